From an optimization exercise on the open Yosys and OpenROAD flow, aimed at small area, a short achievable clock period and few clock cycles per item; shortcuts taken in it are not production practice. At most, simulation tests tie the RTL to the original design; equivalence was not proved. The runs stand in the order in which they began. Some may have run side by side, so a run need not build on the results above it, and the first need not be the original design. The series may have gaps, and a smaller design here may also do less where the tests do not look. For runs 2 to 9, only the layout was checked, not whether the RTL still works.

[flow/run.sh]
#!/bin/bash
# synth_recipe.tcl (not shown) runs the flow's synth.tcl, then flattens the netlist and writes it again
# the make line also repeats each setting of config.mk as NAME=value (left out here)
make -C /OpenROAD-flow-scripts/flow DESIGN_CONFIG=/design/flow/config.mk WORK_HOME=/design/flow/orfs CLKGATE_MAP_FILE= SYNTH_SCRIPT=/design/flow/synth_recipe.tcl finish
[flow/config.mk]
export PLATFORM = sky130hd
export DESIGN_NAME = cmplx_mult_stream
export DESIGN_NICKNAME = cmplx_mult_stream
export VERILOG_FILES = /design/flow/design.v
export SDC_FILE = /design/flow/constraint.sdc
export NUM_CORES = 4
export LEC_CHECK = 0
export CAP_MARGIN = 20
export CORE_MARGIN = 2
export CORE_UTILIZATION = 40
export SLEW_MARGIN = 20
[flow/constraint.sdc]
create_clock -name core_clock -period 8.5 [get_ports {clk}]
set_input_delay 1.7000 -clock core_clock [delete_from_list [all_inputs] [get_ports {clk}]]
set_output_delay 1.7000 -clock core_clock [all_outputs]
set_load 0.01 [all_outputs]
[flow/design.v]
module cmplx_mult_stream #(
  parameter int W     = 16,
  parameter int FRAC  = 15,
  parameter int FRAME = 16,
  parameter int ROUND = 1
) (
  input  logic                    clk,
  input  logic                    rst_n,
  input  logic                    clear,
  output logic                    ovf,
  input  logic                    in_valid,
  output logic                    in_ready,
  input  logic signed [W-1:0]     a_re,
  input  logic signed [W-1:0]     a_im,
  input  logic signed [W-1:0]     b_re,
  input  logic signed [W-1:0]     b_im,
  input  logic                    conj_b,
  output logic                    out_valid,
  input  logic                    out_ready,
  output logic signed [W-1:0]     p_re,
  output logic signed [W-1:0]     p_im,
  output logic [$clog2(FRAME)-1:0] p_idx,
  output logic                    p_last
);
  localparam int IDX_W = $clog2(FRAME);
  localparam int SW    = 2 * W + 1;
  localparam logic signed [SW-1:0] SAT_MAX = {{(W + 2){1'b0}}, {(W - 1){1'b1}}};
  localparam logic signed [SW-1:0] SAT_MIN = {{(W + 2){1'b1}}, {(W - 1){1'b0}}};
  localparam int                   RND_SH  = (FRAC > 0) ? FRAC - 1 : 0;
  localparam logic signed [SW-1:0] RND_ONE = SW'(1);
  localparam logic signed [SW-1:0] RND_K   = (ROUND != 0 && FRAC > 0) ? (RND_ONE <<< RND_SH) : '0;
  logic vld_p2;
  logic adv;
  logic accept;
  assign adv          = !vld_p2 || out_ready;
  assign accept       = in_valid && adv;
  assign in_ready = adv;
  logic [IDX_W-1:0] idx_cnt;
  logic [IDX_W-1:0] idx_cur;
  logic [IDX_W-1:0] idx_next;
  logic             last_cur;
  assign idx_cur  = clear ? '0 : idx_cnt;
  assign last_cur = (idx_cur == IDX_W'(FRAME - 1));
  assign idx_next = last_cur ? '0 : idx_cur + IDX_W'(1);
  logic                   vld_p0;
  logic signed [W-1:0]    a_re_p0;
  logic signed [W-1:0]    a_im_p0;
  logic signed [W-1:0]    b_re_p0;
  logic signed [W-1:0]    b_im_p0;
  logic                   conj_p0;
  logic [IDX_W-1:0]       idx_p0;
  logic                   last_p0;
  logic                   vld_p1;
  logic signed [2*W-1:0]  prod_rr_p1;
  logic signed [2*W-1:0]  prod_ii_p1;
  logic signed [2*W-1:0]  prod_ri_p1;
  logic signed [2*W-1:0]  prod_ir_p1;
  logic                   conj_p1;
  logic [IDX_W-1:0]       idx_p1;
  logic                   last_p1;
  logic signed [W-1:0]    re_p2;
  logic signed [W-1:0]    im_p2;
  logic [IDX_W-1:0]       idx_p2;
  logic                   last_p2;
  logic signed [SW-1:0] rr_x;
  logic signed [SW-1:0] ii_x;
  logic signed [SW-1:0] ri_x;
  logic signed [SW-1:0] ir_x;
  logic signed [SW-1:0] sum_re;
  logic signed [SW-1:0] sum_im;
  logic signed [SW-1:0] scl_re;
  logic signed [SW-1:0] scl_im;
  logic                 clip_re;
  logic                 clip_im;
  assign rr_x    = SW'(prod_rr_p1);
  assign ii_x    = SW'(prod_ii_p1);
  assign ri_x    = SW'(prod_ri_p1);
  assign ir_x    = SW'(prod_ir_p1);
  assign sum_re  = conj_p1 ? (rr_x + ii_x) : (rr_x - ii_x);
  assign sum_im  = conj_p1 ? (ir_x - ri_x) : (ri_x + ir_x);
  logic signed [SW-1:0] rnd_re;
  logic signed [SW-1:0] rnd_im;
  assign rnd_re  = sum_re + RND_K;
  assign rnd_im  = sum_im + RND_K;
  assign scl_re  = rnd_re >>> FRAC;
  assign scl_im  = rnd_im >>> FRAC;
  logic signed [W-1:0] sat_re;
  logic signed [W-1:0] sat_im;
  assign clip_re = (scl_re > SAT_MAX) || (scl_re < SAT_MIN);
  assign clip_im = (scl_im > SAT_MAX) || (scl_im < SAT_MIN);
  assign sat_re  = (scl_re > SAT_MAX) ? SAT_MAX[W-1:0] :
                   (scl_re < SAT_MIN) ? SAT_MIN[W-1:0] : scl_re[W-1:0];
  assign sat_im  = (scl_im > SAT_MAX) ? SAT_MAX[W-1:0] :
                   (scl_im < SAT_MIN) ? SAT_MIN[W-1:0] : scl_im[W-1:0];
  always_ff @(posedge clk or negedge rst_n) begin
    if (!rst_n) begin
      vld_p0  <= 1'b0;
      vld_p1  <= 1'b0;
      vld_p2  <= 1'b0;
      idx_cnt <= '0;
      ovf     <= 1'b0;
      re_p2   <= '0;
      im_p2   <= '0;
      idx_p2  <= '0;
      last_p2 <= 1'b0;
    end else begin
      if (adv) begin
        vld_p0 <= accept;
        vld_p1 <= vld_p0;
        vld_p2 <= vld_p1;
      end
      if (accept)     idx_cnt <= idx_next;
      else if (clear) idx_cnt <= '0;
      if (adv && vld_p1 && (clip_re || clip_im)) ovf <= 1'b1;
      else if (clear)                            ovf <= 1'b0;
      if (adv && vld_p1) begin
        re_p2   <= sat_re;
        im_p2   <= sat_im;
        idx_p2  <= idx_p1;
        last_p2 <= last_p1;
      end
    end
  end
  always_ff @(posedge clk) begin
    if (adv) begin
      a_re_p0 <= a_re;
      a_im_p0 <= a_im;
      b_re_p0 <= b_re;
      b_im_p0 <= b_im;
      conj_p0 <= conj_b;
      idx_p0  <= idx_cur;
      last_p0 <= last_cur;
      prod_rr_p1 <= (2*W)'(a_re_p0) * (2*W)'(b_re_p0);
      prod_ii_p1 <= (2*W)'(a_im_p0) * (2*W)'(b_im_p0);
      prod_ri_p1 <= (2*W)'(a_re_p0) * (2*W)'(b_im_p0);
      prod_ir_p1 <= (2*W)'(a_im_p0) * (2*W)'(b_re_p0);
      conj_p1    <= conj_p0;
      idx_p1     <= idx_p0;
      last_p1    <= last_p0;
    end
  end
  assign out_valid = vld_p2;
  assign p_re      = re_p2;
  assign p_im      = im_p2;
  assign p_idx     = idx_p2;
  assign p_last    = last_p2;
endmodule
==> results of run 1 <==
## worst register-to-register path, delay by kind of cell (launching register included)
family | cells | cell delay [ns]
AOI/OAI and AO/OA | 7 | 2.23
xor gates and xnor gates | 1 | 0.09
adders and majority gates | 7 | 2.86
buffers and inverters | 7 | 0.69
DFF | 1 | 0.63
and+or+nand+nor | 3 | 1.01
## layout make-up
class,count,area (µm²)
multi-input cells,3798,39300
diodes,3,7.51
flip-flops and latches,249,7250
well taps,1729,2160
clock inverters,28,300
repair buffers,213,1890
fillers,12307,71700
inverters,1147,4310
clock buffers,48,1050
## sequential cells by signal (all words and copies together), names as in the netlist, 4 cells and up
register    count
a_im_p0        16
a_re_p0        16
b_im_p0        16
b_re_p0        16
idx_cnt         4
idx_p0          4
idx_p1          4
idx_p2          4
im_p2          16
prod_ii_p1     32
prod_ir_p1     32
prod_ri_p1     32
prod_rr_p1     32
re_p2          16
## per-layer routing
metal	track usage (%)	up-vias	wire, µm
met3	5.23	177	10800
met4	8.08	4	5520
met2	33.8	1081	62000
met1	28.9	18755	58200
li1	-	16613	-
met5	0	-	27
## how the worst max path moves through the flow
stage	endpoint	slack, ns
5_1_grt	prod_ri_p1[30]$_DFFE_PN_	0.35
3_3_place_gp	prod_ri_p1[30]$_DFFE_PN_	0.85
4_1_cts	prod_ri_p1[30]$_DFFE_PN_	0.72
6_report	prod_ri_p1[30]$_DFFE_PN_	0.73
3_5_place_dp	prod_ri_p1[30]$_DFFE_PN_	0.74
2_1_floorplan	prod_ri_p1[30]$_DFFE_PN_	1.69
## per-stage QoR
step                      utilization (%)  hold slack [ns]
after floorplan                         -            0.400
after global placement               42.9            0.400
after detailed placement             42.9            0.406
after CTS                            44.0            0.421
after global routing                 44.0            0.430
final                                44.0            0.418
## logic make-up (layout without fill, tap and decap cells)
kind of cell / after synthesis / after routing
XOR/XNOR: 264 / 264
flip-flops: 249 / 249
AO/OA/AOI/OAI: 491 / 491
multiplexers: 5 / 5
AND/OR/NAND/NOR: 1595 / 1595
other: 0 / 3
buffers and inverters: 1369 / 1436
adder cells (fa/ha/maj): 1443 / 1443
## cell usage in the layout (no fill, tap or decap), drive strengths merged, types with 28 or more instances in the layout
cell type      Yosys  routed
ha               395     395
clkdlybuf4s50      0     108
edfxtp           204     204
inv             1147    1156
nor2             175     175
xor2              78      78
clkbuf           215      48
buf                7     105
o21ai             85      85
fa              1048    1048
xnor2            186     186
dfrtp             45      45
nor3              66      66
a21o              63      63
and2             407     407
nor2b             28      28
nand3             44      44
nand2b            84      84
a21oi            172     172
nand2            668     668
==> flow_metrics.tcl, run 1 <==
set metrics [dict create \
    status "finished clean" \
    synth_cells 5416 \
    tns_ns 0 \
    r2r-end "prod_ri_p1[30]$_DFFE_PN_" \
    muxShareOfSynthArea_pct 0.104 \
    antenna_left 0 \
    synthToLayoutAreaGrowth_pct 8.84 \
    drc 0 \
    synth_nets 6929 \
    synth_compound_area_share_pct 6.12 \
    dr.pass1.iters 5 \
    core.rowCount 131 \
    ys_async_sr_fraction_pct 18.1 \
    cp_slowest_stage_delay_ns 0.74 \
    synth.most_common_cell "inv_1" \
    grt_max_degree 67 \
    die_width_um 364 \
    yosys-top-cells-area "fa_1 41%, edfxtp_1 12%, ha_1 9.6%" \
    hp-class "flip-flop to flip-flop" \
    fin_crit_sh_pct 91.4 \
    dp_cells 7136 \
    fin_nets 6963 \
    track_usage_pct 21.5 \
    die_area_um2 132000 \
    place_area_um2 54900 \
    grt_pass1_wl_mm 218 \
    synth-xor-area-share_pct 4.50 \
    start_util_pct 40.4 \
    r2r-start "a_re_p0[6]$_DFFE_PN_" \
    ys_seq_area_share_pct 14.0 \
    dpl.hpwl_mm 111 \
    synth-adder-area-share_pct 50.1 \
    first_global_vias 38402 \
    num_vias 36630 \
    die_h_um 364 \
    arrival_ns 8.16 \
    dp_slack_ns 0.743 \
    wl_per_cell_um 18.9 \
    dr.first_iter.drc_count 2398 \
    grt-ovfl-total 0 \
    htreeDepth 2 \
    ys_ff_latch 249 \
    finalWorstSetupSlack_ns 0.730 \
    hold_viol 0 \
    synth.largest_area_cell "fa_1" \
    final_area_um2 56300 \
    hp-start "last_p0$_DFFE_PN_" \
    finalSetupViolations 0 \
    worst-path-stages 25 \
    portBuffers 109 \
    routed_wl_mm 137 \
    clkSinkCount 249 \
    vias_per_cell 5.08 \
    r2r_slack_ns 0.73 \
    cts_buffers 41 \
    skew_ns 0.0509 \
    clk_latency_ns 0.66 \
    grt_setup_unrepaired "false" \
    maxSlewViolCount 0 \
    yosys.area_share.simple_pct 15.2 \
    critical_path_required_ns 8.89 \
    synth-main-ff-cell "edfxtp_1" \
    reg2reg_depth 25 \
    crit_buf_inv 7 \
    clk_pin_slew_worst_paths_ns 0.06 \
    synth_comb_area_leader "adder cells" \
    worstSetupEndpointType "flip-flop" \
    holdPathEnd "last_p1$_DFFE_PN_" \
    antenna_found_initial 8 \
    synth.top_cell.area_share_pct 40.6 \
    coreArea_um2 128000 \
    gp_congestion 0.906 \
    cpLargestDelayFamily "adder cells" \
    synth.avg_cell_area_um2 9.55 \
    cp_slowest_cell "a2111oi_0" \
    post_cts_buffers 0 \
    cts_resized 0 \
    synth_common_cells "1147 x inv_1, 1048 x fa_1, 668 x nand2_1, 407 x and2_1, 395 x ha_1" \
    clk_path_buf_depth 3 \
    synth-edff-count 204 \
    final_cell_count_no_fill 7215 \
    fmax_mhz 129 \
    ios 110 \
    crit_path_start_kind "flip-flop" \
    worst_pin_slew_ns 1.20 \
    min_delay_path_depth 0 \
    drv_cap 0 \
    cts_root_buffer "clkbuf_16" \
    crit_type "flip-flop to flip-flop" \
    synth_cell_types 82 \
    tritoncts "done" \
    drive_above_1_share_pct 3.88 \
    ys_warn_count 1 \
    syn_area_um2 51700 \
    crit_path_start "a_re_p0[6]$_DFFE_PN_" \
    ctsHoldBuffers 0 \
    fin_crit_ns 7.77 \
    relSlewSlack_pct 19.8 \
    crit_fanout 20 \
]
Testbench counts, summed over its fixed seeds: cycles 16,024, items 16,000.
Power of run 1 is left out: the tool's default activity adds up to more than one toggle a clock period on the data nets, which glitch-free logic cannot reach.
==> run 2: too many edits to list; what changed since run 1 <==
flow/design.v: 147 -> 3054 lines; modules unchanged: 0
  cmplx_mult_stream: edited, 147 -> 3054 lines, shown in part
==> module cmplx_mult_stream as of run 2, first 47 of 3054 lines <==
module cmplx_mult_stream #(
  parameter int W     = 16,
  parameter int FRAC  = 15,
  parameter int FRAME = 16,
  parameter int ROUND = 1
) (
  input  logic                    clk,
  input  logic                    rst_n,
  input  logic                    clear,
  output logic                    ovf,
  input  logic                    in_valid,
  output logic                    in_ready,
  input  logic signed [W-1:0]     a_re,
  input  logic signed [W-1:0]     a_im,
  input  logic signed [W-1:0]     b_re,
  input  logic signed [W-1:0]     b_im,
  input  logic                    conj_b,
  output logic                    out_valid,
  input  logic                    out_ready,
  output logic signed [W-1:0]     p_re,
  output logic signed [W-1:0]     p_im,
  output logic [$clog2(FRAME)-1:0] p_idx,
  output logic                    p_last
);
  logic adv;         
  logic accept;
  logic ov;          
  logic take;
  logic sv;          
  logic [2:0] vld;    
  assign take   = ov & out_ready;
  assign accept = in_valid & adv;
  logic [3:0] idx_cnt, idx_cur;
  assign idx_cur = clear ? 4'd0 : idx_cnt;
  logic [15:0] ar, ai;
  logic [7:0] br_one, br_two, br_neg, bi_one, bi_two, bi_nre, bi_nim;
  logic [3:0] idx_r [0:2];
  logic [7:0] e_br_one, e_br_two, e_br_neg, e_bi_one, e_bi_two, e_bi_nre, e_bi_nim;
  assign e_br_one[0] = b_re[0] ^ 1'b0;
  assign e_br_two[0] = (b_re[1] & ~b_re[0] & ~1'b0) | (~b_re[1] & b_re[0] & 1'b0);
  assign e_br_neg[0] = b_re[1];
  assign e_br_one[1] = b_re[2] ^ b_re[1];
  assign e_br_two[1] = (b_re[3] & ~b_re[2] & ~b_re[1]) | (~b_re[3] & b_re[2] & b_re[1]);
  assign e_br_neg[1] = b_re[3];
  assign e_br_one[2] = b_re[4] ^ b_re[3];
  assign e_br_two[2] = (b_re[5] & ~b_re[4] & ~b_re[3]) | (~b_re[5] & b_re[4] & b_re[3]);
  assign e_br_neg[2] = b_re[5];
==> run 2 against run 1 <==
Critical path depth decreased by 16. Critical endpoint is now r6_1669$_DFFE_PP_. Highest routed layer is now met4. Non-clock buffer count decreased by 12. Worst setup slack improved by 2.7 ns. Design area decreased by 34%. Clock skew decreased by 0.012 ns. Die area decreased by 35%. Global-route usage increased by 1.6 points. Synthesized cell count decreased by 44%. Area after synthesis decreased by 35%. First-iteration DRC count decreased by 11%.
==> flow_metrics.tcl, run 2 <==
set metrics [dict create \
    clk_pin_slew_worst_paths_ns 0.06 \
    grt_setup_unrepaired "false" \
    ys_seq_area_share_pct 27.3 \
    dp_cells 4051 \
    crit_type "flip-flop to flip-flop" \
    cts_buffers 37 \
    synth_nets 3676 \
    dr.first_iter.drc_count 2124 \
    htreeDepth 2 \
    critical_path_required_ns 8.83 \
    tritoncts "done" \
    synth-main-ff-cell "edfxtp_1" \
    antenna_found_initial 0 \
    vias_per_cell 5.69 \
    ys_async_sr_fraction_pct 3.25 \
    relSlewSlack_pct 27.6 \
    crit_path_start_kind "flip-flop" \
    synth_common_cells "482 x a22oi_1, 432 x fa_1, 352 x xor2_1, 338 x inv_1, 298 x edfxtp_1" \
    tns_ns 0 \
    clk_latency_ns 0.60 \
    portBuffers 109 \
    skew_ns 0.0392 \
    status "finished clean" \
    ys_ff_latch 308 \
    hp-class "flip-flop to flip-flop" \
    num_vias 23448 \
    clkSinkCount 308 \
    cp_slowest_stage_delay_ns 0.88 \
    fin_crit_ns 5.10 \
    synth.avg_cell_area_um2 11.0 \
    drv_cap 0 \
    cts_resized 0 \
    crit_fanout 24 \
    syn_area_um2 33700 \
    die_width_um 294 \
    gp_congestion 0.856 \
    post_cts_buffers 0 \
    critPathMostFrequentCell "fa_1" \
    dr.pass1.iters 6 \
    synth.most_common_cell "a22oi_1" \
    drc 0 \
    mostFrequentLayoutCells "482 x a22oi_1, 432 x fa_1, 352 x xor2_1" \
    wl_per_cell_um 23.9 \
    hold_viol 0 \
    synth_cells 3057 \
    arrival_ns 5.44 \
    crit_chain "inv_2 -> xnor2_1 -> fa_1 -> fa_1 -> fa_1 -> fa_1 -> fa_1 -> inv_1 -> fa_1" \
    clk_path_buf_depth 3 \
    drive_above_1_share_pct 6.75 \
    first_global_vias 24716 \
    routed_wl_mm 98.4 \
    n_antenna_cell 0 \
    final_area_um2 36900 \
    ys_warn_count 2 \
    finalSetupViolations 0 \
    grt-ovfl-total 0 \
    maxSlewViolCount 0 \
    synth_cell_types 72 \
    antenna_left 0 \
    die_area_um2 86500 \
    coreArea_um2 83600 \
    worstSetupEndpointType "flip-flop" \
    synth-edff-count 298 \
    fmax_mhz 196 \
    synth.top_cell.area_share_pct 26.6 \
    cts_root_buffer "clkbuf_16" \
    track_usage_pct 23.1 \
    grt_max_degree 80 \
    ios 110 \
    grt_pass1_wl_mm 153 \
    ctsHoldBuffers 0 \
    die_h_um 294 \
    synthToLayoutAreaGrowth_pct 9.64 \
    place_area_um2 35700 \
    final_cell_count_no_fill 4118 \
    start_util_pct 40.3 \
    fin_crit_sh_pct 60.0 \
    worst_pin_slew_ns 1.09 \
    core.rowCount 106 \
    fin_nets 3630 \
    synth.largest_area_cell "edfxtp_1" \
    dpl.hpwl_mm 66.2 \
    final_common_cell "a22oi_1" \
    yosys-top-cells-area "edfxtp_1 27%, fa_1 26%, a22oi_1 11%" \
    cp_slowest_cell "edfxtp_1" \
]
==> run 2: cell types whose count changed in the layout (fill, tap and decap cells not counted), moves of 274 or more <==
cell,previous run,this run
inv_1,1147,338
fa_1,1048,432
ha_1,395,117
a22oi_1,1,482
xor2_1,78,352
and2_1,406,8
nand2_1,668,82
==> run 2: critical path, delay by kind of cell (launching register included) <==
family	cells	cell delay, ns
buffers and inverters	2	0.63
adders and majority gates	6	2.96
DFF	1	0.88
xor gates and xnor gates	1	0.36
==> run 2: kinds of logic after synthesis <==
kind of cell | Yosys count | share of synthesized area (%)
AO/OA/AOI/OAI | 720 | 15.3
multiplexers | 53 | 1.81
AND/OR/NAND/NOR | 208 | 3.06
buffers and inverters | 625 | 7.03
adder cells (fa/ha/maj) | 550 | 30.1
XOR/XNOR | 593 | 15.4
flip-flops | 308 | 27.3
==> run 2: layout make-up <==
class                           instances  area, µm²
Inverter                              339       1270
Tap cell                             1080       1350
Multi-Input combinational cell       2124      22100
Fill cell                            7718      46600
Clock buffer                           43        948
Clock inverter                         23        230
Timing Repair Buffer                  201       1800
Sequential cell                       308       9200
==> run 2: layer usage <==
layer | global-route usage [%] | vias to the layer above | wire, µm
li1 | - | 10340 | -
met1 | 31.7 | 11867 | 42200
met2 | 36.9 | 1058 | 45600
met3 | 3.85 | 183 | 7360
met4 | 7.95 | 0 | 3160
met5 | 0 | - | 0
==> run 2: metrics by stage <==
| step | hold WS, ns | util [%] | setup slack [ns] |
|---|---|---|---|
| after floorplan | 0.400 | - | 3.29 |
| after global placement | 0.401 | 42.8 | 3.50 |
| after detailed placement | 0.409 | 42.8 | 3.41 |
| after CTS | 0.425 | 44.2 | 3.39 |
| after global routing | 0.429 | 44.2 | 3.23 |
| final | 0.424 | 44.2 | 3.40 |
==> run 2: path summary, 6_finish.rpt <==
kind                                  startpoint               endpoint  slack, ns  cells after the start
max                          br_neg[4]$_DFFE_PP_      r6_1669$_DFFE_PP_       3.40                      9
min in group asynchronous                  rst_n         ov$_DFFE_PN0P_       1.43                      1
max in group asynchronous                  rst_n   in_ready_r$_DFF_PN1_       6.72                      1
max reg2reg                  br_neg[4]$_DFFE_PP_      r6_1669$_DFFE_PP_       3.40                      9
min reg2reg                idx_r[0][2]$_DFFE_PP_  idx_r[1][2]$_DFFE_PP_       0.42                      0
min                        idx_r[0][2]$_DFFE_PP_  idx_r[1][2]$_DFFE_PP_       0.42                      0
Power of run 2 is left out for the same reason.
==> run 3: changes to the inputs <==
--- a/flow/design.v
+++ b/flow/design.v
@@ -1095,66 +1095,4 @@
   wire s1441, c1442;
   wire s1443, c1444;
-  wire s1445, c1446;
-  wire s1447, c1448;
-  wire s1449, c1450;
-  wire s1451, c1452;
-  wire s1453, c1454;
-  wire s1455, c1456;
-  wire s1457, c1458;
-  wire s1459, c1460;
-  wire s1461, c1462;
-  wire s1463, c1464;
-  wire s1465, c1466;
-  wire s1467, c1468;
-  wire s1469, c1470;
-  wire s1471, c1472;
-  wire s1473, c1474;
-  wire s1475, c1476;
-  wire s1477, c1478;
-  wire s1479, c1480;
-  wire s1481, c1482;
-  wire s1483, c1484;
-  wire s1485, c1486;
-  wire s1487, c1488;
-  wire s1489, c1490;
-  wire s1491, c1492;
-  wire s1493, c1494;
-  wire s1495, c1496;
-  wire s1497, c1498;
-  wire s1499, c1500;
-  wire s1501, c1502;
-  wire s1503, c1504;
-  wire s1505, c1506;
-  wire s1507, c1508;
-  wire s1509, c1510;
-  wire s1511, c1512;
-  wire s1513, c1514;
-  wire s1515, c1516;
-  wire s1517, c1518;
-  wire s1519, c1520;
-  wire s1521, c1522;
-  wire s1523, c1524;
-  wire s1525, c1526;
-  wire s1527, c1528;
-  wire s1529, c1530;
-  wire s1531, c1532;
-  wire s1533, c1534;
-  wire s1535, c1536;
-  wire s1537, c1538;
-  wire s1539, c1540;
-  wire s1541, c1542;
-  wire s1543, c1544;
-  wire s1545, c1546;
-  wire s1547, c1548;
-  wire s1549, c1550;
-  wire s1551, c1552;
-  wire s1553, c1554;
-  wire s1555, c1556;
-  wire s1557, c1558;
-  wire s1559, c1560;
-  wire s1561, c1562;
-  wire s1563, c1564;
-  wire s1565, c1566;
-  wire s1567, c1568;
   assign p1 = (((br_one[0] & ar[0]) | (br_two[0] & 1'b0)) ^ br_neg[0]);
   assign p2 = (((br_one[0] & ar[1]) | (br_two[0] & ar[0])) ^ br_neg[0]);
@@ -2601,392 +2539,570 @@
   assign s1443 = p408 ^ p544;
   assign c1444 = p408 & p544;
-  assign s1445 = p137 ^ bi_nre[0];
-  assign c1446 = p137 & bi_nre[0];
-  assign s1447 = p2 ^ p138 ^ c1326;
-  assign c1448 = (p2 & p138) | (p2 & c1326) | (p138 & c1326);
-  assign s1449 = bi_nre[1] ^ s1117 ^ s1327;
-  assign c1450 = (bi_nre[1] & s1117) | (bi_nre[1] & s1327) | (s1117 & s1327);
-  assign s1451 = c1118 ^ s1329 ^ c1328;
-  assign c1452 = (c1118 & s1329) | (c1118 & c1328) | (s1329 & c1328);
-  assign s1453 = c1120 ^ s1331 ^ c1330;
-  assign c1454 = (c1120 & s1331) | (c1120 & c1330) | (s1331 & c1330);
-  assign s1455 = c1124 ^ s1333 ^ c1332;
-  assign c1456 = (c1124 & s1333) | (c1124 & c1332) | (s1333 & c1332);
-  assign s1457 = c1128 ^ s1335 ^ c1334;
-  assign c1458 = (c1128 & s1335) | (c1128 & c1334) | (s1335 & c1334);
-  assign s1459 = c1132 ^ s1337 ^ c1336;
-  assign c1460 = (c1132 & s1337) | (c1132 & c1336) | (s1337 & c1336);
-  assign s1461 = c1136 ^ s1339 ^ c1338;
-  assign c1462 = (c1136 & s1339) | (c1136 & c1338) | (s1339 & c1338);
-  assign s1463 = c1140 ^ s1341 ^ c1340;
-  assign c1464 = (c1140 & s1341) | (c1140 & c1340) | (s1341 & c1340);
-  assign s1465 = c1144 ^ s1343 ^ c1342;
-  assign c1466 = (c1144 & s1343) | (c1144 & c1342) | (s1343 & c1342);
-  assign s1467 = c1148 ^ s1345 ^ c1344;
-  assign c1468 = (c1148 & s1345) | (c1148 & c1344) | (s1345 & c1344);
-  assign s1469 = c1152 ^ s1347 ^ c1346;
-  assign c1470 = (c1152 & s1347) | (c1152 & c1346) | (s1347 & c1346);
-  assign s1471 = c1156 ^ s1349 ^ c1348;
-  assign c1472 = (c1156 & s1349) | (c1156 & c1348) | (s1349 & c1348);
-  assign s1473 = c1160 ^ s1351 ^ c1350;
-  assign c1474 = (c1160 & s1351) | (c1160 & c1350) | (s1351 & c1350);
-  assign s1475 = c1164 ^ s1353 ^ c1352;
-  assign c1476 = (c1164 & s1353) | (c1164 & c1352) | (s1353 & c1352);
-  assign s1477 = c1168 ^ s1355 ^ c1354;
-  assign c1478 = (c1168 & s1355) | (c1168 & c1354) | (s1355 & c1354);
-  assign s1479 = c1172 ^ s1357 ^ c1356;
-  assign c1480 = (c1172 & s1357) | (c1172 & c1356) | (s1357 & c1356);
-  assign s1481 = c1176 ^ s1359 ^ c1358;
-  assign c1482 = (c1176 & s1359) | (c1176 & c1358) | (s1359 & c1358);
-  assign s1483 = c1180 ^ s1361 ^ c1360;
-  assign c1484 = (c1180 & s1361) | (c1180 & c1360) | (s1361 & c1360);
-  assign s1485 = c1184 ^ s1363 ^ c1362;
-  assign c1486 = (c1184 & s1363) | (c1184 & c1362) | (s1363 & c1362);
-  assign s1487 = c1188 ^ s1365 ^ c1364;
-  assign c1488 = (c1188 & s1365) | (c1188 & c1364) | (s1365 & c1364);
-  assign s1489 = c1192 ^ s1367 ^ c1366;
-  assign c1490 = (c1192 & s1367) | (c1192 & c1366) | (s1367 & c1366);
-  assign s1491 = c1196 ^ s1369 ^ c1368;
-  assign c1492 = (c1196 & s1369) | (c1196 & c1368) | (s1369 & c1368);
-  assign s1493 = c1200 ^ s1371 ^ c1370;
-  assign c1494 = (c1200 & s1371) | (c1200 & c1370) | (s1371 & c1370);
-  assign s1495 = c1204 ^ s1373 ^ c1372;
-  assign c1496 = (c1204 & s1373) | (c1204 & c1372) | (s1373 & c1372);
-  assign s1497 = c1208 ^ s1375 ^ c1374;
-  assign c1498 = (c1208 & s1375) | (c1208 & c1374) | (s1375 & c1374);
-  assign s1499 = c1212 ^ s1377 ^ c1376;
-  assign c1500 = (c1212 & s1377) | (c1212 & c1376) | (s1377 & c1376);
-  assign s1501 = c1216 ^ s1379 ^ c1378;
-  assign c1502 = (c1216 & s1379) | (c1216 & c1378) | (s1379 & c1378);
-  assign s1503 = c1220 ^ s1381 ^ c1380;
-  assign c1504 = (c1220 & s1381) | (c1220 & c1380) | (s1381 & c1380);
-  assign s1505 = 1'b1 ^ s1383 ^ c1382;
-  assign c1506 = (1'b1 & s1383) | (1'b1 & c1382) | (s1383 & c1382);
-  assign s1507 = p409 ^ bi_nim[0];
-  assign c1508 = p409 & bi_nim[0];
-  assign s1509 = p274 ^ p410 ^ c1386;
-  assign c1510 = (p274 & p410) | (p274 & c1386) | (p410 & c1386);
-  assign s1511 = bi_nim[1] ^ s1221 ^ s1387;
-  assign c1512 = (bi_nim[1] & s1221) | (bi_nim[1] & s1387) | (s1221 & s1387);
-  assign s1513 = c1222 ^ s1389 ^ c1388;
-  assign c1514 = (c1222 & s1389) | (c1222 & c1388) | (s1389 & c1388);
-  assign s1515 = c1224 ^ s1391 ^ c1390;
-  assign c1516 = (c1224 & s1391) | (c1224 & c1390) | (s1391 & c1390);
-  assign s1517 = c1228 ^ s1393 ^ c1392;
-  assign c1518 = (c1228 & s1393) | (c1228 & c1392) | (s1393 & c1392);
-  assign s1519 = c1232 ^ s1395 ^ c1394;
-  assign c1520 = (c1232 & s1395) | (c1232 & c1394) | (s1395 & c1394);
-  assign s1521 = c1236 ^ s1397 ^ c1396;
-  assign c1522 = (c1236 & s1397) | (c1236 & c1396) | (s1397 & c1396);
-  assign s1523 = c1240 ^ s1399 ^ c1398;
-  assign c1524 = (c1240 & s1399) | (c1240 & c1398) | (s1399 & c1398);
-  assign s1525 = c1244 ^ s1401 ^ c1400;
-  assign c1526 = (c1244 & s1401) | (c1244 & c1400) | (s1401 & c1400);
-  assign s1527 = c1248 ^ s1403 ^ c1402;
-  assign c1528 = (c1248 & s1403) | (c1248 & c1402) | (s1403 & c1402);
-  assign s1529 = c1252 ^ s1405 ^ c1404;
-  assign c1530 = (c1252 & s1405) | (c1252 & c1404) | (s1405 & c1404);
-  assign s1531 = c1256 ^ s1407 ^ c1406;
-  assign c1532 = (c1256 & s1407) | (c1256 & c1406) | (s1407 & c1406);
-  assign s1533 = c1260 ^ s1409 ^ c1408;
-  assign c1534 = (c1260 & s1409) | (c1260 & c1408) | (s1409 & c1408);
-  assign s1535 = c1264 ^ s1411 ^ c1410;
-  assign c1536 = (c1264 & s1411) | (c1264 & c1410) | (s1411 & c1410);
-  assign s1537 = c1268 ^ s1413 ^ c1412;
-  assign c1538 = (c1268 & s1413) | (c1268 & c1412) | (s1413 & c1412);
-  assign s1539 = c1272 ^ s1415 ^ c1414;
-  assign c1540 = (c1272 & s1415) | (c1272 & c1414) | (s1415 & c1414);
-  assign s1541 = c1276 ^ s1417 ^ c1416;
-  assign c1542 = (c1276 & s1417) | (c1276 & c1416) | (s1417 & c1416);
-  assign s1543 = c1280 ^ s1419 ^ c1418;
-  assign c1544 = (c1280 & s1419) | (c1280 & c1418) | (s1419 & c1418);
-  assign s1545 = c1284 ^ s1421 ^ c1420;
-  assign c1546 = (c1284 & s1421) | (c1284 & c1420) | (s1421 & c1420);
-  assign s1547 = c1288 ^ s1423 ^ c1422;
-  assign c1548 = (c1288 & s1423) | (c1288 & c1422) | (s1423 & c1422);
-  assign s1549 = c1292 ^ s1425 ^ c1424;
-  assign c1550 = (c1292 & s1425) | (c1292 & c1424) | (s1425 & c1424);
-  assign s1551 = c1296 ^ s1427 ^ c1426;
-  assign c1552 = (c1296 & s1427) | (c1296 & c1426) | (s1427 & c1426);
-  assign s1553 = c1300 ^ s1429 ^ c1428;
-  assign c1554 = (c1300 & s1429) | (c1300 & c1428) | (s1429 & c1428);
-  assign s1555 = c1304 ^ s1431 ^ c1430;
-  assign c1556 = (c1304 & s1431) | (c1304 & c1430) | (s1431 & c1430);
-  assign s1557 = c1308 ^ s1433 ^ c1432;
-  assign c1558 = (c1308 & s1433) | (c1308 & c1432) | (s1433 & c1432);
-  assign s1559 = c1312 ^ s1435 ^ c1434;
-  assign c1560 = (c1312 & s1435) | (c1312 & c1434) | (s1435 & c1434);
-  assign s1561 = c1316 ^ s1437 ^ c1436;
-  assign c1562 = (c1316 & s1437) | (c1316 & c1436) | (s1437 & c1436);
-  assign s1563 = c1320 ^ s1439 ^ c1438;
-  assign c1564 = (c1320 & s1439) | (c1320 & c1438) | (s1439 & c1438);
-  assign s1565 = c1324 ^ s1441 ^ c1440;
-  assign c1566 = (c1324 & s1441) | (c1324 & c1440) | (s1441 & c1440);
-  assign s1567 = 1'b1 ^ s1443 ^ c1442;
-  assign c1568 = (1'b1 & s1443) | (1'b1 & c1442) | (s1443 & c1442);
-  logic r6_1569;
-  logic r6_1570;
-  logic r6_1571;
-  logic r6_1572;
-  logic r6_1573;
-  logic r6_1574;
-  logic r6_1575;
-  logic r6_1576;
-  logic r6_1577;
-  logic r6_1578;
-  logic r6_1579;
-  logic r6_1580;
-  logic r6_1581;
-  logic r6_1582;
-  logic r6_1583;
-  logic r6_1584;
-  logic r6_1585;
-  logic r6_1586;
-  logic r6_1587;
-  logic r6_1588;
-  logic r6_1589;
-  logic r6_1590;
-  logic r6_1591;
-  logic r6_1592;
-  logic r6_1593;
-  logic r6_1594;
-  logic r6_1595;
-  logic r6_1596;
-  logic r6_1597;
-  logic r6_1598;
-  logic r6_1599;
-  logic r6_1600;
-  logic r6_1601;
-  logic r6_1602;
-  logic r6_1603;
-  logic r6_1604;
-  logic r6_1605;
-  logic r6_1606;
-  logic r6_1607;
-  logic r6_1608;
-  logic r6_1609;
-  logic r6_1610;
-  logic r6_1611;
-  logic r6_1612;
-  logic r6_1613;
-  logic r6_1614;
-  logic r6_1615;
-  logic r6_1616;
-  logic r6_1617;
-  logic r6_1618;
-  logic r6_1619;
-  logic r6_1620;
-  logic r6_1621;
-  logic r6_1622;
-  logic r6_1623;
-  logic r6_1624;
-  logic r6_1625;
-  logic r6_1626;
-  logic r6_1627;
-  logic r6_1628;
-  logic r6_1629;
-  logic r6_1630;
-  logic r6_1631;
-  logic r6_1632;
-  logic r6_1633;
-  logic r6_1634;
-  logic r6_1635;
-  logic r6_1636;
-  logic r6_1637;
-  logic r6_1638;
-  logic r6_1639;
-  logic r6_1640;
-  logic r6_1641;
-  logic r6_1642;
-  logic r6_1643;
-  logic r6_1644;
-  logic r6_1645;
-  logic r6_1646;
-  logic r6_1647;
-  logic r6_1648;
-  logic r6_1649;
-  logic r6_1650;
-  logic r6_1651;
-  logic r6_1652;
-  logic r6_1653;
-  logic r6_1654;
-  logic r6_1655;
-  logic r6_1656;
-  logic r6_1657;
-  logic r6_1658;
-  logic r6_1659;
-  logic r6_1660;
-  logic r6_1661;
-  logic r6_1662;
-  logic r6_1663;
-  logic r6_1664;
-  logic r6_1665;
-  logic r6_1666;
-  logic r6_1667;
-  logic r6_1668;
-  logic r6_1669;
-  logic r6_1670;
-  logic r6_1671;
-  logic r6_1672;
-  logic r6_1673;
-  logic r6_1674;
-  logic r6_1675;
-  logic r6_1676;
-  logic r6_1677;
-  logic r6_1678;
-  logic r6_1679;
-  logic r6_1680;
-  logic r6_1681;
-  logic r6_1682;
-  logic r6_1683;
-  logic r6_1684;
-  logic r6_1685;
-  logic r6_1686;
-  logic r6_1687;
-  logic r6_1688;
-  logic r6_1689;
-  logic r6_1690;
-  logic r6_1691;
-  logic r6_1692;
-  logic r6_1693;
-  logic r6_1694;
-  logic r6_1695;
-  logic r6_1696;
+  logic r5_1445;
+  logic r5_1446;
+  logic r5_1447;
+  logic r5_1448;
+  logic r5_1449;
+  logic r5_1450;
+  logic r5_1451;
+  logic r5_1452;
+  logic r5_1453;
+  logic r5_1454;
+  logic r5_1455;
+  logic r5_1456;
+  logic r5_1457;
+  logic r5_1458;
+  logic r5_1459;
+  logic r5_1460;
+  logic r5_1461;
+  logic r5_1462;
+  logic r5_1463;
+  logic r5_1464;
+  logic r5_1465;
+  logic r5_1466;
+  logic r5_1467;
+  logic r5_1468;
+  logic r5_1469;
+  logic r5_1470;
+  logic r5_1471;
+  logic r5_1472;
+  logic r5_1473;
+  logic r5_1474;
+  logic r5_1475;
+  logic r5_1476;
+  logic r5_1477;
+  logic r5_1478;
+  logic r5_1479;
+  logic r5_1480;
+  logic r5_1481;
+  logic r5_1482;
+  logic r5_1483;
+  logic r5_1484;
+  logic r5_1485;
+  logic r5_1486;
+  logic r5_1487;
+  logic r5_1488;
+  logic r5_1489;
+  logic r5_1490;
+  logic r5_1491;
+  logic r5_1492;
+  logic r5_1493;
+  logic r5_1494;
+  logic r5_1495;
+  logic r5_1496;
+  logic r5_1497;
+  logic r5_1498;
+  logic r5_1499;
+  logic r5_1500;
+  logic r5_1501;
+  logic r5_1502;
+  logic r5_1503;
+  logic r5_1504;
+  logic r5_1505;
+  logic r5_1506;
+  logic r5_1507;
+  logic r5_1508;
+  logic r5_1509;
+  logic r5_1510;
+  logic r5_1511;
+  logic r5_1512;
+  logic r5_1513;
+  logic r5_1514;
+  logic r5_1515;
+  logic r5_1516;
+  logic r5_1517;
+  logic r5_1518;
+  logic r5_1519;
+  logic r5_1520;
+  logic r5_1521;
+  logic r5_1522;
+  logic r5_1523;
+  logic r5_1524;
+  logic r5_1525;
+  logic r5_1526;
+  logic r5_1527;
+  logic r5_1528;
+  logic r5_1529;
+  logic r5_1530;
+  logic r5_1531;
+  logic r5_1532;
+  logic r5_1533;
+  logic r5_1534;
+  logic r5_1535;
+  logic r5_1536;
+  logic r5_1537;
+  logic r5_1538;
+  logic r5_1539;
+  logic r5_1540;
+  logic r5_1541;
+  logic r5_1542;
+  logic r5_1543;
+  logic r5_1544;
+  logic r5_1545;
+  logic r5_1546;
+  logic r5_1547;
+  logic r5_1548;
+  logic r5_1549;
+  logic r5_1550;
+  logic r5_1551;
+  logic r5_1552;
+  logic r5_1553;
+  logic r5_1554;
+  logic r5_1555;
+  logic r5_1556;
+  logic r5_1557;
+  logic r5_1558;
+  logic r5_1559;
+  logic r5_1560;
+  logic r5_1561;
+  logic r5_1562;
+  logic r5_1563;
+  logic r5_1564;
+  logic r5_1565;
+  logic r5_1566;
+  logic r5_1567;
+  logic r5_1568;
+  logic r5_1569;
+  logic r5_1570;
+  logic r5_1571;
+  logic r5_1572;
+  logic r5_1573;
+  logic r5_1574;
+  logic r5_1575;
+  logic r5_1576;
+  logic r5_1577;
+  logic r5_1578;
+  logic r5_1579;
+  logic r5_1580;
+  logic r5_1581;
+  logic r5_1582;
+  logic r5_1583;
+  logic r5_1584;
+  logic r5_1585;
+  logic r5_1586;
+  logic r5_1587;
+  logic r5_1588;
+  logic r5_1589;
+  logic r5_1590;
+  logic r5_1591;
+  logic r5_1592;
+  logic r5_1593;
+  logic r5_1594;
+  logic r5_1595;
+  logic r5_1596;
+  logic r5_1597;
+  logic r5_1598;
+  logic r5_1599;
+  logic r5_1600;
+  logic r5_1601;
+  logic r5_1602;
+  logic r5_1603;
+  logic r5_1604;
+  logic r5_1605;
+  logic r5_1606;
+  logic r5_1607;
+  logic r5_1608;
+  logic r5_1609;
+  logic r5_1610;
+  logic r5_1611;
+  logic r5_1612;
+  logic r5_1613;
+  logic r5_1614;
+  logic r5_1615;
+  logic r5_1616;
+  logic r5_1617;
+  logic r5_1618;
+  logic r5_1619;
+  logic r5_1620;
+  logic r5_1621;
+  logic r5_1622;
+  logic r5_1623;
+  logic r5_1624;
+  logic r5_1625;
+  logic r5_1626;
+  logic r5_1627;
+  logic r5_1628;
+  logic r5_1629;
+  logic r5_1630;
   always_ff @(posedge clk) begin
     if (adv) begin
-      r6_1569 <= s1325;
-      r6_1570 <= s1445;
-      r6_1571 <= s1447;
-      r6_1572 <= c1446;
-      r6_1573 <= s1449;
-      r6_1574 <= c1448;
-      r6_1575 <= s1451;
-      r6_1576 <= c1450;
-      r6_1577 <= s1453;
-      r6_1578 <= c1452;
-      r6_1579 <= s1455;
-      r6_1580 <= c1454;
-      r6_1581 <= s1457;
-      r6_1582 <= c1456;
-      r6_1583 <= s1459;
-      r6_1584 <= c1458;
-      r6_1585 <= s1461;
-      r6_1586 <= c1460;
-      r6_1587 <= s1463;
-      r6_1588 <= c1462;
-      r6_1589 <= s1465;
-      r6_1590 <= c1464;
-      r6_1591 <= s1467;
-      r6_1592 <= c1466;
-      r6_1593 <= s1469;
-      r6_1594 <= c1468;
-      r6_1595 <= s1471;
-      r6_1596 <= c1470;
-      r6_1597 <= s1473;
-      r6_1598 <= c1472;
-      r6_1599 <= s1475;
-      r6_1600 <= c1474;
-      r6_1601 <= s1477;
-      r6_1602 <= c1476;
-      r6_1603 <= s1479;
-      r6_1604 <= c1478;
-      r6_1605 <= s1481;
-      r6_1606 <= c1480;
-      r6_1607 <= s1483;
-      r6_1608 <= c1482;
-      r6_1609 <= s1485;
-      r6_1610 <= c1484;
-      r6_1611 <= s1487;
-      r6_1612 <= c1486;
-      r6_1613 <= s1489;
-      r6_1614 <= c1488;
-      r6_1615 <= s1491;
-      r6_1616 <= c1490;
-      r6_1617 <= s1493;
-      r6_1618 <= c1492;
-      r6_1619 <= s1495;
-      r6_1620 <= c1494;
-      r6_1621 <= s1497;
-      r6_1622 <= c1496;
-      r6_1623 <= s1499;
-      r6_1624 <= c1498;
-      r6_1625 <= s1501;
-      r6_1626 <= c1500;
-      r6_1627 <= s1503;
-      r6_1628 <= c1502;
-      r6_1629 <= s1505;
-      r6_1630 <= c1504;
-      r6_1631 <= c1384;
-      r6_1632 <= c1506;
-      r6_1633 <= s1385;
-      r6_1634 <= s1507;
-      r6_1635 <= s1509;
-      r6_1636 <= c1508;
-      r6_1637 <= s1511;
-      r6_1638 <= c1510;
-      r6_1639 <= s1513;
-      r6_1640 <= c1512;
-      r6_1641 <= s1515;
-      r6_1642 <= c1514;
-      r6_1643 <= s1517;
-      r6_1644 <= c1516;
-      r6_1645 <= s1519;
-      r6_1646 <= c1518;
-      r6_1647 <= s1521;
-      r6_1648 <= c1520;
-      r6_1649 <= s1523;
-      r6_1650 <= c1522;
-      r6_1651 <= s1525;
-      r6_1652 <= c1524;
-      r6_1653 <= s1527;
-      r6_1654 <= c1526;
-      r6_1655 <= s1529;
-      r6_1656 <= c1528;
-      r6_1657 <= s1531;
-      r6_1658 <= c1530;
-      r6_1659 <= s1533;
-      r6_1660 <= c1532;
-      r6_1661 <= s1535;
-      r6_1662 <= c1534;
-      r6_1663 <= s1537;
-      r6_1664 <= c1536;
-      r6_1665 <= s1539;
-      r6_1666 <= c1538;
-      r6_1667 <= s1541;
-      r6_1668 <= c1540;
-      r6_1669 <= s1543;
-      r6_1670 <= c1542;
-      r6_1671 <= s1545;
-      r6_1672 <= c1544;
-      r6_1673 <= s1547;
-      r6_1674 <= c1546;
-      r6_1675 <= s1549;
-      r6_1676 <= c1548;
-      r6_1677 <= s1551;
-      r6_1678 <= c1550;
-      r6_1679 <= s1553;
-      r6_1680 <= c1552;
-      r6_1681 <= s1555;
-      r6_1682 <= c1554;
-      r6_1683 <= s1557;
-      r6_1684 <= c1556;
-      r6_1685 <= s1559;
-      r6_1686 <= c1558;
-      r6_1687 <= s1561;
-      r6_1688 <= c1560;
-      r6_1689 <= s1563;
-      r6_1690 <= c1562;
-      r6_1691 <= s1565;
-      r6_1692 <= c1564;
-      r6_1693 <= s1567;
-      r6_1694 <= c1566;
-      r6_1695 <= c1444;
-      r6_1696 <= c1568;
+      r5_1445 <= p137;
+      r5_1446 <= bi_nre[0];
+      r5_1447 <= s1325;
+      r5_1448 <= p2;
+      r5_1449 <= p138;
+      r5_1450 <= c1326;
+      r5_1451 <= bi_nre[1];
+      r5_1452 <= s1117;
+      r5_1453 <= s1327;
+      r5_1454 <= c1118;
+      r5_1455 <= s1329;
+      r5_1456 <= c1328;
+      r5_1457 <= c1120;
+      r5_1458 <= s1331;
+      r5_1459 <= c1330;
+      r5_1460 <= c1124;
+      r5_1461 <= s1333;
+      r5_1462 <= c1332;
+      r5_1463 <= c1128;
+      r5_1464 <= s1335;
+      r5_1465 <= c1334;
+      r5_1466 <= c1132;
+      r5_1467 <= s1337;
+      r5_1468 <= c1336;
+      r5_1469 <= c1136;
+      r5_1470 <= s1339;
+      r5_1471 <= c1338;
+      r5_1472 <= c1140;
+      r5_1473 <= s1341;
+      r5_1474 <= c1340;
+      r5_1475 <= c1144;
+      r5_1476 <= s1343;
+      r5_1477 <= c1342;
+      r5_1478 <= c1148;
+      r5_1479 <= s1345;
+      r5_1480 <= c1344;
+      r5_1481 <= c1152;
+      r5_1482 <= s1347;
+      r5_1483 <= c1346;
+      r5_1484 <= c1156;
+      r5_1485 <= s1349;
+      r5_1486 <= c1348;
+      r5_1487 <= c1160;
+      r5_1488 <= s1351;
+      r5_1489 <= c1350;
+      r5_1490 <= c1164;
+      r5_1491 <= s1353;
+      r5_1492 <= c1352;
+      r5_1493 <= c1168;
+      r5_1494 <= s1355;
+      r5_1495 <= c1354;
+      r5_1496 <= c1172;
+      r5_1497 <= s1357;
+      r5_1498 <= c1356;
+      r5_1499 <= c1176;
+      r5_1500 <= s1359;
+      r5_1501 <= c1358;
+      r5_1502 <= c1180;
+      r5_1503 <= s1361;
+      r5_1504 <= c1360;
+      r5_1505 <= c1184;
+      r5_1506 <= s1363;
+      r5_1507 <= c1362;
+      r5_1508 <= c1188;
+      r5_1509 <= s1365;
+      r5_1510 <= c1364;
+      r5_1511 <= c1192;
+      r5_1512 <= s1367;
+      r5_1513 <= c1366;
+      r5_1514 <= c1196;
+      r5_1515 <= s1369;
+      r5_1516 <= c1368;
+      r5_1517 <= c1200;
+      r5_1518 <= s1371;
+      r5_1519 <= c1370;
+      r5_1520 <= c1204;
+      r5_1521 <= s1373;
+      r5_1522 <= c1372;
+      r5_1523 <= c1208;
+      r5_1524 <= s1375;
+      r5_1525 <= c1374;
+      r5_1526 <= c1212;
+      r5_1527 <= s1377;
+      r5_1528 <= c1376;
+      r5_1529 <= c1216;
+      r5_1530 <= s1379;
+      r5_1531 <= c1378;
+      r5_1532 <= c1220;
+      r5_1533 <= s1381;
+      r5_1534 <= c1380;
+      r5_1535 <= s1383;
+      r5_1536 <= c1382;
+      r5_1537 <= c1384;
+      r5_1538 <= p409;
+      r5_1539 <= bi_nim[0];
+      r5_1540 <= s1385;
+      r5_1541 <= p274;
+      r5_1542 <= p410;
+      r5_1543 <= c1386;
+      r5_1544 <= bi_nim[1];
+      r5_1545 <= s1221;
+      r5_1546 <= s1387;
+      r5_1547 <= c1222;
+      r5_1548 <= s1389;
+      r5_1549 <= c1388;
+      r5_1550 <= c1224;
+      r5_1551 <= s1391;
+      r5_1552 <= c1390;
+      r5_1553 <= c1228;
+      r5_1554 <= s1393;
+      r5_1555 <= c1392;
+      r5_1556 <= c1232;
+      r5_1557 <= s1395;
+      r5_1558 <= c1394;
+      r5_1559 <= c1236;
+      r5_1560 <= s1397;
+      r5_1561 <= c1396;
+      r5_1562 <= c1240;
+      r5_1563 <= s1399;
+      r5_1564 <= c1398;
+      r5_1565 <= c1244;
+      r5_1566 <= s1401;
+      r5_1567 <= c1400;
+      r5_1568 <= c1248;
+      r5_1569 <= s1403;
+      r5_1570 <= c1402;
+      r5_1571 <= c1252;
+      r5_1572 <= s1405;
+      r5_1573 <= c1404;
+      r5_1574 <= c1256;
+      r5_1575 <= s1407;
+      r5_1576 <= c1406;
+      r5_1577 <= c1260;
+      r5_1578 <= s1409;
+      r5_1579 <= c1408;
+      r5_1580 <= c1264;
+      r5_1581 <= s1411;
+      r5_1582 <= c1410;
+      r5_1583 <= c1268;
+      r5_1584 <= s1413;
+      r5_1585 <= c1412;
+      r5_1586 <= c1272;
+      r5_1587 <= s1415;
+      r5_1588 <= c1414;
+      r5_1589 <= c1276;
+      r5_1590 <= s1417;
+      r5_1591 <= c1416;
+      r5_1592 <= c1280;
+      r5_1593 <= s1419;
+      r5_1594 <= c1418;
+      r5_1595 <= c1284;
+      r5_1596 <= s1421;
+      r5_1597 <= c1420;
+      r5_1598 <= c1288;
+      r5_1599 <= s1423;
+      r5_1600 <= c1422;
+      r5_1601 <= c1292;
+      r5_1602 <= s1425;
+      r5_1603 <= c1424;
+      r5_1604 <= c1296;
+      r5_1605 <= s1427;
+      r5_1606 <= c1426;
+      r5_1607 <= c1300;
+      r5_1608 <= s1429;
+      r5_1609 <= c1428;
+      r5_1610 <= c1304;
+      r5_1611 <= s1431;
+      r5_1612 <= c1430;
+      r5_1613 <= c1308;
+      r5_1614 <= s1433;
+      r5_1615 <= c1432;
+      r5_1616 <= c1312;
+      r5_1617 <= s1435;
+      r5_1618 <= c1434;
+      r5_1619 <= c1316;
+      r5_1620 <= s1437;
+      r5_1621 <= c1436;
+      r5_1622 <= c1320;
+      r5_1623 <= s1439;
+      r5_1624 <= c1438;
+      r5_1625 <= c1324;
+      r5_1626 <= s1441;
+      r5_1627 <= c1440;
+      r5_1628 <= s1443;
+      r5_1629 <= c1442;
+      r5_1630 <= c1444;
       idx_r[1] <= idx_r[0];
     end
   end
+  wire s1631, c1632;
+  wire s1633, c1634;
+  wire s1635, c1636;
+  wire s1637, c1638;
+  wire s1639, c1640;
+  wire s1641, c1642;
+  wire s1643, c1644;
+  wire s1645, c1646;
+  wire s1647, c1648;
+  wire s1649, c1650;
+  wire s1651, c1652;
+  wire s1653, c1654;
+  wire s1655, c1656;
+  wire s1657, c1658;
+  wire s1659, c1660;
+  wire s1661, c1662;
+  wire s1663, c1664;
+  wire s1665, c1666;
+  wire s1667, c1668;
+  wire s1669, c1670;
+  wire s1671, c1672;
+  wire s1673, c1674;
+  wire s1675, c1676;
+  wire s1677, c1678;
+  wire s1679, c1680;
+  wire s1681, c1682;
+  wire s1683, c1684;
+  wire s1685, c1686;
+  wire s1687, c1688;
+  wire s1689, c1690;
+  wire s1691, c1692;
+  wire s1693, c1694;
+  wire s1695, c1696;
+  wire s1697, c1698;
+  wire s1699, c1700;
+  wire s1701, c1702;
+  wire s1703, c1704;
+  wire s1705, c1706;
+  wire s1707, c1708;
+  wire s1709, c1710;
+  wire s1711, c1712;
+  wire s1713, c1714;
+  wire s1715, c1716;
+  wire s1717, c1718;
+  wire s1719, c1720;
+  wire s1721, c1722;
+  wire s1723, c1724;
+  wire s1725, c1726;
+  wire s1727, c1728;
+  wire s1729, c1730;
+  wire s1731, c1732;
+  wire s1733, c1734;
+  wire s1735, c1736;
+  wire s1737, c1738;
+  wire s1739, c1740;
+  wire s1741, c1742;
+  wire s1743, c1744;
+  wire s1745, c1746;
+  wire s1747, c1748;
+  wire s1749, c1750;
+  wire s1751, c1752;
+  wire s1753, c1754;
+  assign s1631 = r5_1445 ^ r5_1446;
+  assign c1632 = r5_1445 & r5_1446;
+  assign s1633 = r5_1448 ^ r5_1449 ^ r5_1450;
+  assign c1634 = (r5_1448 & r5_1449) | (r5_1448 & r5_1450) | (r5_1449 & r5_1450);
+  assign s1635 = r5_1451 ^ r5_1452 ^ r5_1453;
+  assign c1636 = (r5_1451 & r5_1452) | (r5_1451 & r5_1453) | (r5_1452 & r5_1453);
+  assign s1637 = r5_1454 ^ r5_1455 ^ r5_1456;
+  assign c1638 = (r5_1454 & r5_1455) | (r5_1454 & r5_1456) | (r5_1455 & r5_1456);
+  assign s1639 = r5_1457 ^ r5_1458 ^ r5_1459;
+  assign c1640 = (r5_1457 & r5_1458) | (r5_1457 & r5_1459) | (r5_1458 & r5_1459);
+  assign s1641 = r5_1460 ^ r5_1461 ^ r5_1462;
+  assign c1642 = (r5_1460 & r5_1461) | (r5_1460 & r5_1462) | (r5_1461 & r5_1462);
+  assign s1643 = r5_1463 ^ r5_1464 ^ r5_1465;
+  assign c1644 = (r5_1463 & r5_1464) | (r5_1463 & r5_1465) | (r5_1464 & r5_1465);
+  assign s1645 = r5_1466 ^ r5_1467 ^ r5_1468;
+  assign c1646 = (r5_1466 & r5_1467) | (r5_1466 & r5_1468) | (r5_1467 & r5_1468);
+  assign s1647 = r5_1469 ^ r5_1470 ^ r5_1471;
+  assign c1648 = (r5_1469 & r5_1470) | (r5_1469 & r5_1471) | (r5_1470 & r5_1471);
+  assign s1649 = r5_1472 ^ r5_1473 ^ r5_1474;
+  assign c1650 = (r5_1472 & r5_1473) | (r5_1472 & r5_1474) | (r5_1473 & r5_1474);
+  assign s1651 = r5_1475 ^ r5_1476 ^ r5_1477;
+  assign c1652 = (r5_1475 & r5_1476) | (r5_1475 & r5_1477) | (r5_1476 & r5_1477);
+  assign s1653 = r5_1478 ^ r5_1479 ^ r5_1480;
+  assign c1654 = (r5_1478 & r5_1479) | (r5_1478 & r5_1480) | (r5_1479 & r5_1480);
+  assign s1655 = r5_1481 ^ r5_1482 ^ r5_1483;
+  assign c1656 = (r5_1481 & r5_1482) | (r5_1481 & r5_1483) | (r5_1482 & r5_1483);
+  assign s1657 = r5_1484 ^ r5_1485 ^ r5_1486;
+  assign c1658 = (r5_1484 & r5_1485) | (r5_1484 & r5_1486) | (r5_1485 & r5_1486);
+  assign s1659 = r5_1487 ^ r5_1488 ^ r5_1489;
+  assign c1660 = (r5_1487 & r5_1488) | (r5_1487 & r5_1489) | (r5_1488 & r5_1489);
+  assign s1661 = r5_1490 ^ r5_1491 ^ r5_1492;
+  assign c1662 = (r5_1490 & r5_1491) | (r5_1490 & r5_1492) | (r5_1491 & r5_1492);
+  assign s1663 = r5_1493 ^ r5_1494 ^ r5_1495;
+  assign c1664 = (r5_1493 & r5_1494) | (r5_1493 & r5_1495) | (r5_1494 & r5_1495);
+  assign s1665 = r5_1496 ^ r5_1497 ^ r5_1498;
+  assign c1666 = (r5_1496 & r5_1497) | (r5_1496 & r5_1498) | (r5_1497 & r5_1498);
+  assign s1667 = r5_1499 ^ r5_1500 ^ r5_1501;
+  assign c1668 = (r5_1499 & r5_1500) | (r5_1499 & r5_1501) | (r5_1500 & r5_1501);
+  assign s1669 = r5_1502 ^ r5_1503 ^ r5_1504;
+  assign c1670 = (r5_1502 & r5_1503) | (r5_1502 & r5_1504) | (r5_1503 & r5_1504);
+  assign s1671 = r5_1505 ^ r5_1506 ^ r5_1507;
+  assign c1672 = (r5_1505 & r5_1506) | (r5_1505 & r5_1507) | (r5_1506 & r5_1507);
+  assign s1673 = r5_1508 ^ r5_1509 ^ r5_1510;
+  assign c1674 = (r5_1508 & r5_1509) | (r5_1508 & r5_1510) | (r5_1509 & r5_1510);
+  assign s1675 = r5_1511 ^ r5_1512 ^ r5_1513;
+  assign c1676 = (r5_1511 & r5_1512) | (r5_1511 & r5_1513) | (r5_1512 & r5_1513);
+  assign s1677 = r5_1514 ^ r5_1515 ^ r5_1516;
+  assign c1678 = (r5_1514 & r5_1515) | (r5_1514 & r5_1516) | (r5_1515 & r5_1516);
+  assign s1679 = r5_1517 ^ r5_1518 ^ r5_1519;
+  assign c1680 = (r5_1517 & r5_1518) | (r5_1517 & r5_1519) | (r5_1518 & r5_1519);
+  assign s1681 = r5_1520 ^ r5_1521 ^ r5_1522;
+  assign c1682 = (r5_1520 & r5_1521) | (r5_1520 & r5_1522) | (r5_1521 & r5_1522);
+  assign s1683 = r5_1523 ^ r5_1524 ^ r5_1525;
+  assign c1684 = (r5_1523 & r5_1524) | (r5_1523 & r5_1525) | (r5_1524 & r5_1525);
+  assign s1685 = r5_1526 ^ r5_1527 ^ r5_1528;
+  assign c1686 = (r5_1526 & r5_1527) | (r5_1526 & r5_1528) | (r5_1527 & r5_1528);
+  assign s1687 = r5_1529 ^ r5_1530 ^ r5_1531;
+  assign c1688 = (r5_1529 & r5_1530) | (r5_1529 & r5_1531) | (r5_1530 & r5_1531);
+  assign s1689 = r5_1532 ^ r5_1533 ^ r5_1534;
+  assign c1690 = (r5_1532 & r5_1533) | (r5_1532 & r5_1534) | (r5_1533 & r5_1534);
+  assign s1691 = 1'b1 ^ r5_1535 ^ r5_1536;
+  assign c1692 = (1'b1 & r5_1535) | (1'b1 & r5_1536) | (r5_1535 & r5_1536);
+  assign s1693 = r5_1538 ^ r5_1539;
+  assign c1694 = r5_1538 & r5_1539;
+  assign s1695 = r5_1541 ^ r5_1542 ^ r5_1543;
+  assign c1696 = (r5_1541 & r5_1542) | (r5_1541 & r5_1543) | (r5_1542 & r5_1543);
+  assign s1697 = r5_1544 ^ r5_1545 ^ r5_1546;
+  assign c1698 = (r5_1544 & r5_1545) | (r5_1544 & r5_1546) | (r5_1545 & r5_1546);
+  assign s1699 = r5_1547 ^ r5_1548 ^ r5_1549;
+  assign c1700 = (r5_1547 & r5_1548) | (r5_1547 & r5_1549) | (r5_1548 & r5_1549);
+  assign s1701 = r5_1550 ^ r5_1551 ^ r5_1552;
+  assign c1702 = (r5_1550 & r5_1551) | (r5_1550 & r5_1552) | (r5_1551 & r5_1552);
+  assign s1703 = r5_1553 ^ r5_1554 ^ r5_1555;
+  assign c1704 = (r5_1553 & r5_1554) | (r5_1553 & r5_1555) | (r5_1554 & r5_1555);
+  assign s1705 = r5_1556 ^ r5_1557 ^ r5_1558;
+  assign c1706 = (r5_1556 & r5_1557) | (r5_1556 & r5_1558) | (r5_1557 & r5_1558);
+  assign s1707 = r5_1559 ^ r5_1560 ^ r5_1561;
+  assign c1708 = (r5_1559 & r5_1560) | (r5_1559 & r5_1561) | (r5_1560 & r5_1561);
+  assign s1709 = r5_1562 ^ r5_1563 ^ r5_1564;
+  assign c1710 = (r5_1562 & r5_1563) | (r5_1562 & r5_1564) | (r5_1563 & r5_1564);
+  assign s1711 = r5_1565 ^ r5_1566 ^ r5_1567;
+  assign c1712 = (r5_1565 & r5_1566) | (r5_1565 & r5_1567) | (r5_1566 & r5_1567);
+  assign s1713 = r5_1568 ^ r5_1569 ^ r5_1570;
+  assign c1714 = (r5_1568 & r5_1569) | (r5_1568 & r5_1570) | (r5_1569 & r5_1570);
+  assign s1715 = r5_1571 ^ r5_1572 ^ r5_1573;
+  assign c1716 = (r5_1571 & r5_1572) | (r5_1571 & r5_1573) | (r5_1572 & r5_1573);
+  assign s1717 = r5_1574 ^ r5_1575 ^ r5_1576;
+  assign c1718 = (r5_1574 & r5_1575) | (r5_1574 & r5_1576) | (r5_1575 & r5_1576);
+  assign s1719 = r5_1577 ^ r5_1578 ^ r5_1579;
+  assign c1720 = (r5_1577 & r5_1578) | (r5_1577 & r5_1579) | (r5_1578 & r5_1579);
+  assign s1721 = r5_1580 ^ r5_1581 ^ r5_1582;
+  assign c1722 = (r5_1580 & r5_1581) | (r5_1580 & r5_1582) | (r5_1581 & r5_1582);
+  assign s1723 = r5_1583 ^ r5_1584 ^ r5_1585;
+  assign c1724 = (r5_1583 & r5_1584) | (r5_1583 & r5_1585) | (r5_1584 & r5_1585);
+  assign s1725 = r5_1586 ^ r5_1587 ^ r5_1588;
+  assign c1726 = (r5_1586 & r5_1587) | (r5_1586 & r5_1588) | (r5_1587 & r5_1588);
+  assign s1727 = r5_1589 ^ r5_1590 ^ r5_1591;
+  assign c1728 = (r5_1589 & r5_1590) | (r5_1589 & r5_1591) | (r5_1590 & r5_1591);
+  assign s1729 = r5_1592 ^ r5_1593 ^ r5_1594;
+  assign c1730 = (r5_1592 & r5_1593) | (r5_1592 & r5_1594) | (r5_1593 & r5_1594);
+  assign s1731 = r5_1595 ^ r5_1596 ^ r5_1597;
+  assign c1732 = (r5_1595 & r5_1596) | (r5_1595 & r5_1597) | (r5_1596 & r5_1597);
+  assign s1733 = r5_1598 ^ r5_1599 ^ r5_1600;
+  assign c1734 = (r5_1598 & r5_1599) | (r5_1598 & r5_1600) | (r5_1599 & r5_1600);
+  assign s1735 = r5_1601 ^ r5_1602 ^ r5_1603;
+  assign c1736 = (r5_1601 & r5_1602) | (r5_1601 & r5_1603) | (r5_1602 & r5_1603);
+  assign s1737 = r5_1604 ^ r5_1605 ^ r5_1606;
+  assign c1738 = (r5_1604 & r5_1605) | (r5_1604 & r5_1606) | (r5_1605 & r5_1606);
+  assign s1739 = r5_1607 ^ r5_1608 ^ r5_1609;
+  assign c1740 = (r5_1607 & r5_1608) | (r5_1607 & r5_1609) | (r5_1608 & r5_1609);
+  assign s1741 = r5_1610 ^ r5_1611 ^ r5_1612;
+  assign c1742 = (r5_1610 & r5_1611) | (r5_1610 & r5_1612) | (r5_1611 & r5_1612);
+  assign s1743 = r5_1613 ^ r5_1614 ^ r5_1615;
+  assign c1744 = (r5_1613 & r5_1614) | (r5_1613 & r5_1615) | (r5_1614 & r5_1615);
+  assign s1745 = r5_1616 ^ r5_1617 ^ r5_1618;
+  assign c1746 = (r5_1616 & r5_1617) | (r5_1616 & r5_1618) | (r5_1617 & r5_1618);
+  assign s1747 = r5_1619 ^ r5_1620 ^ r5_1621;
+  assign c1748 = (r5_1619 & r5_1620) | (r5_1619 & r5_1621) | (r5_1620 & r5_1621);
+  assign s1749 = r5_1622 ^ r5_1623 ^ r5_1624;
+  assign c1750 = (r5_1622 & r5_1623) | (r5_1622 & r5_1624) | (r5_1623 & r5_1624);
+  assign s1751 = r5_1625 ^ r5_1626 ^ r5_1627;
+  assign c1752 = (r5_1625 & r5_1626) | (r5_1625 & r5_1627) | (r5_1626 & r5_1627);
+  assign s1753 = 1'b1 ^ r5_1628 ^ r5_1629;
+  assign c1754 = (1'b1 & r5_1628) | (1'b1 & r5_1629) | (r5_1628 & r5_1629);
   logic [32:0] re_a, re_b, re_sum;
-  assign re_a = {1'b1, r6_1631, r6_1629, r6_1627, r6_1625, r6_1623, r6_1621, r6_1619, r6_1617, r6_1615, r6_1613, r6_1611, r6_1609, r6_1607, r6_1605, r6_1603, r6_1601, r6_1599, r6_1597, r6_1595, r6_1593, r6_1591, r6_1589, r6_1587, r6_1585, r6_1583, r6_1581, r6_1579, r6_1577, r6_1575, r6_1573, r6_1571, r6_1569};
-  assign re_b = {1'b0, r6_1632, r6_1630, r6_1628, r6_1626, r6_1624, r6_1622, r6_1620, r6_1618, r6_1616, r6_1614, r6_1612, r6_1610, r6_1608, r6_1606, r6_1604, r6_1602, r6_1600, r6_1598, r6_1596, r6_1594, r6_1592, r6_1590, r6_1588, r6_1586, r6_1584, r6_1582, r6_1580, r6_1578, r6_1576, r6_1574, r6_1572, r6_1570};
+  assign re_a = {1'b1, r5_1537, s1691, s1689, s1687, s1685, s1683, s1681, s1679, s1677, s1675, s1673, s1671, s1669, s1667, s1665, s1663, s1661, s1659, s1657, s1655, s1653, s1651, s1649, s1647, s1645, s1643, s1641, s1639, s1637, s1635, s1633, r5_1447};
+  assign re_b = {1'b0, c1692, c1690, c1688, c1686, c1684, c1682, c1680, c1678, c1676, c1674, c1672, c1670, c1668, c1666, c1664, c1662, c1660, c1658, c1656, c1654, c1652, c1650, c1648, c1646, c1644, c1642, c1640, c1638, c1636, c1634, c1632, s1631};
   assign re_sum = re_a + re_b;
   logic re_clip;
@@ -2995,6 +3111,6 @@
   assign re_sat = re_clip ? {re_sum[32], {15{~re_sum[32]}}} : re_sum[30:15];
   logic [32:0] im_a, im_b, im_sum;
-  assign im_a = {1'b1, r6_1695, r6_1693, r6_1691, r6_1689, r6_1687, r6_1685, r6_1683, r6_1681, r6_1679, r6_1677, r6_1675, r6_1673, r6_1671, r6_1669, r6_1667, r6_1665, r6_1663, r6_1661, r6_1659, r6_1657, r6_1655, r6_1653, r6_1651, r6_1649, r6_1647, r6_1645, r6_1643, r6_1641, r6_1639, r6_1637, r6_1635, r6_1633};
-  assign im_b = {1'b0, r6_1696, r6_1694, r6_1692, r6_1690, r6_1688, r6_1686, r6_1684, r6_1682, r6_1680, r6_1678, r6_1676, r6_1674, r6_1672, r6_1670, r6_1668, r6_1666, r6_1664, r6_1662, r6_1660, r6_1658, r6_1656, r6_1654, r6_1652, r6_1650, r6_1648, r6_1646, r6_1644, r6_1642, r6_1640, r6_1638, r6_1636, r6_1634};
+  assign im_a = {1'b1, r5_1630, s1753, s1751, s1749, s1747, s1745, s1743, s1741, s1739, s1737, s1735, s1733, s1731, s1729, s1727, s1725, s1723, s1721, s1719, s1717, s1715, s1713, s1711, s1709, s1707, s1705, s1703, s1701, s1699, s1697, s1695, r5_1540};
+  assign im_b = {1'b0, c1754, c1752, c1750, c1748, c1746, c1744, c1742, c1740, c1738, c1736, c1734, c1732, c1730, c1728, c1726, c1724, c1722, c1720, c1718, c1716, c1714, c1712, c1710, c1708, c1706, c1704, c1702, c1700, c1698, c1696, c1694, s1693};
   assign im_sum = im_a + im_b;
   logic im_clip;
==> run 3 against run 2 <==
Still clean on timing, DRC and antenna. Sequential cell count increased by 58. Sequential share of layout area increased by 2.4 points. Register-to-register slack improved by 0.48 ns. Synthesized cell count increased by 8.6%. Global-route usage about the same. Critical path type unchanged.
==> flow_metrics.tcl, run 3 <==
set metrics [dict create \
    dpl.hpwl_mm 71.1 \
    wl_per_cell_um 23.7 \
    grt_setup_unrepaired "false" \
    drv_cap 0 \
    clk_pin_slew_worst_paths_ns 0.06 \
    crit_fanout 18 \
    synth_nets 3940 \
    worstSetupEndpointType "flip-flop" \
    crit_path_start "ar[11]$_DFFE_PP_" \
    synth.largest_area_cell "edfxtp_1" \
    die_h_um 305 \
    synth.top_cell.area_share_pct 29.4 \
    drc 0 \
    antenna_left 0 \
    grt_pass1_wl_mm 165 \
    fin_crit_ns 4.62 \
    final_common_cell "a22oi_1" \
    synth.avg_cell_area_um2 10.9 \
    maxSlewViolCount 0 \
    synth.most_common_cell "a22oi_1" \
    coreArea_um2 90000 \
    crit_end "r5_1494$_DFFE_PP_" \
    track_usage_pct 23.0 \
    synth_cell_types 73 \
    synth_cells 3319 \
    antenna_found_initial 1 \
    post_cts_buffers 0 \
    clkSinkCount 366 \
    clk_latency_ns 0.59 \
    die_area_um2 93200 \
    clk_path_buf_depth 3 \
    cts_buffers 45 \
    synthToLayoutAreaGrowth_pct 10.2 \
    n_antenna_cell 0 \
    num_vias 25500 \
    synth_common_cells "482 x a22oi_1, 480 x inv_1, 432 x fa_1, 356 x edfxtp_1, 306 x xor2_1" \
    dr.first_iter.drc_count 2578 \
    r2r-end "r5_1494$_DFFE_PP_" \
    finalSetupViolations 0 \
    htreeDepth 2 \
    tns_ns 0 \
    grt_max_degree 160 \
    ys_async_sr_fraction_pct 2.73 \
    portBuffers 109 \
    first_global_vias 26768 \
    ys_seq_area_share_pct 30.1 \
    mostFrequentLayoutCells "482 x a22oi_1, 480 x inv_1, 432 x fa_1" \
    drive_above_1_share_pct 6.78 \
    reg2reg_depth 11 \
    vias_per_cell 5.67 \
    routed_wl_mm 107 \
    hold_viol 0 \
    ios 110 \
    worst_pin_slew_ns 1.06 \
    dp_cells 4410 \
    start_util_pct 40.3 \
    critical_path_required_ns 8.82 \
    cts_root_buffer "clkbuf_16" \
    fmax_mhz 216 \
    status "finished clean" \
    r2r-start "ar[11]$_DFFE_PP_" \
    crit_type "flip-flop to flip-flop" \
    syn_area_um2 36300 \
    cts_resized 0 \
    core.rowCount 110 \
    synth-main-ff-cell "edfxtp_1" \
    r2r_slack_ns 3.88 \
    crit_path_start_kind "flip-flop" \
    tritoncts "done" \
    final_cell_count_no_fill 4494 \
    skew_ns 0.0172 \
    relSlewSlack_pct 29.4 \
    ctsHoldBuffers 0 \
    dr.pass1.iters 6 \
    fin_crit_sh_pct 54.4 \
    arrival_ns 4.95 \
    gp_congestion 0.854 \
    ys_ff_latch 366 \
    synth-edff-count 356 \
    fin_nets 3902 \
    grt-ovfl-total 0 \
    hp-class "flip-flop to flip-flop" \
    yosys-top-cells-area "edfxtp_1 29%, fa_1 24%, a22oi_1 10%" \
    die_width_um 305 \
    ys_warn_count 2 \
]
[run 3: cell types whose count changed after synthesis, sizes merged, moves of 22 or more]
cell,previous run,this run
inv,339,482
edfxtp,298,356
xor2,352,307
xnor2,241,285
o21ai,91,117
nand2b,12,34
[run 3: cell type report]
type	count	area [µm²]
fillers	8607	50000
multi-input cells	2179	22400
flip-flops and latches	366	10900
repair buffers	207	1840
inverters	482	1810
well taps	1176	1470
clock buffers	60	1220
clock inverters	24	285
[run 3: metrics by stage]
stage          setup WS, ns  util [%]  hold slack, ns  area (µm²)
5_1_grt                3.69      44.4           0.433       40000
4_1_cts                3.93      44.4           0.421       40000
3_3_place_gp           3.91      42.7           0.403       38500
3_5_place_dp           3.93      42.8           0.405       38500
6_report               3.88      44.4           0.423       40000
2_1_floorplan          2.63         -           0.400       36300
[run 3: layer usage]
layer  routed length (µm)  GRT usage [%]  vias to the layer above
met5                   13              0                        -
met4                 3980           8.40                        2
met3                 9110           4.71                      219
met2                49400           36.6                     1325
met1                44200           31.2                    12831
li1                     -              -                    11123
[run 3: worst min-delay path by stage]
| stage | start | to | slack [ns] | cells past startpoint |
|---|---|---|---|---|
| 6_report | idx_r[0][1]$_DFFE_PP_ | idx_r[1][1]$_DFFE_PP_ | 0.42 | 0 |
| 5_1_grt | idx_r[0][1]$_DFFE_PP_ | idx_r[1][1]$_DFFE_PP_ | 0.43 | 0 |
| 4_1_cts | idx_r[0][0]$_DFFE_PP_ | idx_r[1][0]$_DFFE_PP_ | 0.42 | 0 |
| 3_5_place_dp | idx_r[0][0]$_DFFE_PP_ | idx_r[1][0]$_DFFE_PP_ | 0.40 | 0 |
| 3_3_place_gp | idx_r[0][0]$_DFFE_PP_ | idx_r[1][0]$_DFFE_PP_ | 0.40 | 0 |
| 2_1_floorplan | idx_r[0][0]$_DFFE_PP_ | idx_r[1][0]$_DFFE_PP_ | 0.40 | 0 |
[run 3: critical path, cell delays in order (launching register included)]
cell and delay, ns:
edfxtp_1 0.81, buf_4 0.42, a22oi_1 0.13, xor2_1 0.20
fa_1 0.55, inv_1 0.06, fa_1 0.53, inv_1 0.05
fa_1 0.53, inv_1 0.06, fa_1 0.53, fa_1 0.49
[run 3: kinds of logic after synthesis]
family	count (synthesis)	synth area share, %
compound gates	753	14.8
xor+xnor	592	14.3
fa+ha+maj	551	27.9
buf+inv	774	8.11
flops	366	30.1
mux	39	1.18
simple gates	244	3.51
Power of run 3 is left out for the same reason.
==> run 4: changes to the inputs <==
--- a/flow/config.mk
+++ b/flow/config.mk
@@ -9,3 +9,4 @@
 export CORE_MARGIN = 2
 export CORE_UTILIZATION = 40
+export SETUP_SLACK_MARGIN = 5
 export SLEW_MARGIN = 20
==> run 4 against run 3 <==
Still clean on timing, DRC and antenna. Design area up 12%. Worst setup slack improved by 0.64 ns. Sequential share of layout area is 2.9 points lower. Critical path depth rose by 2. Routed wire length is 9.8% higher. Area after synthesis unchanged. Maximum frequency rose by 16%. Synthesized cell count unchanged. Core utilization increased by 5.2 points. Sequential cell count did not move.
==> flow_metrics.tcl, run 4 <==
set metrics [dict create \
    status "finished clean" \
    fill_cells 8044 \
    clk_latency_ns 0.61 \
    fin_crit_ns 3.99 \
    cts_buffers 47 \
    gp_congestion 0.889 \
    fin_crit_sh_pct 46.9 \
    drv_cap 0 \
    hold_viol 0 \
    relSlewSlack_pct 29.8 \
    die_area_um2 93200 \
    ctsHoldBuffers 0 \
    ios 110 \
    tns_ns 0 \
    crit_fanout 7 \
    num_vias 27109 \
    dr.first_iter.drc_count 2935 \
    synth.top_cell.area_share_pct 29.4 \
    synth_nets 3940 \
    clk_pin_slew_worst_paths_ns 0.06 \
    grt-ovfl-total 0 \
    clkSinkCount 366 \
    wl_per_cell_um 25.2 \
    crit_type "flip-flop to flip-flop" \
    core.rowCount 110 \
    synth.most_common_cell "a22oi_1" \
    synth_common_cells "482 x a22oi_1, 480 x inv_1, 432 x fa_1, 356 x edfxtp_1, 306 x xor2_1" \
    critPathMostFrequentCell "fa_2" \
    synth_cell_types 73 \
    ys_seq_area_share_pct 30.1 \
    synth-edff-count 356 \
    arrival_ns 4.34 \
    fmax_mhz 251 \
    coreArea_um2 90000 \
    worst_pin_slew_ns 1.05 \
    dr.pass1.iters 8 \
    finalSetupViolations 0 \
    synthToLayoutAreaGrowth_pct 23.1 \
    cp_slowest_stage_delay_ns 0.56 \
    synth.avg_cell_area_um2 10.9 \
    synth.largest_area_cell "edfxtp_1" \
    routed_wl_mm 117 \
    portBuffers 109 \
    critical_path_required_ns 8.85 \
    ys_async_sr_fraction_pct 2.73 \
    synth_cells 3319 \
    htreeDepth 2 \
    drive_above_1_share_pct 22.2 \
    hp-class "flip-flop to flip-flop" \
    skew_ns 0.0188 \
    worstSetupEndpointType "flip-flop" \
    final_common_cell "inv_1" \
    die_width_um 305 \
    yosys-top-cells-area "edfxtp_1 29%, fa_1 24%, a22oi_1 10%" \
    antenna_left 0 \
    track_usage_pct 24.8 \
    die_h_um 305 \
    drc 0 \
    reg2reg_depth 13 \
    syn_area_um2 36300 \
    cts_root_buffer "clkbuf_16" \
    cp_slowest_cell "fa_2" \
    grt_max_degree 146 \
    synth-main-ff-cell "edfxtp_1" \
    grt_pass1_wl_mm 175 \
    worst-path-stages 13 \
    crit_buf_inv 6 \
    cpLargestDelayFamily "adder cells" \
    start_util_pct 40.3 \
    first_global_vias 28058 \
    ys_warn_count 2 \
    vias_per_cell 5.82 \
    crit_path_start_kind "flip-flop" \
    antenna_found_initial 0 \
    multi_input_area_um2 24500 \
    fin_nets 4066 \
    regArea_um2 10900 \
    ys_ff_latch 366 \
    min_delay_path_depth 0 \
    mostFrequentLayoutCells "433 x inv_1, 381 x a22oi_1, 356 x edfxtp_1" \
    maxSlewViolCount 0 \
    grt_setup_unrepaired "true" \
    crit_chain "buf_6 -> buf_6 -> buf_6 -> a22oi_2 -> xnor2_2 -> fa_2 -> inv_2 -> fa_2 -> inv_2 -> fa_2 -> inv_2 -> fa_2 -> fa_2" \
    tritoncts "done" \
    clk_path_buf_depth 3 \
    dpl.hpwl_mm 70.9 \
]
## run 4: final cells by class
type | count | area share (%)
clock inverter | 28 | 0.669
tap | 1176 | 3.29
clock buffer | 56 | 2.76
antenna | 1 | 0.00560
multi-input combinational | 2179 | 54.7
timing repair buffer | 369 | 9.96
sequential | 366 | 24.5
inverter | 482 | 4.08
## run 4: through the flow
stage               worst slack [ns]  hold WS (ns)  cell area, µm²  util, %  std cells
floorplan                       4.36         0.400           37400        -       3319
finish                          4.51         0.418           44700     49.6       4657
CTS                             4.56         0.419           43100     47.8       4598
global placement                3.79         0.402           38900     43.2       4410
detailed placement              3.78         0.406           38900     43.2       4410
global route                    4.44         0.422           44700     49.6       4656
## run 4: worst paths after layout
| check | end | slack, ns | startpoint |
|---|---|---|---|
| hold reg to reg | idx_r[1][1]$_DFFE_PP_ | 0.42 | idx_r[0][1]$_DFFE_PP_ |
| setup / recovery | r5_1596$_DFFE_PP_ | 4.51 | ai[10]$_DFFE_PP_ |
| setup reg to reg | r5_1596$_DFFE_PP_ | 4.51 | ai[10]$_DFFE_PP_ |
| max in group asynchronous | in_ready_r$_DFF_PN1_ | 6.72 | rst_n |
| hold / removal | idx_r[1][1]$_DFFE_PP_ | 0.42 | idx_r[0][1]$_DFFE_PP_ |
| min in group asynchronous | idx_cnt[3]$_DFF_PN0_ | 1.43 | rst_n |
## run 4: timing repair
action	CTS	global route
setup endpoints to repair	143	133
gates cloned	16	8
setup buffers	88	50
pin swaps	137	137
gates resized for setup	324	241
hold endpoints to repair	0	0
## run 4: routing by layer
layer	track usage, %	wire length (µm)
met1	33.8	47100
met2	38.5	53200
met3	5.48	11900
met4	9.65	4940
met5	0	0
## run 4: kinds of logic after synthesis
kind of cell	Yosys count	share of synthesized area (%)
AO/OA/AOI/OAI	753	14.8
XOR/XNOR	592	14.3
adder cells (fa/ha/maj)	551	27.9
buffers and inverters	774	8.11
flip-flops	366	30.1
multiplexers	39	1.18
AND/OR/NAND/NOR	244	3.51
Power of run 4 is left out for the same reason.
==> run 5: changes to the inputs <==
==> flow/design.v: back to that of run 2 <==
==> run 5 against run 4 <==
Cell count down 5.9%. Routed wire length up 12%. Synthesized cell count down 7.9%. Sequential share of layout area down 2.9 points. Die area down 7.1%. Sequential cell count down 58. Via count up 1.3%. Worst setup slack worse by 0.41 ns. Area after synthesis down 7.2%. Non-clock buffer count up 87. Maximum frequency down 9.4%. Critical endpoint is now r6_1667$_DFFE_PP_.
==> flow_metrics.tcl, run 5 <==
set metrics [dict create \
    status "finished clean" \
    die_area_um2 86500 \
    clkSinkCount 308 \
    crit_fanout 6 \
    fmax_mhz 227 \
    synth.most_common_cell "a22oi_1" \
    synth_common_cells "482 x a22oi_1, 432 x fa_1, 352 x xor2_1, 338 x inv_1, 298 x edfxtp_1" \
    r2r_slack_ns 4.10 \
    ys_async_sr_fraction_pct 3.25 \
    maxSlewViolCount 0 \
    mostFrequentLayoutCells "334 x xor2_1, 324 x a22oi_1, 320 x fa_1" \
    hp-class "flip-flop to flip-flop" \
    dr.pass1.iters 6 \
    synth.largest_area_cell "edfxtp_1" \
    worst_pin_slew_ns 0.934 \
    reg2reg_depth 11 \
    hold_viol 0 \
    clk_latency_ns 0.60 \
    skew_ns 0.0311 \
    clk_pin_slew_worst_paths_ns 0.06 \
    synth.top_cell.area_share_pct 26.6 \
    dpl.hpwl_mm 72.3 \
    relSlewSlack_pct 37.8 \
    clk_path_buf_depth 3 \
    arrival_ns 4.73 \
    dr.first_iter.drc_count 3620 \
    synthToLayoutAreaGrowth_pct 26.7 \
    track_usage_pct 29.4 \
    ys_ff_latch 308 \
    dp_cells 4050 \
    grt-ovfl-total 0 \
    start_util_pct 40.3 \
    synth_cells 3057 \
    gp_congestion 0.904 \
    drive_above_1_share_pct 26.5 \
    die_h_um 294 \
    synth-edff-count 298 \
    num_vias 27457 \
    worstSetupEndpointType "flip-flop" \
    final_common_cell "xor2_1" \
    ys_seq_area_share_pct 27.3 \
    wl_per_cell_um 30.1 \
    coreArea_um2 83600 \
    tns_ns 0 \
    synth_nets 3676 \
    grt_pass1_wl_mm 187 \
    synth_cell_types 72 \
    cts_buffers 39 \
    critical_path_required_ns 8.83 \
    r2r-end "r6_1667$_DFFE_PP_" \
    yosys-top-cells-area "edfxtp_1 27%, fa_1 26%, a22oi_1 11%" \
    whs_ns 0.419 \
    fin_crit_sh_pct 51.8 \
    synth.avg_cell_area_um2 11.0 \
    tritoncts "done" \
    first_global_vias 28646 \
    r2r-start "ar[13]$_DFFE_PP_" \
    final_cell_count_no_fill 4383 \
    core.rowCount 106 \
    synth-main-ff-cell "edfxtp_1" \
    drc 0 \
    finalSetupViolations 0 \
    crit_type "flip-flop to flip-flop" \
    cts_root_buffer "clkbuf_16" \
    grt_max_degree 74 \
    fin_crit_ns 4.40 \
    crit_end "r6_1667$_DFFE_PP_" \
    crit_path_start_kind "flip-flop" \
    vias_per_cell 6.26 \
    ios 110 \
    syn_area_um2 33700 \
    die_width_um 294 \
    grt_setup_unrepaired "true" \
    portBuffers 109 \
    htreeDepth 2 \
    routed_wl_mm 132 \
    antenna_found_initial 4 \
    fill_cells 7202 \
    antenna_left 0 \
    crit_path_start "ar[13]$_DFFE_PP_" \
    ys_warn_count 2 \
    drv_cap 0 \
    fin_nets 3890 \
]
==> run 5: cell types whose count changed in the layout (fill, tap and decap cells not counted), moves of 42 or more <==
cell	before	now
inv_1	433	289
buf_4	124	186
xnor2_1	270	228
edfxtp_1	356	298
a22oi_1	381	324
a22oi_2	101	158
==> run 5: logic make-up (layout without fill, tap and decap cells) <==
logic type                 count (synthesis)  count (layout)  synth area share (%)
AOI/OAI and AO/OA                        720             721                  15.3
muxes                                     53              53                  1.81
DFF                                      308             308                  27.3
and+or+nand+nor                          208             210                  3.06
xor gates and xnor gates                 593             593                  15.4
adders and majority gates                550             550                  30.1
other                                      0               1                     0
buffers and inverters                    625             867                  7.03
==> run 5: layer usage <==
layer	share of wire (%)	up-vias	global-route usage, %
met2	42	2244	43.7
met4	8.2	2	18.5
met5	0.0083	-	0
met1	36	13649	36.5
met3	14	682	10.0
li1	-	10880	-
==> run 5: area by class of cell <==
class / instances / area (µm²) / area share (%)
Multi-Input combinational cell: 2127 / 23900 / 56.1
Sequential cell: 308 / 9200 / 21.6
Timing Repair Buffer: 456 / 5600 / 13.1
Tap cell: 1080 / 1350 / 3.17
Inverter: 339 / 1280 / 2.99
Clock buffer: 43 / 991 / 2.32
Clock inverter: 29 / 305 / 0.715
Antenna cell: 1 / 2.50 / 0.00586
==> run 5: worst min-delay path by stage <==
stage                          start               endpoint  slack (ns)  depth (start not counted)
2_1_floorplan  idx_r[0][0]$_DFFE_PP_  idx_r[1][0]$_DFFE_PP_        0.40                          0
3_3_place_gp   idx_r[0][3]$_DFFE_PP_  idx_r[1][3]$_DFFE_PP_        0.40                          0
3_5_place_dp   idx_r[0][0]$_DFFE_PP_  idx_r[1][0]$_DFFE_PP_        0.41                          0
4_1_cts        idx_r[0][0]$_DFFE_PP_  idx_r[1][0]$_DFFE_PP_        0.42                          0
5_1_grt        idx_r[0][0]$_DFFE_PP_  idx_r[1][0]$_DFFE_PP_        0.44                          0
6_report       idx_r[0][0]$_DFFE_PP_  idx_r[1][0]$_DFFE_PP_        0.42                          0
==> run 5: per-stage QoR <==
step	setup WS, ns	utilization (%)	area (µm²)
global route	4.00	51.1	42700
finish	4.10	51.1	42700
CTS	4.17	49.2	41100
floorplan	4.32	-	34900
global placement	3.48	43.3	36200
detailed placement	3.41	43.3	36200
==> run 5: repair_timing <==
| item | 4_1_cts | 5_1_grt |
|---|---|---|
| setup buffers | 151 | 63 |
| pin swaps | 153 | 108 |
| hold buffers | 0 | 0 |
| resized for setup | 366 | 197 |
| setup endpoints to repair | 210 | 197 |
| hold endpoints to repair | 0 | 0 |
| cloned | 33 | 13 |
==> run 5: critical path: stages (launching register included) <==
cell	delay [ns]
edfxtp_1	0.45
buf_12	0.19
a22oi_2	0.21
xnor2_2	0.12
fa_1	0.57
inv_2	0.05
fa_2	0.59
fa_2	0.46
fa_2	0.55
fa_1	0.42
inv_2	0.08
fa_2	0.43
Power of run 5 is left out for the same reason.
==> run 6: changes to the inputs <==
--- a/flow/design.v
+++ b/flow/design.v
@@ -27,5 +27,4 @@
   logic ov;          
   logic take;
-  logic sv;          
   logic [2:0] vld;    
   assign take   = ov & out_ready;
@@ -1095,66 +1094,4 @@
   wire s1441, c1442;
   wire s1443, c1444;
-  wire s1445, c1446;
-  wire s1447, c1448;
-  wire s1449, c1450;
-  wire s1451, c1452;
-  wire s1453, c1454;
-  wire s1455, c1456;
-  wire s1457, c1458;
-  wire s1459, c1460;
-  wire s1461, c1462;
-  wire s1463, c1464;
-  wire s1465, c1466;
-  wire s1467, c1468;
-  wire s1469, c1470;
-  wire s1471, c1472;
-  wire s1473, c1474;
-  wire s1475, c1476;
-  wire s1477, c1478;
-  wire s1479, c1480;
-  wire s1481, c1482;
-  wire s1483, c1484;
-  wire s1485, c1486;
-  wire s1487, c1488;
-  wire s1489, c1490;
-  wire s1491, c1492;
-  wire s1493, c1494;
-  wire s1495, c1496;
-  wire s1497, c1498;
-  wire s1499, c1500;
-  wire s1501, c1502;
-  wire s1503, c1504;
-  wire s1505, c1506;
-  wire s1507, c1508;
-  wire s1509, c1510;
-  wire s1511, c1512;
-  wire s1513, c1514;
-  wire s1515, c1516;
-  wire s1517, c1518;
-  wire s1519, c1520;
-  wire s1521, c1522;
-  wire s1523, c1524;
-  wire s1525, c1526;
-  wire s1527, c1528;
-  wire s1529, c1530;
-  wire s1531, c1532;
-  wire s1533, c1534;
-  wire s1535, c1536;
-  wire s1537, c1538;
-  wire s1539, c1540;
-  wire s1541, c1542;
-  wire s1543, c1544;
-  wire s1545, c1546;
-  wire s1547, c1548;
-  wire s1549, c1550;
-  wire s1551, c1552;
-  wire s1553, c1554;
-  wire s1555, c1556;
-  wire s1557, c1558;
-  wire s1559, c1560;
-  wire s1561, c1562;
-  wire s1563, c1564;
-  wire s1565, c1566;
-  wire s1567, c1568;
   assign p1 = (((br_one[0] & ar[0]) | (br_two[0] & 1'b0)) ^ br_neg[0]);
   assign p2 = (((br_one[0] & ar[1]) | (br_two[0] & ar[0])) ^ br_neg[0]);
@@ -2601,392 +2538,570 @@
   assign s1443 = p408 ^ p544;
   assign c1444 = p408 & p544;
-  assign s1445 = p137 ^ bi_nre[0];
-  assign c1446 = p137 & bi_nre[0];
-  assign s1447 = p2 ^ p138 ^ c1326;
-  assign c1448 = (p2 & p138) | (p2 & c1326) | (p138 & c1326);
-  assign s1449 = bi_nre[1] ^ s1117 ^ s1327;
-  assign c1450 = (bi_nre[1] & s1117) | (bi_nre[1] & s1327) | (s1117 & s1327);
-  assign s1451 = c1118 ^ s1329 ^ c1328;
-  assign c1452 = (c1118 & s1329) | (c1118 & c1328) | (s1329 & c1328);
-  assign s1453 = c1120 ^ s1331 ^ c1330;
-  assign c1454 = (c1120 & s1331) | (c1120 & c1330) | (s1331 & c1330);
-  assign s1455 = c1124 ^ s1333 ^ c1332;
-  assign c1456 = (c1124 & s1333) | (c1124 & c1332) | (s1333 & c1332);
-  assign s1457 = c1128 ^ s1335 ^ c1334;
-  assign c1458 = (c1128 & s1335) | (c1128 & c1334) | (s1335 & c1334);
-  assign s1459 = c1132 ^ s1337 ^ c1336;
-  assign c1460 = (c1132 & s1337) | (c1132 & c1336) | (s1337 & c1336);
-  assign s1461 = c1136 ^ s1339 ^ c1338;
-  assign c1462 = (c1136 & s1339) | (c1136 & c1338) | (s1339 & c1338);
-  assign s1463 = c1140 ^ s1341 ^ c1340;
-  assign c1464 = (c1140 & s1341) | (c1140 & c1340) | (s1341 & c1340);
-  assign s1465 = c1144 ^ s1343 ^ c1342;
-  assign c1466 = (c1144 & s1343) | (c1144 & c1342) | (s1343 & c1342);
-  assign s1467 = c1148 ^ s1345 ^ c1344;
-  assign c1468 = (c1148 & s1345) | (c1148 & c1344) | (s1345 & c1344);
-  assign s1469 = c1152 ^ s1347 ^ c1346;
-  assign c1470 = (c1152 & s1347) | (c1152 & c1346) | (s1347 & c1346);
-  assign s1471 = c1156 ^ s1349 ^ c1348;
-  assign c1472 = (c1156 & s1349) | (c1156 & c1348) | (s1349 & c1348);
-  assign s1473 = c1160 ^ s1351 ^ c1350;
-  assign c1474 = (c1160 & s1351) | (c1160 & c1350) | (s1351 & c1350);
-  assign s1475 = c1164 ^ s1353 ^ c1352;
-  assign c1476 = (c1164 & s1353) | (c1164 & c1352) | (s1353 & c1352);
-  assign s1477 = c1168 ^ s1355 ^ c1354;
-  assign c1478 = (c1168 & s1355) | (c1168 & c1354) | (s1355 & c1354);
-  assign s1479 = c1172 ^ s1357 ^ c1356;
-  assign c1480 = (c1172 & s1357) | (c1172 & c1356) | (s1357 & c1356);
-  assign s1481 = c1176 ^ s1359 ^ c1358;
-  assign c1482 = (c1176 & s1359) | (c1176 & c1358) | (s1359 & c1358);
-  assign s1483 = c1180 ^ s1361 ^ c1360;
-  assign c1484 = (c1180 & s1361) | (c1180 & c1360) | (s1361 & c1360);
-  assign s1485 = c1184 ^ s1363 ^ c1362;
-  assign c1486 = (c1184 & s1363) | (c1184 & c1362) | (s1363 & c1362);
-  assign s1487 = c1188 ^ s1365 ^ c1364;
-  assign c1488 = (c1188 & s1365) | (c1188 & c1364) | (s1365 & c1364);
-  assign s1489 = c1192 ^ s1367 ^ c1366;
-  assign c1490 = (c1192 & s1367) | (c1192 & c1366) | (s1367 & c1366);
-  assign s1491 = c1196 ^ s1369 ^ c1368;
-  assign c1492 = (c1196 & s1369) | (c1196 & c1368) | (s1369 & c1368);
-  assign s1493 = c1200 ^ s1371 ^ c1370;
-  assign c1494 = (c1200 & s1371) | (c1200 & c1370) | (s1371 & c1370);
-  assign s1495 = c1204 ^ s1373 ^ c1372;
-  assign c1496 = (c1204 & s1373) | (c1204 & c1372) | (s1373 & c1372);
-  assign s1497 = c1208 ^ s1375 ^ c1374;
-  assign c1498 = (c1208 & s1375) | (c1208 & c1374) | (s1375 & c1374);
-  assign s1499 = c1212 ^ s1377 ^ c1376;
-  assign c1500 = (c1212 & s1377) | (c1212 & c1376) | (s1377 & c1376);
-  assign s1501 = c1216 ^ s1379 ^ c1378;
-  assign c1502 = (c1216 & s1379) | (c1216 & c1378) | (s1379 & c1378);
-  assign s1503 = c1220 ^ s1381 ^ c1380;
-  assign c1504 = (c1220 & s1381) | (c1220 & c1380) | (s1381 & c1380);
-  assign s1505 = 1'b1 ^ s1383 ^ c1382;
-  assign c1506 = (1'b1 & s1383) | (1'b1 & c1382) | (s1383 & c1382);
-  assign s1507 = p409 ^ bi_nim[0];
-  assign c1508 = p409 & bi_nim[0];
-  assign s1509 = p274 ^ p410 ^ c1386;
-  assign c1510 = (p274 & p410) | (p274 & c1386) | (p410 & c1386);
-  assign s1511 = bi_nim[1] ^ s1221 ^ s1387;
-  assign c1512 = (bi_nim[1] & s1221) | (bi_nim[1] & s1387) | (s1221 & s1387);
-  assign s1513 = c1222 ^ s1389 ^ c1388;
-  assign c1514 = (c1222 & s1389) | (c1222 & c1388) | (s1389 & c1388);
-  assign s1515 = c1224 ^ s1391 ^ c1390;
-  assign c1516 = (c1224 & s1391) | (c1224 & c1390) | (s1391 & c1390);
-  assign s1517 = c1228 ^ s1393 ^ c1392;
-  assign c1518 = (c1228 & s1393) | (c1228 & c1392) | (s1393 & c1392);
-  assign s1519 = c1232 ^ s1395 ^ c1394;
-  assign c1520 = (c1232 & s1395) | (c1232 & c1394) | (s1395 & c1394);
-  assign s1521 = c1236 ^ s1397 ^ c1396;
-  assign c1522 = (c1236 & s1397) | (c1236 & c1396) | (s1397 & c1396);
-  assign s1523 = c1240 ^ s1399 ^ c1398;
-  assign c1524 = (c1240 & s1399) | (c1240 & c1398) | (s1399 & c1398);
-  assign s1525 = c1244 ^ s1401 ^ c1400;
-  assign c1526 = (c1244 & s1401) | (c1244 & c1400) | (s1401 & c1400);
-  assign s1527 = c1248 ^ s1403 ^ c1402;
-  assign c1528 = (c1248 & s1403) | (c1248 & c1402) | (s1403 & c1402);
-  assign s1529 = c1252 ^ s1405 ^ c1404;
-  assign c1530 = (c1252 & s1405) | (c1252 & c1404) | (s1405 & c1404);
-  assign s1531 = c1256 ^ s1407 ^ c1406;
-  assign c1532 = (c1256 & s1407) | (c1256 & c1406) | (s1407 & c1406);
-  assign s1533 = c1260 ^ s1409 ^ c1408;
-  assign c1534 = (c1260 & s1409) | (c1260 & c1408) | (s1409 & c1408);
-  assign s1535 = c1264 ^ s1411 ^ c1410;
-  assign c1536 = (c1264 & s1411) | (c1264 & c1410) | (s1411 & c1410);
-  assign s1537 = c1268 ^ s1413 ^ c1412;
-  assign c1538 = (c1268 & s1413) | (c1268 & c1412) | (s1413 & c1412);
-  assign s1539 = c1272 ^ s1415 ^ c1414;
-  assign c1540 = (c1272 & s1415) | (c1272 & c1414) | (s1415 & c1414);
-  assign s1541 = c1276 ^ s1417 ^ c1416;
-  assign c1542 = (c1276 & s1417) | (c1276 & c1416) | (s1417 & c1416);
-  assign s1543 = c1280 ^ s1419 ^ c1418;
-  assign c1544 = (c1280 & s1419) | (c1280 & c1418) | (s1419 & c1418);
-  assign s1545 = c1284 ^ s1421 ^ c1420;
-  assign c1546 = (c1284 & s1421) | (c1284 & c1420) | (s1421 & c1420);
-  assign s1547 = c1288 ^ s1423 ^ c1422;
-  assign c1548 = (c1288 & s1423) | (c1288 & c1422) | (s1423 & c1422);
-  assign s1549 = c1292 ^ s1425 ^ c1424;
-  assign c1550 = (c1292 & s1425) | (c1292 & c1424) | (s1425 & c1424);
-  assign s1551 = c1296 ^ s1427 ^ c1426;
-  assign c1552 = (c1296 & s1427) | (c1296 & c1426) | (s1427 & c1426);
-  assign s1553 = c1300 ^ s1429 ^ c1428;
-  assign c1554 = (c1300 & s1429) | (c1300 & c1428) | (s1429 & c1428);
-  assign s1555 = c1304 ^ s1431 ^ c1430;
-  assign c1556 = (c1304 & s1431) | (c1304 & c1430) | (s1431 & c1430);
-  assign s1557 = c1308 ^ s1433 ^ c1432;
-  assign c1558 = (c1308 & s1433) | (c1308 & c1432) | (s1433 & c1432);
-  assign s1559 = c1312 ^ s1435 ^ c1434;
-  assign c1560 = (c1312 & s1435) | (c1312 & c1434) | (s1435 & c1434);
-  assign s1561 = c1316 ^ s1437 ^ c1436;
-  assign c1562 = (c1316 & s1437) | (c1316 & c1436) | (s1437 & c1436);
-  assign s1563 = c1320 ^ s1439 ^ c1438;
-  assign c1564 = (c1320 & s1439) | (c1320 & c1438) | (s1439 & c1438);
-  assign s1565 = c1324 ^ s1441 ^ c1440;
-  assign c1566 = (c1324 & s1441) | (c1324 & c1440) | (s1441 & c1440);
-  assign s1567 = 1'b1 ^ s1443 ^ c1442;
-  assign c1568 = (1'b1 & s1443) | (1'b1 & c1442) | (s1443 & c1442);
-  logic r6_1569;
-  logic r6_1570;
-  logic r6_1571;
-  logic r6_1572;
-  logic r6_1573;
-  logic r6_1574;
-  logic r6_1575;
-  logic r6_1576;
-  logic r6_1577;
-  logic r6_1578;
-  logic r6_1579;
-  logic r6_1580;
-  logic r6_1581;
-  logic r6_1582;
-  logic r6_1583;
-  logic r6_1584;
-  logic r6_1585;
-  logic r6_1586;
-  logic r6_1587;
-  logic r6_1588;
-  logic r6_1589;
-  logic r6_1590;
-  logic r6_1591;
-  logic r6_1592;
-  logic r6_1593;
-  logic r6_1594;
-  logic r6_1595;
-  logic r6_1596;
-  logic r6_1597;
-  logic r6_1598;
-  logic r6_1599;
-  logic r6_1600;
-  logic r6_1601;
-  logic r6_1602;
-  logic r6_1603;
-  logic r6_1604;
-  logic r6_1605;
-  logic r6_1606;
-  logic r6_1607;
-  logic r6_1608;
-  logic r6_1609;
-  logic r6_1610;
-  logic r6_1611;
-  logic r6_1612;
-  logic r6_1613;
-  logic r6_1614;
-  logic r6_1615;
-  logic r6_1616;
-  logic r6_1617;
-  logic r6_1618;
-  logic r6_1619;
-  logic r6_1620;
-  logic r6_1621;
-  logic r6_1622;
-  logic r6_1623;
-  logic r6_1624;
-  logic r6_1625;
-  logic r6_1626;
-  logic r6_1627;
-  logic r6_1628;
-  logic r6_1629;
-  logic r6_1630;
-  logic r6_1631;
-  logic r6_1632;
-  logic r6_1633;
-  logic r6_1634;
-  logic r6_1635;
-  logic r6_1636;
-  logic r6_1637;
-  logic r6_1638;
-  logic r6_1639;
-  logic r6_1640;
-  logic r6_1641;
-  logic r6_1642;
-  logic r6_1643;
-  logic r6_1644;
-  logic r6_1645;
-  logic r6_1646;
-  logic r6_1647;
-  logic r6_1648;
-  logic r6_1649;
-  logic r6_1650;
-  logic r6_1651;
-  logic r6_1652;
-  logic r6_1653;
-  logic r6_1654;
-  logic r6_1655;
-  logic r6_1656;
-  logic r6_1657;
-  logic r6_1658;
-  logic r6_1659;
-  logic r6_1660;
-  logic r6_1661;
-  logic r6_1662;
-  logic r6_1663;
-  logic r6_1664;
-  logic r6_1665;
-  logic r6_1666;
-  logic r6_1667;
-  logic r6_1668;
-  logic r6_1669;
-  logic r6_1670;
-  logic r6_1671;
-  logic r6_1672;
-  logic r6_1673;
-  logic r6_1674;
-  logic r6_1675;
-  logic r6_1676;
-  logic r6_1677;
-  logic r6_1678;
-  logic r6_1679;
-  logic r6_1680;
-  logic r6_1681;
-  logic r6_1682;
-  logic r6_1683;
-  logic r6_1684;
-  logic r6_1685;
-  logic r6_1686;
-  logic r6_1687;
-  logic r6_1688;
-  logic r6_1689;
-  logic r6_1690;
-  logic r6_1691;
-  logic r6_1692;
-  logic r6_1693;
-  logic r6_1694;
-  logic r6_1695;
-  logic r6_1696;
+  logic r5_1445;
+  logic r5_1446;
+  logic r5_1447;
+  logic r5_1448;
+  logic r5_1449;
+  logic r5_1450;
+  logic r5_1451;
+  logic r5_1452;
+  logic r5_1453;
+  logic r5_1454;
+  logic r5_1455;
+  logic r5_1456;
+  logic r5_1457;
+  logic r5_1458;
+  logic r5_1459;
+  logic r5_1460;
+  logic r5_1461;
+  logic r5_1462;
+  logic r5_1463;
+  logic r5_1464;
+  logic r5_1465;
+  logic r5_1466;
+  logic r5_1467;
+  logic r5_1468;
+  logic r5_1469;
+  logic r5_1470;
+  logic r5_1471;
+  logic r5_1472;
+  logic r5_1473;
+  logic r5_1474;
+  logic r5_1475;
+  logic r5_1476;
+  logic r5_1477;
+  logic r5_1478;
+  logic r5_1479;
+  logic r5_1480;
+  logic r5_1481;
+  logic r5_1482;
+  logic r5_1483;
+  logic r5_1484;
+  logic r5_1485;
+  logic r5_1486;
+  logic r5_1487;
+  logic r5_1488;
+  logic r5_1489;
+  logic r5_1490;
+  logic r5_1491;
+  logic r5_1492;
+  logic r5_1493;
+  logic r5_1494;
+  logic r5_1495;
+  logic r5_1496;
+  logic r5_1497;
+  logic r5_1498;
+  logic r5_1499;
+  logic r5_1500;
+  logic r5_1501;
+  logic r5_1502;
+  logic r5_1503;
+  logic r5_1504;
+  logic r5_1505;
+  logic r5_1506;
+  logic r5_1507;
+  logic r5_1508;
+  logic r5_1509;
+  logic r5_1510;
+  logic r5_1511;
+  logic r5_1512;
+  logic r5_1513;
+  logic r5_1514;
+  logic r5_1515;
+  logic r5_1516;
+  logic r5_1517;
+  logic r5_1518;
+  logic r5_1519;
+  logic r5_1520;
+  logic r5_1521;
+  logic r5_1522;
+  logic r5_1523;
+  logic r5_1524;
+  logic r5_1525;
+  logic r5_1526;
+  logic r5_1527;
+  logic r5_1528;
+  logic r5_1529;
+  logic r5_1530;
+  logic r5_1531;
+  logic r5_1532;
+  logic r5_1533;
+  logic r5_1534;
+  logic r5_1535;
+  logic r5_1536;
+  logic r5_1537;
+  logic r5_1538;
+  logic r5_1539;
+  logic r5_1540;
+  logic r5_1541;
+  logic r5_1542;
+  logic r5_1543;
+  logic r5_1544;
+  logic r5_1545;
+  logic r5_1546;
+  logic r5_1547;
+  logic r5_1548;
+  logic r5_1549;
+  logic r5_1550;
+  logic r5_1551;
+  logic r5_1552;
+  logic r5_1553;
+  logic r5_1554;
+  logic r5_1555;
+  logic r5_1556;
+  logic r5_1557;
+  logic r5_1558;
+  logic r5_1559;
+  logic r5_1560;
+  logic r5_1561;
+  logic r5_1562;
+  logic r5_1563;
+  logic r5_1564;
+  logic r5_1565;
+  logic r5_1566;
+  logic r5_1567;
+  logic r5_1568;
+  logic r5_1569;
+  logic r5_1570;
+  logic r5_1571;
+  logic r5_1572;
+  logic r5_1573;
+  logic r5_1574;
+  logic r5_1575;
+  logic r5_1576;
+  logic r5_1577;
+  logic r5_1578;
+  logic r5_1579;
+  logic r5_1580;
+  logic r5_1581;
+  logic r5_1582;
+  logic r5_1583;
+  logic r5_1584;
+  logic r5_1585;
+  logic r5_1586;
+  logic r5_1587;
+  logic r5_1588;
+  logic r5_1589;
+  logic r5_1590;
+  logic r5_1591;
+  logic r5_1592;
+  logic r5_1593;
+  logic r5_1594;
+  logic r5_1595;
+  logic r5_1596;
+  logic r5_1597;
+  logic r5_1598;
+  logic r5_1599;
+  logic r5_1600;
+  logic r5_1601;
+  logic r5_1602;
+  logic r5_1603;
+  logic r5_1604;
+  logic r5_1605;
+  logic r5_1606;
+  logic r5_1607;
+  logic r5_1608;
+  logic r5_1609;
+  logic r5_1610;
+  logic r5_1611;
+  logic r5_1612;
+  logic r5_1613;
+  logic r5_1614;
+  logic r5_1615;
+  logic r5_1616;
+  logic r5_1617;
+  logic r5_1618;
+  logic r5_1619;
+  logic r5_1620;
+  logic r5_1621;
+  logic r5_1622;
+  logic r5_1623;
+  logic r5_1624;
+  logic r5_1625;
+  logic r5_1626;
+  logic r5_1627;
+  logic r5_1628;
+  logic r5_1629;
+  logic r5_1630;
   always_ff @(posedge clk) begin
     if (adv) begin
-      r6_1569 <= s1325;
-      r6_1570 <= s1445;
-      r6_1571 <= s1447;
-      r6_1572 <= c1446;
-      r6_1573 <= s1449;
-      r6_1574 <= c1448;
-      r6_1575 <= s1451;
-      r6_1576 <= c1450;
-      r6_1577 <= s1453;
-      r6_1578 <= c1452;
-      r6_1579 <= s1455;
-      r6_1580 <= c1454;
-      r6_1581 <= s1457;
-      r6_1582 <= c1456;
-      r6_1583 <= s1459;
-      r6_1584 <= c1458;
-      r6_1585 <= s1461;
-      r6_1586 <= c1460;
-      r6_1587 <= s1463;
-      r6_1588 <= c1462;
-      r6_1589 <= s1465;
-      r6_1590 <= c1464;
-      r6_1591 <= s1467;
-      r6_1592 <= c1466;
-      r6_1593 <= s1469;
-      r6_1594 <= c1468;
-      r6_1595 <= s1471;
-      r6_1596 <= c1470;
-      r6_1597 <= s1473;
-      r6_1598 <= c1472;
-      r6_1599 <= s1475;
-      r6_1600 <= c1474;
-      r6_1601 <= s1477;
-      r6_1602 <= c1476;
-      r6_1603 <= s1479;
-      r6_1604 <= c1478;
-      r6_1605 <= s1481;
-      r6_1606 <= c1480;
-      r6_1607 <= s1483;
-      r6_1608 <= c1482;
-      r6_1609 <= s1485;
-      r6_1610 <= c1484;
-      r6_1611 <= s1487;
-      r6_1612 <= c1486;
-      r6_1613 <= s1489;
-      r6_1614 <= c1488;
-      r6_1615 <= s1491;
-      r6_1616 <= c1490;
-      r6_1617 <= s1493;
-      r6_1618 <= c1492;
-      r6_1619 <= s1495;
-      r6_1620 <= c1494;
-      r6_1621 <= s1497;
-      r6_1622 <= c1496;
-      r6_1623 <= s1499;
-      r6_1624 <= c1498;
-      r6_1625 <= s1501;
-      r6_1626 <= c1500;
-      r6_1627 <= s1503;
-      r6_1628 <= c1502;
-      r6_1629 <= s1505;
-      r6_1630 <= c1504;
-      r6_1631 <= c1384;
-      r6_1632 <= c1506;
-      r6_1633 <= s1385;
-      r6_1634 <= s1507;
-      r6_1635 <= s1509;
-      r6_1636 <= c1508;
-      r6_1637 <= s1511;
-      r6_1638 <= c1510;
-      r6_1639 <= s1513;
-      r6_1640 <= c1512;
-      r6_1641 <= s1515;
-      r6_1642 <= c1514;
-      r6_1643 <= s1517;
-      r6_1644 <= c1516;
-      r6_1645 <= s1519;
-      r6_1646 <= c1518;
-      r6_1647 <= s1521;
-      r6_1648 <= c1520;
-      r6_1649 <= s1523;
-      r6_1650 <= c1522;
-      r6_1651 <= s1525;
-      r6_1652 <= c1524;
-      r6_1653 <= s1527;
-      r6_1654 <= c1526;
-      r6_1655 <= s1529;
-      r6_1656 <= c1528;
-      r6_1657 <= s1531;
-      r6_1658 <= c1530;
-      r6_1659 <= s1533;
-      r6_1660 <= c1532;
-      r6_1661 <= s1535;
-      r6_1662 <= c1534;
-      r6_1663 <= s1537;
-      r6_1664 <= c1536;
-      r6_1665 <= s1539;
-      r6_1666 <= c1538;
-      r6_1667 <= s1541;
-      r6_1668 <= c1540;
-      r6_1669 <= s1543;
-      r6_1670 <= c1542;
-      r6_1671 <= s1545;
-      r6_1672 <= c1544;
-      r6_1673 <= s1547;
-      r6_1674 <= c1546;
-      r6_1675 <= s1549;
-      r6_1676 <= c1548;
-      r6_1677 <= s1551;
-      r6_1678 <= c1550;
-      r6_1679 <= s1553;
-      r6_1680 <= c1552;
-      r6_1681 <= s1555;
-      r6_1682 <= c1554;
-      r6_1683 <= s1557;
-      r6_1684 <= c1556;
-      r6_1685 <= s1559;
-      r6_1686 <= c1558;
-      r6_1687 <= s1561;
-      r6_1688 <= c1560;
-      r6_1689 <= s1563;
-      r6_1690 <= c1562;
-      r6_1691 <= s1565;
-      r6_1692 <= c1564;
-      r6_1693 <= s1567;
-      r6_1694 <= c1566;
-      r6_1695 <= c1444;
-      r6_1696 <= c1568;
+      r5_1445 <= p137;
+      r5_1446 <= bi_nre[0];
+      r5_1447 <= s1325;
+      r5_1448 <= p2;
+      r5_1449 <= p138;
+      r5_1450 <= c1326;
+      r5_1451 <= bi_nre[1];
+      r5_1452 <= s1117;
+      r5_1453 <= s1327;
+      r5_1454 <= c1118;
+      r5_1455 <= s1329;
+      r5_1456 <= c1328;
+      r5_1457 <= c1120;
+      r5_1458 <= s1331;
+      r5_1459 <= c1330;
+      r5_1460 <= c1124;
+      r5_1461 <= s1333;
+      r5_1462 <= c1332;
+      r5_1463 <= c1128;
+      r5_1464 <= s1335;
+      r5_1465 <= c1334;
+      r5_1466 <= c1132;
+      r5_1467 <= s1337;
+      r5_1468 <= c1336;
+      r5_1469 <= c1136;
+      r5_1470 <= s1339;
+      r5_1471 <= c1338;
+      r5_1472 <= c1140;
+      r5_1473 <= s1341;
+      r5_1474 <= c1340;
+      r5_1475 <= c1144;
+      r5_1476 <= s1343;
+      r5_1477 <= c1342;
+      r5_1478 <= c1148;
+      r5_1479 <= s1345;
+      r5_1480 <= c1344;
+      r5_1481 <= c1152;
+      r5_1482 <= s1347;
+      r5_1483 <= c1346;
+      r5_1484 <= c1156;
+      r5_1485 <= s1349;
+      r5_1486 <= c1348;
+      r5_1487 <= c1160;
+      r5_1488 <= s1351;
+      r5_1489 <= c1350;
+      r5_1490 <= c1164;
+      r5_1491 <= s1353;
+      r5_1492 <= c1352;
+      r5_1493 <= c1168;
+      r5_1494 <= s1355;
+      r5_1495 <= c1354;
+      r5_1496 <= c1172;
+      r5_1497 <= s1357;
+      r5_1498 <= c1356;
+      r5_1499 <= c1176;
+      r5_1500 <= s1359;
+      r5_1501 <= c1358;
+      r5_1502 <= c1180;
+      r5_1503 <= s1361;
+      r5_1504 <= c1360;
+      r5_1505 <= c1184;
+      r5_1506 <= s1363;
+      r5_1507 <= c1362;
+      r5_1508 <= c1188;
+      r5_1509 <= s1365;
+      r5_1510 <= c1364;
+      r5_1511 <= c1192;
+      r5_1512 <= s1367;
+      r5_1513 <= c1366;
+      r5_1514 <= c1196;
+      r5_1515 <= s1369;
+      r5_1516 <= c1368;
+      r5_1517 <= c1200;
+      r5_1518 <= s1371;
+      r5_1519 <= c1370;
+      r5_1520 <= c1204;
+      r5_1521 <= s1373;
+      r5_1522 <= c1372;
+      r5_1523 <= c1208;
+      r5_1524 <= s1375;
+      r5_1525 <= c1374;
+      r5_1526 <= c1212;
+      r5_1527 <= s1377;
+      r5_1528 <= c1376;
+      r5_1529 <= c1216;
+      r5_1530 <= s1379;
+      r5_1531 <= c1378;
+      r5_1532 <= c1220;
+      r5_1533 <= s1381;
+      r5_1534 <= c1380;
+      r5_1535 <= s1383;
+      r5_1536 <= c1382;
+      r5_1537 <= c1384;
+      r5_1538 <= p409;
+      r5_1539 <= bi_nim[0];
+      r5_1540 <= s1385;
+      r5_1541 <= p274;
+      r5_1542 <= p410;
+      r5_1543 <= c1386;
+      r5_1544 <= bi_nim[1];
+      r5_1545 <= s1221;
+      r5_1546 <= s1387;
+      r5_1547 <= c1222;
+      r5_1548 <= s1389;
+      r5_1549 <= c1388;
+      r5_1550 <= c1224;
+      r5_1551 <= s1391;
+      r5_1552 <= c1390;
+      r5_1553 <= c1228;
+      r5_1554 <= s1393;
+      r5_1555 <= c1392;
+      r5_1556 <= c1232;
+      r5_1557 <= s1395;
+      r5_1558 <= c1394;
+      r5_1559 <= c1236;
+      r5_1560 <= s1397;
+      r5_1561 <= c1396;
+      r5_1562 <= c1240;
+      r5_1563 <= s1399;
+      r5_1564 <= c1398;
+      r5_1565 <= c1244;
+      r5_1566 <= s1401;
+      r5_1567 <= c1400;
+      r5_1568 <= c1248;
+      r5_1569 <= s1403;
+      r5_1570 <= c1402;
+      r5_1571 <= c1252;
+      r5_1572 <= s1405;
+      r5_1573 <= c1404;
+      r5_1574 <= c1256;
+      r5_1575 <= s1407;
+      r5_1576 <= c1406;
+      r5_1577 <= c1260;
+      r5_1578 <= s1409;
+      r5_1579 <= c1408;
+      r5_1580 <= c1264;
+      r5_1581 <= s1411;
+      r5_1582 <= c1410;
+      r5_1583 <= c1268;
+      r5_1584 <= s1413;
+      r5_1585 <= c1412;
+      r5_1586 <= c1272;
+      r5_1587 <= s1415;
+      r5_1588 <= c1414;
+      r5_1589 <= c1276;
+      r5_1590 <= s1417;
+      r5_1591 <= c1416;
+      r5_1592 <= c1280;
+      r5_1593 <= s1419;
+      r5_1594 <= c1418;
+      r5_1595 <= c1284;
+      r5_1596 <= s1421;
+      r5_1597 <= c1420;
+      r5_1598 <= c1288;
+      r5_1599 <= s1423;
+      r5_1600 <= c1422;
+      r5_1601 <= c1292;
+      r5_1602 <= s1425;
+      r5_1603 <= c1424;
+      r5_1604 <= c1296;
+      r5_1605 <= s1427;
+      r5_1606 <= c1426;
+      r5_1607 <= c1300;
+      r5_1608 <= s1429;
+      r5_1609 <= c1428;
+      r5_1610 <= c1304;
+      r5_1611 <= s1431;
+      r5_1612 <= c1430;
+      r5_1613 <= c1308;
+      r5_1614 <= s1433;
+      r5_1615 <= c1432;
+      r5_1616 <= c1312;
+      r5_1617 <= s1435;
+      r5_1618 <= c1434;
+      r5_1619 <= c1316;
+      r5_1620 <= s1437;
+      r5_1621 <= c1436;
+      r5_1622 <= c1320;
+      r5_1623 <= s1439;
+      r5_1624 <= c1438;
+      r5_1625 <= c1324;
+      r5_1626 <= s1441;
+      r5_1627 <= c1440;
+      r5_1628 <= s1443;
+      r5_1629 <= c1442;
+      r5_1630 <= c1444;
       idx_r[1] <= idx_r[0];
     end
   end
+  wire s1631, c1632;
+  wire s1633, c1634;
+  wire s1635, c1636;
+  wire s1637, c1638;
+  wire s1639, c1640;
+  wire s1641, c1642;
+  wire s1643, c1644;
+  wire s1645, c1646;
+  wire s1647, c1648;
+  wire s1649, c1650;
+  wire s1651, c1652;
+  wire s1653, c1654;
+  wire s1655, c1656;
+  wire s1657, c1658;
+  wire s1659, c1660;
+  wire s1661, c1662;
+  wire s1663, c1664;
+  wire s1665, c1666;
+  wire s1667, c1668;
+  wire s1669, c1670;
+  wire s1671, c1672;
+  wire s1673, c1674;
+  wire s1675, c1676;
+  wire s1677, c1678;
+  wire s1679, c1680;
+  wire s1681, c1682;
+  wire s1683, c1684;
+  wire s1685, c1686;
+  wire s1687, c1688;
+  wire s1689, c1690;
+  wire s1691, c1692;
+  wire s1693, c1694;
+  wire s1695, c1696;
+  wire s1697, c1698;
+  wire s1699, c1700;
+  wire s1701, c1702;
+  wire s1703, c1704;
+  wire s1705, c1706;
+  wire s1707, c1708;
+  wire s1709, c1710;
+  wire s1711, c1712;
+  wire s1713, c1714;
+  wire s1715, c1716;
+  wire s1717, c1718;
+  wire s1719, c1720;
+  wire s1721, c1722;
+  wire s1723, c1724;
+  wire s1725, c1726;
+  wire s1727, c1728;
+  wire s1729, c1730;
+  wire s1731, c1732;
+  wire s1733, c1734;
+  wire s1735, c1736;
+  wire s1737, c1738;
+  wire s1739, c1740;
+  wire s1741, c1742;
+  wire s1743, c1744;
+  wire s1745, c1746;
+  wire s1747, c1748;
+  wire s1749, c1750;
+  wire s1751, c1752;
+  wire s1753, c1754;
+  assign s1631 = r5_1445 ^ r5_1446;
+  assign c1632 = r5_1445 & r5_1446;
+  assign s1633 = r5_1448 ^ r5_1449 ^ r5_1450;
+  assign c1634 = (r5_1448 & r5_1449) | (r5_1448 & r5_1450) | (r5_1449 & r5_1450);
+  assign s1635 = r5_1451 ^ r5_1452 ^ r5_1453;
+  assign c1636 = (r5_1451 & r5_1452) | (r5_1451 & r5_1453) | (r5_1452 & r5_1453);
+  assign s1637 = r5_1454 ^ r5_1455 ^ r5_1456;
+  assign c1638 = (r5_1454 & r5_1455) | (r5_1454 & r5_1456) | (r5_1455 & r5_1456);
+  assign s1639 = r5_1457 ^ r5_1458 ^ r5_1459;
+  assign c1640 = (r5_1457 & r5_1458) | (r5_1457 & r5_1459) | (r5_1458 & r5_1459);
+  assign s1641 = r5_1460 ^ r5_1461 ^ r5_1462;
+  assign c1642 = (r5_1460 & r5_1461) | (r5_1460 & r5_1462) | (r5_1461 & r5_1462);
+  assign s1643 = r5_1463 ^ r5_1464 ^ r5_1465;
+  assign c1644 = (r5_1463 & r5_1464) | (r5_1463 & r5_1465) | (r5_1464 & r5_1465);
+  assign s1645 = r5_1466 ^ r5_1467 ^ r5_1468;
+  assign c1646 = (r5_1466 & r5_1467) | (r5_1466 & r5_1468) | (r5_1467 & r5_1468);
+  assign s1647 = r5_1469 ^ r5_1470 ^ r5_1471;
+  assign c1648 = (r5_1469 & r5_1470) | (r5_1469 & r5_1471) | (r5_1470 & r5_1471);
+  assign s1649 = r5_1472 ^ r5_1473 ^ r5_1474;
+  assign c1650 = (r5_1472 & r5_1473) | (r5_1472 & r5_1474) | (r5_1473 & r5_1474);
+  assign s1651 = r5_1475 ^ r5_1476 ^ r5_1477;
+  assign c1652 = (r5_1475 & r5_1476) | (r5_1475 & r5_1477) | (r5_1476 & r5_1477);
+  assign s1653 = r5_1478 ^ r5_1479 ^ r5_1480;
+  assign c1654 = (r5_1478 & r5_1479) | (r5_1478 & r5_1480) | (r5_1479 & r5_1480);
+  assign s1655 = r5_1481 ^ r5_1482 ^ r5_1483;
+  assign c1656 = (r5_1481 & r5_1482) | (r5_1481 & r5_1483) | (r5_1482 & r5_1483);
+  assign s1657 = r5_1484 ^ r5_1485 ^ r5_1486;
+  assign c1658 = (r5_1484 & r5_1485) | (r5_1484 & r5_1486) | (r5_1485 & r5_1486);
+  assign s1659 = r5_1487 ^ r5_1488 ^ r5_1489;
+  assign c1660 = (r5_1487 & r5_1488) | (r5_1487 & r5_1489) | (r5_1488 & r5_1489);
+  assign s1661 = r5_1490 ^ r5_1491 ^ r5_1492;
+  assign c1662 = (r5_1490 & r5_1491) | (r5_1490 & r5_1492) | (r5_1491 & r5_1492);
+  assign s1663 = r5_1493 ^ r5_1494 ^ r5_1495;
+  assign c1664 = (r5_1493 & r5_1494) | (r5_1493 & r5_1495) | (r5_1494 & r5_1495);
+  assign s1665 = r5_1496 ^ r5_1497 ^ r5_1498;
+  assign c1666 = (r5_1496 & r5_1497) | (r5_1496 & r5_1498) | (r5_1497 & r5_1498);
+  assign s1667 = r5_1499 ^ r5_1500 ^ r5_1501;
+  assign c1668 = (r5_1499 & r5_1500) | (r5_1499 & r5_1501) | (r5_1500 & r5_1501);
+  assign s1669 = r5_1502 ^ r5_1503 ^ r5_1504;
+  assign c1670 = (r5_1502 & r5_1503) | (r5_1502 & r5_1504) | (r5_1503 & r5_1504);
+  assign s1671 = r5_1505 ^ r5_1506 ^ r5_1507;
+  assign c1672 = (r5_1505 & r5_1506) | (r5_1505 & r5_1507) | (r5_1506 & r5_1507);
+  assign s1673 = r5_1508 ^ r5_1509 ^ r5_1510;
+  assign c1674 = (r5_1508 & r5_1509) | (r5_1508 & r5_1510) | (r5_1509 & r5_1510);
+  assign s1675 = r5_1511 ^ r5_1512 ^ r5_1513;
+  assign c1676 = (r5_1511 & r5_1512) | (r5_1511 & r5_1513) | (r5_1512 & r5_1513);
+  assign s1677 = r5_1514 ^ r5_1515 ^ r5_1516;
+  assign c1678 = (r5_1514 & r5_1515) | (r5_1514 & r5_1516) | (r5_1515 & r5_1516);
+  assign s1679 = r5_1517 ^ r5_1518 ^ r5_1519;
+  assign c1680 = (r5_1517 & r5_1518) | (r5_1517 & r5_1519) | (r5_1518 & r5_1519);
+  assign s1681 = r5_1520 ^ r5_1521 ^ r5_1522;
+  assign c1682 = (r5_1520 & r5_1521) | (r5_1520 & r5_1522) | (r5_1521 & r5_1522);
+  assign s1683 = r5_1523 ^ r5_1524 ^ r5_1525;
+  assign c1684 = (r5_1523 & r5_1524) | (r5_1523 & r5_1525) | (r5_1524 & r5_1525);
+  assign s1685 = r5_1526 ^ r5_1527 ^ r5_1528;
+  assign c1686 = (r5_1526 & r5_1527) | (r5_1526 & r5_1528) | (r5_1527 & r5_1528);
+  assign s1687 = r5_1529 ^ r5_1530 ^ r5_1531;
+  assign c1688 = (r5_1529 & r5_1530) | (r5_1529 & r5_1531) | (r5_1530 & r5_1531);
+  assign s1689 = r5_1532 ^ r5_1533 ^ r5_1534;
+  assign c1690 = (r5_1532 & r5_1533) | (r5_1532 & r5_1534) | (r5_1533 & r5_1534);
+  assign s1691 = 1'b1 ^ r5_1535 ^ r5_1536;
+  assign c1692 = (1'b1 & r5_1535) | (1'b1 & r5_1536) | (r5_1535 & r5_1536);
+  assign s1693 = r5_1538 ^ r5_1539;
+  assign c1694 = r5_1538 & r5_1539;
+  assign s1695 = r5_1541 ^ r5_1542 ^ r5_1543;
+  assign c1696 = (r5_1541 & r5_1542) | (r5_1541 & r5_1543) | (r5_1542 & r5_1543);
+  assign s1697 = r5_1544 ^ r5_1545 ^ r5_1546;
+  assign c1698 = (r5_1544 & r5_1545) | (r5_1544 & r5_1546) | (r5_1545 & r5_1546);
+  assign s1699 = r5_1547 ^ r5_1548 ^ r5_1549;
+  assign c1700 = (r5_1547 & r5_1548) | (r5_1547 & r5_1549) | (r5_1548 & r5_1549);
+  assign s1701 = r5_1550 ^ r5_1551 ^ r5_1552;
+  assign c1702 = (r5_1550 & r5_1551) | (r5_1550 & r5_1552) | (r5_1551 & r5_1552);
+  assign s1703 = r5_1553 ^ r5_1554 ^ r5_1555;
+  assign c1704 = (r5_1553 & r5_1554) | (r5_1553 & r5_1555) | (r5_1554 & r5_1555);
+  assign s1705 = r5_1556 ^ r5_1557 ^ r5_1558;
+  assign c1706 = (r5_1556 & r5_1557) | (r5_1556 & r5_1558) | (r5_1557 & r5_1558);
+  assign s1707 = r5_1559 ^ r5_1560 ^ r5_1561;
+  assign c1708 = (r5_1559 & r5_1560) | (r5_1559 & r5_1561) | (r5_1560 & r5_1561);
+  assign s1709 = r5_1562 ^ r5_1563 ^ r5_1564;
+  assign c1710 = (r5_1562 & r5_1563) | (r5_1562 & r5_1564) | (r5_1563 & r5_1564);
+  assign s1711 = r5_1565 ^ r5_1566 ^ r5_1567;
+  assign c1712 = (r5_1565 & r5_1566) | (r5_1565 & r5_1567) | (r5_1566 & r5_1567);
+  assign s1713 = r5_1568 ^ r5_1569 ^ r5_1570;
+  assign c1714 = (r5_1568 & r5_1569) | (r5_1568 & r5_1570) | (r5_1569 & r5_1570);
+  assign s1715 = r5_1571 ^ r5_1572 ^ r5_1573;
+  assign c1716 = (r5_1571 & r5_1572) | (r5_1571 & r5_1573) | (r5_1572 & r5_1573);
+  assign s1717 = r5_1574 ^ r5_1575 ^ r5_1576;
+  assign c1718 = (r5_1574 & r5_1575) | (r5_1574 & r5_1576) | (r5_1575 & r5_1576);
+  assign s1719 = r5_1577 ^ r5_1578 ^ r5_1579;
+  assign c1720 = (r5_1577 & r5_1578) | (r5_1577 & r5_1579) | (r5_1578 & r5_1579);
+  assign s1721 = r5_1580 ^ r5_1581 ^ r5_1582;
+  assign c1722 = (r5_1580 & r5_1581) | (r5_1580 & r5_1582) | (r5_1581 & r5_1582);
+  assign s1723 = r5_1583 ^ r5_1584 ^ r5_1585;
+  assign c1724 = (r5_1583 & r5_1584) | (r5_1583 & r5_1585) | (r5_1584 & r5_1585);
+  assign s1725 = r5_1586 ^ r5_1587 ^ r5_1588;
+  assign c1726 = (r5_1586 & r5_1587) | (r5_1586 & r5_1588) | (r5_1587 & r5_1588);
+  assign s1727 = r5_1589 ^ r5_1590 ^ r5_1591;
+  assign c1728 = (r5_1589 & r5_1590) | (r5_1589 & r5_1591) | (r5_1590 & r5_1591);
+  assign s1729 = r5_1592 ^ r5_1593 ^ r5_1594;
+  assign c1730 = (r5_1592 & r5_1593) | (r5_1592 & r5_1594) | (r5_1593 & r5_1594);
+  assign s1731 = r5_1595 ^ r5_1596 ^ r5_1597;
+  assign c1732 = (r5_1595 & r5_1596) | (r5_1595 & r5_1597) | (r5_1596 & r5_1597);
+  assign s1733 = r5_1598 ^ r5_1599 ^ r5_1600;
+  assign c1734 = (r5_1598 & r5_1599) | (r5_1598 & r5_1600) | (r5_1599 & r5_1600);
+  assign s1735 = r5_1601 ^ r5_1602 ^ r5_1603;
+  assign c1736 = (r5_1601 & r5_1602) | (r5_1601 & r5_1603) | (r5_1602 & r5_1603);
+  assign s1737 = r5_1604 ^ r5_1605 ^ r5_1606;
+  assign c1738 = (r5_1604 & r5_1605) | (r5_1604 & r5_1606) | (r5_1605 & r5_1606);
+  assign s1739 = r5_1607 ^ r5_1608 ^ r5_1609;
+  assign c1740 = (r5_1607 & r5_1608) | (r5_1607 & r5_1609) | (r5_1608 & r5_1609);
+  assign s1741 = r5_1610 ^ r5_1611 ^ r5_1612;
+  assign c1742 = (r5_1610 & r5_1611) | (r5_1610 & r5_1612) | (r5_1611 & r5_1612);
+  assign s1743 = r5_1613 ^ r5_1614 ^ r5_1615;
+  assign c1744 = (r5_1613 & r5_1614) | (r5_1613 & r5_1615) | (r5_1614 & r5_1615);
+  assign s1745 = r5_1616 ^ r5_1617 ^ r5_1618;
+  assign c1746 = (r5_1616 & r5_1617) | (r5_1616 & r5_1618) | (r5_1617 & r5_1618);
+  assign s1747 = r5_1619 ^ r5_1620 ^ r5_1621;
+  assign c1748 = (r5_1619 & r5_1620) | (r5_1619 & r5_1621) | (r5_1620 & r5_1621);
+  assign s1749 = r5_1622 ^ r5_1623 ^ r5_1624;
+  assign c1750 = (r5_1622 & r5_1623) | (r5_1622 & r5_1624) | (r5_1623 & r5_1624);
+  assign s1751 = r5_1625 ^ r5_1626 ^ r5_1627;
+  assign c1752 = (r5_1625 & r5_1626) | (r5_1625 & r5_1627) | (r5_1626 & r5_1627);
+  assign s1753 = 1'b1 ^ r5_1628 ^ r5_1629;
+  assign c1754 = (1'b1 & r5_1628) | (1'b1 & r5_1629) | (r5_1628 & r5_1629);
   logic [32:0] re_a, re_b, re_sum;
-  assign re_a = {1'b1, r6_1631, r6_1629, r6_1627, r6_1625, r6_1623, r6_1621, r6_1619, r6_1617, r6_1615, r6_1613, r6_1611, r6_1609, r6_1607, r6_1605, r6_1603, r6_1601, r6_1599, r6_1597, r6_1595, r6_1593, r6_1591, r6_1589, r6_1587, r6_1585, r6_1583, r6_1581, r6_1579, r6_1577, r6_1575, r6_1573, r6_1571, r6_1569};
-  assign re_b = {1'b0, r6_1632, r6_1630, r6_1628, r6_1626, r6_1624, r6_1622, r6_1620, r6_1618, r6_1616, r6_1614, r6_1612, r6_1610, r6_1608, r6_1606, r6_1604, r6_1602, r6_1600, r6_1598, r6_1596, r6_1594, r6_1592, r6_1590, r6_1588, r6_1586, r6_1584, r6_1582, r6_1580, r6_1578, r6_1576, r6_1574, r6_1572, r6_1570};
+  assign re_a = {1'b1, r5_1537, s1691, s1689, s1687, s1685, s1683, s1681, s1679, s1677, s1675, s1673, s1671, s1669, s1667, s1665, s1663, s1661, s1659, s1657, s1655, s1653, s1651, s1649, s1647, s1645, s1643, s1641, s1639, s1637, s1635, s1633, r5_1447};
+  assign re_b = {1'b0, c1692, c1690, c1688, c1686, c1684, c1682, c1680, c1678, c1676, c1674, c1672, c1670, c1668, c1666, c1664, c1662, c1660, c1658, c1656, c1654, c1652, c1650, c1648, c1646, c1644, c1642, c1640, c1638, c1636, c1634, c1632, s1631};
   assign re_sum = re_a + re_b;
   logic re_clip;
@@ -2995,6 +3110,6 @@
   assign re_sat = re_clip ? {re_sum[32], {15{~re_sum[32]}}} : re_sum[30:15];
   logic [32:0] im_a, im_b, im_sum;
-  assign im_a = {1'b1, r6_1695, r6_1693, r6_1691, r6_1689, r6_1687, r6_1685, r6_1683, r6_1681, r6_1679, r6_1677, r6_1675, r6_1673, r6_1671, r6_1669, r6_1667, r6_1665, r6_1663, r6_1661, r6_1659, r6_1657, r6_1655, r6_1653, r6_1651, r6_1649, r6_1647, r6_1645, r6_1643, r6_1641, r6_1639, r6_1637, r6_1635, r6_1633};
-  assign im_b = {1'b0, r6_1696, r6_1694, r6_1692, r6_1690, r6_1688, r6_1686, r6_1684, r6_1682, r6_1680, r6_1678, r6_1676, r6_1674, r6_1672, r6_1670, r6_1668, r6_1666, r6_1664, r6_1662, r6_1660, r6_1658, r6_1656, r6_1654, r6_1652, r6_1650, r6_1648, r6_1646, r6_1644, r6_1642, r6_1640, r6_1638, r6_1636, r6_1634};
+  assign im_a = {1'b1, r5_1630, s1753, s1751, s1749, s1747, s1745, s1743, s1741, s1739, s1737, s1735, s1733, s1731, s1729, s1727, s1725, s1723, s1721, s1719, s1717, s1715, s1713, s1711, s1709, s1707, s1705, s1703, s1701, s1699, s1697, s1695, r5_1540};
+  assign im_b = {1'b0, c1754, c1752, c1750, c1748, c1746, c1744, c1742, c1740, c1738, c1736, c1734, c1732, c1730, c1728, c1726, c1724, c1722, c1720, c1718, c1716, c1714, c1712, c1710, c1708, c1706, c1704, c1702, c1700, c1698, c1696, c1694, s1693};
   assign im_sum = im_a + im_b;
   logic im_clip;
@@ -3007,44 +3122,26 @@
   logic [3:0]  o_idx;
   logic        o_last;
-  logic [15:0] s_re, s_im;
-  logic [3:0]  s_idx;
-  logic        s_clip;
-  logic        out_en;
-  assign out_en = ~ov | out_ready;
+  assign adv = ~ov | out_ready;
   always_ff @(posedge clk) begin
     if (adv) begin
-      s_re <= re_sat; s_im <= im_sat; s_idx <= idx_r[1]; s_clip <= res_clip;
-    end
-    if (out_en) begin
-      if (sv) begin
-        o_re <= s_re; o_im <= s_im; o_idx <= s_idx; o_last <= (s_idx == 4'd15);
-      end else begin
-        o_re <= re_sat; o_im <= im_sat; o_idx <= idx_r[1]; o_last <= (idx_r[1] == 4'd15);
-      end
+      o_re <= re_sat; o_im <= im_sat; o_idx <= idx_r[1]; o_last <= (idx_r[1] == 4'd15);
     end
   end
-  logic new_clip;
-  assign new_clip = out_en & (sv ? s_clip : (vld[1] & res_clip));
-  logic in_ready_r;
   always_ff @(posedge clk or negedge rst_n) begin
     if (!rst_n) begin
-      vld <= '0; ov <= 1'b0; sv <= 1'b0; adv <= 1'b1; in_ready_r <= 1'b1;
-      idx_cnt <= '0; ovf <= 1'b0;
+      vld <= '0; ov <= 1'b0; idx_cnt <= '0; ovf <= 1'b0;
     end else begin
       if (adv) begin
         vld[0] <= in_valid;
         vld[1] <= vld[0];
+        ov <= vld[1];
       end
-      if (out_en) ov <= sv | vld[1];
-      sv <= ov & ~out_ready & (sv | vld[1]);
-      adv <= ~(ov & ~out_ready & (sv | vld[1]));
-      in_ready_r <= ~(ov & ~out_ready & (sv | vld[1]));
       if (accept) idx_cnt <= idx_cur + 4'd1;
       else if (clear) idx_cnt <= 4'd0;
-      if (new_clip) ovf <= 1'b1;
+      if (adv & vld[1] & res_clip) ovf <= 1'b1;
       else if (clear) ovf <= 1'b0;
     end
   end
-  assign in_ready = in_ready_r;
+  assign in_ready = adv;
   assign out_valid = ov;
   assign p_re      = o_re;
==> run 6 against run 5 <==
Via count decreased by 2.7%. Clock skew increased by 0.014 ns. Largest cell class unchanged. Global-route usage decreased by 2.7 points. Highest routed layer is now met4. Clock-buffer cell count increased by 7. Sequential share of layout area increased by 1.0 points.
==> flow_metrics.tcl, run 6 <==
set metrics [dict create \
    yosys-top-cells-area "edfxtp_1 28%, fa_1 25%, a22oi_1 11%" \
    worstSetupEndpointType "flip-flop" \
    dpl.hpwl_mm 67.7 \
    mostFrequentLayoutCells "432 x inv_1, 365 x a22oi_1, 348 x fa_1" \
    coreArea_um2 85300 \
    worst-path-stages 11 \
    finalWorstSetupSlack_ns 4.52 \
    fin_crit_sh_pct 46.9 \
    grt-busiest-layer "met2" \
    synthToLayoutAreaGrowth_pct 25.4 \
    synth_common_cells "484 x a22oi_1, 471 x inv_1, 432 x fa_1, 319 x edfxtp_1, 299 x xor2_1" \
    core.rowCount 107 \
    crit_path_start_kind "flip-flop" \
    grt_pass1_wl_mm 178 \
    clk_latency_ns 0.61 \
    drc 0 \
    first_global_vias 27578 \
    routed_wl_mm 121 \
    fmax_mhz 251 \
    arrival_ns 4.30 \
    synth-edff-count 319 \
    hold_viol 0 \
    track_usage_pct 26.7 \
    cpLargestDelayFamily "adder cells" \
    synth.largest_area_cell "edfxtp_1" \
    fin_crit_ns 3.98 \
    die_h_um 298 \
    synth-main-ff-cell "edfxtp_1" \
    antenna_found_initial 0 \
    dr.pass1.iters 8 \
    crit_chain "buf_12 -> a22oi_1 -> xnor2_1 -> fa_1 -> inv_1 -> fa_1 -> inv_2 -> fa_2 -> inv_2 -> fa_2 -> fa_2" \
    reg2reg_depth 11 \
    dr.first_iter.drc_count 3357 \
    wl_per_cell_um 26.5 \
    status "finished clean" \
    tns_ns 0 \
    htreeDepth 2 \
    cts_root_buffer "clkbuf_16" \
    grt-ovfl-total 0 \
    clkSinkCount 327 \
    crit_fanout 8 \
    cts_buffers 41 \
    skew_ns 0.0453 \
    dp_slack_ns 3.57 \
    die_area_um2 88600 \
    gp_congestion 0.851 \
    cp_slowest_stage_delay_ns 0.55 \
    crit_type "flip-flop to flip-flop" \
    fin_nets 4009 \
    num_vias 26715 \
    die_width_um 298 \
    grtUsageMet2_pct 41.3 \
    maxSlewViolCount 0 \
    ys_warn_count 2 \
    finalSetupViolations 0 \
    final_common_cell "inv_1" \
    portBuffers 109 \
    grt_setup_unrepaired "true" \
    hp-class "flip-flop to flip-flop" \
    synth_cells 3181 \
    ys_ff_latch 327 \
    synth.avg_cell_area_um2 10.8 \
    synth.top_cell.area_share_pct 27.8 \
    start_util_pct 40.5 \
    globalRouteMet1Util_pct 34.5 \
    use_met3_pct 6.83 \
    cp_slowest_cell "fa_1" \
    ys_seq_area_share_pct 28.3 \
    drv_cap 0 \
    drive_above_1_share_pct 23.4 \
    ctsHoldBuffers 0 \
    synth.most_common_cell "a22oi_1" \
    tritoncts "done" \
    min_delay_path_depth 0 \
    crit_buf_inv 4 \
    clk_pin_slew_worst_paths_ns 0.06 \
    grt_max_degree 118 \
    worst_pin_slew_ns 0.829 \
    clk_path_buf_depth 3 \
    ys_async_sr_fraction_pct 2.45 \
    synth_nets 3802 \
    syn_area_um2 34500 \
    relSlewSlack_pct 44.7 \
    vias_per_cell 5.86 \
    synth_cell_types 77 \
    antenna_left 0 \
    ios 110 \
    critPathMostFrequentCell "fa_2" \
    critical_path_required_ns 8.82 \
]
==> run 6: cell types whose count changed in the layout (fill, tap and decap cells not counted), moves of 19 or more <==
| cell | change |
|---|---|
| xor2_1 | -50 |
| xnor2_1 | +43 |
| a22oi_2 | -39 |
| edfxtp_1 | +21 |
| inv_1 | +143 |
| mux2_2 | -19 |
| a22oi_1 | +41 |
| fa_1 | +28 |
| fa_2 | -28 |
==> run 6: area by class of cell <==
class | count | area [µm²]
Timing Repair Buffer | 445 | 5340
Fill cell | 7524 | 42000
Inverter | 473 | 1790
Antenna cell | 1 | 2.50
Multi-Input combinational cell | 2100 | 23600
Clock buffer | 50 | 1080
Tap cell | 1144 | 1430
Sequential cell | 327 | 9780
Clock inverter | 22 | 293
==> run 6: final timing paths <==
kind	from	endpoint	slack, ns
setup / recovery	ar[9]$_DFFE_PN_	r5_1497$_DFFE_PN_	4.52
hold / removal	idx_r[0][1]$_DFFE_PN_	idx_r[1][1]$_DFFE_PN_	0.42
setup reg to reg	ar[9]$_DFFE_PN_	r5_1497$_DFFE_PN_	4.52
hold reg to reg	idx_r[0][1]$_DFFE_PN_	idx_r[1][1]$_DFFE_PN_	0.42
max in group asynchronous	rst_n	vld[0]$_DFFE_PN0N_	6.79
min in group asynchronous	rst_n	ovf$_DFFE_PN0P_	1.41
==> run 6: cells by family (layout without fill, tap and decap cells) <==
| family | Yosys count | after routing | synth area share (%) |
|---|---|---|---|
| buffers and inverters | 755 | 990 | 8.29 |
| other | 0 | 1 | 0 |
| XOR/XNOR | 594 | 594 | 15.1 |
| multiplexers | 22 | 22 | 0.718 |
| flip-flops | 327 | 327 | 28.3 |
| adder cells (fa/ha/maj) | 551 | 551 | 29.4 |
| AO/OA/AOI/OAI | 731 | 731 | 15.3 |
| AND/OR/NAND/NOR | 201 | 202 | 2.88 |
==> run 6: stage by stage <==
stage | util, % | instance area, µm² | hold slack [ns] | cells
CTS | 49.3 | 42000 | 0.419 | 4497
global route | 50.7 | 43300 | 0.425 | 4561
floorplan | - | 35600 | 0.400 | 3181
global placement | 43.5 | 37100 | 0.401 | 4244
finish | 50.7 | 43300 | 0.418 | 4562
detailed placement | 43.5 | 37100 | 0.406 | 4244
==> run 6: repair_timing <==
item	4_1_cts	5_1_grt
endpoints found under the setup margin	167	99
gates resized for setup	393	140
pin swaps	196	114
gates cloned	28	9
setup buffers	153	55
==> run 6: metal layers <==
metal / up-vias / wire, µm
met3: 475 / 14000
met4: 0 / 7260
met5: - / 0
met1: 13394 / 45600
li1: 11113 / -
met2: 1733 / 54100
==> run 6: worst reg2reg max path: stages (launching register included) <==
cell	delay [ns]
edfxtp_1	0.52
buf_12	0.21
a22oi_1	0.21
xnor2_1	0.11
fa_1	0.49
inv_1	0.06
fa_1	0.55
inv_2	0.04
fa_2	0.52
inv_2	0.04
fa_2	0.53
fa_2	0.42
Power of run 6 is left out for the same reason.
==> run 7: changes to the inputs <==
--- a/flow/design.v
+++ b/flow/design.v
@@ -27,4 +27,5 @@
   logic ov;          
   logic take;
+  logic sv;          
   logic [2:0] vld;    
   assign take   = ov & out_ready;
@@ -3122,26 +3123,44 @@
   logic [3:0]  o_idx;
   logic        o_last;
-  assign adv = ~ov | out_ready;
+  logic [15:0] s_re, s_im;
+  logic [3:0]  s_idx;
+  logic        s_clip;
+  logic        out_en;
+  assign out_en = ~ov | out_ready;
   always_ff @(posedge clk) begin
     if (adv) begin
-      o_re <= re_sat; o_im <= im_sat; o_idx <= idx_r[1]; o_last <= (idx_r[1] == 4'd15);
+      s_re <= re_sat; s_im <= im_sat; s_idx <= idx_r[1]; s_clip <= res_clip;
+    end
+    if (out_en) begin
+      if (sv) begin
+        o_re <= s_re; o_im <= s_im; o_idx <= s_idx; o_last <= (s_idx == 4'd15);
+      end else begin
+        o_re <= re_sat; o_im <= im_sat; o_idx <= idx_r[1]; o_last <= (idx_r[1] == 4'd15);
+      end
     end
   end
+  logic new_clip;
+  assign new_clip = out_en & (sv ? s_clip : (vld[1] & res_clip));
+  logic in_ready_r;
   always_ff @(posedge clk or negedge rst_n) begin
     if (!rst_n) begin
-      vld <= '0; ov <= 1'b0; idx_cnt <= '0; ovf <= 1'b0;
+      vld <= '0; ov <= 1'b0; sv <= 1'b0; adv <= 1'b1; in_ready_r <= 1'b1;
+      idx_cnt <= '0; ovf <= 1'b0;
     end else begin
       if (adv) begin
         vld[0] <= in_valid;
         vld[1] <= vld[0];
-        ov <= vld[1];
       end
+      if (out_en) ov <= sv | vld[1];
+      sv <= ov & ~out_ready & (sv | vld[1]);
+      adv <= ~(ov & ~out_ready & (sv | vld[1]));
+      in_ready_r <= ~(ov & ~out_ready & (sv | vld[1]));
       if (accept) idx_cnt <= idx_cur + 4'd1;
       else if (clear) idx_cnt <= 4'd0;
-      if (adv & vld[1] & res_clip) ovf <= 1'b1;
+      if (new_clip) ovf <= 1'b1;
       else if (clear) ovf <= 1'b0;
     end
   end
-  assign in_ready = adv;
+  assign in_ready = in_ready_r;
   assign out_valid = ov;
   assign p_re      = o_re;
--- a/flow/config.mk
+++ b/flow/config.mk
@@ -11,2 +11,3 @@
 export SETUP_SLACK_MARGIN = 5
 export SLEW_MARGIN = 20
+export TNS_END_PERCENT = 0
==> run 7 against run 6 <==
Worst setup slack worse by 0.021 ns. Design area fell by 5.1%. Maximum frequency is 0.51% lower. Worst hold slack barely moved. Global-route usage shrank 3.3 points. Area after synthesis grew 5.2%. Critical path depth did not move. Highest routed layer unchanged. Critical endpoint is now r5_1596$_DFFE_PP_. Non-clock buffer count is 180 lower. Sequential share of layout area increased by 4.0 points. Die area up 5.2%.
==> flow_metrics.tcl, run 7 <==
set metrics [dict create \
    fill_cells 8402 \
    dr.first_iter.drc_count 2793 \
    ys_warn_count 2 \
    cts_buffers 45 \
    worst_pin_slew_ns 1.18 \
    ctsHoldBuffers 0 \
    arrival_ns 4.34 \
    yosys-top-cells-area "edfxtp_1 29%, fa_1 24%, a22oi_1 10%" \
    crit_path_start_kind "flip-flop" \
    finalWorstSetupSlack_ns 4.50 \
    status "finished clean" \
    wl_met3_mm 9.83 \
    drive_above_1_share_pct 9.88 \
    synth.top_cell.area_share_pct 29.4 \
    clk_pin_slew_worst_paths_ns 0.06 \
    core.rowCount 110 \
    antenna_found_initial 0 \
    maxSlewViolCount 0 \
    relSlewSlack_pct 21.4 \
    crit_fanout 4 \
    grt_pass1_wl_mm 167 \
    multi_input_area_um2 22700 \
    coreArea_um2 90000 \
    wl_met2_mm 50.1 \
    synth_comb_area_leader "adder cells" \
    synth_compound_area_share_pct 14.8 \
    yosys.area_share.simple_pct 3.51 \
    tns_ns 0 \
    synth-main-ff-cell "edfxtp_1" \
    drv_cap 0 \
    top_layer_used "met4" \
    ys_async_sr_fraction_pct 2.73 \
    ios 110 \
    worstSetupEndpointType "flip-flop" \
    die_h_um 305 \
    htreeDepth 2 \
    clk_latency_ns 0.60 \
    portBuffers 109 \
    synth_nets 3940 \
    critical_path_required_ns 8.84 \
    synth-xor-area-share_pct 14.3 \
    synth-edff-count 356 \
    antenna_left 0 \
    synth.most_common_cell "a22oi_1" \
    ys_ff_latch 366 \
    fin_nets 3961 \
    wl_per_cell_um 23.9 \
    routed_wl_mm 109 \
    tritoncts "done" \
    gp_congestion 0.852 \
    clk_path_buf_depth 3 \
    dr.pass1.iters 6 \
    synth.largest_area_cell "edfxtp_1" \
    syn_area_um2 36300 \
    dpl.hpwl_mm 71.6 \
    final_common_cell "inv_1" \
    dp_slack_ns 3.94 \
    track_usage_pct 23.4 \
    die_width_um 305 \
    synth-adder-area-share_pct 27.9 \
    clkSinkCount 366 \
    hp-class "flip-flop to flip-flop" \
    mostFrequentLayoutCells "478 x inv_1, 462 x a22oi_1, 423 x fa_1" \
    cts_root_buffer "clkbuf_16" \
    synth_cell_types 73 \
    min_delay_path_depth 0 \
    ys_seq_area_share_pct 30.1 \
    grt-ovfl-total 0 \
    skew_ns 0.0265 \
    synthToLayoutAreaGrowth_pct 13.1 \
    fmax_mhz 250 \
    regArea_um2 10900 \
    fin_crit_ns 4.00 \
    finalSetupViolations 0 \
    synth_cells 3319 \
    synth.avg_cell_area_um2 10.9 \
    grt_max_degree 70 \
    drc 0 \
    grt_setup_unrepaired "true" \
    num_vias 25934 \
    met1Wirelength_mm 44.6 \
    hold_viol 0 \
    reg2reg_depth 11 \
    fin_crit_sh_pct 47.1 \
    muxShareOfSynthArea_pct 1.18 \
    start_util_pct 40.3 \
    synth_common_cells "482 x a22oi_1, 480 x inv_1, 432 x fa_1, 356 x edfxtp_1, 306 x xor2_1" \
    vias_per_cell 5.70 \
    die_area_um2 93200 \
    n_antenna_cell 0 \
    crit_type "flip-flop to flip-flop" \
    first_global_vias 26980 \
]
==> run 7: changes by cell type in the layout (fill, tap and decap cells not counted), moves of 31 or more <==
| cell | previous run | this run |
|---|---|---|
| a22oi_2 | 119 | 20 |
| a22oi_1 | 365 | 462 |
| buf_4 | 178 | 92 |
| fa_1 | 348 | 423 |
| fa_2 | 84 | 9 |
| inv_1 | 432 | 478 |
| buf_12 | 53 | 12 |
| edfxtp_1 | 319 | 356 |
| inv_2 | 40 | 3 |
| o21ai_0 | 59 | 90 |
==> run 7: kinds of logic (layout without fill, tap and decap cells) <==
kind of cell    after synthesis  in the layout
compound gates              753            753
buf+inv                     774            825
fa+ha+maj                   551            551
flops                       366            366
xor+xnor                    592            592
mux                          39             39
simple gates                244            245
==> run 7: critical path: stages, from the launching register on <==
cell      delay, ns
edfxtp_1       0.55
buf_6          0.20
buf_4          0.14
a22oi_2        0.13
xnor2_1        0.15
fa_1           0.46
fa_1           0.60
inv_1          0.08
fa_1           0.48
inv_1          0.05
fa_1           0.51
fa_1           0.41
==> run 7: area by class of cell <==
class / count / area share, %
Clock inverter: 25 / 0.515
Clock buffer: 53 / 3.04
Timing Repair Buffer: 265 / 6.60
Tap cell: 1176 / 3.58
Sequential cell: 366 / 26.6
Multi-Input combinational cell: 2180 / 55.2
Inverter: 482 / 4.42
==> run 7: final timing paths <==
check	startpoint	end	slack, ns
max	ai[12]$_DFFE_PP_	r5_1596$_DFFE_PP_	4.50
min	idx_r[0][0]$_DFFE_PP_	idx_r[1][0]$_DFFE_PP_	0.42
max reg2reg	ai[12]$_DFFE_PP_	r5_1596$_DFFE_PP_	4.50
min reg2reg	idx_r[0][0]$_DFFE_PP_	idx_r[1][0]$_DFFE_PP_	0.42
max in group asynchronous	rst_n	in_ready_r$_DFF_PN1_	6.73
min in group asynchronous	rst_n	ov$_DFFE_PN0P_	1.43
==> run 7: per-layer routing <==
| metal | vias up | track usage, % |
|---|---|---|
| met5 | - | 0 |
| met4 | 0 | 9.37 |
| met3 | 235 | 4.37 |
| met2 | 1390 | 36.7 |
| met1 | 13069 | 32.2 |
| li1 | 11240 | - |
==> run 7: per-stage QoR <==
| step | util, % | cell area (µm²) | hold slack [ns] | std cells |
|---|---|---|---|---|
| after CTS | 45.4 | 40900 | 0.417 | 4541 |
| after global placement | 42.7 | 38500 | 0.401 | 4408 |
| after global routing | 45.6 | 41100 | 0.430 | 4547 |
| final | 45.6 | 41100 | 0.418 | 4547 |
| after detailed placement | 42.7 | 38500 | 0.406 | 4409 |
| after floorplan | - | 36300 | 0.400 | 3319 |
==> run 7: timing repair <==
item	in CTS	in global routing
pin swaps	38	25
endpoints found under the setup margin	147	132
setup buffers	50	5
resized for setup	95	30
cloned	4	1
Power of run 7 is left out for the same reason.
==> run 8: changes to the inputs <==
--- a/flow/design.v
+++ b/flow/design.v
@@ -3120,8 +3120,11 @@
   logic res_clip;
   assign res_clip = re_clip | im_clip;
-  logic [15:0] o_re, o_im;
+  logic [17:0] re_val, im_val;
+  assign re_val = re_sum[32:15];
+  assign im_val = im_sum[32:15];
+  logic [17:0] o_re, o_im;
   logic [3:0]  o_idx;
   logic        o_last;
-  logic [15:0] s_re, s_im;
+  logic [17:0] s_re, s_im;
   logic [3:0]  s_idx;
   logic        s_clip;
@@ -3130,5 +3133,5 @@
   always_ff @(posedge clk) begin
     if (adv) begin
-      s_re <= re_sat; s_im <= im_sat; s_idx <= idx_r[1]; s_clip <= res_clip;
+      s_re <= re_val; s_im <= im_val; s_idx <= idx_r[1]; s_clip <= res_clip;
     end
     if (out_en) begin
@@ -3136,5 +3139,5 @@
         o_re <= s_re; o_im <= s_im; o_idx <= s_idx; o_last <= (s_idx == 4'd15);
       end else begin
-        o_re <= re_sat; o_im <= im_sat; o_idx <= idx_r[1]; o_last <= (idx_r[1] == 4'd15);
+        o_re <= re_val; o_im <= im_val; o_idx <= idx_r[1]; o_last <= (idx_r[1] == 4'd15);
       end
     end
@@ -3163,7 +3166,10 @@
   end
   assign in_ready = in_ready_r;
+  logic o_re_clip, o_im_clip;
+  assign o_re_clip = (o_re[17] != o_re[16]) || (o_re[16] != o_re[15]);
+  assign o_im_clip = (o_im[17] != o_im[16]) || (o_im[16] != o_im[15]);
+  assign p_re = o_re_clip ? {o_re[17], {15{~o_re[17]}}} : o_re[15:0];
+  assign p_im = o_im_clip ? {o_im[17], {15{~o_im[17]}}} : o_im[15:0];
   assign out_valid = ov;
-  assign p_re      = o_re;
-  assign p_im      = o_im;
   assign p_idx     = o_idx;
   assign p_last    = o_last;
==> run 8 against run 7 <==
Still clean. Worst hold slack gained 0.0021 ns. Area after synthesis shrank 1.4%. Synthesized cell count down 2.9%. Maximum frequency grew 0.94%. Sequential share of layout area increased by 0.64 points. Die area shrank 1.4%. Cell count decreased by 2.1%. Clock skew rose by 0.0076 ns. First-iteration DRC count grew 0.68%. Clock-buffer cell count increased by 1. Via count shrank 2.5%. Core utilization increased by 0.68 points. Critical path type unchanged. Largest cell class unchanged. Highest routed layer is now met5.
==> flow_metrics.tcl, run 8 <==
set metrics [dict create \
    crit_chain "buf_8 -> a22oi_2 -> xnor2_2 -> fa_1 -> fa_1 -> inv_1 -> fa_1 -> inv_1 -> fa_1 -> fa_1" \
    cts_root_buffer "clkbuf_16" \
    ys_seq_area_share_pct 31.2 \
    synth_nets 3845 \
    antenna_found_initial 2 \
    crit_type "flip-flop to flip-flop" \
    vias_per_cell 5.68 \
    clk_pin_slew_worst_paths_ns 0.06 \
    dp_cells 4300 \
    n_antenna_cell 0 \
    ctsHoldBuffers 0 \
    crit_buf_inv 3 \
    hold_viol 0 \
    routed_wl_mm 111 \
    portBuffers 109 \
    drive_above_1_share_pct 10.3 \
    worst_pin_slew_ns 0.971 \
    dpl.hpwl_mm 67.0 \
    grtUsageMet2_pct 38.2 \
    start_util_pct 40.4 \
    hp-class "flip-flop to flip-flop" \
    use_met3_pct 5.84 \
    clkSinkCount 374 \
    synth.most_common_cell "a22oi_1" \
    grt-busiest-layer "met2" \
    final_common_cell "a22oi_1" \
    place_area_um2 38000 \
    cp_slowest_cell "fa_1" \
    grt_max_degree 120 \
    arrival_ns 4.27 \
    htreeDepth 2 \
    maxSlewViolCount 0 \
    wl_per_cell_um 25.0 \
    status "finished clean" \
    synthToLayoutAreaGrowth_pct 14.5 \
    synth.largest_area_cell "edfxtp_1" \
    antenna_left 0 \
    clk_path_buf_depth 3 \
    fin_crit_ns 3.97 \
    ys_ff_latch 374 \
    fmax_mhz 252 \
    synth_cells 3224 \
    crit_fanout 32 \
    clk_latency_ns 0.60 \
    die_area_um2 91900 \
    syn_area_um2 35800 \
    die_width_um 303 \
    grt_pass1_wl_mm 169 \
    cts_buffers 43 \
    mostFrequentLayoutCells "460 x a22oi_1, 436 x inv_1, 421 x fa_1" \
    coreArea_um2 88500 \
    yosys-top-cells-area "edfxtp_1 31%, fa_1 24%, a22oi_1 10%" \
    ios 110 \
    relSlewSlack_pct 35.3 \
    final_cell_count_no_fill 4453 \
    synth-main-ff-cell "edfxtp_1" \
    tritoncts "done" \
    skew_ns 0.0342 \
    cp_slowest_stage_delay_ns 0.55 \
    worstSetupEndpointType "flip-flop" \
    synth.avg_cell_area_um2 11.1 \
    fin_nets 3876 \
    critical_path_required_ns 8.81 \
    synth.top_cell.area_share_pct 30.5 \
    grt-ovfl-total 0 \
    cpLargestDelayFamily "adder cells" \
    globalRouteMet1Util_pct 32.9 \
    synth-edff-count 364 \
    finalSetupViolations 0 \
    gp_congestion 0.912 \
    synth_cell_types 56 \
    crit_path_start_kind "flip-flop" \
    die_h_um 303 \
    ys_warn_count 2 \
    synth_common_cells "482 x a22oi_1, 441 x inv_1, 432 x fa_1, 364 x edfxtp_1, 310 x xor2_1" \
    dr.first_iter.drc_count 2812 \
    ys_async_sr_fraction_pct 2.67 \
    dr.pass1.iters 6 \
    core.rowCount 109 \
    grt_setup_unrepaired "true" \
    track_usage_pct 24.4 \
    drv_cap 0 \
    critPathMostFrequentCell "fa_1" \
    drc 0 \
    fin_crit_sh_pct 46.7 \
    num_vias 25275 \
    final_area_um2 41000 \
    tns_ns 0 \
    first_global_vias 26603 \
]
[run 8: cell count changes in the layout (fill, tap and decap cells not counted), sizes merged, moves of 8 or more]
cell | before | now
o21ai | 117 | 69
inv | 483 | 444
clkdlybuf4s50 | 109 | 82
dlygate4sd2 | 0 | 27
nor2 | 27 | 54
nand2b | 34 | 16
a21oi | 54 | 70
a2bb2oi | 16 | 0
nand2 | 81 | 95
nor3 | 13 | 2
edfxtp | 356 | 364
[run 8: through the flow]
step                worst slack [ns]  util, %  hold slack (ns)
finish                          4.53     46.3            0.420
global route                    4.45     46.3            0.431
global placement                4.30     42.9            0.401
detailed placement              4.22     42.9            0.405
floorplan                       4.34        -            0.400
CTS                             4.58     46.0            0.421
[run 8: worst reg2reg max path, delay by kind of cell, from the launching register on]
family | cells | cell delay, ns
adders and majority gates | 5 | 2.50
DFF | 1 | 0.40
buffers and inverters | 3 | 0.33
AOI/OAI and AO/OA | 1 | 0.31
xor gates and xnor gates | 1 | 0.15
[run 8: layer usage]
layer,up-vias,routed length [µm]
li1,10889,-
met1,12747,45300
met2,1365,49700
met3,272,11300
met4,2,5040
met5,-,13
[run 8: path summary, 6_finish.rpt]
kind | start | endpoint | slack [ns] | cells after the start
min in group asynchronous | rst_n | idx_cnt[1]$_DFF_PN0_ | 1.45 | 1
setup / recovery | ar[10]$_DFFE_PP_ | r5_1491$_DFFE_PP_ | 4.53 | 10
max in group asynchronous | rst_n | in_ready_r$_DFF_PN1_ | 6.71 | 1
hold / removal | idx_r[0][2]$_DFFE_PP_ | idx_r[1][2]$_DFFE_PP_ | 0.42 | 0
setup reg to reg | ar[10]$_DFFE_PP_ | r5_1491$_DFFE_PP_ | 4.53 | 10
hold reg to reg | idx_r[0][2]$_DFFE_PP_ | idx_r[1][2]$_DFFE_PP_ | 0.42 | 0
[run 8: area by class of cell]
| class | instances | area (µm²) |
|---|---|---|
| Clock buffer | 54 | 1160 |
| Timing Repair Buffer | 276 | 3160 |
| Fill cell | 8071 | 47500 |
| Clock inverter | 24 | 221 |
| Tap cell | 1165 | 1460 |
| Sequential cell | 374 | 11200 |
| Multi-Input combinational cell | 2117 | 22100 |
| Inverter | 443 | 1670 |
[run 8: kinds of logic after synthesis]
group	share of synthesized area, %
muxes	1.35
adders and majority gates	28.3
xor gates and xnor gates	14.7
DFF	31.2
AOI/OAI and AO/OA	13.5
buffers and inverters	7.73
and+or+nand+nor	3.23
[run 8: timing repair]
item / CTS / global route
hold endpoints to repair: 0 / 0
pin swaps: 53 / 18
gates resized for setup: 179 / 41
setup buffers: 50 / 9
cloned: 14 / 2
endpoints found under the setup margin: 210 / 216
Power of run 8 is left out for the same reason.
==> run 9: changes to the inputs <==
--- a/flow/design.v
+++ b/flow/design.v
@@ -1035,64 +1035,4 @@
   wire s1321, c1322;
   wire s1323, c1324;
-  wire s1325, c1326;
-  wire s1327, c1328;
-  wire s1329, c1330;
-  wire s1331, c1332;
-  wire s1333, c1334;
-  wire s1335, c1336;
-  wire s1337, c1338;
-  wire s1339, c1340;
-  wire s1341, c1342;
-  wire s1343, c1344;
-  wire s1345, c1346;
-  wire s1347, c1348;
-  wire s1349, c1350;
-  wire s1351, c1352;
-  wire s1353, c1354;
-  wire s1355, c1356;
-  wire s1357, c1358;
-  wire s1359, c1360;
-  wire s1361, c1362;
-  wire s1363, c1364;
-  wire s1365, c1366;
-  wire s1367, c1368;
-  wire s1369, c1370;
-  wire s1371, c1372;
-  wire s1373, c1374;
-  wire s1375, c1376;
-  wire s1377, c1378;
-  wire s1379, c1380;
-  wire s1381, c1382;
-  wire s1383, c1384;
-  wire s1385, c1386;
-  wire s1387, c1388;
-  wire s1389, c1390;
-  wire s1391, c1392;
-  wire s1393, c1394;
-  wire s1395, c1396;
-  wire s1397, c1398;
-  wire s1399, c1400;
-  wire s1401, c1402;
-  wire s1403, c1404;
-  wire s1405, c1406;
-  wire s1407, c1408;
-  wire s1409, c1410;
-  wire s1411, c1412;
-  wire s1413, c1414;
-  wire s1415, c1416;
-  wire s1417, c1418;
-  wire s1419, c1420;
-  wire s1421, c1422;
-  wire s1423, c1424;
-  wire s1425, c1426;
-  wire s1427, c1428;
-  wire s1429, c1430;
-  wire s1431, c1432;
-  wire s1433, c1434;
-  wire s1435, c1436;
-  wire s1437, c1438;
-  wire s1439, c1440;
-  wire s1441, c1442;
-  wire s1443, c1444;
   assign p1 = (((br_one[0] & ar[0]) | (br_two[0] & 1'b0)) ^ br_neg[0]);
   assign p2 = (((br_one[0] & ar[1]) | (br_two[0] & ar[0])) ^ br_neg[0]);
@@ -2419,501 +2359,522 @@
   assign s1323 = p542 ^ 1'b1;
   assign c1324 = p542 & 1'b1;
-  assign s1325 = p1 ^ br_neg[0];
-  assign c1326 = p1 & br_neg[0];
-  assign s1327 = p139 ^ p154;
-  assign c1328 = p139 & p154;
-  assign s1329 = p140 ^ p155 ^ s1119;
-  assign c1330 = (p140 & p155) | (p140 & s1119) | (p155 & s1119);
-  assign s1331 = s869 ^ s1121 ^ s1123;
-  assign c1332 = (s869 & s1121) | (s869 & s1123) | (s1121 & s1123);
-  assign s1333 = s1125 ^ s1127 ^ c1122;
-  assign c1334 = (s1125 & s1127) | (s1125 & c1122) | (s1127 & c1122);
-  assign s1335 = s1129 ^ s1131 ^ c1126;
-  assign c1336 = (s1129 & s1131) | (s1129 & c1126) | (s1131 & c1126);
-  assign s1337 = s1133 ^ s1135 ^ c1130;
-  assign c1338 = (s1133 & s1135) | (s1133 & c1130) | (s1135 & c1130);
-  assign s1339 = s1137 ^ s1139 ^ c1134;
-  assign c1340 = (s1137 & s1139) | (s1137 & c1134) | (s1139 & c1134);
-  assign s1341 = s1141 ^ s1143 ^ c1138;
-  assign c1342 = (s1141 & s1143) | (s1141 & c1138) | (s1143 & c1138);
-  assign s1343 = s1145 ^ s1147 ^ c1142;
-  assign c1344 = (s1145 & s1147) | (s1145 & c1142) | (s1147 & c1142);
-  assign s1345 = s1149 ^ s1151 ^ c1146;
-  assign c1346 = (s1149 & s1151) | (s1149 & c1146) | (s1151 & c1146);
-  assign s1347 = s1153 ^ s1155 ^ c1150;
-  assign c1348 = (s1153 & s1155) | (s1153 & c1150) | (s1155 & c1150);
-  assign s1349 = s1157 ^ s1159 ^ c1154;
-  assign c1350 = (s1157 & s1159) | (s1157 & c1154) | (s1159 & c1154);
-  assign s1351 = s1161 ^ s1163 ^ c1158;
-  assign c1352 = (s1161 & s1163) | (s1161 & c1158) | (s1163 & c1158);
-  assign s1353 = s1165 ^ s1167 ^ c1162;
-  assign c1354 = (s1165 & s1167) | (s1165 & c1162) | (s1167 & c1162);
-  assign s1355 = s1169 ^ s1171 ^ c1166;
-  assign c1356 = (s1169 & s1171) | (s1169 & c1166) | (s1171 & c1166);
-  assign s1357 = s1173 ^ s1175 ^ c1170;
-  assign c1358 = (s1173 & s1175) | (s1173 & c1170) | (s1175 & c1170);
-  assign s1359 = s1177 ^ s1179 ^ c1174;
-  assign c1360 = (s1177 & s1179) | (s1177 & c1174) | (s1179 & c1174);
-  assign s1361 = s1181 ^ s1183 ^ c1178;
-  assign c1362 = (s1181 & s1183) | (s1181 & c1178) | (s1183 & c1178);
-  assign s1363 = s1185 ^ s1187 ^ c1182;
-  assign c1364 = (s1185 & s1187) | (s1185 & c1182) | (s1187 & c1182);
-  assign s1365 = s1189 ^ s1191 ^ c1186;
-  assign c1366 = (s1189 & s1191) | (s1189 & c1186) | (s1191 & c1186);
-  assign s1367 = s1193 ^ s1195 ^ c1190;
-  assign c1368 = (s1193 & s1195) | (s1193 & c1190) | (s1195 & c1190);
-  assign s1369 = s1197 ^ s1199 ^ c1194;
-  assign c1370 = (s1197 & s1199) | (s1197 & c1194) | (s1199 & c1194);
-  assign s1371 = s1201 ^ s1203 ^ c1198;
-  assign c1372 = (s1201 & s1203) | (s1201 & c1198) | (s1203 & c1198);
-  assign s1373 = s1205 ^ s1207 ^ c1202;
-  assign c1374 = (s1205 & s1207) | (s1205 & c1202) | (s1207 & c1202);
-  assign s1375 = s1209 ^ s1211 ^ c1206;
-  assign c1376 = (s1209 & s1211) | (s1209 & c1206) | (s1211 & c1206);
-  assign s1377 = s1213 ^ s1215 ^ c1210;
-  assign c1378 = (s1213 & s1215) | (s1213 & c1210) | (s1215 & c1210);
-  assign s1379 = s1217 ^ s1219 ^ c1214;
-  assign c1380 = (s1217 & s1219) | (s1217 & c1214) | (s1219 & c1214);
-  assign s1381 = p135 ^ p271 ^ c1218;
-  assign c1382 = (p135 & p271) | (p135 & c1218) | (p271 & c1218);
-  assign s1383 = p136 ^ p272;
-  assign c1384 = p136 & p272;
-  assign s1385 = p273 ^ br_neg[0];
-  assign c1386 = p273 & br_neg[0];
-  assign s1387 = p411 ^ p426;
-  assign c1388 = p411 & p426;
-  assign s1389 = p412 ^ p427 ^ s1223;
-  assign c1390 = (p412 & p427) | (p412 & s1223) | (p427 & s1223);
-  assign s1391 = s993 ^ s1225 ^ s1227;
-  assign c1392 = (s993 & s1225) | (s993 & s1227) | (s1225 & s1227);
-  assign s1393 = s1229 ^ s1231 ^ c1226;
-  assign c1394 = (s1229 & s1231) | (s1229 & c1226) | (s1231 & c1226);
-  assign s1395 = s1233 ^ s1235 ^ c1230;
-  assign c1396 = (s1233 & s1235) | (s1233 & c1230) | (s1235 & c1230);
-  assign s1397 = s1237 ^ s1239 ^ c1234;
-  assign c1398 = (s1237 & s1239) | (s1237 & c1234) | (s1239 & c1234);
-  assign s1399 = s1241 ^ s1243 ^ c1238;
-  assign c1400 = (s1241 & s1243) | (s1241 & c1238) | (s1243 & c1238);
-  assign s1401 = s1245 ^ s1247 ^ c1242;
-  assign c1402 = (s1245 & s1247) | (s1245 & c1242) | (s1247 & c1242);
-  assign s1403 = s1249 ^ s1251 ^ c1246;
-  assign c1404 = (s1249 & s1251) | (s1249 & c1246) | (s1251 & c1246);
-  assign s1405 = s1253 ^ s1255 ^ c1250;
-  assign c1406 = (s1253 & s1255) | (s1253 & c1250) | (s1255 & c1250);
-  assign s1407 = s1257 ^ s1259 ^ c1254;
-  assign c1408 = (s1257 & s1259) | (s1257 & c1254) | (s1259 & c1254);
-  assign s1409 = s1261 ^ s1263 ^ c1258;
-  assign c1410 = (s1261 & s1263) | (s1261 & c1258) | (s1263 & c1258);
-  assign s1411 = s1265 ^ s1267 ^ c1262;
-  assign c1412 = (s1265 & s1267) | (s1265 & c1262) | (s1267 & c1262);
-  assign s1413 = s1269 ^ s1271 ^ c1266;
-  assign c1414 = (s1269 & s1271) | (s1269 & c1266) | (s1271 & c1266);
-  assign s1415 = s1273 ^ s1275 ^ c1270;
-  assign c1416 = (s1273 & s1275) | (s1273 & c1270) | (s1275 & c1270);
-  assign s1417 = s1277 ^ s1279 ^ c1274;
-  assign c1418 = (s1277 & s1279) | (s1277 & c1274) | (s1279 & c1274);
-  assign s1419 = s1281 ^ s1283 ^ c1278;
-  assign c1420 = (s1281 & s1283) | (s1281 & c1278) | (s1283 & c1278);
-  assign s1421 = s1285 ^ s1287 ^ c1282;
-  assign c1422 = (s1285 & s1287) | (s1285 & c1282) | (s1287 & c1282);
-  assign s1423 = s1289 ^ s1291 ^ c1286;
-  assign c1424 = (s1289 & s1291) | (s1289 & c1286) | (s1291 & c1286);
-  assign s1425 = s1293 ^ s1295 ^ c1290;
-  assign c1426 = (s1293 & s1295) | (s1293 & c1290) | (s1295 & c1290);
-  assign s1427 = s1297 ^ s1299 ^ c1294;
-  assign c1428 = (s1297 & s1299) | (s1297 & c1294) | (s1299 & c1294);
-  assign s1429 = s1301 ^ s1303 ^ c1298;
-  assign c1430 = (s1301 & s1303) | (s1301 & c1298) | (s1303 & c1298);
-  assign s1431 = s1305 ^ s1307 ^ c1302;
-  assign c1432 = (s1305 & s1307) | (s1305 & c1302) | (s1307 & c1302);
-  assign s1433 = s1309 ^ s1311 ^ c1306;
-  assign c1434 = (s1309 & s1311) | (s1309 & c1306) | (s1311 & c1306);
-  assign s1435 = s1313 ^ s1315 ^ c1310;
-  assign c1436 = (s1313 & s1315) | (s1313 & c1310) | (s1315 & c1310);
-  assign s1437 = s1317 ^ s1319 ^ c1314;
-  assign c1438 = (s1317 & s1319) | (s1317 & c1314) | (s1319 & c1314);
-  assign s1439 = s1321 ^ s1323 ^ c1318;
-  assign c1440 = (s1321 & s1323) | (s1321 & c1318) | (s1323 & c1318);
-  assign s1441 = p407 ^ p543 ^ c1322;
-  assign c1442 = (p407 & p543) | (p407 & c1322) | (p543 & c1322);
-  assign s1443 = p408 ^ p544;
-  assign c1444 = p408 & p544;
-  logic r5_1445;
-  logic r5_1446;
-  logic r5_1447;
-  logic r5_1448;
-  logic r5_1449;
-  logic r5_1450;
-  logic r5_1451;
-  logic r5_1452;
-  logic r5_1453;
-  logic r5_1454;
-  logic r5_1455;
-  logic r5_1456;
-  logic r5_1457;
-  logic r5_1458;
-  logic r5_1459;
-  logic r5_1460;
-  logic r5_1461;
-  logic r5_1462;
-  logic r5_1463;
-  logic r5_1464;
-  logic r5_1465;
-  logic r5_1466;
-  logic r5_1467;
-  logic r5_1468;
-  logic r5_1469;
-  logic r5_1470;
-  logic r5_1471;
-  logic r5_1472;
-  logic r5_1473;
-  logic r5_1474;
-  logic r5_1475;
-  logic r5_1476;
-  logic r5_1477;
-  logic r5_1478;
-  logic r5_1479;
-  logic r5_1480;
-  logic r5_1481;
-  logic r5_1482;
-  logic r5_1483;
-  logic r5_1484;
-  logic r5_1485;
-  logic r5_1486;
-  logic r5_1487;
-  logic r5_1488;
-  logic r5_1489;
-  logic r5_1490;
-  logic r5_1491;
-  logic r5_1492;
-  logic r5_1493;
-  logic r5_1494;
-  logic r5_1495;
-  logic r5_1496;
-  logic r5_1497;
-  logic r5_1498;
-  logic r5_1499;
-  logic r5_1500;
-  logic r5_1501;
-  logic r5_1502;
-  logic r5_1503;
-  logic r5_1504;
-  logic r5_1505;
-  logic r5_1506;
-  logic r5_1507;
-  logic r5_1508;
-  logic r5_1509;
-  logic r5_1510;
-  logic r5_1511;
-  logic r5_1512;
-  logic r5_1513;
-  logic r5_1514;
-  logic r5_1515;
-  logic r5_1516;
-  logic r5_1517;
-  logic r5_1518;
-  logic r5_1519;
-  logic r5_1520;
-  logic r5_1521;
-  logic r5_1522;
-  logic r5_1523;
-  logic r5_1524;
-  logic r5_1525;
-  logic r5_1526;
-  logic r5_1527;
-  logic r5_1528;
-  logic r5_1529;
-  logic r5_1530;
-  logic r5_1531;
-  logic r5_1532;
-  logic r5_1533;
-  logic r5_1534;
-  logic r5_1535;
-  logic r5_1536;
-  logic r5_1537;
-  logic r5_1538;
-  logic r5_1539;
-  logic r5_1540;
-  logic r5_1541;
-  logic r5_1542;
-  logic r5_1543;
-  logic r5_1544;
-  logic r5_1545;
-  logic r5_1546;
-  logic r5_1547;
-  logic r5_1548;
-  logic r5_1549;
-  logic r5_1550;
-  logic r5_1551;
-  logic r5_1552;
-  logic r5_1553;
-  logic r5_1554;
-  logic r5_1555;
-  logic r5_1556;
-  logic r5_1557;
-  logic r5_1558;
-  logic r5_1559;
-  logic r5_1560;
-  logic r5_1561;
-  logic r5_1562;
-  logic r5_1563;
-  logic r5_1564;
-  logic r5_1565;
-  logic r5_1566;
-  logic r5_1567;
-  logic r5_1568;
-  logic r5_1569;
-  logic r5_1570;
-  logic r5_1571;
-  logic r5_1572;
-  logic r5_1573;
-  logic r5_1574;
-  logic r5_1575;
-  logic r5_1576;
-  logic r5_1577;
-  logic r5_1578;
-  logic r5_1579;
-  logic r5_1580;
-  logic r5_1581;
-  logic r5_1582;
-  logic r5_1583;
-  logic r5_1584;
-  logic r5_1585;
-  logic r5_1586;
-  logic r5_1587;
-  logic r5_1588;
-  logic r5_1589;
-  logic r5_1590;
-  logic r5_1591;
-  logic r5_1592;
-  logic r5_1593;
-  logic r5_1594;
-  logic r5_1595;
-  logic r5_1596;
-  logic r5_1597;
-  logic r5_1598;
-  logic r5_1599;
-  logic r5_1600;
-  logic r5_1601;
-  logic r5_1602;
-  logic r5_1603;
-  logic r5_1604;
-  logic r5_1605;
-  logic r5_1606;
-  logic r5_1607;
-  logic r5_1608;
-  logic r5_1609;
-  logic r5_1610;
-  logic r5_1611;
-  logic r5_1612;
-  logic r5_1613;
-  logic r5_1614;
-  logic r5_1615;
-  logic r5_1616;
-  logic r5_1617;
-  logic r5_1618;
-  logic r5_1619;
-  logic r5_1620;
-  logic r5_1621;
-  logic r5_1622;
-  logic r5_1623;
-  logic r5_1624;
-  logic r5_1625;
-  logic r5_1626;
-  logic r5_1627;
-  logic r5_1628;
-  logic r5_1629;
-  logic r5_1630;
+  logic r4_1325;
+  logic r4_1326;
+  logic r4_1327;
+  logic r4_1328;
+  logic r4_1329;
+  logic r4_1330;
+  logic r4_1331;
+  logic r4_1332;
+  logic r4_1333;
+  logic r4_1334;
+  logic r4_1335;
+  logic r4_1336;
+  logic r4_1337;
+  logic r4_1338;
+  logic r4_1339;
+  logic r4_1340;
+  logic r4_1341;
+  logic r4_1342;
+  logic r4_1343;
+  logic r4_1344;
+  logic r4_1345;
+  logic r4_1346;
+  logic r4_1347;
+  logic r4_1348;
+  logic r4_1349;
+  logic r4_1350;
+  logic r4_1351;
+  logic r4_1352;
+  logic r4_1353;
+  logic r4_1354;
+  logic r4_1355;
+  logic r4_1356;
+  logic r4_1357;
+  logic r4_1358;
+  logic r4_1359;
+  logic r4_1360;
+  logic r4_1361;
+  logic r4_1362;
+  logic r4_1363;
+  logic r4_1364;
+  logic r4_1365;
+  logic r4_1366;
+  logic r4_1367;
+  logic r4_1368;
+  logic r4_1369;
+  logic r4_1370;
+  logic r4_1371;
+  logic r4_1372;
+  logic r4_1373;
+  logic r4_1374;
+  logic r4_1375;
+  logic r4_1376;
+  logic r4_1377;
+  logic r4_1378;
+  logic r4_1379;
+  logic r4_1380;
+  logic r4_1381;
+  logic r4_1382;
+  logic r4_1383;
+  logic r4_1384;
+  logic r4_1385;
+  logic r4_1386;
+  logic r4_1387;
+  logic r4_1388;
+  logic r4_1389;
+  logic r4_1390;
+  logic r4_1391;
+  logic r4_1392;
+  logic r4_1393;
+  logic r4_1394;
+  logic r4_1395;
+  logic r4_1396;
+  logic r4_1397;
+  logic r4_1398;
+  logic r4_1399;
+  logic r4_1400;
+  logic r4_1401;
+  logic r4_1402;
+  logic r4_1403;
+  logic r4_1404;
+  logic r4_1405;
+  logic r4_1406;
+  logic r4_1407;
+  logic r4_1408;
+  logic r4_1409;
+  logic r4_1410;
+  logic r4_1411;
+  logic r4_1412;
+  logic r4_1413;
+  logic r4_1414;
+  logic r4_1415;
+  logic r4_1416;
+  logic r4_1417;
+  logic r4_1418;
+  logic r4_1419;
+  logic r4_1420;
+  logic r4_1421;
+  logic r4_1422;
+  logic r4_1423;
+  logic r4_1424;
+  logic r4_1425;
+  logic r4_1426;
+  logic r4_1427;
+  logic r4_1428;
+  logic r4_1429;
+  logic r4_1430;
+  logic r4_1431;
+  logic r4_1432;
+  logic r4_1433;
+  logic r4_1434;
+  logic r4_1435;
+  logic r4_1436;
+  logic r4_1437;
+  logic r4_1438;
+  logic r4_1439;
+  logic r4_1440;
+  logic r4_1441;
+  logic r4_1442;
+  logic r4_1443;
+  logic r4_1444;
+  logic r4_1445;
+  logic r4_1446;
+  logic r4_1447;
+  logic r4_1448;
+  logic r4_1449;
+  logic r4_1450;
+  logic r4_1451;
+  logic r4_1452;
+  logic r4_1453;
+  logic r4_1454;
+  logic r4_1455;
+  logic r4_1456;
+  logic r4_1457;
+  logic r4_1458;
+  logic r4_1459;
+  logic r4_1460;
+  logic r4_1461;
+  logic r4_1462;
+  logic r4_1463;
+  logic r4_1464;
+  logic r4_1465;
+  logic r4_1466;
+  logic r4_1467;
+  logic r4_1468;
+  logic r4_1469;
+  logic r4_1470;
+  logic r4_1471;
+  logic r4_1472;
+  logic r4_1473;
+  logic r4_1474;
+  logic r4_1475;
+  logic r4_1476;
+  logic r4_1477;
+  logic r4_1478;
+  logic r4_1479;
+  logic r4_1480;
+  logic r4_1481;
+  logic r4_1482;
+  logic r4_1483;
+  logic r4_1484;
+  logic r4_1485;
+  logic r4_1486;
+  logic r4_1487;
+  logic r4_1488;
+  logic r4_1489;
+  logic r4_1490;
+  logic r4_1491;
+  logic r4_1492;
+  logic r4_1493;
+  logic r4_1494;
+  logic r4_1495;
+  logic r4_1496;
+  logic r4_1497;
+  logic r4_1498;
+  logic r4_1499;
+  logic r4_1500;
+  logic r4_1501;
+  logic r4_1502;
+  logic r4_1503;
+  logic r4_1504;
+  logic r4_1505;
+  logic r4_1506;
+  logic r4_1507;
+  logic r4_1508;
+  logic r4_1509;
+  logic r4_1510;
+  logic r4_1511;
+  logic r4_1512;
+  logic r4_1513;
+  logic r4_1514;
+  logic r4_1515;
+  logic r4_1516;
+  logic r4_1517;
+  logic r4_1518;
+  logic r4_1519;
+  logic r4_1520;
+  logic r4_1521;
+  logic r4_1522;
+  logic r4_1523;
+  logic r4_1524;
+  logic r4_1525;
+  logic r4_1526;
+  logic r4_1527;
+  logic r4_1528;
+  logic r4_1529;
+  logic r4_1530;
+  logic r4_1531;
+  logic r4_1532;
+  logic r4_1533;
+  logic r4_1534;
+  logic r4_1535;
+  logic r4_1536;
+  logic r4_1537;
+  logic r4_1538;
+  logic r4_1539;
+  logic r4_1540;
+  logic r4_1541;
+  logic r4_1542;
+  logic r4_1543;
+  logic r4_1544;
+  logic r4_1545;
+  logic r4_1546;
+  logic r4_1547;
+  logic r4_1548;
+  logic r4_1549;
+  logic r4_1550;
+  logic r4_1551;
+  logic r4_1552;
+  logic r4_1553;
+  logic r4_1554;
+  logic r4_1555;
+  logic r4_1556;
+  logic r4_1557;
+  logic r4_1558;
+  logic r4_1559;
+  logic r4_1560;
+  logic r4_1561;
+  logic r4_1562;
+  logic r4_1563;
+  logic r4_1564;
   always_ff @(posedge clk) begin
     if (adv) begin
-      r5_1445 <= p137;
-      r5_1446 <= bi_nre[0];
-      r5_1447 <= s1325;
-      r5_1448 <= p2;
-      r5_1449 <= p138;
-      r5_1450 <= c1326;
-      r5_1451 <= bi_nre[1];
-      r5_1452 <= s1117;
-      r5_1453 <= s1327;
-      r5_1454 <= c1118;
-      r5_1455 <= s1329;
-      r5_1456 <= c1328;
-      r5_1457 <= c1120;
-      r5_1458 <= s1331;
-      r5_1459 <= c1330;
-      r5_1460 <= c1124;
-      r5_1461 <= s1333;
-      r5_1462 <= c1332;
-      r5_1463 <= c1128;
-      r5_1464 <= s1335;
-      r5_1465 <= c1334;
-      r5_1466 <= c1132;
-      r5_1467 <= s1337;
-      r5_1468 <= c1336;
-      r5_1469 <= c1136;
-      r5_1470 <= s1339;
-      r5_1471 <= c1338;
-      r5_1472 <= c1140;
-      r5_1473 <= s1341;
-      r5_1474 <= c1340;
-      r5_1475 <= c1144;
-      r5_1476 <= s1343;
-      r5_1477 <= c1342;
-      r5_1478 <= c1148;
-      r5_1479 <= s1345;
-      r5_1480 <= c1344;
-      r5_1481 <= c1152;
-      r5_1482 <= s1347;
-      r5_1483 <= c1346;
-      r5_1484 <= c1156;
-      r5_1485 <= s1349;
-      r5_1486 <= c1348;
-      r5_1487 <= c1160;
-      r5_1488 <= s1351;
-      r5_1489 <= c1350;
-      r5_1490 <= c1164;
-      r5_1491 <= s1353;
-      r5_1492 <= c1352;
-      r5_1493 <= c1168;
-      r5_1494 <= s1355;
-      r5_1495 <= c1354;
-      r5_1496 <= c1172;
-      r5_1497 <= s1357;
-      r5_1498 <= c1356;
-      r5_1499 <= c1176;
-      r5_1500 <= s1359;
-      r5_1501 <= c1358;
-      r5_1502 <= c1180;
-      r5_1503 <= s1361;
-      r5_1504 <= c1360;
-      r5_1505 <= c1184;
-      r5_1506 <= s1363;
-      r5_1507 <= c1362;
-      r5_1508 <= c1188;
-      r5_1509 <= s1365;
-      r5_1510 <= c1364;
-      r5_1511 <= c1192;
-      r5_1512 <= s1367;
-      r5_1513 <= c1366;
-      r5_1514 <= c1196;
-      r5_1515 <= s1369;
-      r5_1516 <= c1368;
-      r5_1517 <= c1200;
-      r5_1518 <= s1371;
-      r5_1519 <= c1370;
-      r5_1520 <= c1204;
-      r5_1521 <= s1373;
-      r5_1522 <= c1372;
-      r5_1523 <= c1208;
-      r5_1524 <= s1375;
-      r5_1525 <= c1374;
-      r5_1526 <= c1212;
-      r5_1527 <= s1377;
-      r5_1528 <= c1376;
-      r5_1529 <= c1216;
-      r5_1530 <= s1379;
-      r5_1531 <= c1378;
-      r5_1532 <= c1220;
-      r5_1533 <= s1381;
-      r5_1534 <= c1380;
-      r5_1535 <= s1383;
-      r5_1536 <= c1382;
-      r5_1537 <= c1384;
-      r5_1538 <= p409;
-      r5_1539 <= bi_nim[0];
-      r5_1540 <= s1385;
-      r5_1541 <= p274;
-      r5_1542 <= p410;
-      r5_1543 <= c1386;
-      r5_1544 <= bi_nim[1];
-      r5_1545 <= s1221;
-      r5_1546 <= s1387;
-      r5_1547 <= c1222;
-      r5_1548 <= s1389;
-      r5_1549 <= c1388;
-      r5_1550 <= c1224;
-      r5_1551 <= s1391;
-      r5_1552 <= c1390;
-      r5_1553 <= c1228;
-      r5_1554 <= s1393;
-      r5_1555 <= c1392;
-      r5_1556 <= c1232;
-      r5_1557 <= s1395;
-      r5_1558 <= c1394;
-      r5_1559 <= c1236;
-      r5_1560 <= s1397;
-      r5_1561 <= c1396;
-      r5_1562 <= c1240;
-      r5_1563 <= s1399;
-      r5_1564 <= c1398;
-      r5_1565 <= c1244;
-      r5_1566 <= s1401;
-      r5_1567 <= c1400;
-      r5_1568 <= c1248;
-      r5_1569 <= s1403;
-      r5_1570 <= c1402;
-      r5_1571 <= c1252;
-      r5_1572 <= s1405;
-      r5_1573 <= c1404;
-      r5_1574 <= c1256;
-      r5_1575 <= s1407;
-      r5_1576 <= c1406;
-      r5_1577 <= c1260;
-      r5_1578 <= s1409;
-      r5_1579 <= c1408;
-      r5_1580 <= c1264;
-      r5_1581 <= s1411;
-      r5_1582 <= c1410;
-      r5_1583 <= c1268;
-      r5_1584 <= s1413;
-      r5_1585 <= c1412;
-      r5_1586 <= c1272;
-      r5_1587 <= s1415;
-      r5_1588 <= c1414;
-      r5_1589 <= c1276;
-      r5_1590 <= s1417;
-      r5_1591 <= c1416;
-      r5_1592 <= c1280;
-      r5_1593 <= s1419;
-      r5_1594 <= c1418;
-      r5_1595 <= c1284;
-      r5_1596 <= s1421;
-      r5_1597 <= c1420;
-      r5_1598 <= c1288;
-      r5_1599 <= s1423;
-      r5_1600 <= c1422;
-      r5_1601 <= c1292;
-      r5_1602 <= s1425;
-      r5_1603 <= c1424;
-      r5_1604 <= c1296;
-      r5_1605 <= s1427;
-      r5_1606 <= c1426;
-      r5_1607 <= c1300;
-      r5_1608 <= s1429;
-      r5_1609 <= c1428;
-      r5_1610 <= c1304;
-      r5_1611 <= s1431;
-      r5_1612 <= c1430;
-      r5_1613 <= c1308;
-      r5_1614 <= s1433;
-      r5_1615 <= c1432;
-      r5_1616 <= c1312;
-      r5_1617 <= s1435;
-      r5_1618 <= c1434;
-      r5_1619 <= c1316;
-      r5_1620 <= s1437;
-      r5_1621 <= c1436;
-      r5_1622 <= c1320;
-      r5_1623 <= s1439;
-      r5_1624 <= c1438;
-      r5_1625 <= c1324;
-      r5_1626 <= s1441;
-      r5_1627 <= c1440;
-      r5_1628 <= s1443;
-      r5_1629 <= c1442;
-      r5_1630 <= c1444;
+      r4_1325 <= p1;
+      r4_1326 <= br_neg[0];
+      r4_1327 <= p137;
+      r4_1328 <= bi_nre[0];
+      r4_1329 <= p2;
+      r4_1330 <= p138;
+      r4_1331 <= p139;
+      r4_1332 <= p154;
+      r4_1333 <= bi_nre[1];
+      r4_1334 <= s1117;
+      r4_1335 <= p140;
+      r4_1336 <= p155;
+      r4_1337 <= s1119;
+      r4_1338 <= c1118;
+      r4_1339 <= s869;
+      r4_1340 <= s1121;
+      r4_1341 <= s1123;
+      r4_1342 <= c1120;
+      r4_1343 <= s1125;
+      r4_1344 <= s1127;
+      r4_1345 <= c1122;
+      r4_1346 <= c1124;
+      r4_1347 <= s1129;
+      r4_1348 <= s1131;
+      r4_1349 <= c1126;
+      r4_1350 <= c1128;
+      r4_1351 <= s1133;
+      r4_1352 <= s1135;
+      r4_1353 <= c1130;
+      r4_1354 <= c1132;
+      r4_1355 <= s1137;
+      r4_1356 <= s1139;
+      r4_1357 <= c1134;
+      r4_1358 <= c1136;
+      r4_1359 <= s1141;
+      r4_1360 <= s1143;
+      r4_1361 <= c1138;
+      r4_1362 <= c1140;
+      r4_1363 <= s1145;
+      r4_1364 <= s1147;
+      r4_1365 <= c1142;
+      r4_1366 <= c1144;
+      r4_1367 <= s1149;
+      r4_1368 <= s1151;
+      r4_1369 <= c1146;
+      r4_1370 <= c1148;
+      r4_1371 <= s1153;
+      r4_1372 <= s1155;
+      r4_1373 <= c1150;
+      r4_1374 <= c1152;
+      r4_1375 <= s1157;
+      r4_1376 <= s1159;
+      r4_1377 <= c1154;
+      r4_1378 <= c1156;
+      r4_1379 <= s1161;
+      r4_1380 <= s1163;
+      r4_1381 <= c1158;
+      r4_1382 <= c1160;
+      r4_1383 <= s1165;
+      r4_1384 <= s1167;
+      r4_1385 <= c1162;
+      r4_1386 <= c1164;
+      r4_1387 <= s1169;
+      r4_1388 <= s1171;
+      r4_1389 <= c1166;
+      r4_1390 <= c1168;
+      r4_1391 <= s1173;
+      r4_1392 <= s1175;
+      r4_1393 <= c1170;
+      r4_1394 <= c1172;
+      r4_1395 <= s1177;
+      r4_1396 <= s1179;
+      r4_1397 <= c1174;
+      r4_1398 <= c1176;
+      r4_1399 <= s1181;
+      r4_1400 <= s1183;
+      r4_1401 <= c1178;
+      r4_1402 <= c1180;
+      r4_1403 <= s1185;
+      r4_1404 <= s1187;
+      r4_1405 <= c1182;
+      r4_1406 <= c1184;
+      r4_1407 <= s1189;
+      r4_1408 <= s1191;
+      r4_1409 <= c1186;
+      r4_1410 <= c1188;
+      r4_1411 <= s1193;
+      r4_1412 <= s1195;
+      r4_1413 <= c1190;
+      r4_1414 <= c1192;
+      r4_1415 <= s1197;
+      r4_1416 <= s1199;
+      r4_1417 <= c1194;
+      r4_1418 <= c1196;
+      r4_1419 <= s1201;
+      r4_1420 <= s1203;
+      r4_1421 <= c1198;
+      r4_1422 <= c1200;
+      r4_1423 <= s1205;
+      r4_1424 <= s1207;
+      r4_1425 <= c1202;
+      r4_1426 <= c1204;
+      r4_1427 <= s1209;
+      r4_1428 <= s1211;
+      r4_1429 <= c1206;
+      r4_1430 <= c1208;
+      r4_1431 <= s1213;
+      r4_1432 <= s1215;
+      r4_1433 <= c1210;
+      r4_1434 <= c1212;
+      r4_1435 <= s1217;
+      r4_1436 <= s1219;
+      r4_1437 <= c1214;
+      r4_1438 <= c1216;
+      r4_1439 <= p135;
+      r4_1440 <= p271;
+      r4_1441 <= c1218;
+      r4_1442 <= c1220;
+      r4_1443 <= p136;
+      r4_1444 <= p272;
+      r4_1445 <= p273;
+      r4_1446 <= br_neg[0];
+      r4_1447 <= p409;
+      r4_1448 <= bi_nim[0];
+      r4_1449 <= p274;
+      r4_1450 <= p410;
+      r4_1451 <= p411;
+      r4_1452 <= p426;
+      r4_1453 <= bi_nim[1];
+      r4_1454 <= s1221;
+      r4_1455 <= p412;
+      r4_1456 <= p427;
+      r4_1457 <= s1223;
+      r4_1458 <= c1222;
+      r4_1459 <= s993;
+      r4_1460 <= s1225;
+      r4_1461 <= s1227;
+      r4_1462 <= c1224;
+      r4_1463 <= s1229;
+      r4_1464 <= s1231;
+      r4_1465 <= c1226;
+      r4_1466 <= c1228;
+      r4_1467 <= s1233;
+      r4_1468 <= s1235;
+      r4_1469 <= c1230;
+      r4_1470 <= c1232;
+      r4_1471 <= s1237;
+      r4_1472 <= s1239;
+      r4_1473 <= c1234;
+      r4_1474 <= c1236;
+      r4_1475 <= s1241;
+      r4_1476 <= s1243;
+      r4_1477 <= c1238;
+      r4_1478 <= c1240;
+      r4_1479 <= s1245;
+      r4_1480 <= s1247;
+      r4_1481 <= c1242;
+      r4_1482 <= c1244;
+      r4_1483 <= s1249;
+      r4_1484 <= s1251;
+      r4_1485 <= c1246;
+      r4_1486 <= c1248;
+      r4_1487 <= s1253;
+      r4_1488 <= s1255;
+      r4_1489 <= c1250;
+      r4_1490 <= c1252;
+      r4_1491 <= s1257;
+      r4_1492 <= s1259;
+      r4_1493 <= c1254;
+      r4_1494 <= c1256;
+      r4_1495 <= s1261;
+      r4_1496 <= s1263;
+      r4_1497 <= c1258;
+      r4_1498 <= c1260;
+      r4_1499 <= s1265;
+      r4_1500 <= s1267;
+      r4_1501 <= c1262;
+      r4_1502 <= c1264;
+      r4_1503 <= s1269;
+      r4_1504 <= s1271;
+      r4_1505 <= c1266;
+      r4_1506 <= c1268;
+      r4_1507 <= s1273;
+      r4_1508 <= s1275;
+      r4_1509 <= c1270;
+      r4_1510 <= c1272;
+      r4_1511 <= s1277;
+      r4_1512 <= s1279;
+      r4_1513 <= c1274;
+      r4_1514 <= c1276;
+      r4_1515 <= s1281;
+      r4_1516 <= s1283;
+      r4_1517 <= c1278;
+      r4_1518 <= c1280;
+      r4_1519 <= s1285;
+      r4_1520 <= s1287;
+      r4_1521 <= c1282;
+      r4_1522 <= c1284;
+      r4_1523 <= s1289;
+      r4_1524 <= s1291;
+      r4_1525 <= c1286;
+      r4_1526 <= c1288;
+      r4_1527 <= s1293;
+      r4_1528 <= s1295;
+      r4_1529 <= c1290;
+      r4_1530 <= c1292;
+      r4_1531 <= s1297;
+      r4_1532 <= s1299;
+      r4_1533 <= c1294;
+      r4_1534 <= c1296;
+      r4_1535 <= s1301;
+      r4_1536 <= s1303;
+      r4_1537 <= c1298;
+      r4_1538 <= c1300;
+      r4_1539 <= s1305;
+      r4_1540 <= s1307;
+      r4_1541 <= c1302;
+      r4_1542 <= c1304;
+      r4_1543 <= s1309;
+      r4_1544 <= s1311;
+      r4_1545 <= c1306;
+      r4_1546 <= c1308;
+      r4_1547 <= s1313;
+      r4_1548 <= s1315;
+      r4_1549 <= c1310;
+      r4_1550 <= c1312;
+      r4_1551 <= s1317;
+      r4_1552 <= s1319;
+      r4_1553 <= c1314;
+      r4_1554 <= c1316;
+      r4_1555 <= s1321;
+      r4_1556 <= s1323;
+      r4_1557 <= c1318;
+      r4_1558 <= c1320;
+      r4_1559 <= p407;
+      r4_1560 <= p543;
+      r4_1561 <= c1322;
+      r4_1562 <= c1324;
+      r4_1563 <= p408;
+      r4_1564 <= p544;
       idx_r[1] <= idx_r[0];
     end
   end
+  wire s1565, c1566;
+  wire s1567, c1568;
+  wire s1569, c1570;
+  wire s1571, c1572;
+  wire s1573, c1574;
+  wire s1575, c1576;
+  wire s1577, c1578;
+  wire s1579, c1580;
+  wire s1581, c1582;
+  wire s1583, c1584;
+  wire s1585, c1586;
+  wire s1587, c1588;
+  wire s1589, c1590;
+  wire s1591, c1592;
+  wire s1593, c1594;
+  wire s1595, c1596;
+  wire s1597, c1598;
+  wire s1599, c1600;
+  wire s1601, c1602;
+  wire s1603, c1604;
+  wire s1605, c1606;
+  wire s1607, c1608;
+  wire s1609, c1610;
+  wire s1611, c1612;
+  wire s1613, c1614;
+  wire s1615, c1616;
+  wire s1617, c1618;
+  wire s1619, c1620;
+  wire s1621, c1622;
+  wire s1623, c1624;
+  wire s1625, c1626;
+  wire s1627, c1628;
+  wire s1629, c1630;
   wire s1631, c1632;
   wire s1633, c1634;
@@ -2978,131 +2939,278 @@
   wire s1751, c1752;
   wire s1753, c1754;
-  assign s1631 = r5_1445 ^ r5_1446;
-  assign c1632 = r5_1445 & r5_1446;
-  assign s1633 = r5_1448 ^ r5_1449 ^ r5_1450;
-  assign c1634 = (r5_1448 & r5_1449) | (r5_1448 & r5_1450) | (r5_1449 & r5_1450);
-  assign s1635 = r5_1451 ^ r5_1452 ^ r5_1453;
-  assign c1636 = (r5_1451 & r5_1452) | (r5_1451 & r5_1453) | (r5_1452 & r5_1453);
-  assign s1637 = r5_1454 ^ r5_1455 ^ r5_1456;
-  assign c1638 = (r5_1454 & r5_1455) | (r5_1454 & r5_1456) | (r5_1455 & r5_1456);
-  assign s1639 = r5_1457 ^ r5_1458 ^ r5_1459;
-  assign c1640 = (r5_1457 & r5_1458) | (r5_1457 & r5_1459) | (r5_1458 & r5_1459);
-  assign s1641 = r5_1460 ^ r5_1461 ^ r5_1462;
-  assign c1642 = (r5_1460 & r5_1461) | (r5_1460 & r5_1462) | (r5_1461 & r5_1462);
-  assign s1643 = r5_1463 ^ r5_1464 ^ r5_1465;
-  assign c1644 = (r5_1463 & r5_1464) | (r5_1463 & r5_1465) | (r5_1464 & r5_1465);
-  assign s1645 = r5_1466 ^ r5_1467 ^ r5_1468;
-  assign c1646 = (r5_1466 & r5_1467) | (r5_1466 & r5_1468) | (r5_1467 & r5_1468);
-  assign s1647 = r5_1469 ^ r5_1470 ^ r5_1471;
-  assign c1648 = (r5_1469 & r5_1470) | (r5_1469 & r5_1471) | (r5_1470 & r5_1471);
-  assign s1649 = r5_1472 ^ r5_1473 ^ r5_1474;
-  assign c1650 = (r5_1472 & r5_1473) | (r5_1472 & r5_1474) | (r5_1473 & r5_1474);
-  assign s1651 = r5_1475 ^ r5_1476 ^ r5_1477;
-  assign c1652 = (r5_1475 & r5_1476) | (r5_1475 & r5_1477) | (r5_1476 & r5_1477);
-  assign s1653 = r5_1478 ^ r5_1479 ^ r5_1480;
-  assign c1654 = (r5_1478 & r5_1479) | (r5_1478 & r5_1480) | (r5_1479 & r5_1480);
-  assign s1655 = r5_1481 ^ r5_1482 ^ r5_1483;
-  assign c1656 = (r5_1481 & r5_1482) | (r5_1481 & r5_1483) | (r5_1482 & r5_1483);
-  assign s1657 = r5_1484 ^ r5_1485 ^ r5_1486;
-  assign c1658 = (r5_1484 & r5_1485) | (r5_1484 & r5_1486) | (r5_1485 & r5_1486);
-  assign s1659 = r5_1487 ^ r5_1488 ^ r5_1489;
-  assign c1660 = (r5_1487 & r5_1488) | (r5_1487 & r5_1489) | (r5_1488 & r5_1489);
-  assign s1661 = r5_1490 ^ r5_1491 ^ r5_1492;
-  assign c1662 = (r5_1490 & r5_1491) | (r5_1490 & r5_1492) | (r5_1491 & r5_1492);
-  assign s1663 = r5_1493 ^ r5_1494 ^ r5_1495;
-  assign c1664 = (r5_1493 & r5_1494) | (r5_1493 & r5_1495) | (r5_1494 & r5_1495);
-  assign s1665 = r5_1496 ^ r5_1497 ^ r5_1498;
-  assign c1666 = (r5_1496 & r5_1497) | (r5_1496 & r5_1498) | (r5_1497 & r5_1498);
-  assign s1667 = r5_1499 ^ r5_1500 ^ r5_1501;
-  assign c1668 = (r5_1499 & r5_1500) | (r5_1499 & r5_1501) | (r5_1500 & r5_1501);
-  assign s1669 = r5_1502 ^ r5_1503 ^ r5_1504;
-  assign c1670 = (r5_1502 & r5_1503) | (r5_1502 & r5_1504) | (r5_1503 & r5_1504);
-  assign s1671 = r5_1505 ^ r5_1506 ^ r5_1507;
-  assign c1672 = (r5_1505 & r5_1506) | (r5_1505 & r5_1507) | (r5_1506 & r5_1507);
-  assign s1673 = r5_1508 ^ r5_1509 ^ r5_1510;
-  assign c1674 = (r5_1508 & r5_1509) | (r5_1508 & r5_1510) | (r5_1509 & r5_1510);
-  assign s1675 = r5_1511 ^ r5_1512 ^ r5_1513;
-  assign c1676 = (r5_1511 & r5_1512) | (r5_1511 & r5_1513) | (r5_1512 & r5_1513);
-  assign s1677 = r5_1514 ^ r5_1515 ^ r5_1516;
-  assign c1678 = (r5_1514 & r5_1515) | (r5_1514 & r5_1516) | (r5_1515 & r5_1516);
-  assign s1679 = r5_1517 ^ r5_1518 ^ r5_1519;
-  assign c1680 = (r5_1517 & r5_1518) | (r5_1517 & r5_1519) | (r5_1518 & r5_1519);
-  assign s1681 = r5_1520 ^ r5_1521 ^ r5_1522;
-  assign c1682 = (r5_1520 & r5_1521) | (r5_1520 & r5_1522) | (r5_1521 & r5_1522);
-  assign s1683 = r5_1523 ^ r5_1524 ^ r5_1525;
-  assign c1684 = (r5_1523 & r5_1524) | (r5_1523 & r5_1525) | (r5_1524 & r5_1525);
-  assign s1685 = r5_1526 ^ r5_1527 ^ r5_1528;
-  assign c1686 = (r5_1526 & r5_1527) | (r5_1526 & r5_1528) | (r5_1527 & r5_1528);
-  assign s1687 = r5_1529 ^ r5_1530 ^ r5_1531;
-  assign c1688 = (r5_1529 & r5_1530) | (r5_1529 & r5_1531) | (r5_1530 & r5_1531);
-  assign s1689 = r5_1532 ^ r5_1533 ^ r5_1534;
-  assign c1690 = (r5_1532 & r5_1533) | (r5_1532 & r5_1534) | (r5_1533 & r5_1534);
-  assign s1691 = 1'b1 ^ r5_1535 ^ r5_1536;
-  assign c1692 = (1'b1 & r5_1535) | (1'b1 & r5_1536) | (r5_1535 & r5_1536);
-  assign s1693 = r5_1538 ^ r5_1539;
-  assign c1694 = r5_1538 & r5_1539;
-  assign s1695 = r5_1541 ^ r5_1542 ^ r5_1543;
-  assign c1696 = (r5_1541 & r5_1542) | (r5_1541 & r5_1543) | (r5_1542 & r5_1543);
-  assign s1697 = r5_1544 ^ r5_1545 ^ r5_1546;
-  assign c1698 = (r5_1544 & r5_1545) | (r5_1544 & r5_1546) | (r5_1545 & r5_1546);
-  assign s1699 = r5_1547 ^ r5_1548 ^ r5_1549;
-  assign c1700 = (r5_1547 & r5_1548) | (r5_1547 & r5_1549) | (r5_1548 & r5_1549);
-  assign s1701 = r5_1550 ^ r5_1551 ^ r5_1552;
-  assign c1702 = (r5_1550 & r5_1551) | (r5_1550 & r5_1552) | (r5_1551 & r5_1552);
-  assign s1703 = r5_1553 ^ r5_1554 ^ r5_1555;
-  assign c1704 = (r5_1553 & r5_1554) | (r5_1553 & r5_1555) | (r5_1554 & r5_1555);
-  assign s1705 = r5_1556 ^ r5_1557 ^ r5_1558;
-  assign c1706 = (r5_1556 & r5_1557) | (r5_1556 & r5_1558) | (r5_1557 & r5_1558);
-  assign s1707 = r5_1559 ^ r5_1560 ^ r5_1561;
-  assign c1708 = (r5_1559 & r5_1560) | (r5_1559 & r5_1561) | (r5_1560 & r5_1561);
-  assign s1709 = r5_1562 ^ r5_1563 ^ r5_1564;
-  assign c1710 = (r5_1562 & r5_1563) | (r5_1562 & r5_1564) | (r5_1563 & r5_1564);
-  assign s1711 = r5_1565 ^ r5_1566 ^ r5_1567;
-  assign c1712 = (r5_1565 & r5_1566) | (r5_1565 & r5_1567) | (r5_1566 & r5_1567);
-  assign s1713 = r5_1568 ^ r5_1569 ^ r5_1570;
-  assign c1714 = (r5_1568 & r5_1569) | (r5_1568 & r5_1570) | (r5_1569 & r5_1570);
-  assign s1715 = r5_1571 ^ r5_1572 ^ r5_1573;
-  assign c1716 = (r5_1571 & r5_1572) | (r5_1571 & r5_1573) | (r5_1572 & r5_1573);
-  assign s1717 = r5_1574 ^ r5_1575 ^ r5_1576;
-  assign c1718 = (r5_1574 & r5_1575) | (r5_1574 & r5_1576) | (r5_1575 & r5_1576);
-  assign s1719 = r5_1577 ^ r5_1578 ^ r5_1579;
-  assign c1720 = (r5_1577 & r5_1578) | (r5_1577 & r5_1579) | (r5_1578 & r5_1579);
-  assign s1721 = r5_1580 ^ r5_1581 ^ r5_1582;
-  assign c1722 = (r5_1580 & r5_1581) | (r5_1580 & r5_1582) | (r5_1581 & r5_1582);
-  assign s1723 = r5_1583 ^ r5_1584 ^ r5_1585;
-  assign c1724 = (r5_1583 & r5_1584) | (r5_1583 & r5_1585) | (r5_1584 & r5_1585);
-  assign s1725 = r5_1586 ^ r5_1587 ^ r5_1588;
-  assign c1726 = (r5_1586 & r5_1587) | (r5_1586 & r5_1588) | (r5_1587 & r5_1588);
-  assign s1727 = r5_1589 ^ r5_1590 ^ r5_1591;
-  assign c1728 = (r5_1589 & r5_1590) | (r5_1589 & r5_1591) | (r5_1590 & r5_1591);
-  assign s1729 = r5_1592 ^ r5_1593 ^ r5_1594;
-  assign c1730 = (r5_1592 & r5_1593) | (r5_1592 & r5_1594) | (r5_1593 & r5_1594);
-  assign s1731 = r5_1595 ^ r5_1596 ^ r5_1597;
-  assign c1732 = (r5_1595 & r5_1596) | (r5_1595 & r5_1597) | (r5_1596 & r5_1597);
-  assign s1733 = r5_1598 ^ r5_1599 ^ r5_1600;
-  assign c1734 = (r5_1598 & r5_1599) | (r5_1598 & r5_1600) | (r5_1599 & r5_1600);
-  assign s1735 = r5_1601 ^ r5_1602 ^ r5_1603;
-  assign c1736 = (r5_1601 & r5_1602) | (r5_1601 & r5_1603) | (r5_1602 & r5_1603);
-  assign s1737 = r5_1604 ^ r5_1605 ^ r5_1606;
-  assign c1738 = (r5_1604 & r5_1605) | (r5_1604 & r5_1606) | (r5_1605 & r5_1606);
-  assign s1739 = r5_1607 ^ r5_1608 ^ r5_1609;
-  assign c1740 = (r5_1607 & r5_1608) | (r5_1607 & r5_1609) | (r5_1608 & r5_1609);
-  assign s1741 = r5_1610 ^ r5_1611 ^ r5_1612;
-  assign c1742 = (r5_1610 & r5_1611) | (r5_1610 & r5_1612) | (r5_1611 & r5_1612);
-  assign s1743 = r5_1613 ^ r5_1614 ^ r5_1615;
-  assign c1744 = (r5_1613 & r5_1614) | (r5_1613 & r5_1615) | (r5_1614 & r5_1615);
-  assign s1745 = r5_1616 ^ r5_1617 ^ r5_1618;
-  assign c1746 = (r5_1616 & r5_1617) | (r5_1616 & r5_1618) | (r5_1617 & r5_1618);
-  assign s1747 = r5_1619 ^ r5_1620 ^ r5_1621;
-  assign c1748 = (r5_1619 & r5_1620) | (r5_1619 & r5_1621) | (r5_1620 & r5_1621);
-  assign s1749 = r5_1622 ^ r5_1623 ^ r5_1624;
-  assign c1750 = (r5_1622 & r5_1623) | (r5_1622 & r5_1624) | (r5_1623 & r5_1624);
-  assign s1751 = r5_1625 ^ r5_1626 ^ r5_1627;
-  assign c1752 = (r5_1625 & r5_1626) | (r5_1625 & r5_1627) | (r5_1626 & r5_1627);
-  assign s1753 = 1'b1 ^ r5_1628 ^ r5_1629;
-  assign c1754 = (1'b1 & r5_1628) | (1'b1 & r5_1629) | (r5_1628 & r5_1629);
+  wire s1755, c1756;
+  wire s1757, c1758;
+  wire s1759, c1760;
+  wire s1761, c1762;
+  wire s1763, c1764;
+  wire s1765, c1766;
+  wire s1767, c1768;
+  wire s1769, c1770;
+  wire s1771, c1772;
+  wire s1773, c1774;
+  wire s1775, c1776;
+  wire s1777, c1778;
+  wire s1779, c1780;
+  wire s1781, c1782;
+  wire s1783, c1784;
+  wire s1785, c1786;
+  wire s1787, c1788;
+  wire s1789, c1790;
+  wire s1791, c1792;
+  wire s1793, c1794;
+  wire s1795, c1796;
+  wire s1797, c1798;
+  wire s1799, c1800;
+  wire s1801, c1802;
+  wire s1803, c1804;
+  wire s1805, c1806;
+  wire s1807, c1808;
+  assign s1565 = r4_1325 ^ r4_1326;
+  assign c1566 = r4_1325 & r4_1326;
+  assign s1567 = r4_1331 ^ r4_1332;
+  assign c1568 = r4_1331 & r4_1332;
+  assign s1569 = r4_1335 ^ r4_1336 ^ r4_1337;
+  assign c1570 = (r4_1335 & r4_1336) | (r4_1335 & r4_1337) | (r4_1336 & r4_1337);
+  assign s1571 = r4_1339 ^ r4_1340 ^ r4_1341;
+  assign c1572 = (r4_1339 & r4_1340) | (r4_1339 & r4_1341) | (r4_1340 & r4_1341);
+  assign s1573 = r4_1343 ^ r4_1344 ^ r4_1345;
+  assign c1574 = (r4_1343 & r4_1344) | (r4_1343 & r4_1345) | (r4_1344 & r4_1345);
+  assign s1575 = r4_1347 ^ r4_1348 ^ r4_1349;
+  assign c1576 = (r4_1347 & r4_1348) | (r4_1347 & r4_1349) | (r4_1348 & r4_1349);
+  assign s1577 = r4_1351 ^ r4_1352 ^ r4_1353;
+  assign c1578 = (r4_1351 & r4_1352) | (r4_1351 & r4_1353) | (r4_1352 & r4_1353);
+  assign s1579 = r4_1355 ^ r4_1356 ^ r4_1357;
+  assign c1580 = (r4_1355 & r4_1356) | (r4_1355 & r4_1357) | (r4_1356 & r4_1357);
+  assign s1581 = r4_1359 ^ r4_1360 ^ r4_1361;
+  assign c1582 = (r4_1359 & r4_1360) | (r4_1359 & r4_1361) | (r4_1360 & r4_1361);
+  assign s1583 = r4_1363 ^ r4_1364 ^ r4_1365;
+  assign c1584 = (r4_1363 & r4_1364) | (r4_1363 & r4_1365) | (r4_1364 & r4_1365);
+  assign s1585 = r4_1367 ^ r4_1368 ^ r4_1369;
+  assign c1586 = (r4_1367 & r4_1368) | (r4_1367 & r4_1369) | (r4_1368 & r4_1369);
+  assign s1587 = r4_1371 ^ r4_1372 ^ r4_1373;
+  assign c1588 = (r4_1371 & r4_1372) | (r4_1371 & r4_1373) | (r4_1372 & r4_1373);
+  assign s1589 = r4_1375 ^ r4_1376 ^ r4_1377;
+  assign c1590 = (r4_1375 & r4_1376) | (r4_1375 & r4_1377) | (r4_1376 & r4_1377);
+  assign s1591 = r4_1379 ^ r4_1380 ^ r4_1381;
+  assign c1592 = (r4_1379 & r4_1380) | (r4_1379 & r4_1381) | (r4_1380 & r4_1381);
+  assign s1593 = r4_1383 ^ r4_1384 ^ r4_1385;
+  assign c1594 = (r4_1383 & r4_1384) | (r4_1383 & r4_1385) | (r4_1384 & r4_1385);
+  assign s1595 = r4_1387 ^ r4_1388 ^ r4_1389;
+  assign c1596 = (r4_1387 & r4_1388) | (r4_1387 & r4_1389) | (r4_1388 & r4_1389);
+  assign s1597 = r4_1391 ^ r4_1392 ^ r4_1393;
+  assign c1598 = (r4_1391 & r4_1392) | (r4_1391 & r4_1393) | (r4_1392 & r4_1393);
+  assign s1599 = r4_1395 ^ r4_1396 ^ r4_1397;
+  assign c1600 = (r4_1395 & r4_1396) | (r4_1395 & r4_1397) | (r4_1396 & r4_1397);
+  assign s1601 = r4_1399 ^ r4_1400 ^ r4_1401;
+  assign c1602 = (r4_1399 & r4_1400) | (r4_1399 & r4_1401) | (r4_1400 & r4_1401);
+  assign s1603 = r4_1403 ^ r4_1404 ^ r4_1405;
+  assign c1604 = (r4_1403 & r4_1404) | (r4_1403 & r4_1405) | (r4_1404 & r4_1405);
+  assign s1605 = r4_1407 ^ r4_1408 ^ r4_1409;
+  assign c1606 = (r4_1407 & r4_1408) | (r4_1407 & r4_1409) | (r4_1408 & r4_1409);
+  assign s1607 = r4_1411 ^ r4_1412 ^ r4_1413;
+  assign c1608 = (r4_1411 & r4_1412) | (r4_1411 & r4_1413) | (r4_1412 & r4_1413);
+  assign s1609 = r4_1415 ^ r4_1416 ^ r4_1417;
+  assign c1610 = (r4_1415 & r4_1416) | (r4_1415 & r4_1417) | (r4_1416 & r4_1417);
+  assign s1611 = r4_1419 ^ r4_1420 ^ r4_1421;
+  assign c1612 = (r4_1419 & r4_1420) | (r4_1419 & r4_1421) | (r4_1420 & r4_1421);
+  assign s1613 = r4_1423 ^ r4_1424 ^ r4_1425;
+  assign c1614 = (r4_1423 & r4_1424) | (r4_1423 & r4_1425) | (r4_1424 & r4_1425);
+  assign s1615 = r4_1427 ^ r4_1428 ^ r4_1429;
+  assign c1616 = (r4_1427 & r4_1428) | (r4_1427 & r4_1429) | (r4_1428 & r4_1429);
+  assign s1617 = r4_1431 ^ r4_1432 ^ r4_1433;
+  assign c1618 = (r4_1431 & r4_1432) | (r4_1431 & r4_1433) | (r4_1432 & r4_1433);
+  assign s1619 = r4_1435 ^ r4_1436 ^ r4_1437;
+  assign c1620 = (r4_1435 & r4_1436) | (r4_1435 & r4_1437) | (r4_1436 & r4_1437);
+  assign s1621 = r4_1439 ^ r4_1440 ^ r4_1441;
+  assign c1622 = (r4_1439 & r4_1440) | (r4_1439 & r4_1441) | (r4_1440 & r4_1441);
+  assign s1623 = r4_1443 ^ r4_1444;
+  assign c1624 = r4_1443 & r4_1444;
+  assign s1625 = r4_1445 ^ r4_1446;
+  assign c1626 = r4_1445 & r4_1446;
+  assign s1627 = r4_1451 ^ r4_1452;
+  assign c1628 = r4_1451 & r4_1452;
+  assign s1629 = r4_1455 ^ r4_1456 ^ r4_1457;
+  assign c1630 = (r4_1455 & r4_1456) | (r4_1455 & r4_1457) | (r4_1456 & r4_1457);
+  assign s1631 = r4_1459 ^ r4_1460 ^ r4_1461;
+  assign c1632 = (r4_1459 & r4_1460) | (r4_1459 & r4_1461) | (r4_1460 & r4_1461);
+  assign s1633 = r4_1463 ^ r4_1464 ^ r4_1465;
+  assign c1634 = (r4_1463 & r4_1464) | (r4_1463 & r4_1465) | (r4_1464 & r4_1465);
+  assign s1635 = r4_1467 ^ r4_1468 ^ r4_1469;
+  assign c1636 = (r4_1467 & r4_1468) | (r4_1467 & r4_1469) | (r4_1468 & r4_1469);
+  assign s1637 = r4_1471 ^ r4_1472 ^ r4_1473;
+  assign c1638 = (r4_1471 & r4_1472) | (r4_1471 & r4_1473) | (r4_1472 & r4_1473);
+  assign s1639 = r4_1475 ^ r4_1476 ^ r4_1477;
+  assign c1640 = (r4_1475 & r4_1476) | (r4_1475 & r4_1477) | (r4_1476 & r4_1477);
+  assign s1641 = r4_1479 ^ r4_1480 ^ r4_1481;
+  assign c1642 = (r4_1479 & r4_1480) | (r4_1479 & r4_1481) | (r4_1480 & r4_1481);
+  assign s1643 = r4_1483 ^ r4_1484 ^ r4_1485;
+  assign c1644 = (r4_1483 & r4_1484) | (r4_1483 & r4_1485) | (r4_1484 & r4_1485);
+  assign s1645 = r4_1487 ^ r4_1488 ^ r4_1489;
+  assign c1646 = (r4_1487 & r4_1488) | (r4_1487 & r4_1489) | (r4_1488 & r4_1489);
+  assign s1647 = r4_1491 ^ r4_1492 ^ r4_1493;
+  assign c1648 = (r4_1491 & r4_1492) | (r4_1491 & r4_1493) | (r4_1492 & r4_1493);
+  assign s1649 = r4_1495 ^ r4_1496 ^ r4_1497;
+  assign c1650 = (r4_1495 & r4_1496) | (r4_1495 & r4_1497) | (r4_1496 & r4_1497);
+  assign s1651 = r4_1499 ^ r4_1500 ^ r4_1501;
+  assign c1652 = (r4_1499 & r4_1500) | (r4_1499 & r4_1501) | (r4_1500 & r4_1501);
+  assign s1653 = r4_1503 ^ r4_1504 ^ r4_1505;
+  assign c1654 = (r4_1503 & r4_1504) | (r4_1503 & r4_1505) | (r4_1504 & r4_1505);
+  assign s1655 = r4_1507 ^ r4_1508 ^ r4_1509;
+  assign c1656 = (r4_1507 & r4_1508) | (r4_1507 & r4_1509) | (r4_1508 & r4_1509);
+  assign s1657 = r4_1511 ^ r4_1512 ^ r4_1513;
+  assign c1658 = (r4_1511 & r4_1512) | (r4_1511 & r4_1513) | (r4_1512 & r4_1513);
+  assign s1659 = r4_1515 ^ r4_1516 ^ r4_1517;
+  assign c1660 = (r4_1515 & r4_1516) | (r4_1515 & r4_1517) | (r4_1516 & r4_1517);
+  assign s1661 = r4_1519 ^ r4_1520 ^ r4_1521;
+  assign c1662 = (r4_1519 & r4_1520) | (r4_1519 & r4_1521) | (r4_1520 & r4_1521);
+  assign s1663 = r4_1523 ^ r4_1524 ^ r4_1525;
+  assign c1664 = (r4_1523 & r4_1524) | (r4_1523 & r4_1525) | (r4_1524 & r4_1525);
+  assign s1665 = r4_1527 ^ r4_1528 ^ r4_1529;
+  assign c1666 = (r4_1527 & r4_1528) | (r4_1527 & r4_1529) | (r4_1528 & r4_1529);
+  assign s1667 = r4_1531 ^ r4_1532 ^ r4_1533;
+  assign c1668 = (r4_1531 & r4_1532) | (r4_1531 & r4_1533) | (r4_1532 & r4_1533);
+  assign s1669 = r4_1535 ^ r4_1536 ^ r4_1537;
+  assign c1670 = (r4_1535 & r4_1536) | (r4_1535 & r4_1537) | (r4_1536 & r4_1537);
+  assign s1671 = r4_1539 ^ r4_1540 ^ r4_1541;
+  assign c1672 = (r4_1539 & r4_1540) | (r4_1539 & r4_1541) | (r4_1540 & r4_1541);
+  assign s1673 = r4_1543 ^ r4_1544 ^ r4_1545;
+  assign c1674 = (r4_1543 & r4_1544) | (r4_1543 & r4_1545) | (r4_1544 & r4_1545);
+  assign s1675 = r4_1547 ^ r4_1548 ^ r4_1549;
+  assign c1676 = (r4_1547 & r4_1548) | (r4_1547 & r4_1549) | (r4_1548 & r4_1549);
+  assign s1677 = r4_1551 ^ r4_1552 ^ r4_1553;
+  assign c1678 = (r4_1551 & r4_1552) | (r4_1551 & r4_1553) | (r4_1552 & r4_1553);
+  assign s1679 = r4_1555 ^ r4_1556 ^ r4_1557;
+  assign c1680 = (r4_1555 & r4_1556) | (r4_1555 & r4_1557) | (r4_1556 & r4_1557);
+  assign s1681 = r4_1559 ^ r4_1560 ^ r4_1561;
+  assign c1682 = (r4_1559 & r4_1560) | (r4_1559 & r4_1561) | (r4_1560 & r4_1561);
+  assign s1683 = r4_1563 ^ r4_1564;
+  assign c1684 = r4_1563 & r4_1564;
+  assign s1685 = r4_1327 ^ r4_1328;
+  assign c1686 = r4_1327 & r4_1328;
+  assign s1687 = r4_1329 ^ r4_1330 ^ c1566;
+  assign c1688 = (r4_1329 & r4_1330) | (r4_1329 & c1566) | (r4_1330 & c1566);
+  assign s1689 = r4_1333 ^ r4_1334 ^ s1567;
+  assign c1690 = (r4_1333 & r4_1334) | (r4_1333 & s1567) | (r4_1334 & s1567);
+  assign s1691 = r4_1338 ^ s1569 ^ c1568;
+  assign c1692 = (r4_1338 & s1569) | (r4_1338 & c1568) | (s1569 & c1568);
+  assign s1693 = r4_1342 ^ s1571 ^ c1570;
+  assign c1694 = (r4_1342 & s1571) | (r4_1342 & c1570) | (s1571 & c1570);
+  assign s1695 = r4_1346 ^ s1573 ^ c1572;
+  assign c1696 = (r4_1346 & s1573) | (r4_1346 & c1572) | (s1573 & c1572);
+  assign s1697 = r4_1350 ^ s1575 ^ c1574;
+  assign c1698 = (r4_1350 & s1575) | (r4_1350 & c1574) | (s1575 & c1574);
+  assign s1699 = r4_1354 ^ s1577 ^ c1576;
+  assign c1700 = (r4_1354 & s1577) | (r4_1354 & c1576) | (s1577 & c1576);
+  assign s1701 = r4_1358 ^ s1579 ^ c1578;
+  assign c1702 = (r4_1358 & s1579) | (r4_1358 & c1578) | (s1579 & c1578);
+  assign s1703 = r4_1362 ^ s1581 ^ c1580;
+  assign c1704 = (r4_1362 & s1581) | (r4_1362 & c1580) | (s1581 & c1580);
+  assign s1705 = r4_1366 ^ s1583 ^ c1582;
+  assign c1706 = (r4_1366 & s1583) | (r4_1366 & c1582) | (s1583 & c1582);
+  assign s1707 = r4_1370 ^ s1585 ^ c1584;
+  assign c1708 = (r4_1370 & s1585) | (r4_1370 & c1584) | (s1585 & c1584);
+  assign s1709 = r4_1374 ^ s1587 ^ c1586;
+  assign c1710 = (r4_1374 & s1587) | (r4_1374 & c1586) | (s1587 & c1586);
+  assign s1711 = r4_1378 ^ s1589 ^ c1588;
+  assign c1712 = (r4_1378 & s1589) | (r4_1378 & c1588) | (s1589 & c1588);
+  assign s1713 = r4_1382 ^ s1591 ^ c1590;
+  assign c1714 = (r4_1382 & s1591) | (r4_1382 & c1590) | (s1591 & c1590);
+  assign s1715 = r4_1386 ^ s1593 ^ c1592;
+  assign c1716 = (r4_1386 & s1593) | (r4_1386 & c1592) | (s1593 & c1592);
+  assign s1717 = r4_1390 ^ s1595 ^ c1594;
+  assign c1718 = (r4_1390 & s1595) | (r4_1390 & c1594) | (s1595 & c1594);
+  assign s1719 = r4_1394 ^ s1597 ^ c1596;
+  assign c1720 = (r4_1394 & s1597) | (r4_1394 & c1596) | (s1597 & c1596);
+  assign s1721 = r4_1398 ^ s1599 ^ c1598;
+  assign c1722 = (r4_1398 & s1599) | (r4_1398 & c1598) | (s1599 & c1598);
+  assign s1723 = r4_1402 ^ s1601 ^ c1600;
+  assign c1724 = (r4_1402 & s1601) | (r4_1402 & c1600) | (s1601 & c1600);
+  assign s1725 = r4_1406 ^ s1603 ^ c1602;
+  assign c1726 = (r4_1406 & s1603) | (r4_1406 & c1602) | (s1603 & c1602);
+  assign s1727 = r4_1410 ^ s1605 ^ c1604;
+  assign c1728 = (r4_1410 & s1605) | (r4_1410 & c1604) | (s1605 & c1604);
+  assign s1729 = r4_1414 ^ s1607 ^ c1606;
+  assign c1730 = (r4_1414 & s1607) | (r4_1414 & c1606) | (s1607 & c1606);
+  assign s1731 = r4_1418 ^ s1609 ^ c1608;
+  assign c1732 = (r4_1418 & s1609) | (r4_1418 & c1608) | (s1609 & c1608);
+  assign s1733 = r4_1422 ^ s1611 ^ c1610;
+  assign c1734 = (r4_1422 & s1611) | (r4_1422 & c1610) | (s1611 & c1610);
+  assign s1735 = r4_1426 ^ s1613 ^ c1612;
+  assign c1736 = (r4_1426 & s1613) | (r4_1426 & c1612) | (s1613 & c1612);
+  assign s1737 = r4_1430 ^ s1615 ^ c1614;
+  assign c1738 = (r4_1430 & s1615) | (r4_1430 & c1614) | (s1615 & c1614);
+  assign s1739 = r4_1434 ^ s1617 ^ c1616;
+  assign c1740 = (r4_1434 & s1617) | (r4_1434 & c1616) | (s1617 & c1616);
+  assign s1741 = r4_1438 ^ s1619 ^ c1618;
+  assign c1742 = (r4_1438 & s1619) | (r4_1438 & c1618) | (s1619 & c1618);
+  assign s1743 = r4_1442 ^ s1621 ^ c1620;
+  assign c1744 = (r4_1442 & s1621) | (r4_1442 & c1620) | (s1621 & c1620);
+  assign s1745 = 1'b1 ^ s1623 ^ c1622;
+  assign c1746 = (1'b1 & s1623) | (1'b1 & c1622) | (s1623 & c1622);
+  assign s1747 = r4_1447 ^ r4_1448;
+  assign c1748 = r4_1447 & r4_1448;
+  assign s1749 = r4_1449 ^ r4_1450 ^ c1626;
+  assign c1750 = (r4_1449 & r4_1450) | (r4_1449 & c1626) | (r4_1450 & c1626);
+  assign s1751 = r4_1453 ^ r4_1454 ^ s1627;
+  assign c1752 = (r4_1453 & r4_1454) | (r4_1453 & s1627) | (r4_1454 & s1627);
+  assign s1753 = r4_1458 ^ s1629 ^ c1628;
+  assign c1754 = (r4_1458 & s1629) | (r4_1458 & c1628) | (s1629 & c1628);
+  assign s1755 = r4_1462 ^ s1631 ^ c1630;
+  assign c1756 = (r4_1462 & s1631) | (r4_1462 & c1630) | (s1631 & c1630);
+  assign s1757 = r4_1466 ^ s1633 ^ c1632;
+  assign c1758 = (r4_1466 & s1633) | (r4_1466 & c1632) | (s1633 & c1632);
+  assign s1759 = r4_1470 ^ s1635 ^ c1634;
+  assign c1760 = (r4_1470 & s1635) | (r4_1470 & c1634) | (s1635 & c1634);
+  assign s1761 = r4_1474 ^ s1637 ^ c1636;
+  assign c1762 = (r4_1474 & s1637) | (r4_1474 & c1636) | (s1637 & c1636);
+  assign s1763 = r4_1478 ^ s1639 ^ c1638;
+  assign c1764 = (r4_1478 & s1639) | (r4_1478 & c1638) | (s1639 & c1638);
+  assign s1765 = r4_1482 ^ s1641 ^ c1640;
+  assign c1766 = (r4_1482 & s1641) | (r4_1482 & c1640) | (s1641 & c1640);
+  assign s1767 = r4_1486 ^ s1643 ^ c1642;
+  assign c1768 = (r4_1486 & s1643) | (r4_1486 & c1642) | (s1643 & c1642);
+  assign s1769 = r4_1490 ^ s1645 ^ c1644;
+  assign c1770 = (r4_1490 & s1645) | (r4_1490 & c1644) | (s1645 & c1644);
+  assign s1771 = r4_1494 ^ s1647 ^ c1646;
+  assign c1772 = (r4_1494 & s1647) | (r4_1494 & c1646) | (s1647 & c1646);
+  assign s1773 = r4_1498 ^ s1649 ^ c1648;
+  assign c1774 = (r4_1498 & s1649) | (r4_1498 & c1648) | (s1649 & c1648);
+  assign s1775 = r4_1502 ^ s1651 ^ c1650;
+  assign c1776 = (r4_1502 & s1651) | (r4_1502 & c1650) | (s1651 & c1650);
+  assign s1777 = r4_1506 ^ s1653 ^ c1652;
+  assign c1778 = (r4_1506 & s1653) | (r4_1506 & c1652) | (s1653 & c1652);
+  assign s1779 = r4_1510 ^ s1655 ^ c1654;
+  assign c1780 = (r4_1510 & s1655) | (r4_1510 & c1654) | (s1655 & c1654);
+  assign s1781 = r4_1514 ^ s1657 ^ c1656;
+  assign c1782 = (r4_1514 & s1657) | (r4_1514 & c1656) | (s1657 & c1656);
+  assign s1783 = r4_1518 ^ s1659 ^ c1658;
+  assign c1784 = (r4_1518 & s1659) | (r4_1518 & c1658) | (s1659 & c1658);
+  assign s1785 = r4_1522 ^ s1661 ^ c1660;
+  assign c1786 = (r4_1522 & s1661) | (r4_1522 & c1660) | (s1661 & c1660);
+  assign s1787 = r4_1526 ^ s1663 ^ c1662;
+  assign c1788 = (r4_1526 & s1663) | (r4_1526 & c1662) | (s1663 & c1662);
+  assign s1789 = r4_1530 ^ s1665 ^ c1664;
+  assign c1790 = (r4_1530 & s1665) | (r4_1530 & c1664) | (s1665 & c1664);
+  assign s1791 = r4_1534 ^ s1667 ^ c1666;
+  assign c1792 = (r4_1534 & s1667) | (r4_1534 & c1666) | (s1667 & c1666);
+  assign s1793 = r4_1538 ^ s1669 ^ c1668;
+  assign c1794 = (r4_1538 & s1669) | (r4_1538 & c1668) | (s1669 & c1668);
+  assign s1795 = r4_1542 ^ s1671 ^ c1670;
+  assign c1796 = (r4_1542 & s1671) | (r4_1542 & c1670) | (s1671 & c1670);
+  assign s1797 = r4_1546 ^ s1673 ^ c1672;
+  assign c1798 = (r4_1546 & s1673) | (r4_1546 & c1672) | (s1673 & c1672);
+  assign s1799 = r4_1550 ^ s1675 ^ c1674;
+  assign c1800 = (r4_1550 & s1675) | (r4_1550 & c1674) | (s1675 & c1674);
+  assign s1801 = r4_1554 ^ s1677 ^ c1676;
+  assign c1802 = (r4_1554 & s1677) | (r4_1554 & c1676) | (s1677 & c1676);
+  assign s1803 = r4_1558 ^ s1679 ^ c1678;
+  assign c1804 = (r4_1558 & s1679) | (r4_1558 & c1678) | (s1679 & c1678);
+  assign s1805 = r4_1562 ^ s1681 ^ c1680;
+  assign c1806 = (r4_1562 & s1681) | (r4_1562 & c1680) | (s1681 & c1680);
+  assign s1807 = 1'b1 ^ s1683 ^ c1682;
+  assign c1808 = (1'b1 & s1683) | (1'b1 & c1682) | (s1683 & c1682);
   logic [32:0] re_a, re_b, re_sum;
-  assign re_a = {1'b1, r5_1537, s1691, s1689, s1687, s1685, s1683, s1681, s1679, s1677, s1675, s1673, s1671, s1669, s1667, s1665, s1663, s1661, s1659, s1657, s1655, s1653, s1651, s1649, s1647, s1645, s1643, s1641, s1639, s1637, s1635, s1633, r5_1447};
-  assign re_b = {1'b0, c1692, c1690, c1688, c1686, c1684, c1682, c1680, c1678, c1676, c1674, c1672, c1670, c1668, c1666, c1664, c1662, c1660, c1658, c1656, c1654, c1652, c1650, c1648, c1646, c1644, c1642, c1640, c1638, c1636, c1634, c1632, s1631};
+  assign re_a = {1'b1, c1624, s1745, s1743, s1741, s1739, s1737, s1735, s1733, s1731, s1729, s1727, s1725, s1723, s1721, s1719, s1717, s1715, s1713, s1711, s1709, s1707, s1705, s1703, s1701, s1699, s1697, s1695, s1693, s1691, s1689, s1687, s1565};
+  assign re_b = {1'b0, c1746, c1744, c1742, c1740, c1738, c1736, c1734, c1732, c1730, c1728, c1726, c1724, c1722, c1720, c1718, c1716, c1714, c1712, c1710, c1708, c1706, c1704, c1702, c1700, c1698, c1696, c1694, c1692, c1690, c1688, c1686, s1685};
   assign re_sum = re_a + re_b;
   logic re_clip;
@@ -3111,6 +3219,6 @@
   assign re_sat = re_clip ? {re_sum[32], {15{~re_sum[32]}}} : re_sum[30:15];
   logic [32:0] im_a, im_b, im_sum;
-  assign im_a = {1'b1, r5_1630, s1753, s1751, s1749, s1747, s1745, s1743, s1741, s1739, s1737, s1735, s1733, s1731, s1729, s1727, s1725, s1723, s1721, s1719, s1717, s1715, s1713, s1711, s1709, s1707, s1705, s1703, s1701, s1699, s1697, s1695, r5_1540};
-  assign im_b = {1'b0, c1754, c1752, c1750, c1748, c1746, c1744, c1742, c1740, c1738, c1736, c1734, c1732, c1730, c1728, c1726, c1724, c1722, c1720, c1718, c1716, c1714, c1712, c1710, c1708, c1706, c1704, c1702, c1700, c1698, c1696, c1694, s1693};
+  assign im_a = {1'b1, c1684, s1807, s1805, s1803, s1801, s1799, s1797, s1795, s1793, s1791, s1789, s1787, s1785, s1783, s1781, s1779, s1777, s1775, s1773, s1771, s1769, s1767, s1765, s1763, s1761, s1759, s1757, s1755, s1753, s1751, s1749, s1625};
+  assign im_b = {1'b0, c1808, c1806, c1804, c1802, c1800, c1798, c1796, c1794, c1792, c1790, c1788, c1786, c1784, c1782, c1780, c1778, c1776, c1774, c1772, c1770, c1768, c1766, c1764, c1762, c1760, c1758, c1756, c1754, c1752, c1750, c1748, s1747};
   assign im_sum = im_a + im_b;
   logic im_clip;
==> run 9 against run 8 <==
Worst hold slack improved by 0.0065 ns. Synthesized cell count increased by 8.4%. Register-to-register slack got worse by 0.34 ns. Sequential share of layout area increased by 2.7 points. Design area increased by 3.9%. Via count increased by 5.5%. Core utilization decreased by 1.5 points. First-iteration DRC count increased by 0.46%. Clock-buffer cell count increased by 8. Non-clock buffer count decreased by 58. Critical path depth increased by 3. Sequential cell count increased by 53. Critical path type unchanged. Largest cell class unchanged.
==> flow_metrics.tcl, run 9 <==
set metrics [dict create \
    ys_seq_area_share_pct 33.3 \
    die_width_um 314 \
    drive_above_1_share_pct 7.59 \
    arrival_ns 4.80 \
    crit_type "flip-flop to flip-flop" \
    hold_viol 0 \
    grt_pass1_wl_mm 175 \
    clk_pin_slew_worst_paths_ns 0.06 \
    skew_ns 0.0369 \
    maxSlewViolCount 0 \
    synth_common_cells "515 x inv_1, 481 x a22oi_1, 432 x fa_1, 417 x edfxtp_1, 361 x xor2_1" \
    first_global_vias 28265 \
    synth_cell_types 63 \
    ios 110 \
    status "finished clean" \
    dr.first_iter.drc_count 2825 \
    mostFrequentLayoutCells "515 x inv_1, 481 x a22oi_1, 432 x fa_1" \
    dr.pass1.iters 6 \
    tritoncts "done" \
    clk_path_buf_depth 3 \
    grt_max_degree 76 \
    fmax_mhz 232 \
    synth-edff-count 417 \
    routed_wl_mm 113 \
    coreArea_um2 95000 \
    dpl.hpwl_mm 69.5 \
    crit_fanout 2 \
    synth_nets 4117 \
    worstSetupEndpointType "flip-flop" \
    relSlewSlack_pct 20.7 \
    synth-main-ff-cell "edfxtp_1" \
    wl_per_cell_um 23.8 \
    hp-class "flip-flop to flip-flop" \
    gp_congestion 0.834 \
    antenna_left 0 \
    ys_async_sr_fraction_pct 2.34 \
    final_common_cell "inv_1" \
    antenna_found_initial 2 \
    crit_path_start_kind "flip-flop" \
    ys_warn_count 2 \
    synthToLayoutAreaGrowth_pct 11.1 \
    vias_per_cell 5.59 \
    synth_cells 3494 \
    clkSinkCount 427 \
    drc 0 \
    synth.top_cell.area_share_pct 32.6 \
    synth.most_common_cell "inv_1" \
    track_usage_pct 23.3 \
    grt-ovfl-total 0 \
    core.rowCount 113 \
    die_area_um2 98400 \
    n_antenna_cell 0 \
    syn_area_um2 38400 \
    grt_setup_unrepaired "true" \
    drv_cap 0 \
    clk_latency_ns 0.62 \
    yosys-top-cells-area "edfxtp_1 33%, fa_1 23%, a22oi_1 9.4%" \
    synth.largest_area_cell "edfxtp_1" \
    cts_buffers 50 \
    r2r_slack_ns 4.19 \
    htreeDepth 2 \
    worst_pin_slew_ns 1.19 \
    fin_crit_sh_pct 50.7 \
    tns_ns 0 \
    num_vias 26657 \
    finalSetupViolations 0 \
    portBuffers 109 \
    ys_ff_latch 427 \
    fin_nets 4089 \
    die_h_um 314 \
    critical_path_required_ns 8.99 \
    fin_crit_ns 4.31 \
    synth.avg_cell_area_um2 11.0 \
    start_util_pct 40.4 \
    cts_root_buffer "clkbuf_16" \
]
run 9: cell types whose count changed after synthesis, sizes merged, moves of 51 or more:
cell and delta:
xnor2 -53, nor2 +73, edfxtp +53, inv +72, xor2 +51
run 9: metal layers:
| metal | vias to the layer above | global-route usage, % | wire [µm] |
|---|---|---|---|
| met2 | 1455 | 36.5 | 50800 |
| met5 | - | 0 | 14 |
| li1 | 11636 | - | - |
| met4 | 2 | 10.0 | 5030 |
| met3 | 337 | 5.46 | 11600 |
| met1 | 13227 | 31.0 | 46000 |
run 9: cells by family (layout without fill, tap and decap cells):
logic type	Yosys count	count (layout)	synth area share [%]
XOR/XNOR	597	597	13.6
AO/OA/AOI/OAI	708	708	13.1
multiplexers	48	48	1.38
buffers and inverters	814	826	7.97
flip-flops	427	427	33.3
adder cells (fa/ha/maj)	553	553	26.5
AND/OR/NAND/NOR	347	347	4.16
run 9: cell type report:
class                   count  area, µm²
clock buffers              62       1320
clock inverters            30        280
fillers                  8874      52400
inverters                 516       1940
multi-input cells        2253      22800
flip-flops and latches    427      12800
well taps                1265       1580
repair buffers            218       1950
run 9: repair_timing:
action | CTS | global route
pin swaps | 10 | 7
resized for setup | 33 | 11
hold buffers | 0 | 0
setup buffers | 12 | 1
cloned | 0 | 0
endpoints found under the setup margin | 137 | 228
run 9: critical path: stages, from the launching register on:
cell and delay, ns:
edfxtp_1 0.32, inv_1 0.05, fa_1 0.53, inv_1 0.06, fa_1 0.43, ha_1 0.29, a21boi_1 0.18, o211ai_1 0.37
a31oi_2 0.22, o211ai_1 0.52, a21oi_2 0.15, or4_4 0.58, a211o_1 0.30, a41o_1 0.23
run 9: worst paths after layout:
kind,to,start,depth (start not counted)
setup / recovery,ovf$_DFFE_PN0P_,r4_1455$_DFFE_PP_,13
hold / removal,idx_r[1][0]$_DFFE_PP_,idx_r[0][0]$_DFFE_PP_,0
setup reg to reg,ovf$_DFFE_PN0P_,r4_1455$_DFFE_PP_,13
hold reg to reg,idx_r[1][0]$_DFFE_PP_,idx_r[0][0]$_DFFE_PP_,0
max in group asynchronous,in_ready_r$_DFF_PN1_,rst_n,1
min in group asynchronous,idx_cnt[2]$_DFF_PN0_,rst_n,1
run 9: metrics by stage:
stage          setup slack [ns]  instance area, µm²  hold WS [ns]  util [%]  std cells
2_1_floorplan              4.04               38400         0.400         -       3494
3_3_place_gp               3.62               40600         0.403      42.8       4664
3_5_place_dp               3.60               40600         0.416      42.8       4665
4_1_cts                    4.27               42500         0.432      44.8       4769
5_1_grt                    4.13               42600         0.432      44.8       4771
6_report                   4.19               42600         0.427      44.8       4771
Power of run 9 is left out for the same reason.
==> run 10: changes to the inputs <==
--- a/flow/design.v
+++ b/flow/design.v
@@ -27,13 +27,13 @@
   logic ov;          
   logic take;
-  logic sv;          
   logic [2:0] vld;    
   assign take   = ov & out_ready;
   assign accept = in_valid & adv;
-  logic [3:0] idx_cnt, idx_cur;
-  assign idx_cur = clear ? 4'd0 : idx_cnt;
+  logic pend;    
+  logic [0:0] idx_cur;
+  assign idx_cur = pend | clear;
   logic [15:0] ar, ai;
   logic [7:0] br_one, br_two, br_neg, bi_one, bi_two, bi_nre, bi_nim;
-  logic [3:0] idx_r [0:2];
+  logic [0:0] idx_r [0:2];
   logic [7:0] e_br_one, e_br_two, e_br_neg, e_bi_one, e_bi_two, e_bi_nre, e_bi_nim;
   assign e_br_one[0] = b_re[0] ^ 1'b0;
@@ -1035,4 +1035,64 @@
   wire s1321, c1322;
   wire s1323, c1324;
+  wire s1325, c1326;
+  wire s1327, c1328;
+  wire s1329, c1330;
+  wire s1331, c1332;
+  wire s1333, c1334;
+  wire s1335, c1336;
+  wire s1337, c1338;
+  wire s1339, c1340;
+  wire s1341, c1342;
+  wire s1343, c1344;
+  wire s1345, c1346;
+  wire s1347, c1348;
+  wire s1349, c1350;
+  wire s1351, c1352;
+  wire s1353, c1354;
+  wire s1355, c1356;
+  wire s1357, c1358;
+  wire s1359, c1360;
+  wire s1361, c1362;
+  wire s1363, c1364;
+  wire s1365, c1366;
+  wire s1367, c1368;
+  wire s1369, c1370;
+  wire s1371, c1372;
+  wire s1373, c1374;
+  wire s1375, c1376;
+  wire s1377, c1378;
+  wire s1379, c1380;
+  wire s1381, c1382;
+  wire s1383, c1384;
+  wire s1385, c1386;
+  wire s1387, c1388;
+  wire s1389, c1390;
+  wire s1391, c1392;
+  wire s1393, c1394;
+  wire s1395, c1396;
+  wire s1397, c1398;
+  wire s1399, c1400;
+  wire s1401, c1402;
+  wire s1403, c1404;
+  wire s1405, c1406;
+  wire s1407, c1408;
+  wire s1409, c1410;
+  wire s1411, c1412;
+  wire s1413, c1414;
+  wire s1415, c1416;
+  wire s1417, c1418;
+  wire s1419, c1420;
+  wire s1421, c1422;
+  wire s1423, c1424;
+  wire s1425, c1426;
+  wire s1427, c1428;
+  wire s1429, c1430;
+  wire s1431, c1432;
+  wire s1433, c1434;
+  wire s1435, c1436;
+  wire s1437, c1438;
+  wire s1439, c1440;
+  wire s1441, c1442;
+  wire s1443, c1444;
   assign p1 = (((br_one[0] & ar[0]) | (br_two[0] & 1'b0)) ^ br_neg[0]);
   assign p2 = (((br_one[0] & ar[1]) | (br_two[0] & ar[0])) ^ br_neg[0]);
@@ -2359,522 +2419,501 @@
   assign s1323 = p542 ^ 1'b1;
   assign c1324 = p542 & 1'b1;
-  logic r4_1325;
-  logic r4_1326;
-  logic r4_1327;
-  logic r4_1328;
-  logic r4_1329;
-  logic r4_1330;
-  logic r4_1331;
-  logic r4_1332;
-  logic r4_1333;
-  logic r4_1334;
-  logic r4_1335;
-  logic r4_1336;
-  logic r4_1337;
-  logic r4_1338;
-  logic r4_1339;
-  logic r4_1340;
-  logic r4_1341;
-  logic r4_1342;
-  logic r4_1343;
-  logic r4_1344;
-  logic r4_1345;
-  logic r4_1346;
-  logic r4_1347;
-  logic r4_1348;
-  logic r4_1349;
-  logic r4_1350;
-  logic r4_1351;
-  logic r4_1352;
-  logic r4_1353;
-  logic r4_1354;
-  logic r4_1355;
-  logic r4_1356;
-  logic r4_1357;
-  logic r4_1358;
-  logic r4_1359;
-  logic r4_1360;
-  logic r4_1361;
-  logic r4_1362;
-  logic r4_1363;
-  logic r4_1364;
-  logic r4_1365;
-  logic r4_1366;
-  logic r4_1367;
-  logic r4_1368;
-  logic r4_1369;
-  logic r4_1370;
-  logic r4_1371;
-  logic r4_1372;
-  logic r4_1373;
-  logic r4_1374;
-  logic r4_1375;
-  logic r4_1376;
-  logic r4_1377;
-  logic r4_1378;
-  logic r4_1379;
-  logic r4_1380;
-  logic r4_1381;
-  logic r4_1382;
-  logic r4_1383;
-  logic r4_1384;
-  logic r4_1385;
-  logic r4_1386;
-  logic r4_1387;
-  logic r4_1388;
-  logic r4_1389;
-  logic r4_1390;
-  logic r4_1391;
-  logic r4_1392;
-  logic r4_1393;
-  logic r4_1394;
-  logic r4_1395;
-  logic r4_1396;
-  logic r4_1397;
-  logic r4_1398;
-  logic r4_1399;
-  logic r4_1400;
-  logic r4_1401;
-  logic r4_1402;
-  logic r4_1403;
-  logic r4_1404;
-  logic r4_1405;
-  logic r4_1406;
-  logic r4_1407;
-  logic r4_1408;
-  logic r4_1409;
-  logic r4_1410;
-  logic r4_1411;
-  logic r4_1412;
-  logic r4_1413;
-  logic r4_1414;
-  logic r4_1415;
-  logic r4_1416;
-  logic r4_1417;
-  logic r4_1418;
-  logic r4_1419;
-  logic r4_1420;
-  logic r4_1421;
-  logic r4_1422;
-  logic r4_1423;
-  logic r4_1424;
-  logic r4_1425;
-  logic r4_1426;
-  logic r4_1427;
-  logic r4_1428;
-  logic r4_1429;
-  logic r4_1430;
-  logic r4_1431;
-  logic r4_1432;
-  logic r4_1433;
-  logic r4_1434;
-  logic r4_1435;
-  logic r4_1436;
-  logic r4_1437;
-  logic r4_1438;
-  logic r4_1439;
-  logic r4_1440;
-  logic r4_1441;
-  logic r4_1442;
-  logic r4_1443;
-  logic r4_1444;
-  logic r4_1445;
-  logic r4_1446;
-  logic r4_1447;
-  logic r4_1448;
-  logic r4_1449;
-  logic r4_1450;
-  logic r4_1451;
-  logic r4_1452;
-  logic r4_1453;
-  logic r4_1454;
-  logic r4_1455;
-  logic r4_1456;
-  logic r4_1457;
-  logic r4_1458;
-  logic r4_1459;
-  logic r4_1460;
-  logic r4_1461;
-  logic r4_1462;
-  logic r4_1463;
-  logic r4_1464;
-  logic r4_1465;
-  logic r4_1466;
-  logic r4_1467;
-  logic r4_1468;
-  logic r4_1469;
-  logic r4_1470;
-  logic r4_1471;
-  logic r4_1472;
-  logic r4_1473;
-  logic r4_1474;
-  logic r4_1475;
-  logic r4_1476;
-  logic r4_1477;
-  logic r4_1478;
-  logic r4_1479;
-  logic r4_1480;
-  logic r4_1481;
-  logic r4_1482;
-  logic r4_1483;
-  logic r4_1484;
-  logic r4_1485;
-  logic r4_1486;
-  logic r4_1487;
-  logic r4_1488;
-  logic r4_1489;
-  logic r4_1490;
-  logic r4_1491;
-  logic r4_1492;
-  logic r4_1493;
-  logic r4_1494;
-  logic r4_1495;
-  logic r4_1496;
-  logic r4_1497;
-  logic r4_1498;
-  logic r4_1499;
-  logic r4_1500;
-  logic r4_1501;
-  logic r4_1502;
-  logic r4_1503;
-  logic r4_1504;
-  logic r4_1505;
-  logic r4_1506;
-  logic r4_1507;
-  logic r4_1508;
-  logic r4_1509;
-  logic r4_1510;
-  logic r4_1511;
-  logic r4_1512;
-  logic r4_1513;
-  logic r4_1514;
-  logic r4_1515;
-  logic r4_1516;
-  logic r4_1517;
-  logic r4_1518;
-  logic r4_1519;
-  logic r4_1520;
-  logic r4_1521;
-  logic r4_1522;
-  logic r4_1523;
-  logic r4_1524;
-  logic r4_1525;
-  logic r4_1526;
-  logic r4_1527;
-  logic r4_1528;
-  logic r4_1529;
-  logic r4_1530;
-  logic r4_1531;
-  logic r4_1532;
-  logic r4_1533;
-  logic r4_1534;
-  logic r4_1535;
-  logic r4_1536;
-  logic r4_1537;
-  logic r4_1538;
-  logic r4_1539;
-  logic r4_1540;
-  logic r4_1541;
-  logic r4_1542;
-  logic r4_1543;
-  logic r4_1544;
-  logic r4_1545;
-  logic r4_1546;
-  logic r4_1547;
-  logic r4_1548;
-  logic r4_1549;
-  logic r4_1550;
-  logic r4_1551;
-  logic r4_1552;
-  logic r4_1553;
-  logic r4_1554;
-  logic r4_1555;
-  logic r4_1556;
-  logic r4_1557;
-  logic r4_1558;
-  logic r4_1559;
-  logic r4_1560;
-  logic r4_1561;
-  logic r4_1562;
-  logic r4_1563;
-  logic r4_1564;
+  assign s1325 = p1 ^ br_neg[0];
+  assign c1326 = p1 & br_neg[0];
+  assign s1327 = p139 ^ p154;
+  assign c1328 = p139 & p154;
+  assign s1329 = p140 ^ p155 ^ s1119;
+  assign c1330 = (p140 & p155) | (p140 & s1119) | (p155 & s1119);
+  assign s1331 = s869 ^ s1121 ^ s1123;
+  assign c1332 = (s869 & s1121) | (s869 & s1123) | (s1121 & s1123);
+  assign s1333 = s1125 ^ s1127 ^ c1122;
+  assign c1334 = (s1125 & s1127) | (s1125 & c1122) | (s1127 & c1122);
+  assign s1335 = s1129 ^ s1131 ^ c1126;
+  assign c1336 = (s1129 & s1131) | (s1129 & c1126) | (s1131 & c1126);
+  assign s1337 = s1133 ^ s1135 ^ c1130;
+  assign c1338 = (s1133 & s1135) | (s1133 & c1130) | (s1135 & c1130);
+  assign s1339 = s1137 ^ s1139 ^ c1134;
+  assign c1340 = (s1137 & s1139) | (s1137 & c1134) | (s1139 & c1134);
+  assign s1341 = s1141 ^ s1143 ^ c1138;
+  assign c1342 = (s1141 & s1143) | (s1141 & c1138) | (s1143 & c1138);
+  assign s1343 = s1145 ^ s1147 ^ c1142;
+  assign c1344 = (s1145 & s1147) | (s1145 & c1142) | (s1147 & c1142);
+  assign s1345 = s1149 ^ s1151 ^ c1146;
+  assign c1346 = (s1149 & s1151) | (s1149 & c1146) | (s1151 & c1146);
+  assign s1347 = s1153 ^ s1155 ^ c1150;
+  assign c1348 = (s1153 & s1155) | (s1153 & c1150) | (s1155 & c1150);
+  assign s1349 = s1157 ^ s1159 ^ c1154;
+  assign c1350 = (s1157 & s1159) | (s1157 & c1154) | (s1159 & c1154);
+  assign s1351 = s1161 ^ s1163 ^ c1158;
+  assign c1352 = (s1161 & s1163) | (s1161 & c1158) | (s1163 & c1158);
+  assign s1353 = s1165 ^ s1167 ^ c1162;
+  assign c1354 = (s1165 & s1167) | (s1165 & c1162) | (s1167 & c1162);
+  assign s1355 = s1169 ^ s1171 ^ c1166;
+  assign c1356 = (s1169 & s1171) | (s1169 & c1166) | (s1171 & c1166);
+  assign s1357 = s1173 ^ s1175 ^ c1170;
+  assign c1358 = (s1173 & s1175) | (s1173 & c1170) | (s1175 & c1170);
+  assign s1359 = s1177 ^ s1179 ^ c1174;
+  assign c1360 = (s1177 & s1179) | (s1177 & c1174) | (s1179 & c1174);
+  assign s1361 = s1181 ^ s1183 ^ c1178;
+  assign c1362 = (s1181 & s1183) | (s1181 & c1178) | (s1183 & c1178);
+  assign s1363 = s1185 ^ s1187 ^ c1182;
+  assign c1364 = (s1185 & s1187) | (s1185 & c1182) | (s1187 & c1182);
+  assign s1365 = s1189 ^ s1191 ^ c1186;
+  assign c1366 = (s1189 & s1191) | (s1189 & c1186) | (s1191 & c1186);
+  assign s1367 = s1193 ^ s1195 ^ c1190;
+  assign c1368 = (s1193 & s1195) | (s1193 & c1190) | (s1195 & c1190);
+  assign s1369 = s1197 ^ s1199 ^ c1194;
+  assign c1370 = (s1197 & s1199) | (s1197 & c1194) | (s1199 & c1194);
+  assign s1371 = s1201 ^ s1203 ^ c1198;
+  assign c1372 = (s1201 & s1203) | (s1201 & c1198) | (s1203 & c1198);
+  assign s1373 = s1205 ^ s1207 ^ c1202;
+  assign c1374 = (s1205 & s1207) | (s1205 & c1202) | (s1207 & c1202);
+  assign s1375 = s1209 ^ s1211 ^ c1206;
+  assign c1376 = (s1209 & s1211) | (s1209 & c1206) | (s1211 & c1206);
+  assign s1377 = s1213 ^ s1215 ^ c1210;
+  assign c1378 = (s1213 & s1215) | (s1213 & c1210) | (s1215 & c1210);
+  assign s1379 = s1217 ^ s1219 ^ c1214;
+  assign c1380 = (s1217 & s1219) | (s1217 & c1214) | (s1219 & c1214);
+  assign s1381 = p135 ^ p271 ^ c1218;
+  assign c1382 = (p135 & p271) | (p135 & c1218) | (p271 & c1218);
+  assign s1383 = p136 ^ p272;
+  assign c1384 = p136 & p272;
+  assign s1385 = p273 ^ br_neg[0];
+  assign c1386 = p273 & br_neg[0];
+  assign s1387 = p411 ^ p426;
+  assign c1388 = p411 & p426;
+  assign s1389 = p412 ^ p427 ^ s1223;
+  assign c1390 = (p412 & p427) | (p412 & s1223) | (p427 & s1223);
+  assign s1391 = s993 ^ s1225 ^ s1227;
+  assign c1392 = (s993 & s1225) | (s993 & s1227) | (s1225 & s1227);
+  assign s1393 = s1229 ^ s1231 ^ c1226;
+  assign c1394 = (s1229 & s1231) | (s1229 & c1226) | (s1231 & c1226);
+  assign s1395 = s1233 ^ s1235 ^ c1230;
+  assign c1396 = (s1233 & s1235) | (s1233 & c1230) | (s1235 & c1230);
+  assign s1397 = s1237 ^ s1239 ^ c1234;
+  assign c1398 = (s1237 & s1239) | (s1237 & c1234) | (s1239 & c1234);
+  assign s1399 = s1241 ^ s1243 ^ c1238;
+  assign c1400 = (s1241 & s1243) | (s1241 & c1238) | (s1243 & c1238);
+  assign s1401 = s1245 ^ s1247 ^ c1242;
+  assign c1402 = (s1245 & s1247) | (s1245 & c1242) | (s1247 & c1242);
+  assign s1403 = s1249 ^ s1251 ^ c1246;
+  assign c1404 = (s1249 & s1251) | (s1249 & c1246) | (s1251 & c1246);
+  assign s1405 = s1253 ^ s1255 ^ c1250;
+  assign c1406 = (s1253 & s1255) | (s1253 & c1250) | (s1255 & c1250);
+  assign s1407 = s1257 ^ s1259 ^ c1254;
+  assign c1408 = (s1257 & s1259) | (s1257 & c1254) | (s1259 & c1254);
+  assign s1409 = s1261 ^ s1263 ^ c1258;
+  assign c1410 = (s1261 & s1263) | (s1261 & c1258) | (s1263 & c1258);
+  assign s1411 = s1265 ^ s1267 ^ c1262;
+  assign c1412 = (s1265 & s1267) | (s1265 & c1262) | (s1267 & c1262);
+  assign s1413 = s1269 ^ s1271 ^ c1266;
+  assign c1414 = (s1269 & s1271) | (s1269 & c1266) | (s1271 & c1266);
+  assign s1415 = s1273 ^ s1275 ^ c1270;
+  assign c1416 = (s1273 & s1275) | (s1273 & c1270) | (s1275 & c1270);
+  assign s1417 = s1277 ^ s1279 ^ c1274;
+  assign c1418 = (s1277 & s1279) | (s1277 & c1274) | (s1279 & c1274);
+  assign s1419 = s1281 ^ s1283 ^ c1278;
+  assign c1420 = (s1281 & s1283) | (s1281 & c1278) | (s1283 & c1278);
+  assign s1421 = s1285 ^ s1287 ^ c1282;
+  assign c1422 = (s1285 & s1287) | (s1285 & c1282) | (s1287 & c1282);
+  assign s1423 = s1289 ^ s1291 ^ c1286;
+  assign c1424 = (s1289 & s1291) | (s1289 & c1286) | (s1291 & c1286);
+  assign s1425 = s1293 ^ s1295 ^ c1290;
+  assign c1426 = (s1293 & s1295) | (s1293 & c1290) | (s1295 & c1290);
+  assign s1427 = s1297 ^ s1299 ^ c1294;
+  assign c1428 = (s1297 & s1299) | (s1297 & c1294) | (s1299 & c1294);
+  assign s1429 = s1301 ^ s1303 ^ c1298;
+  assign c1430 = (s1301 & s1303) | (s1301 & c1298) | (s1303 & c1298);
+  assign s1431 = s1305 ^ s1307 ^ c1302;
+  assign c1432 = (s1305 & s1307) | (s1305 & c1302) | (s1307 & c1302);
+  assign s1433 = s1309 ^ s1311 ^ c1306;
+  assign c1434 = (s1309 & s1311) | (s1309 & c1306) | (s1311 & c1306);
+  assign s1435 = s1313 ^ s1315 ^ c1310;
+  assign c1436 = (s1313 & s1315) | (s1313 & c1310) | (s1315 & c1310);
+  assign s1437 = s1317 ^ s1319 ^ c1314;
+  assign c1438 = (s1317 & s1319) | (s1317 & c1314) | (s1319 & c1314);
+  assign s1439 = s1321 ^ s1323 ^ c1318;
+  assign c1440 = (s1321 & s1323) | (s1321 & c1318) | (s1323 & c1318);
+  assign s1441 = p407 ^ p543 ^ c1322;
+  assign c1442 = (p407 & p543) | (p407 & c1322) | (p543 & c1322);
+  assign s1443 = p408 ^ p544;
+  assign c1444 = p408 & p544;
+  logic r5_1445;
+  logic r5_1446;
+  logic r5_1447;
+  logic r5_1448;
+  logic r5_1449;
+  logic r5_1450;
+  logic r5_1451;
+  logic r5_1452;
+  logic r5_1453;
+  logic r5_1454;
+  logic r5_1455;
+  logic r5_1456;
+  logic r5_1457;
+  logic r5_1458;
+  logic r5_1459;
+  logic r5_1460;
+  logic r5_1461;
+  logic r5_1462;
+  logic r5_1463;
+  logic r5_1464;
+  logic r5_1465;
+  logic r5_1466;
+  logic r5_1467;
+  logic r5_1468;
+  logic r5_1469;
+  logic r5_1470;
+  logic r5_1471;
+  logic r5_1472;
+  logic r5_1473;
+  logic r5_1474;
+  logic r5_1475;
+  logic r5_1476;
+  logic r5_1477;
+  logic r5_1478;
+  logic r5_1479;
+  logic r5_1480;
+  logic r5_1481;
+  logic r5_1482;
+  logic r5_1483;
+  logic r5_1484;
+  logic r5_1485;
+  logic r5_1486;
+  logic r5_1487;
+  logic r5_1488;
+  logic r5_1489;
+  logic r5_1490;
+  logic r5_1491;
+  logic r5_1492;
+  logic r5_1493;
+  logic r5_1494;
+  logic r5_1495;
+  logic r5_1496;
+  logic r5_1497;
+  logic r5_1498;
+  logic r5_1499;
+  logic r5_1500;
+  logic r5_1501;
+  logic r5_1502;
+  logic r5_1503;
+  logic r5_1504;
+  logic r5_1505;
+  logic r5_1506;
+  logic r5_1507;
+  logic r5_1508;
+  logic r5_1509;
+  logic r5_1510;
+  logic r5_1511;
+  logic r5_1512;
+  logic r5_1513;
+  logic r5_1514;
+  logic r5_1515;
+  logic r5_1516;
+  logic r5_1517;
+  logic r5_1518;
+  logic r5_1519;
+  logic r5_1520;
+  logic r5_1521;
+  logic r5_1522;
+  logic r5_1523;
+  logic r5_1524;
+  logic r5_1525;
+  logic r5_1526;
+  logic r5_1527;
+  logic r5_1528;
+  logic r5_1529;
+  logic r5_1530;
+  logic r5_1531;
+  logic r5_1532;
+  logic r5_1533;
+  logic r5_1534;
+  logic r5_1535;
+  logic r5_1536;
+  logic r5_1537;
+  logic r5_1538;
+  logic r5_1539;
+  logic r5_1540;
+  logic r5_1541;
+  logic r5_1542;
+  logic r5_1543;
+  logic r5_1544;
+  logic r5_1545;
+  logic r5_1546;
+  logic r5_1547;
+  logic r5_1548;
+  logic r5_1549;
+  logic r5_1550;
+  logic r5_1551;
+  logic r5_1552;
+  logic r5_1553;
+  logic r5_1554;
+  logic r5_1555;
+  logic r5_1556;
+  logic r5_1557;
+  logic r5_1558;
+  logic r5_1559;
+  logic r5_1560;
+  logic r5_1561;
+  logic r5_1562;
+  logic r5_1563;
+  logic r5_1564;
+  logic r5_1565;
+  logic r5_1566;
+  logic r5_1567;
+  logic r5_1568;
+  logic r5_1569;
+  logic r5_1570;
+  logic r5_1571;
+  logic r5_1572;
+  logic r5_1573;
+  logic r5_1574;
+  logic r5_1575;
+  logic r5_1576;
+  logic r5_1577;
+  logic r5_1578;
+  logic r5_1579;
+  logic r5_1580;
+  logic r5_1581;
+  logic r5_1582;
+  logic r5_1583;
+  logic r5_1584;
+  logic r5_1585;
+  logic r5_1586;
+  logic r5_1587;
+  logic r5_1588;
+  logic r5_1589;
+  logic r5_1590;
+  logic r5_1591;
+  logic r5_1592;
+  logic r5_1593;
+  logic r5_1594;
+  logic r5_1595;
+  logic r5_1596;
+  logic r5_1597;
+  logic r5_1598;
+  logic r5_1599;
+  logic r5_1600;
+  logic r5_1601;
+  logic r5_1602;
+  logic r5_1603;
+  logic r5_1604;
+  logic r5_1605;
+  logic r5_1606;
+  logic r5_1607;
+  logic r5_1608;
+  logic r5_1609;
+  logic r5_1610;
+  logic r5_1611;
+  logic r5_1612;
+  logic r5_1613;
+  logic r5_1614;
+  logic r5_1615;
+  logic r5_1616;
+  logic r5_1617;
+  logic r5_1618;
+  logic r5_1619;
+  logic r5_1620;
+  logic r5_1621;
+  logic r5_1622;
+  logic r5_1623;
+  logic r5_1624;
+  logic r5_1625;
+  logic r5_1626;
+  logic r5_1627;
+  logic r5_1628;
+  logic r5_1629;
+  logic r5_1630;
   always_ff @(posedge clk) begin
     if (adv) begin
-      r4_1325 <= p1;
-      r4_1326 <= br_neg[0];
-      r4_1327 <= p137;
-      r4_1328 <= bi_nre[0];
-      r4_1329 <= p2;
-      r4_1330 <= p138;
-      r4_1331 <= p139;
-      r4_1332 <= p154;
-      r4_1333 <= bi_nre[1];
-      r4_1334 <= s1117;
-      r4_1335 <= p140;
-      r4_1336 <= p155;
-      r4_1337 <= s1119;
-      r4_1338 <= c1118;
-      r4_1339 <= s869;
-      r4_1340 <= s1121;
-      r4_1341 <= s1123;
-      r4_1342 <= c1120;
-      r4_1343 <= s1125;
-      r4_1344 <= s1127;
-      r4_1345 <= c1122;
-      r4_1346 <= c1124;
-      r4_1347 <= s1129;
-      r4_1348 <= s1131;
-      r4_1349 <= c1126;
-      r4_1350 <= c1128;
-      r4_1351 <= s1133;
-      r4_1352 <= s1135;
-      r4_1353 <= c1130;
-      r4_1354 <= c1132;
-      r4_1355 <= s1137;
-      r4_1356 <= s1139;
-      r4_1357 <= c1134;
-      r4_1358 <= c1136;
-      r4_1359 <= s1141;
-      r4_1360 <= s1143;
-      r4_1361 <= c1138;
-      r4_1362 <= c1140;
-      r4_1363 <= s1145;
-      r4_1364 <= s1147;
-      r4_1365 <= c1142;
-      r4_1366 <= c1144;
-      r4_1367 <= s1149;
-      r4_1368 <= s1151;
-      r4_1369 <= c1146;
-      r4_1370 <= c1148;
-      r4_1371 <= s1153;
-      r4_1372 <= s1155;
-      r4_1373 <= c1150;
-      r4_1374 <= c1152;
-      r4_1375 <= s1157;
-      r4_1376 <= s1159;
-      r4_1377 <= c1154;
-      r4_1378 <= c1156;
-      r4_1379 <= s1161;
-      r4_1380 <= s1163;
-      r4_1381 <= c1158;
-      r4_1382 <= c1160;
-      r4_1383 <= s1165;
-      r4_1384 <= s1167;
-      r4_1385 <= c1162;
-      r4_1386 <= c1164;
-      r4_1387 <= s1169;
-      r4_1388 <= s1171;
-      r4_1389 <= c1166;
-      r4_1390 <= c1168;
-      r4_1391 <= s1173;
-      r4_1392 <= s1175;
-      r4_1393 <= c1170;
-      r4_1394 <= c1172;
-      r4_1395 <= s1177;
-      r4_1396 <= s1179;
-      r4_1397 <= c1174;
-      r4_1398 <= c1176;
-      r4_1399 <= s1181;
-      r4_1400 <= s1183;
-      r4_1401 <= c1178;
-      r4_1402 <= c1180;
-      r4_1403 <= s1185;
-      r4_1404 <= s1187;
-      r4_1405 <= c1182;
-      r4_1406 <= c1184;
-      r4_1407 <= s1189;
-      r4_1408 <= s1191;
-      r4_1409 <= c1186;
-      r4_1410 <= c1188;
-      r4_1411 <= s1193;
-      r4_1412 <= s1195;
-      r4_1413 <= c1190;
-      r4_1414 <= c1192;
-      r4_1415 <= s1197;
-      r4_1416 <= s1199;
-      r4_1417 <= c1194;
-      r4_1418 <= c1196;
-      r4_1419 <= s1201;
-      r4_1420 <= s1203;
-      r4_1421 <= c1198;
-      r4_1422 <= c1200;
-      r4_1423 <= s1205;
-      r4_1424 <= s1207;
-      r4_1425 <= c1202;
-      r4_1426 <= c1204;
-      r4_1427 <= s1209;
-      r4_1428 <= s1211;
-      r4_1429 <= c1206;
-      r4_1430 <= c1208;
-      r4_1431 <= s1213;
-      r4_1432 <= s1215;
-      r4_1433 <= c1210;
-      r4_1434 <= c1212;
-      r4_1435 <= s1217;
-      r4_1436 <= s1219;
-      r4_1437 <= c1214;
-      r4_1438 <= c1216;
-      r4_1439 <= p135;
-      r4_1440 <= p271;
-      r4_1441 <= c1218;
-      r4_1442 <= c1220;
-      r4_1443 <= p136;
-      r4_1444 <= p272;
-      r4_1445 <= p273;
-      r4_1446 <= br_neg[0];
-      r4_1447 <= p409;
-      r4_1448 <= bi_nim[0];
-      r4_1449 <= p274;
-      r4_1450 <= p410;
-      r4_1451 <= p411;
-      r4_1452 <= p426;
-      r4_1453 <= bi_nim[1];
-      r4_1454 <= s1221;
-      r4_1455 <= p412;
-      r4_1456 <= p427;
-      r4_1457 <= s1223;
-      r4_1458 <= c1222;
-      r4_1459 <= s993;
-      r4_1460 <= s1225;
-      r4_1461 <= s1227;
-      r4_1462 <= c1224;
-      r4_1463 <= s1229;
-      r4_1464 <= s1231;
-      r4_1465 <= c1226;
-      r4_1466 <= c1228;
-      r4_1467 <= s1233;
-      r4_1468 <= s1235;
-      r4_1469 <= c1230;
-      r4_1470 <= c1232;
-      r4_1471 <= s1237;
-      r4_1472 <= s1239;
-      r4_1473 <= c1234;
-      r4_1474 <= c1236;
-      r4_1475 <= s1241;
-      r4_1476 <= s1243;
-      r4_1477 <= c1238;
-      r4_1478 <= c1240;
-      r4_1479 <= s1245;
-      r4_1480 <= s1247;
-      r4_1481 <= c1242;
-      r4_1482 <= c1244;
-      r4_1483 <= s1249;
-      r4_1484 <= s1251;
-      r4_1485 <= c1246;
-      r4_1486 <= c1248;
-      r4_1487 <= s1253;
-      r4_1488 <= s1255;
-      r4_1489 <= c1250;
-      r4_1490 <= c1252;
-      r4_1491 <= s1257;
-      r4_1492 <= s1259;
-      r4_1493 <= c1254;
-      r4_1494 <= c1256;
-      r4_1495 <= s1261;
-      r4_1496 <= s1263;
-      r4_1497 <= c1258;
-      r4_1498 <= c1260;
-      r4_1499 <= s1265;
-      r4_1500 <= s1267;
-      r4_1501 <= c1262;
-      r4_1502 <= c1264;
-      r4_1503 <= s1269;
-      r4_1504 <= s1271;
-      r4_1505 <= c1266;
-      r4_1506 <= c1268;
-      r4_1507 <= s1273;
-      r4_1508 <= s1275;
-      r4_1509 <= c1270;
-      r4_1510 <= c1272;
-      r4_1511 <= s1277;
-      r4_1512 <= s1279;
-      r4_1513 <= c1274;
-      r4_1514 <= c1276;
-      r4_1515 <= s1281;
-      r4_1516 <= s1283;
-      r4_1517 <= c1278;
-      r4_1518 <= c1280;
-      r4_1519 <= s1285;
-      r4_1520 <= s1287;
-      r4_1521 <= c1282;
-      r4_1522 <= c1284;
-      r4_1523 <= s1289;
-      r4_1524 <= s1291;
-      r4_1525 <= c1286;
-      r4_1526 <= c1288;
-      r4_1527 <= s1293;
-      r4_1528 <= s1295;
-      r4_1529 <= c1290;
-      r4_1530 <= c1292;
-      r4_1531 <= s1297;
-      r4_1532 <= s1299;
-      r4_1533 <= c1294;
-      r4_1534 <= c1296;
-      r4_1535 <= s1301;
-      r4_1536 <= s1303;
-      r4_1537 <= c1298;
-      r4_1538 <= c1300;
-      r4_1539 <= s1305;
-      r4_1540 <= s1307;
-      r4_1541 <= c1302;
-      r4_1542 <= c1304;
-      r4_1543 <= s1309;
-      r4_1544 <= s1311;
-      r4_1545 <= c1306;
-      r4_1546 <= c1308;
-      r4_1547 <= s1313;
-      r4_1548 <= s1315;
-      r4_1549 <= c1310;
-      r4_1550 <= c1312;
-      r4_1551 <= s1317;
-      r4_1552 <= s1319;
-      r4_1553 <= c1314;
-      r4_1554 <= c1316;
-      r4_1555 <= s1321;
-      r4_1556 <= s1323;
-      r4_1557 <= c1318;
-      r4_1558 <= c1320;
-      r4_1559 <= p407;
-      r4_1560 <= p543;
-      r4_1561 <= c1322;
-      r4_1562 <= c1324;
-      r4_1563 <= p408;
-      r4_1564 <= p544;
+      r5_1445 <= p137;
+      r5_1446 <= bi_nre[0];
+      r5_1447 <= s1325;
+      r5_1448 <= p2;
+      r5_1449 <= p138;
+      r5_1450 <= c1326;
+      r5_1451 <= bi_nre[1];
+      r5_1452 <= s1117;
+      r5_1453 <= s1327;
+      r5_1454 <= c1118;
+      r5_1455 <= s1329;
+      r5_1456 <= c1328;
+      r5_1457 <= c1120;
+      r5_1458 <= s1331;
+      r5_1459 <= c1330;
+      r5_1460 <= c1124;
+      r5_1461 <= s1333;
+      r5_1462 <= c1332;
+      r5_1463 <= c1128;
+      r5_1464 <= s1335;
+      r5_1465 <= c1334;
+      r5_1466 <= c1132;
+      r5_1467 <= s1337;
+      r5_1468 <= c1336;
+      r5_1469 <= c1136;
+      r5_1470 <= s1339;
+      r5_1471 <= c1338;
+      r5_1472 <= c1140;
+      r5_1473 <= s1341;
+      r5_1474 <= c1340;
+      r5_1475 <= c1144;
+      r5_1476 <= s1343;
+      r5_1477 <= c1342;
+      r5_1478 <= c1148;
+      r5_1479 <= s1345;
+      r5_1480 <= c1344;
+      r5_1481 <= c1152;
+      r5_1482 <= s1347;
+      r5_1483 <= c1346;
+      r5_1484 <= c1156;
+      r5_1485 <= s1349;
+      r5_1486 <= c1348;
+      r5_1487 <= c1160;
+      r5_1488 <= s1351;
+      r5_1489 <= c1350;
+      r5_1490 <= c1164;
+      r5_1491 <= s1353;
+      r5_1492 <= c1352;
+      r5_1493 <= c1168;
+      r5_1494 <= s1355;
+      r5_1495 <= c1354;
+      r5_1496 <= c1172;
+      r5_1497 <= s1357;
+      r5_1498 <= c1356;
+      r5_1499 <= c1176;
+      r5_1500 <= s1359;
+      r5_1501 <= c1358;
+      r5_1502 <= c1180;
+      r5_1503 <= s1361;
+      r5_1504 <= c1360;
+      r5_1505 <= c1184;
+      r5_1506 <= s1363;
+      r5_1507 <= c1362;
+      r5_1508 <= c1188;
+      r5_1509 <= s1365;
+      r5_1510 <= c1364;
+      r5_1511 <= c1192;
+      r5_1512 <= s1367;
+      r5_1513 <= c1366;
+      r5_1514 <= c1196;
+      r5_1515 <= s1369;
+      r5_1516 <= c1368;
+      r5_1517 <= c1200;
+      r5_1518 <= s1371;
+      r5_1519 <= c1370;
+      r5_1520 <= c1204;
+      r5_1521 <= s1373;
+      r5_1522 <= c1372;
+      r5_1523 <= c1208;
+      r5_1524 <= s1375;
+      r5_1525 <= c1374;
+      r5_1526 <= c1212;
+      r5_1527 <= s1377;
+      r5_1528 <= c1376;
+      r5_1529 <= c1216;
+      r5_1530 <= s1379;
+      r5_1531 <= c1378;
+      r5_1532 <= c1220;
+      r5_1533 <= s1381;
+      r5_1534 <= c1380;
+      r5_1535 <= s1383;
+      r5_1536 <= c1382;
+      r5_1537 <= c1384;
+      r5_1538 <= p409;
+      r5_1539 <= bi_nim[0];
+      r5_1540 <= s1385;
+      r5_1541 <= p274;
+      r5_1542 <= p410;
+      r5_1543 <= c1386;
+      r5_1544 <= bi_nim[1];
+      r5_1545 <= s1221;
+      r5_1546 <= s1387;
+      r5_1547 <= c1222;
+      r5_1548 <= s1389;
+      r5_1549 <= c1388;
+      r5_1550 <= c1224;
+      r5_1551 <= s1391;
+      r5_1552 <= c1390;
+      r5_1553 <= c1228;
+      r5_1554 <= s1393;
+      r5_1555 <= c1392;
+      r5_1556 <= c1232;
+      r5_1557 <= s1395;
+      r5_1558 <= c1394;
+      r5_1559 <= c1236;
+      r5_1560 <= s1397;
+      r5_1561 <= c1396;
+      r5_1562 <= c1240;
+      r5_1563 <= s1399;
+      r5_1564 <= c1398;
+      r5_1565 <= c1244;
+      r5_1566 <= s1401;
+      r5_1567 <= c1400;
+      r5_1568 <= c1248;
+      r5_1569 <= s1403;
+      r5_1570 <= c1402;
+      r5_1571 <= c1252;
+      r5_1572 <= s1405;
+      r5_1573 <= c1404;
+      r5_1574 <= c1256;
+      r5_1575 <= s1407;
+      r5_1576 <= c1406;
+      r5_1577 <= c1260;
+      r5_1578 <= s1409;
+      r5_1579 <= c1408;
+      r5_1580 <= c1264;
+      r5_1581 <= s1411;
+      r5_1582 <= c1410;
+      r5_1583 <= c1268;
+      r5_1584 <= s1413;
+      r5_1585 <= c1412;
+      r5_1586 <= c1272;
+      r5_1587 <= s1415;
+      r5_1588 <= c1414;
+      r5_1589 <= c1276;
+      r5_1590 <= s1417;
+      r5_1591 <= c1416;
+      r5_1592 <= c1280;
+      r5_1593 <= s1419;
+      r5_1594 <= c1418;
+      r5_1595 <= c1284;
+      r5_1596 <= s1421;
+      r5_1597 <= c1420;
+      r5_1598 <= c1288;
+      r5_1599 <= s1423;
+      r5_1600 <= c1422;
+      r5_1601 <= c1292;
+      r5_1602 <= s1425;
+      r5_1603 <= c1424;
+      r5_1604 <= c1296;
+      r5_1605 <= s1427;
+      r5_1606 <= c1426;
+      r5_1607 <= c1300;
+      r5_1608 <= s1429;
+      r5_1609 <= c1428;
+      r5_1610 <= c1304;
+      r5_1611 <= s1431;
+      r5_1612 <= c1430;
+      r5_1613 <= c1308;
+      r5_1614 <= s1433;
+      r5_1615 <= c1432;
+      r5_1616 <= c1312;
+      r5_1617 <= s1435;
+      r5_1618 <= c1434;
+      r5_1619 <= c1316;
+      r5_1620 <= s1437;
+      r5_1621 <= c1436;
+      r5_1622 <= c1320;
+      r5_1623 <= s1439;
+      r5_1624 <= c1438;
+      r5_1625 <= c1324;
+      r5_1626 <= s1441;
+      r5_1627 <= c1440;
+      r5_1628 <= s1443;
+      r5_1629 <= c1442;
+      r5_1630 <= c1444;
       idx_r[1] <= idx_r[0];
     end
   end
-  wire s1565, c1566;
-  wire s1567, c1568;
-  wire s1569, c1570;
-  wire s1571, c1572;
-  wire s1573, c1574;
-  wire s1575, c1576;
-  wire s1577, c1578;
-  wire s1579, c1580;
-  wire s1581, c1582;
-  wire s1583, c1584;
-  wire s1585, c1586;
-  wire s1587, c1588;
-  wire s1589, c1590;
-  wire s1591, c1592;
-  wire s1593, c1594;
-  wire s1595, c1596;
-  wire s1597, c1598;
-  wire s1599, c1600;
-  wire s1601, c1602;
-  wire s1603, c1604;
-  wire s1605, c1606;
-  wire s1607, c1608;
-  wire s1609, c1610;
-  wire s1611, c1612;
-  wire s1613, c1614;
-  wire s1615, c1616;
-  wire s1617, c1618;
-  wire s1619, c1620;
-  wire s1621, c1622;
-  wire s1623, c1624;
-  wire s1625, c1626;
-  wire s1627, c1628;
-  wire s1629, c1630;
   wire s1631, c1632;
   wire s1633, c1634;
@@ -2939,278 +2978,131 @@
   wire s1751, c1752;
   wire s1753, c1754;
-  wire s1755, c1756;
-  wire s1757, c1758;
-  wire s1759, c1760;
-  wire s1761, c1762;
-  wire s1763, c1764;
-  wire s1765, c1766;
-  wire s1767, c1768;
-  wire s1769, c1770;
-  wire s1771, c1772;
-  wire s1773, c1774;
-  wire s1775, c1776;
-  wire s1777, c1778;
-  wire s1779, c1780;
-  wire s1781, c1782;
-  wire s1783, c1784;
-  wire s1785, c1786;
-  wire s1787, c1788;
-  wire s1789, c1790;
-  wire s1791, c1792;
-  wire s1793, c1794;
-  wire s1795, c1796;
-  wire s1797, c1798;
-  wire s1799, c1800;
-  wire s1801, c1802;
-  wire s1803, c1804;
-  wire s1805, c1806;
-  wire s1807, c1808;
-  assign s1565 = r4_1325 ^ r4_1326;
-  assign c1566 = r4_1325 & r4_1326;
-  assign s1567 = r4_1331 ^ r4_1332;
-  assign c1568 = r4_1331 & r4_1332;
-  assign s1569 = r4_1335 ^ r4_1336 ^ r4_1337;
-  assign c1570 = (r4_1335 & r4_1336) | (r4_1335 & r4_1337) | (r4_1336 & r4_1337);
-  assign s1571 = r4_1339 ^ r4_1340 ^ r4_1341;
-  assign c1572 = (r4_1339 & r4_1340) | (r4_1339 & r4_1341) | (r4_1340 & r4_1341);
-  assign s1573 = r4_1343 ^ r4_1344 ^ r4_1345;
-  assign c1574 = (r4_1343 & r4_1344) | (r4_1343 & r4_1345) | (r4_1344 & r4_1345);
-  assign s1575 = r4_1347 ^ r4_1348 ^ r4_1349;
-  assign c1576 = (r4_1347 & r4_1348) | (r4_1347 & r4_1349) | (r4_1348 & r4_1349);
-  assign s1577 = r4_1351 ^ r4_1352 ^ r4_1353;
-  assign c1578 = (r4_1351 & r4_1352) | (r4_1351 & r4_1353) | (r4_1352 & r4_1353);
-  assign s1579 = r4_1355 ^ r4_1356 ^ r4_1357;
-  assign c1580 = (r4_1355 & r4_1356) | (r4_1355 & r4_1357) | (r4_1356 & r4_1357);
-  assign s1581 = r4_1359 ^ r4_1360 ^ r4_1361;
-  assign c1582 = (r4_1359 & r4_1360) | (r4_1359 & r4_1361) | (r4_1360 & r4_1361);
-  assign s1583 = r4_1363 ^ r4_1364 ^ r4_1365;
-  assign c1584 = (r4_1363 & r4_1364) | (r4_1363 & r4_1365) | (r4_1364 & r4_1365);
-  assign s1585 = r4_1367 ^ r4_1368 ^ r4_1369;
-  assign c1586 = (r4_1367 & r4_1368) | (r4_1367 & r4_1369) | (r4_1368 & r4_1369);
-  assign s1587 = r4_1371 ^ r4_1372 ^ r4_1373;
-  assign c1588 = (r4_1371 & r4_1372) | (r4_1371 & r4_1373) | (r4_1372 & r4_1373);
-  assign s1589 = r4_1375 ^ r4_1376 ^ r4_1377;
-  assign c1590 = (r4_1375 & r4_1376) | (r4_1375 & r4_1377) | (r4_1376 & r4_1377);
-  assign s1591 = r4_1379 ^ r4_1380 ^ r4_1381;
-  assign c1592 = (r4_1379 & r4_1380) | (r4_1379 & r4_1381) | (r4_1380 & r4_1381);
-  assign s1593 = r4_1383 ^ r4_1384 ^ r4_1385;
-  assign c1594 = (r4_1383 & r4_1384) | (r4_1383 & r4_1385) | (r4_1384 & r4_1385);
-  assign s1595 = r4_1387 ^ r4_1388 ^ r4_1389;
-  assign c1596 = (r4_1387 & r4_1388) | (r4_1387 & r4_1389) | (r4_1388 & r4_1389);
-  assign s1597 = r4_1391 ^ r4_1392 ^ r4_1393;
-  assign c1598 = (r4_1391 & r4_1392) | (r4_1391 & r4_1393) | (r4_1392 & r4_1393);
-  assign s1599 = r4_1395 ^ r4_1396 ^ r4_1397;
-  assign c1600 = (r4_1395 & r4_1396) | (r4_1395 & r4_1397) | (r4_1396 & r4_1397);
-  assign s1601 = r4_1399 ^ r4_1400 ^ r4_1401;
-  assign c1602 = (r4_1399 & r4_1400) | (r4_1399 & r4_1401) | (r4_1400 & r4_1401);
-  assign s1603 = r4_1403 ^ r4_1404 ^ r4_1405;
-  assign c1604 = (r4_1403 & r4_1404) | (r4_1403 & r4_1405) | (r4_1404 & r4_1405);
-  assign s1605 = r4_1407 ^ r4_1408 ^ r4_1409;
-  assign c1606 = (r4_1407 & r4_1408) | (r4_1407 & r4_1409) | (r4_1408 & r4_1409);
-  assign s1607 = r4_1411 ^ r4_1412 ^ r4_1413;
-  assign c1608 = (r4_1411 & r4_1412) | (r4_1411 & r4_1413) | (r4_1412 & r4_1413);
-  assign s1609 = r4_1415 ^ r4_1416 ^ r4_1417;
-  assign c1610 = (r4_1415 & r4_1416) | (r4_1415 & r4_1417) | (r4_1416 & r4_1417);
-  assign s1611 = r4_1419 ^ r4_1420 ^ r4_1421;
-  assign c1612 = (r4_1419 & r4_1420) | (r4_1419 & r4_1421) | (r4_1420 & r4_1421);
-  assign s1613 = r4_1423 ^ r4_1424 ^ r4_1425;
-  assign c1614 = (r4_1423 & r4_1424) | (r4_1423 & r4_1425) | (r4_1424 & r4_1425);
-  assign s1615 = r4_1427 ^ r4_1428 ^ r4_1429;
-  assign c1616 = (r4_1427 & r4_1428) | (r4_1427 & r4_1429) | (r4_1428 & r4_1429);
-  assign s1617 = r4_1431 ^ r4_1432 ^ r4_1433;
-  assign c1618 = (r4_1431 & r4_1432) | (r4_1431 & r4_1433) | (r4_1432 & r4_1433);
-  assign s1619 = r4_1435 ^ r4_1436 ^ r4_1437;
-  assign c1620 = (r4_1435 & r4_1436) | (r4_1435 & r4_1437) | (r4_1436 & r4_1437);
-  assign s1621 = r4_1439 ^ r4_1440 ^ r4_1441;
-  assign c1622 = (r4_1439 & r4_1440) | (r4_1439 & r4_1441) | (r4_1440 & r4_1441);
-  assign s1623 = r4_1443 ^ r4_1444;
-  assign c1624 = r4_1443 & r4_1444;
-  assign s1625 = r4_1445 ^ r4_1446;
-  assign c1626 = r4_1445 & r4_1446;
-  assign s1627 = r4_1451 ^ r4_1452;
-  assign c1628 = r4_1451 & r4_1452;
-  assign s1629 = r4_1455 ^ r4_1456 ^ r4_1457;
-  assign c1630 = (r4_1455 & r4_1456) | (r4_1455 & r4_1457) | (r4_1456 & r4_1457);
-  assign s1631 = r4_1459 ^ r4_1460 ^ r4_1461;
-  assign c1632 = (r4_1459 & r4_1460) | (r4_1459 & r4_1461) | (r4_1460 & r4_1461);
-  assign s1633 = r4_1463 ^ r4_1464 ^ r4_1465;
-  assign c1634 = (r4_1463 & r4_1464) | (r4_1463 & r4_1465) | (r4_1464 & r4_1465);
-  assign s1635 = r4_1467 ^ r4_1468 ^ r4_1469;
-  assign c1636 = (r4_1467 & r4_1468) | (r4_1467 & r4_1469) | (r4_1468 & r4_1469);
-  assign s1637 = r4_1471 ^ r4_1472 ^ r4_1473;
-  assign c1638 = (r4_1471 & r4_1472) | (r4_1471 & r4_1473) | (r4_1472 & r4_1473);
-  assign s1639 = r4_1475 ^ r4_1476 ^ r4_1477;
-  assign c1640 = (r4_1475 & r4_1476) | (r4_1475 & r4_1477) | (r4_1476 & r4_1477);
-  assign s1641 = r4_1479 ^ r4_1480 ^ r4_1481;
-  assign c1642 = (r4_1479 & r4_1480) | (r4_1479 & r4_1481) | (r4_1480 & r4_1481);
-  assign s1643 = r4_1483 ^ r4_1484 ^ r4_1485;
-  assign c1644 = (r4_1483 & r4_1484) | (r4_1483 & r4_1485) | (r4_1484 & r4_1485);
-  assign s1645 = r4_1487 ^ r4_1488 ^ r4_1489;
-  assign c1646 = (r4_1487 & r4_1488) | (r4_1487 & r4_1489) | (r4_1488 & r4_1489);
-  assign s1647 = r4_1491 ^ r4_1492 ^ r4_1493;
-  assign c1648 = (r4_1491 & r4_1492) | (r4_1491 & r4_1493) | (r4_1492 & r4_1493);
-  assign s1649 = r4_1495 ^ r4_1496 ^ r4_1497;
-  assign c1650 = (r4_1495 & r4_1496) | (r4_1495 & r4_1497) | (r4_1496 & r4_1497);
-  assign s1651 = r4_1499 ^ r4_1500 ^ r4_1501;
-  assign c1652 = (r4_1499 & r4_1500) | (r4_1499 & r4_1501) | (r4_1500 & r4_1501);
-  assign s1653 = r4_1503 ^ r4_1504 ^ r4_1505;
-  assign c1654 = (r4_1503 & r4_1504) | (r4_1503 & r4_1505) | (r4_1504 & r4_1505);
-  assign s1655 = r4_1507 ^ r4_1508 ^ r4_1509;
-  assign c1656 = (r4_1507 & r4_1508) | (r4_1507 & r4_1509) | (r4_1508 & r4_1509);
-  assign s1657 = r4_1511 ^ r4_1512 ^ r4_1513;
-  assign c1658 = (r4_1511 & r4_1512) | (r4_1511 & r4_1513) | (r4_1512 & r4_1513);
-  assign s1659 = r4_1515 ^ r4_1516 ^ r4_1517;
-  assign c1660 = (r4_1515 & r4_1516) | (r4_1515 & r4_1517) | (r4_1516 & r4_1517);
-  assign s1661 = r4_1519 ^ r4_1520 ^ r4_1521;
-  assign c1662 = (r4_1519 & r4_1520) | (r4_1519 & r4_1521) | (r4_1520 & r4_1521);
-  assign s1663 = r4_1523 ^ r4_1524 ^ r4_1525;
-  assign c1664 = (r4_1523 & r4_1524) | (r4_1523 & r4_1525) | (r4_1524 & r4_1525);
-  assign s1665 = r4_1527 ^ r4_1528 ^ r4_1529;
-  assign c1666 = (r4_1527 & r4_1528) | (r4_1527 & r4_1529) | (r4_1528 & r4_1529);
-  assign s1667 = r4_1531 ^ r4_1532 ^ r4_1533;
-  assign c1668 = (r4_1531 & r4_1532) | (r4_1531 & r4_1533) | (r4_1532 & r4_1533);
-  assign s1669 = r4_1535 ^ r4_1536 ^ r4_1537;
-  assign c1670 = (r4_1535 & r4_1536) | (r4_1535 & r4_1537) | (r4_1536 & r4_1537);
-  assign s1671 = r4_1539 ^ r4_1540 ^ r4_1541;
-  assign c1672 = (r4_1539 & r4_1540) | (r4_1539 & r4_1541) | (r4_1540 & r4_1541);
-  assign s1673 = r4_1543 ^ r4_1544 ^ r4_1545;
-  assign c1674 = (r4_1543 & r4_1544) | (r4_1543 & r4_1545) | (r4_1544 & r4_1545);
-  assign s1675 = r4_1547 ^ r4_1548 ^ r4_1549;
-  assign c1676 = (r4_1547 & r4_1548) | (r4_1547 & r4_1549) | (r4_1548 & r4_1549);
-  assign s1677 = r4_1551 ^ r4_1552 ^ r4_1553;
-  assign c1678 = (r4_1551 & r4_1552) | (r4_1551 & r4_1553) | (r4_1552 & r4_1553);
-  assign s1679 = r4_1555 ^ r4_1556 ^ r4_1557;
-  assign c1680 = (r4_1555 & r4_1556) | (r4_1555 & r4_1557) | (r4_1556 & r4_1557);
-  assign s1681 = r4_1559 ^ r4_1560 ^ r4_1561;
-  assign c1682 = (r4_1559 & r4_1560) | (r4_1559 & r4_1561) | (r4_1560 & r4_1561);
-  assign s1683 = r4_1563 ^ r4_1564;
-  assign c1684 = r4_1563 & r4_1564;
-  assign s1685 = r4_1327 ^ r4_1328;
-  assign c1686 = r4_1327 & r4_1328;
-  assign s1687 = r4_1329 ^ r4_1330 ^ c1566;
-  assign c1688 = (r4_1329 & r4_1330) | (r4_1329 & c1566) | (r4_1330 & c1566);
-  assign s1689 = r4_1333 ^ r4_1334 ^ s1567;
-  assign c1690 = (r4_1333 & r4_1334) | (r4_1333 & s1567) | (r4_1334 & s1567);
-  assign s1691 = r4_1338 ^ s1569 ^ c1568;
-  assign c1692 = (r4_1338 & s1569) | (r4_1338 & c1568) | (s1569 & c1568);
-  assign s1693 = r4_1342 ^ s1571 ^ c1570;
-  assign c1694 = (r4_1342 & s1571) | (r4_1342 & c1570) | (s1571 & c1570);
-  assign s1695 = r4_1346 ^ s1573 ^ c1572;
-  assign c1696 = (r4_1346 & s1573) | (r4_1346 & c1572) | (s1573 & c1572);
-  assign s1697 = r4_1350 ^ s1575 ^ c1574;
-  assign c1698 = (r4_1350 & s1575) | (r4_1350 & c1574) | (s1575 & c1574);
-  assign s1699 = r4_1354 ^ s1577 ^ c1576;
-  assign c1700 = (r4_1354 & s1577) | (r4_1354 & c1576) | (s1577 & c1576);
-  assign s1701 = r4_1358 ^ s1579 ^ c1578;
-  assign c1702 = (r4_1358 & s1579) | (r4_1358 & c1578) | (s1579 & c1578);
-  assign s1703 = r4_1362 ^ s1581 ^ c1580;
-  assign c1704 = (r4_1362 & s1581) | (r4_1362 & c1580) | (s1581 & c1580);
-  assign s1705 = r4_1366 ^ s1583 ^ c1582;
-  assign c1706 = (r4_1366 & s1583) | (r4_1366 & c1582) | (s1583 & c1582);
-  assign s1707 = r4_1370 ^ s1585 ^ c1584;
-  assign c1708 = (r4_1370 & s1585) | (r4_1370 & c1584) | (s1585 & c1584);
-  assign s1709 = r4_1374 ^ s1587 ^ c1586;
-  assign c1710 = (r4_1374 & s1587) | (r4_1374 & c1586) | (s1587 & c1586);
-  assign s1711 = r4_1378 ^ s1589 ^ c1588;
-  assign c1712 = (r4_1378 & s1589) | (r4_1378 & c1588) | (s1589 & c1588);
-  assign s1713 = r4_1382 ^ s1591 ^ c1590;
-  assign c1714 = (r4_1382 & s1591) | (r4_1382 & c1590) | (s1591 & c1590);
-  assign s1715 = r4_1386 ^ s1593 ^ c1592;
-  assign c1716 = (r4_1386 & s1593) | (r4_1386 & c1592) | (s1593 & c1592);
-  assign s1717 = r4_1390 ^ s1595 ^ c1594;
-  assign c1718 = (r4_1390 & s1595) | (r4_1390 & c1594) | (s1595 & c1594);
-  assign s1719 = r4_1394 ^ s1597 ^ c1596;
-  assign c1720 = (r4_1394 & s1597) | (r4_1394 & c1596) | (s1597 & c1596);
-  assign s1721 = r4_1398 ^ s1599 ^ c1598;
-  assign c1722 = (r4_1398 & s1599) | (r4_1398 & c1598) | (s1599 & c1598);
-  assign s1723 = r4_1402 ^ s1601 ^ c1600;
-  assign c1724 = (r4_1402 & s1601) | (r4_1402 & c1600) | (s1601 & c1600);
-  assign s1725 = r4_1406 ^ s1603 ^ c1602;
-  assign c1726 = (r4_1406 & s1603) | (r4_1406 & c1602) | (s1603 & c1602);
-  assign s1727 = r4_1410 ^ s1605 ^ c1604;
-  assign c1728 = (r4_1410 & s1605) | (r4_1410 & c1604) | (s1605 & c1604);
-  assign s1729 = r4_1414 ^ s1607 ^ c1606;
-  assign c1730 = (r4_1414 & s1607) | (r4_1414 & c1606) | (s1607 & c1606);
-  assign s1731 = r4_1418 ^ s1609 ^ c1608;
-  assign c1732 = (r4_1418 & s1609) | (r4_1418 & c1608) | (s1609 & c1608);
-  assign s1733 = r4_1422 ^ s1611 ^ c1610;
-  assign c1734 = (r4_1422 & s1611) | (r4_1422 & c1610) | (s1611 & c1610);
-  assign s1735 = r4_1426 ^ s1613 ^ c1612;
-  assign c1736 = (r4_1426 & s1613) | (r4_1426 & c1612) | (s1613 & c1612);
-  assign s1737 = r4_1430 ^ s1615 ^ c1614;
-  assign c1738 = (r4_1430 & s1615) | (r4_1430 & c1614) | (s1615 & c1614);
-  assign s1739 = r4_1434 ^ s1617 ^ c1616;
-  assign c1740 = (r4_1434 & s1617) | (r4_1434 & c1616) | (s1617 & c1616);
-  assign s1741 = r4_1438 ^ s1619 ^ c1618;
-  assign c1742 = (r4_1438 & s1619) | (r4_1438 & c1618) | (s1619 & c1618);
-  assign s1743 = r4_1442 ^ s1621 ^ c1620;
-  assign c1744 = (r4_1442 & s1621) | (r4_1442 & c1620) | (s1621 & c1620);
-  assign s1745 = 1'b1 ^ s1623 ^ c1622;
-  assign c1746 = (1'b1 & s1623) | (1'b1 & c1622) | (s1623 & c1622);
-  assign s1747 = r4_1447 ^ r4_1448;
-  assign c1748 = r4_1447 & r4_1448;
-  assign s1749 = r4_1449 ^ r4_1450 ^ c1626;
-  assign c1750 = (r4_1449 & r4_1450) | (r4_1449 & c1626) | (r4_1450 & c1626);
-  assign s1751 = r4_1453 ^ r4_1454 ^ s1627;
-  assign c1752 = (r4_1453 & r4_1454) | (r4_1453 & s1627) | (r4_1454 & s1627);
-  assign s1753 = r4_1458 ^ s1629 ^ c1628;
-  assign c1754 = (r4_1458 & s1629) | (r4_1458 & c1628) | (s1629 & c1628);
-  assign s1755 = r4_1462 ^ s1631 ^ c1630;
-  assign c1756 = (r4_1462 & s1631) | (r4_1462 & c1630) | (s1631 & c1630);
-  assign s1757 = r4_1466 ^ s1633 ^ c1632;
-  assign c1758 = (r4_1466 & s1633) | (r4_1466 & c1632) | (s1633 & c1632);
-  assign s1759 = r4_1470 ^ s1635 ^ c1634;
-  assign c1760 = (r4_1470 & s1635) | (r4_1470 & c1634) | (s1635 & c1634);
-  assign s1761 = r4_1474 ^ s1637 ^ c1636;
-  assign c1762 = (r4_1474 & s1637) | (r4_1474 & c1636) | (s1637 & c1636);
-  assign s1763 = r4_1478 ^ s1639 ^ c1638;
-  assign c1764 = (r4_1478 & s1639) | (r4_1478 & c1638) | (s1639 & c1638);
-  assign s1765 = r4_1482 ^ s1641 ^ c1640;
-  assign c1766 = (r4_1482 & s1641) | (r4_1482 & c1640) | (s1641 & c1640);
-  assign s1767 = r4_1486 ^ s1643 ^ c1642;
-  assign c1768 = (r4_1486 & s1643) | (r4_1486 & c1642) | (s1643 & c1642);
-  assign s1769 = r4_1490 ^ s1645 ^ c1644;
-  assign c1770 = (r4_1490 & s1645) | (r4_1490 & c1644) | (s1645 & c1644);
-  assign s1771 = r4_1494 ^ s1647 ^ c1646;
-  assign c1772 = (r4_1494 & s1647) | (r4_1494 & c1646) | (s1647 & c1646);
-  assign s1773 = r4_1498 ^ s1649 ^ c1648;
-  assign c1774 = (r4_1498 & s1649) | (r4_1498 & c1648) | (s1649 & c1648);
-  assign s1775 = r4_1502 ^ s1651 ^ c1650;
-  assign c1776 = (r4_1502 & s1651) | (r4_1502 & c1650) | (s1651 & c1650);
-  assign s1777 = r4_1506 ^ s1653 ^ c1652;
-  assign c1778 = (r4_1506 & s1653) | (r4_1506 & c1652) | (s1653 & c1652);
-  assign s1779 = r4_1510 ^ s1655 ^ c1654;
-  assign c1780 = (r4_1510 & s1655) | (r4_1510 & c1654) | (s1655 & c1654);
-  assign s1781 = r4_1514 ^ s1657 ^ c1656;
-  assign c1782 = (r4_1514 & s1657) | (r4_1514 & c1656) | (s1657 & c1656);
-  assign s1783 = r4_1518 ^ s1659 ^ c1658;
-  assign c1784 = (r4_1518 & s1659) | (r4_1518 & c1658) | (s1659 & c1658);
-  assign s1785 = r4_1522 ^ s1661 ^ c1660;
-  assign c1786 = (r4_1522 & s1661) | (r4_1522 & c1660) | (s1661 & c1660);
-  assign s1787 = r4_1526 ^ s1663 ^ c1662;
-  assign c1788 = (r4_1526 & s1663) | (r4_1526 & c1662) | (s1663 & c1662);
-  assign s1789 = r4_1530 ^ s1665 ^ c1664;
-  assign c1790 = (r4_1530 & s1665) | (r4_1530 & c1664) | (s1665 & c1664);
-  assign s1791 = r4_1534 ^ s1667 ^ c1666;
-  assign c1792 = (r4_1534 & s1667) | (r4_1534 & c1666) | (s1667 & c1666);
-  assign s1793 = r4_1538 ^ s1669 ^ c1668;
-  assign c1794 = (r4_1538 & s1669) | (r4_1538 & c1668) | (s1669 & c1668);
-  assign s1795 = r4_1542 ^ s1671 ^ c1670;
-  assign c1796 = (r4_1542 & s1671) | (r4_1542 & c1670) | (s1671 & c1670);
-  assign s1797 = r4_1546 ^ s1673 ^ c1672;
-  assign c1798 = (r4_1546 & s1673) | (r4_1546 & c1672) | (s1673 & c1672);
-  assign s1799 = r4_1550 ^ s1675 ^ c1674;
-  assign c1800 = (r4_1550 & s1675) | (r4_1550 & c1674) | (s1675 & c1674);
-  assign s1801 = r4_1554 ^ s1677 ^ c1676;
-  assign c1802 = (r4_1554 & s1677) | (r4_1554 & c1676) | (s1677 & c1676);
-  assign s1803 = r4_1558 ^ s1679 ^ c1678;
-  assign c1804 = (r4_1558 & s1679) | (r4_1558 & c1678) | (s1679 & c1678);
-  assign s1805 = r4_1562 ^ s1681 ^ c1680;
-  assign c1806 = (r4_1562 & s1681) | (r4_1562 & c1680) | (s1681 & c1680);
-  assign s1807 = 1'b1 ^ s1683 ^ c1682;
-  assign c1808 = (1'b1 & s1683) | (1'b1 & c1682) | (s1683 & c1682);
+  assign s1631 = r5_1445 ^ r5_1446;
+  assign c1632 = r5_1445 & r5_1446;
+  assign s1633 = r5_1448 ^ r5_1449 ^ r5_1450;
+  assign c1634 = (r5_1448 & r5_1449) | (r5_1448 & r5_1450) | (r5_1449 & r5_1450);
+  assign s1635 = r5_1451 ^ r5_1452 ^ r5_1453;
+  assign c1636 = (r5_1451 & r5_1452) | (r5_1451 & r5_1453) | (r5_1452 & r5_1453);
+  assign s1637 = r5_1454 ^ r5_1455 ^ r5_1456;
+  assign c1638 = (r5_1454 & r5_1455) | (r5_1454 & r5_1456) | (r5_1455 & r5_1456);
+  assign s1639 = r5_1457 ^ r5_1458 ^ r5_1459;
+  assign c1640 = (r5_1457 & r5_1458) | (r5_1457 & r5_1459) | (r5_1458 & r5_1459);
+  assign s1641 = r5_1460 ^ r5_1461 ^ r5_1462;
+  assign c1642 = (r5_1460 & r5_1461) | (r5_1460 & r5_1462) | (r5_1461 & r5_1462);
+  assign s1643 = r5_1463 ^ r5_1464 ^ r5_1465;
+  assign c1644 = (r5_1463 & r5_1464) | (r5_1463 & r5_1465) | (r5_1464 & r5_1465);
+  assign s1645 = r5_1466 ^ r5_1467 ^ r5_1468;
+  assign c1646 = (r5_1466 & r5_1467) | (r5_1466 & r5_1468) | (r5_1467 & r5_1468);
+  assign s1647 = r5_1469 ^ r5_1470 ^ r5_1471;
+  assign c1648 = (r5_1469 & r5_1470) | (r5_1469 & r5_1471) | (r5_1470 & r5_1471);
+  assign s1649 = r5_1472 ^ r5_1473 ^ r5_1474;
+  assign c1650 = (r5_1472 & r5_1473) | (r5_1472 & r5_1474) | (r5_1473 & r5_1474);
+  assign s1651 = r5_1475 ^ r5_1476 ^ r5_1477;
+  assign c1652 = (r5_1475 & r5_1476) | (r5_1475 & r5_1477) | (r5_1476 & r5_1477);
+  assign s1653 = r5_1478 ^ r5_1479 ^ r5_1480;
+  assign c1654 = (r5_1478 & r5_1479) | (r5_1478 & r5_1480) | (r5_1479 & r5_1480);
+  assign s1655 = r5_1481 ^ r5_1482 ^ r5_1483;
+  assign c1656 = (r5_1481 & r5_1482) | (r5_1481 & r5_1483) | (r5_1482 & r5_1483);
+  assign s1657 = r5_1484 ^ r5_1485 ^ r5_1486;
+  assign c1658 = (r5_1484 & r5_1485) | (r5_1484 & r5_1486) | (r5_1485 & r5_1486);
+  assign s1659 = r5_1487 ^ r5_1488 ^ r5_1489;
+  assign c1660 = (r5_1487 & r5_1488) | (r5_1487 & r5_1489) | (r5_1488 & r5_1489);
+  assign s1661 = r5_1490 ^ r5_1491 ^ r5_1492;
+  assign c1662 = (r5_1490 & r5_1491) | (r5_1490 & r5_1492) | (r5_1491 & r5_1492);
+  assign s1663 = r5_1493 ^ r5_1494 ^ r5_1495;
+  assign c1664 = (r5_1493 & r5_1494) | (r5_1493 & r5_1495) | (r5_1494 & r5_1495);
+  assign s1665 = r5_1496 ^ r5_1497 ^ r5_1498;
+  assign c1666 = (r5_1496 & r5_1497) | (r5_1496 & r5_1498) | (r5_1497 & r5_1498);
+  assign s1667 = r5_1499 ^ r5_1500 ^ r5_1501;
+  assign c1668 = (r5_1499 & r5_1500) | (r5_1499 & r5_1501) | (r5_1500 & r5_1501);
+  assign s1669 = r5_1502 ^ r5_1503 ^ r5_1504;
+  assign c1670 = (r5_1502 & r5_1503) | (r5_1502 & r5_1504) | (r5_1503 & r5_1504);
+  assign s1671 = r5_1505 ^ r5_1506 ^ r5_1507;
+  assign c1672 = (r5_1505 & r5_1506) | (r5_1505 & r5_1507) | (r5_1506 & r5_1507);
+  assign s1673 = r5_1508 ^ r5_1509 ^ r5_1510;
+  assign c1674 = (r5_1508 & r5_1509) | (r5_1508 & r5_1510) | (r5_1509 & r5_1510);
+  assign s1675 = r5_1511 ^ r5_1512 ^ r5_1513;
+  assign c1676 = (r5_1511 & r5_1512) | (r5_1511 & r5_1513) | (r5_1512 & r5_1513);
+  assign s1677 = r5_1514 ^ r5_1515 ^ r5_1516;
+  assign c1678 = (r5_1514 & r5_1515) | (r5_1514 & r5_1516) | (r5_1515 & r5_1516);
+  assign s1679 = r5_1517 ^ r5_1518 ^ r5_1519;
+  assign c1680 = (r5_1517 & r5_1518) | (r5_1517 & r5_1519) | (r5_1518 & r5_1519);
+  assign s1681 = r5_1520 ^ r5_1521 ^ r5_1522;
+  assign c1682 = (r5_1520 & r5_1521) | (r5_1520 & r5_1522) | (r5_1521 & r5_1522);
+  assign s1683 = r5_1523 ^ r5_1524 ^ r5_1525;
+  assign c1684 = (r5_1523 & r5_1524) | (r5_1523 & r5_1525) | (r5_1524 & r5_1525);
+  assign s1685 = r5_1526 ^ r5_1527 ^ r5_1528;
+  assign c1686 = (r5_1526 & r5_1527) | (r5_1526 & r5_1528) | (r5_1527 & r5_1528);
+  assign s1687 = r5_1529 ^ r5_1530 ^ r5_1531;
+  assign c1688 = (r5_1529 & r5_1530) | (r5_1529 & r5_1531) | (r5_1530 & r5_1531);
+  assign s1689 = r5_1532 ^ r5_1533 ^ r5_1534;
+  assign c1690 = (r5_1532 & r5_1533) | (r5_1532 & r5_1534) | (r5_1533 & r5_1534);
+  assign s1691 = 1'b1 ^ r5_1535 ^ r5_1536;
+  assign c1692 = (1'b1 & r5_1535) | (1'b1 & r5_1536) | (r5_1535 & r5_1536);
+  assign s1693 = r5_1538 ^ r5_1539;
+  assign c1694 = r5_1538 & r5_1539;
+  assign s1695 = r5_1541 ^ r5_1542 ^ r5_1543;
+  assign c1696 = (r5_1541 & r5_1542) | (r5_1541 & r5_1543) | (r5_1542 & r5_1543);
+  assign s1697 = r5_1544 ^ r5_1545 ^ r5_1546;
+  assign c1698 = (r5_1544 & r5_1545) | (r5_1544 & r5_1546) | (r5_1545 & r5_1546);
+  assign s1699 = r5_1547 ^ r5_1548 ^ r5_1549;
+  assign c1700 = (r5_1547 & r5_1548) | (r5_1547 & r5_1549) | (r5_1548 & r5_1549);
+  assign s1701 = r5_1550 ^ r5_1551 ^ r5_1552;
+  assign c1702 = (r5_1550 & r5_1551) | (r5_1550 & r5_1552) | (r5_1551 & r5_1552);
+  assign s1703 = r5_1553 ^ r5_1554 ^ r5_1555;
+  assign c1704 = (r5_1553 & r5_1554) | (r5_1553 & r5_1555) | (r5_1554 & r5_1555);
+  assign s1705 = r5_1556 ^ r5_1557 ^ r5_1558;
+  assign c1706 = (r5_1556 & r5_1557) | (r5_1556 & r5_1558) | (r5_1557 & r5_1558);
+  assign s1707 = r5_1559 ^ r5_1560 ^ r5_1561;
+  assign c1708 = (r5_1559 & r5_1560) | (r5_1559 & r5_1561) | (r5_1560 & r5_1561);
+  assign s1709 = r5_1562 ^ r5_1563 ^ r5_1564;
+  assign c1710 = (r5_1562 & r5_1563) | (r5_1562 & r5_1564) | (r5_1563 & r5_1564);
+  assign s1711 = r5_1565 ^ r5_1566 ^ r5_1567;
+  assign c1712 = (r5_1565 & r5_1566) | (r5_1565 & r5_1567) | (r5_1566 & r5_1567);
+  assign s1713 = r5_1568 ^ r5_1569 ^ r5_1570;
+  assign c1714 = (r5_1568 & r5_1569) | (r5_1568 & r5_1570) | (r5_1569 & r5_1570);
+  assign s1715 = r5_1571 ^ r5_1572 ^ r5_1573;
+  assign c1716 = (r5_1571 & r5_1572) | (r5_1571 & r5_1573) | (r5_1572 & r5_1573);
+  assign s1717 = r5_1574 ^ r5_1575 ^ r5_1576;
+  assign c1718 = (r5_1574 & r5_1575) | (r5_1574 & r5_1576) | (r5_1575 & r5_1576);
+  assign s1719 = r5_1577 ^ r5_1578 ^ r5_1579;
+  assign c1720 = (r5_1577 & r5_1578) | (r5_1577 & r5_1579) | (r5_1578 & r5_1579);
+  assign s1721 = r5_1580 ^ r5_1581 ^ r5_1582;
+  assign c1722 = (r5_1580 & r5_1581) | (r5_1580 & r5_1582) | (r5_1581 & r5_1582);
+  assign s1723 = r5_1583 ^ r5_1584 ^ r5_1585;
+  assign c1724 = (r5_1583 & r5_1584) | (r5_1583 & r5_1585) | (r5_1584 & r5_1585);
+  assign s1725 = r5_1586 ^ r5_1587 ^ r5_1588;
+  assign c1726 = (r5_1586 & r5_1587) | (r5_1586 & r5_1588) | (r5_1587 & r5_1588);
+  assign s1727 = r5_1589 ^ r5_1590 ^ r5_1591;
+  assign c1728 = (r5_1589 & r5_1590) | (r5_1589 & r5_1591) | (r5_1590 & r5_1591);
+  assign s1729 = r5_1592 ^ r5_1593 ^ r5_1594;
+  assign c1730 = (r5_1592 & r5_1593) | (r5_1592 & r5_1594) | (r5_1593 & r5_1594);
+  assign s1731 = r5_1595 ^ r5_1596 ^ r5_1597;
+  assign c1732 = (r5_1595 & r5_1596) | (r5_1595 & r5_1597) | (r5_1596 & r5_1597);
+  assign s1733 = r5_1598 ^ r5_1599 ^ r5_1600;
+  assign c1734 = (r5_1598 & r5_1599) | (r5_1598 & r5_1600) | (r5_1599 & r5_1600);
+  assign s1735 = r5_1601 ^ r5_1602 ^ r5_1603;
+  assign c1736 = (r5_1601 & r5_1602) | (r5_1601 & r5_1603) | (r5_1602 & r5_1603);
+  assign s1737 = r5_1604 ^ r5_1605 ^ r5_1606;
+  assign c1738 = (r5_1604 & r5_1605) | (r5_1604 & r5_1606) | (r5_1605 & r5_1606);
+  assign s1739 = r5_1607 ^ r5_1608 ^ r5_1609;
+  assign c1740 = (r5_1607 & r5_1608) | (r5_1607 & r5_1609) | (r5_1608 & r5_1609);
+  assign s1741 = r5_1610 ^ r5_1611 ^ r5_1612;
+  assign c1742 = (r5_1610 & r5_1611) | (r5_1610 & r5_1612) | (r5_1611 & r5_1612);
+  assign s1743 = r5_1613 ^ r5_1614 ^ r5_1615;
+  assign c1744 = (r5_1613 & r5_1614) | (r5_1613 & r5_1615) | (r5_1614 & r5_1615);
+  assign s1745 = r5_1616 ^ r5_1617 ^ r5_1618;
+  assign c1746 = (r5_1616 & r5_1617) | (r5_1616 & r5_1618) | (r5_1617 & r5_1618);
+  assign s1747 = r5_1619 ^ r5_1620 ^ r5_1621;
+  assign c1748 = (r5_1619 & r5_1620) | (r5_1619 & r5_1621) | (r5_1620 & r5_1621);
+  assign s1749 = r5_1622 ^ r5_1623 ^ r5_1624;
+  assign c1750 = (r5_1622 & r5_1623) | (r5_1622 & r5_1624) | (r5_1623 & r5_1624);
+  assign s1751 = r5_1625 ^ r5_1626 ^ r5_1627;
+  assign c1752 = (r5_1625 & r5_1626) | (r5_1625 & r5_1627) | (r5_1626 & r5_1627);
+  assign s1753 = 1'b1 ^ r5_1628 ^ r5_1629;
+  assign c1754 = (1'b1 & r5_1628) | (1'b1 & r5_1629) | (r5_1628 & r5_1629);
   logic [32:0] re_a, re_b, re_sum;
-  assign re_a = {1'b1, c1624, s1745, s1743, s1741, s1739, s1737, s1735, s1733, s1731, s1729, s1727, s1725, s1723, s1721, s1719, s1717, s1715, s1713, s1711, s1709, s1707, s1705, s1703, s1701, s1699, s1697, s1695, s1693, s1691, s1689, s1687, s1565};
-  assign re_b = {1'b0, c1746, c1744, c1742, c1740, c1738, c1736, c1734, c1732, c1730, c1728, c1726, c1724, c1722, c1720, c1718, c1716, c1714, c1712, c1710, c1708, c1706, c1704, c1702, c1700, c1698, c1696, c1694, c1692, c1690, c1688, c1686, s1685};
+  assign re_a = {1'b1, r5_1537, s1691, s1689, s1687, s1685, s1683, s1681, s1679, s1677, s1675, s1673, s1671, s1669, s1667, s1665, s1663, s1661, s1659, s1657, s1655, s1653, s1651, s1649, s1647, s1645, s1643, s1641, s1639, s1637, s1635, s1633, r5_1447};
+  assign re_b = {1'b0, c1692, c1690, c1688, c1686, c1684, c1682, c1680, c1678, c1676, c1674, c1672, c1670, c1668, c1666, c1664, c1662, c1660, c1658, c1656, c1654, c1652, c1650, c1648, c1646, c1644, c1642, c1640, c1638, c1636, c1634, c1632, s1631};
   assign re_sum = re_a + re_b;
   logic re_clip;
@@ -3219,6 +3111,6 @@
   assign re_sat = re_clip ? {re_sum[32], {15{~re_sum[32]}}} : re_sum[30:15];
   logic [32:0] im_a, im_b, im_sum;
-  assign im_a = {1'b1, c1684, s1807, s1805, s1803, s1801, s1799, s1797, s1795, s1793, s1791, s1789, s1787, s1785, s1783, s1781, s1779, s1777, s1775, s1773, s1771, s1769, s1767, s1765, s1763, s1761, s1759, s1757, s1755, s1753, s1751, s1749, s1625};
-  assign im_b = {1'b0, c1808, c1806, c1804, c1802, c1800, c1798, c1796, c1794, c1792, c1790, c1788, c1786, c1784, c1782, c1780, c1778, c1776, c1774, c1772, c1770, c1768, c1766, c1764, c1762, c1760, c1758, c1756, c1754, c1752, c1750, c1748, s1747};
+  assign im_a = {1'b1, r5_1630, s1753, s1751, s1749, s1747, s1745, s1743, s1741, s1739, s1737, s1735, s1733, s1731, s1729, s1727, s1725, s1723, s1721, s1719, s1717, s1715, s1713, s1711, s1709, s1707, s1705, s1703, s1701, s1699, s1697, s1695, r5_1540};
+  assign im_b = {1'b0, c1754, c1752, c1750, c1748, c1746, c1744, c1742, c1740, c1738, c1736, c1734, c1732, c1730, c1728, c1726, c1724, c1722, c1720, c1718, c1716, c1714, c1712, c1710, c1708, c1706, c1704, c1702, c1700, c1698, c1696, c1694, s1693};
   assign im_sum = im_a + im_b;
   logic im_clip;
@@ -3228,55 +3120,38 @@
   logic res_clip;
   assign res_clip = re_clip | im_clip;
-  logic [17:0] re_val, im_val;
-  assign re_val = re_sum[32:15];
-  assign im_val = im_sum[32:15];
-  logic [17:0] o_re, o_im;
+  logic [15:0] re_val, im_val;
+  assign re_val = re_sat;
+  assign im_val = im_sat;
+  logic [15:0] o_re, o_im;
   logic [3:0]  o_idx;
   logic        o_last;
-  logic [17:0] s_re, s_im;
-  logic [3:0]  s_idx;
-  logic        s_clip;
-  logic        out_en;
-  assign out_en = ~ov | out_ready;
+  assign adv = ~ov | out_ready;
   always_ff @(posedge clk) begin
     if (adv) begin
-      s_re <= re_val; s_im <= im_val; s_idx <= idx_r[1]; s_clip <= res_clip;
-    end
-    if (out_en) begin
-      if (sv) begin
-        o_re <= s_re; o_im <= s_im; o_idx <= s_idx; o_last <= (s_idx == 4'd15);
-      end else begin
-        o_re <= re_val; o_im <= im_val; o_idx <= idx_r[1]; o_last <= (idx_r[1] == 4'd15);
+      o_re <= re_val; o_im <= im_val;
+      if (vld[1]) begin
+        o_idx  <= idx_r[1][0] ? 4'd0 : o_idx + 4'd1;
+        o_last <= ~idx_r[1][0] & (o_idx == 4'd14);
       end
     end
   end
-  logic new_clip;
-  assign new_clip = out_en & (sv ? s_clip : (vld[1] & res_clip));
-  logic in_ready_r;
   always_ff @(posedge clk or negedge rst_n) begin
     if (!rst_n) begin
-      vld <= '0; ov <= 1'b0; sv <= 1'b0; adv <= 1'b1; in_ready_r <= 1'b1;
-      idx_cnt <= '0; ovf <= 1'b0;
+      vld <= '0; ov <= 1'b0; pend <= 1'b1; ovf <= 1'b0;
     end else begin
       if (adv) begin
         vld[0] <= in_valid;
         vld[1] <= vld[0];
+        ov <= vld[1];
       end
-      if (out_en) ov <= sv | vld[1];
-      sv <= ov & ~out_ready & (sv | vld[1]);
-      adv <= ~(ov & ~out_ready & (sv | vld[1]));
-      in_ready_r <= ~(ov & ~out_ready & (sv | vld[1]));
-      if (accept) idx_cnt <= idx_cur + 4'd1;
-      else if (clear) idx_cnt <= 4'd0;
-      if (new_clip) ovf <= 1'b1;
+      if (accept) pend <= 1'b0;
+      else if (clear) pend <= 1'b1;
+      if (adv & vld[1] & res_clip) ovf <= 1'b1;
       else if (clear) ovf <= 1'b0;
     end
   end
-  assign in_ready = in_ready_r;
-  logic o_re_clip, o_im_clip;
-  assign o_re_clip = (o_re[17] != o_re[16]) || (o_re[16] != o_re[15]);
-  assign o_im_clip = (o_im[17] != o_im[16]) || (o_im[16] != o_im[15]);
-  assign p_re = o_re_clip ? {o_re[17], {15{~o_re[17]}}} : o_re[15:0];
-  assign p_im = o_im_clip ? {o_im[17], {15{~o_im[17]}}} : o_im[15:0];
+  assign in_ready = adv;
+  assign p_re      = o_re;
+  assign p_im      = o_im;
   assign out_valid = ov;
   assign p_idx     = o_idx;
--- a/flow/config.mk
+++ b/flow/config.mk
@@ -6,4 +6,5 @@
 export NUM_CORES = 4
 export LEC_CHECK = 0
+export ABC_AREA = 1
 export CAP_MARGIN = 20
 export CORE_MARGIN = 2
==> run 10 against run 9 <==
Worst setup slack improved by 0.15 ns. Via count rose by 1.7%. Critical endpoint is now r5_1491$_DFFE_PN_. Area after synthesis fell by 9.6%. Clock-buffer cell count fell by 16. Critical path depth fell by 1. Routed wire length fell by 3.3%. First-iteration DRC count rose by 18%. Global-route usage rose by 1.0 points.
==> flow_metrics.tcl, run 10 <==
set metrics [dict create \
    tns_ns 0 \
    ys_ff_latch 318 \
    vias_per_cell 5.57 \
    critical_path_required_ns 8.81 \
    fin_nets 4309 \
    die_area_um2 89100 \
    dr.pass1.iters 7 \
    die_width_um 298 \
    yosys-top-cells-area "edfxtp_1 27%, fa_1 25%, xor2_1 14%" \
    crit_chain "buf_4 -> inv_4 -> buf_4 -> bufbuf_16 -> o22ai_2 -> xor2_1 -> fa_1 -> inv_1 -> fa_2 -> fa_1 -> fa_1 -> fa_1" \
    clk_path_buf_depth 3 \
    worst_pin_slew_ns 0.964 \
    cp_slowest_cell "fa_1" \
    status "finished clean" \
    clk_pin_slew_worst_paths_ns 0.06 \
    fmax_mhz 240 \
    htreeDepth 2 \
    ys_seq_area_share_pct 27.5 \
    finalSetupViolations 0 \
    synth_cells 3586 \
    first_global_vias 27439 \
    grt_max_degree 80 \
    cpLargestDelayFamily "adder cells" \
    crit_buf_inv 5 \
    antenna_found_initial 0 \
    routed_wl_mm 110 \
    crit_path_start_kind "flip-flop" \
    mostFrequentLayoutCells "636 x inv_1, 546 x xor2_1, 456 x o22ai_1" \
    drc 0 \
    fin_crit_sh_pct 49.0 \
    synth_cell_types 43 \
    dp_slack_ns 3.44 \
    grt_setup_unrepaired "true" \
    critPathMostFrequentCell "fa_1" \
    tritoncts "done" \
    skew_ns 0.0435 \
    die_h_um 298 \
    arrival_ns 4.48 \
    maxSlewViolCount 0 \
    dr.first_iter.drc_count 3335 \
    dpl.hpwl_mm 76.4 \
    ios 110 \
    core.rowCount 107 \
    coreArea_um2 85500 \
    worstSetupEndpointType "flip-flop" \
    finalWorstSetupSlack_ns 4.34 \
    final_common_cell "inv_1" \
    clkSinkCount 318 \
    antenna_left 0 \
    hold_viol 0 \
    syn_area_um2 34700 \
    drive_above_1_share_pct 10.9 \
    ys_warn_count 2 \
    wl_per_cell_um 22.5 \
    fin_crit_ns 4.16 \
    relSlewSlack_pct 35.7 \
    synth-main-ff-cell "edfxtp_1" \
    portBuffers 109 \
    synth_nets 4208 \
    n_antenna_cell 0 \
    synth.avg_cell_area_um2 9.67 \
    num_vias 27113 \
    synth.largest_area_cell "edfxtp_1" \
    crit_fanout 15 \
    synth.top_cell.area_share_pct 27.1 \
    track_usage_pct 24.3 \
    drv_cap 0 \
    synth.most_common_cell "inv_1" \
    hp-class "flip-flop to flip-flop" \
    grt_pass1_wl_mm 164 \
    cp_slowest_stage_delay_ns 0.59 \
    cts_buffers 42 \
    synth_common_cells "667 x inv_1, 552 x xor2_1, 480 x o22ai_1, 432 x fa_1, 313 x edfxtp_1" \
    r2r_slack_ns 4.34 \
    ys_async_sr_fraction_pct 1.57 \
    start_util_pct 40.5 \
    cts_root_buffer "clkbuf_16" \
    synth-edff-count 313 \
    crit_type "flip-flop to flip-flop" \
    synthToLayoutAreaGrowth_pct 15.6 \
    gp_congestion 0.920 \
    grt-ovfl-total 0 \
    clk_latency_ns 0.61 \
]
## run 10: final cells by class
type,instances,area (µm²)
fillers,8009,45400
multi-input cells,2336,21800
flip-flops and latches,318,9530
repair buffers,302,3230
inverters,684,2670
well taps,1144,1430
clock buffers,46,1070
clock inverters,31,307
repair inverters,3,17.5
## run 10: path summary, 6_finish.rpt
path	to	cells after the start	from
worst min register to register	idx_r[1]$_DFFE_PN_	0	idx_r[0]$_DFFE_PN_
worst max-delay path	r5_1491$_DFFE_PN_	12	br_one[2]$_DFFE_PN_
worst min-delay path	idx_r[1]$_DFFE_PN_	0	idx_r[0]$_DFFE_PN_
max in group asynchronous	pend$_DFFE_PN1P_	1	rst_n
min in group asynchronous	ovf$_DFFE_PN0P_	1	rst_n
worst max register to register	r5_1491$_DFFE_PN_	12	br_one[2]$_DFFE_PN_
## run 10: metrics by stage
stage | std cells | hold WS (ns) | utilization (%) | cell area, µm²
2_1_floorplan | 3586 | 0.400 | - | 34700
3_3_place_gp | 4670 | 0.405 | 43.1 | 36800
3_5_place_dp | 4670 | 0.405 | 43.1 | 36800
4_1_cts | 4824 | 0.417 | 46.0 | 39300
5_1_grt | 4864 | 0.422 | 46.9 | 40100
6_report | 4864 | 0.414 | 46.9 | 40100
## run 10: cell families after synthesis
| logic type | after synthesis | share of synthesized area (%) |
|---|---|---|
| AOI/OAI and AO/OA | 673 | 11.8 |
| xor gates and xnor gates | 571 | 14.4 |
| adders and majority gates | 552 | 29.3 |
| buffers and inverters | 932 | 10.2 |
| DFF | 318 | 27.5 |
| muxes | 20 | 0.649 |
| and+or+nand+nor | 520 | 6.14 |
## run 10: metal layers
metal | vias up | GRT usage, % | part of all wire, %
li1 | 11856 | - | -
met1 | 13263 | 32.1 | 39
met2 | 1647 | 36.7 | 44
met3 | 345 | 6.58 | 12
met4 | 2 | 12.4 | 5.4
met5 | - | 0 | 0.053
## run 10: timing repair
item	in CTS	in global routing
setup buffers	68	34
pin swaps	12	35
resized for setup	121	73
hold buffers	0	0
cloned	9	6
endpoints found under the hold margin	0	0
endpoints found under the setup margin	257	270
Testbench counts for the RTL of run 10, summed over its fixed seeds: cycles 16,024, items 16,000.
Power of run 10 is left out for the same reason.
==> run 11: changes to the inputs <==
--- a/flow/config.mk
+++ b/flow/config.mk
@@ -6,5 +6,4 @@
 export NUM_CORES = 4
 export LEC_CHECK = 0
-export ABC_AREA = 1
 export CAP_MARGIN = 20
 export CORE_MARGIN = 2
==> run 11 against run 10 <==
Still clean. Worst hold slack better by 0.0079 ns. Maximum frequency increased by 3.6%. Area after synthesis decreased by 1.4%. Non-clock buffer count fell by 37. Global-route usage grew 1.9 points. Sequential share of layout area is 0.41 points higher. Sequential cell count is the same. Design area down 1.7%. Routed wire length rose by 5.3%. First-iteration DRC count down 6.5%. Cell count decreased by 10%. Clock skew shrank 0.018 ns. Largest cell class unchanged. Highest routed layer is now met4.
==> flow_metrics.tcl, run 11 <==
set metrics [dict create \
    clkSinkCount 318 \
    min_delay_path_depth 0 \
    gp_congestion 0.845 \
    mostFrequentLayoutCells "464 x inv_1, 454 x a22oi_1, 428 x fa_1" \
    dpl.hpwl_mm 69.6 \
    first_global_vias 26506 \
    status "finished clean" \
    final_common_cell "inv_1" \
    fill_cells 7884 \
    reg2reg_depth 11 \
    ys_async_sr_fraction_pct 1.57 \
    htreeDepth 2 \
    maxSlewViolCount 0 \
    dr.first_iter.drc_count 3119 \
    grt_setup_unrepaired "true" \
    cts_buffers 41 \
    fin_nets 3816 \
    synth.top_cell.area_share_pct 27.5 \
    cts_root_buffer "clkbuf_16" \
    critical_path_required_ns 8.82 \
    fin_crit_ns 4.02 \
    dr.pass1.iters 9 \
    crit_path_start_kind "flip-flop" \
    crit_path_start "ar[14]$_DFFE_PN_" \
    ys_warn_count 2 \
    fin_crit_sh_pct 47.3 \
    synth_cells 3169 \
    die_width_um 296 \
    grt-ovfl-total 0 \
    drive_above_1_share_pct 9.30 \
    vias_per_cell 5.89 \
    portBuffers 109 \
    clk_latency_ns 0.59 \
    r2r_slack_ns 4.48 \
    clk_path_buf_depth 3 \
    tritoncts "done" \
    skew_ns 0.0258 \
    synth.most_common_cell "a22oi_1" \
    synth.avg_cell_area_um2 10.8 \
    synth_common_cells "480 x a22oi_1, 466 x inv_1, 432 x fa_1, 313 x edfxtp_1, 303 x xor2_1" \
    drv_cap 0 \
    routed_wl_mm 116 \
    syn_area_um2 34200 \
    relSlewSlack_pct 28.6 \
    ys_seq_area_share_pct 27.9 \
    drc 0 \
    antenna_left 0 \
    hp-class "flip-flop to flip-flop" \
    holdPathEnd "idx_r[1]$_DFFE_PN_" \
    worstSetupEndpointType "flip-flop" \
    synth_nets 3791 \
    crit_fanout 3 \
    core.rowCount 107 \
    ys_ff_latch 318 \
    r2r-end "r5_1584$_DFFE_PN_" \
    die_area_um2 87800 \
    r2r-start "ar[14]$_DFFE_PN_" \
    num_vias 25729 \
    track_usage_pct 26.3 \
    arrival_ns 4.34 \
    ios 110 \
    clk_pin_slew_worst_paths_ns 0.06 \
    coreArea_um2 84900 \
    synth_cell_types 68 \
    die_h_um 296 \
    synth-main-ff-cell "edfxtp_1" \
    worst_pin_slew_ns 1.07 \
    finalSetupViolations 0 \
    synth.largest_area_cell "edfxtp_1" \
    yosys-top-cells-area "edfxtp_1 27%, fa_1 25%, a22oi_1 11%" \
    synthToLayoutAreaGrowth_pct 15.3 \
    grt_pass1_wl_mm 171 \
    grt_max_degree 79 \
    hp-start "idx_r[0]$_DFFE_PN_" \
    tns_ns 0 \
    hold_viol 0 \
    antenna_found_initial 1 \
    start_util_pct 40.3 \
    fmax_mhz 249 \
    wl_per_cell_um 26.4 \
    synth-edff-count 313 \
    crit_type "flip-flop to flip-flop" \
]
[run 11: timing repair]
action,in CTS,in global routing
pin swaps,34,19
hold endpoints to repair,0,0
setup buffers,34,15
cloned,12,4
resized for setup,164,43
setup endpoints to repair,340,164
hold buffers,0,0
[run 11: logic make-up after synthesis]
| logic type | after synthesis | synth area share, % |
|---|---|---|
| and+or+nand+nor | 211 | 3.06 |
| xor gates and xnor gates | 595 | 15.2 |
| buffers and inverters | 752 | 8.33 |
| muxes | 38 | 1.17 |
| DFF | 318 | 27.9 |
| AOI/OAI and AO/OA | 703 | 14.6 |
| adders and majority gates | 552 | 29.7 |
[run 11: per-layer routing]
layer / vias up / global-route usage (%) / part of all wire (%)
li1: 10690 / - / -
met5: - / 0.111 / 0
met1: 12780 / 35.5 / 40
met3: 450 / 7.58 / 13
met4: 0 / 11.8 / 5.6
met2: 1809 / 39.1 / 42
[run 11: through the flow]
stage               instances  util (%)  hold WS (ns)  setup slack, ns  instance area (µm²)
global placement         4229      42.8         0.407             3.15                36300
CTS                      4351      46.0         0.423             4.55                39000
finish                   4371      46.4         0.422             4.48                39400
global route             4370      46.4         0.441             4.37                39400
detailed placement       4230      42.8         0.409             3.14                36300
floorplan                3169         -         0.400             2.91                34200
[run 11: worst max-delay path by stage]
stage	slack [ns]	to	depth (start not counted)
floorplan	2.91	in_ready	1
global placement	3.15	in_ready	3
detailed placement	3.14	in_ready	3
CTS	4.55	r5_1488$_DFFE_PN_	11
global route	4.37	r5_1491$_DFFE_PN_	10
finish	4.48	r5_1584$_DFFE_PN_	11
[run 11: worst max-delay path: stages (launching register included)]
cell	delay [ns]
edfxtp_1	0.46
buf_4	0.17
buf_4	0.12
a22oi_2	0.20
xnor2_2	0.12
fa_1	0.56
inv_2	0.05
fa_2	0.48
fa_1	0.49
fa_1	0.56
inv_1	0.06
fa_1	0.48
[run 11: layout make-up]
cell class | count | area, µm² | share of cell area [%]
Multi-Input combinational cell | 2101 | 22100 | 56.0
Antenna cell | 1 | 2.50 | 0.00635
Inverter | 467 | 1770 | 4.48
Timing Repair Buffer | 265 | 3180 | 8.06
Tap cell | 1144 | 1430 | 3.63
Sequential cell | 318 | 9530 | 24.2
Clock inverter | 28 | 387 | 0.981
Clock buffer | 47 | 1050 | 2.66
Power of run 11 is left out for the same reason.
==> run 12: changes to the inputs <==
==> flow/flow/run.sh (new file) <==
#!/bin/bash
# Standard ORFS layout, with one extra step between synthesis and floorplan:
# flow/fapol.py re-chooses the polarity of each full adder (a full adder is
# self-dual) and of each xor/xnor gate to remove the inverters that synthesis
# leaves between them. Registers are not touched.
set -euo pipefail
W=$PWD
R=$W/orfs/results/sky130hd/cmplx_mult_stream/base
# 1. the standard synthesis, unchanged
bash standard.sh "$R/1_2_yosys.v" > synth.log 2>&1
# 2. inverter clean-up on the synthesized netlist
cp "$R/1_2_yosys.v" "$W/1_2_yosys_standard.v"
python3 flow/fapol.py "$W/1_2_yosys_standard.v" "$R/1_2_yosys.v" > fapol.log 2>&1
# 3. the rest of the standard flow
bash standard.sh > layout.log 2>&1
==> flow/flow/fapol.py (new file) <==
#!/usr/bin/env python3
"""Polarity clean-up of full adders in a mapped sky130 netlist.

A full adder is self-dual: FA(~a,~b,~c) = (~sum, ~cout). Synthesis leaves many
inverters between full-adder cells. This pass chooses, for each full adder,
whether it computes on true or on inverted signals, so that as few inverters as
possible are needed, then rewires the netlist. Registers and all other cells are
left as they are; every inverter it adds or keeps is a plain inv_1.

usage: fapol.py in.v out.v
"""
import re, sys, random

src, dst = sys.argv[1], sys.argv[2]
lines = open(src).read().split('\n')

# ---- parse ----
head, insts, tail = [], [], []
i = 0
inst_re = re.compile(r'^  (sky130_fd_sc_hd__\w+) (.+?) \($')
pin_re = re.compile(r'^    \.(\w+)\((.*)\),?$')
ports = set()
state = 'head'
while i < len(lines):
    l = lines[i]
    m = inst_re.match(l)
    if m:
        state = 'inst'
        typ, name = m.group(1), m.group(2)
        pins = []
        i += 1
        while not lines[i].startswith('  );'):
            pm = pin_re.match(lines[i])
            assert pm, lines[i]
            pins.append([pm.group(1), pm.group(2)])
            i += 1
        insts.append({'type': typ, 'name': name, 'pins': pins})
        i += 1
        continue
    if state == 'head':
        head.append(l)
        pm = re.match(r'^\s*(input|output)\s+(\[(\d+):(\d+)\]\s+)?(\S+);', l)
        if pm:
            nm = pm.group(5)
            if pm.group(2):
                hi, lo = int(pm.group(3)), int(pm.group(4))
                for b in range(min(hi, lo), max(hi, lo) + 1):
                    ports.add(f'{nm}[{b}]')
            else:
                ports.add(nm)
    else:
        tail.append(l)
    i += 1
assert any(l.strip() == 'endmodule' for l in tail)
for l in tail:
    assert l.strip() in ('', 'endmodule') or l.strip().startswith('assign') is False, l

OUTPINS = {'X', 'Y', 'Q', 'Q_N', 'SUM', 'COUT', 'HI', 'LO'}
def is_inv(t): return re.fullmatch(r'sky130_fd_sc_hd__inv_\d+', t) is not None
def is_fa(t): return re.fullmatch(r'sky130_fd_sc_hd__fa_\d+', t) is not None
def is_xor(t): return re.fullmatch(r'sky130_fd_sc_hd__x(n?)or2_\d+', t) is not None

driver = {}
for k, ins in enumerate(insts):
    for p, n in ins['pins']:
        if p in OUTPINS:
            assert n not in driver
            driver[n] = (k, p)

removable = set()
for k, ins in enumerate(insts):
    if is_inv(ins['type']):
        pd = dict(ins['pins'])
        if pd['Y'] not in ports and pd['A'] not in ('1\'h0', '1\'h1'):
            removable.add(k)

def base(n):
    par = 0
    seen = 0
    while n in driver and driver[n][0] in removable:
        k = driver[n][0]
        n = dict(insts[k]['pins'])['A']
        par ^= 1
        seen += 1
        assert seen < 100
    return n, par

# loads: list of (inst k, pin index, base net, parity)
loads = []
for k, ins in enumerate(insts):
    if k in removable:
        continue
    for j, (p, n) in enumerate(ins['pins']):
        if p in OUTPINS:
            continue
        b, q = base(n)
        loads.append((k, j, b, q))

fas = [k for k, ins in enumerate(insts) if is_fa(ins['type'])]
xors = [k for k, ins in enumerate(insts) if is_xor(ins['type'])]
x = {k: 0 for k in fas + xors}
xorset = set(xors)
fixed = set()
for k in fas + xors:
    for p, n in insts[k]['pins']:
        if p in OUTPINS and n in ports:
            fixed.add(k)

loads_by_base = {}
for ld in loads:
    loads_by_base.setdefault(ld[2], []).append(ld)
fa_in_bases = {k: set() for k in fas + xors}
for ld in loads:
    if ld[0] in x:
        fa_in_bases[ld[0]].add(ld[2])
fa_out_bases = {k: [n for p, n in insts[k]['pins'] if p in OUTPINS] for k in fas + xors}

def phys(b):
    if b in driver:
        k = driver[b][0]
        if k in x:
            return x[k]
    return 0

def need(ld):
    k, j, b, q = ld
    return q ^ (x[k] if k in x else 0)

def cost(b):
    p = phys(b)
    return 1 if any(ld[0] not in xorset and need(ld) != p for ld in loads_by_base.get(b, [])) else 0

total0 = sum(cost(b) for b in loads_by_base)
def affected(k):
    return fa_in_bases[k] | set(fa_out_bases[k])

improved = True
passes = 0
while improved and passes < 50:
    improved = False
    passes += 1
    order = fas + xors
    for k in order:
        if k in fixed:
            continue
        aff = affected(k)
        before = sum(cost(b) for b in aff)
        x[k] ^= 1
        after = sum(cost(b) for b in aff)
        if after < before:
            improved = True
        else:
            x[k] ^= 1
# simulated annealing on top of the greedy result (deterministic seed)
import math
rng = random.Random(1)
cur = sum(cost(b) for b in loads_by_base)
best = cur
bestx = dict(x)
free = [k for k in fas + xors if k not in fixed]
T0, T1, steps = 2.0, 0.05, 400000
for s_ in range(steps):
    T = T0 * (T1 / T0) ** (s_ / steps)
    k = free[rng.randrange(len(free))]
    aff = affected(k)
    before = sum(cost(b) for b in aff)
    x[k] ^= 1
    after = sum(cost(b) for b in aff)
    d = after - before
    if d <= 0 or rng.random() < math.exp(-d / T):
        cur += d
        if cur < best:
            best = cur
            bestx = dict(x)
    else:
        x[k] ^= 1
x = bestx
total1 = sum(cost(b) for b in loads_by_base)

# ---- rewrite ----
newinv = {}
extra_wires = []
extra_insts = []
def inv_net(b):
    if b not in newinv:
        idx = len(newinv)
        n = f'fapol_n{idx}'
        newinv[b] = n
        extra_wires.append(f'  wire {n};')
        extra_insts.append({'type': 'sky130_fd_sc_hd__inv_1', 'name': f'fapol_inv{idx}',
                            'pins': [['A', b], ['Y', n]]})
    return newinv[b]

xor_c = {}
for k in xors:
    xor_c[k] = x[k] ^ (1 if 'xnor' in insts[k]['type'] else 0)
for ld in loads:
    k, j, b, q = ld
    if k in xorset:
        insts[k]['pins'][j][1] = b
        xor_c[k] ^= q ^ phys(b)
        continue
    if need(ld) == phys(b):
        insts[k]['pins'][j][1] = b
    else:
        insts[k]['pins'][j][1] = inv_net(b)

nswap = 0
for k in xors:
    t = insts[k]['type']
    drive = t.rsplit('_', 1)[1]
    nt = f'sky130_fd_sc_hd__{"xnor2" if xor_c[k] else "xor2"}_{drive}'
    if nt != t:
        nswap += 1
    insts[k]['type'] = nt
    outpin = 'Y' if xor_c[k] else 'X'   # xnor2 drives Y, xor2 drives X
    for pp in insts[k]['pins']:
        if pp[0] in ('X', 'Y'):
            pp[0] = outpin
out = []
for l in head:
    out.append(l)
out.extend(extra_wires)
for k, ins in enumerate(insts + extra_insts):
    if k < len(insts) and k in removable:
        continue
    out.append(f"  {ins['type']} {ins['name']} (")
    ps = ins['pins']
    for j, (p, n) in enumerate(ps):
        out.append(f"    .{p}({n})" + (',' if j < len(ps) - 1 else ''))
    out.append('  );')
out.extend(tail)
open(dst, 'w').write('\n'.join(out))
nflip = sum(x[k] for k in fas)
print(f'fapol: {len(fas)} full adders, {nflip} flipped; {len(xors)} xor/xnor gates, {nswap} swapped; inverters {len(removable)} -> {len(newinv)} '
      f'(cost estimate {total0} -> {total1}, {passes} passes)')
==> flow/standard.sh (new file) <==
#!/bin/bash
# synth_recipe.tcl (not shown) runs the flow's synth.tcl, then flattens the netlist and writes it again
# the make line also repeats each setting of config.mk as NAME=value (left out here)
make -C /OpenROAD-flow-scripts/flow DESIGN_CONFIG=/design/flow/config.mk WORK_HOME=/design/flow/orfs CLKGATE_MAP_FILE= SYNTH_SCRIPT=/design/flow/synth_recipe.tcl "${@:-finish}"
removed: flow/run.sh
==> run 12 against run 11 <==
Critical path type unchanged. Non-clock buffer count is 51 lower. Clock-buffer cell count stayed put. Critical endpoint is now r5_1494$_DFFE_PN_. Synthesized cell count is 12% lower. Clock skew is 0.0082 ns lower. Routed wire length is 5.5% lower. Design area is 6.0% lower.
==> flow_metrics.tcl, run 12 <==
set metrics [dict create \
    track_usage_pct 25.4 \
    first_global_vias 26260 \
    tritoncts "done" \
    vias_per_cell 6.32 \
    worst_pin_slew_ns 0.862 \
    ctsHoldBuffers 0 \
    clk_pin_slew_worst_paths_ns 0.06 \
    routed_wl_mm 109 \
    cts_buffers 40 \
    dpl.hpwl_mm 66.5 \
    grt-ovfl-total 0 \
    whs_ns 0.449 \
    ios 110 \
    antenna_left 0 \
    coreArea_um2 80800 \
    worstSetupEndpointType "flip-flop" \
    crit_path_start_kind "flip-flop" \
    clk_latency_ns 0.58 \
    clkSinkCount 318 \
    cts_root_buffer "clkbuf_16" \
    dr.pass1.iters 6 \
    drc 0 \
    die_width_um 290 \
    arrival_ns 4.25 \
    fin_crit_sh_pct 46.5 \
    start_util_pct 40.5 \
    hp-class "flip-flop to flip-flop" \
    grt_pass1_wl_mm 162 \
    mostFrequentLayoutCells "494 x xnor2_1, 463 x a22oi_1, 428 x fa_1" \
    synth.avg_cell_area_um2 11.7 \
    drv_cap 0 \
    syn_area_um2 32800 \
    synthToLayoutAreaGrowth_pct 13.1 \
    crit_fanout 32 \
    critical_path_required_ns 8.80 \
    portBuffers 109 \
    fin_crit_ns 3.95 \
    fill_cells 7248 \
    core.rowCount 104 \
    antenna_found_initial 0 \
    hold_viol 0 \
    wl_per_cell_um 28.3 \
    fin_nets 3384 \
    finalSetupViolations 0 \
    relSlewSlack_pct 42.5 \
    r2r_slack_ns 4.55 \
    crit_type "flip-flop to flip-flop" \
    status "finished clean" \
    grt_max_degree 88 \
    htreeDepth 2 \
    n_antenna_cell 0 \
    drive_above_1_share_pct 8.41 \
    fmax_mhz 253 \
    skew_ns 0.0177 \
    dr.first_iter.drc_count 3348 \
    grt_setup_unrepaired "true" \
    tns_ns 0 \
    clk_path_buf_depth 3 \
    ys_warn_count 2 \
    synth_cells 2788 \
    final_common_cell "xnor2_1" \
    gp_congestion 0.861 \
    die_area_um2 84200 \
    die_h_um 290 \
    maxSlewViolCount 0 \
    synth_nets 3410 \
    num_vias 24343 \
]
[run 12: cell count changes in the layout (fill, tap and decap cells not counted), sizes merged, moves of 2 or more]
cell / before / now
xnor2: 292 / 496
buf: 144 / 99
xor2: 303 / 99
clkinv: 17 / 13
bufinv: 7 / 5
inv: 467 / 90
bufbuf: 10 / 0
clkbuf: 51 / 55
[run 12: worst paths after layout]
kind	start	end	cells past startpoint
max	ar[15]$_DFFE_PN_	r5_1494$_DFFE_PN_	8
min	idx_r[0]$_DFFE_PN_	idx_r[1]$_DFFE_PN_	0
max reg2reg	ar[15]$_DFFE_PN_	r5_1494$_DFFE_PN_	8
min reg2reg	idx_r[0]$_DFFE_PN_	idx_r[1]$_DFFE_PN_	0
max in group asynchronous	rst_n	pend$_DFFE_PN1P_	1
min in group asynchronous	rst_n	vld[0]$_DFFE_PN0N_	1
[run 12: worst max-delay path, cell delays in order, from the launching register on]
cell      delay (ns)
edfxtp_1        0.34
buf_6           0.33
o21ai_1         0.16
xor2_1          0.24
fa_1            0.49
fa_1            0.54
fa_1            0.53
fa_1            0.53
fa_1            0.50
[run 12: routing by layer]
metal / part of all wire [%] / global-route usage [%] / wire length (µm) / vias to the layer above
met5: 0 / 0 / 0 / -
li1: - / - / - / 9808
met1: 38 / 33.5 / 41800 / 12236
met4: 5.2 / 11.4 / 5700 / 0
met2: 44 / 39.1 / 47900 / 1866
met3: 13 / 7.12 / 13700 / 433
[run 12: area by class of cell]
class	instances	area (µm²)	share of cell area, %
clock inverters	27	293	0.790
repair buffers	214	2500	6.76
well taps	1060	1330	3.58
multi-input cells	2102	22000	59.4
clock buffers	47	1060	2.86
flip-flops and latches	318	9530	25.7
inverters	86	330	0.891
[run 12: timing repair]
action / 4_1_cts / 5_1_grt
endpoints found under the setup margin: 351 / 172
pin swaps: 1 / 19
setup buffers: 6 / 5
resized for setup: 78 / 116
cloned: 2 / 5
[run 12: stage by stage]
step	instances	area [µm²]	utilization (%)	setup WS (ns)
2_1_floorplan	2788	32800	-	2.91
3_3_place_gp	3753	34700	42.9	3.07
3_5_place_dp	3759	34800	43.1	2.98
4_1_cts	3841	36500	45.1	4.55
5_1_grt	3854	37100	45.9	4.51
6_report	3854	37100	45.9	4.55
Power of run 12 is left out for the same reason.
## Run 13: large edit since run 12, in outline
flow/design.v: 3159 -> 3124 lines; modules unchanged: 0
  cmplx_mult_stream: edited, 3159 -> 3124 lines, shown in part
==> module cmplx_mult_stream as of run 13, first 47 of 3124 lines <==
module cmplx_mult_stream #(
  parameter int W     = 16,
  parameter int FRAC  = 15,
  parameter int FRAME = 16,
  parameter int ROUND = 1
) (
  input  logic                    clk,
  input  logic                    rst_n,
  input  logic                    clear,
  output logic                    ovf,
  input  logic                    in_valid,
  output logic                    in_ready,
  input  logic signed [W-1:0]     a_re,
  input  logic signed [W-1:0]     a_im,
  input  logic signed [W-1:0]     b_re,
  input  logic signed [W-1:0]     b_im,
  input  logic                    conj_b,
  output logic                    out_valid,
  input  logic                    out_ready,
  output logic signed [W-1:0]     p_re,
  output logic signed [W-1:0]     p_im,
  output logic [$clog2(FRAME)-1:0] p_idx,
  output logic                    p_last
);
  logic adv;         
  logic accept;
  logic ov;          
  logic take;
  logic [2:0] vld;    
  assign take   = ov & out_ready;
  assign accept = in_valid & adv;
  logic pend;    
  logic [0:0] idx_cur;
  assign idx_cur = pend | clear;
  logic [15:0] ar, ai;
  logic [7:0] br_one, br_two, br_neg, bi_one, bi_two, bi_nre, bi_nim;
  logic [0:0] idx_r [0:2];
  logic [7:0] e_br_one, e_br_two, e_br_neg, e_bi_one, e_bi_two, e_bi_nim;
  assign e_br_one[0] = b_re[0] ^ 1'b0;
  assign e_br_two[0] = (b_re[1] & ~b_re[0] & ~1'b0) | (~b_re[1] & b_re[0] & 1'b0);
  assign e_br_neg[0] = b_re[1];
  assign e_br_one[1] = b_re[2] ^ b_re[1];
  assign e_br_two[1] = (b_re[3] & ~b_re[2] & ~b_re[1]) | (~b_re[3] & b_re[2] & b_re[1]);
  assign e_br_neg[1] = b_re[3];
  assign e_br_one[2] = b_re[4] ^ b_re[3];
  assign e_br_two[2] = (b_re[5] & ~b_re[4] & ~b_re[3]) | (~b_re[5] & b_re[4] & b_re[3]);
  assign e_br_neg[2] = b_re[5];
--- a/flow/flow/run.sh
+++ b/flow/flow/run.sh
@@ -12,4 +12,5 @@
 cp "$R/1_2_yosys.v" "$W/1_2_yosys_standard.v"
 python3 flow/fapol.py "$W/1_2_yosys_standard.v" "$R/1_2_yosys.v" > fapol.log 2>&1
-# 3. the rest of the standard flow
-bash standard.sh > layout.log 2>&1
+# 3. the rest of the standard flow; the port buffers are plain buf_1 cells
+#    (repair_timing resizes them where timing needs it)
+BUFFER_PORTS_ARGS="-buffer_cell sky130_fd_sc_hd__buf_1" bash standard.sh > layout.log 2>&1
--- a/flow/config.mk
+++ b/flow/config.mk
@@ -9,4 +9,5 @@
 export CORE_MARGIN = 2
 export CORE_UTILIZATION = 40
+export CTS_BUF_LIST = sky130_fd_sc_hd__clkbuf_4 sky130_fd_sc_hd__clkbuf_8
 export SETUP_SLACK_MARGIN = 5
 export SLEW_MARGIN = 20
==> run 13 against run 12 <==
Non-clock buffer count up 21. Sequential share of layout area down 1.6 points. Cell count down 1.3%. Maximum frequency down 0.46%. Design area down 4.7%. Register-to-register slack worse by 0.02 ns. Worst hold slack worse by 0.026 ns. Clock-buffer cell count up 18. Global-route usage up 1.0 points. Area after synthesis down 3.5%. Die area down 3.4%. Synthesized cell count down 3.2%. Critical endpoint is now r5_1617$_DFFE_PN_.
==> flow_metrics.tcl, run 13 <==
set metrics [dict create \
    grt_pass1_wl_mm 162 \
    gp_congestion 0.911 \
    htreeDepth 2 \
    fmax_mhz 252 \
    dr.pass1.iters 7 \
    synth_cells 2700 \
    crit_end "r5_1617$_DFFE_PN_" \
    dp_slack_ns 4.08 \
    fin_crit_sh_pct 46.7 \
    multi_input_area_um2 22000 \
    fin_nets 3350 \
    die_width_um 285 \
    ios 110 \
    worstSetupEndpointType "flip-flop" \
    die_h_um 285 \
    final_common_cell "a22oi_1" \
    r2r-start "bi_one[4]$_DFFE_PN_" \
    core.rowCount 103 \
    reg2reg_depth 8 \
    grt_max_degree 154 \
    clk_pin_slew_worst_paths_ns 0.06 \
    hold_viol 0 \
    first_global_vias 25814 \
    crit_fanout 34 \
    tritoncts "done" \
    clk_latency_ns 0.67 \
    crit_path_start_kind "flip-flop" \
    num_vias 23782 \
    ctsHoldBuffers 0 \
    r2r-end "r5_1617$_DFFE_PN_" \
    tns_ns 0 \
    antenna_left 0 \
    cts_root_buffer "clkbuf_8" \
    synth.avg_cell_area_um2 11.7 \
    cts_buffers 52 \
    clk_path_buf_depth 3 \
    fin_crit_ns 3.97 \
    final_cell_count_no_fill 3803 \
    r2r_slack_ns 4.53 \
    maxSlewViolCount 0 \
    hp-class "flip-flop to flip-flop" \
    finalSetupViolations 0 \
    crit_type "flip-flop to flip-flop" \
    grt_setup_unrepaired "true" \
    antenna_found_initial 3 \
    grt-ovfl-total 0 \
    regArea_um2 8500 \
    dp_cells 3669 \
    drc 0 \
    die_area_um2 81300 \
    routed_wl_mm 108 \
    synth_nets 3338 \
    portBuffers 109 \
    dpl.hpwl_mm 64.5 \
    worst_pin_slew_ns 1.05 \
    status "finished clean" \
    fill_cells 7216 \
    relSlewSlack_pct 30.0 \
    coreArea_um2 78600 \
    crit_path_start "bi_one[4]$_DFFE_PN_" \
    wl_per_cell_um 28.3 \
    finalWorstSetupSlack_ns 4.53 \
    mostFrequentLayoutCells "459 x a22oi_1, 431 x fa_1, 387 x xnor2_1" \
    track_usage_pct 26.5 \
    clkSinkCount 284 \
    syn_area_um2 31600 \
    synthToLayoutAreaGrowth_pct 11.6 \
    ys_warn_count 2 \
    drv_cap 0 \
    skew_ns 0.0295 \
    arrival_ns 4.37 \
    drive_above_1_share_pct 10.2 \
    vias_per_cell 6.25 \
    dr.first_iter.drc_count 2998 \
    start_util_pct 40.2 \
    critical_path_required_ns 8.90 \
]
run 13: final cells by class:
type / count / share of cell area, %
multi-input cells: 2062 / 62.3
inverters: 77 / 0.840
flip-flops and latches: 284 / 24.1
clock inverters: 29 / 0.858
diodes: 1 / 0.00709
repair buffers: 235 / 5.92
well taps: 1050 / 3.72
clock buffers: 65 / 2.30
run 13: stage by stage:
stage	util, %	hold slack, ns	cell area, µm²
after floorplan	-	0.400	31600
after global placement	41.9	0.406	33000
after detailed placement	42.0	0.408	33000
after CTS	44.6	0.423	35100
after global routing	44.9	0.432	35300
final	44.9	0.422	35300
run 13: metal layers:
| metal | GRT usage [%] | part of all wire, % |
|---|---|---|
| met1 | 34.1 | 38 |
| met2 | 40.2 | 44 |
| met3 | 7.63 | 12 |
| met4 | 14.6 | 6.3 |
| met5 | 0 | 0.021 |
run 13: what timing repair did:
action	4_1_cts	5_1_grt
gates cloned	6	1
pin swaps	23	20
hold endpoints to repair	0	0
endpoints found under the setup margin	238	255
gates resized for setup	149	54
setup buffers	30	2
run 13: critical path, stage by stage (launching register included):
cell      delay (ns)
edfxtp_1        0.34
buf_6           0.40
a22oi_1         0.18
xnor2_1         0.20
fa_1            0.47
fa_1            0.56
fa_1            0.60
fa_1            0.45
fa_1            0.48
run 13: worst min-delay path by stage:
stage | from | cells past startpoint | endpoint | slack, ns
final | idx_r[0]$_DFFE_PN_ | 0 | idx_r[1]$_DFFE_PN_ | 0.42
after global routing | idx_r[0]$_DFFE_PN_ | 0 | idx_r[1]$_DFFE_PN_ | 0.43
after CTS | idx_r[0]$_DFFE_PN_ | 0 | idx_r[1]$_DFFE_PN_ | 0.42
after detailed placement | idx_r[0]$_DFFE_PN_ | 0 | idx_r[1]$_DFFE_PN_ | 0.41
after global placement | idx_r[0]$_DFFE_PN_ | 0 | idx_r[1]$_DFFE_PN_ | 0.41
after floorplan | idx_r[0]$_DFFE_PN_ | 0 | idx_r[1]$_DFFE_PN_ | 0.40
Testbench counts for the RTL of run 13, summed over its fixed seeds: cycles 16,024, items 16,000.
Power of run 13 is left out for the same reason.
==> run 14: changes to the inputs <==
--- a/flow/config.mk
+++ b/flow/config.mk
@@ -12,3 +12,3 @@
 export SETUP_SLACK_MARGIN = 5
 export SLEW_MARGIN = 20
-export TNS_END_PERCENT = 0
+export TNS_END_PERCENT = 10
==> run 14 against run 13 <==
Routed wire length increased by 2.2%. First-iteration DRC count increased by 13%. Cell count increased by 1.1%. Global-route usage increased by 0.43 points. Synthesized cell count unchanged. Register-to-register slack got worse by 0.03 ns. Core utilization increased by 1.1 points. Critical endpoint is now r5_1638$_DFFE_PN_.
==> flow_metrics.tcl, run 14 <==
set metrics [dict create \
    status "finished clean" \
    worstSetupEndpointType "flip-flop" \
    wl_met2_mm 48.7 \
    die_area_um2 81300 \
    clkSinkCount 284 \
    fin_crit_ns 4.00 \
    portBuffers 109 \
    grt_pass1_wl_mm 165 \
    mostFrequentLayoutCells "461 x a22oi_1, 422 x fa_1, 386 x xnor2_1" \
    grt_setup_unrepaired "true" \
    synthToLayoutAreaGrowth_pct 14.5 \
    synth.avg_cell_area_um2 11.7 \
    finalSetupViolations 0 \
    hp-class "flip-flop to flip-flop" \
    cp_slowest_cell "fa_1" \
    dr.pass1.iters 7 \
    top_layer_used "met5" \
    clk_pin_slew_worst_paths_ns 0.06 \
    maxSlewViolCount 0 \
    antenna_left 0 \
    tritoncts "done" \
    crit_path_start_kind "flip-flop" \
    hold_viol 0 \
    final_area_um2 36200 \
    wl_met3_mm 12.5 \
    clk_latency_ns 0.69 \
    arrival_ns 4.37 \
    cpLargestDelayFamily "adder cells" \
    crit_path_start "ai[11]$_DFFE_PN_" \
    die_width_um 285 \
    antenna_found_initial 4 \
    track_usage_pct 26.9 \
    hp-start "idx_r[0]$_DFFE_PN_" \
    tns_ns 0 \
    grt-ovfl-total 0 \
    core.rowCount 103 \
    dpl.hpwl_mm 64.6 \
    critPathMostFrequentCell "fa_1" \
    htreeDepth 2 \
    fin_crit_sh_pct 47.0 \
    vias_per_cell 6.24 \
    crit_fanout 5 \
    drc 0 \
    start_util_pct 40.2 \
    synth_nets 3338 \
    die_h_um 285 \
    coreArea_um2 78600 \
    r2r-start "ai[11]$_DFFE_PN_" \
    whs_ns 0.436 \
    skew_ns 0.0669 \
    first_global_vias 25702 \
    crit_chain "buf_6 -> buf_8 -> a22oi_1 -> xnor2_1 -> fa_1 -> fa_1 -> fa_1 -> fa_1 -> fa_1" \
    crit_buf_inv 2 \
    ys_warn_count 2 \
    drive_above_1_share_pct 12.8 \
    synth_cells 2700 \
    crit_type "flip-flop to flip-flop" \
    final_common_cell "a22oi_1" \
    relSlewSlack_pct 37.4 \
    ctsHoldBuffers 0 \
    cts_root_buffer "clkbuf_8" \
    critical_path_required_ns 8.87 \
    grt_max_degree 155 \
    fin_nets 3391 \
    worst_pin_slew_ns 0.939 \
    met1Wirelength_mm 41.5 \
    fmax_mhz 250 \
    drv_cap 0 \
    wl_per_cell_um 28.6 \
    dr.first_iter.drc_count 3392 \
    num_vias 23995 \
    cts_buffers 53 \
    gp_congestion 0.880 \
    ios 110 \
    cp_slowest_stage_delay_ns 0.57 \
    routed_wl_mm 110 \
    place_area_um2 33000 \
    clk_path_buf_depth 3 \
    syn_area_um2 31600 \
]
[run 14: repair_timing]
item	CTS	global route
resized for setup	216	75
gates cloned	12	1
setup buffers	50	18
pin swaps	66	41
endpoints found under the setup margin	125	172
[run 14: stage by stage]
stage	util, %	instances	worst slack, ns
CTS	45.4	3826	4.56
finish	46.0	3846	4.50
global route	46.0	3846	4.42
global placement	41.9	3666	3.97
detailed placement	41.9	3667	3.94
floorplan	-	2700	3.14
[run 14: worst register-to-register path, stage by stage, from the launching register on]
cell and delay [ns]:
edfxtp_1 0.49, buf_6 0.17, buf_8 0.13, a22oi_1 0.23
xnor2_1 0.13, fa_1 0.57, fa_1 0.48, fa_1 0.54
fa_1 0.45, fa_1 0.48
[run 14: area by class of cell]
| type | count | area [µm²] |
|---|---|---|
| Sequential cell | 284 | 8500 |
| Fill cell | 7154 | 42400 |
| Clock inverter | 38 | 275 |
| Antenna cell | 1 | 2.50 |
| Clock buffer | 59 | 774 |
| Timing Repair Buffer | 275 | 2670 |
| Inverter | 77 | 300 |
| Multi-Input combinational cell | 2062 | 22400 |
| Tap cell | 1050 | 1310 |
[run 14: worst paths after layout]
kind / cells after the start / end / slack [ns]
max: 9 / r5_1638$_DFFE_PN_ / 4.50
min: 0 / idx_r[1]$_DFFE_PN_ / 0.44
max reg2reg: 9 / r5_1638$_DFFE_PN_ / 4.50
min reg2reg: 0 / idx_r[1]$_DFFE_PN_ / 0.44
max in group asynchronous: 1 / pend$_DFFE_PN1P_ / 7.34
min in group asynchronous: 1 / ov$_DFFE_PN0N_ / 0.89
[run 14: per-layer routing]
layer	up-vias	GRT usage [%]
met5	-	0
met2	1688	41.0
li1	9653	-
met4	4	15.1
met3	495	7.33
met1	12155	34.7
Power of run 14 is left out for the same reason.
==> run 15: changes to the inputs <==
--- a/flow/config.mk
+++ b/flow/config.mk
@@ -8,7 +8,8 @@
 export CAP_MARGIN = 20
 export CORE_MARGIN = 2
-export CORE_UTILIZATION = 40
+export CORE_UTILIZATION = 50
 export CTS_BUF_LIST = sky130_fd_sc_hd__clkbuf_4 sky130_fd_sc_hd__clkbuf_8
+export PLACE_DENSITY = 0.62
 export SETUP_SLACK_MARGIN = 5
 export SLEW_MARGIN = 20
-export TNS_END_PERCENT = 10
+export TNS_END_PERCENT = 0
==> run 15 against run 14 <==
Area after synthesis stayed put. Clock-buffer cell count is 2 higher. First-iteration DRC count is 18% lower. Clock skew is 0.019 ns lower. Cell count is 6.4% lower. Sequential cell count stayed put. Register-to-register slack hardly changed. Global-route usage is 3.8 points higher.
==> flow_metrics.tcl, run 15 <==
set metrics [dict create \
    mostFrequentLayoutCells "467 x a22oi_1, 431 x fa_1, 390 x xnor2_1" \
    critical_path_required_ns 8.90 \
    antenna_found_initial 2 \
    maxSlewViolCount 0 \
    tritoncts "done" \
    critPathMostFrequentCell "fa_1" \
    syn_area_um2 31600 \
    hp-start "idx_r[0]$_DFFE_PN_" \
    core.rowCount 92 \
    ys_warn_count 2 \
    clkSinkCount 284 \
    finalSetupViolations 0 \
    fin_crit_sh_pct 46.9 \
    htreeDepth 2 \
    crit_path_start_kind "flip-flop" \
    tns_ns 0 \
    die_h_um 255 \
    cts_buffers 51 \
    crit_type "flip-flop to flip-flop" \
    gp_congestion 0.892 \
    num_vias 23480 \
    ios 110 \
    cp_slowest_cell "fa_1" \
    grt-ovfl-total 0 \
    track_usage_pct 30.7 \
    vias_per_cell 6.53 \
    place_area_um2 32700 \
    synth_cells 2700 \
    crit_fanout 7 \
    utilization_pct 55.4 \
    grt_setup_unrepaired "true" \
    dr.pass1.iters 7 \
    fin_nets 3354 \
    drv_cap 0 \
    portBuffers 109 \
    reg2reg_depth 10 \
    synth_nets 3338 \
    clk_path_buf_depth 3 \
    arrival_ns 4.38 \
    holdPathEnd "idx_r[1]$_DFFE_PN_" \
    cp_slowest_stage_delay_ns 0.56 \
    ctsHoldBuffers 0 \
    grt_pass1_wl_mm 153 \
    dpl.hpwl_mm 63.0 \
    die_width_um 255 \
    fin_crit_ns 3.99 \
    crit_chain "buf_6 -> buf_12 -> buf_12 -> a22oi_2 -> xor2_1 -> fa_1 -> fa_1 -> fa_1 -> fa_2 -> fa_1" \
    first_global_vias 24697 \
    final_area_um2 34800 \
    wl_per_cell_um 27.9 \
    r2r-end "r5_1540$_DFFE_PN_" \
    coreArea_um2 62900 \
    hold_viol 0 \
    synth.avg_cell_area_um2 11.7 \
    crit_buf_inv 3 \
    dr.first_iter.drc_count 2798 \
    clk_pin_slew_worst_paths_ns 0.06 \
    worst_pin_slew_ns 0.923 \
    start_util_pct 50.3 \
    fmax_mhz 251 \
    die_area_um2 65300 \
    antenna_left 0 \
    drive_above_1_share_pct 9.56 \
    min_delay_path_depth 0 \
    synthToLayoutAreaGrowth_pct 10.1 \
    status "finished clean" \
    cpLargestDelayFamily "adder cells" \
    grt_max_degree 73 \
    r2r_slack_ns 4.51 \
    drc 0 \
    routed_wl_mm 100 \
    clk_latency_ns 0.66 \
    relSlewSlack_pct 38.5 \
    hp-class "flip-flop to flip-flop" \
    cts_root_buffer "clkbuf_8" \
    r2r-start "ai[11]$_DFFE_PN_" \
    worstSetupEndpointType "flip-flop" \
    final_common_cell "a22oi_1" \
    skew_ns 0.0475 \
    crit_path_start "ai[11]$_DFFE_PN_" \
]
-- run 15: worst max path at each step --
stage,endpoint,depth (start not counted)
6_report,r5_1540$_DFFE_PN_,10
5_1_grt,r5_1546$_DFFE_PN_,10
3_5_place_dp,r5_1629$_DFFE_PN_,7
3_3_place_gp,r5_1620$_DFFE_PN_,7
4_1_cts,r5_1632$_DFFE_PN_,9
2_1_floorplan,in_ready,1
-- run 15: cell type report --
cell class	count	area [µm²]
diodes	2	5.00
clock buffers	61	777
clock inverters	26	236
fillers	5413	28000
inverters	77	304
multi-input cells	2062	21900
flip-flops and latches	284	8500
well taps	846	1060
repair buffers	240	2010
-- run 15: timing repair --
item,CTS,global route
setup endpoints to repair,200,223
pin swaps,27,35
gates resized for setup,113,49
setup buffers,36,6
gates cloned,5,1
-- run 15: routing by layer --
| layer | global-route usage (%) | wire length, µm |
|---|---|---|
| met5 | 0 | 11 |
| met4 | 17.9 | 6850 |
| met3 | 7.11 | 11300 |
| met2 | 45.8 | 44000 |
| met1 | 41.1 | 38300 |
-- run 15: metrics by stage --
step | setup WS (ns) | hold WS [ns] | cells
floorplan | 3.14 | 0.400 | 2700
global placement | 4.06 | 0.404 | 3461
detailed placement | 3.91 | 0.406 | 3461
CTS | 4.57 | 0.419 | 3589
global route | 4.44 | 0.441 | 3598
finish | 4.51 | 0.417 | 3598
Power of run 15 is left out for the same reason.
==> run 16: changes to the inputs <==
--- a/flow/config.mk
+++ b/flow/config.mk
@@ -8,8 +8,7 @@
 export CAP_MARGIN = 20
 export CORE_MARGIN = 2
-export CORE_UTILIZATION = 50
+export CORE_UTILIZATION = 40
 export CTS_BUF_LIST = sky130_fd_sc_hd__clkbuf_4 sky130_fd_sc_hd__clkbuf_8
-export PLACE_DENSITY = 0.62
-export SETUP_SLACK_MARGIN = 5
+export SETUP_SLACK_MARGIN = 4.6
 export SLEW_MARGIN = 20
 export TNS_END_PERCENT = 0
==> run 16 against run 15 <==
Still clean. Maximum frequency up 0.54%. Synthesized cell count stayed put. Sequential cell count did not move. Critical path type unchanged. Core utilization is 10 points lower. Critical endpoint is now r5_1641$_DFFE_PN_. Critical path depth fell by 1. Cell count rose by 5.6%. Non-clock buffer count down 8. Global-route usage is 4.3 points lower. Via count rose by 1.1%. Worst hold slack gained 0.0043 ns.
==> flow_metrics.tcl, run 16 <==
set metrics [dict create \
    status "finished clean" \
    final_common_cell "a22oi_1" \
    crit_end "r5_1641$_DFFE_PN_" \
    drc 0 \
    fin_nets 3347 \
    track_usage_pct 26.4 \
    synthToLayoutAreaGrowth_pct 11.7 \
    critical_path_required_ns 8.88 \
    r2r-end "r5_1641$_DFFE_PN_" \
    cp_slowest_stage_delay_ns 0.57 \
    hp-class "flip-flop to flip-flop" \
    critPathMostFrequentCell "fa_1" \
    synth_nets 3338 \
    num_vias 23742 \
    min_delay_path_depth 0 \
    dr.first_iter.drc_count 3154 \
    crit_path_start "ai[11]$_DFFE_PN_" \
    wl_per_cell_um 28.3 \
    reg2reg_depth 9 \
    worstSetupEndpointType "flip-flop" \
    gp_congestion 0.911 \
    clk_latency_ns 0.67 \
    synth.avg_cell_area_um2 11.7 \
    ys_warn_count 2 \
    first_global_vias 25780 \
    tns_ns 0 \
    worst_pin_slew_ns 1.06 \
    ios 110 \
    mostFrequentLayoutCells "452 x a22oi_1, 432 x fa_1, 387 x xnor2_1" \
    clkSinkCount 284 \
    tritoncts "done" \
    crit_fanout 5 \
    fin_crit_sh_pct 46.6 \
    clk_pin_slew_worst_paths_ns 0.06 \
    grt_max_degree 154 \
    arrival_ns 4.35 \
    fin_crit_ns 3.96 \
    coreArea_um2 78600 \
    clk_path_buf_depth 3 \
    hold_viol 0 \
    die_h_um 285 \
    skew_ns 0.0295 \
    core.rowCount 103 \
    grt_pass1_wl_mm 162 \
    syn_area_um2 31600 \
    drive_above_1_share_pct 10.5 \
    cp_slowest_cell "fa_1" \
    drv_cap 0 \
    maxSlewViolCount 0 \
    grt_setup_unrepaired "true" \
    portBuffers 109 \
    dr.pass1.iters 8 \
    r2r_slack_ns 4.54 \
    antenna_found_initial 2 \
    crit_chain "buf_6 -> buf_4 -> a22oi_2 -> xnor2_2 -> fa_1 -> fa_1 -> fa_1 -> fa_1 -> fa_1" \
    crit_path_start_kind "flip-flop" \
    grt-ovfl-total 0 \
    synth_cells 2700 \
    dpl.hpwl_mm 64.5 \
    crit_type "flip-flop to flip-flop" \
    cts_buffers 52 \
    relSlewSlack_pct 29.5 \
    fmax_mhz 252 \
    htreeDepth 2 \
    r2r-start "ai[11]$_DFFE_PN_" \
    vias_per_cell 6.25 \
    die_area_um2 81300 \
    routed_wl_mm 107 \
    start_util_pct 40.2 \
    antenna_left 0 \
    die_width_um 285 \
    finalSetupViolations 0 \
    cts_root_buffer "clkbuf_8" \
]
## run 16: worst min-delay path by stage
stage	from	endpoint	slack (ns)
after floorplan	idx_r[0]$_DFFE_PN_	idx_r[1]$_DFFE_PN_	0.40
after global placement	idx_r[0]$_DFFE_PN_	idx_r[1]$_DFFE_PN_	0.41
after detailed placement	idx_r[0]$_DFFE_PN_	idx_r[1]$_DFFE_PN_	0.41
after CTS	idx_r[0]$_DFFE_PN_	idx_r[1]$_DFFE_PN_	0.42
after global routing	idx_r[0]$_DFFE_PN_	idx_r[1]$_DFFE_PN_	0.43
final	idx_r[0]$_DFFE_PN_	idx_r[1]$_DFFE_PN_	0.42
## run 16: through the flow
stage	util [%]	hold WS, ns	area [µm²]	cells	setup slack [ns]
after floorplan	-	0.400	31600	2700	3.14
after global placement	41.9	0.406	33000	3668	4.03
after detailed placement	42.0	0.408	33000	3669	4.08
after CTS	44.3	0.423	34800	3793	4.52
after global routing	44.9	0.432	35300	3800	4.47
final	44.9	0.422	35300	3800	4.54
## run 16: what timing repair did
item | 4_1_cts | 5_1_grt
setup endpoints to repair | 93 | 88
setup buffers | 26 | 4
hold buffers | 0 | 0
cloned | 4 | 2
pin swaps | 8 | 33
gates resized for setup | 111 | 116
## run 16: critical path: cells and delay by family (launching register included)
family                   cells  cell delay, ns
AO/OA/AOI/OAI                1            0.20
XOR/XNOR                     1            0.15
adder cells (fa/ha/maj)      5            2.44
buffers and inverters        2            0.37
flip-flops                   1            0.53
## run 16: per-layer routing
| layer | track usage, % | up-vias | wire [µm] |
|---|---|---|---|
| met5 | 0 | - | 16 |
| met4 | 14.6 | 2 | 6310 |
| met3 | 7.42 | 482 | 13000 |
| met2 | 40.0 | 1838 | 47400 |
| met1 | 34.1 | 11862 | 40700 |
| li1 | - | 9558 | - |
## run 16: cell type report
class,instances,area [µm²]
fill,7222,43300
inverter,77,297
antenna,1,2.50
sequential,284,8500
tap,1050,1310
clock buffer,65,813
clock inverter,29,303
multi-input combinational,2062,22000
timing repair buffer,232,2030
Power of run 16 is left out for the same reason.
==> run 17: changes to the inputs <==
--- a/flow/config.mk
+++ b/flow/config.mk
@@ -8,7 +8,8 @@
 export CAP_MARGIN = 20
 export CORE_MARGIN = 2
-export CORE_UTILIZATION = 40
-export CTS_BUF_LIST = sky130_fd_sc_hd__clkbuf_4 sky130_fd_sc_hd__clkbuf_8
-export SETUP_SLACK_MARGIN = 4.6
+export CORE_UTILIZATION = 50
+export CTS_BUF_LIST = sky130_fd_sc_hd__clkbuf_2 sky130_fd_sc_hd__clkbuf_4
+export PLACE_DENSITY = 0.62
+export SETUP_SLACK_MARGIN = 5
 export SLEW_MARGIN = 20
 export TNS_END_PERCENT = 0
==> run 17 against run 16 <==
Worst hold slack improved by 0.0081 ns. Global-route usage increased by 4.4 points. Routed wire length decreased by 5.3%. Non-clock buffer count increased by 29. Maximum frequency increased by 0.95%. Design area increased by 0.49%. Area after synthesis unchanged. Die area decreased by 20%. Worst setup slack improved by 0.037 ns. Critical path type unchanged. Critical endpoint is now r5_1609$_DFFE_PN_. Largest cell class unchanged. Highest routed layer unchanged.
==> flow_metrics.tcl, run 17 <==
set metrics [dict create \
    status "finished clean" \
    grt_max_degree 73 \
    worstSetupEndpointType "flip-flop" \
    skew_ns 0.0514 \
    arrival_ns 4.50 \
    met1Wirelength_mm 38.8 \
    coreArea_um2 62900 \
    antenna_found_initial 4 \
    final_common_cell "a22oi_1" \
    crit_end "r5_1609$_DFFE_PN_" \
    fmax_mhz 255 \
    num_vias 23806 \
    vias_per_cell 6.48 \
    dr.pass1.iters 8 \
    worst_pin_slew_ns 0.935 \
    critical_path_required_ns 9.08 \
    r2r-start "ai[4]$_DFFE_PN_" \
    grt-ovfl-total 0 \
    htreeDepth 3 \
    tns_ns 0 \
    grt_setup_unrepaired "true" \
    finalSetupViolations 0 \
    dr.first_iter.drc_count 2897 \
    wl_per_cell_um 27.7 \
    drc 0 \
    gp_congestion 0.892 \
    die_area_um2 65300 \
    tritoncts "done" \
    crit_type "flip-flop to flip-flop" \
    dpl.hpwl_mm 63.0 \
    antenna_left 0 \
    syn_area_um2 31600 \
    synth_cells 2700 \
    core.rowCount 92 \
    drive_above_1_share_pct 13.2 \
    wl_met2_mm 45.2 \
    finalWorstSetupSlack_ns 4.57 \
    min_delay_path_depth 0 \
    synthToLayoutAreaGrowth_pct 12.2 \
    hp-class "flip-flop to flip-flop" \
    routed_wl_mm 102 \
    r2r_slack_ns 4.57 \
    r2r-end "r5_1609$_DFFE_PN_" \
    cts_buffers 80 \
    crit_path_start "ai[4]$_DFFE_PN_" \
    die_h_um 255 \
    start_util_pct 50.3 \
    reg2reg_depth 8 \
    dp_cells 3461 \
    top_layer_used "met5" \
    die_width_um 255 \
    clkSinkCount 284 \
    first_global_vias 24874 \
    grt_pass1_wl_mm 153 \
    crit_path_start_kind "flip-flop" \
    relSlewSlack_pct 37.0 \
    maxSlewViolCount 0 \
    portBuffers 109 \
    whs_ns 0.430 \
    cts_root_buffer "clkbuf_4" \
    dp_slack_ns 3.91 \
    fin_crit_ns 3.93 \
    clk_pin_slew_worst_paths_ns 0.07 \
    hold_viol 0 \
    fin_nets 3404 \
    wl_met3_mm 11.1 \
    clk_latency_ns 0.87 \
    mostFrequentLayoutCells "436 x a22oi_1, 427 x fa_1, 385 x xnor2_1" \
    final_cell_count_no_fill 3676 \
    synth_nets 3338 \
    drv_cap 0 \
    ys_warn_count 2 \
    synth.avg_cell_area_um2 11.7 \
    crit_fanout 32 \
    ios 110 \
    fill_cells 5360 \
    clk_path_buf_depth 3 \
    fin_crit_sh_pct 46.2 \
    track_usage_pct 30.8 \
]
-- run 17: worst min-delay path by stage --
stage	start	end
2_1_floorplan	idx_r[0]$_DFFE_PN_	idx_r[1]$_DFFE_PN_
3_3_place_gp	idx_r[0]$_DFFE_PN_	idx_r[1]$_DFFE_PN_
3_5_place_dp	idx_r[0]$_DFFE_PN_	idx_r[1]$_DFFE_PN_
4_1_cts	idx_r[0]$_DFFE_PN_	idx_r[1]$_DFFE_PN_
5_1_grt	idx_r[0]$_DFFE_PN_	idx_r[1]$_DFFE_PN_
6_report	idx_r[0]$_DFFE_PN_	idx_r[1]$_DFFE_PN_
-- run 17: routing by layer --
metal  vias to the layer above  GRT usage (%)
li1                       9725              -
met3                       432           7.94
met1                     11974           40.8
met2                      1671           46.1
met4                         4           17.8
met5                         -              0
-- run 17: timing repair --
item	4_1_cts	5_1_grt
pin swaps	34	53
setup endpoints to repair	130	176
setup buffers	38	20
cloned	7	4
gates resized for setup	114	158
hold buffers	0	0
-- run 17: cell type report --
class / instances / area [µm²] / area share, %
antenna: 2 / 5.00 / 0.0141
inverter: 77 / 304 / 0.857
timing repair buffer: 261 / 2430 / 6.86
clock inverter: 38 / 228 / 0.642
tap: 846 / 1060 / 2.98
clock buffer: 106 / 796 / 2.24
multi-input combinational: 2062 / 22200 / 62.4
sequential: 284 / 8500 / 24.0
-- run 17: critical path, stage by stage, from the launching register on --
cell      delay, ns
edfxtp_1       0.41
buf_8          0.22
a22oi_1        0.25
xnor2_1        0.18
fa_1           0.48
fa_1           0.60
fa_1           0.48
fa_1           0.58
fa_1           0.44
-- run 17: stage by stage --
step	util (%)	instance area, µm²
after floorplan	-	31600
after global placement	52.0	32700
after detailed placement	52.0	32700
after CTS	55.1	34600
after global routing	56.4	35500
final	56.4	35500
Power of run 17 is left out for the same reason.
==> run 18: changes to the inputs <==
--- a/flow/config.mk
+++ b/flow/config.mk
@@ -8,7 +8,7 @@
 export CAP_MARGIN = 20
 export CORE_MARGIN = 2
-export CORE_UTILIZATION = 50
-export CTS_BUF_LIST = sky130_fd_sc_hd__clkbuf_2 sky130_fd_sc_hd__clkbuf_4
-export PLACE_DENSITY = 0.62
+export CORE_UTILIZATION = 55
+export CTS_BUF_LIST = sky130_fd_sc_hd__clkbuf_4 sky130_fd_sc_hd__clkbuf_8
+export PLACE_DENSITY = 0.66
 export SETUP_SLACK_MARGIN = 5
 export SLEW_MARGIN = 20
==> run 18 against run 17 <==
Non-clock buffer count decreased by 5. Clock skew rose by 0.00066 ns. Cell count decreased by 4.0%. Synthesized cell count did not move. First-iteration DRC count up 1.2%. Critical path depth up 1. Register-to-register slack worse by 0.07 ns. Critical path type unchanged.
==> flow_metrics.tcl, run 18 <==
set metrics [dict create \
    grt_pass1_wl_mm 153 \
    r2r_slack_ns 4.51 \
    min_delay_path_depth 0 \
    worst_pin_slew_ns 0.949 \
    start_util_pct 55.9 \
    ys_warn_count 2 \
    gp_congestion 0.914 \
    tns_ns 0 \
    antenna_left 0 \
    coreArea_um2 56600 \
    grt_max_degree 73 \
    r2r-start "ai[11]$_DFFE_PN_" \
    relSlewSlack_pct 36.8 \
    die_area_um2 59400 \
    fin_nets 3370 \
    fin_crit_ns 3.99 \
    portBuffers 109 \
    final_common_cell "a22oi_1" \
    grt_setup_unrepaired "true" \
    r2r-end "r5_1635$_DFFE_PN_" \
    drive_above_1_share_pct 11.0 \
    skew_ns 0.0520 \
    crit_path_start_kind "flip-flop" \
    fmax_mhz 251 \
    critical_path_required_ns 8.88 \
    clk_path_buf_depth 3 \
    drc 0 \
    finalSetupViolations 0 \
    hold_viol 0 \
    dr.pass1.iters 6 \
    drv_cap 0 \
    synth_nets 3338 \
    fill_cells 4572 \
    first_global_vias 25379 \
    core.rowCount 87 \
    die_h_um 244 \
    num_vias 23842 \
    tritoncts "done" \
    synth.avg_cell_area_um2 11.7 \
    hp-start "idx_r[0]$_DFFE_PN_" \
    crit_fanout 6 \
    crit_type "flip-flop to flip-flop" \
    status "finished clean" \
    regArea_um2 8500 \
    vias_per_cell 6.76 \
    ios 110 \
    antenna_found_initial 1 \
    reg2reg_depth 9 \
    worstSetupEndpointType "flip-flop" \
    htreeDepth 2 \
    grt-ovfl-total 0 \
    dr.first_iter.drc_count 2931 \
    die_width_um 244 \
    arrival_ns 4.37 \
    synth_cells 2700 \
    hp-class "flip-flop to flip-flop" \
    multi_input_area_um2 22000 \
    track_usage_pct 33.9 \
    ctsHoldBuffers 0 \
    clk_pin_slew_worst_paths_ns 0.06 \
    holdPathEnd "idx_r[1]$_DFFE_PN_" \
    mostFrequentLayoutCells "462 x a22oi_1, 427 x fa_1, 385 x xnor2_1" \
    syn_area_um2 31600 \
    maxSlewViolCount 0 \
    clkSinkCount 284 \
    fin_crit_sh_pct 47.0 \
    cts_root_buffer "clkbuf_8" \
    synthToLayoutAreaGrowth_pct 10.6 \
    wl_per_cell_um 28.2 \
    cts_buffers 52 \
    routed_wl_mm 99.4 \
    dpl.hpwl_mm 62.1 \
    clk_latency_ns 0.68 \
]
==> run 18: worst max path at each step <==
stage | startpoint | end | slack (ns)
after detailed placement | ai[11]$_DFFE_PN_ | r5_1626$_DFFE_PN_ | 3.86
final | ai[11]$_DFFE_PN_ | r5_1635$_DFFE_PN_ | 4.51
after global placement | br_one[5]$_DFFE_PN_ | r5_1629$_DFFE_PN_ | 3.83
after floorplan | out_ready | in_ready | 3.14
after CTS | ai[11]$_DFFE_PN_ | r5_1617$_DFFE_PN_ | 4.58
after global routing | r5_1625$_DFFE_PN_ | o_im[2]$_DFFE_PN_ | 4.46
==> run 18: per-layer routing <==
| metal | track usage, % | part of all wire, % | wire (µm) |
|---|---|---|---|
| met1 | 44.8 | 37 | 36700 |
| met2 | 51.1 | 44 | 44000 |
| met3 | 8.69 | 12 | 11900 |
| met4 | 19.5 | 6.8 | 6720 |
| met5 | 0 | 0 | 0 |
==> run 18: critical path, stage by stage, from the launching register on <==
cell and delay [ns]:
edfxtp_1 0.55, buf_8 0.21, buf_4 0.14, a22oi_2 0.22, xnor2_2 0.11, fa_2 0.56, fa_1 0.44, fa_1 0.46
fa_1 0.57, fa_1 0.42
==> run 18: area by class of cell <==
| type | count | share of cell area, % |
|---|---|---|
| inverters | 77 | 0.869 |
| repair buffers | 256 | 6.07 |
| multi-input cells | 2061 | 62.9 |
| well taps | 756 | 2.70 |
| clock buffers | 66 | 2.45 |
| flip-flops and latches | 284 | 24.3 |
| diodes | 1 | 0.00715 |
| clock inverters | 28 | 0.712 |
==> run 18: metrics by stage <==
| step | utilization [%] | instances | setup slack [ns] | cell area, µm² | hold slack (ns) |
|---|---|---|---|---|---|
| 3_3_place_gp | 57.5 | 3371 | 3.83 | 32600 | 0.406 |
| 6_report | 61.8 | 3529 | 4.51 | 35000 | 0.423 |
| 5_1_grt | 61.8 | 3529 | 4.46 | 35000 | 0.418 |
| 2_1_floorplan | - | 2700 | 3.14 | 31600 | 0.400 |
| 3_5_place_dp | 57.5 | 3372 | 3.86 | 32600 | 0.407 |
| 4_1_cts | 61.4 | 3525 | 4.58 | 34800 | 0.418 |
==> run 18: what timing repair did <==
item	in CTS	in global routing
setup buffers	55	2
gates resized for setup	137	48
cloned	4	0
endpoints found under the setup margin	132	170
pin swaps	50	29
Power of run 18 is left out for the same reason.
--- run 19: outline of the changes from run 18 ---
flow/design.v: 3124 -> 3150 lines; modules unchanged: 0
  cmplx_mult_stream: edited, 3124 -> 3150 lines, shown in part
==> module cmplx_mult_stream, changes in run 19, first 49 of 2367 lines <==
@@ -1122,4 +1122,20 @@
   wire s1509, c1510;
   wire s1511, c1512;
+  wire s1513, c1514;
+  wire s1515, c1516;
+  wire s1517, c1518;
+  wire s1519, c1520;
+  wire s1521, c1522;
+  wire s1523, c1524;
+  wire s1525, c1526;
+  wire s1527, c1528;
+  wire s1529, c1530;
+  wire s1531, c1532;
+  wire s1533, c1534;
+  wire s1535, c1536;
+  wire s1537, c1538;
+  wire s1539, c1540;
+  wire s1541, c1542;
+  wire s1543, c1544;
   assign p1 = (((br_one[0] & ar[0]) | (br_two[0] & 1'b0)) ^ br_neg[0]);
   assign p2 = (((br_one[0] & ar[1]) | (br_two[0] & ar[0])) ^ br_neg[0]);
@@ -1756,914 +1772,914 @@
   assign s633 = p50 ^ p65 ^ p80;
   assign c634 = (p50 & p65) | (p50 & p80) | (p65 & p80);
-  assign s635 = p51 ^ p66;
-  assign c636 = p51 & p66;
-  assign s637 = p279 ^ p294;
-  assign c638 = p279 & p294;
-  assign s639 = p281 ^ p296 ^ p311;
-  assign c640 = (p281 & p296) | (p281 & p311) | (p296 & p311);
-  assign s641 = p326 ^ p341;
-  assign c642 = p326 & p341;
-  assign s643 = p282 ^ p297 ^ p312;
-  assign c644 = (p282 & p297) | (p282 & p312) | (p297 & p312);
-  assign s645 = p327 ^ p342;
-  assign c646 = p327 & p342;
-  assign s647 = p283 ^ p298 ^ p313;
-  assign c648 = (p283 & p298) | (p283 & p313) | (p298 & p313);
-  assign s649 = p328 ^ p343 ^ p358;
-  assign c650 = (p328 & p343) | (p328 & p358) | (p343 & p358);
-  assign s651 = br_neg[5] ^ p419 ^ p434;
-  assign c652 = (br_neg[5] & p419) | (br_neg[5] & p434) | (p419 & p434);
-  assign s653 = p449 ^ p464;
-  assign c654 = p449 & p464;
-  assign s655 = p284 ^ p299 ^ p314;
-  assign c656 = (p284 & p299) | (p284 & p314) | (p299 & p314);
-  assign s657 = p329 ^ p344 ^ p359;
-  assign c658 = (p329 & p344) | (p329 & p359) | (p344 & p359);
-  assign s659 = p420 ^ p435 ^ p450;
--- a/flow/config.mk
+++ b/flow/config.mk
@@ -8,7 +8,7 @@
 export CAP_MARGIN = 20
 export CORE_MARGIN = 2
-export CORE_UTILIZATION = 55
+export CORE_UTILIZATION = 50
 export CTS_BUF_LIST = sky130_fd_sc_hd__clkbuf_4 sky130_fd_sc_hd__clkbuf_8
-export PLACE_DENSITY = 0.66
+export PLACE_DENSITY = 0.62
 export SETUP_SLACK_MARGIN = 5
 export SLEW_MARGIN = 20
==> run 19 against run 18 <==
Still clean. Routed wire length up 3.9%. Clock skew down 0.0017 ns. Core utilization down 5.2 points. Cell count up 1.1%. Worst setup slack better by 0.038 ns. Via count down 1.9%. Register-to-register slack better by 0.04 ns. Area after synthesis down 1.5%. Largest cell class unchanged.
==> flow_metrics.tcl, run 19 <==
set metrics [dict create \
    status "finished clean" \
    portBuffers 109 \
    hold_viol 0 \
    antenna_left 0 \
    die_h_um 254 \
    r2r_slack_ns 4.55 \
    cp_slowest_stage_delay_ns 0.61 \
    grt_max_degree 67 \
    hp-start "idx_r[0]$_DFFE_PN_" \
    cp_slowest_cell "fa_1" \
    worst_pin_slew_ns 0.844 \
    synth_nets 3335 \
    mostFrequentLayoutCells "443 x a22oi_1, 430 x fa_1, 377 x xnor2_1" \
    hp-class "flip-flop to flip-flop" \
    r2r-start "ai[10]$_DFFE_PN_" \
    htreeDepth 2 \
    maxSlewViolCount 0 \
    critical_path_required_ns 8.89 \
    ios 110 \
    syn_area_um2 31100 \
    dp_cells 3432 \
    dpl.hpwl_mm 59.2 \
    fill_cells 5135 \
    coreArea_um2 61600 \
    final_common_cell "a22oi_1" \
    final_cell_count_no_fill 3569 \
    fin_crit_ns 3.95 \
    num_vias 23400 \
    crit_fanout 16 \
    fin_nets 3352 \
    cts_buffers 48 \
    tritoncts "done" \
    synth.avg_cell_area_um2 11.6 \
    wl_per_cell_um 28.9 \
    grt_pass1_wl_mm 156 \
    routed_wl_mm 103 \
    crit_path_start_kind "flip-flop" \
    worst-path-stages 9 \
    holdPathEnd "idx_r[1]$_DFFE_PN_" \
    worstSetupEndpointType "flip-flop" \
    fmax_mhz 253 \
    synthToLayoutAreaGrowth_pct 11.9 \
    ys_warn_count 2 \
    grt_setup_unrepaired "true" \
    cts_root_buffer "clkbuf_8" \
    synth_cells 2679 \
    r2r-end "r5_1651$_DFFE_PN_" \
    drive_above_1_share_pct 10.8 \
    min_delay_path_depth 0 \
    antenna_found_initial 3 \
    dr.pass1.iters 9 \
    relSlewSlack_pct 43.7 \
    crit_buf_inv 2 \
    first_global_vias 25154 \
    utilization_pct 56.6 \
    crit_chain "buf_4 -> clkbuf_16 -> a22oi_2 -> xnor2_1 -> fa_1 -> fa_1 -> fa_1 -> fa_1 -> fa_1" \
    ctsHoldBuffers 0 \
    finalSetupViolations 0 \
    drc 0 \
    tns_ns 0 \
    drv_cap 0 \
    clk_latency_ns 0.66 \
    clk_path_buf_depth 3 \
    critPathMostFrequentCell "fa_1" \
    die_area_um2 64300 \
    cpLargestDelayFamily "adder cells" \
    vias_per_cell 6.56 \
    core.rowCount 91 \
    fin_crit_sh_pct 46.5 \
    die_width_um 254 \
    grt-ovfl-total 0 \
    reg2reg_depth 9 \
    arrival_ns 4.34 \
    gp_congestion 0.931 \
    track_usage_pct 32.6 \
    clk_pin_slew_worst_paths_ns 0.06 \
    skew_ns 0.0503 \
    dr.first_iter.drc_count 3240 \
    crit_type "flip-flop to flip-flop" \
    clkSinkCount 270 \
    start_util_pct 50.6 \
]
## run 19: changes by cell type in the layout (fill, tap and decap cells not counted), sizes merged, moves of 11 or more
cell and change:
a21oi -16, inv +11, xor2 +12, ha +20, mux2i -14, buf -15
nand2 -17, edfxtp -14, xnor2 -12
## run 19: what timing repair did
action                     in CTS  in global routing
cloned                         10                  2
pin swaps                      40                 61
resized for setup             170                 92
setup buffers                  24                 15
setup endpoints to repair     138                253
## run 19: worst max path at each step
| stage | slack (ns) | start | to |
|---|---|---|---|
| final | 4.55 | ai[10]$_DFFE_PN_ | r5_1651$_DFFE_PN_ |
| after global routing | 4.50 | ai[8]$_DFFE_PN_ | r5_1642$_DFFE_PN_ |
| after CTS | 4.59 | bi_one[0]$_DFFE_PN_ | r5_1642$_DFFE_PN_ |
| after detailed placement | 3.97 | r5_1577$_DFFE_PN_ | ovf$_DFFE_PN0P_ |
| after global placement | 4.03 | r5_1577$_DFFE_PN_ | ovf$_DFFE_PN0P_ |
| after floorplan | 3.23 | out_ready | in_ready |
## run 19: per-stage QoR
step / instance area, µm² / hold WS (ns) / setup WS, ns
6_report: 34800 / 0.419 / 4.55
5_1_grt: 34800 / 0.442 / 4.50
4_1_cts: 34300 / 0.419 / 4.59
3_5_place_dp: 32200 / 0.405 / 3.97
3_3_place_gp: 32200 / 0.403 / 4.03
2_1_floorplan: 31200 / 0.400 / 3.23
## run 19: cell type report
| cell class | count | area (µm²) | area share, % |
|---|---|---|---|
| diodes | 1 | 2.50 | 0.00718 |
| multi-input cells | 2045 | 22100 | 63.4 |
| inverters | 87 | 342 | 0.980 |
| repair buffers | 244 | 2350 | 6.74 |
| clock buffers | 57 | 728 | 2.09 |
| well taps | 837 | 1050 | 3.01 |
| clock inverters | 28 | 213 | 0.610 |
| flip-flops and latches | 270 | 8080 | 23.2 |
## run 19: metal layers
metal  up-vias  share of wire [%]  routed length (µm)  global-route usage [%]
met3       433                 14               14000                    9.82
li1       9463                  -                   -                       -
met2      1894                 44               45800                    49.6
met1     11606                 37               38200                    42.4
met4         4                5.0                5180                    16.2
met5         -              0.026                  27                   0.386
Testbench counts for the RTL of run 19, summed over its fixed seeds: cycles 16,024, items 16,000.
Power of run 19 is left out for the same reason.
==> run 20: changes to the inputs <==
--- a/flow/config.mk
+++ b/flow/config.mk
@@ -10,4 +10,5 @@
 export CORE_UTILIZATION = 50
 export CTS_BUF_LIST = sky130_fd_sc_hd__clkbuf_4 sky130_fd_sc_hd__clkbuf_8
+export GPL_ROUTABILITY_DRIVEN = 0
 export PLACE_DENSITY = 0.62
 export SETUP_SLACK_MARGIN = 5
==> run 20 against run 19 <==
Core utilization is the same. Non-clock buffer count is the same. Sequential cell count is the same. Global-route usage is the same. Critical endpoint unchanged.
==> flow_metrics.tcl, run 20 <==
set metrics [dict create \
    fin_nets 3352 \
    hp-start "idx_r[0]$_DFFE_PN_" \
    num_vias 23400 \
    grt_setup_unrepaired "true" \
    relSlewSlack_pct 43.7 \
    grt-ovfl-total 0 \
    fin_crit_sh_pct 46.5 \
    fill_cells 5135 \
    antenna_left 0 \
    core.rowCount 91 \
    finalSetupViolations 0 \
    clk_path_buf_depth 3 \
    drive_above_1_share_pct 10.8 \
    drc 0 \
    crit_buf_inv 2 \
    die_h_um 254 \
    cp_slowest_cell "fa_1" \
    mostFrequentLayoutCells "443 x a22oi_1, 430 x fa_1, 377 x xnor2_1" \
    track_usage_pct 32.6 \
    dpl.hpwl_mm 59.2 \
    htreeDepth 2 \
    r2r-end "r5_1651$_DFFE_PN_" \
    antenna_found_initial 3 \
    ctsHoldBuffers 0 \
    hp-class "flip-flop to flip-flop" \
    reg2reg_depth 9 \
    critPathMostFrequentCell "fa_1" \
    hold_viol 0 \
    crit_fanout 16 \
    clk_pin_slew_worst_paths_ns 0.06 \
    die_width_um 254 \
    syn_area_um2 31100 \
    cpLargestDelayFamily "adder cells" \
    maxSlewViolCount 0 \
    vias_per_cell 6.56 \
    skew_ns 0.0503 \
    status "finished clean" \
    drv_cap 0 \
    arrival_ns 4.34 \
    crit_type "flip-flop to flip-flop" \
    cp_slowest_stage_delay_ns 0.61 \
    grt_pass1_wl_mm 156 \
    r2r-start "ai[10]$_DFFE_PN_" \
    fmax_mhz 253 \
    die_area_um2 64300 \
    synth.avg_cell_area_um2 11.6 \
    clk_latency_ns 0.66 \
    r2r_slack_ns 4.55 \
    tritoncts "done" \
    dr.first_iter.drc_count 3240 \
    clkSinkCount 270 \
    synth_cells 2679 \
    routed_wl_mm 103 \
    ys_warn_count 2 \
    dr.pass1.iters 9 \
    crit_path_start_kind "flip-flop" \
    worstSetupEndpointType "flip-flop" \
    final_common_cell "a22oi_1" \
    tns_ns 0 \
    start_util_pct 50.6 \
    synth_nets 3335 \
    worst_pin_slew_ns 0.844 \
    crit_path_start "ai[10]$_DFFE_PN_" \
    cts_root_buffer "clkbuf_8" \
    grt_max_degree 67 \
    portBuffers 109 \
    holdPathEnd "idx_r[1]$_DFFE_PN_" \
    crit_chain "buf_4 -> clkbuf_16 -> a22oi_2 -> xnor2_1 -> fa_1 -> fa_1 -> fa_1 -> fa_1 -> fa_1" \
    ios 110 \
    wl_per_cell_um 28.9 \
    critical_path_required_ns 8.89 \
    fin_crit_ns 3.95 \
    synthToLayoutAreaGrowth_pct 11.9 \
    min_delay_path_depth 0 \
    first_global_vias 25154 \
    coreArea_um2 61600 \
    cts_buffers 48 \
]
==> run 20: cell counts in the layout (fill, tap and decap cells not counted) <==
No cell type changed its count.
==> run 20: area by class of cell <==
cell class              instances  area (µm²)  area share, %
flip-flops and latches        270        8080           23.2
clock inverters                28         213          0.610
well taps                     837        1050           3.01
repair buffers                244        2350           6.74
diodes                          1        2.50        0.00718
inverters                      87         342          0.980
multi-input cells            2045       22100           63.4
clock buffers                  57         728           2.09
==> run 20: worst reg2reg max path: cells and delay by family (launching register included) <==
family | cells | cell delay (ns)
AOI/OAI and AO/OA | 1 | 0.16
xor gates and xnor gates | 1 | 0.16
adders and majority gates | 5 | 2.53
buffers and inverters | 2 | 0.41
DFF | 1 | 0.42
==> run 20: routing by layer <==
metal / share of wire [%] / up-vias / global-route usage, %
met1: 37 / 11606 / 42.4
li1: - / 9463 / -
met3: 14 / 433 / 9.82
met4: 5.0 / 4 / 16.2
met5: 0.026 / - / 0.386
met2: 44 / 1894 / 49.6
==> run 20: repair_timing <==
item,4_1_cts,5_1_grt
gates cloned,10,2
setup endpoints to repair,138,253
pin swaps,40,61
setup buffers,24,15
resized for setup,170,92
==> run 20: how the worst max path moves through the flow <==
| stage | to | slack [ns] | cells past startpoint |
|---|---|---|---|
| 5_1_grt | r5_1642$_DFFE_PN_ | 4.50 | 9 |
| 3_5_place_dp | ovf$_DFFE_PN0P_ | 3.97 | 12 |
| 3_3_place_gp | ovf$_DFFE_PN0P_ | 4.03 | 12 |
| 6_report | r5_1651$_DFFE_PN_ | 4.55 | 9 |
| 2_1_floorplan | in_ready | 3.23 | 1 |
| 4_1_cts | r5_1642$_DFFE_PN_ | 4.59 | 8 |
==> run 20: stage by stage <==
stage	instance area (µm²)	util [%]	hold slack [ns]	worst slack, ns	std cells
2_1_floorplan	31200	-	0.400	3.23	2679
3_3_place_gp	32200	52.3	0.403	4.03	3432
3_5_place_dp	32200	52.3	0.405	3.97	3432
4_1_cts	34300	55.7	0.419	4.59	3551
5_1_grt	34800	56.6	0.442	4.50	3569
6_report	34800	56.6	0.419	4.55	3569
Power of run 20 is left out for the same reason.
==> run 21: changes to the inputs <==
--- a/flow/design.v
+++ b/flow/design.v
@@ -3111,8 +3111,8 @@
   logic res_clip;
   assign res_clip = re_clip | im_clip;
-  logic [15:0] re_val, im_val;
-  assign re_val = re_sat;
-  assign im_val = im_sat;
-  logic [15:0] o_re, o_im;
+  logic [17:0] re_val, im_val;
+  assign re_val = re_sum[32:15];
+  assign im_val = im_sum[32:15];
+  logic [17:0] o_re, o_im;
   logic [3:0]  o_idx;
   logic        o_last;
@@ -3143,6 +3143,9 @@
   end
   assign in_ready = adv;
-  assign p_re      = o_re;
-  assign p_im      = o_im;
+  logic o_re_clip, o_im_clip;
+  assign o_re_clip = (o_re[17] != o_re[16]) || (o_re[16] != o_re[15]);
+  assign o_im_clip = (o_im[17] != o_im[16]) || (o_im[16] != o_im[15]);
+  assign p_re = o_re_clip ? {o_re[17], {15{~o_re[17]}}} : o_re[15:0];
+  assign p_im = o_im_clip ? {o_im[17], {15{~o_im[17]}}} : o_im[15:0];
   assign out_valid = ov;
   assign p_idx     = o_idx;
--- a/flow/config.mk
+++ b/flow/config.mk
@@ -10,5 +10,4 @@
 export CORE_UTILIZATION = 50
 export CTS_BUF_LIST = sky130_fd_sc_hd__clkbuf_4 sky130_fd_sc_hd__clkbuf_8
-export GPL_ROUTABILITY_DRIVEN = 0
 export PLACE_DENSITY = 0.62
 export SETUP_SLACK_MARGIN = 5
==> run 21 against run 20 <==
Still clean. Routed wire length shrank 7.0%. Maximum frequency up 0.51%. Non-clock buffer count decreased by 9. Sequential share of layout area rose by 0.42 points. Register-to-register slack gained 0.02 ns. Via count down 1.8%.
==> flow_metrics.tcl, run 21 <==
set metrics [dict create \
    reg.largest.list "o_im (18), o_re (18)" \
    dp_slack_ns 3.96 \
    hp-class "flip-flop to flip-flop" \
    fill_cells 5143 \
    cp_slowest_stage_delay_ns 0.57 \
    clk_path_buf_depth 3 \
    status "finished clean" \
    tns_ns 0 \
    critPathMostFrequentCell "fa_1" \
    gp_congestion 0.863 \
    crit_path_start "br_neg[4]$_DFFE_PN_" \
    portBuffers 109 \
    utilization_pct 56.2 \
    hp-start "idx_r[0]$_DFFE_PN_" \
    ios 110 \
    fmax_mhz 254 \
    tritoncts "done" \
    dpl.hpwl_mm 57.8 \
    ys_warn_count 2 \
    grt-ovfl-total 0 \
    grt_setup_unrepaired "true" \
    final_common_cell "a22oi_1" \
    clkSinkCount 274 \
    dr.first_iter.drc_count 2809 \
    cts_root_buffer "clkbuf_8" \
    drive_above_1_share_pct 10.3 \
    die_width_um 254 \
    syn_area_um2 31300 \
    start_util_pct 50.7 \
    crit_type "flip-flop to flip-flop" \
    routed_wl_mm 95.9 \
    drv_cap 0 \
    maxSlewViolCount 0 \
    clk_latency_ns 0.66 \
    synth_cells 2717 \
    hold_viol 0 \
    ctsHoldBuffers 0 \
    antenna_found_initial 3 \
    grt_max_degree 139 \
    wl_per_cell_um 26.6 \
    fin_crit_sh_pct 46.3 \
    fin_nets 3382 \
    synth.avg_cell_area_um2 11.5 \
    cp_slowest_cell "fa_1" \
    relSlewSlack_pct 36.8 \
    crit_chain "buf_12 -> clkinvlp_4 -> buf_4 -> xor2_1 -> fa_1 -> fa_2 -> fa_1 -> fa_1 -> fa_1" \
    worst_pin_slew_ns 0.949 \
    cts_buffers 51 \
    clk_pin_slew_worst_paths_ns 0.06 \
    die_h_um 254 \
    finalWorstSetupSlack_ns 4.57 \
    worstSetupEndpointType "flip-flop" \
    dr.pass1.iters 6 \
    fin_crit_ns 3.93 \
    core.rowCount 91 \
    mostFrequentLayoutCells "456 x a22oi_1, 425 x fa_1, 377 x xnor2_1" \
    skew_ns 0.0474 \
    first_global_vias 24455 \
    crit_fanout 13 \
    crit_path_start_kind "flip-flop" \
    vias_per_cell 6.37 \
    drc 0 \
    synth_nets 3373 \
    arrival_ns 4.32 \
    grt_pass1_wl_mm 147 \
    antenna_left 0 \
    htreeDepth 2 \
    critical_path_required_ns 8.89 \
    die_area_um2 64700 \
    finalSetupViolations 0 \
    synthToLayoutAreaGrowth_pct 10.8 \
    num_vias 22983 \
    track_usage_pct 30.3 \
    coreArea_um2 61800 \
    r2r-start "br_neg[4]$_DFFE_PN_" \
]
==> run 21: worst paths after layout <==
kind	to	slack (ns)	cells past startpoint
max	r5_1663$_DFFE_PN_	4.57	9
min	idx_r[1]$_DFFE_PN_	0.44	0
max reg2reg	r5_1663$_DFFE_PN_	4.57	9
min reg2reg	idx_r[1]$_DFFE_PN_	0.44	0
max in group asynchronous	pend$_DFFE_PN1P_	7.32	1
min in group asynchronous	ovf$_DFFE_PN0P_	0.89	1
==> run 21: layout make-up <==
type	instances	area (µm²)	area share, %
inverter	87	342	0.984
antenna	2	5.00	0.0144
clock buffer	62	791	2.28
multi-input combinational	2077	22000	63.3
timing repair buffer	235	2080	5.98
sequential	274	8200	23.6
tap	837	1050	3.02
clock inverter	32	265	0.764
==> run 21: timing repair <==
item | CTS | global route
setup endpoints to repair | 134 | 123
pin swaps | 58 | 31
setup buffers | 32 | 2
resized for setup | 160 | 32
gates cloned | 12 | 0
==> run 21: stage by stage <==
step | cells | hold slack (ns) | area [µm²]
floorplan | 2717 | 0.400 | 31300
global placement | 3464 | 0.402 | 32400
detailed placement | 3464 | 0.427 | 32400
CTS | 3602 | 0.441 | 34600
global route | 3605 | 0.445 | 34700
finish | 3606 | 0.437 | 34700
==> run 21: worst max-delay path, delay by kind of cell (launching register included) <==
family / cells / cell delay (ns)
fa+ha+maj: 5 / 2.60
buf+inv: 3 / 0.48
flops: 1 / 0.40
xor+xnor: 1 / 0.19
==> run 21: layer usage <==
layer | part of all wire [%] | vias to the layer above | GRT usage [%]
li1 | - | 9574 | -
met1 | 39 | 11582 | 40.9
met2 | 44 | 1501 | 45.3
met3 | 12 | 324 | 8.49
met4 | 4.6 | 2 | 14.2
met5 | 0.016 | - | 0
Testbench counts for the RTL of run 21, summed over its fixed seeds: cycles 16,024, items 16,000.
Power of run 21 is left out for the same reason.

[static timing again, ports no longer ideal]
How much do the figures lean on ideal ports? The routed layouts below were timed once more, with nothing changed but the port constraints.
Step 1 assumes that a clkbuf_16 drives the clock port and a buf_2 every other input.
Step 2, shift: input delay + t, output delay - t, t = (earliest + latest rising clock arrival at the registers) / 2. This alone moves slack from input paths to output paths.
Three values: no drivers, after step 1, after step 2; two values: the first two.
| run | shift t [ns] | setup slack, ns | worst register clock-pin slew, ns | worst data-port slew with drivers (ns) | pins driven straight from the clock port |
|---|---|---|---|---|---|
| run 1 | 0.714 | 0.730 / 0.730 / 0.730 | 0.08 / 0.08 | 0.06 | 1 |
| run 2 | 0.645 | 3.396 / 3.396 / 3.396 | 0.08 / 0.08 | 0.07 | 1 |
| run 3 | 0.651 | 3.877 / 3.877 / 3.877 | 0.07 / 0.07 | 0.07 | 1 |
| run 4 | 0.660 | 4.512 / 4.512 / 4.512 | 0.06 / 0.06 | 0.08 | 1 |
| run 5 | 0.657 | 4.098 / 4.098 / 4.098 | 0.07 / 0.07 | 0.05 | 1 |
| run 6 | 0.648 | 4.517 / 4.517 / 4.517 | 0.07 / 0.07 | 0.05 | 1 |
| run 7 | 0.659 | 4.497 / 4.497 / 4.497 | 0.07 / 0.07 | 0.07 | 1 |
| run 8 | 0.639 | 4.534 / 4.534 / 4.534 | 0.08 / 0.08 | 0.05 | 1 |
| run 9 | 0.667 | 4.192 / 4.192 / 4.192 | 0.07 / 0.07 | 0.06 | 1 |
| run 10 | 0.649 | 4.339 / 4.339 / 4.016 | 0.06 / 0.06 | 0.05 | 1 |
| run 11 | 0.643 | 4.482 / 4.482 / 4.482 | 0.06 / 0.06 | 0.06 | 1 |
| run 12 | 0.635 | 4.551 / 4.546 / 4.076 | 0.07 / 0.07 | 0.06 | 1 |
| run 13 | 0.712 | 4.533 / 4.533 / 4.081 | 0.08 / 0.08 | 0.06 | 1 |
| run 14 | 0.719 | 4.501 / 4.501 / 4.066 | 0.07 / 0.07 | 0.04 | 1 |
| run 15 | 0.701 | 4.515 / 4.515 / 4.073 | 0.08 / 0.08 | 0.05 | 1 |
| run 16 | 0.709 | 4.536 / 4.533 / 4.048 | 0.08 / 0.08 | 0.04 | 1 |
| run 17 | 0.903 | 4.574 / 4.549 / 4.077 | 0.09 / 0.09 | 0.05 | 1 |
| run 18 | 0.714 | 4.509 / 4.509 / 4.369 | 0.07 / 0.07 | 0.04 | 1 |
| run 19 | 0.699 | 4.546 / 4.546 / 4.260 | 0.07 / 0.07 | 0.04 | 1 |
| run 20 | 0.699 | 4.546 / 4.546 / 4.260 | 0.07 / 0.07 | 0.04 | 1 |
| run 21 | 0.698 | 4.566 / 4.566 / 4.566 | 0.08 / 0.08 | 0.05 | 1 |
After both steps every run listed still meets setup and hold. The setup slack of run 17, which loses most, moves by -0.025 ns with the drivers and by -0.497 ns with both steps.
